Background: an optimization exercise with open tools, aiming at small area, a short achievable clock period and few clock cycles per item. Do not read the settings as production practice. Where RTL was checked, it was by simulation tests only, not by an equivalence proof against the original. The runs stand in the order in which they began. Some may have run side by side, so a run need not build on the results above it, and the first need not be the original design. The series may have gaps, and a smaller design here may also do less where the tests do not look. For runs 9 to 16, 18, 19, 21, 24, 27, 32, 33 and 35, only the layout was checked, not whether the RTL still works.

<file path="flow/run.sh">
#!/bin/bash
# synth_recipe.tcl (not shown) runs the flow's synth.tcl, then flattens the netlist and writes it again
# the make line also repeats each setting of config.mk as NAME=value (left out here)
make -C /OpenROAD-flow-scripts/flow DESIGN_CONFIG=/design/flow/config.mk WORK_HOME=/design/flow/orfs CLKGATE_MAP_FILE= SYNTH_SCRIPT=/design/flow/synth_recipe.tcl finish
</file>
<file path="flow/design.v">
`default_nettype none
package cpuArchPkg;
    typedef logic [7:0] dataWord;      
    typedef logic [7:0] progAddress;   
    typedef logic [1:0] regIndex;      
    typedef enum logic [3:0] {
        opAnd = 4'b0000,
        opOr  = 4'b0001,
        opNot = 4'b0010,
        opAdd = 4'b0011,
        opSub = 4'b0100,
        opLsr = 4'b0101,
        opLsl = 4'b0110,
        opInc = 4'b0111,
        opDec = 4'b1000,
        opBra = 4'b1001,
        opMov = 4'b1011,
        opLd  = 4'b1100
    } opcode;
    typedef struct packed {
        opcode      code;        
        logic [3:0] dst;         
        logic [3:0] srcFirst;    
        logic [3:0] srcSecond;   
    } instruction;
    typedef struct packed {
        dataWord r1;
        dataWord r2;
        dataWord r3;
        dataWord r4;
    } registerView;
endpackage
`default_nettype wire
`default_nettype none
package cpuControlPkg;
    typedef enum logic [3:0] {
        aluPassA   = 4'b0000,
        aluPassImm = 4'b0001,
        aluNot     = 4'b0010,
        aluAdd     = 4'b0100,
        aluSub     = 4'b0101,
        aluAnd     = 4'b0111,
        aluOr      = 4'b1000,
        aluLsl     = 4'b1011,
        aluLsr     = 4'b1100
    } aluOp;
    typedef enum logic [1:0] {
        rfHold      = 2'b00,
        rfLoad      = 2'b01,
        rfDecrement = 2'b10,
        rfIncrement = 2'b11
    } regFunc;
    typedef enum logic [1:0] {
        stIdle,
        stFetchLow,
        stFetchHigh,
        stExecute
    } seqState;
    typedef struct packed {
        regFunc  regFn;
        logic [1:0] target;    
        logic [1:0] srcA;
        logic [1:0] srcB;
        aluOp    op;
        logic [7:0] immediate;   
        logic    pcLoad;
    } controlWord;
endpackage
`default_nettype wire
`timescale 1ns/1ps
`default_nettype none
module programMemory
(
    input  logic       clock,
    input  logic       progWrite,
    input  cpuArchPkg::progAddress progAddr,
    input  cpuArchPkg::dataWord    progData,
    input  cpuArchPkg::progAddress fetchAddr,
    output cpuArchPkg::dataWord         fetchByte
);
    cpuArchPkg::dataWord mem [256];
    always_ff @(posedge clock) begin
        if (progWrite) begin
            mem[progAddr] <= progData;
        end
    end
    assign fetchByte = mem[fetchAddr];   
endmodule
`default_nettype wire
`timescale 1ns/1ps
`default_nettype none
module controlSequencer
(
    input  logic       clock,
    input  logic       arstN,
    input  logic       run,
    input  cpuArchPkg::dataWord    fetchByte,
    input  cpuControlPkg::controlWord ctrl,
    output cpuArchPkg::progAddress      fetchAddr,
    output cpuArchPkg::instruction      ir,
    output logic            execute,
    output cpuArchPkg::progAddress      pc,
    output logic            instrDone
);
    cpuControlPkg::seqState state;
    assign fetchAddr = pc;
    assign execute   = (state == cpuControlPkg::stExecute);
    assign instrDone = (state == cpuControlPkg::stExecute);   
    always_ff @(posedge clock or negedge arstN) begin
        if (!arstN) begin
            state <= cpuControlPkg::stIdle;
            pc    <= '0;
            ir    <= '0;
        end else begin
            case (state)
                cpuControlPkg::stIdle: begin
                    if (run) begin
                        state <= cpuControlPkg::stFetchLow;
                    end
                end
                cpuControlPkg::stFetchLow: begin
                    ir[7:0] <= fetchByte;   
                    pc      <= pc + 8'd1;
                    state   <= cpuControlPkg::stFetchHigh;
                end
                cpuControlPkg::stFetchHigh: begin
                    ir[15:8] <= fetchByte;
                    pc       <= pc + 8'd1;
                    state    <= cpuControlPkg::stExecute;
                end
                cpuControlPkg::stExecute: begin
                    if (ctrl.pcLoad) begin
                        pc <= cpuArchPkg::progAddress'(ctrl.immediate);   
                    end
                    if (run) begin
                        state <= cpuControlPkg::stFetchLow;
                    end else begin
                        state <= cpuControlPkg::stIdle;
                    end
                end
                default: begin
                    state <= cpuControlPkg::stIdle;
                end
            endcase
        end
    end
endmodule
`default_nettype wire
`timescale 1ns/1ps
`default_nettype none
module instructionDecoder
(
    input  cpuArchPkg::instruction ir,
    input  logic       execute,
    output cpuControlPkg::controlWord      ctrl
);
    always_comb begin
        ctrl.regFn     = cpuControlPkg::rfHold;
        ctrl.target    = ir.dst[1:0];
        ctrl.srcA      = ir.srcFirst[1:0];
        ctrl.srcB      = ir.srcSecond[1:0];
        ctrl.op        = cpuControlPkg::aluPassA;
        ctrl.immediate = {ir.srcFirst, ir.srcSecond};
        ctrl.pcLoad    = 1'b0;
        case (ir.code)
            cpuArchPkg::opAnd: begin
                ctrl.op    = cpuControlPkg::aluAnd;
                ctrl.regFn = cpuControlPkg::rfLoad;
            end
            cpuArchPkg::opOr: begin
                ctrl.op    = cpuControlPkg::aluOr;
                ctrl.regFn = cpuControlPkg::rfLoad;
            end
            cpuArchPkg::opNot: begin
                ctrl.op    = cpuControlPkg::aluNot;
                ctrl.regFn = cpuControlPkg::rfLoad;
            end
            cpuArchPkg::opAdd: begin
                ctrl.op    = cpuControlPkg::aluAdd;
                ctrl.regFn = cpuControlPkg::rfLoad;
            end
            cpuArchPkg::opSub: begin
                ctrl.op    = cpuControlPkg::aluSub;
                ctrl.regFn = cpuControlPkg::rfLoad;
            end
            cpuArchPkg::opLsr: begin
                ctrl.op    = cpuControlPkg::aluLsr;
                ctrl.regFn = cpuControlPkg::rfLoad;
            end
            cpuArchPkg::opLsl: begin
                ctrl.op    = cpuControlPkg::aluLsl;
                ctrl.regFn = cpuControlPkg::rfLoad;
            end
            cpuArchPkg::opMov: begin
                ctrl.op    = cpuControlPkg::aluPassA;
                ctrl.regFn = cpuControlPkg::rfLoad;
            end
            cpuArchPkg::opLd: begin
                ctrl.op    = cpuControlPkg::aluPassImm;   
                ctrl.regFn = cpuControlPkg::rfLoad;
            end
            cpuArchPkg::opInc: begin
                ctrl.target = ir.srcFirst[1:0];   
                ctrl.regFn  = cpuControlPkg::rfIncrement;
            end
            cpuArchPkg::opDec: begin
                ctrl.target = ir.srcFirst[1:0];
                ctrl.regFn  = cpuControlPkg::rfDecrement;
            end
            cpuArchPkg::opBra: begin
                ctrl.pcLoad = 1'b1;
            end
            default: begin
                ctrl.regFn = cpuControlPkg::rfHold;   
            end
        endcase
        if (!execute) begin
            ctrl.regFn  = cpuControlPkg::rfHold;
            ctrl.pcLoad = 1'b0;
        end
    end
endmodule
`default_nettype wire
`timescale 1ns/1ps
`default_nettype none
module generalRegister
(
    input  logic       clock,
    input  logic       arstN,
    input  cpuArchPkg::regIndex    index,
    input  cpuControlPkg::controlWord ctrl,
    input  cpuArchPkg::dataWord    result,
    output cpuArchPkg::dataWord         value
);
    always_ff @(posedge clock or negedge arstN) begin
        if (!arstN) begin
            value <= '0;
        end else if (ctrl.target == index) begin
            case (ctrl.regFn)
                cpuControlPkg::rfLoad:      value <= result;
                cpuControlPkg::rfIncrement: value <= value + 8'd1;   
                cpuControlPkg::rfDecrement: value <= value - 8'd1;   
                default:     value <= value;
            endcase
        end
    end
endmodule
`default_nettype wire
`timescale 1ns/1ps
`default_nettype none
module registerFile
(
    input  logic       clock,
    input  logic       arstN,
    input  cpuControlPkg::controlWord ctrl,
    input  cpuArchPkg::dataWord    result,
    output cpuArchPkg::dataWord         operandA,
    output cpuArchPkg::dataWord         operandB,
    output cpuArchPkg::registerView     regs
);
    cpuArchPkg::dataWord values [4];
    for (genvar i = 0; i < 4; i++) begin : gReg
        generalRegister i_generalRegister (
            .clock  (clock),
            .arstN  (arstN),
            .index  (cpuArchPkg::regIndex'(i)),
            .ctrl   (ctrl),
            .result (result),
            .value  (values[i])
        );
    end
    assign operandA = values[ctrl.srcA];
    assign operandB = values[ctrl.srcB];
    assign regs.r1 = values[0];
    assign regs.r2 = values[1];
    assign regs.r3 = values[2];
    assign regs.r4 = values[3];
endmodule
`default_nettype wire
`timescale 1ns/1ps
`default_nettype none
module alu
(
    input  cpuControlPkg::controlWord ctrl,
    input  cpuArchPkg::dataWord    operandA,
    input  cpuArchPkg::dataWord    operandB,
    output cpuArchPkg::dataWord         result
);
    always_comb begin
        case (ctrl.op)
            cpuControlPkg::aluAnd:     result = operandA & operandB;
            cpuControlPkg::aluOr:      result = operandA | operandB;
            cpuControlPkg::aluNot:     result = ~operandA;
            cpuControlPkg::aluAdd:     result = operandA + operandB;   
            cpuControlPkg::aluSub:     result = operandA - operandB;
            cpuControlPkg::aluLsr:     result = operandA >> 1;
            cpuControlPkg::aluLsl:     result = operandA << 1;
            cpuControlPkg::aluPassImm: result = ctrl.immediate;
            default:    result = operandA;   
        endcase
    end
endmodule
`default_nettype wire
`timescale 1ns/1ps
`default_nettype none
module cpuTop
(
    input  logic       clock,
    input  logic       arstN,
    input  logic       progWrite,
    input  logic [7:0] progAddr,
    input  logic [7:0] progData,
    input  logic       run,
    output logic [31:0] regs,          
    output logic [7:0] pc,
    output logic            instrDone
);
    cpuArchPkg::progAddress fetchAddr;
    cpuArchPkg::dataWord    fetchByte;
    cpuArchPkg::instruction ir;
    logic       execute;
    cpuControlPkg::controlWord ctrl;
    cpuArchPkg::dataWord    operandA;
    cpuArchPkg::dataWord    operandB;
    cpuArchPkg::dataWord    result;
    programMemory i_programMemory (
        .clock     (clock),
        .progWrite (progWrite),
        .progAddr  (progAddr),
        .progData  (progData),
        .fetchAddr (fetchAddr),
        .fetchByte (fetchByte)
    );
    controlSequencer i_controlSequencer (
        .clock     (clock),
        .arstN     (arstN),
        .run       (run),
        .fetchByte (fetchByte),
        .ctrl      (ctrl),
        .fetchAddr (fetchAddr),
        .ir        (ir),
        .execute   (execute),
        .pc        (pc),
        .instrDone (instrDone)
    );
    instructionDecoder i_instructionDecoder (
        .ir      (ir),
        .execute (execute),
        .ctrl    (ctrl)
    );
    registerFile i_registerFile (
        .clock    (clock),
        .arstN    (arstN),
        .ctrl     (ctrl),
        .result   (result),
        .operandA (operandA),
        .operandB (operandB),
        .regs     (regs)
    );
    alu i_alu (
        .ctrl     (ctrl),
        .operandA (operandA),
        .operandB (operandB),
        .result   (result)
    );
endmodule
`default_nettype wire
</file>
<file path="flow/config.mk">
export PLATFORM = sky130hd
export DESIGN_NAME = cpuTop
export DESIGN_NICKNAME = cpuTop
export VERILOG_FILES = /design/flow/design.v
export SDC_FILE = /design/flow/constraint.sdc
export NUM_CORES = 4
export LEC_CHECK = 0
export CAP_MARGIN = 20
export CORE_MARGIN = 2
export CORE_UTILIZATION = 40
export SLEW_MARGIN = 20
</file>
<file path="flow/constraint.sdc">
create_clock -name core_clock -period 9.0 [get_ports {clock}]
set_input_delay 1.8000 -clock core_clock [delete_from_list [all_inputs] [get_ports {clock}]]
set_output_delay 1.8000 -clock core_clock [all_outputs]
set_load 0.01 [all_outputs]
</file>
==> metrics.yaml, run 1 <==
synthesis:
  ys.flop_type: "edfxtp_1"
  synth_most_common_cell: "edfxtp_1"
  synth-edff-count: 2048
  syn_area_per_cell_um2: 19.7
  syn_area_um2: 84500
  ys_seq_area_frac: 0.744
  synthCells: 4293
  async_flop_share: 0.0266
  ys_types: 77
  synth_top_area_cell: "edfxtp_1"
  ys_ff_latch: 2104
  synth_warnings: 7
  yosysTopAreaCellShare: 0.728
  synth_area_leaders: "edfxtp_1, mux4_2, dfrtp_1"
  ys_top_cells_by_count: "edfxtp_1, mux4_2, nor2_1"
  synth_fp_nets: 4358
floorplan:
  die_height_um: 464
  core-area_um2: 210000
  dieArea_um2: 215000
  io_pins: 61
  die_x_um: 464
  initial_core_util: 0.403
  rows: 168
clocking:
  clock-sinks: 2104
  clockRootBuffer: "clkbuf_16"
  cts-buffers-inserted: 208
  ctsHoldBuffers: 0
  ctsHtreeMaxLevel: 4
  clk_pin_slew_worst_paths_ns: 0.06
  clock_latency_ns: 0.87
  cts_tree: "built"
  post_cts_resized: 0
  clk_path_buf_depth: 3
  postCtsSetupRepairBufs: 0
routing:
  vias_per_cell: 5.94
  antenna_left: 0
  drc: 0
  vias: 43800
  routed_wl_mm: 230
  drt-initial-drc-count: 5957
  wire_per_inst_um: 31.3
  firstDrtPassIters: 8
timing:
  finalSetupTns_ns: 0
  slew_headroom: 0.258
  skew_ns: 0.0573
  fin_crit_ns: 5.01
  tightest_slew_ns: 1.11
  min_period_over_period: 0.557
  fmax_mhz: 200
  rsz0062_at_grt: "false"
  slew_violations: 0
  hold_violations: 0
  setup_violations: 0
finish:
  drive_gt1_frac: 0.202
  syn_to_final_growth_pct: 12.2
  multi_input_area_um2: 20200
  regArea_um2: 62900
  fillers: 17800
  final_area_um2: 94800
  nets: 4466
min_path:
  hold_path.class: "register to register"
worst_setup_path:
  critPathCaptureType: "primary output"
  arrival_ns: 3.21
  start_kind: "register"
  crit_required_ns: 7.20
  cp_max_fo: 54
  path_class: "register to primary output"
placed_design:
  portBuffers: 60
  dp_hpwl_mm: 137
  place_congestion: 0.858
  dpl_cell_area_um2: 88200
global_routing:
  grt_max_degree: 161
  grt_pass1_vias: 43200
  grt_pass1_wl_mm: 328
  antenna_found_initial: 5
  grt_overflow: 0
  grt_use_total: 0.212
outcome:
  status: "no timing/DRC/antenna violations"
flow_run:
  cap_violations: 0
[worst paths after layout]
kind | slack [ns] | startpoint | to | cells after the start
max in group asynchronous | 7.21 | arstN | i_controlSequencer.pc[1] | 2
worst max register to register | 4.36 | i_controlSequencer.pc[2] | i_controlSequencer.ir[8] | 9
worst max-delay path | 3.99 | i_controlSequencer.pc[1] | pc[1] | 2
min in group asynchronous | 1.10 | arstN | async pin | 2
worst min register to register | 0.62 | i_controlSequencer.ir[7] | i_controlSequencer.ir[7] | 2
worst min-delay path | 0.62 | i_controlSequencer.ir[7] | i_controlSequencer.ir[7] | 2
[layout by cell type, fill, tap and decap left out, drive strengths merged, types with 10 or more instances in the layout]
master         instances
a211oi                14
nor3                  26
mux2i                121
nor2b                 29
a22oi                 93
inv                   40
nand2                109
clkdlybuf4s50         51
mux4                 516
clkinv                85
o21a                  11
dfrtp                 56
nand2b                13
nand3                 50
edfxtp              2048
xnor2                 16
a31oi                 22
clkbuf               270
o211ai                10
nand4                 11
ha                    40
a22o                  16
a221oi                30
or3                   10
o21ai                 89
a21oi                135
bufinv                15
buf                   93
o22ai                 21
nor2                 358
[per-stage QoR]
step	setup WS [ns]	util	hold WS [ns]	std cells
after floorplan	5.38	-	0.495	4293
after global placement	3.92	0.421	0.571	6995
after detailed placement	3.95	0.421	0.594	6995
after CTS	3.89	0.452	0.610	7366
after global routing	3.88	0.452	0.626	7367
final	3.99	0.452	0.619	7368
[worst max-delay path: stages (launching register included)]
cell             delay [ns]
dfrtp_4                0.81
buf_4                  0.77
clkdlybuf4s50_1        0.77
[cell families (layout without fill, tap and decap cells)]
group	count (synthesis)	count (layout)	share of synthesized area
compound gates	531	531	0.0419
mux	643	643	0.153
simple gates	657	657	0.0344
buf+inv	291	560	0.0175
other cells	0	1	0
xor+xnor	22	22	0.00228
fa+ha+maj	45	45	0.00711
flops	2104	2104	0.744
[metal layers]
layer / global-route usage / vias to the layer above / part of all wire
li1: - / 18000 / -
met1: 0.297 / 23300 / 0.40
met2: 0.331 / 2179 / 0.47
met3: 0.0433 / 389 / 0.091
met4: 0.0727 / 0 / 0.036
met5: 0 / - / 0
[registers in the layout, summed over array words and instances, names as in the netlist]
name and count:
i_controlSequencer.pc 8, i_controlSequencer.ir 14, i_programMemory.mem 2048, i_controlSequencer.state 2, i_registerFile.gReg.i_generalRegister.value 32
[cell type report]
type / count / share of cell area
Sequential cell: 2104 / 0.664
Clock buffer: 261 / 0.0574
Clock inverter: 110 / 0.0118
Inverter: 36 / 0.00145
Multi-Input combinational cell: 1898 / 0.213
Timing Repair Buffer: 153 / 0.0155
Tap cell: 2805 / 0.0370
Antenna cell: 1 / 0.0000264
Testbench counts, summed over its fixed seeds: cycles 28,832, instrs 9,600.
Power of run 1 is not shown: the default activity estimate is doubtful for this run.
==> inputs of run 2 (changes only) <==
==> flow/design.v (replaced) <==
`default_nettype none
package cpuArchPkg;
    typedef logic [7:0] dataWord;      
    typedef logic [7:0] progAddress;   
    typedef logic [1:0] regIndex;      
    typedef enum logic [3:0] {
        opAnd = 4'b0000,
        opOr  = 4'b0001,
        opNot = 4'b0010,
        opAdd = 4'b0011,
        opSub = 4'b0100,
        opLsr = 4'b0101,
        opLsl = 4'b0110,
        opInc = 4'b0111,
        opDec = 4'b1000,
        opBra = 4'b1001,
        opMov = 4'b1011,
        opLd  = 4'b1100
    } opcode;
    typedef struct packed {
        opcode      code;        
        logic [3:0] dst;         
        logic [3:0] srcFirst;    
        logic [3:0] srcSecond;   
    } instruction;
    typedef struct packed {
        dataWord r1;
        dataWord r2;
        dataWord r3;
        dataWord r4;
    } registerView;
endpackage
`default_nettype wire
`default_nettype none
package cpuControlPkg;
    typedef enum logic [3:0] {
        aluPassA   = 4'b0000,
        aluPassImm = 4'b0001,
        aluNot     = 4'b0010,
        aluAdd     = 4'b0100,
        aluSub     = 4'b0101,
        aluAnd     = 4'b0111,
        aluOr      = 4'b1000,
        aluLsl     = 4'b1011,
        aluLsr     = 4'b1100
    } aluOp;
    typedef enum logic [1:0] {
        rfHold      = 2'b00,
        rfLoad      = 2'b01,
        rfDecrement = 2'b10,
        rfIncrement = 2'b11
    } regFunc;
    typedef enum logic [1:0] {
        stIdle,
        stFetchLow,
        stFetchHigh,
        stExecute
    } seqState;
    typedef struct packed {
        regFunc  regFn;
        logic [1:0] target;    
        logic [1:0] srcA;
        logic [1:0] srcB;
        aluOp    op;
        logic [7:0] immediate;   
        logic    pcLoad;
    } controlWord;
endpackage
`default_nettype wire
`timescale 1ns/1ps
`default_nettype none
module programMemory
(
    input  logic       clock,
    input  logic       progWrite,
    input  logic [7:0] progAddr,
    input  logic [7:0] progData,
    input  logic [6:0] rowE,
    input  logic [6:0] rowO,
    output logic [7:0] byteE,
    output logic [7:0] byteO
);
    logic [7:0] memE [128];
    logic [7:0] memO [128];
    always_ff @(posedge clock) begin
        if (progWrite && !progAddr[0]) memE[progAddr[7:1]] <= progData;
        if (progWrite &&  progAddr[0]) memO[progAddr[7:1]] <= progData;
    end
    assign byteE = memE[rowE];
    assign byteO = memO[rowO];
endmodule
`default_nettype wire
`timescale 1ns/1ps
`default_nettype none
module cpuTop
(
    input  logic       clock,
    input  logic       arstN,
    input  logic       progWrite,
    input  logic [7:0] progAddr,
    input  logic [7:0] progData,
    input  logic       run,
    output logic [31:0] regs,          
    output logic [7:0] pc,
    output logic            instrDone
);
    logic [7:0] fetchPc;    
    logic       running;
    logic [7:0] byteE, byteO;
    logic [6:0] rowE, rowO;
    assign rowO = fetchPc[7:1];
    assign rowE = fetchPc[7:1] + 7'(fetchPc[0]);   
    programMemory i_programMemory (
        .clock     (clock),
        .progWrite (progWrite),
        .progAddr  (progAddr),
        .progData  (progData),
        .rowE      (rowE),
        .rowO      (rowO),
        .byteE     (byteE),
        .byteO     (byteO)
    );
    logic [7:0] fetchLo, fetchHi, nextPc;
    assign fetchLo = fetchPc[0] ? byteO : byteE;
    assign fetchHi = fetchPc[0] ? byteE : byteO;
    assign nextPc  = (fetchHi[7:4] == 4'h9) ? fetchLo : fetchPc + 8'd2;
    always_ff @(posedge clock or negedge arstN) begin
        if (!arstN) begin
            fetchPc <= '0;
            running <= 1'b0;
        end else begin
            running <= run;   
            if (run) fetchPc <= nextPc;
        end
    end
    logic [7:0] irE, irO;
    logic       irSwap;
    logic [7:0] pcQ;
    always_ff @(posedge clock) begin
        irE    <= byteE;
        irO    <= byteO;
        irSwap <= fetchPc[0];
    end
    always_ff @(posedge clock or negedge arstN) begin
        if (!arstN) pcQ <= '0;
        else        pcQ <= fetchPc;   
    end
    assign pc        = pcQ;
    assign instrDone = running;
    logic [7:0] lo, hi;
    assign lo = irSwap ? irO : irE;
    assign hi = irSwap ? irE : irO;
    logic [3:0] op;
    logic [1:0] d, a, b;
    assign op = hi[7:4];
    assign d  = hi[1:0];
    assign a  = lo[5:4];
    assign b  = lo[1:0];
    logic [7:0] r [4];
    logic [7:0] opA, opB, addB, sum, result;
    logic       cin;
    assign opA = r[a];
    assign opB = r[b];
    always_comb begin
        case (op)
            4'h4:    begin addB = ~opB;   cin = 1'b1; end   
            4'h7:    begin addB = 8'h01;  cin = 1'b0; end   
            4'h8:    begin addB = 8'hFF;  cin = 1'b0; end   
            default: begin addB = opB;    cin = 1'b0; end   
        endcase
    end
    assign sum = opA + addB + 8'(cin);
    always_comb begin
        case (op)
            4'h0:    result = opA & opB;
            4'h1:    result = opA | opB;
            4'h2:    result = ~opA;
            4'h5:    result = {1'b0, opA[7:1]};
            4'h6:    result = {opA[6:0], 1'b0};
            4'hC:    result = lo;
            4'hB:    result = opA;
            default: result = sum;   
        endcase
    end
    logic       wr;
    logic [1:0] dst;
    assign wr  = running && (op <= 4'h8 || op == 4'hB || op == 4'hC);
    assign dst = (op == 4'h7 || op == 4'h8) ? a : d;
    for (genvar i = 0; i < 4; i++) begin : gReg
        always_ff @(posedge clock or negedge arstN) begin
            if (!arstN)                          r[i] <= '0;
            else if (wr && dst == 2'(i))         r[i] <= result;
        end
    end
    assign regs = {r[0], r[1], r[2], r[3]};
endmodule
`default_nettype wire
==> run 2 against run 1 <==
Critical endpoint is now fetchPc[5]. Largest cell class unchanged. Count of clock-buffer cells in the layout down 12. Synthesized area shrank 0.87%. Via count shrank 7.2%. Non-clock buffer count down 11. Wire length fell by 11%. Highest routed layer unchanged. Critical path type is now register to register. Sequential share of layout area rose by 0.79 points. Global-route usage decreased by 1.9 points. Hold slack got worse by 0.066 ns.
==> metrics.yaml, run 2 <==
worst_setup_path:
  crit_required_ns: 9.70  # was 7.20 ns
  start_kind: "register"  # unchanged
  worstPathCellList: "ha_4 > ha_4 > buf_12 > nor2b_1 > a32oi_1 > a31oi_1 > o21ai_0 > a221oi_1 > a211oi_2 > a31oi_4 > mux2i_1 > a2bb2oi_1"  # was buf_4 > clkdlybuf4s50_1
  arrival_ns: 6.31  # was 3.21 ns
  max_stage_delay_ns: 0.82  # was 0.81 ns
  crit_start: "fetchPc[1]"  # was i_controlSequencer.pc[1]
  r2r-start: "fetchPc[1]"  # was i_controlSequencer.pc[2]
  path_class: "register to register"  # was register to primary output
  cp_slowest_cell: "ha_4"  # was dfrtp_4
  cp_max_fo: 71  # was 54
  crit_top_cell: "ha_4"
  critPathCaptureType: "register"  # was primary output
routing:
  routed_wl_mm: 206  # was 230 mm
  drt-initial-drc-count: 4733  # was 5957
  firstDrtPassIters: 7  # was 8
  vias: 40600  # was 43.8k
  wire_per_inst_um: 29.0  # was 31.3 um
  antenna_left: 0  # unchanged
  drc: 0  # unchanged
  vias_per_cell: 5.72  # was 5.94
finish:
  final_common_cell: "edfxtp_1"  # unchanged
  nets: 4155  # was 4466
  syn_to_final_growth_pct: 12.1  # was 12.2%
  final_cell_mix: "edfxtp_1, mux4_2, nor2_1, nand2_1, clkbuf_16"  # was edfxtp_1, mux4_2, nor2_1, clkbuf_16, a21oi_1
  drive_gt1_frac: 0.236  # was 0.202
floorplan:
  core-area_um2: 209000  # was 210000 um2
  die_x_um: 462  # was 464 um
  io_pins: 61  # unchanged
  rows: 168  # unchanged
  die_height_um: 462  # was 464 um
  dieArea_um2: 213000  # was 215000 um2
  initial_core_util: 0.401  # was 0.403
synthesis:
  synth_top_area_cell: "edfxtp_1"  # unchanged
  synthCells: 4000  # was 4293
  syn_area_per_cell_um2: 20.9  # was 19.7 um2
  ys_seq_area_frac: 0.753  # was 0.744
  ys_ff_latch: 2114  # was 2104
  async_flop_share: 0.0232  # was 0.0266
  yosysTopAreaCellShare: 0.734  # was 0.728
  synth_most_common_cell: "edfxtp_1"  # unchanged
  synth_fp_nets: 4031  # was 4358
  synth_warnings: 3  # was 7
  syn_area_um2: 83800  # was 84500 um2
  synth_area_leaders: "edfxtp_1, mux4_2, dfrtp_1"  # unchanged
  ys_types: 74  # was 77
  ys.flop_type: "edfxtp_1"  # unchanged
  synth-edff-count: 2048  # unchanged
  ys_top_cells_by_count: "edfxtp_1, mux4_2, nor2_1"  # unchanged
global_routing:
  grt_pass1_wl_mm: 298  # was 328 mm
  grt_use_total: 0.193  # was 0.212
  antenna_found_initial: 9  # was 5
  grt_overflow: 0  # unchanged
  grt_max_degree: 170  # was 161
  grt_pass1_vias: 40700  # was 43.2k
timing:
  tightest_slew_ns: 1.20  # was 1.11 ns
  slew_violations: 0  # unchanged
  min_period_over_period: 0.624  # was 0.557
  fmax_mhz: 178  # was 200 MHz
  finalSetupTns_ns: 0  # unchanged
  skew_ns: 0.0262  # was 0.0573 ns
  rsz0062_at_grt: "false"  # unchanged
  slew_headroom: 0.199  # was 0.258
  fin_crit_ns: 5.61  # was 5.01 ns
  hold_violations: 0  # unchanged
  setup_violations: 0  # unchanged
clocking:
  clockRootBuffer: "clkbuf_16"  # unchanged
  cts_tree: "built"  # unchanged
  clock-sinks: 2114  # was 2104
  ctsHoldBuffers: 0  # unchanged
  clk_path_buf_depth: 3  # unchanged
  clk_pin_slew_worst_paths_ns: 0.07  # was 0.06 ns
  clock_latency_ns: 0.87  # about the same
  cts-buffers-inserted: 200  # was 208
  postCtsSetupRepairBufs: 0  # unchanged
  post_cts_resized: 0  # unchanged
  ctsHtreeMaxLevel: 4  # unchanged
placed_design:
  portBuffers: 60  # unchanged
  dp_hpwl_mm: 122  # was 137 mm
  place_congestion: 0.817  # was 0.858
min_path:
  hold_path.class: "register to register"  # unchanged
  min_from: "fetchPc[3]"  # was i_controlSequencer.ir[7]
flow_run:
  cap_violations: 0  # unchanged
outcome:
  status: "no timing/DRC/antenna violations"  # unchanged
[run 2: through the flow]
step,cells,hold WS (ns),setup WS (ns),cell area (um2),utilization
2_1_floorplan,4000,0.355,4.87,83800,-
3_3_place_gp,6724,0.515,3.47,87500,0.419
3_5_place_dp,6724,0.518,3.47,87500,0.419
4_1_cts,7093,0.526,3.46,93900,0.449
5_1_grt,7099,0.529,3.22,93900,0.450
6_report,7099,0.553,3.39,93900,0.450
[run 2: routing by layer]
layer,wire length (um),global-route usage
met5,0,0
met4,5500,0.0581
met3,14000,0.0297
met2,98700,0.306
met1,87800,0.277
[run 2: final timing paths]
| kind | endpoint | slack, ns | cells after the start |
|---|---|---|---|
| setup / recovery | fetchPc[5] | 3.39 | 12 |
| hold / removal | pcQ[3] | 0.55 | 0 |
| setup reg to reg | fetchPc[5] | 3.39 | 12 |
| hold reg to reg | pcQ[3] | 0.55 | 0 |
| max in group asynchronous | fetchPc[1] | 7.32 | 2 |
| min in group asynchronous | r[0][5] | 1.10 | 2 |
[run 2: layout make-up]
class / count / area [um2]
diodes: 3 / 7.51
clock buffers: 249 / 5290
clock inverters: 120 / 1010
fillers: 17600 / 115000
inverters: 18 / 70.1
multi-input cells: 1648 / 19600
flip-flops and latches: 2114 / 63100
well taps: 2805 / 3510
repair buffers: 142 / 1410
[run 2: cell families (layout without fill, tap and decap cells)]
logic type               Yosys count  after routing  synth area share
flip-flops                      2114           2114             0.753
multiplexers                     735            735             0.176
AND/OR/NAND/NOR                  674            674            0.0337
buffers and inverters            238            529            0.0157
AO/OA/AOI/OAI                    211            211            0.0180
XOR/XNOR                          17             17           0.00187
adder cells (fa/ha/maj)           11             11           0.00182
other                              0              3                 0
[run 2: critical path: cells and delay by family, from the launching register on]
kind / cells / cell delay, ns
AO/OA/AOI/OAI: 7 / 2.08
multiplexers: 1 / 0.25
buffers and inverters: 1 / 0.45
AND/OR/NAND/NOR: 1 / 0.75
adder cells (fa/ha/maj): 2 / 1.11
flip-flops: 1 / 0.73
Testbench counts for the RTL of run 2, summed over its fixed seeds: cycles 9,632, instrs 9,600.
Power of run 2 is not shown: the default activity estimate is doubtful for this run.
==> inputs of run 3 (changes only) <==
--- a/flow/config.mk
+++ b/flow/config.mk
@@ -9,3 +9,4 @@
 export CORE_MARGIN = 2
 export CORE_UTILIZATION = 40
+export SETUP_SLACK_MARGIN = 5
 export SLEW_MARGIN = 20
==> run 3 against run 2 <==
Register-to-register slack gained 1.6 ns. Highest routed layer unchanged. Count of clock-buffer cells in the layout grew 2. Flip-flop and latch count is the same. Core utilization grew 1.3 points. Critical path depth shrank 8. Clock skew grew 0.0024 ns. Worst setup slack gained 1.5 ns. Sequential share of layout area shrank 1.9 points. Final cell count grew 1.6%. Critical endpoint is now i_programMemory.memO[15][7].
==> metrics.yaml, run 3 <==
floorplan:
  io_pins: 61  # unchanged
  rows: 168  # unchanged
  die_height_um: 462  # unchanged
  core-area_um2: 209000  # unchanged
  initial_core_util: 0.401  # unchanged
  die_x_um: 462  # unchanged
  dieArea_um2: 213000  # unchanged
flow_run:
  cap_violations: 0  # unchanged
synthesis:
  yosysTopAreaCellShare: 0.734  # unchanged
  async_flop_share: 0.0232  # unchanged
  synth_fp_nets: 4031  # unchanged
  synth_most_common_cell: "edfxtp_1"  # unchanged
  ys_ff_latch: 2114  # unchanged
  synth_warnings: 3  # unchanged
  syn_area_um2: 83800  # unchanged
  synth-edff-count: 2048  # unchanged
  syn_area_per_cell_um2: 20.9  # unchanged
  ys_top_cells_by_count: "edfxtp_1, mux4_2, nor2_1"  # unchanged
  ys_types: 74  # unchanged
  synth_top_area_cell: "edfxtp_1"  # unchanged
  synth_area_leaders: "edfxtp_1, mux4_2, dfrtp_1"  # unchanged
  ys.flop_type: "edfxtp_1"  # unchanged
  ys_seq_area_frac: 0.753  # unchanged
  synthCells: 4000  # unchanged
clocking:
  clk_path_buf_depth: 3  # unchanged
  clk_pin_slew_worst_paths_ns: 0.06  # was 0.07 ns
  clockRootBuffer: "clkbuf_16"  # unchanged
  cts_tree: "built"  # unchanged
  ctsHtreeMaxLevel: 4  # unchanged
  cts-buffers-inserted: 198  # was 200
  clock_latency_ns: 0.85  # was 0.87 ns
  ctsHoldBuffers: 0  # unchanged
  clock-sinks: 2114  # unchanged
routing:
  wire_per_inst_um: 30.7  # was 29.0 um
  vias: 42100  # was 40.6k
  drt-initial-drc-count: 5000  # was 4733
  firstDrtPassIters: 7  # unchanged
  antenna_left: 0  # unchanged
  drc: 0  # unchanged
  vias_per_cell: 5.84  # was 5.72
  routed_wl_mm: 222  # was 206 mm
finish:
  nets: 4277  # was 4155
  final_cell_mix: "edfxtp_1, mux4_2, clkbuf_16, nand2_1, nor2_1"  # was edfxtp_1, mux4_2, nor2_1, nand2_1, clkbuf_16
  final_area_um2: 96700  # was 93900 um2
  syn_to_final_growth_pct: 15.4  # was 12.1%
  final_common_cell: "edfxtp_1"  # unchanged
  drive_gt1_frac: 0.303  # was 0.236
  layout.cells.non_filler: 7212  # was 7099
worst_setup_path:
  path_class: "primary input to register"  # was register to register
  cp_max_fo: 16  # was 71
  start_kind: "primary input"  # was register
  arrival_ns: 4.62  # was 6.31 ns
  path_delay_family: "simple AND/OR/NAND/NOR gates"  # was compound AO/OA/AOI/OAI gates
  critPathCaptureType: "register"  # unchanged
  max_stage_delay_ns: 1.01  # was 0.82 ns
  worstPathCellList: "clkdlybuf4s50_1 > nor2b_1 > nand2_1 > nor2_1"  # was ha_4 > ha_4 > buf_12 > nor2b_1 > a32oi_1 > a31oi_1 > o21ai_0 > a221oi_1 > a211oi_2 > a31oi_4 > mux2i_1 > a2bb2oi_1
  cp.buffers_inverters: 1  # unchanged
  crit_required_ns: 9.47  # was 9.70 ns
  cp_slowest_cell: "nor2_1"  # was ha_4
placed_design:
  dpl_cell_area_um2: 87600  # was 87500 um2
  place_congestion: 0.809  # was 0.817
  portBuffers: 60  # unchanged
  dp.cells: 6723  # was 6724
  dp_hpwl_mm: 121  # was 122 mm
global_routing:
  grt_use_total: 0.204  # was 0.193
  grt_max_degree: 127  # was 170
  antenna_found_initial: 10  # was 9
  grt_pass1_vias: 41500  # was 40.7k
  grt_pass1_wl_mm: 312  # was 298 mm
  grt_overflow: 0  # unchanged
min_path:
  hold_path.class: "register to register"  # unchanged
timing:
  finalSetupTns_ns: 0  # unchanged
  tightest_slew_ns: 1.41  # was 1.20 ns
  hold_violations: 0  # unchanged
  min_period_over_period: 0.461  # was 0.624
  setup_violations: 0  # unchanged
  fmax_mhz: 241  # was 178 MHz
  rsz0062_at_grt: "true"  # was false
  slew_headroom: 0.0545  # was 0.199
  slew_violations: 0  # unchanged
  skew_ns: 0.0286  # was 0.0262 ns
  fin_crit_ns: 4.15  # was 5.61 ns
outcome:
  status: "no timing/DRC/antenna violations"  # unchanged
[run 3: changes by cell type in the layout (fill, tap and decap cells not counted), moves of 9 or more]
| cell | delta |
|---|---|
| bufbuf_16 | +12 |
| nor2_1 | -135 |
| nor2_2 | +129 |
| buf_12 | +10 |
| mux2i_1 | -16 |
| a21oi_1 | -9 |
| buf_4 | +55 |
| clkinv_1 | -9 |
| buf_16 | +23 |
| clkbuf_16 | +11 |
[run 3: worst paths after layout]
path / depth (start not counted) / startpoint / to / slack [ns]
setup / recovery: 4 / progAddr[4] / i_programMemory.memO[15][7] / 4.85
max in group asynchronous: 2 / arstN / fetchPc[4] / 7.32
hold reg to reg: 1 / r[0][4] / r[0][4] / 0.57
setup reg to reg: 11 / fetchPc[1] / fetchPc[2] / 5.03
min in group asynchronous: 2 / arstN / r[0][3] / 1.10
hold / removal: 1 / r[0][4] / r[0][4] / 0.57
[run 3: logic make-up after synthesis]
family | count (synthesis) | share of synthesized area
compound gates | 211 | 0.0180
mux | 735 | 0.176
simple gates | 674 | 0.0337
fa+ha+maj | 11 | 0.00182
xor+xnor | 17 | 0.00187
buf+inv | 238 | 0.0157
flops | 2114 | 0.753
[run 3: layout make-up]
class / count / area, um2
antenna: 2 / 5.00
clock buffer: 251 / 5320
clock inverter: 108 / 907
fill: 17300 / 112000
inverter: 18 / 80.1
multi-input combinational: 1649 / 20400
sequential: 2114 / 63100
tap: 2805 / 3510
timing repair buffer: 265 / 3450
[run 3: timing repair]
| item | 4_1_cts | 5_1_grt |
|---|---|---|
| cloned | 23 | 9 |
| pin swaps | 13 | 17 |
| endpoints found under the setup margin | 789 | 618 |
| gates resized for setup | 198 | 126 |
| setup buffers | 52 | 43 |
[run 3: stage by stage]
stage                     utilization  setup WS (ns)  hold slack [ns]
after floorplan                     -           5.07            0.355
after global placement          0.419           3.63            0.544
after detailed placement        0.419           3.57            0.552
after CTS                       0.458           4.90            0.566
after global routing            0.463           4.81            0.600
final                           0.463           4.85            0.566
[run 3: per-layer routing]
layer / wire length [um] / GRT usage / vias up
met5: 0 / 0 / -
met4: 5840 / 0.0580 / 0
met3: 17700 / 0.0407 / 317
met2: 107000 / 0.325 / 1947
met1: 91400 / 0.288 / 22800
li1: - / - / 17100
Power of run 3 is not shown: the default activity estimate is doubtful for this run.
==> inputs of run 4 (changes only) <==
--- a/flow/config.mk
+++ b/flow/config.mk
@@ -6,7 +6,8 @@
 export NUM_CORES = 4
 export LEC_CHECK = 0
+export ABC_CLOCK_PERIOD_IN_PS = 3000
 export CAP_MARGIN = 20
 export CORE_MARGIN = 2
-export CORE_UTILIZATION = 40
+export CORE_UTILIZATION = 60
 export SETUP_SLACK_MARGIN = 5
 export SLEW_MARGIN = 20
==> run 4 against run 3 <==
Sequential share of layout area about the same. Hold slack got worse by 0.012 ns. Synthesized area unchanged. Synthesized cell count unchanged. Clock skew decreased by 0.0055 ns. Register-to-register slack got worse by 0.06 ns. Final cell count decreased by 12%. Critical path type unchanged. Critical endpoint is now i_programMemory.memO[88][0]. Largest cell class unchanged.
==> metrics.yaml, run 4 <==
outcome:
  status: "no timing/DRC/antenna violations"  # unchanged
synthesis:
  syn_area_um2: 83800  # unchanged
  synth_top_area_cell: "edfxtp_1"  # unchanged
  synth_fp_nets: 4031  # unchanged
  synth_most_common_cell: "edfxtp_1"  # unchanged
  synth_warnings: 3  # unchanged
  synthCells: 4000  # unchanged
  synth-edff-count: 2048  # unchanged
  ys.flop_type: "edfxtp_1"  # unchanged
  syn_area_per_cell_um2: 20.9  # unchanged
  ys_top_cells_by_count: "edfxtp_1, mux4_2, nor2_1"  # unchanged
  ys_seq_area_frac: 0.753  # unchanged
  ys_types: 74  # unchanged
  synth_area_leaders: "edfxtp_1, mux4_2, dfrtp_1"  # unchanged
  async_flop_share: 0.0232  # unchanged
  yosysTopAreaCellShare: 0.734  # unchanged
  ys_ff_latch: 2114  # unchanged
clocking:
  clk_pin_slew_worst_paths_ns: 0.06  # about the same
  clock-sinks: 2114  # unchanged
  clock_latency_ns: 0.82  # was 0.85 ns
  cts-buffers-inserted: 205  # was 198
  clk_path_buf_depth: 3  # unchanged
  clockRootBuffer: "clkbuf_16"  # unchanged
  ctsHtreeMaxLevel: 4  # unchanged
  cts_tree: "built"  # unchanged
floorplan:
  core-area_um2: 139000  # was 209000 um2
  die_x_um: 378  # was 462 um
  dieArea_um2: 143000  # was 213000 um2
  die_height_um: 378  # was 462 um
  rows: 137  # was 168
  initial_core_util: 0.603  # was 0.401
  io_pins: 61  # unchanged
placed_design:
  dpl_cell_area_um2: 86300  # was 87600 um2
  place_congestion: 0.885  # was 0.809
  portBuffers: 60  # unchanged
  dp_hpwl_mm: 123  # was 121 mm
global_routing:
  grt_use_total: 0.309  # was 0.204
  grt_overflow: 0  # unchanged
  grt_pass1_vias: 43000  # was 41.5k
  antenna_found_initial: 3  # was 10
  grt_max_degree: 158  # was 127
  grt_pass1_wl_mm: 310  # was 312 mm
timing:
  rsz0062_at_grt: "true"  # unchanged
  slew_violations: 0  # unchanged
  fmax_mhz: 238  # was 241 MHz
  slew_headroom: 0.135  # was 0.0545
  tightest_slew_ns: 1.29  # was 1.41 ns
  fin_crit_ns: 4.20  # was 4.15 ns
  min_period_over_period: 0.466  # was 0.461
  skew_ns: 0.0231  # was 0.0286 ns
  finalSetupTns_ns: 0  # unchanged
  hold_violations: 0  # unchanged
  setup_violations: 0  # unchanged
routing:
  vias_per_cell: 6.77  # was 5.84
  drc: 0  # unchanged
  vias: 42900  # was 42.1k
  antenna_left: 0  # unchanged
  routed_wl_mm: 222  # about the same
  wire_per_inst_um: 35.1  # was 30.7 um
  firstDrtPassIters: 8  # was 7
  drt-initial-drc-count: 5677  # was 5000
worst_setup_path:
  arrival_ns: 4.63  # was 4.62 ns
  start_kind: "primary input"  # unchanged
  path_class: "primary input to register"  # unchanged
  critPathCaptureType: "register"  # unchanged
  cp_max_fo: 16  # unchanged
  crit_required_ns: 9.43  # was 9.47 ns
finish:
  final_common_cell: "edfxtp_1"  # unchanged
  drive_gt1_frac: 0.333  # was 0.303
  final_area_um2: 96800  # was 96700 um2
  nets: 4322  # was 4277
  final_cell_mix: "edfxtp_1, mux4_2, clkbuf_16, nor2_2, nand2_1"  # was edfxtp_1, mux4_2, clkbuf_16, nand2_1, nor2_1
  syn_to_final_growth_pct: 15.5  # was 15.4%
flow_run:
  cap_violations: 0  # unchanged
min_path:
  hold_path.class: "register to register"  # unchanged
[run 4: cell count changes in the layout (fill, tap and decap cells not counted), sizes merged]
| cell | delta |
|---|---|
| buf | +32 |
| clkinv | +16 |
| clkbuf | +8 |
| bufbuf | -4 |
| clkinvlp | +4 |
| bufinv | -3 |
| diode | +1 |
[run 4: logic make-up after synthesis]
family                     share of synthesized area
xor gates and xnor gates                     0.00187
muxes                                          0.176
adders and majority gates                    0.00182
buffers and inverters                         0.0157
and+or+nand+nor                               0.0337
AOI/OAI and AO/OA                             0.0180
DFF                                            0.753
[run 4: per-layer routing]
layer	routed length, um	GRT usage
met1	83700	0.432
met2	111000	0.504
met3	20100	0.0570
met4	6980	0.0968
met5	13	0
[run 4: timing repair]
action | in CTS | in global routing
hold buffers | 0 | 0
setup buffers | 57 | 73
endpoints found under the setup margin | 1274 | 1723
resized for setup | 268 | 214
pin swaps | 14 | 34
hold endpoints to repair | 0 | 0
cloned | 23 | 21
[run 4: path summary, 6_finish.rpt]
path | to | depth (start not counted) | slack [ns] | from
min in group asynchronous | r[0][0] | 2 | 1.16 | arstN
min | r[1][2] | 1 | 0.55 | r[1][2]
min reg2reg | r[1][2] | 1 | 0.55 | r[1][2]
max reg2reg | fetchPc[3] | 13 | 4.97 | fetchPc[1]
max in group asynchronous | fetchPc[4] | 2 | 7.24 | arstN
max | i_programMemory.memO[88][0] | 4 | 4.80 | progAddr[1]
[run 4: worst max-delay path: stages]
cell	delay, ns
clkdlybuf4s50_1	0.68
nor2_2	0.55
nand2_2	0.68
nor2_1	0.90
[run 4: area by class of cell]
type / count / area (um2)
clock inverter: 125 / 942
antenna: 3 / 7.51
inverter: 18 / 83.8
timing repair buffer: 303 / 4190
sequential: 2114 / 63100
fill: 8518 / 42300
tap: 1876 / 2350
multi-input combinational: 1649 / 20800
clock buffer: 249 / 5340
[run 4: metrics by stage]
stage | hold WS [ns] | setup slack (ns) | instances | utilization
2_1_floorplan | 0.355 | 5.07 | 4000 | -
3_3_place_gp | 0.538 | 3.71 | 5783 | 0.621
3_5_place_dp | 0.544 | 3.66 | 5784 | 0.621
4_1_cts | 0.557 | 4.74 | 6238 | 0.682
5_1_grt | 0.585 | 4.79 | 6334 | 0.696
6_report | 0.553 | 4.80 | 6337 | 0.696
Power of run 4 is not shown: the default activity estimate is doubtful for this run.
==> inputs of run 5 (changes only) <==
--- a/flow/design.v
+++ b/flow/design.v
@@ -105,6 +105,14 @@
     output logic            instrDone
 );
+    logic       wrQ;
+    logic [7:0] wrAddrQ, wrDataQ;
+    always_ff @(posedge clock) begin
+        wrQ     <= progWrite;
+        wrAddrQ <= progAddr;
+        wrDataQ <= progData;
+    end
     logic [7:0] fetchPc;    
-    logic       running;
+    logic       running;    
+    logic       starting;   
     logic [7:0] byteE, byteO;
     logic [6:0] rowE, rowO;
@@ -113,7 +121,7 @@
     programMemory i_programMemory (
         .clock     (clock),
-        .progWrite (progWrite),
-        .progAddr  (progAddr),
-        .progData  (progData),
+        .progWrite (wrQ),
+        .progAddr  (wrAddrQ),
+        .progData  (wrDataQ),
         .rowE      (rowE),
         .rowO      (rowO),
@@ -121,15 +129,21 @@
         .byteO     (byteO)
     );
-    logic [7:0] fetchLo, fetchHi, nextPc;
+    logic [7:0] fetchLo;
+    logic       isBra;
     assign fetchLo = fetchPc[0] ? byteO : byteE;
-    assign fetchHi = fetchPc[0] ? byteE : byteO;
-    assign nextPc  = (fetchHi[7:4] == 4'h9) ? fetchLo : fetchPc + 8'd2;
+    assign isBra   = fetchPc[0] ? (byteE[7:4] == 4'h9) : (byteO[7:4] == 4'h9);
+    logic go;
+    assign go = starting || (run && (running || !wrQ));
+    logic [7:0] seqPc;
+    assign seqPc = go ? fetchPc + 8'd2 : fetchPc;
     always_ff @(posedge clock or negedge arstN) begin
         if (!arstN) begin
-            fetchPc <= '0;
-            running <= 1'b0;
+            fetchPc  <= '0;
+            running  <= 1'b0;
+            starting <= 1'b0;
         end else begin
-            running <= run;   
-            if (run) fetchPc <= nextPc;
+            running  <= go;
+            starting <= !running && !starting && run && wrQ;
+            fetchPc  <= (go && isBra) ? fetchLo : seqPc;
         end
     end
--- a/flow/config.mk
+++ b/flow/config.mk
@@ -6,5 +6,4 @@
 export NUM_CORES = 4
 export LEC_CHECK = 0
-export ABC_CLOCK_PERIOD_IN_PS = 3000
 export CAP_MARGIN = 20
 export CORE_MARGIN = 2
==> run 5 against run 4 <==
Still clean. Via count shrank 2.1%. Wire length is 2.6% lower. Die area barely moved. Non-clock buffer count shrank 44. Global-route usage shrank 0.15 points. First-iteration DRC count fell by 9.0%. Critical path type is now register to register. Largest cell class unchanged.
==> metrics.yaml, run 5 <==
global_routing:
  grt_overflow: 0  # unchanged
  grt_max_degree: 189  # was 158
  antenna_found_initial: 3  # unchanged
  grt_pass1_vias: 42100  # was 43.0k
  grt_use_total: 0.308  # was 0.309
  grt_pass1_wl_mm: 307  # was 310 mm
finish:
  final_common_cell: "edfxtp_1"  # unchanged
  drive_gt1_frac: 0.285  # was 0.333
  fin_util: 0.688  # was 0.696
  final_cell_mix: "edfxtp_1, mux4_2, nor2_1, clkbuf_16, nand2_1"  # was edfxtp_1, mux4_2, clkbuf_16, nor2_2, nand2_1
  nets: 4212  # was 4322
  syn_to_final_growth_pct: 14.2  # was 15.5%
  fillers: 8632  # was 8518
placed_design:
  place_congestion: 0.870  # was 0.885
  portBuffers: 60  # unchanged
  dp_hpwl_mm: 123  # about the same
  pre_cts_ws_ns: 2.71  # was 3.66 ns
synthesis:
  ys.flop_type: "edfxtp_1"  # unchanged
  async_flop_share: 0.0235  # was 0.0232
  synthMuxAreaShare: 0.179  # was 0.176
  synth_most_common_cell: "edfxtp_1"  # unchanged
  synthCells: 3925  # was 4000
  yosysTopAreaCellShare: 0.733  # was 0.734
  synth_compound_area_frac: 0.0174  # was 0.0180
  syn_area_um2: 83900  # was 83800 um2
  synth_comb_area_leader: "multiplexers"  # unchanged
  synth-adder-area-share: 0.00182  # about the same
  synth_fp_nets: 3956  # was 4031
  synth_warnings: 3  # unchanged
  synthSimpleGateAreaFrac: 0.0296  # was 0.0337
  ys_seq_area_frac: 0.756  # was 0.753
  synth_area_leaders: "edfxtp_1, mux4_2, dfrtp_1"  # unchanged
  ys_top_cells_by_count: "edfxtp_1, mux4_2, nor2_1"  # unchanged
  synth_top_area_cell: "edfxtp_1"  # unchanged
  synth-edff-count: 2048  # unchanged
  ys_types: 81  # was 74
  ys_ff_latch: 2132  # was 2114
  synth_xor_area_frac: 0.00224  # was 0.00187
  syn_area_per_cell_um2: 21.4  # was 20.9 um2
worst_setup_path:
  crit_required_ns: 9.67  # was 9.43 ns
  arrival_ns: 4.76  # was 4.63 ns
  worstPathCellList: "ha_4 > ha_4 > buf_12 > buf_16 > mux4_2 > mux4_2 > nor2_4 > o32ai_2 > a41oi_2 > nand2_1 > o31ai_4 > buf_6 > buf_12 > mux2i_1 > a21oi_1"  # was clkdlybuf4s50_1 > nor2_2 > nand2_2 > nor2_1
  cp.buffers_inverters: 4  # was 1
  path_delay_family: "multiplexers"  # was simple AND/OR/NAND/NOR gates
  cp_max_fo: 11  # was 16
  start_kind: "register"  # was primary input
  critPathCaptureType: "register"  # unchanged
  cp_slowest_cell: "dfrtp_4"  # was nor2_1
  max_stage_delay_ns: 0.53  # was 0.90 ns
  path_class: "register to register"  # was primary input to register
routing:
  wire_per_inst_um: 34.8  # was 35.1 um
  firstDrtPassIters: 6  # was 8
  drt-initial-drc-count: 5165  # was 5677
  routed_wl_mm: 216  # was 222 mm
  drc: 0  # unchanged
  vias_per_cell: 6.74  # was 6.77
  antenna_left: 0  # unchanged
  vias: 42000  # was 42.9k
timing:
  hold_violations: 0  # unchanged
  finalSetupTns_ns: 0  # unchanged
  skew_ns: 0.0317  # was 0.0231 ns
  setup_violations: 0  # unchanged
  slew_violations: 0  # unchanged
  tightest_slew_ns: 1.24  # was 1.29 ns
  min_period_over_period: 0.455  # was 0.466
  fmax_mhz: 244  # was 238 MHz
  slew_headroom: 0.174  # was 0.135
  rsz0062_at_grt: "true"  # unchanged
  fin_ws_ns: 4.91  # was 4.80 ns
  fin_crit_ns: 4.09  # was 4.20 ns
outcome:
  status: "no timing/DRC/antenna violations"  # unchanged
floorplan:
  rows: 137  # unchanged
  die_height_um: 378  # about the same
  io_pins: 61  # unchanged
  initial_core_util: 0.603  # about the same
  die_x_um: 378  # about the same
  core-area_um2: 139000  # about the same
  dieArea_um2: 143000  # about the same
flow_run:
  cap_violations: 0  # unchanged
clocking:
  clockRootBuffer: "clkbuf_16"  # unchanged
  ctsHtreeMaxLevel: 4  # unchanged
  clock-sinks: 2132  # was 2114
  clk_path_buf_depth: 3  # unchanged
  cts-buffers-inserted: 205  # unchanged
  clk_pin_slew_worst_paths_ns: 0.06  # about the same
  cts_tree: "built"  # unchanged
  clock_latency_ns: 0.83  # was 0.82 ns
min_path:
  hold_path.class: "register to register"  # unchanged
[run 5: timing repair]
action / CTS / global route
cloned: 22 / 5
hold buffers: 0 / 0
setup endpoints to repair: 56 / 20
pin swaps: 13 / 16
gates resized for setup: 141 / 43
setup buffers: 69 / 24
[run 5: cell families after synthesis]
| family | count (synthesis) |
|---|---|
| flip-flops | 2132 |
| multiplexers | 745 |
| AND/OR/NAND/NOR | 586 |
| buffers and inverters | 231 |
| AO/OA/AOI/OAI | 202 |
| XOR/XNOR | 18 |
| adder cells (fa/ha/maj) | 11 |
[run 5: final timing paths]
kind | cells after the start | startpoint | end | slack, ns
worst max register to register | 15 | fetchPc[1] | fetchPc[2] | 4.91
worst min register to register | 1 | starting | starting | 0.45
worst min-delay path | 1 | starting | starting | 0.45
max in group asynchronous | 2 | arstN | fetchPc[5] | 7.31
worst max-delay path | 15 | fetchPc[1] | fetchPc[2] | 4.91
min in group asynchronous | 2 | arstN | r[3][4] | 1.13
[run 5: layer usage]
layer / vias to the layer above / wire length (um) / global-route usage
met5: - / 7 / 0
met4: 2 / 6860 / 0.0996
met3: 332 / 18900 / 0.0550
met2: 2184 / 107000 / 0.493
met1: 22600 / 84100 / 0.439
li1: 16900 / - / -
[run 5: stage by stage]
stage                     instances  hold WS [ns]  cell area, um2
final                          6229         0.448           95800
after global routing           6229         0.467           95800
after detailed placement       5728         0.436           86500
after CTS                      6197         0.443           95300
after floorplan                3925         0.352           83900
after global placement         5728         0.420           86500
[run 5: cell type report]
cell class,instances,area [um2],area share
Antenna cell,1,2.50,0.0000261
Clock buffer,259,5460,0.0570
Clock inverter,119,1160,0.0121
Inverter,21,90.1,0.000941
Multi-Input combinational cell,1562,19800,0.206
Sequential cell,2132,63500,0.663
Tap cell,1876,2350,0.0245
Timing Repair Buffer,259,3490,0.0364
Testbench counts for the RTL of run 5, summed over its fixed seeds: cycles 9,632, instrs 9,600.
Power of run 5 is not shown: the default activity estimate is doubtful for this run.
==> inputs of run 6 (changes only) <==
--- a/flow/config.mk
+++ b/flow/config.mk
@@ -8,5 +8,5 @@
 export CAP_MARGIN = 20
 export CORE_MARGIN = 2
-export CORE_UTILIZATION = 60
+export CORE_UTILIZATION = 40
 export SETUP_SLACK_MARGIN = 5
 export SLEW_MARGIN = 20
==> run 6 against run 5 <==
Synthesized area is the same. Via count shrank 1.8%. Critical endpoint is now fetchPc[7]. Highest routed layer unchanged. Final area grew 1.1%. Core utilization shrank 22 points. Final cell count grew 15%. Hold slack is essentially flat. Wire length shrank 1.0%. Clock skew grew 0.0099 ns. Critical path depth shrank 1. Die area grew 49%. Worst setup slack gained 0.10 ns. Synthesized cell count is the same.
==> metrics.yaml, run 6 <==
floorplan:
  initial_core_util: 0.401  # was 0.603
  rows: 168  # was 137
  core-area_um2: 209000  # was 139000 um2
  die_height_um: 462  # was 378 um
  die_x_um: 462  # was 378 um
  dieArea_um2: 213000  # was 143000 um2
  io_pins: 61  # unchanged
clocking:
  clock-sinks: 2132  # unchanged
  clk_path_buf_depth: 3  # unchanged
  clk_pin_slew_worst_paths_ns: 0.07  # was 0.06 ns
  ctsHoldBuffers: 0  # unchanged
  clock_latency_ns: 0.86  # was 0.83 ns
  ctsHtreeMaxLevel: 4  # unchanged
  cts-buffers-inserted: 207  # was 205
  cts_tree: "built"  # unchanged
  clockRootBuffer: "clkbuf_16"  # unchanged
finish:
  final_cell_mix: "edfxtp_1, mux4_2, nor2_1, clkbuf_16, nand2_1"  # unchanged
  syn_to_final_growth_pct: 15.5  # was 14.2%
  final_common_cell: "edfxtp_1"  # unchanged
  nets: 4207  # was 4212
  drive_gt1_frac: 0.278  # was 0.285
placed_design:
  dp_hpwl_mm: 122  # was 123 mm
  place_congestion: 0.815  # was 0.870
  portBuffers: 60  # unchanged
synthesis:
  synth-edff-count: 2048  # unchanged
  ys_seq_area_frac: 0.756  # unchanged
  ys_ff_latch: 2132  # unchanged
  synthCells: 3925  # unchanged
  synth_top_area_cell: "edfxtp_1"  # unchanged
  ys_types: 81  # unchanged
  synth_most_common_cell: "edfxtp_1"  # unchanged
  synth_warnings: 3  # unchanged
  yosysTopAreaCellShare: 0.733  # unchanged
  ys.flop_type: "edfxtp_1"  # unchanged
  syn_area_per_cell_um2: 21.4  # unchanged
  synth_area_leaders: "edfxtp_1, mux4_2, dfrtp_1"  # unchanged
  async_flop_share: 0.0235  # unchanged
  ys_top_cells_by_count: "edfxtp_1, mux4_2, nor2_1"  # unchanged
  synth_fp_nets: 3956  # unchanged
  syn_area_um2: 83900  # unchanged
routing:
  routed_wl_mm: 214  # was 216 mm
  drc: 0  # unchanged
  antenna_left: 0  # unchanged
  wire_per_inst_um: 29.9  # was 34.8 um
  vias_per_cell: 5.77  # was 6.74
  firstDrtPassIters: 5  # was 6
  drt-initial-drc-count: 4696  # was 5165
  vias: 41300  # was 42.0k
timing:
  fmax_mhz: 250  # was 244 MHz
  skew_ns: 0.0415  # was 0.0317 ns
  slew_headroom: 0.237  # was 0.174
  setup_violations: 0  # unchanged
  tightest_slew_ns: 1.14  # was 1.24 ns
  finalSetupTns_ns: 0  # unchanged
  rsz0062_at_grt: "true"  # unchanged
  fin_crit_ns: 3.99  # was 4.09 ns
  slew_violations: 0  # unchanged
  min_period_over_period: 0.444  # was 0.455
  hold_violations: 0  # unchanged
worst_setup_path:
  cp_max_fo: 16  # was 11
  path_class: "register to register"  # unchanged
  arrival_ns: 4.74  # was 4.76 ns
  critPathCaptureType: "register"  # unchanged
  cp_slowest_cell: "dfrtp_4"  # unchanged
  start_kind: "register"  # unchanged
  crit_required_ns: 9.75  # was 9.67 ns
  max_stage_delay_ns: 0.55  # was 0.53 ns
  worstPathCellList: "ha_4 > ha_4 > buf_12 > buf_4 > bufbuf_16 > mux4_2 > nand2_1 > a32oi_1 > nand4_1 > nand2_1 > a21oi_2 > o31ai_4 > mux2_4 > a22o_1"  # was ha_4 > ha_4 > buf_12 > buf_16 > mux4_2 > mux4_2 > nor2_4 > o32ai_2 > a41oi_2 > nand2_1 > o31ai_4 > buf_6 > buf_12 > mux2i_1 > a21oi_1
global_routing:
  grt_pass1_wl_mm: 304  # was 307 mm
  antenna_found_initial: 8  # was 3
  gr-max-usage-layer: "met2"  # unchanged
  grt_use_total: 0.198  # was 0.308
  grt_util_met2: 0.312  # was 0.493
  grt_pass1_vias: 40900  # was 42.1k
  grt_use_met3: 0.0340  # was 0.0550
  grt_overflow: 0  # unchanged
  met1_usage: 0.286  # was 0.439
  grt_max_degree: 178  # was 189
min_path:
  hold_path.class: "register to register"  # unchanged
outcome:
  status: "no timing/DRC/antenna violations"  # unchanged
flow_run:
  cap_violations: 0  # unchanged
## run 6: cell count changes in the layout (fill, tap and decap cells not counted), moves of 5 or more
cell | previous run | this run
mux2i_1 | 84 | 89
bufbuf_16 | 19 | 12
nor2_2 | 2 | 7
clkinv_1 | 38 | 49
clkinvlp_4 | 11 | 3
buf_4 | 111 | 106
nand2_2 | 6 | 1
clkbuf_1 | 46 | 52
clkbuf_16 | 214 | 223
clkinv_2 | 43 | 29
buf_12 | 24 | 30
nand2_1 | 154 | 159
## run 6: cell families (layout without fill, tap and decap cells)
logic type | count (synthesis) | in the layout | share of synthesized area
flip-flops | 2132 | 2132 | 0.756
multiplexers | 745 | 745 | 0.179
other | 0 | 3 | 0
AO/OA/AOI/OAI | 202 | 202 | 0.0174
buffers and inverters | 231 | 654 | 0.0141
AND/OR/NAND/NOR | 586 | 586 | 0.0296
XOR/XNOR | 18 | 18 | 0.00224
adder cells (fa/ha/maj) | 11 | 11 | 0.00182
## run 6: final timing paths
path / start / to / slack (ns) / depth (start not counted)
worst max register to register: fetchPc[1] / fetchPc[7] / 5.01 / 14
worst min-delay path: starting / starting / 0.45 / 1
min in group asynchronous: arstN / r[1][0] / 1.11 / 2
worst min register to register: starting / starting / 0.45 / 1
max in group asynchronous: arstN / fetchPc[4] / 7.25 / 2
worst max-delay path: fetchPc[1] / fetchPc[7] / 5.01 / 14
## run 6: worst max-delay path: cells and delay by family, from the launching register on
kind	cells	cell delay (ns)
and+or+nand+nor	3	0.46
muxes	2	0.58
buffers and inverters	3	0.63
DFF	1	0.55
adders and majority gates	2	0.52
AOI/OAI and AO/OA	4	1.14
## run 6: final cells by class
type | count | area, um2
Multi-Input combinational cell | 1562 | 19700
Inverter | 21 | 90.1
Sequential cell | 2132 | 63500
Tap cell | 2805 | 3510
Timing Repair Buffer | 252 | 3350
Clock inverter | 111 | 1090
Clock buffer | 270 | 5580
Antenna cell | 3 | 7.51
Fill cell | 17200 | 112000
## run 6: repair_timing
| action | in CTS | in global routing |
|---|---|---|
| cloned | 13 | 11 |
| setup endpoints to repair | 56 | 20 |
| setup buffers | 42 | 46 |
| pin swaps | 7 | 13 |
| resized for setup | 137 | 38 |
## run 6: through the flow
step,utilization,area [um2],hold WS (ns),setup WS [ns],std cells
5_1_grt,0.464,96800,0.474,4.95,7154
6_report,0.464,96800,0.448,5.01,7156
3_5_place_dp,0.420,87700,0.435,2.84,6659
2_1_floorplan,-,83900,0.352,5.00,3925
3_3_place_gp,0.420,87700,0.421,2.88,6659
4_1_cts,0.459,95900,0.447,4.95,7095
## run 6: routing by layer
metal  vias up  routed length [um]
li1      16900                   -
met1     22400               90700
met2      1709              102000
met3       305               15800
met4         6                5260
met5         -                  28
Power of run 6 is not shown: the default activity estimate is doubtful for this run.
==> inputs of run 7 (changes only) <==
--- a/flow/config.mk
+++ b/flow/config.mk
@@ -9,4 +9,5 @@
 export CORE_MARGIN = 2
 export CORE_UTILIZATION = 40
+export CTS_BUF_LIST = sky130_fd_sc_hd__clkbuf_4 sky130_fd_sc_hd__clkbuf_8
 export SETUP_SLACK_MARGIN = 5
 export SLEW_MARGIN = 20
==> run 7 against run 6 <==
Register-to-register slack about the same. Sequential share of layout area about the same. Via count increased by 2.1%. Maximum frequency decreased by 0.29%. First-iteration DRC count decreased by 0.53%. Synthesized cell count unchanged. Count of clock-buffer cells in the layout increased by 204. Critical path type unchanged.
==> metrics.yaml, run 7 <==
outcome:
  status: "no timing/DRC/antenna violations"  # unchanged
clocking:
  clk_pin_slew_worst_paths_ns: 0.06  # was 0.07 ns
  clockRootBuffer: "clkbuf_8"  # was clkbuf_16
  clock_latency_ns: 1.06  # was 0.86 ns
  cts_tree: "built"  # unchanged
  ctsHoldBuffers: 0  # unchanged
  cts-buffers-inserted: 355  # was 207
  clock-sinks: 2132  # unchanged
  clk_path_buf_depth: 4  # was 3
  ctsHtreeMaxLevel: 5  # was 4
placed_design:
  dp_hpwl_mm: 122  # unchanged
  place_congestion: 0.815  # unchanged
  portBuffers: 60  # unchanged
finish:
  final_cell_mix: "edfxtp_1, mux4_2, clkbuf_8, nor2_1, nand2_1"  # was edfxtp_1, mux4_2, nor2_1, clkbuf_16, nand2_1
  final_common_cell: "edfxtp_1"  # unchanged
  nets: 4366  # was 4207
  syn_to_final_growth_pct: 15.5  # about the same
  fillers: 17300  # was 17.2k
  drive_gt1_frac: 0.321  # was 0.278
timing:
  finalSetupTns_ns: 0  # unchanged
  slew_violations: 0  # unchanged
  min_period_over_period: 0.445  # was 0.444
  rsz0062_at_grt: "true"  # unchanged
  fin_crit_ns: 4.00  # was 3.99 ns
  slew_headroom: 0.238  # was 0.237
  hold_violations: 0  # unchanged
  tightest_slew_ns: 1.14  # about the same
  setup_violations: 0  # unchanged
  skew_ns: 0.0827  # was 0.0415 ns
  fmax_mhz: 250  # about the same
floorplan:
  rows: 168  # unchanged
  dieArea_um2: 213000  # unchanged
  initial_core_util: 0.401  # unchanged
  core-area_um2: 209000  # unchanged
  die_height_um: 462  # unchanged
  io_pins: 61  # unchanged
  die_x_um: 462  # unchanged
worst_setup_path:
  path_class: "register to register"  # unchanged
  start_kind: "register"  # unchanged
  crit_required_ns: 9.93  # was 9.75 ns
  cp_max_fo: 9  # was 16
  critPathCaptureType: "register"  # unchanged
  arrival_ns: 4.93  # was 4.74 ns
routing:
  firstDrtPassIters: 5  # unchanged
  routed_wl_mm: 216  # was 214 mm
  vias_per_cell: 5.71  # was 5.77
  drt-initial-drc-count: 4671  # was 4696
  vias: 42200  # was 41.3k
  wire_per_inst_um: 29.3  # was 29.9 um
  antenna_left: 0  # unchanged
  drc: 0  # unchanged
min_path:
  hold_path.class: "register to register"  # unchanged
global_routing:
  grt_use_total: 0.201  # was 0.198
  antenna_found_initial: 7  # was 8
  grt_pass1_wl_mm: 308  # was 304 mm
  grt_overflow: 0  # unchanged
  grt_pass1_vias: 42300  # was 40.9k
  grt_max_degree: 178  # unchanged
synthesis:
  synth_warnings: 3  # unchanged
  ys_top_cells_by_count: "edfxtp_1, mux4_2, nor2_1"  # unchanged
  synthCells: 3925  # unchanged
  synth_fp_nets: 3956  # unchanged
  ys.flop_type: "edfxtp_1"  # unchanged
  ys_ff_latch: 2132  # unchanged
  syn_area_um2: 83900  # unchanged
  ys_seq_area_frac: 0.756  # unchanged
  synth-edff-count: 2048  # unchanged
  synth_area_leaders: "edfxtp_1, mux4_2, dfrtp_1"  # unchanged
  synth_top_area_cell: "edfxtp_1"  # unchanged
  yosysTopAreaCellShare: 0.733  # unchanged
  syn_area_per_cell_um2: 21.4  # unchanged
  ys_types: 81  # unchanged
  synth_most_common_cell: "edfxtp_1"  # unchanged
  async_flop_share: 0.0235  # unchanged
flow_run:
  cap_violations: 0  # unchanged
## run 7: cell counts after synthesis
No cell type changed its count.
## run 7: final cells by class
class | count | area, um2 | share of cell area
Sequential cell | 2132 | 63500 | 0.655
Multi-Input combinational cell | 1562 | 19700 | 0.204
Clock buffer | 474 | 5860 | 0.0605
Tap cell | 2805 | 3510 | 0.0362
Timing Repair Buffer | 263 | 3410 | 0.0352
Clock inverter | 120 | 816 | 0.00842
Inverter | 21 | 90.1 | 0.000930
Antenna cell | 2 | 5.00 | 0.0000517
## run 7: metrics by stage
stage          hold slack, ns  setup slack, ns  cells  utilization  cell area (um2)
3_5_place_dp            0.435             2.84   6659        0.420            87700
5_1_grt                 0.476             4.93   7379        0.464            96900
6_report                0.441             5.00   7379        0.464            96900
2_1_floorplan           0.352             5.00   3925            -            83900
3_3_place_gp            0.421             2.88   6659        0.420            87700
4_1_cts                 0.443             4.96   7314        0.460            96000
## run 7: path summary, 6_finish.rpt
| check | from | end | slack, ns | depth (start not counted) |
|---|---|---|---|---|
| max | fetchPc[1] | fetchPc[7] | 5.00 | 13 |
| min | starting | starting | 0.44 | 1 |
| max reg2reg | fetchPc[1] | fetchPc[7] | 5.00 | 13 |
| min reg2reg | starting | starting | 0.44 | 1 |
| max in group asynchronous | arstN | fetchPc[4] | 7.49 | 2 |
| min in group asynchronous | arstN | r[1][0] | 0.91 | 2 |
## run 7: critical path: stages (launching register included)
cell     delay, ns
dfrtp_4       0.55
ha_4          0.37
buf_12        0.12
buf_16        0.14
buf_12        0.13
mux4_2        0.49
mux4_2        0.55
nor2_4        0.12
o32ai_4       0.14
a41oi_4       0.28
nand2_2       0.11
o31ai_4       0.28
mux2_4        0.33
a22o_1        0.22
## run 7: routing by layer
metal,vias up,routed length [um],track usage
met2,1873,103000,0.313
met3,386,17000,0.0388
met5,-,28,0
met4,6,6190,0.0618
met1,22700,90300,0.286
li1,17200,-,-
## run 7: cell families after synthesis
family                     Yosys count  share of synthesized area
DFF                               2132                      0.756
muxes                              745                      0.179
and+or+nand+nor                    586                     0.0296
buffers and inverters              231                     0.0141
AOI/OAI and AO/OA                  202                     0.0174
xor gates and xnor gates            18                    0.00224
adders and majority gates           11                    0.00182
## run 7: timing repair
item | CTS | global route
resized for setup | 137 | 36
hold endpoints to repair | 0 | 0
setup buffers | 45 | 55
setup endpoints to repair | 56 | 20
cloned | 16 | 7
pin swaps | 9 | 14
Power of run 7 is not shown: the default activity estimate is doubtful for this run.
==> inputs of run 8 (changes only) <==
--- a/flow/config.mk
+++ b/flow/config.mk
@@ -9,5 +9,6 @@
 export CORE_MARGIN = 2
 export CORE_UTILIZATION = 40
-export CTS_BUF_LIST = sky130_fd_sc_hd__clkbuf_4 sky130_fd_sc_hd__clkbuf_8
+export CTS_BUF_LIST = sky130_fd_sc_hd__clkbuf_8
+export CTS_CLUSTER_SIZE = 30
 export SETUP_SLACK_MARGIN = 5
 export SLEW_MARGIN = 20
==> run 8 against run 7 <==
Synthesized cell count did not move. First-iteration DRC count is 2.5% lower. Wire length up 0.18%. Non-clock buffer count shrank 3.
==> metrics.yaml, run 8 <==
synthesis:
  ys_types: 81  # unchanged
  synth_compound_area_frac: 0.0174  # unchanged
  synth_fp_nets: 3956  # unchanged
  synth_warnings: 3  # unchanged
  synth_xor_area_frac: 0.00224  # unchanged
  synth_comb_area_leader: "multiplexers"  # unchanged
  syn_area_per_cell_um2: 21.4  # unchanged
  syn_area_um2: 83900  # unchanged
  synthMuxAreaShare: 0.179  # unchanged
  synthCells: 3925  # unchanged
  ys.flop_type: "edfxtp_1"  # unchanged
  ys_top_cells_by_count: "edfxtp_1, mux4_2, nor2_1"  # unchanged
  synthSimpleGateAreaFrac: 0.0296  # unchanged
  synth_area_leaders: "edfxtp_1, mux4_2, dfrtp_1"  # unchanged
  synth_most_common_cell: "edfxtp_1"  # unchanged
  async_flop_share: 0.0235  # unchanged
  synth_top_area_cell: "edfxtp_1"  # unchanged
  yosysTopAreaCellShare: 0.733  # unchanged
  ys_ff_latch: 2132  # unchanged
  ys_seq_area_frac: 0.756  # unchanged
  synth-edff-count: 2048  # unchanged
  synth-adder-area-share: 0.00182  # unchanged
timing:
  min_period_over_period: 0.445  # about the same
  skew_ns: 0.0817  # was 0.0827 ns
  tightest_slew_ns: 1.16  # was 1.14 ns
  fin_crit_ns: 4.00  # about the same
  fmax_mhz: 250  # about the same
  rsz0062_at_grt: "true"  # unchanged
  hold_violations: 0  # unchanged
  slew_violations: 0  # unchanged
  setup_violations: 0  # unchanged
  finalSetupTns_ns: 0  # unchanged
  slew_headroom: 0.227  # was 0.238
floorplan:
  initial_core_util: 0.401  # unchanged
  die_height_um: 462  # unchanged
  core-area_um2: 209000  # unchanged
  io_pins: 61  # unchanged
  dieArea_um2: 213000  # unchanged
  rows: 168  # unchanged
  die_x_um: 462  # unchanged
placed_design:
  portBuffers: 60  # unchanged
  place_congestion: 0.815  # unchanged
  dp_hpwl_mm: 122  # unchanged
worst_setup_path:
  path_delay_family: "compound AO/OA/AOI/OAI gates"  # was multiplexers
  r2r-start: "fetchPc[1]"  # unchanged
  critPathCaptureType: "register"  # unchanged
  cp.buffers_inverters: 4  # was 3
  crit_required_ns: 9.93  # about the same
  rr_endpoint: "fetchPc[5]"  # was fetchPc[7]
  r2r_slack_ns: 5.00  # about the same
  max_stage_delay_ns: 0.57  # was 0.55 ns
  rr_worst_depth: 15  # was 13
  cp_slowest_cell: "dfrtp_4"  # unchanged
  worstPathCellList: "ha_4 > ha_4 > buf_12 > buf_4 > clkbuf_16 > mux4_2 > mux2i_1 > a22oi_1 > nand4_1 > nand2_1 > a21oi_2 > o31ai_4 > buf_4 > mux2i_1 > a22o_1"  # was ha_4 > buf_12 > buf_16 > buf_12 > mux4_2 > mux4_2 > nor2_4 > o32ai_4 > a41oi_4 > nand2_2 > o31ai_4 > mux2_4 > a22o_1
  path_class: "register to register"  # unchanged
  cp_max_fo: 13  # was 9
  start_kind: "register"  # unchanged
  arrival_ns: 4.93  # about the same
clocking:
  clock-sinks: 2132  # unchanged
  cts_tree: "built"  # unchanged
  clockRootBuffer: "clkbuf_8"  # unchanged
  ctsHtreeMaxLevel: 5  # unchanged
  ctsHoldBuffers: 0  # unchanged
  clock_latency_ns: 1.06  # about the same
  clk_pin_slew_worst_paths_ns: 0.06  # about the same
  clk_path_buf_depth: 4  # unchanged
  cts-buffers-inserted: 355  # unchanged
min_path:
  min_from: "starting"  # unchanged
  min_to: "starting"  # unchanged
  whs_path_depth: 1  # unchanged
  hold_path.class: "register to register"  # unchanged
routing:
  vias: 42100  # was 42.2k
  wire_per_inst_um: 29.3  # about the same
  routed_wl_mm: 216  # about the same
  antenna_left: 0  # unchanged
  drc: 0  # unchanged
  vias_per_cell: 5.70  # was 5.71
  firstDrtPassIters: 5  # unchanged
  drt-initial-drc-count: 4555  # was 4671
global_routing:
  grt_pass1_vias: 42300  # about the same
  grt_overflow: 0  # unchanged
  antenna_found_initial: 8  # was 7
  grt_max_degree: 178  # unchanged
  grt_use_total: 0.200  # was 0.201
  grt_pass1_wl_mm: 308  # about the same
finish:
  multi_input_area_um2: 19800  # was 19700 um2
  nets: 4363  # was 4366
  fin_util: 0.462  # was 0.464
  drive_gt1_frac: 0.298  # was 0.321
  final_cell_mix: "edfxtp_1, mux4_2, clkbuf_8, nor2_1, nand2_1"  # unchanged
  syn_to_final_growth_pct: 15.1  # was 15.5%
  fillers: 17400  # was 17.3k
  final_common_cell: "edfxtp_1"  # unchanged
  regArea_um2: 63500  # unchanged
flow_run:
  cap_violations: 0  # unchanged
outcome:
  status: "no timing/DRC/antenna violations"  # unchanged
-- run 8: cell counts after synthesis --
Identical to the previous run, type by type.
-- run 8: what timing repair did --
item | 4_1_cts | 5_1_grt
setup buffers | 45 | 51
resized for setup | 138 | 41
pin swaps | 9 | 13
hold endpoints to repair | 0 | 0
gates cloned | 16 | 8
setup endpoints to repair | 56 | 20
-- run 8: worst max-delay path by stage --
stage / from / endpoint / cells after the start
detailed placement: fetchPc[1] / fetchPc[7] / 12
global placement: fetchPc[1] / fetchPc[7] / 12
floorplan: fetchPc[0] / fetchPc[0] / 15
CTS: fetchPc[1] / fetchPc[7] / 11
finish: fetchPc[1] / fetchPc[5] / 15
global route: fetchPc[1] / fetchPc[7] / 12
-- run 8: layer usage --
layer | track usage | wire, um | vias to the layer above
li1 | - | - | 17200
met1 | 0.285 | 91400 | 22600
met2 | 0.314 | 103000 | 1901
met3 | 0.0396 | 16500 | 372
met4 | 0.0614 | 5940 | 8
met5 | 0 | 40 | -
-- run 8: cell families after synthesis --
kind of cell | after synthesis
flops | 2132
mux | 745
simple gates | 586
buf+inv | 231
compound gates | 202
xor+xnor | 18
fa+ha+maj | 11
-- run 8: final cells by class --
type	count	area share
Sequential cell	2132	0.657
Multi-Input combinational cell	1562	0.205
Clock buffer	368	0.0525
Tap cell	2805	0.0363
Timing Repair Buffer	260	0.0356
Clock inverter	226	0.0126
Inverter	21	0.000933
Antenna cell	4	0.000104
-- run 8: worst reg2reg max path, delay by kind of cell (launching register included) --
kind	cells	cell delay (ns)
simple gates	2	0.32
buf+inv	4	0.80
mux	3	0.77
compound gates	4	0.89
fa+ha+maj	2	0.53
flops	1	0.57
-- run 8: per-stage QoR --
step | setup slack, ns | instances | area [um2] | hold WS [ns]
2_1_floorplan | 5.00 | 3925 | 83900 | 0.352
3_3_place_gp | 2.88 | 6659 | 87700 | 0.421
3_5_place_dp | 2.84 | 6659 | 87700 | 0.435
4_1_cts | 4.96 | 7314 | 95600 | 0.443
5_1_grt | 4.91 | 7377 | 96600 | 0.476
6_report | 5.00 | 7378 | 96600 | 0.443
Power of run 8 is not shown: the default activity estimate is doubtful for this run.
==> inputs of run 9 (changes only) <==
--- a/flow/design.v
+++ b/flow/design.v
@@ -112,11 +112,9 @@
         wrDataQ <= progData;
     end
-    logic [7:0] fetchPc;    
+    logic [7:0] fetchPc;
+    logic [6:0] rowE;       
     logic       running;    
     logic       starting;   
     logic [7:0] byteE, byteO;
-    logic [6:0] rowE, rowO;
-    assign rowO = fetchPc[7:1];
-    assign rowE = fetchPc[7:1] + 7'(fetchPc[0]);   
     programMemory i_programMemory (
         .clock     (clock),
@@ -125,19 +123,28 @@
         .progData  (wrDataQ),
         .rowE      (rowE),
-        .rowO      (rowO),
+        .rowO      (fetchPc[7:1]),
         .byteE     (byteE),
         .byteO     (byteO)
     );
     logic [7:0] fetchLo;
+    logic [6:0] fetchLoInc;   
+    logic [6:0] incE, incO;
     logic       isBra;
-    assign fetchLo = fetchPc[0] ? byteO : byteE;
-    assign isBra   = fetchPc[0] ? (byteE[7:4] == 4'h9) : (byteO[7:4] == 4'h9);
+    assign incE       = byteE[7:1] + 7'd1;
+    assign incO       = byteO[7:1] + 7'd1;
+    assign fetchLo    = fetchPc[0] ? byteO : byteE;
+    assign fetchLoInc = fetchPc[0] ? incO : incE;
+    assign isBra      = fetchPc[0] ? (byteE[7:4] == 4'h9) : (byteO[7:4] == 4'h9);
     logic go;
     assign go = starting || (run && (running || !wrQ));
     logic [7:0] seqPc;
-    assign seqPc = go ? fetchPc + 8'd2 : fetchPc;
+    logic [6:0] seqRowE, braRowE;
+    assign seqPc   = go ? fetchPc + 8'd2 : fetchPc;
+    assign seqRowE = go ? rowE + 7'd1 : rowE;
+    assign braRowE = fetchLo[0] ? fetchLoInc : fetchLo[7:1];
     always_ff @(posedge clock or negedge arstN) begin
         if (!arstN) begin
             fetchPc  <= '0;
+            rowE     <= '0;
             running  <= 1'b0;
             starting <= 1'b0;
@@ -146,4 +153,5 @@
             starting <= !running && !starting && run && wrQ;
             fetchPc  <= (go && isBra) ? fetchLo : seqPc;
+            rowE     <= (go && isBra) ? braRowE : seqRowE;
         end
     end
--- a/flow/config.mk
+++ b/flow/config.mk
@@ -9,6 +9,4 @@
 export CORE_MARGIN = 2
 export CORE_UTILIZATION = 40
-export CTS_BUF_LIST = sky130_fd_sc_hd__clkbuf_8
-export CTS_CLUSTER_SIZE = 30
 export SETUP_SLACK_MARGIN = 5
 export SLEW_MARGIN = 20
==> run 9 against run 8 <==
Non-clock buffer count shrank 43. Wire length grew 8.9%. Sequential share of layout area shrank 0.22 points. Critical path depth shrank 2. Count of clock-buffer cells in the layout shrank 105. Final area grew 0.62%. Synthesized area grew 1.7%. Register-to-register slack lost 0.05 ns. Clock skew shrank 0.046 ns. Hold slack lost 0.0060 ns. Global-route usage grew 1.3 points. Die area grew 1.7%. Critical path type unchanged. Critical endpoint is now rowE[1]. Largest cell class unchanged. Highest routed layer unchanged.
==> metrics.yaml, run 9 <==
outcome:
  status: "no timing/DRC/antenna violations"  # unchanged
timing:
  skew_ns: 0.0362  # was 0.0817 ns
  tightest_slew_ns: 1.15  # was 1.16 ns
  rsz0062_at_grt: "false"  # was true
  slew_headroom: 0.234  # was 0.227
  min_period_over_period: 0.450  # was 0.445
  setup_violations: 0  # unchanged
  hold_violations: 0  # unchanged
  finalSetupTns_ns: 0  # unchanged
  fmax_mhz: 247  # was 250 MHz
  fin_crit_ns: 4.05  # was 4.00 ns
  fin_ws_ns: 4.95  # was 5.00 ns
  slew_violations: 0  # unchanged
global_routing:
  grt_use_total: 0.213  # was 0.200
  grt_pass1_wl_mm: 331  # was 308 mm
  grt_max_degree: 207  # was 178
  antenna_found_initial: 10  # was 8
  grt_pass1_vias: 43500  # was 42.3k
  grt_overflow: 0  # unchanged
synthesis:
  ys_ff_latch: 2139  # was 2132
  yosysTopAreaCellShare: 0.721  # was 0.733
  synth_area_leaders: "edfxtp_1, mux4_2, mux2i_1"  # was edfxtp_1, mux4_2, dfrtp_1
  synth-edff-count: 2048  # unchanged
  synth_top_area_cell: "edfxtp_1"  # unchanged
  syn_area_um2: 85300  # was 83900 um2
  synth_fp_nets: 4286  # was 3956
  ys_seq_area_frac: 0.746  # was 0.756
  ys_top_cells_by_count: "edfxtp_1, mux4_2, nor2_1"  # unchanged
  async_flop_share: 0.0266  # was 0.0235
  synth_warnings: 3  # unchanged
  ys.flop_type: "edfxtp_1"  # unchanged
  synthCells: 4255  # was 3925
  ys_types: 96  # was 81
  synth_most_common_cell: "edfxtp_1"  # unchanged
  syn_area_per_cell_um2: 20.0  # was 21.4 um2
routing:
  antenna_left: 0  # unchanged
  drt-initial-drc-count: 5565  # was 4555
  firstDrtPassIters: 25  # was 5
  routed_wl_mm: 236  # was 216 mm
  drc: 0  # unchanged
  vias_per_cell: 5.95  # was 5.70
  wire_per_inst_um: 31.6  # was 29.3 um
  vias: 44400  # was 42.1k
placed_design:
  portBuffers: 60  # unchanged
  pre_cts_ws_ns: 3.48  # was 2.84 ns
  dp_hpwl_mm: 133  # was 122 mm
  place_congestion: 0.865  # was 0.815
flow_run:
  cap_violations: 0  # unchanged
worst_setup_path:
  arrival_ns: 4.76  # was 4.93 ns
  critPathCaptureType: "register"  # unchanged
  cp_max_fo: 9  # was 13
  path_class: "register to register"  # unchanged
  start_kind: "register"  # unchanged
  crit_required_ns: 9.71  # was 9.93 ns
floorplan:
  initial_core_util: 0.402  # was 0.401
  die_height_um: 466  # was 462 um
  die_x_um: 466  # was 462 um
  core-area_um2: 212000  # was 209000 um2
  rows: 169  # was 168
  io_pins: 61  # unchanged
  dieArea_um2: 217000  # was 213000 um2
finish:
  fin_util: 0.458  # was 0.462
  final_cell_mix: "edfxtp_1, mux4_2, nor2_1, mux2i_1, clkbuf_16"  # was edfxtp_1, mux4_2, clkbuf_8, nor2_1, nand2_1
  syn_to_final_growth_pct: 13.9  # was 15.1%
  final_common_cell: "edfxtp_1"  # unchanged
  drive_gt1_frac: 0.232  # was 0.298
  nets: 4478  # was 4363
clocking:
  cts-buffers-inserted: 207  # was 355
  ctsHoldBuffers: 0  # unchanged
  clk_path_buf_depth: 3  # was 4
  ctsHtreeMaxLevel: 4  # was 5
  clock_latency_ns: 0.87  # was 1.06 ns
  cts_tree: "built"  # unchanged
  clockRootBuffer: "clkbuf_16"  # was clkbuf_8
  clk_pin_slew_worst_paths_ns: 0.06  # about the same
  clock-sinks: 2139  # was 2132
min_path:
  hold_path.class: "register to register"  # unchanged
==> run 9: cell count changes after synthesis, moves of 23 or more <==
| cell | change |
|---|---|
| mux2i_1 | +204 |
| mux4_2 | -187 |
| a22oi_1 | +48 |
| buf_2 | -30 |
| o221ai_1 | +30 |
| mux4_1 | +29 |
| a21oi_1 | +28 |
| buf_6 | +24 |
| buf_12 | +23 |
| nand2_1 | -23 |
==> run 9: logic make-up (layout without fill, tap and decap cells) <==
kind of cell	Yosys count	in the layout	synth area share
muxes	799	799	0.160
buffers and inverters	264	634	0.0224
and+or+nand+nor	607	607	0.0316
AOI/OAI and AO/OA	421	422	0.0367
adders and majority gates	11	11	0.00179
DFF	2139	2139	0.746
xor gates and xnor gates	14	14	0.00144
other	0	5	0
==> run 9: timing repair <==
item                                    CTS  global route
cloned                                   13             5
endpoints found under the setup margin   55            31
gates resized for setup                  94            66
pin swaps                                 3            11
setup buffers                            43            28
==> run 9: cell type report <==
class                           instances  area, um2
Fill cell                           17600     115000
Sequential cell                      2139      63700
Multi-Input combinational cell       1853      20300
Clock buffer                          263       5580
Tap cell                             2821       3530
Timing Repair Buffer                  217       2740
Clock inverter                        125       1150
Inverter                               29        130
Antenna cell                            5       12.5
==> run 9: stage by stage <==
stage | hold slack, ns | instances | cell area (um2)
after floorplan | 0.359 | 4255 | 85300
after global placement | 0.424 | 6968 | 88400
after detailed placement | 0.426 | 6969 | 88400
after CTS | 0.437 | 7413 | 96400
after global routing | 0.455 | 7449 | 97100
final | 0.437 | 7452 | 97200
==> run 9: layer usage <==
| metal | global-route usage | routed length [um] | up-vias |
|---|---|---|---|
| met2 | 0.332 | 110000 | 2204 |
| met1 | 0.307 | 99000 | 23800 |
| met4 | 0.0612 | 6450 | 2 |
| met5 | 0 | 10 | - |
| met3 | 0.0396 | 20200 | 346 |
| li1 | - | - | 18000 |
==> run 9: final timing paths <==
check                      startpoint          to  slack (ns)  depth (start not counted)
max reg2reg                fetchPc[1]     rowE[1]        4.95                         13
min reg2reg                  starting    starting        0.44                          1
min in group asynchronous       arstN     r[3][4]        1.12                          2
max                        fetchPc[1]     rowE[1]        4.95                         13
min                          starting    starting        0.44                          1
max in group asynchronous       arstN  fetchPc[3]        7.27                          2
==> run 9: critical path: stages, from the launching register on <==
cell and delay, ns:
dfrtp_4 0.48, buf_12 0.21, buf_16 0.17, buf_12 0.13
mux4_2 0.49, mux2i_2 0.33, o22a_1 0.19, nand4_1 0.39
o221ai_4 0.44, o31ai_4 0.17, ha_1 0.34, mux2_2 0.27
mux2i_1 0.15, a21oi_1 0.08
Power of run 9 is not shown: the default activity estimate is doubtful for this run.
==> inputs of run 10 (changes only) <==
==> flow/flow/run.sh (new file) <==
#!/bin/bash
# Own layout flow: the standard ORFS flow with a tighter timing-repair
# target (setup margin) and plain buffers on the ports. Same SDC and clock.
set -euo pipefail
bash standard.sh SETUP_SLACK_MARGIN=6.2 'BUFFER_PORTS_ARGS=-buffer_cell sky130_fd_sc_hd__buf_4' finish > run_make.log 2>&1
==> flow/standard.sh (new file) <==
#!/bin/bash
# synth_recipe.tcl (not shown) runs the flow's synth.tcl, then flattens the netlist and writes it again
# the make line also repeats each setting of config.mk as NAME=value (left out here)
make -C /OpenROAD-flow-scripts/flow DESIGN_CONFIG=/design/flow/config.mk WORK_HOME=/design/flow/orfs CLKGATE_MAP_FILE= SYNTH_SCRIPT=/design/flow/synth_recipe.tcl "${@:-finish}"
--- a/flow/config.mk
+++ b/flow/config.mk
@@ -9,4 +9,3 @@
 export CORE_MARGIN = 2
 export CORE_UTILIZATION = 40
-export SETUP_SLACK_MARGIN = 5
 export SLEW_MARGIN = 20
removed: flow/run.sh
==> run 10 against run 9 <==
Global-route usage increased by 0.65 points. Final cell count increased by 2.6%. Critical path type unchanged. Synthesized area is the same. Die area unchanged. Count of clock-buffer cells in the layout grew 14. Register-to-register slack better by 0.19 ns.
==> metrics.yaml, run 10 <==
timing:
  slew_headroom: 0.185  # was 0.234
  min_period_over_period: 0.429  # was 0.450
  skew_ns: 0.0324  # was 0.0362 ns
  hold_violations: 0  # unchanged
  setup_violations: 0  # unchanged
  fin_crit_ns: 3.86  # was 4.05 ns
  slew_violations: 0  # unchanged
  fmax_mhz: 259  # was 247 MHz
  rsz0062_at_grt: "true"  # was false
  finalSetupTns_ns: 0  # unchanged
  tightest_slew_ns: 1.22  # was 1.15 ns
clocking:
  ctsHtreeMaxLevel: 4  # unchanged
  ctsHoldBuffers: 0  # unchanged
  clock-sinks: 2139  # unchanged
  cts_tree: "built"  # unchanged
  clock_latency_ns: 0.86  # was 0.87 ns
  cts-buffers-inserted: 206  # was 207
  clockRootBuffer: "clkbuf_16"  # unchanged
  clk_pin_slew_worst_paths_ns: 0.06  # about the same
  clk_path_buf_depth: 3  # unchanged
finish:
  drive_gt1_frac: 0.348  # was 0.232
  syn_to_final_growth_pct: 19.1  # was 13.9%
  final_cell_mix: "edfxtp_1, mux4_2, mux2i_1, buf_4, clkbuf_16"  # was edfxtp_1, mux4_2, nor2_1, mux2i_1, clkbuf_16
  final_common_cell: "edfxtp_1"  # unchanged
  fin_util: 0.479  # was 0.458
  nets: 4688  # was 4478
synthesis:
  synth_fp_nets: 4286  # unchanged
  ys_types: 96  # unchanged
  synthCells: 4255  # unchanged
  ys_top_cells_by_count: "edfxtp_1, mux4_2, nor2_1"  # unchanged
  ys_seq_area_frac: 0.746  # unchanged
  synth_most_common_cell: "edfxtp_1"  # unchanged
  yosysTopAreaCellShare: 0.721  # unchanged
  synth-edff-count: 2048  # unchanged
  async_flop_share: 0.0266  # unchanged
  ys.flop_type: "edfxtp_1"  # unchanged
  synth_area_leaders: "edfxtp_1, mux4_2, mux2i_1"  # unchanged
  ys_ff_latch: 2139  # unchanged
  synth_top_area_cell: "edfxtp_1"  # unchanged
  syn_area_per_cell_um2: 20.0  # unchanged
  syn_area_um2: 85300  # unchanged
  synth_warnings: 3  # unchanged
routing:
  drt-initial-drc-count: 5598  # was 5565
  antenna_left: 0  # unchanged
  firstDrtPassIters: 20  # was 25
  wire_per_inst_um: 31.7  # was 31.6 um
  vias_per_cell: 5.94  # was 5.95
  vias: 45400  # was 44.4k
  routed_wl_mm: 242  # was 236 mm
  drc: 0  # unchanged
floorplan:
  die_height_um: 466  # unchanged
  rows: 169  # unchanged
  die_x_um: 466  # unchanged
  core-area_um2: 212000  # unchanged
  io_pins: 61  # unchanged
  dieArea_um2: 217000  # unchanged
  initial_core_util: 0.402  # unchanged
global_routing:
  antenna_found_initial: 6  # was 10
  grt_use_total: 0.219  # was 0.213
  grt_pass1_vias: 44700  # was 43.5k
  grt_overflow: 0  # unchanged
  grt_pass1_wl_mm: 341  # was 331 mm
  grt_max_degree: 181  # was 207
worst_setup_path:
  path_class: "register to register"  # unchanged
  arrival_ns: 4.56  # was 4.76 ns
  crit_required_ns: 9.70  # was 9.71 ns
  critPathCaptureType: "register"  # unchanged
  start_kind: "register"  # unchanged
  cp_max_fo: 47  # was 9
placed_design:
  portBuffers: 60  # unchanged
  place_congestion: 0.849  # was 0.865
  dp_hpwl_mm: 135  # was 133 mm
outcome:
  status: "no timing/DRC/antenna violations"  # unchanged
flow_run:
  cap_violations: 0  # unchanged
min_path:
  hold_path.class: "register to register"  # unchanged
run 10: stage by stage:
stage / instances / setup slack, ns / hold WS [ns] / instance area [um2]
CTS: 7562 / 5.27 / 0.458 / 99600
floorplan: 4255 / 5.30 / 0.359 / 85400
global placement: 6981 / 3.32 / 0.441 / 88300
finish: 7648 / 5.14 / 0.459 / 102000
global route: 7647 / 5.19 / 0.484 / 102000
detailed placement: 6985 / 3.70 / 0.450 / 88400
run 10: cell type report:
type | count | area, um2
clock buffer | 277 | 5620
fill | 17200 | 111000
antenna | 4 | 10.0
timing repair buffer | 429 | 5260
sequential | 2139 | 63700
multi-input combinational | 1852 | 22400
inverter | 29 | 153
tap | 2821 | 3530
clock inverter | 97 | 891
run 10: worst paths after layout:
kind                       slack [ns]  depth (start not counted)          to  startpoint
max reg2reg                      5.14                         12  fetchPc[3]     rowE[2]
min reg2reg                      0.46                          1    starting    starting
max                              5.14                         12  fetchPc[3]     rowE[2]
min                              0.46                          1    starting    starting
max in group asynchronous        7.24                          1  fetchPc[2]       arstN
min in group asynchronous        1.06                          1      pcQ[7]       arstN
run 10: layer usage:
layer	vias to the layer above	global-route usage	wire (um)
li1	18400	-	-
met1	24400	0.315	99400
met2	2202	0.344	115000
met3	380	0.0376	20400
met4	4	0.0672	7480
met5	-	0	27
run 10: timing repair:
item	in CTS	in global routing
resized for setup	562	270
gates cloned	31	9
endpoints found under the setup margin	1628	1205
pin swaps	53	61
setup buffers	172	73
run 10: logic make-up after synthesis:
logic type / Yosys count / share of synthesized area
flip-flops: 2139 / 0.746
multiplexers: 799 / 0.160
AND/OR/NAND/NOR: 607 / 0.0316
AO/OA/AOI/OAI: 421 / 0.0367
buffers and inverters: 264 / 0.0224
XOR/XNOR: 14 / 0.00144
adder cells (fa/ha/maj): 11 / 0.00179
run 10: worst max-delay path, cell delays in order, from the launching register on:
cell,delay (ns)
dfrtp_4,0.52
buf_16,0.19
nor2_2,0.68
nand2_1,0.19
a31oi_2,0.44
a2111oi_4,0.17
a21oi_2,0.20
nand2_1,0.15
o31ai_4,0.36
buf_6,0.19
buf_16,0.13
mux2i_1,0.19
a22oi_1,0.10
Power of run 10 is not shown: the default activity estimate is doubtful for this run.
==> inputs of run 11 (changes only) <==
--- a/flow/design.v
+++ b/flow/design.v
@@ -156,11 +156,8 @@
         end
     end
-    logic [7:0] irE, irO;
-    logic       irSwap;
-    logic [7:0] pcQ;
+    logic [15:0] ir;
+    logic [7:0]  pcQ;
     always_ff @(posedge clock) begin
-        irE    <= byteE;
-        irO    <= byteO;
-        irSwap <= fetchPc[0];
+        ir <= fetchPc[0] ? {byteE, byteO} : {byteO, byteE};
     end
     always_ff @(posedge clock or negedge arstN) begin
@@ -170,13 +167,12 @@
     assign pc        = pcQ;
     assign instrDone = running;
-    logic [7:0] lo, hi;
-    assign lo = irSwap ? irO : irE;
-    assign hi = irSwap ? irE : irO;
     logic [3:0] op;
     logic [1:0] d, a, b;
-    assign op = hi[7:4];
-    assign d  = hi[1:0];
-    assign a  = lo[5:4];
-    assign b  = lo[1:0];
+    logic [7:0] imm;
+    assign op  = ir[15:12];
+    assign d   = ir[9:8];
+    assign a   = ir[5:4];
+    assign b   = ir[1:0];
+    assign imm = ir[7:0];
     logic [7:0] r [4];
     logic [7:0] opA, opB, addB, sum, result;
@@ -192,5 +188,25 @@
         endcase
     end
-    assign sum = opA + addB + 8'(cin);
+    logic [7:0] g0, p0, gk, pk, gn, pn;
+    logic [8:0] carry;
+    always_comb begin
+        g0 = opA & addB;
+        p0 = opA ^ addB;
+        gk = g0;
+        pk = p0;
+        for (int s = 1; s < 8; s = s * 2) begin
+            gn = gk;
+            pn = pk;
+            for (int i = s; i < 8; i++) begin
+                gn[i] = gk[i] | (pk[i] & gk[i - s]);
+                pn[i] = pk[i] & pk[i - s];
+            end
+            gk = gn;
+            pk = pn;
+        end
+        carry[0] = cin;
+        for (int i = 0; i < 8; i++) carry[i + 1] = gk[i] | (pk[i] & cin);
+        sum = p0 ^ carry[7:0];
+    end
     always_comb begin
         case (op)
@@ -200,5 +216,5 @@
             4'h5:    result = {1'b0, opA[7:1]};
             4'h6:    result = {opA[6:0], 1'b0};
-            4'hC:    result = lo;
+            4'hC:    result = imm;
             4'hB:    result = opA;
             default: result = sum;   
--- a/flow/config.mk
+++ b/flow/config.mk
@@ -8,4 +8,4 @@
 export CAP_MARGIN = 20
 export CORE_MARGIN = 2
-export CORE_UTILIZATION = 40
+export CORE_UTILIZATION = 60
 export SLEW_MARGIN = 20
==> run 11 against run 10 <==
Non-clock buffer count fell by 5. Core utilization grew 23 points. First-iteration DRC count increased by 9.7%. Count of clock-buffer cells in the layout decreased by 4. Critical path depth rose by 3.
==> metrics.yaml, run 11 <==
global_routing:
  grt_pass1_vias: 44400  # was 44.7k
  grt_pass1_wl_mm: 335  # was 341 mm
  grt_use_total: 0.330  # was 0.219
  antenna_found_initial: 1  # was 6
  grt_max_degree: 201  # was 181
  grt_overflow: 0  # unchanged
flow_run:
  cap_violations: 0  # unchanged
synthesis:
  ys_top_cells_by_count: "edfxtp_1, mux4_2, nor2_1"  # unchanged
  ys_seq_area_frac: 0.748  # was 0.746
  synth-edff-count: 2048  # unchanged
  async_flop_share: 0.0267  # was 0.0266
  synthCells: 4313  # was 4255
  synth_warnings: 3  # unchanged
  ys.flop_type: "edfxtp_1"  # unchanged
  syn_area_per_cell_um2: 19.7  # was 20.0 um2
  ys_types: 85  # was 96
  synth_top_area_cell: "edfxtp_1"  # unchanged
  syn_area_um2: 84900  # was 85300 um2
  synth_most_common_cell: "edfxtp_1"  # unchanged
  yosysTopAreaCellShare: 0.724  # was 0.721
  synth_fp_nets: 4344  # was 4286
  synth_area_leaders: "edfxtp_1, mux4_2, mux2i_1"  # unchanged
  ys_ff_latch: 2136  # was 2139
worst_setup_path:
  crit_required_ns: 9.72  # was 9.70 ns
  start_kind: "register"  # unchanged
  path_class: "register to register"  # unchanged
  critPathCaptureType: "register"  # unchanged
  path_delay_family: "compound AO/OA/AOI/OAI gates"  # unchanged
  max_stage_delay_ns: 0.55  # was 0.68 ns
  arrival_ns: 4.58  # was 4.56 ns
  cp_slowest_cell: "dfrtp_4"  # was nor2_2
  worstPathCellList: "buf_8 > buf_16 > buf_12 > mux4_2 > a22o_4 > a221oi_4 > a221o_1 > a21oi_2 > a22oi_2 > inv_2 > ha_4 > and2_4 > and4b_1 > xor2_1 > a221o_1"  # was buf_16 > nor2_2 > nand2_1 > a31oi_2 > a2111oi_4 > a21oi_2 > nand2_1 > o31ai_4 > buf_6 > buf_16 > mux2i_1 > a22oi_1
  cp.buffers_inverters: 4  # was 3
  cp_max_fo: 6  # was 47
  crit_top_cell: "a221o_1"
clocking:
  clock-sinks: 2136  # was 2139
  ctsHoldBuffers: 0  # unchanged
  clock_latency_ns: 0.84  # was 0.86 ns
  clk_pin_slew_worst_paths_ns: 0.06  # about the same
  cts-buffers-inserted: 207  # was 206
  cts_tree: "built"  # unchanged
  clockRootBuffer: "clkbuf_16"  # unchanged
  ctsHtreeMaxLevel: 4  # unchanged
  clk_path_buf_depth: 3  # unchanged
finish:
  drive_gt1_frac: 0.327  # was 0.348
  antenna_cells: 0  # was 4
  syn_to_final_growth_pct: 17.7  # was 19.1%
  final_cell_mix: "edfxtp_1, mux4_2, buf_4, clkbuf_16, mux2i_1"  # was edfxtp_1, mux4_2, mux2i_1, buf_4, clkbuf_16
  final_common_cell: "edfxtp_1"  # unchanged
  nets: 4723  # was 4688
floorplan:
  io_pins: 61  # unchanged
  die_height_um: 380  # was 466 um
  dieArea_um2: 145000  # was 217000 um2
  rows: 138  # was 169
  core-area_um2: 141000  # was 212000 um2
  initial_core_util: 0.602  # was 0.402
  die_x_um: 380  # was 466 um
routing:
  antenna_left: 0  # unchanged
  vias_per_cell: 6.80  # was 5.94
  drt-initial-drc-count: 6140  # was 5598
  drc: 0  # unchanged
  routed_wl_mm: 241  # was 242 mm
  vias: 45900  # was 45.4k
  firstDrtPassIters: 6  # was 20
  wire_per_inst_um: 35.6  # was 31.7 um
timing:
  rsz0062_at_grt: "true"  # unchanged
  hold_violations: 0  # unchanged
  fin_crit_ns: 3.86  # about the same
  min_period_over_period: 0.429  # about the same
  slew_headroom: 0.128  # was 0.185
  skew_ns: 0.0373  # was 0.0324 ns
  finalSetupTns_ns: 0  # unchanged
  setup_violations: 0  # unchanged
  fmax_mhz: 259  # about the same
  slew_violations: 0  # unchanged
  tightest_slew_ns: 1.31  # was 1.22 ns
placed_design:
  portBuffers: 60  # unchanged
  place_congestion: 0.918  # was 0.849
  dp_hpwl_mm: 132  # was 135 mm
outcome:
  status: "no timing/DRC/antenna violations"  # unchanged
min_path:
  hold_path.class: "register to register"  # unchanged
## run 11: cell types whose count changed after synthesis, sizes merged, moves of 15 or more
cell	previous run	this run
mux2i	300	237
a22o	10	25
o21ai	49	65
a21oi	57	81
nor2b	24	41
clkbuf	71	100
nor3	11	29
## run 11: layout make-up
type                       instances  area, um2
clock inverter                   113        895
timing repair buffer             424       5420
multi-input combinational       1898      21900
sequential                      2136      63600
clock buffer                     273       5590
inverter                          25        101
tap                             1890       2360
fill                            8666      41100
## run 11: repair_timing
action / CTS / global route
gates resized for setup: 477 / 209
cloned: 38 / 10
endpoints found under the setup margin: 783 / 993
pin swaps: 66 / 53
setup buffers: 155 / 75
## run 11: final timing paths
path	start	to	slack, ns	cells past startpoint
max	fetchPc[1]	rowE[6]	5.14	15
min	starting	starting	0.46	1
max reg2reg	fetchPc[1]	rowE[6]	5.14	15
min reg2reg	starting	starting	0.46	1
max in group asynchronous	arstN	rowE[4]	7.18	2
min in group asynchronous	arstN	r[1][6]	0.93	1
## run 11: metal layers
metal  track usage  vias to the layer above  wire length (um)
met5             0                        -                 0
met4         0.117                        0              9710
met3        0.0564                      515             22100
met2         0.527                     2664            117000
met1         0.467                    24200             92100
li1              -                    18600                 -
## run 11: kinds of logic after synthesis
group / count (synthesis) / share of synthesized area
flip-flops: 2136 / 0.748
multiplexers: 737 / 0.154
AND/OR/NAND/NOR: 657 / 0.0345
AO/OA/AOI/OAI: 473 / 0.0398
buffers and inverters: 282 / 0.0198
XOR/XNOR: 17 / 0.00175
adder cells (fa/ha/maj): 11 / 0.00171
## run 11: per-stage QoR
step	instances	util	instance area [um2]	setup WS [ns]	hold WS (ns)
global route	6759	0.708	99900	5.10	0.470
global placement	6092	0.617	87000	3.67	0.441
CTS	6672	0.696	98200	5.23	0.457
detailed placement	6093	0.617	87100	3.61	0.449
finish	6759	0.708	99900	5.14	0.458
floorplan	4313	-	85200	5.52	0.349
Power of run 11 is not shown: the default activity estimate is doubtful for this run.
==> inputs of run 12 (changes only) <==
--- a/flow/config.mk
+++ b/flow/config.mk
@@ -8,4 +8,4 @@
 export CAP_MARGIN = 20
 export CORE_MARGIN = 2
-export CORE_UTILIZATION = 60
+export CORE_UTILIZATION = 40
 export SLEW_MARGIN = 20
==> run 12 against run 11 <==
Still clean on timing, DRC and antenna. Non-clock buffer count decreased by 3. Maximum frequency decreased by 0.92%. Critical path depth shrank 1. Sequential share of layout area fell by 0.91 points. Final cell count up 13%. Hold slack improved by 0.0097 ns. Die area rose by 49%. First-iteration DRC count decreased by 6.1%. Synthesized area is the same. Wire length about the same. Core utilization is 23 points lower. Global-route usage decreased by 11 points. Largest cell class unchanged.
==> metrics.yaml, run 12 <==
synthesis:
  ys_ff_latch: 2136  # unchanged
  ys_types: 85  # unchanged
  synthCells: 4313  # unchanged
  synth_fp_nets: 4344  # unchanged
  synth_top_area_cell: "edfxtp_1"  # unchanged
  ys_seq_area_frac: 0.748  # unchanged
  syn_area_um2: 84900  # unchanged
  yosysTopAreaCellShare: 0.724  # unchanged
  synth_most_common_cell: "edfxtp_1"  # unchanged
  async_flop_share: 0.0267  # unchanged
  synth_area_leaders: "edfxtp_1, mux4_2, mux2i_1"  # unchanged
  synth-edff-count: 2048  # unchanged
  synth_warnings: 3  # unchanged
  ys.flop_type: "edfxtp_1"  # unchanged
  ys_top_cells_by_count: "edfxtp_1, mux4_2, nor2_1"  # unchanged
  syn_area_per_cell_um2: 19.7  # unchanged
clocking:
  clk_path_buf_depth: 3  # unchanged
  ctsHtreeMaxLevel: 4  # unchanged
  cts_tree: "built"  # unchanged
  clk_pin_slew_worst_paths_ns: 0.06  # about the same
  clock-sinks: 2136  # unchanged
  cts-buffers-inserted: 201  # was 207
  clockRootBuffer: "clkbuf_16"  # unchanged
  clock_latency_ns: 0.85  # was 0.84 ns
finish:
  drive_gt1_frac: 0.348  # was 0.327
  fillers: 17400  # was 8666
  final_common_cell: "edfxtp_1"  # unchanged
  syn_to_final_growth_pct: 19.4  # was 17.7%
  nets: 4714  # was 4723
  antenna_cells: 0  # unchanged
  fin_util: 0.479  # was 0.708
  final_cell_mix: "edfxtp_1, mux4_2, buf_4, clkbuf_16, mux2i_1"  # unchanged
min_path:
  hold_path.class: "register to register"  # unchanged
  whs_path_depth: 1  # unchanged
outcome:
  status: "no timing/DRC/antenna violations"  # unchanged
routing:
  wire_per_inst_um: 31.4  # was 35.6 um
  vias: 45800  # was 45.9k
  drt-initial-drc-count: 5766  # was 6140
  vias_per_cell: 5.97  # was 6.80
  antenna_left: 0  # unchanged
  met3_length_mm: 19.2  # was 22.1 mm
  drc: 0  # unchanged
  wl_met2_mm: 117  # about the same
  top_layer: "met5"  # was met4
  met1_length_mm: 97.1  # was 92.1 mm
  firstDrtPassIters: 5  # was 6
  routed_wl_mm: 241  # about the same
global_routing:
  antenna_found_initial: 2  # was 1
  grt_max_degree: 177  # was 201
  grt_pass1_wl_mm: 339  # was 335 mm
  grt_use_total: 0.218  # was 0.330
  grt_overflow: 0  # unchanged
  grt_pass1_vias: 44900  # was 44.4k
floorplan:
  die_x_um: 465  # was 380 um
  dieArea_um2: 216000  # was 145000 um2
  core-area_um2: 211000  # was 141000 um2
  die_height_um: 465  # was 380 um
  rows: 169  # was 138
  io_pins: 61  # unchanged
  initial_core_util: 0.402  # was 0.602
worst_setup_path:
  path_class: "register to register"  # unchanged
  rr_worst_depth: 14  # was 15
  arrival_ns: 4.58  # about the same
  crit_top_cell: "buf_12"  # was a221o_1
  cp_max_fo: 7  # was 6
  cp_slowest_cell: "dfrtp_4"  # unchanged
  worstPathCellList: "buf_12 > buf_16 > or3b_4 > o221ai_2 > a221o_1 > o211ai_1 > a22o_1 > or3_4 > nor4_4 > buf_4 > o21ai_4 > buf_12 > mux2i_1 > a22oi_1"  # was buf_8 > buf_16 > buf_12 > mux4_2 > a22o_4 > a221oi_4 > a221o_1 > a21oi_2 > a22oi_2 > inv_2 > ha_4 > and2_4 > and4b_1 > xor2_1 > a221o_1
  start_kind: "register"  # unchanged
  critPathCaptureType: "register"  # unchanged
  crit_required_ns: 9.69  # was 9.72 ns
  max_stage_delay_ns: 0.50  # was 0.55 ns
timing:
  slew_headroom: 0.186  # was 0.128
  min_period_over_period: 0.433  # was 0.429
  skew_ns: 0.0380  # was 0.0373 ns
  hold_violations: 0  # unchanged
  fmax_mhz: 257  # was 259 MHz
  setup_violations: 0  # unchanged
  holdWs_ns: 0.467  # was 0.458 ns
  fin_crit_ns: 3.90  # was 3.86 ns
  tightest_slew_ns: 1.22  # was 1.31 ns
  slew_violations: 0  # unchanged
  finalSetupTns_ns: 0  # unchanged
  rsz0062_at_grt: "true"  # unchanged
placed_design:
  portBuffers: 60  # unchanged
  dp_hpwl_mm: 132  # about the same
  place_congestion: 0.834  # was 0.918
flow_run:
  cap_violations: 0  # unchanged
## run 12: worst paths after layout
path | from | end | slack, ns
setup / recovery | fetchPc[2] | fetchPc[3] | 5.10
hold / removal | starting | starting | 0.47
setup reg to reg | fetchPc[2] | fetchPc[3] | 5.10
hold reg to reg | starting | starting | 0.47
max in group asynchronous | arstN | fetchPc[2] | 7.27
min in group asynchronous | arstN | r[0][3] | 1.03
## run 12: cell type report
class	count	area [um2]	share of cell area
inverter	25	105	0.00104
clock inverter	103	903	0.00891
timing repair buffer	421	5260	0.0518
clock buffer	264	5450	0.0537
multi-input combinational	1898	22500	0.222
sequential	2136	63600	0.628
tap	2821	3530	0.0348
## run 12: cell families after synthesis
logic type / share of synthesized area
XOR/XNOR: 0.00175
AND/OR/NAND/NOR: 0.0345
multiplexers: 0.154
buffers and inverters: 0.0198
AO/OA/AOI/OAI: 0.0398
adder cells (fa/ha/maj): 0.00171
flip-flops: 0.748
## run 12: stage by stage
step | worst slack [ns] | cell area, um2 | std cells
floorplan | 5.52 | 85200 | 4313
detailed placement | 3.15 | 88200 | 7021
finish | 5.10 | 101000 | 7668
global placement | 3.10 | 88200 | 7021
CTS | 5.16 | 99000 | 7557
global route | 5.05 | 101000 | 7668
## run 12: per-layer routing
layer | global-route usage | vias up
met1 | 0.303 | 24600
met2 | 0.350 | 2218
met3 | 0.0374 | 420
met5 | 0 | -
li1 | - | 18600
met4 | 0.0672 | 2
## run 12: timing repair
item	CTS	global route
setup buffers	136	99
hold buffers	0	0
gates resized for setup	539	315
gates cloned	33	10
pin swaps	53	69
hold endpoints to repair	0	0
setup endpoints to repair	1426	1598
## run 12: critical path: cells and delay by family, from the launching register on
kind                   cells  cell delay [ns]
AOI/OAI and AO/OA          6             1.29
buffers and inverters      4             0.66
DFF                        1             0.50
muxes                      1             0.18
and+or+nand+nor            3             1.09
Power of run 12 is not shown: the default activity estimate is doubtful for this run.
==> inputs of run 13 (changes only) <==
--- a/flow/design.v
+++ b/flow/design.v
@@ -79,5 +79,7 @@
     input  logic [6:0] rowO,
     output logic [7:0] byteE,
-    output logic [7:0] byteO
+    output logic [7:0] byteO,
+    output logic       braE,    
+    output logic       braO     
 );
     logic [7:0] memE [128];
@@ -87,6 +89,16 @@
         if (progWrite &&  progAddr[0]) memO[progAddr[7:1]] <= progData;
     end
-    assign byteE = memE[rowE];
-    assign byteO = memO[rowO];
+    logic [8:0] grpE [32];
+    logic [8:0] grpO [32];
+    always_comb begin
+        for (int g = 0; g < 32; g++) begin
+            grpE[g][7:0] = memE[{g[4:0], rowE[1:0]}];
+            grpO[g][7:0] = memO[{g[4:0], rowO[1:0]}];
+            grpE[g][8]   = (grpE[g][7:4] == 4'h9);
+            grpO[g][8]   = (grpO[g][7:4] == 4'h9);
+        end
+    end
+    assign {braE, byteE} = grpE[rowE[6:2]];
+    assign {braO, byteO} = grpO[rowO[6:2]];
 endmodule
 `default_nettype wire
@@ -117,4 +129,5 @@
     logic       starting;   
     logic [7:0] byteE, byteO;
+    logic       braE, braO;
     programMemory i_programMemory (
         .clock     (clock),
@@ -125,5 +138,7 @@
         .rowO      (fetchPc[7:1]),
         .byteE     (byteE),
-        .byteO     (byteO)
+        .byteO     (byteO),
+        .braE      (braE),
+        .braO      (braO)
     );
     logic [7:0] fetchLo;
@@ -135,16 +150,24 @@
     assign fetchLo    = fetchPc[0] ? byteO : byteE;
     assign fetchLoInc = fetchPc[0] ? incO : incE;
-    assign isBra      = fetchPc[0] ? (byteE[7:4] == 4'h9) : (byteO[7:4] == 4'h9);
+    assign isBra      = fetchPc[0] ? braE : braO;
     logic go;
     assign go = starting || (run && (running || !wrQ));
-    logic [7:0] seqPc;
-    logic [6:0] seqRowE, braRowE;
+    logic [7:0] braPc, seqPc;
+    logic [6:0] braRowE, seqRowE;
+    assign braPc   = go ? fetchLo : fetchPc;
     assign seqPc   = go ? fetchPc + 8'd2 : fetchPc;
+    assign braRowE = go ? (fetchLo[0] ? fetchLoInc : fetchLo[7:1]) : rowE;
     assign seqRowE = go ? rowE + 7'd1 : rowE;
-    assign braRowE = fetchLo[0] ? fetchLoInc : fetchLo[7:1];
+    always_ff @(posedge clock) begin
+        if (!arstN) begin
+            fetchPc <= '0;
+            rowE    <= '0;
+        end else begin
+            fetchPc <= isBra ? braPc : seqPc;
+            rowE    <= isBra ? braRowE : seqRowE;
+        end
+    end
     always_ff @(posedge clock or negedge arstN) begin
         if (!arstN) begin
-            fetchPc  <= '0;
-            rowE     <= '0;
             running  <= 1'b0;
             starting <= 1'b0;
@@ -152,6 +175,4 @@
             running  <= go;
             starting <= !running && !starting && run && wrQ;
-            fetchPc  <= (go && isBra) ? fetchLo : seqPc;
-            rowE     <= (go && isBra) ? braRowE : seqRowE;
         end
     end
--- a/flow/config.mk
+++ b/flow/config.mk
@@ -8,4 +8,4 @@
 export CAP_MARGIN = 20
 export CORE_MARGIN = 2
-export CORE_UTILIZATION = 40
+export CORE_UTILIZATION = 60
 export SLEW_MARGIN = 20
==> run 13 against run 12 <==
Still clean on timing, DRC and antenna. Clock skew fell by 0.012 ns. Critical path depth is 2 higher. Global-route usage up 13 points. Highest routed layer unchanged.
==> metrics.yaml, run 13 <==
clocking:
  clk_pin_slew_worst_paths_ns: 0.07  # was 0.06 ns
  clk_path_buf_depth: 3  # unchanged
  ctsHoldBuffers: 0  # unchanged
  ctsHtreeMaxLevel: 4  # unchanged
  cts-buffers-inserted: 209  # was 201
  clockRootBuffer: "clkbuf_16"  # unchanged
  clock-sinks: 2140  # was 2136
  clock_latency_ns: 0.85  # about the same
  cts_tree: "built"  # unchanged
timing:
  skew_ns: 0.0256  # was 0.0380 ns
  min_period_over_period: 0.453  # was 0.433
  fin_crit_ns: 4.08  # was 3.90 ns
  slew_violations: 0  # unchanged
  finalSetupTns_ns: 0  # unchanged
  tightest_slew_ns: 1.13  # was 1.22 ns
  hold_violations: 0  # unchanged
  holdWs_ns: 0.433  # was 0.467 ns
  fmax_mhz: 245  # was 257 MHz
  setup_violations: 0  # unchanged
  slew_headroom: 0.249  # was 0.186
  rsz0062_at_grt: "true"  # unchanged
min_path:
  hold_path.class: "register to register"  # unchanged
  min_to: "pcQ[2]"  # was starting
  min_from: "fetchPc[2]"  # was starting
  whs_path_depth: 0  # was 1
flow_run:
  cap_violations: 0  # unchanged
floorplan:
  core-area_um2: 140000  # was 211000 um2
  die_x_um: 379  # was 465 um
  io_pins: 61  # unchanged
  initial_core_util: 0.604  # was 0.402
  die_height_um: 379  # was 465 um
  rows: 137  # was 169
  dieArea_um2: 144000  # was 216000 um2
worst_setup_path:
  path_class: "register to register"  # unchanged
  cp_max_fo: 6  # was 7
  rr_worst_depth: 16  # was 14
  start_kind: "register"  # unchanged
  worstPathCellList: "buf_6 > buf_12 > buf_16 > buf_4 > mux4_2 > nand3_1 > nand4_1 > nor4_2 > nand2_2 > a32oi_2 > nor4bb_4 > buf_4 > buf_12 > mux2i_2 > o21ai_1 > and2_1"  # was buf_12 > buf_16 > or3b_4 > o221ai_2 > a221o_1 > o211ai_1 > a22o_1 > or3_4 > nor4_4 > buf_4 > o21ai_4 > buf_12 > mux2i_1 > a22oi_1
  arrival_ns: 4.81  # was 4.58 ns
  path_depth: 16  # was 14
  max_stage_delay_ns: 0.47  # was 0.50 ns
  r2r_slack_ns: 4.92  # was 5.10 ns
  cp_slowest_cell: "mux4_2"  # was dfrtp_4
  crit_required_ns: 9.72  # was 9.69 ns
  path_delay_family: "simple AND/OR/NAND/NOR gates"  # was compound AO/OA/AOI/OAI gates
  critPathCaptureType: "register"  # unchanged
  cp.buffers_inverters: 6  # was 4
global_routing:
  grt_max_degree: 204  # was 177
  grt_overflow: 0  # unchanged
  antenna_found_initial: 7  # was 2
  grt_pass1_wl_mm: 344  # was 339 mm
  grt_pass1_vias: 44600  # was 44.9k
  grt_use_total: 0.347  # was 0.218
synthesis:
  synth_area_leaders: "edfxtp_1, mux4_2, nand3_1"  # was edfxtp_1, mux4_2, mux2i_1
  synth_warnings: 5  # was 3
  ys_types: 61  # was 85
  ys_ff_latch: 2140  # was 2136
  synth_most_common_cell: "edfxtp_1"  # unchanged
  ys_top_cells_by_count: "edfxtp_1, mux4_2, nand3_1"  # was edfxtp_1, mux4_2, nor2_1
  ys.flop_type: "edfxtp_1"  # unchanged
  yosysTopAreaCellShare: 0.729  # was 0.724
  ys_seq_area_frac: 0.754  # was 0.748
  synth-edff-count: 2048  # unchanged
  synth_fp_nets: 4376  # was 4344
  synthCells: 4345  # was 4313
  syn_area_per_cell_um2: 19.4  # was 19.7 um2
  async_flop_share: 0.0196  # was 0.0267
  synth_top_area_cell: "edfxtp_1"  # unchanged
  syn_area_um2: 84300  # was 84900 um2
finish:
  syn_to_final_growth_pct: 16.5  # was 19.4%
  final_common_cell: "edfxtp_1"  # unchanged
  drive_gt1_frac: 0.339  # was 0.348
  nets: 4660  # was 4714
  final_cell_mix: "edfxtp_1, mux4_2, nand3_1, clkbuf_16, buf_4"  # was edfxtp_1, mux4_2, buf_4, clkbuf_16, mux2i_1
routing:
  firstDrtPassIters: 6  # was 5
  antenna_left: 0  # unchanged
  vias: 46700  # was 45.8k
  drt-initial-drc-count: 7480  # was 5766
  drc: 0  # unchanged
  routed_wl_mm: 246  # was 241 mm
  wire_per_inst_um: 36.8  # was 31.4 um
  vias_per_cell: 6.99  # was 5.97
placed_design:
  place_congestion: 0.890  # was 0.834
  dp_hpwl_mm: 143  # was 132 mm
  portBuffers: 60  # unchanged
outcome:
  status: "no timing/DRC/antenna violations"  # unchanged
==> run 13: cell count changes in the layout (fill, tap and decap cells not counted), sizes merged, moves of 38 or more <==
cell | before | now
nand3 | 48 | 524
mux2i | 237 | 15
nand4 | 11 | 134
mux4 | 445 | 528
nand2 | 141 | 68
a21oi | 81 | 31
a22oi | 55 | 8
o221ai | 43 | 1
buf | 392 | 354
==> run 13: worst max-delay path by stage <==
stage                     startpoint    endpoint  slack (ns)
after floorplan             register     rowE[6]        5.75
after global placement      register     rowE[5]        3.48
after detailed placement    register  fetchPc[5]        3.72
after CTS                   register     rowE[6]        5.08
after global routing        register     rowE[5]        4.82
final                       register    register        4.92
==> run 13: logic make-up after synthesis <==
logic type | Yosys count | share of synthesized area
flops | 2140 | 0.754
fa+ha+maj | 12 | 0.00184
xor+xnor | 17 | 0.00177
mux | 579 | 0.148
buf+inv | 314 | 0.0179
simple gates | 1145 | 0.0665
compound gates | 138 | 0.0106
==> run 13: cell type report <==
type	count	area, um2
sequential	2140	63600
fill	8837	41300
multi-input combinational	1891	21200
clock buffer	265	5590
timing repair buffer	365	4420
tap	1876	2350
clock inverter	122	913
inverter	22	92.6
antenna	1	2.50
==> run 13: worst reg2reg max path, cell delays in order, from the launching register on <==
cell and delay [ns]:
dfxtp_4 0.42, buf_6 0.13, buf_12 0.14, buf_16 0.17, buf_4 0.12, mux4_2 0.47, nand3_1 0.10, nand4_1 0.38
nor4_2 0.44, nand2_2 0.21, a32oi_2 0.25, nor4bb_4 0.37, buf_4 0.19, buf_12 0.11, mux2i_2 0.20, o21ai_1 0.07
and2_1 0.20
==> run 13: per-layer routing <==
layer / routed length [um] / global-route usage / vias to the layer above
li1: - / - / 18500
met1: 98000 / 0.537 / 24800
met2: 109000 / 0.491 / 3123
met3: 32900 / 0.104 / 358
met4: 5440 / 0.0821 / 6
met5: 42 / 0 / -
==> run 13: through the flow <==
stage                     utilization  setup slack (ns)  instances  instance area [um2]
after floorplan                     -              5.75       4345                84600
after global placement          0.622              3.48       6087                86800
after detailed placement        0.622              3.72       6087                86800
after CTS                       0.694              5.08       6611                96800
after global routing            0.704              4.82       6681                98200
final                           0.704              4.92       6682                98200
==> run 13: repair_timing <==
item / in CTS / in global routing
setup buffers: 112 / 64
gates resized for setup: 405 / 185
cloned: 25 / 3
setup endpoints to repair: 1539 / 1534
pin swaps: 69 / 59
Power of run 13 is not shown: the default activity estimate is doubtful for this run.
==> inputs of run 14 (changes only) <==
--- a/flow/config.mk
+++ b/flow/config.mk
@@ -8,4 +8,4 @@
 export CAP_MARGIN = 20
 export CORE_MARGIN = 2
-export CORE_UTILIZATION = 60
+export CORE_UTILIZATION = 40
 export SLEW_MARGIN = 20
==> run 14 against run 13 <==
Still clean. Synthesized area stayed put. Clock skew is 0.023 ns higher. Final area is 2.8% higher. Maximum frequency is 3.3% higher. Die area is 49% higher. Wire length is 0.83% higher. Register-to-register slack better by 0.13 ns. Synthesized cell count stayed put. Count of clock-buffer cells in the layout is 15 lower. Critical path depth is 1 lower. Largest cell class unchanged.
==> metrics.yaml, run 14 <==
synthesis:
  yosysTopAreaCellShare: 0.729  # unchanged
  syn_area_per_cell_um2: 19.4  # unchanged
  ys_seq_area_frac: 0.754  # unchanged
  ys.flop_type: "edfxtp_1"  # unchanged
  synth_most_common_cell: "edfxtp_1"  # unchanged
  ys_types: 61  # unchanged
  synth_xor_area_frac: 0.00177  # unchanged
  synthSimpleGateAreaFrac: 0.0665  # unchanged
  synthCells: 4345  # unchanged
  synth_warnings: 5  # unchanged
  synth_area_leaders: "edfxtp_1, mux4_2, nand3_1"  # unchanged
  synth_fp_nets: 4376  # unchanged
  synth_compound_area_frac: 0.0106  # unchanged
  synthMuxAreaShare: 0.148  # unchanged
  async_flop_share: 0.0196  # unchanged
  ys_ff_latch: 2140  # unchanged
  syn_area_um2: 84300  # unchanged
  synth_top_area_cell: "edfxtp_1"  # unchanged
  synth-adder-area-share: 0.00184  # unchanged
  synth_comb_area_leader: "multiplexers"  # unchanged
  synth-edff-count: 2048  # unchanged
  ys_top_cells_by_count: "edfxtp_1, mux4_2, nand3_1"  # unchanged
clocking:
  ctsHtreeMaxLevel: 4  # unchanged
  clk_path_buf_depth: 3  # unchanged
  clock-sinks: 2140  # unchanged
  clk_pin_slew_worst_paths_ns: 0.06  # was 0.07 ns
  clockRootBuffer: "clkbuf_16"  # unchanged
  clock_latency_ns: 0.89  # was 0.85 ns
  cts-buffers-inserted: 212  # was 209
  cts_tree: "built"  # unchanged
worst_setup_path:
  path_class: "register to register"  # unchanged
  crit_required_ns: 9.81  # was 9.72 ns
  arrival_ns: 4.76  # was 4.81 ns
  rr_endpoint: "rowE[2]"
  cp_slowest_cell: "nor4_4"  # was mux4_2
  worstPathCellList: "buf_4 > buf_12 > mux4_2 > nand3_2 > nand4_1 > nor4_4 > nand2_2 > a32oi_2 > nor4bb_4 > buf_4 > buf_6 > buf_6 > nor2_2 > nor2_1 > o221a_1"  # was buf_6 > buf_12 > buf_16 > buf_4 > mux4_2 > nand3_1 > nand4_1 > nor4_2 > nand2_2 > a32oi_2 > nor4bb_4 > buf_4 > buf_12 > mux2i_2 > o21ai_1 > and2_1
  max_stage_delay_ns: 0.60  # was 0.47 ns
  r2r_slack_ns: 5.05  # was 4.92 ns
  critPathCaptureType: "register"  # unchanged
  start_kind: "register"  # unchanged
  cp_max_fo: 61  # was 6
  rr_worst_depth: 15  # was 16
finish:
  nets: 4698  # was 4660
  final_cell_mix: "edfxtp_1, mux4_2, nand3_1, buf_4, clkbuf_16"  # was edfxtp_1, mux4_2, nand3_1, clkbuf_16, buf_4
  fillers: 17000  # was 8837
  drive_gt1_frac: 0.357  # was 0.339
  syn_to_final_growth_pct: 19.7  # was 16.5%
  final_common_cell: "edfxtp_1"  # unchanged
timing:
  finalSetupTns_ns: 0  # unchanged
  fin_ws_ns: 5.05  # was 4.92 ns
  setup_violations: 0  # unchanged
  fin_crit_ns: 3.95  # was 4.08 ns
  tightest_slew_ns: 1.16  # was 1.13 ns
  fmax_mhz: 253  # was 245 MHz
  hold_violations: 0  # unchanged
  slew_headroom: 0.226  # was 0.249
  min_period_over_period: 0.439  # was 0.453
  skew_ns: 0.0487  # was 0.0256 ns
  rsz0062_at_grt: "true"  # unchanged
  holdWs_ns: 0.403  # was 0.433 ns
  slew_violations: 0  # unchanged
min_path:
  min_to: "pcQ[0]"  # was pcQ[2]
  hold_path.class: "register to register"  # unchanged
  whs_path_depth: 0  # unchanged
  min_from: "fetchPc[0]"  # was fetchPc[2]
global_routing:
  grt_overflow: 0  # unchanged
  grt_pass1_vias: 44900  # was 44.6k
  grt_max_degree: 197  # was 204
  antenna_found_initial: 9  # was 7
  grt_pass1_wl_mm: 349  # was 344 mm
  grt_use_total: 0.227  # was 0.347
placed_design:
  portBuffers: 60  # unchanged
  dp_hpwl_mm: 143  # about the same
  place_congestion: 0.881  # was 0.890
  pre_cts_ws_ns: 3.64  # was 3.72 ns
outcome:
  status: "no timing/DRC/antenna violations"  # unchanged
routing:
  wire_per_inst_um: 32.4  # was 36.8 um
  vias: 46400  # was 46.7k
  drc: 0  # unchanged
  routed_wl_mm: 248  # was 246 mm
  vias_per_cell: 6.05  # was 6.99
  drt-initial-drc-count: 6457  # was 7480
  antenna_left: 0  # unchanged
  firstDrtPassIters: 6  # unchanged
floorplan:
  die_x_um: 463  # was 379 um
  core-area_um2: 210000  # was 140000 um2
  dieArea_um2: 214000  # was 144000 um2
  initial_core_util: 0.402  # was 0.604
  rows: 168  # was 137
  io_pins: 61  # unchanged
  die_height_um: 463  # was 379 um
flow_run:
  cap_violations: 0  # unchanged
run 14: what timing repair did:
action,CTS,global route
pin swaps,79,75
endpoints found under the setup margin,1762,1256
hold buffers,0,0
setup buffers,155,59
resized for setup,522,191
cloned,29,1
run 14: logic make-up after synthesis:
| logic type | count (synthesis) |
|---|---|
| multiplexers | 579 |
| buffers and inverters | 314 |
| flip-flops | 2140 |
| XOR/XNOR | 17 |
| AO/OA/AOI/OAI | 138 |
| AND/OR/NAND/NOR | 1145 |
| adder cells (fa/ha/maj) | 12 |
run 14: layer usage:
layer	share of wire	global-route usage	routed length (um)	vias up
met5	0	0	0	-
met4	0.029	0.0619	7090	0
met3	0.10	0.0491	25500	362
li1	-	-	-	18600
met2	0.46	0.348	115000	2655
met1	0.40	0.329	100000	24800
run 14: how the worst max path moves through the flow:
stage,from,to,slack [ns],cells after the start
final,register,rowE[2],5.05,15
after global routing,register,rowE[5],4.98,17
after CTS,register,register,5.21,14
after detailed placement,register,rowE[5],3.64,11
after global placement,register,rowE[5],3.72,11
after floorplan,register,rowE[6],5.75,17
run 14: metrics by stage:
stage          cells  instance area (um2)   util
2_1_floorplan   4345                84600      -
3_3_place_gp    7010                87900  0.420
3_5_place_dp    7011                87900  0.420
4_1_cts         7594                99500  0.475
5_1_grt         7660               101000  0.482
6_report        7661               101000  0.482
run 14: critical path, delay by kind of cell (launching register included):
family	cells	cell delay, ns
AOI/OAI and AO/OA	2	0.47
muxes	1	0.46
buffers and inverters	5	0.87
and+or+nand+nor	7	1.63
DFF	1	0.38
run 14: cell type report:
type	instances	area [um2]	share of cell area
sequential	2140	63600	0.630
multi-input combinational	1892	21600	0.214
clock buffer	250	5510	0.0546
timing repair buffer	399	4780	0.0474
tap	2805	3510	0.0348
clock inverter	149	1810	0.0179
inverter	22	93.8	0.000930
antenna	4	10.0	0.0000992
Power of run 14 is not shown: the default activity estimate is doubtful for this run.
==> inputs of run 15 (changes only) <==
==> flow/run.sh (new file) <==
#!/bin/bash
# synth_recipe.tcl (not shown) runs the flow's synth.tcl, then flattens the netlist and writes it again
# the make line also repeats each setting of config.mk as NAME=value (left out here)
make -C /OpenROAD-flow-scripts/flow DESIGN_CONFIG=/design/flow/config.mk WORK_HOME=/design/flow/orfs CLKGATE_MAP_FILE= SYNTH_SCRIPT=/design/flow/synth_recipe.tcl finish
--- a/flow/config.mk
+++ b/flow/config.mk
@@ -9,3 +9,6 @@
 export CORE_MARGIN = 2
 export CORE_UTILIZATION = 40
+export CTS_CLUSTER_DIAMETER = 100
+export CTS_CLUSTER_SIZE = 25
+export SETUP_SLACK_MARGIN = 5
 export SLEW_MARGIN = 20
removed: flow/flow/run.sh
removed: flow/standard.sh
==> run 15 against run 14 <==
First-iteration DRC count up 2.1%. Clock skew up 0.025 ns. Wire length grew 0.81%. Maximum frequency decreased by 1.7%. Critical endpoint is now rowE[6]. Via count decreased by 2.4%. Worst setup slack worse by 0.068 ns. Critical path type unchanged. Flip-flop and latch count did not move. Final area shrank 7.3%. Synthesized area is the same. Sequential share of layout area grew 4.9 points. Non-clock buffer count decreased by 104.
==> metrics.yaml, run 15 <==
outcome:
  status: "no timing/DRC/antenna violations"  # unchanged
placed_design:
  place_congestion: 0.906  # was 0.881
  portBuffers: 60  # unchanged
  pre_cts_ws_ns: 3.72  # was 3.64 ns
  dp_hpwl_mm: 147  # was 143 mm
routing:
  vias_per_cell: 6.18  # was 6.05
  antenna_left: 0  # unchanged
  vias: 45300  # was 46.4k
  wire_per_inst_um: 34.1  # was 32.4 um
  firstDrtPassIters: 6  # unchanged
  drc: 0  # unchanged
  routed_wl_mm: 250  # was 248 mm
  drt-initial-drc-count: 6590  # was 6457
finish:
  final_cell_mix: "edfxtp_1, mux4_2, nand3_1, nor2_1, buf_4"  # was edfxtp_1, mux4_2, nand3_1, buf_4, clkbuf_16
  syn_to_final_growth_pct: 11.0  # was 19.7%
  fin_util: 0.447  # was 0.482
  drive_gt1_frac: 0.233  # was 0.357
  final_common_cell: "edfxtp_1"  # unchanged
  regArea_um2: 63600  # about the same
  nets: 4483  # was 4698
  fillers: 17800  # was 17.0k
  multi_input_area_um2: 19900  # was 21600 um2
floorplan:
  rows: 168  # unchanged
  die_height_um: 463  # unchanged
  die_x_um: 463  # unchanged
  initial_core_util: 0.402  # unchanged
  core-area_um2: 210000  # unchanged
  io_pins: 61  # unchanged
  dieArea_um2: 214000  # unchanged
synthesis:
  ys_seq_area_frac: 0.754  # unchanged
  syn_area_um2: 84300  # unchanged
  synth_warnings: 5  # unchanged
  synth_most_common_cell: "edfxtp_1"  # unchanged
  ys_top_cells_by_count: "edfxtp_1, mux4_2, nand3_1"  # unchanged
  yosysTopAreaCellShare: 0.729  # unchanged
  synthCells: 4345  # unchanged
  async_flop_share: 0.0196  # unchanged
  ys_types: 61  # unchanged
  synth_top_area_cell: "edfxtp_1"  # unchanged
  synth-edff-count: 2048  # unchanged
  ys.flop_type: "edfxtp_1"  # unchanged
  ys_ff_latch: 2140  # unchanged
  synth_fp_nets: 4376  # unchanged
  syn_area_per_cell_um2: 19.4  # unchanged
  synth_area_leaders: "edfxtp_1, mux4_2, nand3_1"  # unchanged
timing:
  tightest_slew_ns: 1.18  # was 1.16 ns
  finalSetupTns_ns: 0  # unchanged
  fin_crit_ns: 4.02  # was 3.95 ns
  min_period_over_period: 0.446  # was 0.439
  rsz0062_at_grt: "true"  # unchanged
  fmax_mhz: 249  # was 253 MHz
  slew_headroom: 0.214  # was 0.226
  setup_violations: 0  # unchanged
  hold_violations: 0  # unchanged
  slew_violations: 0  # unchanged
  fin_ws_ns: 4.98  # was 5.05 ns
  skew_ns: 0.0732  # was 0.0487 ns
clocking:
  clock_latency_ns: 0.82  # was 0.89 ns
  cts-buffers-inserted: 101  # was 212
  clk_path_buf_depth: 3  # unchanged
  clk_pin_slew_worst_paths_ns: 0.09  # was 0.06 ns
  ctsHtreeMaxLevel: 3  # was 4
  clock-sinks: 2140  # unchanged
  cts_tree: "built"  # unchanged
  clockRootBuffer: "clkbuf_16"  # unchanged
global_routing:
  grt_overflow: 0  # unchanged
  grt_pass1_wl_mm: 346  # was 349 mm
  grt_max_degree: 193  # was 197
  antenna_found_initial: 5  # was 9
  grt_pass1_vias: 43400  # was 44.9k
  grt_use_total: 0.226  # was 0.227
worst_setup_path:
  crit_required_ns: 9.69  # was 9.81 ns
  arrival_ns: 4.71  # was 4.76 ns
  critPathCaptureType: "register"  # unchanged
  cp_max_fo: 39  # was 61
  start_kind: "register"  # unchanged
  path_class: "register to register"  # unchanged
flow_run:
  cap_violations: 0  # unchanged
min_path:
  hold_path.class: "register to register"  # unchanged
==> run 15: changes by cell type in the layout (fill, tap and decap cells not counted), sizes merged <==
cell	delta
buf	-171
clkinv	-85
diode	-2
bufbuf	-2
clkbuf	-96
clkinvlp	-15
bufinv	-31
clkdlybuf4s50	+59
==> run 15: cell families after synthesis <==
family | synth area share
xor+xnor | 0.00177
compound gates | 0.0106
flops | 0.754
simple gates | 0.0665
mux | 0.148
fa+ha+maj | 0.00184
buf+inv | 0.0179
==> run 15: final timing paths <==
kind / startpoint / to / slack (ns) / cells after the start
hold / removal: fetchPc[0] / pcQ[0] / 0.34 / 0
max in group asynchronous: arstN / r[0][4] / 7.41 / 2
setup / recovery: fetchPc[4] / rowE[6] / 4.98 / 12
setup reg to reg: fetchPc[4] / rowE[6] / 4.98 / 12
min in group asynchronous: arstN / pcQ[2] / 1.12 / 2
hold reg to reg: fetchPc[0] / pcQ[0] / 0.34 / 0
==> run 15: layout make-up <==
type,instances,share of cell area
tap,2805,0.0375
clock buffer,144,0.0291
timing repair buffer,295,0.0371
antenna,2,0.0000535
clock inverter,18,0.00338
sequential,2140,0.680
inverter,22,0.000882
multi-input combinational,1892,0.212
==> run 15: critical path, cell delays in order, from the launching register on <==
cell and delay (ns):
dfxtp_2 0.64, nor2b_4 0.23, buf_4 0.42, buf_8 0.42, nand3_1 0.22, nand4_1 0.33
nor4_1 0.12, a21oi_2 0.34, mux2i_4 0.20, nor4b_1 0.44, and3b_1 0.24, xnor2_1 0.07
o21a_1 0.17
==> run 15: timing repair <==
action,4_1_cts,5_1_grt
gates resized for setup,75,77
pin swaps,12,35
endpoints found under the setup margin,38,31
setup buffers,31,80
hold buffers,0,0
gates cloned,16,11
==> run 15: metal layers <==
layer / vias to the layer above / share of wire / track usage
li1: 18000 / - / -
met1: 24200 / 0.40 / 0.331
met2: 2697 / 0.45 / 0.338
met3: 356 / 0.11 / 0.0486
met4: 4 / 0.033 / 0.0709
met5: - / 0.000096 / 0
==> run 15: per-stage QoR <==
step           hold WS (ns)  instances  area (um2)
3_3_place_gp          0.374       7014       88100
6_report              0.344       7318       93600
4_1_cts               0.351       7224       92300
3_5_place_dp          0.361       7015       88100
2_1_floorplan         0.329       4345       84300
5_1_grt               0.362       7317       93600
Power of run 15 is not shown: the default activity estimate is doubtful for this run.
==> inputs of run 16 (changes only) <==
--- a/flow/design.v
+++ b/flow/design.v
@@ -89,16 +89,21 @@
         if (progWrite &&  progAddr[0]) memO[progAddr[7:1]] <= progData;
     end
-    logic [8:0] grpE [32];
-    logic [8:0] grpO [32];
-    always_comb begin
-        for (int g = 0; g < 32; g++) begin
-            grpE[g][7:0] = memE[{g[4:0], rowE[1:0]}];
-            grpO[g][7:0] = memO[{g[4:0], rowO[1:0]}];
-            grpE[g][8]   = (grpE[g][7:4] == 4'h9);
-            grpO[g][8]   = (grpO[g][7:4] == 4'h9);
-        end
-    end
-    assign {braE, byteE} = grpE[rowE[6:2]];
-    assign {braO, byteO} = grpO[rowO[6:2]];
+    logic [127:0] selE, selO;
+    always_comb begin
+        selE = '0;
+        selO = '0;
+        selE[rowE] = 1'b1;
+        selO[rowO] = 1'b1;
+    end
+    always_comb begin
+        byteE = '0;
+        byteO = '0;
+        for (int i = 0; i < 128; i++) begin
+            byteE = byteE | (memE[i] & {8{selE[i]}});
+            byteO = byteO | (memO[i] & {8{selO[i]}});
+        end
+    end
+    assign braE = (byteE[7:4] == 4'h9);
+    assign braO = (byteO[7:4] == 4'h9);
 endmodule
 `default_nettype wire
==> flow/flow/run.sh (new file) <==
#!/bin/bash
# Own layout flow: the standard ORFS flow (standard.sh), except that the
# synthesis maps the combinational logic with an area-oriented ABC script
# (abc.script beside this file). Registers, SDC and clock are unchanged.
set -euo pipefail
here=$(cd "$(dirname "$0")" && pwd)
mkdir -p scripts_own
cp -r "$FLOW_HOME/scripts/." scripts_own/
cp "$here/abc.script" scripts_own/abc_area.script
bash standard.sh SCRIPTS_DIR="$PWD/scripts_own" ABC_AREA=1 finish > run_make.log 2>&1
==> flow/flow/abc.script (new file) <==
&get -n
&st
&syn2
&dch
&nf -R 1000
&put
==> flow/standard.sh (new file) <==
#!/bin/bash
# synth_recipe.tcl (not shown) runs the flow's synth.tcl, then flattens the netlist and writes it again
# the make line also repeats each setting of config.mk as NAME=value (left out here)
make -C /OpenROAD-flow-scripts/flow DESIGN_CONFIG=/design/flow/config.mk WORK_HOME=/design/flow/orfs CLKGATE_MAP_FILE= SYNTH_SCRIPT=/design/flow/synth_recipe.tcl "${@:-finish}"
removed: flow/run.sh
==> run 16 against run 15 <==
Register-to-register slack lost 0.91 ns. Maximum frequency is 18% lower. Flip-flop and latch count is 4 lower. Count of clock-buffer cells in the layout up 1. Synthesized cell count up 3.1%. Clock skew is 0.019 ns lower. Critical path depth grew 11. Sequential share of layout area increased by 0.85 points. Die area down 6.7%. First-iteration DRC count grew 63%. Worst setup slack got worse by 0.91 ns. Final area down 1.3%. Largest cell class unchanged.
==> metrics.yaml, run 16 <==
clocking:
  clockRootBuffer: "clkbuf_16"  # unchanged
  clk_pin_slew_worst_paths_ns: 0.10  # was 0.09 ns
  clk_path_buf_depth: 3  # unchanged
  ctsHtreeMaxLevel: 3  # unchanged
  clock_latency_ns: 0.83  # was 0.82 ns
  cts_tree: "built"  # unchanged
  ctsHoldBuffers: 0  # unchanged
  clock-sinks: 2136  # was 2140
  cts-buffers-inserted: 98  # was 101
floorplan:
  io_pins: 61  # unchanged
  die_height_um: 447  # was 463 um
  core-area_um2: 195000  # was 210000 um2
  rows: 162  # was 168
  initial_core_util: 0.403  # was 0.402
  die_x_um: 447  # was 463 um
  dieArea_um2: 200000  # was 214000 um2
worst_setup_path:
  start_kind: "register"  # unchanged
  worstPathCellList: "clkinv_4 > ha_4 > nand2b_4 > nor4_4 > buf_6 > xnor2_4 > nor2_4 > nand2_4 > buf_6 > nor2_2 > buf_6 > a222oi_1 > nand4_1 > nor4_2 > and3_4 > mux2i_4 > and2_4 > nand2_2 > clkinv_2 > nand4_1 > xnor2_1 > o21ai_1 > a21oi_1"  # was nor2b_4 > buf_4 > buf_8 > nand3_1 > nand4_1 > nor4_1 > a21oi_2 > mux2i_4 > nor4b_1 > and3b_1 > xnor2_1 > o21a_1
  crit_required_ns: 9.69  # about the same
  arrival_ns: 5.62  # was 4.71 ns
  path_delay_family: "simple AND/OR/NAND/NOR gates"  # unchanged
  max_stage_delay_ns: 1.06  # was 0.64 ns
  critPathCaptureType: "register"  # unchanged
  cp_max_fo: 4  # was 39
  cp_slowest_cell: "a222oi_1"  # was dfxtp_2
  cp.buffers_inverters: 5  # was 2
  r2r-start: "rowE[0]"  # was fetchPc[4]
  crit_start: "rowE[0]"  # was fetchPc[4]
  path_class: "register to register"  # unchanged
  crit_top_cell: "buf_6"
flow_run:
  cap_violations: 0  # unchanged
min_path:
  min_from: "starting"  # was fetchPc[0]
  hold_path.class: "register to register"  # unchanged
synthesis:
  synth_top_area_cell: "edfxtp_1"  # unchanged
  ys_ff_latch: 2136  # was 2140
  ys.flop_type: "edfxtp_1"  # unchanged
  syn_area_um2: 78600  # was 84300 um2
  ys_types: 46  # was 61
  ys_seq_area_frac: 0.807  # was 0.754
  synth_fp_nets: 4520  # was 4376
  synth-edff-count: 2048  # unchanged
  synth_area_leaders: "edfxtp_1, a22oi_1, nor2_1"  # was edfxtp_1, mux4_2, nand3_1
  synth_most_common_cell: "edfxtp_1"  # unchanged
  synthSimpleGateAreaFrac: 0.0675  # was 0.0665
  synthMuxAreaShare: 0.0112  # was 0.148
  synth_xor_area_frac: 0.00401  # was 0.00177
  ys_top_cells_by_count: "edfxtp_1, nor2_1, a22oi_1"  # was edfxtp_1, mux4_2, nand3_1
  syn_area_per_cell_um2: 17.5  # was 19.4 um2
  synth_comb_area_leader: "compound AO/OA/AOI/OAI gates"  # was multiplexers
  yosysTopAreaCellShare: 0.782  # was 0.729
  synth_compound_area_frac: 0.106  # was 0.0106
  synth-adder-area-share: 0.00312  # was 0.00184
  synth_warnings: 3  # was 5
  async_flop_share: 0.0197  # was 0.0196
  synthCells: 4481  # was 4345
finish:
  final_common_cell: "edfxtp_1"  # unchanged
  nets: 5155  # was 4483
  fillers: 16400  # was 17.8k
  regArea_um2: 63600  # about the same
  multi_input_area_um2: 18000  # was 19900 um2
  drive_gt1_frac: 0.213  # was 0.233
  final_cell_mix: "edfxtp_1, buf_4, nor2_1, a22oi_1, a222oi_1"  # was edfxtp_1, mux4_2, nand3_1, nor2_1, buf_4
  syn_to_final_growth_pct: 17.5  # was 11.0%
timing:
  fmax_mhz: 203  # was 249 MHz
  fin_crit_ns: 4.93  # was 4.02 ns
  setup_violations: 0  # unchanged
  rsz0062_at_grt: "true"  # unchanged
  tightest_slew_ns: 1.27  # was 1.18 ns
  hold_violations: 0  # unchanged
  slew_headroom: 0.149  # was 0.214
  skew_ns: 0.0540  # was 0.0732 ns
  slew_violations: 0  # unchanged
  min_period_over_period: 0.547  # was 0.446
  finalSetupTns_ns: 0  # unchanged
placed_design:
  dp_hpwl_mm: 221  # was 147 mm
  portBuffers: 60  # unchanged
  place_congestion: 1.10  # was 0.906
routing:
  routed_wl_mm: 325  # was 250 mm
  vias_per_cell: 6.79  # was 6.18
  drt-initial-drc-count: 10800  # was 6590
  antenna_left: 0  # unchanged
  firstDrtPassIters: 9  # was 6
  drc: 0  # unchanged
  wire_per_inst_um: 41.7  # was 34.1 um
  vias: 53000  # was 45.3k
global_routing:
  grt_pass1_vias: 48500  # was 43.4k
  grt_max_degree: 99  # was 193
  grt_pass1_wl_mm: 430  # was 346 mm
  grt_overflow: 0  # unchanged
  antenna_found_initial: 11  # was 5
  grt_use_total: 0.318  # was 0.226
outcome:
  status: "no timing/DRC/antenna violations"  # unchanged
==> run 16: final cells by class <==
type                    count  area share
flip-flops and latches   2136       0.688
multi-input cells        2339       0.195
repair buffers            531      0.0492
well taps                2624      0.0355
clock buffers             145      0.0287
clock inverters            15     0.00233
inverters                  10    0.000610
diodes                      8    0.000217
==> run 16: worst reg2reg max path, cell delays in order (launching register included) <==
cell and delay (ns):
dfxtp_4 0.38, clkinv_4 0.06, ha_4 0.16, nand2b_4 0.07, nor4_4 0.15, buf_6 0.17
xnor2_4 0.15, nor2_4 0.11, nand2_4 0.10, buf_6 0.12, nor2_2 0.04, buf_6 0.13
a222oi_1 1.06, nand4_1 0.49, nor4_2 0.45, and3_4 0.31, mux2i_4 0.09, and2_4 0.19
nand2_2 0.08, clkinv_2 0.08, nand4_1 0.10, xnor2_1 0.08, o21ai_1 0.16, a21oi_1 0.08
==> run 16: per-stage QoR <==
stage	cell area (um2)	cells	utilization	hold slack, ns	worst slack (ns)
global placement	84800	7434	0.434	0.418	2.06
detailed placement	84900	7441	0.435	0.423	2.08
global route	92400	7801	0.473	0.424	4.11
CTS	90700	7715	0.465	0.413	4.20
floorplan	78700	4481	-	0.404	4.91
finish	92400	7808	0.473	0.433	4.07
==> run 16: timing repair <==
item                       CTS  global route
pin swaps                  103            94
gates resized for setup    445           183
setup buffers              111            80
gates cloned                 3             1
setup endpoints to repair   41            37
==> run 16: layer usage <==
metal  vias up  routed length, um  track usage
met5         -                356      0.00513
met4        14              23200        0.176
met3       962              45900       0.0986
met2      4699             142000        0.474
met1     27200             114000        0.413
li1      20100                  -            -
==> run 16: worst paths after layout <==
| check | end | slack, ns | depth (start not counted) |
|---|---|---|---|
| setup / recovery | rowE[6] | 4.07 | 23 |
| hold / removal | starting | 0.43 | 1 |
| setup reg to reg | rowE[6] | 4.07 | 23 |
| hold reg to reg | starting | 0.43 | 1 |
| max in group asynchronous | pcQ[2] | 7.36 | 2 |
| min in group asynchronous | starting | 1.13 | 2 |
==> run 16: cells by family after synthesis <==
kind of cell,Yosys count
compound gates,1028
xor+xnor,36
fa+ha+maj,19
buf+inv,10
flops,2136
mux,64
simple gates,1188
Power of run 16 is not shown: the default activity estimate is doubtful for this run.
==> inputs of run 17 (changes only) <==
==> flow/design.v: back to that of run 5 <==
==> flow/run.sh (new file) <==
#!/bin/bash
# synth_recipe.tcl (not shown) runs the flow's synth.tcl, then flattens the netlist and writes it again
# the make line also repeats each setting of config.mk as NAME=value (left out here)
make -C /OpenROAD-flow-scripts/flow DESIGN_CONFIG=/design/flow/config.mk WORK_HOME=/design/flow/orfs CLKGATE_MAP_FILE= SYNTH_SCRIPT=/design/flow/synth_recipe.tcl finish
removed: flow/flow/run.sh
removed: flow/flow/abc.script
removed: flow/standard.sh
==> run 17 against run 16 <==
Still clean. Final area is 0.66% higher. Core utilization is 2.8 points lower. Final cell count decreased by 11%.
==> metrics.yaml, run 17 <==
global_routing:
  grt_pass1_vias: 39900  # was 48.5k
  antenna_found_initial: 7  # was 11
  grt_overflow: 0  # unchanged
  grt_max_degree: 178  # was 99
  grt_use_total: 0.195  # was 0.318
  grt_pass1_wl_mm: 300  # was 430 mm
routing:
  firstDrtPassIters: 5  # was 9
  vias_per_cell: 5.86  # was 6.79
  vias: 40600  # was 53.0k
  routed_wl_mm: 212  # was 325 mm
  drc: 0  # unchanged
  antenna_left: 0  # unchanged
  drt-initial-drc-count: 4806  # was 10.8k
  wire_per_inst_um: 30.6  # was 41.7 um
timing:
  slew_headroom: 0.230  # was 0.149
  tightest_slew_ns: 1.15  # was 1.27 ns
  skew_ns: 0.0516  # was 0.0540 ns
  fmax_mhz: 248  # was 203 MHz
  hold_violations: 0  # unchanged
  fin_crit_ns: 4.03  # was 4.93 ns
  setup_violations: 0  # unchanged
  slew_violations: 0  # unchanged
  rsz0062_at_grt: "true"  # unchanged
  finalSetupTns_ns: 0  # unchanged
  min_period_over_period: 0.448  # was 0.547
finish:
  fillers: 17600  # was 16.4k
  fin_util: 0.445  # was 0.473
  syn_to_final_growth_pct: 10.9  # was 17.5%
  nets: 4105  # was 5155
  final_cell_mix: "edfxtp_1, mux4_2, nor2_1, nand2_1, buf_4"  # was edfxtp_1, buf_4, nor2_1, a22oi_1, a222oi_1
  final_common_cell: "edfxtp_1"  # unchanged
  final_area_um2: 93000  # was 92400 um2
  layout.cells.non_filler: 6939  # was 7808
  drive_gt1_frac: 0.254  # was 0.213
synthesis:
  ys_ff_latch: 2132  # was 2136
  yosysTopAreaCellShare: 0.733  # was 0.782
  synth_area_leaders: "edfxtp_1, mux4_2, dfrtp_1"  # was edfxtp_1, a22oi_1, nor2_1
  synthCells: 3925  # was 4481
  synth_most_common_cell: "edfxtp_1"  # unchanged
  synth_top_area_cell: "edfxtp_1"  # unchanged
  synth-edff-count: 2048  # unchanged
  ys_top_cells_by_count: "edfxtp_1, mux4_2, nor2_1"  # was edfxtp_1, nor2_1, a22oi_1
  ys_seq_area_frac: 0.756  # was 0.807
  synth_warnings: 3  # unchanged
  async_flop_share: 0.0235  # was 0.0197
  synth_fp_nets: 3956  # was 4520
  syn_area_um2: 83900  # was 78600 um2
  syn_area_per_cell_um2: 21.4  # was 17.5 um2
  ys_types: 81  # was 46
  ys.flop_type: "edfxtp_1"  # unchanged
clocking:
  ctsHtreeMaxLevel: 3  # unchanged
  clk_pin_slew_worst_paths_ns: 0.11  # was 0.10 ns
  cts-buffers-inserted: 97  # was 98
  clock-sinks: 2132  # was 2136
  clk_path_buf_depth: 3  # unchanged
  clockRootBuffer: "clkbuf_16"  # unchanged
  cts_tree: "built"  # unchanged
  clock_latency_ns: 0.78  # was 0.83 ns
worst_setup_path:
  start_kind: "register"  # unchanged
  arrival_ns: 4.70  # was 5.62 ns
  cp_max_fo: 7  # was 4
  crit_start: "fetchPc[1]"  # was rowE[0]
  rr_worst_depth: 13  # was 23
  rr_endpoint: "fetchPc[7]"  # was rowE[6]
  path_class: "register to register"  # unchanged
  crit_required_ns: 9.67  # was 9.69 ns
  r2r_slack_ns: 4.97  # was 4.07 ns
  r2r-start: "fetchPc[1]"  # was rowE[0]
  critPathCaptureType: "register"  # unchanged
floorplan:
  initial_core_util: 0.401  # was 0.403
  dieArea_um2: 213000  # was 200000 um2
  rows: 168  # was 162
  die_x_um: 462  # was 447 um
  die_height_um: 462  # was 447 um
  core-area_um2: 209000  # was 195000 um2
  io_pins: 61  # unchanged
placed_design:
  dp.cells: 6659  # was 7441
  place_congestion: 0.815  # was 1.10
  dp_hpwl_mm: 122  # was 221 mm
  portBuffers: 60  # unchanged
  dpl_cell_area_um2: 87700  # was 84900 um2
min_path:
  min_from: "starting"  # unchanged
  min_to: "starting"  # unchanged
  hold_path.class: "register to register"  # unchanged
  whs_path_depth: 1  # unchanged
flow_run:
  cap_violations: 0  # unchanged
outcome:
  status: "no timing/DRC/antenna violations"  # unchanged
[run 17: through the flow]
| step | hold WS, ns | setup slack (ns) |
|---|---|---|
| floorplan | 0.352 | 5.00 |
| global placement | 0.421 | 2.88 |
| detailed placement | 0.435 | 2.84 |
| CTS | 0.449 | 4.95 |
| global route | 0.482 | 4.92 |
| finish | 0.448 | 4.97 |
[run 17: cells by family after synthesis]
| group | synth area share |
|---|---|
| fa+ha+maj | 0.00182 |
| mux | 0.179 |
| compound gates | 0.0174 |
| simple gates | 0.0296 |
| buf+inv | 0.0141 |
| flops | 0.756 |
| xor+xnor | 0.00224 |
[run 17: worst max path at each step]
stage	to	slack, ns	cells past startpoint
final	fetchPc[7]	4.97	13
after global routing	fetchPc[5]	4.92	13
after CTS	fetchPc[7]	4.95	13
after detailed placement	fetchPc[7]	2.84	12
after global placement	fetchPc[7]	2.88	12
after floorplan	fetchPc[0]	5.00	15
[run 17: worst max-delay path: stages (launching register included)]
cell	delay [ns]
dfrtp_4	0.55
ha_4	0.37
buf_12	0.16
buf_16	0.15
mux4_2	0.50
and3_4	0.20
a31oi_4	0.17
nand4_1	0.18
a32oi_4	0.42
o2bb2ai_4	0.15
nand2b_4	0.19
o31ai_4	0.31
mux2_4	0.33
a22o_1	0.22
[run 17: final cells by class]
| type | count | area, um2 | share of cell area |
|---|---|---|---|
| antenna | 1 | 2.50 | 0.0000269 |
| clock buffer | 149 | 2690 | 0.0289 |
| clock inverter | 9 | 108 | 0.00116 |
| inverter | 21 | 90.1 | 0.000969 |
| multi-input combinational | 1562 | 19700 | 0.212 |
| sequential | 2132 | 63500 | 0.683 |
| tap | 2805 | 3510 | 0.0377 |
| timing repair buffer | 260 | 3350 | 0.0361 |
[run 17: routing by layer]
layer | global-route usage | vias to the layer above | share of wire | wire [um]
met5 | 0 | - | 0.00014 | 30
met4 | 0.0485 | 6 | 0.023 | 4960
met3 | 0.0254 | 249 | 0.070 | 14900
met2 | 0.312 | 1669 | 0.48 | 102000
met1 | 0.285 | 22200 | 0.43 | 90600
li1 | - | 16500 | - | -
[run 17: repair_timing]
item                                    in CTS  in global routing
resized for setup                          134                 49
cloned                                      12                 11
hold buffers                                 0                  0
setup buffers                               44                 53
pin swaps                                    7                 11
endpoints found under the setup margin      56                 20
Testbench counts for the RTL of run 17, summed over its fixed seeds: cycles 9,632, instrs 9,600.
Power of run 17 is not shown: the default activity estimate is doubtful for this run.
==> inputs of run 18 (changes only) <==
--- a/flow/design.v
+++ b/flow/design.v
@@ -112,11 +112,12 @@
         wrDataQ <= progData;
     end
-    logic [7:0] fetchPc;    
-    logic       running;    
-    logic       starting;   
-    logic [7:0] byteE, byteO;
-    logic [6:0] rowE, rowO;
-    assign rowO = fetchPc[7:1];
-    assign rowE = fetchPc[7:1] + 7'(fetchPc[0]);   
+    logic [7:0]  fetchPc;
+    logic [6:0]  rowE;       
+    logic        running;    
+    logic        bubble;     
+    logic        starting;   
+    logic [7:0]  byteE, byteO;
+    logic [15:0] ir;         
+    logic [7:0]  pcQ;
     programMemory i_programMemory (
         .clock     (clock),
@@ -125,50 +126,52 @@
         .progData  (wrDataQ),
         .rowE      (rowE),
-        .rowO      (rowO),
+        .rowO      (fetchPc[7:1]),
         .byteE     (byteE),
         .byteO     (byteO)
     );
-    logic [7:0] fetchLo;
-    logic       isBra;
-    assign fetchLo = fetchPc[0] ? byteO : byteE;
-    assign isBra   = fetchPc[0] ? (byteE[7:4] == 4'h9) : (byteO[7:4] == 4'h9);
-    logic go;
-    assign go = starting || (run && (running || !wrQ));
-    logic [7:0] seqPc;
-    assign seqPc = go ? fetchPc + 8'd2 : fetchPc;
+    logic       exBra;     
+    logic       stopped;
+    logic       advance;   
+    logic [7:0] target;
+    assign exBra   = running && (ir[15:12] == 4'h9);
+    assign target  = ir[7:0];
+    assign stopped = !running && !bubble && !starting;
+    assign advance = bubble || starting || (running && !exBra && run) ||
+                     (stopped && run && !wrQ);
+    always_ff @(posedge clock) begin
+        ir <= fetchPc[0] ? {byteE, byteO} : {byteO, byteE};
+    end
     always_ff @(posedge clock or negedge arstN) begin
         if (!arstN) begin
             fetchPc  <= '0;
+            rowE     <= '0;
             running  <= 1'b0;
+            bubble   <= 1'b0;
             starting <= 1'b0;
+            pcQ      <= '0;
         end else begin
-            running  <= go;
-            starting <= !running && !starting && run && wrQ;
-            fetchPc  <= (go && isBra) ? fetchLo : seqPc;
+            running  <= advance;
+            bubble   <= exBra && run;
+            starting <= stopped && run && wrQ;
+            if (exBra) begin
+                fetchPc <= target;
+                rowE    <= target[7:1] + 7'(target[0]);
+            end else if (advance) begin
+                fetchPc <= fetchPc + 8'd2;
+                rowE    <= rowE + 7'd1;
+            end
+            pcQ <= exBra ? target : fetchPc;
         end
-    end
-    logic [7:0] irE, irO;
-    logic       irSwap;
-    logic [7:0] pcQ;
-    always_ff @(posedge clock) begin
-        irE    <= byteE;
-        irO    <= byteO;
-        irSwap <= fetchPc[0];
-    end
-    always_ff @(posedge clock or negedge arstN) begin
-        if (!arstN) pcQ <= '0;
-        else        pcQ <= fetchPc;   
     end
     assign pc        = pcQ;
     assign instrDone = running;
-    logic [7:0] lo, hi;
-    assign lo = irSwap ? irO : irE;
-    assign hi = irSwap ? irE : irO;
     logic [3:0] op;
     logic [1:0] d, a, b;
-    assign op = hi[7:4];
-    assign d  = hi[1:0];
-    assign a  = lo[5:4];
-    assign b  = lo[1:0];
+    logic [7:0] imm;
+    assign op  = ir[15:12];
+    assign d   = ir[9:8];
+    assign a   = ir[5:4];
+    assign b   = ir[1:0];
+    assign imm = ir[7:0];
     logic [7:0] r [4];
     logic [7:0] opA, opB, addB, sum, result;
@@ -184,5 +187,25 @@
         endcase
     end
-    assign sum = opA + addB + 8'(cin);
+    logic [7:0] g0, p0, gk, pk, gn, pn;
+    logic [8:0] carry;
+    always_comb begin
+        g0 = opA & addB;
+        p0 = opA ^ addB;
+        gk = g0;
+        pk = p0;
+        for (int s = 1; s < 8; s = s * 2) begin
+            gn = gk;
+            pn = pk;
+            for (int i = s; i < 8; i++) begin
+                gn[i] = gk[i] | (pk[i] & gk[i - s]);
+                pn[i] = pk[i] & pk[i - s];
+            end
+            gk = gn;
+            pk = pn;
+        end
+        carry[0] = cin;
+        for (int i = 0; i < 8; i++) carry[i + 1] = gk[i] | (pk[i] & cin);
+        sum = p0 ^ carry[7:0];
+    end
     always_comb begin
         case (op)
@@ -192,5 +215,5 @@
             4'h5:    result = {1'b0, opA[7:1]};
             4'h6:    result = {opA[6:0], 1'b0};
-            4'hC:    result = lo;
+            4'hC:    result = imm;
             4'hB:    result = opA;
             default: result = sum;   
==> flow/flow/run.sh (new file) <==
#!/bin/bash
# Own layout flow: the standard ORFS flow (standard.sh) with a tighter
# timing-repair target (setup margin) and plain buffers on the ports. Same
# SDC and clock period.
set -euo pipefail
bash standard.sh SETUP_SLACK_MARGIN=5.6 'BUFFER_PORTS_ARGS=-buffer_cell sky130_fd_sc_hd__buf_4' finish > run_make.log 2>&1
==> flow/standard.sh (new file) <==
#!/bin/bash
# synth_recipe.tcl (not shown) runs the flow's synth.tcl, then flattens the netlist and writes it again
# the make line also repeats each setting of config.mk as NAME=value (left out here)
make -C /OpenROAD-flow-scripts/flow DESIGN_CONFIG=/design/flow/config.mk WORK_HOME=/design/flow/orfs CLKGATE_MAP_FILE= SYNTH_SCRIPT=/design/flow/synth_recipe.tcl "${@:-finish}"
--- a/flow/config.mk
+++ b/flow/config.mk
@@ -11,4 +11,3 @@
 export CTS_CLUSTER_DIAMETER = 100
 export CTS_CLUSTER_SIZE = 25
-export SETUP_SLACK_MARGIN = 5
 export SLEW_MARGIN = 20
removed: flow/run.sh
==> run 18 against run 17 <==
Register-to-register slack better by 0.54 ns. Maximum frequency up 16%. Hold slack worse by 0.00091 ns. First-iteration DRC count up 13%. Flip-flop and latch count up 5. Die area up 0.41%. Wire length up 2.5%. Worst setup slack better by 0.54 ns. Core utilization down 0.69 points.
==> metrics.yaml, run 18 <==
clocking:
  ctsHtreeMaxLevel: 3  # unchanged
  clock_latency_ns: 0.77  # was 0.78 ns
  clk_pin_slew_worst_paths_ns: 0.10  # was 0.11 ns
  cts_tree: "built"  # unchanged
  clk_path_buf_depth: 3  # unchanged
  clockRootBuffer: "clkbuf_16"  # unchanged
  cts-buffers-inserted: 97  # unchanged
  clock-sinks: 2137  # was 2132
  ctsHoldBuffers: 0  # unchanged
min_path:
  whs_path_depth: 1  # unchanged
  hold_path.class: "register to register"  # unchanged
  min_from: "bubble"  # was starting
synthesis:
  synth_comb_area_leader: "multiplexers"  # unchanged
  ys_types: 81  # unchanged
  synthSimpleGateAreaFrac: 0.0332  # was 0.0296
  synth_area_leaders: "edfxtp_1, mux4_2, dfrtp_1"  # unchanged
  synth_xor_area_frac: 0.00218  # was 0.00224
  syn_area_um2: 84200  # was 83900 um2
  ys_ff_latch: 2137  # was 2132
  synth_warnings: 3  # unchanged
  synth-adder-area-share: 0.00256  # was 0.00182
  synth_top_area_cell: "edfxtp_1"  # unchanged
  synth-edff-count: 2048  # unchanged
  ys_seq_area_frac: 0.755  # was 0.756
  synthMuxAreaShare: 0.149  # was 0.179
  synthCells: 4231  # was 3925
  synth_compound_area_frac: 0.0423  # was 0.0174
  async_flop_share: 0.0271  # was 0.0235
  ys_top_cells_by_count: "edfxtp_1, mux4_2, nor2_1"  # unchanged
  ys.flop_type: "edfxtp_1"  # unchanged
  yosysTopAreaCellShare: 0.730  # was 0.733
  synth_fp_nets: 4266  # was 3956
  syn_area_per_cell_um2: 19.9  # was 21.4 um2
  synth_most_common_cell: "edfxtp_1"  # unchanged
timing:
  holdWs_ns: 0.447  # was 0.448 ns
  finalSetupTns_ns: 0  # unchanged
  hold_violations: 0  # unchanged
  skew_ns: 0.0358  # was 0.0516 ns
  fmax_mhz: 287  # was 248 MHz
  rsz0062_at_grt: "true"  # unchanged
  fin_crit_ns: 3.49  # was 4.03 ns
  setup_violations: 0  # unchanged
  tightest_slew_ns: 1.26  # was 1.15 ns
  min_period_over_period: 0.388  # was 0.448
  slew_violations: 0  # unchanged
  slew_headroom: 0.161  # was 0.230
global_routing:
  antenna_found_initial: 6  # was 7
  grt_pass1_wl_mm: 309  # was 300 mm
  grt_use_total: 0.198  # was 0.195
  grt_max_degree: 229  # was 178
  grt_overflow: 0  # unchanged
  grt_pass1_vias: 41700  # was 39.9k
worst_setup_path:
  crit_required_ns: 9.67  # about the same
  start_kind: "register"  # unchanged
  arrival_ns: 4.15  # was 4.70 ns
  crit_start: "ir[0]"  # was fetchPc[1]
  rr_endpoint: "r[0][3]"  # was fetchPc[7]
  r2r_slack_ns: 5.51  # was 4.97 ns
  r2r-start: "ir[0]"  # was fetchPc[1]
  cp_max_fo: 8  # was 7
  endpoint: "r[0][3]"  # was fetchPc[7]
  rr_worst_depth: 16  # was 13
  critPathCaptureType: "register"  # unchanged
  path_class: "register to register"  # unchanged
floorplan:
  initial_core_util: 0.402  # was 0.401
  die_height_um: 463  # was 462 um
  dieArea_um2: 214000  # was 213000 um2
  die_x_um: 463  # was 462 um
  core-area_um2: 209000  # about the same
  rows: 168  # unchanged
  io_pins: 61  # unchanged
routing:
  drt-initial-drc-count: 5453  # was 4806
  vias_per_cell: 5.95  # was 5.86
  vias: 42300  # was 40.6k
  firstDrtPassIters: 8  # was 5
  drc: 0  # unchanged
  antenna_left: 0  # unchanged
  routed_wl_mm: 217  # was 212 mm
  wire_per_inst_um: 30.6  # about the same
placed_design:
  portBuffers: 60  # unchanged
  place_congestion: 0.853  # was 0.815
  dp_hpwl_mm: 126  # was 122 mm
finish:
  final_cell_mix: "edfxtp_1, mux4_2, nor2_1, buf_4, mux2i_1"  # was edfxtp_1, mux4_2, nor2_1, nand2_1, buf_4
  syn_to_final_growth_pct: 8.92  # was 10.9%
  nets: 4296  # was 4105
  drive_gt1_frac: 0.218  # was 0.254
  final_common_cell: "edfxtp_1"  # unchanged
outcome:
  status: "no timing/DRC/antenna violations"  # unchanged
flow_run:
  cap_violations: 0  # unchanged
-- run 18: cell type report --
cell class	count	area [um2]
flip-flops and latches	2137	63600
fillers	17900	118000
well taps	2805	3510
multi-input cells	1818	19800
repair inverters	1	5.00
clock buffers	128	2610
repair buffers	189	2030
clock inverters	9	108
inverters	17	67.6
diodes	2	5.00
-- run 18: logic make-up after synthesis --
| group | count (synthesis) |
|---|---|
| compound gates | 498 |
| fa+ha+maj | 17 |
| flops | 2137 |
| simple gates | 621 |
| buf+inv | 276 |
| mux | 661 |
| xor+xnor | 21 |
-- run 18: worst min-delay path by stage --
stage	endpoint	slack [ns]
3_5_place_dp	starting	0.43
2_1_floorplan	starting	0.41
4_1_cts	starting	0.45
5_1_grt	starting	0.48
3_3_place_gp	starting	0.42
6_report	starting	0.45
-- run 18: critical path, stage by stage (launching register included) --
cell and delay, ns:
dfxtp_4 0.40, buf_4 0.15, ha_4 0.19, a222oi_1 0.32
nand2_1 0.15, o21ai_4 0.13, a21oi_2 0.10, a21oi_2 0.10
o21ai_1 0.08, ha_1 0.38, buf_4 0.17, buf_6 0.11
nand4_1 0.06, nand3_1 0.10, xor2_1 0.15, a2111o_1 0.48
mux2_4 0.30
-- run 18: metal layers --
metal	vias up	GRT usage	wire [um]
met5	-	0	41
met4	6	0.0523	6150
met3	287	0.0280	16100
met2	1818	0.315	103000
met1	22700	0.288	92100
li1	17400	-	-
-- run 18: repair_timing --
| action | CTS | global route |
|---|---|---|
| setup buffers | 32 | 12 |
| pin swaps | 4 | 25 |
| resized for setup | 65 | 65 |
| endpoints found under the setup margin | 133 | 161 |
| gates cloned | 6 | 1 |
-- run 18: metrics by stage --
stage	instances	utilization	instance area, um2	setup WS, ns
after detailed placement	6912	0.419	87700	4.50
after global placement	6912	0.419	87700	4.55
final	7106	0.438	91700	5.51
after floorplan	4231	-	84200	5.65
after CTS	7087	0.436	91200	5.45
after global routing	7105	0.438	91700	5.40
Power of run 18 is not shown: the default activity estimate is doubtful for this run.
==> inputs of run 19 (changes only) <==
--- a/flow/design.v
+++ b/flow/design.v
@@ -112,4 +112,5 @@
         wrDataQ <= progData;
     end
+    localparam int BTB = 2;
     logic [7:0]  fetchPc;
     logic [6:0]  rowE;       
@@ -119,4 +120,6 @@
     logic [7:0]  byteE, byteO;
     logic [15:0] ir;         
+    logic [7:0]  irPc;       
+    logic        irPred;     
     logic [7:0]  pcQ;
     programMemory i_programMemory (
@@ -130,15 +133,37 @@
         .byteO     (byteO)
     );
+    logic           btbValid [BTB];
+    logic [7:0]     btbPc    [BTB];
+    logic [7:0]     btbTgt   [BTB];
+    logic [$clog2(BTB > 1 ? BTB : 2)-1:0] btbNext;
+    logic       hit;
+    logic [7:0] hitTgt;
+    always_comb begin
+        hit     = 1'b0;
+        hitTgt  = '0;
+        for (int i = 0; i < BTB; i++) begin
+            if (btbValid[i] && btbPc[i] == fetchPc) begin
+                hit     = 1'b1;
+                hitTgt  = hitTgt | btbTgt[i];
+            end
+        end
+    end
     logic       exBra;     
+    logic       redirect;  
     logic       stopped;
     logic       advance;   
     logic [7:0] target;
-    assign exBra   = running && (ir[15:12] == 4'h9);
-    assign target  = ir[7:0];
-    assign stopped = !running && !bubble && !starting;
-    assign advance = bubble || starting || (running && !exBra && run) ||
-                     (stopped && run && !wrQ);
-    always_ff @(posedge clock) begin
-        ir <= fetchPc[0] ? {byteE, byteO} : {byteO, byteE};
+    logic [6:0] targetRowE;
+    assign exBra      = running && (ir[15:12] == 4'h9);
+    assign redirect   = exBra && !irPred;
+    assign target     = ir[7:0];
+    assign targetRowE = target[7:1] + 7'(target[0]);
+    assign stopped    = !running && !bubble && !starting;
+    assign advance    = bubble || starting || (running && !redirect && run) ||
+                        (stopped && run && !wrQ);
+    always_ff @(posedge clock) begin
+        ir     <= fetchPc[0] ? {byteE, byteO} : {byteO, byteE};
+        irPc   <= fetchPc;
+        irPred <= hit;
     end
     always_ff @(posedge clock or negedge arstN) begin
@@ -152,14 +177,31 @@
         end else begin
             running  <= advance;
-            bubble   <= exBra && run;
+            bubble   <= redirect && run;
             starting <= stopped && run && wrQ;
-            if (exBra) begin
+            if (redirect) begin
                 fetchPc <= target;
-                rowE    <= target[7:1] + 7'(target[0]);
+                rowE    <= targetRowE;
             end else if (advance) begin
-                fetchPc <= fetchPc + 8'd2;
-                rowE    <= rowE + 7'd1;
+                fetchPc <= hit ? hitTgt : fetchPc + 8'd2;
+                rowE    <= hit ? hitTgt[7:1] + 7'(hitTgt[0]) : rowE + 7'd1;
             end
             pcQ <= exBra ? target : fetchPc;
+        end
+    end
+    always_ff @(posedge clock or negedge arstN) begin
+        if (!arstN) begin
+            for (int i = 0; i < BTB; i++) btbValid[i] <= 1'b0;
+            btbNext <= '0;
+        end else if (wrQ) begin
+            for (int i = 0; i < BTB; i++) btbValid[i] <= 1'b0;
+        end else if (redirect) begin
+            btbValid[btbNext] <= 1'b1;
+            btbNext <= (BTB > 1) ? btbNext + 1'b1 : '0;
+        end
+    end
+    always_ff @(posedge clock) begin
+        if (redirect && !wrQ) begin
+            btbPc[btbNext]   <= irPc;
+            btbTgt[btbNext]  <= target;
         end
     end
==> run 19 against run 18 <==
Still clean on timing, DRC and antenna. Count of clock-buffer cells in the layout increased by 15. Non-clock buffer count increased by 9. Flip-flop and latch count is 44 higher. Sequential share of layout area shrank 0.39 points.
==> metrics.yaml, run 19 <==
outcome:
  status: "no timing/DRC/antenna violations"  # unchanged
worst_setup_path:
  path_class: "register to register"  # unchanged
  cp_max_fo: 16  # was 8
  crit_required_ns: 9.39  # was 9.67 ns
  r2r_slack_ns: 5.37  # was 5.51 ns
  max_stage_delay_ns: 0.88  # was 0.48 ns
  critPathCaptureType: "register"  # unchanged
  path_delay_family: "simple AND/OR/NAND/NOR gates"  # was compound AO/OA/AOI/OAI gates
  r2r-start: "wrQ"  # was ir[0]
  rr_endpoint: "i_programMemory.memO[60][3]"  # was r[0][3]
  cp.buffers_inverters: 1  # was 3
  rr_worst_depth: 4  # was 16
  cp_slowest_cell: "nor2_1"  # was a2111o_1
  worstPathCellList: "inv_1 > nor3b_1 > nand2_2 > nor2_1"  # was buf_4 > ha_4 > a222oi_1 > nand2_1 > o21ai_4 > a21oi_2 > a21oi_2 > o21ai_1 > ha_1 > buf_4 > buf_6 > nand4_1 > nand3_1 > xor2_1 > a2111o_1 > mux2_4
  arrival_ns: 4.02  # was 4.15 ns
  path_depth: 4  # was 16
  start_kind: "register"  # unchanged
synthesis:
  synth_comb_area_leader: "multiplexers"  # unchanged
  synthMuxAreaShare: 0.170  # was 0.149
  synth_area_leaders: "edfxtp_1, mux4_2, dfrtp_1"  # unchanged
  synth-edff-count: 2080  # was 2048
  synth_warnings: 4  # was 3
  synth_fp_nets: 4233  # was 4266
  synthCells: 4196  # was 4231
  ys_seq_area_frac: 0.751  # was 0.755
  synth_xor_area_frac: 0.00345  # was 0.00218
  async_flop_share: 0.0280  # was 0.0271
  syn_area_um2: 86300  # was 84200 um2
  synth_top_area_cell: "edfxtp_1"  # unchanged
  synth-adder-area-share: 0.00336  # was 0.00256
  yosysTopAreaCellShare: 0.724  # was 0.730
  ys_top_cells_by_count: "edfxtp_1, mux4_2, nor2_1"  # unchanged
  synth_compound_area_frac: 0.0259  # was 0.0423
  ys_ff_latch: 2181  # was 2137
  ys_types: 78  # was 81
  syn_area_per_cell_um2: 20.6  # was 19.9 um2
  synth_most_common_cell: "edfxtp_1"  # unchanged
  synthSimpleGateAreaFrac: 0.0305  # was 0.0332
  ys.flop_type: "edfxtp_1"  # unchanged
routing:
  vias: 42000  # was 42.3k
  vias_per_cell: 5.88  # was 5.95
  firstDrtPassIters: 6  # was 8
  antenna_left: 0  # unchanged
  routed_wl_mm: 214  # was 217 mm
  wire_per_inst_um: 30.0  # was 30.6 um
  drt-initial-drc-count: 5518  # was 5453
  drc: 0  # unchanged
global_routing:
  grt_use_total: 0.192  # was 0.198
  grt_pass1_vias: 41300  # was 41.7k
  grt_pass1_wl_mm: 305  # was 309 mm
  antenna_found_initial: 6  # unchanged
  grt_overflow: 0  # unchanged
  grt_max_degree: 189  # was 229
timing:
  tightest_slew_ns: 1.33  # was 1.26 ns
  hold_violations: 0  # unchanged
  skew_ns: 0.0342  # was 0.0358 ns
  fmax_mhz: 276  # was 287 MHz
  slew_violations: 0  # unchanged
  rsz0062_at_grt: "true"  # unchanged
  setup_violations: 0  # unchanged
  slew_headroom: 0.112  # was 0.161
  fin_crit_ns: 3.63  # was 3.49 ns
  finalSetupTns_ns: 0  # unchanged
  min_period_over_period: 0.403  # was 0.388
clocking:
  cts_tree: "built"  # unchanged
  cts-buffers-inserted: 99  # was 97
  clock-sinks: 2181  # was 2137
  ctsHtreeMaxLevel: 3  # unchanged
  clockRootBuffer: "clkbuf_16"  # unchanged
  clk_pin_slew_worst_paths_ns: 0.11  # was 0.10 ns
  clock_latency_ns: 0.78  # was 0.77 ns
  clk_path_buf_depth: 3  # unchanged
placed_design:
  portBuffers: 60  # unchanged
  dp_hpwl_mm: 124  # was 126 mm
  place_congestion: 0.868  # was 0.853
floorplan:
  die_x_um: 468  # was 463 um
  io_pins: 61  # unchanged
  dieArea_um2: 219000  # was 214000 um2
  rows: 170  # was 168
  core-area_um2: 214000  # was 209000 um2
  die_height_um: 468  # was 463 um
  initial_core_util: 0.402  # about the same
finish:
  drive_gt1_frac: 0.232  # was 0.218
  final_common_cell: "edfxtp_1"  # unchanged
  fillers: 18100  # was 17.9k
  nets: 4284  # was 4296
  final_cell_mix: "edfxtp_1, mux4_2, nor2_1, buf_4, mux2i_1"  # unchanged
  syn_to_final_growth_pct: 8.97  # was 8.92%
min_path:
  whs_path_depth: 1  # unchanged
  min_to: "starting"  # unchanged
  min_from: "bubble"  # unchanged
  hold_path.class: "register to register"  # unchanged
flow_run:
  cap_violations: 0  # unchanged
[run 19: cell types whose count changed after synthesis, sizes merged, moves of 16 or more]
cell,before,now
mux4,467,567
o21ai,70,89
nor3,16,32
buf,120,142
clkbuf,139,106
a21oi,76,47
o221ai,29,12
edfxtp,2048,2080
a22oi,115,25
o22ai,24,42
a22o,23,7
a221oi,23,4
mux2,57,34
[run 19: logic make-up (layout without fill, tap and decap cells)]
family                     count (synthesis)  in the layout
buffers and inverters                    269            370
other                                      0              1
DFF                                     2181           2181
adders and majority gates                 24             24
xor gates and xnor gates                  34             34
AOI/OAI and AO/OA                        340            340
and+or+nand+nor                          607            607
muxes                                    741            741
[run 19: per-layer routing]
metal / global-route usage / share of wire
met1: 0.281 / 0.43
met2: 0.301 / 0.47
met3: 0.0260 / 0.071
met4: 0.0568 / 0.029
met5: 0 / 0.00013
[run 19: worst max path at each step]
stage	from	endpoint	slack [ns]
global route	wrQ	i_programMemory.memO[57][5]	5.37
CTS	wrQ	i_programMemory.memO[44][6]	5.51
floorplan	ir[15]	r[0][7]	5.61
detailed placement	fetchPc[1]	ir[14]	4.60
finish	wrQ	i_programMemory.memO[60][3]	5.37
global placement	fetchPc[1]	ir[14]	4.56
[run 19: per-stage QoR]
stage	hold WS (ns)	instances	setup WS (ns)	cell area (um2)	utilization
2_1_floorplan	0.342	4196	5.61	86300	-
3_3_place_gp	0.407	6918	4.56	89700	0.418
3_5_place_dp	0.416	6918	4.60	89700	0.418
4_1_cts	0.434	7110	5.51	93600	0.436
5_1_grt	0.445	7136	5.37	94000	0.439
6_report	0.426	7136	5.37	94000	0.439
[run 19: cell type report]
class / count / area, um2 / share of cell area
antenna: 1 / 2.50 / 0.0000266
clock buffer: 143 / 2730 / 0.0290
clock inverter: 8 / 91.3 / 0.000971
inverter: 21 / 93.8 / 0.000998
multi-input combinational: 1746 / 20400 / 0.217
sequential: 2181 / 64900 / 0.690
tap: 2838 / 3550 / 0.0378
timing repair buffer: 198 / 2270 / 0.0241
[run 19: what timing repair did]
| action | CTS | global route |
|---|---|---|
| setup endpoints to repair | 168 | 272 |
| cloned | 9 | 5 |
| hold buffers | 0 | 0 |
| resized for setup | 76 | 51 |
| pin swaps | 3 | 24 |
| setup buffers | 32 | 19 |
Power of run 19 is not shown: the default activity estimate is doubtful for this run.
==> inputs of run 20 (changes only) <==
--- a/flow/design.v
+++ b/flow/design.v
@@ -136,5 +136,5 @@
     logic [7:0]     btbPc    [BTB];
     logic [7:0]     btbTgt   [BTB];
-    logic [$clog2(BTB > 1 ? BTB : 2)-1:0] btbNext;
+    logic           btbNext;   
     logic       hit;
     logic [7:0] hitTgt;
@@ -197,5 +197,5 @@
         end else if (redirect) begin
             btbValid[btbNext] <= 1'b1;
-            btbNext <= (BTB > 1) ? btbNext + 1'b1 : '0;
+            btbNext <= !btbNext;
         end
     end
==> run 20 against run 19 <==
Flip-flop and latch count did not move. Core utilization rose by 0.35 points. Synthesized cell count fell by 4.0%. Critical path depth rose by 1. Die area fell by 0.40%.
==> metrics.yaml, run 20 <==
outcome:
  status: "no timing/DRC/antenna violations"  # unchanged
clocking:
  clockRootBuffer: "clkbuf_16"  # unchanged
  clock-sinks: 2181  # unchanged
  clk_pin_slew_worst_paths_ns: 0.10  # was 0.11 ns
  ctsHoldBuffers: 0  # unchanged
  clk_path_buf_depth: 3  # unchanged
  ctsHtreeMaxLevel: 3  # unchanged
  cts-buffers-inserted: 99  # unchanged
  cts_tree: "built"  # unchanged
  clock_latency_ns: 0.79  # was 0.78 ns
global_routing:
  grt_max_degree: 205  # was 189
  antenna_found_initial: 7  # was 6
  grt_pass1_wl_mm: 301  # was 305 mm
  grt_pass1_vias: 40900  # was 41.3k
  grt_use_total: 0.190  # was 0.192
  grt_overflow: 0  # unchanged
worst_setup_path:
  rr_worst_depth: 5  # was 4
  cp_max_fo: 16  # unchanged
  r2r-start: "wrQ"  # unchanged
  endpoint: "i_programMemory.memO[24][3]"  # was i_programMemory.memO[60][3]
  start_kind: "register"  # unchanged
  arrival_ns: 3.82  # was 4.02 ns
  r2r_slack_ns: 5.55  # was 5.37 ns
  rr_endpoint: "i_programMemory.memO[24][3]"  # was i_programMemory.memO[60][3]
  path_class: "register to register"  # unchanged
  critPathCaptureType: "register"  # unchanged
  crit_start: "wrQ"  # unchanged
  crit_required_ns: 9.37  # was 9.39 ns
timing:
  slew_headroom: 0.243  # was 0.112
  min_period_over_period: 0.383  # was 0.403
  fin_crit_ns: 3.45  # was 3.63 ns
  setup_violations: 0  # unchanged
  hold_violations: 0  # unchanged
  skew_ns: 0.0498  # was 0.0342 ns
  rsz0062_at_grt: "true"  # unchanged
  fmax_mhz: 290  # was 276 MHz
  finalSetupTns_ns: 0  # unchanged
  holdWs_ns: 0.441  # was 0.426 ns
  tightest_slew_ns: 1.13  # was 1.33 ns
  slew_violations: 0  # unchanged
floorplan:
  dieArea_um2: 219000  # about the same
  core-area_um2: 214000  # about the same
  die_x_um: 468  # about the same
  io_pins: 61  # unchanged
  die_height_um: 468  # about the same
  rows: 170  # unchanged
  initial_core_util: 0.402  # about the same
placed_design:
  portBuffers: 60  # unchanged
  place_congestion: 0.847  # was 0.868
  dp_hpwl_mm: 124  # about the same
synthesis:
  ys_ff_latch: 2181  # unchanged
  ys_top_cells_by_count: "edfxtp_1, mux4_2, nor2_1"  # unchanged
  ys_types: 66  # was 78
  yosysTopAreaCellShare: 0.727  # was 0.724
  ys_seq_area_frac: 0.754  # was 0.751
  async_flop_share: 0.0280  # unchanged
  synth_fp_nets: 4066  # was 4233
  synth_warnings: 4  # unchanged
  syn_area_um2: 85900  # was 86300 um2
  synth-edff-count: 2080  # unchanged
  synth_area_leaders: "edfxtp_1, mux4_2, dfrtp_1"  # unchanged
  synthCells: 4029  # was 4196
  ys.flop_type: "edfxtp_1"  # unchanged
  synth_top_area_cell: "edfxtp_1"  # unchanged
  synth_most_common_cell: "edfxtp_1"  # unchanged
  syn_area_per_cell_um2: 21.3  # was 20.6 um2
routing:
  drc: 0  # unchanged
  antenna_left: 0  # unchanged
  routed_wl_mm: 211  # was 214 mm
  firstDrtPassIters: 6  # unchanged
  drt-initial-drc-count: 4918  # was 5518
  vias: 41000  # was 42.0k
  wire_per_inst_um: 30.1  # was 30.0 um
  vias_per_cell: 5.83  # was 5.88
finish:
  final_cell_mix: "edfxtp_1, mux4_2, nor2_1, buf_4, nand2_1"  # was edfxtp_1, mux4_2, nor2_1, buf_4, mux2i_1
  fillers: 18100  # about the same
  drive_gt1_frac: 0.273  # was 0.232
  final_common_cell: "edfxtp_1"  # unchanged
  syn_to_final_growth_pct: 10.1  # was 8.97%
  nets: 4170  # was 4284
flow_run:
  cap_violations: 0  # unchanged
min_path:
  hold_path.class: "register to register"  # unchanged
[run 20: routing by layer]
layer  global-route usage  vias to the layer above  wire length, um
met5                    0                        -               21
met4               0.0507                        4             5150
met3               0.0223                      208            14400
met2                0.303                     1589           102000
met1                0.279                    22300            90200
li1                     -                    16900                -
[run 20: worst min-delay path by stage]
stage	cells past startpoint	slack, ns	to	from
after floorplan	0	0.34	irPc[3]	fetchPc[3]
after global placement	0	0.41	btbPc[0][0]	irPc[0]
after detailed placement	0	0.41	btbPc[1][3]	irPc[3]
after CTS	0	0.44	btbPc[0][3]	irPc[3]
after global routing	0	0.45	btbPc[0][7]	irPc[7]
final	0	0.44	btbPc[0][0]	irPc[0]
[run 20: layout make-up]
| class | count | area (um2) | area share |
|---|---|---|---|
| diodes | 4 | 10.0 | 0.000106 |
| repair inverters | 1 | 7.51 | 0.0000794 |
| clock inverters | 11 | 143 | 0.00151 |
| multi-input cells | 1590 | 20400 | 0.216 |
| well taps | 2838 | 3550 | 0.0375 |
| clock buffers | 150 | 2720 | 0.0288 |
| repair buffers | 231 | 2720 | 0.0288 |
| inverters | 29 | 133 | 0.00140 |
| flip-flops and latches | 2181 | 64900 | 0.686 |
[run 20: logic make-up (layout without fill, tap and decap cells)]
group | count (synthesis) | after routing | synth area share
AO/OA/AOI/OAI | 257 | 257 | 0.0195
XOR/XNOR | 34 | 34 | 0.00347
adder cells (fa/ha/maj) | 19 | 19 | 0.00280
buffers and inverters | 258 | 422 | 0.0132
flip-flops | 2181 | 2181 | 0.754
multiplexers | 725 | 725 | 0.180
other | 0 | 4 | 0
AND/OR/NAND/NOR | 555 | 555 | 0.0273
[run 20: through the flow]
step           utilization  cell area [um2]  setup WS [ns]  instances
2_1_floorplan            -            85900           5.65       4029
3_3_place_gp         0.419            89600           4.11       6770
3_5_place_dp         0.419            89600           4.12       6770
4_1_cts              0.438            93800           5.34       6981
5_1_grt              0.442            94600           5.40       7033
6_report             0.442            94600           5.55       7035
[run 20: critical path, cell delays in order (launching register included)]
cell     delay (ns)
dfxtp_1        0.85
inv_1          0.33
nor3b_1        0.63
nand2_1        0.11
buf_4          0.30
nor2_1         0.81
[run 20: timing repair]
action | in CTS | in global routing
pin swaps | 15 | 25
setup endpoints to repair | 180 | 205
setup buffers | 37 | 42
gates resized for setup | 125 | 67
gates cloned | 13 | 7
Testbench counts for the RTL of run 20, summed over its fixed seeds: cycles 10,023, instrs 9,600.
Power of run 20 is not shown: the default activity estimate is doubtful for this run.
==> inputs of run 21 (changes only) <==
--- a/flow/design.v
+++ b/flow/design.v
@@ -72,18 +72,21 @@
 module programMemory
 (
-    input  logic       clock,
-    input  logic       progWrite,
-    input  logic [7:0] progAddr,
-    input  logic [7:0] progData,
-    input  logic [6:0] rowE,
-    input  logic [6:0] rowO,
-    output logic [7:0] byteE,
-    output logic [7:0] byteO
+    input  logic        clock,
+    input  logic [15:0] wrHi,
+    input  logic [7:0]  wrLoE,
+    input  logic [7:0]  wrLoO,
+    input  logic [7:0]  wrData,
+    input  logic [6:0]  rowE,
+    input  logic [6:0]  rowO,
+    output logic [7:0]  byteE,
+    output logic [7:0]  byteO
 );
     logic [7:0] memE [128];
     logic [7:0] memO [128];
     always_ff @(posedge clock) begin
-        if (progWrite && !progAddr[0]) memE[progAddr[7:1]] <= progData;
-        if (progWrite &&  progAddr[0]) memO[progAddr[7:1]] <= progData;
+        for (int r = 0; r < 128; r++) begin
+            if (wrHi[r / 8] && wrLoE[r % 8]) memE[r] <= wrData;
+            if (wrHi[r / 8] && wrLoO[r % 8]) memO[r] <= wrData;
+        end
     end
     assign byteE = memE[rowE];
@@ -105,10 +108,15 @@
     output logic            instrDone
 );
-    logic       wrQ;
-    logic [7:0] wrAddrQ, wrDataQ;
+    logic        wrQ;
+    logic [15:0] wrHi;
+    logic [7:0]  wrLoE, wrLoO, wrDataQ;
     always_ff @(posedge clock) begin
         wrQ     <= progWrite;
-        wrAddrQ <= progAddr;
         wrDataQ <= progData;
+        for (int i = 0; i < 16; i++) wrHi[i] <= (progAddr[7:4] == 4'(i));
+        for (int i = 0; i < 8; i++) begin
+            wrLoE[i] <= progWrite && !progAddr[0] && (progAddr[3:1] == 3'(i));
+            wrLoO[i] <= progWrite &&  progAddr[0] && (progAddr[3:1] == 3'(i));
+        end
     end
     localparam int BTB = 2;
@@ -125,7 +133,8 @@
     programMemory i_programMemory (
         .clock     (clock),
-        .progWrite (wrQ),
-        .progAddr  (wrAddrQ),
-        .progData  (wrDataQ),
+        .wrHi      (wrHi),
+        .wrLoE     (wrLoE),
+        .wrLoO     (wrLoO),
+        .wrData    (wrDataQ),
         .rowE      (rowE),
         .rowO      (fetchPc[7:1]),
==> run 21 against run 20 <==
Largest cell class unchanged. Flip-flop and latch count rose by 24. Core utilization rose by 2.6 points. Still clean on timing, DRC and antenna. Global-route usage rose by 26 points. Clock skew rose by 0.065 ns. Worst setup slack got worse by 1.2 ns. Hold slack got worse by 0.0039 ns. Critical path depth rose by 5. Final cell count rose by 27%. Critical endpoint is now ir[1]. Final area rose by 7.3%. Non-clock buffer count rose by 376. First-iteration DRC count rose to 3.2 times the previous value.
==> metrics.yaml, run 21 <==
floorplan:
  rows: 171  # was 170
  initial_core_util: 0.402  # about the same
  io_pins: 61  # unchanged
  core-area_um2: 217000  # was 214000 um2
  dieArea_um2: 221000  # was 219000 um2
  die_height_um: 471  # was 468 um
  die_x_um: 471  # was 468 um
routing:
  drt-initial-drc-count: 15900  # was 4918
  vias_per_cell: 7.56  # was 5.83
  drc: 0  # unchanged
  firstDrtPassIters: 11  # was 6
  routed_wl_mm: 508  # was 211 mm
  antenna_left: 0  # unchanged
  wire_per_inst_um: 56.7  # was 30.1 um
  vias: 67600  # was 41.0k
synthesis:
  synthCells: 5582  # was 4029
  synth_warnings: 6  # was 4
  ys_ff_latch: 2205  # was 2181
  synth_most_common_cell: "edfxtp_1"  # unchanged
  ys_seq_area_frac: 0.750  # was 0.754
  ys_types: 84  # was 66
  ys_top_cells_by_count: "edfxtp_1, a22oi_1, and3_1"  # was edfxtp_1, mux4_2, nor2_1
  ys.flop_type: "edfxtp_1"  # unchanged
  syn_area_um2: 87100  # was 85900 um2
  yosysTopAreaCellShare: 0.717  # was 0.727
  async_flop_share: 0.0277  # was 0.0280
  synth_fp_nets: 5625  # was 4066
  synth_area_leaders: "edfxtp_1, a22oi_1, and3_1"  # was edfxtp_1, mux4_2, dfrtp_1
  synth_top_area_cell: "edfxtp_1"  # unchanged
  synth-edff-count: 2080  # unchanged
  syn_area_per_cell_um2: 15.6  # was 21.3 um2
clocking:
  clk_pin_slew_worst_paths_ns: 0.10  # about the same
  clock_latency_ns: 0.90  # was 0.79 ns
  ctsHtreeMaxLevel: 3  # unchanged
  cts-buffers-inserted: 103  # was 99
  clk_path_buf_depth: 3  # unchanged
  clock-sinks: 2205  # was 2181
  cts_tree: "built"  # unchanged
  clockRootBuffer: "clkbuf_16"  # unchanged
finish:
  syn_to_final_growth_pct: 16.6  # was 10.1%
  drive_gt1_frac: 0.221  # was 0.273
  final_cell_mix: "edfxtp_1, buf_4, a22oi_1, and3_1, and2_1"  # was edfxtp_1, mux4_2, nor2_1, buf_4, nand2_1
  final_common_cell: "edfxtp_1"  # unchanged
  nets: 6010  # was 4170
  fillers: 18800  # was 18.1k
  fin_util: 0.468  # was 0.442
global_routing:
  grt_pass1_wl_mm: 638  # was 301 mm
  grt_use_total: 0.446  # was 0.190
  grt_pass1_vias: 59400  # was 40.9k
  antenna_found_initial: 82  # was 7
  grt_max_degree: 167  # was 205
  grt_overflow: 0  # unchanged
timing:
  fin_crit_ns: 4.67  # was 3.45 ns
  skew_ns: 0.115  # was 0.0498 ns
  setup_violations: 0  # unchanged
  slew_headroom: 0.111  # was 0.243
  rsz0062_at_grt: "true"  # unchanged
  finalSetupTns_ns: 0  # unchanged
  fmax_mhz: 214  # was 290 MHz
  min_period_over_period: 0.519  # was 0.383
  hold_violations: 0  # unchanged
  slew_violations: 0  # unchanged
  tightest_slew_ns: 1.33  # was 1.13 ns
  holdWs_ns: 0.437  # was 0.441 ns
worst_setup_path:
  arrival_ns: 5.39  # was 3.82 ns
  crit_required_ns: 9.72  # was 9.37 ns
  cp_max_fo: 26  # was 16
  path_class: "register to register"  # unchanged
  critPathCaptureType: "register"  # unchanged
  start_kind: "register"  # unchanged
placed_design:
  dp_hpwl_mm: 337  # was 124 mm
  portBuffers: 60  # unchanged
  place_congestion: 1.11  # was 0.847
min_path:
  hold_path.class: "register to register"  # unchanged
flow_run:
  cap_violations: 0  # unchanged
outcome:
  status: "no timing/DRC/antenna violations"  # unchanged
## run 21: cell types whose count changed after synthesis, moves of 121 or more
cell,before,now
nand3_1,37,224
nand4_1,5,151
and3_1,3,349
a2111oi_0,1,122
and2_1,8,301
nor2_1,317,179
clkbuf_1,120,263
a32oi_1,11,183
a22oi_1,14,484
mux4_2,651,8
## run 21: metal layers
layer,vias to the layer above,GRT usage,share of wire
met5,-,0.00260,0.00067
met4,32,0.408,0.12
met3,2080,0.179,0.16
met2,7803,0.614,0.40
met1,34200,0.531,0.33
li1,23600,-,-
## run 21: path summary, 6_finish.rpt
check,start,to,slack (ns),cells after the start
max,rowE[3],ir[1],4.33,10
min,irPc[2],btbPc[1][2],0.44,0
max reg2reg,rowE[3],ir[1],4.33,10
min reg2reg,irPc[2],btbPc[1][2],0.44,0
max in group asynchronous,arstN,fetchPc[6],7.25,1
min in group asynchronous,arstN,r[0][5],1.06,1
## run 21: layout make-up
type	count	area, um2	share of cell area
multi-input cells	3009	23500	0.231
flip-flops and latches	2205	65400	0.644
repair buffers	607	5780	0.0570
inverters	41	175	0.00173
diodes	74	185	0.00182
clock inverters	21	267	0.00263
clock buffers	134	2730	0.0268
well taps	2854	3570	0.0352
## run 21: cell families (layout without fill, tap and decap cells)
group,count (synthesis),after routing,share of synthesized area
muxes,83,83,0.0115
other,0,74,0
AOI/OAI and AO/OA,1109,1109,0.0985
adders and majority gates,24,24,0.00351
DFF,2205,2205,0.750
xor gates and xnor gates,32,32,0.00322
and+or+nand+nor,1761,1761,0.117
buffers and inverters,368,803,0.0169
## run 21: timing repair
| item | CTS | global route |
|---|---|---|
| hold buffers | 0 | 0 |
| gates resized for setup | 581 | 144 |
| setup endpoints to repair | 96 | 58 |
| cloned | 13 | 4 |
| setup buffers | 130 | 65 |
| pin swaps | 96 | 70 |
## run 21: critical path, stage by stage (launching register included)
cell     delay (ns)
dfrtp_1        0.36
buf_6          0.27
nor2_4         0.07
buf_4          0.25
nand3_1        0.18
nand4_1        0.90
or4_4          0.93
or4_4          0.51
nor4_4         0.48
mux2i_2        0.19
mux2_4         0.31
## run 21: stage by stage
| step | setup slack [ns] | instance area (um2) | cells |
|---|---|---|---|
| 6_report | 4.33 | 102000 | 8945 |
| 5_1_grt | 4.41 | 101000 | 8877 |
| 4_1_cts | 5.00 | 99900 | 8795 |
| 3_5_place_dp | 3.50 | 93000 | 8497 |
| 3_3_place_gp | 1.19 | 92900 | 8489 |
| 2_1_floorplan | 5.60 | 87200 | 5582 |
Power of run 21 is not shown: the default activity estimate is doubtful for this run.
==> inputs of run 22 (changes only) <==
--- a/flow/design.v
+++ b/flow/design.v
@@ -72,21 +72,18 @@
 module programMemory
 (
-    input  logic        clock,
-    input  logic [15:0] wrHi,
-    input  logic [7:0]  wrLoE,
-    input  logic [7:0]  wrLoO,
-    input  logic [7:0]  wrData,
-    input  logic [6:0]  rowE,
-    input  logic [6:0]  rowO,
-    output logic [7:0]  byteE,
-    output logic [7:0]  byteO
+    input  logic       clock,
+    input  logic       progWrite,
+    input  logic [7:0] progAddr,
+    input  logic [7:0] progData,
+    input  logic [6:0] rowE,
+    input  logic [6:0] rowO,
+    output logic [7:0] byteE,
+    output logic [7:0] byteO
 );
     logic [7:0] memE [128];
     logic [7:0] memO [128];
     always_ff @(posedge clock) begin
-        for (int r = 0; r < 128; r++) begin
-            if (wrHi[r / 8] && wrLoE[r % 8]) memE[r] <= wrData;
-            if (wrHi[r / 8] && wrLoO[r % 8]) memO[r] <= wrData;
-        end
+        if (progWrite && !progAddr[0]) memE[progAddr[7:1]] <= progData;
+        if (progWrite &&  progAddr[0]) memO[progAddr[7:1]] <= progData;
     end
     assign byteE = memE[rowE];
@@ -108,15 +105,10 @@
     output logic            instrDone
 );
-    logic        wrQ;
-    logic [15:0] wrHi;
-    logic [7:0]  wrLoE, wrLoO, wrDataQ;
+    logic       wrQ;
+    logic [7:0] wrAddrQ, wrDataQ;
     always_ff @(posedge clock) begin
         wrQ     <= progWrite;
+        wrAddrQ <= progAddr;
         wrDataQ <= progData;
-        for (int i = 0; i < 16; i++) wrHi[i] <= (progAddr[7:4] == 4'(i));
-        for (int i = 0; i < 8; i++) begin
-            wrLoE[i] <= progWrite && !progAddr[0] && (progAddr[3:1] == 3'(i));
-            wrLoO[i] <= progWrite &&  progAddr[0] && (progAddr[3:1] == 3'(i));
-        end
     end
     localparam int BTB = 2;
@@ -133,8 +125,7 @@
     programMemory i_programMemory (
         .clock     (clock),
-        .wrHi      (wrHi),
-        .wrLoE     (wrLoE),
-        .wrLoO     (wrLoO),
-        .wrData    (wrDataQ),
+        .progWrite (wrQ),
+        .progAddr  (wrAddrQ),
+        .progData  (wrDataQ),
         .rowE      (rowE),
         .rowO      (fetchPc[7:1]),
==> flow/flow/run.sh (replaced) <==
#!/bin/bash
# Own layout flow: the standard ORFS flow (standard.sh) with a tighter
# timing-repair target (setup margin) and plain buffers on the ports. Same
# SDC and clock period.
set -euo pipefail
bash standard.sh SETUP_SLACK_MARGIN=6.0 'BUFFER_PORTS_ARGS=-buffer_cell sky130_fd_sc_hd__buf_4' finish > run_make.log 2>&1
==> run 22 against run 21 <==
Non-clock buffer count down 267. Via count down 38%. Highest routed layer is now met4. Core utilization down 1.5 points. Synthesized cell count down 28%. Largest cell class unchanged.
==> metrics.yaml, run 22 <==
outcome:
  status: "no timing/DRC/antenna violations"  # unchanged
finish:
  nets: 4280  # was 6010
  drive_gt1_frac: 0.347  # was 0.221
  final_common_cell: "edfxtp_1"  # unchanged
  final_cell_mix: "edfxtp_1, mux4_2, buf_4, nor2_2, nor2_1"  # was edfxtp_1, buf_4, a22oi_1, and3_1, and2_1
  final_area_um2: 97100  # was 102000 um2
  syn_to_final_growth_pct: 13.0  # was 16.6%
clocking:
  cts_tree: "built"  # unchanged
  clock-sinks: 2181  # was 2205
  ctsHtreeMaxLevel: 3  # unchanged
  cts-buffers-inserted: 98  # was 103
  clockRootBuffer: "clkbuf_16"  # unchanged
  clock_latency_ns: 0.78  # was 0.90 ns
  clk_path_buf_depth: 3  # unchanged
  clk_pin_slew_worst_paths_ns: 0.11  # was 0.10 ns
worst_setup_path:
  start_kind: "register"  # unchanged
  arrival_ns: 4.03  # was 5.39 ns
  critPathCaptureType: "register"  # unchanged
  crit_required_ns: 9.65  # was 9.72 ns
  cp_max_fo: 7  # was 26
  path_class: "register to register"  # unchanged
timing:
  slew_headroom: 0.131  # was 0.111
  rsz0062_at_grt: "true"  # unchanged
  fin_ws_ns: 5.62  # was 4.33 ns
  slew_violations: 0  # unchanged
  min_period_over_period: 0.375  # was 0.519
  fmax_mhz: 296  # was 214 MHz
  setup_violations: 0  # unchanged
  fin_crit_ns: 3.38  # was 4.67 ns
  hold_violations: 0  # unchanged
  tightest_slew_ns: 1.30  # was 1.33 ns
  holdWs_ns: 0.432  # was 0.437 ns
  finalSetupTns_ns: 0  # unchanged
  skew_ns: 0.0486  # was 0.115 ns
floorplan:
  dieArea_um2: 219000  # was 221000 um2
  core-area_um2: 214000  # was 217000 um2
  die_height_um: 468  # was 471 um
  die_x_um: 468  # was 471 um
  rows: 170  # was 171
  initial_core_util: 0.402  # about the same
  io_pins: 61  # unchanged
synthesis:
  synth_fp_nets: 4066  # was 5625
  async_flop_share: 0.0280  # was 0.0277
  synthSimpleGateAreaFrac: 0.0273  # was 0.117
  ys_ff_latch: 2181  # was 2205
  ys_types: 66  # was 84
  synth_warnings: 4  # was 6
  ys_seq_area_frac: 0.754  # was 0.750
  synth-edff-count: 2080  # unchanged
  ys.flop_type: "edfxtp_1"  # unchanged
  synth_comb_area_leader: "multiplexers"  # was simple AND/OR/NAND/NOR gates
  synth-adder-area-share: 0.00280  # was 0.00351
  synth_area_leaders: "edfxtp_1, mux4_2, dfrtp_1"  # was edfxtp_1, a22oi_1, and3_1
  synth_top_area_cell: "edfxtp_1"  # unchanged
  synth_compound_area_frac: 0.0195  # was 0.0985
  ys_top_cells_by_count: "edfxtp_1, mux4_2, nor2_1"  # was edfxtp_1, a22oi_1, and3_1
  synthCells: 4029  # was 5582
  syn_area_per_cell_um2: 21.3  # was 15.6 um2
  synth_most_common_cell: "edfxtp_1"  # unchanged
  yosysTopAreaCellShare: 0.727  # was 0.717
  syn_area_um2: 85900  # was 87100 um2
  synthMuxAreaShare: 0.180  # was 0.0115
  synth_xor_area_frac: 0.00347  # was 0.00322
min_path:
  hold_path.class: "register to register"  # unchanged
routing:
  wire_per_inst_um: 30.7  # was 56.7 um
  firstDrtPassIters: 6  # was 11
  drc: 0  # unchanged
  drt-initial-drc-count: 4856  # was 15.9k
  routed_wl_mm: 219  # was 508 mm
  vias_per_cell: 5.88  # was 7.56
  vias: 42000  # was 67.6k
  antenna_left: 0  # unchanged
placed_design:
  place_congestion: 0.817  # was 1.11
  dp_hpwl_mm: 122  # was 337 mm
  pre_cts_ws_ns: 4.43  # was 3.50 ns
  portBuffers: 60  # unchanged
  dpl_cell_area_um2: 89700  # was 93000 um2
global_routing:
  grt_overflow: 0  # unchanged
  gr-max-usage-layer: "met2"  # unchanged
  grt_util_met2: 0.310  # was 0.614
  grt_pass1_vias: 41400  # was 59.4k
  met1_usage: 0.290  # was 0.531
  grt_use_total: 0.197  # was 0.446
  grt_pass1_wl_mm: 310  # was 638 mm
  grt_use_met3: 0.0290  # was 0.179
  antenna_found_initial: 1  # was 82
  grt_max_degree: 204  # was 167
flow_run:
  cap_violations: 0  # unchanged
[run 22: changes by cell type after synthesis, moves of 40 or more]
cell / previous run / this run
a2111oi_0: 122 / 1
a22oi_1: 484 / 14
a32oi_1: 183 / 11
and2_1: 301 / 8
and3_1: 349 / 3
buf_2: 30 / 70
clkbuf_1: 263 / 120
mux4_2: 8 / 651
nand3_1: 224 / 37
nand4_1: 151 / 5
nor2_1: 179 / 317
nor3_1: 90 / 18
nor4_1: 71 / 13
[run 22: per-stage QoR]
step / util / instances
final: 0.454 / 7143
after global routing: 0.454 / 7142
after CTS: 0.446 / 7054
after detailed placement: 0.419 / 6759
after global placement: 0.419 / 6757
after floorplan: - / 4029
[run 22: worst paths after layout]
path	start	end	slack, ns	cells after the start
worst min-delay path	irPc[0]	btbPc[0][0]	0.43	0
min in group asynchronous	arstN	pcQ[7]	1.11	1
worst max-delay path	ir[0]	r[0][7]	5.62	16
worst max register to register	ir[0]	r[0][7]	5.62	16
max in group asynchronous	arstN	rowE[2]	7.26	1
worst min register to register	irPc[0]	btbPc[0][0]	0.43	0
[run 22: repair_timing]
item,CTS,global route
resized for setup,333,182
endpoints found under the setup margin,1021,1204
setup buffers,110,72
hold buffers,0,0
pin swaps,39,42
gates cloned,25,14
[run 22: final cells by class]
type                    count  area [um2]
flip-flops and latches   2181       64900
well taps                2838        3550
repair buffers            340        4180
inverters                  29         156
diodes                      2        5.00
multi-input cells        1590       21500
fillers                 17800      117000
clock buffers             149        2700
clock inverters            11         133
repair inverters            3        18.8
[run 22: critical path: stages, from the launching register on]
cell      delay (ns)
dfxtp_4         0.46
inv_4           0.06
ha_4            0.19
a222oi_1        0.32
nand2_1         0.15
o21ai_4         0.12
nand2_1         0.08
a21oi_1         0.13
o21ai_1         0.09
ha_1            0.35
nand2_2         0.07
o211ai_1        0.29
a31oi_2         0.18
o21bai_1        0.20
xnor2_1         0.16
o21ai_2         0.10
mux2_4          0.29
[run 22: cell families (layout without fill, tap and decap cells)]
kind of cell,Yosys count,in the layout
DFF,2181,2181
and+or+nand+nor,555,555
muxes,725,725
AOI/OAI and AO/OA,257,257
other,0,2
buffers and inverters,258,532
xor gates and xnor gates,34,34
adders and majority gates,19,19
[run 22: layer usage]
metal	up-vias	share of wire
met5	-	0
met4	0	0.023
met3	237	0.073
met2	1660	0.48
met1	22900	0.43
li1	17200	-
Testbench counts for the RTL of run 22, summed over its fixed seeds: cycles 10,023, instrs 9,600.
Power of run 22 is not shown: the default activity estimate is doubtful for this run.
==> inputs of run 23 (changes only) <==
==> flow/flow/run.sh (replaced) <==
#!/bin/bash
# Own layout flow: the standard ORFS flow (standard.sh) with a tighter
# timing-repair target (setup margin) and plain buffers on the ports. Same
# SDC and clock period.
set -euo pipefail
bash standard.sh SETUP_SLACK_MARGIN=6.4 'BUFFER_PORTS_ARGS=-buffer_cell sky130_fd_sc_hd__buf_4' finish > run_make.log 2>&1
==> run 23 against run 22 <==
Highest routed layer unchanged. Global-route usage grew 0.29 points. Register-to-register slack gained 0.02 ns. Synthesized area is the same.
==> metrics.yaml, run 23 <==
global_routing:
  grt_overflow: 0  # unchanged
  grt_use_total: 0.200  # was 0.197
  grt_pass1_vias: 42000  # was 41.4k
  grt_pass1_wl_mm: 314  # was 310 mm
  antenna_found_initial: 2  # was 1
  grt_max_degree: 193  # was 204
timing:
  skew_ns: 0.0302  # was 0.0486 ns
  hold_violations: 0  # unchanged
  fin_crit_ns: 3.36  # was 3.38 ns
  min_period_over_period: 0.373  # was 0.375
  slew_violations: 0  # unchanged
  rsz0062_at_grt: "true"  # unchanged
  slew_headroom: 0.113  # was 0.131
  fmax_mhz: 298  # was 296 MHz
  tightest_slew_ns: 1.33  # was 1.30 ns
  setup_violations: 0  # unchanged
  holdWs_ns: 0.435  # was 0.432 ns
  finalSetupTns_ns: 0  # unchanged
worst_setup_path:
  rr_worst_depth: 9  # was 16
  cp_slowest_cell: "dfrtp_4"  # was dfxtp_4
  cp_max_fo: 6  # was 7
  r2r_slack_ns: 5.64  # was 5.62 ns
  max_stage_delay_ns: 0.61  # was 0.46 ns
  start_kind: "register"  # unchanged
  crit_top_cell: "mux4_2"  # was nand2_1
  worstPathCellList: "clkbuf_16 > buf_16 > buf_12 > mux4_2 > mux4_2 > mux4_2 > o21ai_4 > nand2_1 > o31a_1"  # was inv_4 > ha_4 > a222oi_1 > nand2_1 > o21ai_4 > nand2_1 > a21oi_1 > o21ai_1 > ha_1 > nand2_2 > o211ai_1 > a31oi_2 > o21bai_1 > xnor2_1 > o21ai_2 > mux2_4
  arrival_ns: 4.02  # was 4.03 ns
  critPathCaptureType: "register"  # unchanged
  crit_required_ns: 9.66  # was 9.65 ns
  crit_start: "fetchPc[1]"  # was ir[0]
  r2r-start: "fetchPc[1]"  # was ir[0]
  path_class: "register to register"  # unchanged
  rr_endpoint: "ir[6]"  # was r[0][7]
min_path:
  min_to: "btbPc[1][4]"  # was btbPc[0][0]
  hold_path.class: "register to register"  # unchanged
  min_from: "irPc[4]"  # was irPc[0]
  whs_path_depth: 0  # unchanged
synthesis:
  yosysTopAreaCellShare: 0.727  # unchanged
  syn_area_um2: 85900  # unchanged
  synth_top_area_cell: "edfxtp_1"  # unchanged
  ys.flop_type: "edfxtp_1"  # unchanged
  ys_seq_area_frac: 0.754  # unchanged
  synth_fp_nets: 4066  # unchanged
  syn_area_per_cell_um2: 21.3  # unchanged
  synthCells: 4029  # unchanged
  async_flop_share: 0.0280  # unchanged
  ys_types: 66  # unchanged
  synth_warnings: 4  # unchanged
  ys_top_cells_by_count: "edfxtp_1, mux4_2, nor2_1"  # unchanged
  synth-edff-count: 2080  # unchanged
  synth_area_leaders: "edfxtp_1, mux4_2, dfrtp_1"  # unchanged
  synth_most_common_cell: "edfxtp_1"  # unchanged
  ys_ff_latch: 2181  # unchanged
placed_design:
  place_congestion: 0.780  # was 0.817
  dp_hpwl_mm: 121  # was 122 mm
  portBuffers: 60  # unchanged
  dp.cells: 6757  # was 6759
outcome:
  status: "no timing/DRC/antenna violations"  # unchanged
finish:
  fin_util: 0.462  # was 0.454
  final_common_cell: "edfxtp_1"  # unchanged
  final_cell_mix: "edfxtp_1, mux4_2, nor2_4, buf_4, clkbuf_16"  # was edfxtp_1, mux4_2, buf_4, nor2_2, nor2_1
  drive_gt1_frac: 0.374  # was 0.347
  layout.cells.non_filler: 7144  # was 7143
  nets: 4283  # was 4280
  syn_to_final_growth_pct: 15.0  # was 13.0%
clocking:
  clock-sinks: 2181  # unchanged
  clockRootBuffer: "clkbuf_16"  # unchanged
  cts_tree: "built"  # unchanged
  cts-buffers-inserted: 99  # was 98
  ctsHtreeMaxLevel: 3  # unchanged
  clk_path_buf_depth: 3  # unchanged
  clock_latency_ns: 0.78  # about the same
  clk_pin_slew_worst_paths_ns: 0.11  # about the same
  ctsHoldBuffers: 0  # unchanged
floorplan:
  rows: 170  # unchanged
  initial_core_util: 0.402  # unchanged
  io_pins: 61  # unchanged
  dieArea_um2: 219000  # unchanged
  die_height_um: 468  # unchanged
  core-area_um2: 214000  # unchanged
  die_x_um: 468  # unchanged
routing:
  routed_wl_mm: 220  # was 219 mm
  firstDrtPassIters: 5  # was 6
  vias: 42000  # about the same
  drt-initial-drc-count: 4641  # was 4856
  wire_per_inst_um: 30.8  # was 30.7 um
  drc: 0  # unchanged
  vias_per_cell: 5.88  # about the same
  antenna_left: 0  # unchanged
flow_run:
  cap_violations: 0  # unchanged
-- run 23: cell counts after synthesis --
Identical to the previous run, type by type.
-- run 23: worst max-delay path, delay by kind of cell, from the launching register on --
family          cells  cell delay (ns)
buf+inv             3             0.53
compound gates      2             0.36
flops               1             0.61
simple gates        1             0.10
mux                 3             1.63
-- run 23: final cells by class --
| cell class | count | area (um2) |
|---|---|---|
| Fill cell | 17600 | 115000 |
| Clock buffer | 148 | 2730 |
| Multi-Input combinational cell | 1590 | 22800 |
| Timing Repair Buffer | 344 | 4540 |
| Timing Repair inverter | 1 | 7.51 |
| Antenna cell | 2 | 5.00 |
| Inverter | 29 | 146 |
| Sequential cell | 2181 | 64900 |
| Clock inverter | 11 | 144 |
| Tap cell | 2838 | 3550 |
-- run 23: metrics by stage --
step           worst slack, ns  instance area [um2]
6_report                  5.64                98800
3_5_place_dp              4.58                89800
5_1_grt                   5.55                98800
2_1_floorplan             6.02                86500
3_3_place_gp              4.59                89800
4_1_cts                   5.70                97000
-- run 23: per-layer routing --
layer / vias up / track usage / share of wire
li1: 17200 / - / -
met3: 266 / 0.0225 / 0.056
met4: 0 / 0.0468 / 0.026
met1: 23000 / 0.287 / 0.42
met5: - / 0 / 0
met2: 1505 / 0.329 / 0.50
-- run 23: repair_timing --
action / CTS / global route
resized for setup: 582 / 237
endpoints found under the setup margin: 2363 / 1729
gates cloned: 32 / 7
pin swaps: 54 / 39
hold endpoints to repair: 0 / 0
setup buffers: 131 / 52
-- run 23: kinds of logic after synthesis --
logic type | after synthesis | synth area share
flip-flops | 2181 | 0.754
AO/OA/AOI/OAI | 257 | 0.0195
XOR/XNOR | 34 | 0.00347
adder cells (fa/ha/maj) | 19 | 0.00280
buffers and inverters | 258 | 0.0132
AND/OR/NAND/NOR | 555 | 0.0273
multiplexers | 725 | 0.180
-- run 23: how the worst max path moves through the flow --
stage                      endpoint  cells after the start  slack, ns
final                         ir[6]                      9       5.64
after global routing        r[2][6]                     14       5.55
after CTS                 instrDone                      1       5.70
after detailed placement      ir[1]                      7       4.58
after global placement        ir[9]                      7       4.59
after floorplan             r[0][7]                     17       6.02
Power of run 23 is not shown: the default activity estimate is doubtful for this run.
==> inputs of run 24 (changes only) <==
--- a/flow/design.v
+++ b/flow/design.v
@@ -78,4 +78,6 @@
     input  logic [6:0] rowE,
     input  logic [6:0] rowO,
+    input  logic [3:0] rowE1h,   
+    input  logic [3:0] rowO1h,   
     output logic [7:0] byteE,
     output logic [7:0] byteO
@@ -87,6 +89,18 @@
         if (progWrite &&  progAddr[0]) memO[progAddr[7:1]] <= progData;
     end
-    assign byteE = memE[rowE];
-    assign byteO = memO[rowO];
+    logic [7:0] grpE [32];
+    logic [7:0] grpO [32];
+    always_comb begin
+        for (int g = 0; g < 32; g++) begin
+            grpE[g] = '0;
+            grpO[g] = '0;
+            for (int k = 0; k < 4; k++) begin
+                grpE[g] = grpE[g] | (memE[4 * g + k] & {8{rowE1h[k]}});
+                grpO[g] = grpO[g] | (memO[4 * g + k] & {8{rowO1h[k]}});
+            end
+        end
+    end
+    assign byteE = grpE[rowE[6:2]];
+    assign byteO = grpO[rowO[6:2]];
 endmodule
 `default_nettype wire
@@ -115,4 +129,6 @@
     logic [7:0]  fetchPc;
     logic [6:0]  rowE;       
+    logic [3:0]  rowE1h;     
+    logic [3:0]  rowO1h;     
     logic        running;    
     logic        bubble;     
@@ -130,4 +146,6 @@
         .rowE      (rowE),
         .rowO      (fetchPc[7:1]),
+        .rowE1h    (rowE1h),
+        .rowO1h    (rowO1h),
         .byteE     (byteE),
         .byteO     (byteO)
@@ -139,4 +157,6 @@
     logic       hit;
     logic [7:0] hitTgt;
+    logic [6:0] hitRowE;
+    assign hitRowE = hitTgt[7:1] + 7'(hitTgt[0]);
     always_comb begin
         hit     = 1'b0;
@@ -171,4 +191,6 @@
             fetchPc  <= '0;
             rowE     <= '0;
+            rowE1h   <= 4'b0001;
+            rowO1h   <= 4'b0001;
             running  <= 1'b0;
             bubble   <= 1'b0;
@@ -182,7 +204,16 @@
                 fetchPc <= target;
                 rowE    <= targetRowE;
+                rowE1h  <= 4'b0001 << targetRowE[1:0];
+                rowO1h  <= 4'b0001 << target[2:1];
+            end else if (advance && hit) begin
+                fetchPc <= hitTgt;
+                rowE    <= hitRowE;
+                rowE1h  <= 4'b0001 << hitRowE[1:0];
+                rowO1h  <= 4'b0001 << hitTgt[2:1];
             end else if (advance) begin
-                fetchPc <= hit ? hitTgt : fetchPc + 8'd2;
-                rowE    <= hit ? hitTgt[7:1] + 7'(hitTgt[0]) : rowE + 7'd1;
+                fetchPc <= fetchPc + 8'd2;
+                rowE    <= rowE + 7'd1;
+                rowE1h  <= {rowE1h[2:0], rowE1h[3]};
+                rowO1h  <= {rowO1h[2:0], rowO1h[3]};
             end
             pcQ <= exBra ? target : fetchPc;
==> flow/flow/run.sh (replaced) <==
#!/bin/bash
# Own layout flow: the standard ORFS flow (standard.sh) with a tighter
# timing-repair target (setup margin) and plain buffers on the ports. Same
# SDC and clock period.
set -euo pipefail
bash standard.sh SETUP_SLACK_MARGIN=5.6 'BUFFER_PORTS_ARGS=-buffer_cell sky130_fd_sc_hd__buf_4' finish > run_make.log 2>&1
==> run 24 against run 23 <==
Still clean on timing, DRC and antenna. Critical path depth shrank 1. Core utilization shrank 2.0 points. Clock skew grew 0.020 ns. Global-route usage grew 2.6 points. Maximum frequency shrank 3.8%. Final area shrank 8.3%. First-iteration DRC count grew 46%. Via count grew 15%. Highest routed layer unchanged.
==> metrics.yaml, run 24 <==
outcome:
  status: "no timing/DRC/antenna violations"  # unchanged
synthesis:
  synth_comb_area_leader: "compound AO/OA/AOI/OAI gates"  # was multiplexers
  yosysTopAreaCellShare: 0.755  # was 0.727
  synth_area_leaders: "edfxtp_1, a22o_1, a221oi_1"  # was edfxtp_1, mux4_2, dfrtp_1
  synthMuxAreaShare: 0.00929  # was 0.180
  synth_top_area_cell: "edfxtp_1"  # unchanged
  synth-edff-count: 2080  # unchanged
  synth_xor_area_frac: 0.00349  # was 0.00347
  synthSimpleGateAreaFrac: 0.0380  # was 0.0273
  synth_warnings: 6  # was 4
  ys.flop_type: "edfxtp_1"  # unchanged
  synth-adder-area-share: 0.00303  # was 0.00280
  synthCells: 4843  # was 4029
  synth_compound_area_frac: 0.144  # was 0.0195
  synth_fp_nets: 4880  # was 4066
  syn_area_um2: 82700  # was 85900 um2
  syn_area_per_cell_um2: 17.1  # was 21.3 um2
  synth_most_common_cell: "edfxtp_1"  # unchanged
  ys_ff_latch: 2189  # was 2181
  ys_types: 71  # was 66
  async_flop_share: 0.0315  # was 0.0280
  ys_seq_area_frac: 0.786  # was 0.754
  ys_top_cells_by_count: "edfxtp_1, a22o_1, a221oi_1"  # was edfxtp_1, mux4_2, nor2_1
flow_run:
  cap_violations: 0  # unchanged
clocking:
  ctsHtreeMaxLevel: 3  # unchanged
  clk_path_buf_depth: 3  # unchanged
  cts-buffers-inserted: 100  # was 99
  clock-sinks: 2189  # was 2181
  clock_latency_ns: 0.79  # was 0.78 ns
  clk_pin_slew_worst_paths_ns: 0.10  # was 0.11 ns
  clockRootBuffer: "clkbuf_16"  # unchanged
  cts_tree: "built"  # unchanged
  ctsHoldBuffers: 0  # unchanged
global_routing:
  grt_overflow: 0  # unchanged
  grt_pass1_wl_mm: 347  # was 314 mm
  antenna_found_initial: 5  # was 2
  grt_max_degree: 205  # was 193
  grt_use_total: 0.226  # was 0.200
  grt_pass1_vias: 46200  # was 42.0k
worst_setup_path:
  worstPathCellList: "buf_12 > a22o_1 > a221oi_1 > o22ai_1 > nor4_1 > nand4_1 > nand2_1 > mux2i_1"  # was clkbuf_16 > buf_16 > buf_12 > mux4_2 > mux4_2 > mux4_2 > o21ai_4 > nand2_1 > o31a_1
  rr_endpoint: "ir[1]"  # was ir[6]
  cp_slowest_cell: "dfstp_4"  # was dfrtp_4
  cp_max_fo: 94  # was 6
  r2r_slack_ns: 5.51  # was 5.64 ns
  critPathCaptureType: "register"  # unchanged
  cp.buffers_inverters: 1  # was 3
  arrival_ns: 4.13  # was 4.02 ns
  start_kind: "register"  # unchanged
  path_delay_family: "simple AND/OR/NAND/NOR gates"  # was multiplexers
  rr_worst_depth: 8  # was 9
  path_class: "register to register"  # unchanged
  r2r-start: "rowO1h[0]"  # was fetchPc[1]
  crit_required_ns: 9.64  # was 9.66 ns
  max_stage_delay_ns: 0.66  # was 0.61 ns
timing:
  tightest_slew_ns: 1.16  # was 1.33 ns
  min_period_over_period: 0.388  # was 0.373
  slew_violations: 0  # unchanged
  hold_violations: 0  # unchanged
  slew_headroom: 0.222  # was 0.113
  skew_ns: 0.0501  # was 0.0302 ns
  setup_violations: 0  # unchanged
  finalSetupTns_ns: 0  # unchanged
  fmax_mhz: 287  # was 298 MHz
  rsz0062_at_grt: "true"  # unchanged
  fin_crit_ns: 3.49  # was 3.36 ns
routing:
  drt-initial-drc-count: 6760  # was 4641
  routed_wl_mm: 244  # was 220 mm
  wire_per_inst_um: 32.4  # was 30.8 um
  drc: 0  # unchanged
  antenna_left: 0  # unchanged
  firstDrtPassIters: 12  # was 5
  vias_per_cell: 6.41  # was 5.88
  vias: 48400  # was 42.0k
min_path:
  min_to: "btbPc[0][0]"  # was btbPc[1][4]
  whs_path_depth: 0  # unchanged
  hold_path.class: "register to register"  # unchanged
  min_from: "irPc[0]"  # was irPc[4]
finish:
  drive_gt1_frac: 0.115  # was 0.374
  final_cell_mix: "edfxtp_1, a22o_1, a221oi_1, nor2_1, o22ai_1"  # was edfxtp_1, mux4_2, nor2_4, buf_4, clkbuf_16
  final_common_cell: "edfxtp_1"  # unchanged
  fin_util: 0.442  # was 0.462
  syn_to_final_growth_pct: 9.62  # was 15.0%
  nets: 4834  # was 4283
  fillers: 17600  # about the same
floorplan:
  io_pins: 61  # unchanged
  rows: 166  # was 170
  core-area_um2: 205000  # was 214000 um2
  die_height_um: 459  # was 468 um
  dieArea_um2: 210000  # was 219000 um2
  initial_core_util: 0.403  # was 0.402
  die_x_um: 459  # was 468 um
placed_design:
  portBuffers: 60  # unchanged
  place_congestion: 0.965  # was 0.780
  dp_hpwl_mm: 146  # was 121 mm
==> run 24: changes by cell type after synthesis, sizes merged, moves of 15 or more <==
cell	delta
mux4	-643
a221oi	+470
a22o	+470
o22ai	+221
clkbuf	+123
a22oi	+80
nor4	+46
nand2	+26
buf	-24
nand4	+19
nand3	+16
a21oi	+15
mux2i	-15
==> run 24: how the worst max path moves through the flow <==
stage,startpoint,endpoint,slack (ns),cells after the start
6_report,rowO1h[0],ir[1],5.51,8
2_1_floorplan,ir[1],r[0][7],5.72,17
3_3_place_gp,ir[15],rowE[5],4.79,10
4_1_cts,wrQ,i_programMemory.memO[102][2],5.40,4
5_1_grt,rowE1h[1],ir[1],5.50,8
3_5_place_dp,ir[15],rowE[5],4.81,10
==> run 24: what timing repair did <==
action | CTS | global route
cloned | 2 | 0
pin swaps | 11 | 34
endpoints found under the setup margin | 446 | 295
gates resized for setup | 141 | 103
setup buffers | 14 | 20
==> run 24: final cells by class <==
type	count	area [um2]	share of cell area
flip-flops and latches	2189	65100	0.718
repair buffers	179	1730	0.0191
multi-input cells	2304	17500	0.193
clock inverters	10	151	0.00167
diodes	2	5.00	0.0000552
inverters	23	100	0.00110
well taps	2688	3360	0.0371
clock buffers	150	2750	0.0304
==> run 24: worst register-to-register path, stage by stage (launching register included) <==
cell and delay, ns:
dfstp_4 0.66, buf_12 0.30, a22o_1 0.56, a221oi_1 0.38
o22ai_1 0.29, nor4_1 0.45, nand4_1 0.41, nand2_1 0.22
mux2i_1 0.09
==> run 24: cell families after synthesis <==
| kind of cell | Yosys count |
|---|---|
| buf+inv | 351 |
| compound gates | 1503 |
| simple gates | 685 |
| mux | 62 |
| fa+ha+maj | 20 |
| flops | 2189 |
| xor+xnor | 33 |
==> run 24: metal layers <==
layer	track usage	vias up	share of wire
li1	-	20200	-
met5	0	-	0
met3	0.0412	423	0.090
met4	0.0800	0	0.041
met2	0.353	2436	0.46
met1	0.316	25300	0.41
==> run 24: metrics by stage <==
stage	std cells	cell area, um2	hold slack (ns)	setup slack, ns
3_5_place_dp	7347	86100	0.413	4.81
2_1_floorplan	4843	82700	0.342	5.72
3_3_place_gp	7344	86100	0.405	4.79
5_1_grt	7543	90700	0.450	5.50
4_1_cts	7523	89900	0.437	5.40
6_report	7545	90700	0.437	5.51
Power of run 24 is not shown: the default activity estimate is doubtful for this run.
==> inputs of run 25 (changes only) <==
--- a/flow/design.v
+++ b/flow/design.v
@@ -78,6 +78,6 @@
     input  logic [6:0] rowE,
     input  logic [6:0] rowO,
-    input  logic [3:0] rowE1h,   
-    input  logic [3:0] rowO1h,   
+    input  logic [7:0] rowE1h,   
+    input  logic [7:0] rowO1h,   
     output logic [7:0] byteE,
     output logic [7:0] byteO
@@ -89,18 +89,18 @@
         if (progWrite &&  progAddr[0]) memO[progAddr[7:1]] <= progData;
     end
-    logic [7:0] grpE [32];
-    logic [7:0] grpO [32];
+    logic [7:0] grpE [16];
+    logic [7:0] grpO [16];
     always_comb begin
-        for (int g = 0; g < 32; g++) begin
+        for (int g = 0; g < 16; g++) begin
             grpE[g] = '0;
             grpO[g] = '0;
-            for (int k = 0; k < 4; k++) begin
-                grpE[g] = grpE[g] | (memE[4 * g + k] & {8{rowE1h[k]}});
-                grpO[g] = grpO[g] | (memO[4 * g + k] & {8{rowO1h[k]}});
+            for (int k = 0; k < 8; k++) begin
+                grpE[g] = grpE[g] | (memE[8 * g + k] & {8{rowE1h[k]}});
+                grpO[g] = grpO[g] | (memO[8 * g + k] & {8{rowO1h[k]}});
             end
         end
     end
-    assign byteE = grpE[rowE[6:2]];
-    assign byteO = grpO[rowO[6:2]];
+    assign byteE = grpE[rowE[6:3]];
+    assign byteO = grpO[rowO[6:3]];
 endmodule
 `default_nettype wire
@@ -129,6 +129,6 @@
     logic [7:0]  fetchPc;
     logic [6:0]  rowE;       
-    logic [3:0]  rowE1h;     
-    logic [3:0]  rowO1h;     
+    logic [7:0]  rowE1h;     
+    logic [7:0]  rowO1h;     
     logic        running;    
     logic        bubble;     
@@ -191,6 +191,6 @@
             fetchPc  <= '0;
             rowE     <= '0;
-            rowE1h   <= 4'b0001;
-            rowO1h   <= 4'b0001;
+            rowE1h   <= 8'b0000_0001;
+            rowO1h   <= 8'b0000_0001;
             running  <= 1'b0;
             bubble   <= 1'b0;
@@ -204,16 +204,16 @@
                 fetchPc <= target;
                 rowE    <= targetRowE;
-                rowE1h  <= 4'b0001 << targetRowE[1:0];
-                rowO1h  <= 4'b0001 << target[2:1];
+                rowE1h  <= 8'b0000_0001 << targetRowE[2:0];
+                rowO1h  <= 8'b0000_0001 << target[3:1];
             end else if (advance && hit) begin
                 fetchPc <= hitTgt;
                 rowE    <= hitRowE;
-                rowE1h  <= 4'b0001 << hitRowE[1:0];
-                rowO1h  <= 4'b0001 << hitTgt[2:1];
+                rowE1h  <= 8'b0000_0001 << hitRowE[2:0];
+                rowO1h  <= 8'b0000_0001 << hitTgt[3:1];
             end else if (advance) begin
                 fetchPc <= fetchPc + 8'd2;
                 rowE    <= rowE + 7'd1;
-                rowE1h  <= {rowE1h[2:0], rowE1h[3]};
-                rowO1h  <= {rowO1h[2:0], rowO1h[3]};
+                rowE1h  <= {rowE1h[6:0], rowE1h[7]};
+                rowO1h  <= {rowO1h[6:0], rowO1h[7]};
             end
             pcQ <= exBra ? target : fetchPc;
==> run 25 against run 24 <==
Critical path depth rose by 7. Final cell count fell by 0.64%. First-iteration DRC count rose by 0.90%. Clock skew fell by 0.0061 ns. Maximum frequency rose by 2.1%. Global-route usage fell by 0.82 points. Worst setup slack improved by 0.073 ns. Hold slack improved by 0.0034 ns. Synthesized area fell by 0.59%. Count of clock-buffer cells in the layout fell by 1. Die area fell by 0.58%. Final area fell by 1.3%.
==> metrics.yaml, run 25 <==
synthesis:
  synth_fp_nets: 4835  # was 4880
  ys_top_cells_by_count: "edfxtp_1, a22oi_1, nor2_1"  # was edfxtp_1, a22o_1, a221oi_1
  ys_types: 80  # was 71
  syn_area_per_cell_um2: 17.1  # about the same
  ys.flop_type: "edfxtp_1"  # unchanged
  yosysTopAreaCellShare: 0.760  # was 0.755
  syn_area_um2: 82200  # was 82700 um2
  ys_seq_area_frac: 0.793  # was 0.786
  synth_comb_area_leader: "compound AO/OA/AOI/OAI gates"  # unchanged
  synth_most_common_cell: "edfxtp_1"  # unchanged
  synth_xor_area_frac: 0.00341  # was 0.00349
  ys_ff_latch: 2197  # was 2189
  synth_area_leaders: "edfxtp_1, a22oi_1, a22o_1"  # was edfxtp_1, a22o_1, a221oi_1
  synthSimpleGateAreaFrac: 0.0379  # was 0.0380
  synth_compound_area_frac: 0.139  # was 0.144
  synthCells: 4798  # was 4843
  synth-edff-count: 2080  # unchanged
  synth_warnings: 6  # unchanged
  synthMuxAreaShare: 0.00849  # was 0.00929
  async_flop_share: 0.0350  # was 0.0315
  synth-adder-area-share: 0.00292  # was 0.00303
  synth_top_area_cell: "edfxtp_1"  # unchanged
clocking:
  clock-sinks: 2197  # was 2189
  clockRootBuffer: "clkbuf_16"  # unchanged
  ctsHtreeMaxLevel: 3  # unchanged
  clk_pin_slew_worst_paths_ns: 0.11  # was 0.10 ns
  cts_tree: "built"  # unchanged
  clock_latency_ns: 0.79  # about the same
  cts-buffers-inserted: 102  # was 100
  clk_path_buf_depth: 3  # unchanged
worst_setup_path:
  arrival_ns: 4.09  # was 4.13 ns
  path_class: "register to register"  # unchanged
  crit_required_ns: 9.67  # was 9.64 ns
  start_kind: "register"  # unchanged
  critPathCaptureType: "register"  # unchanged
  cp_max_fo: 7  # was 94
  rr_worst_depth: 15  # was 8
floorplan:
  dieArea_um2: 209000  # was 210000 um2
  io_pins: 61  # unchanged
  die_x_um: 457  # was 459 um
  die_height_um: 457  # was 459 um
  core-area_um2: 204000  # was 205000 um2
  initial_core_util: 0.402  # was 0.403
  rows: 166  # unchanged
timing:
  rsz0062_at_grt: "true"  # unchanged
  hold_violations: 0  # unchanged
  skew_ns: 0.0439  # was 0.0501 ns
  fin_crit_ns: 3.41  # was 3.49 ns
  tightest_slew_ns: 1.18  # was 1.16 ns
  finalSetupTns_ns: 0  # unchanged
  min_period_over_period: 0.379  # was 0.388
  slew_violations: 0  # unchanged
  slew_headroom: 0.214  # was 0.222
  setup_violations: 0  # unchanged
  fin_ws_ns: 5.59  # was 5.51 ns
  fmax_mhz: 293  # was 287 MHz
outcome:
  status: "no timing/DRC/antenna violations"  # unchanged
global_routing:
  grt_pass1_wl_mm: 333  # was 347 mm
  grt_max_degree: 193  # was 205
  grt_overflow: 0  # unchanged
  grt_use_total: 0.217  # was 0.226
  antenna_found_initial: 4  # was 5
  grt_pass1_vias: 44800  # was 46.2k
routing:
  firstDrtPassIters: 8  # was 12
  vias_per_cell: 6.33  # was 6.41
  drt-initial-drc-count: 6821  # was 6760
  drc: 0  # unchanged
  antenna_left: 0  # unchanged
  routed_wl_mm: 236  # was 244 mm
  wire_per_inst_um: 31.5  # was 32.4 um
  vias: 47400  # was 48.4k
min_path:
  whs_path_depth: 0  # unchanged
  hold_path.class: "register to register"  # unchanged
finish:
  final_cell_mix: "edfxtp_1, a22oi_1, nor2_1, a22o_1, a221oi_1"  # was edfxtp_1, a22o_1, a221oi_1, nor2_1, o22ai_1
  layout.cells.non_filler: 7497  # was 7545
  drive_gt1_frac: 0.0938  # was 0.115
  final_common_cell: "edfxtp_1"  # unchanged
  fillers: 17700  # was 17.6k
  syn_to_final_growth_pct: 8.82  # was 9.62%
  nets: 4783  # was 4834
placed_design:
  place_congestion: 0.880  # was 0.965
  dp.cells: 7299  # was 7347
  dp_hpwl_mm: 134  # was 146 mm
  pre_cts_ws_ns: 4.94  # was 4.81 ns
  portBuffers: 60  # unchanged
flow_run:
  cap_violations: 0  # unchanged
-- run 25: changes by cell type in the layout (fill, tap and decap cells not counted), sizes merged, moves of 20 or more --
cell    change
a22oi     +471
nand4      +20
a221oi    -227
nand2      -41
o22ai     -231
buf        -24
a31oi     +223
a21oi      -24
a22o      -230
-- run 25: kinds of logic after synthesis --
family                     after synthesis
xor gates and xnor gates                32
buffers and inverters                  331
DFF                                   2197
and+or+nand+nor                        663
muxes                                   55
adders and majority gates               19
AOI/OAI and AO/OA                     1501
-- run 25: layout make-up --
type	instances	area, um2	area share
Clock buffer	149	2730	0.0305
Timing Repair inverter	1	5.00	0.0000559
Antenna cell	2	5.00	0.0000559
Multi-Input combinational cell	2271	16300	0.182
Inverter	19	90.1	0.00101
Timing Repair Buffer	154	1420	0.0158
Sequential cell	2197	65300	0.730
Tap cell	2688	3360	0.0376
Clock inverter	16	256	0.00287
-- run 25: worst max-delay path, cell delays in order, from the launching register on --
cell        delay (ns)
dfxtp_4           0.43
clkinvlp_4        0.14
ha_4              0.21
a222oi_1          0.39
nand2_1           0.17
o21ai_4           0.12
nor2_1            0.06
a21oi_1           0.13
o21ai_1           0.08
ha_1              0.33
o21ai_2           0.08
o21ai_2           0.19
a41o_1            0.30
a211oi_2          0.08
nand3b_1          0.29
mux2_4            0.31
-- run 25: what timing repair did --
action	4_1_cts	5_1_grt
gates cloned	1	1
setup endpoints to repair	58	72
setup buffers	10	19
resized for setup	61	51
pin swaps	6	19
hold buffers	0	0
-- run 25: final timing paths --
path	start	endpoint	slack (ns)
worst max-delay path	ir[0]	r[3][7]	5.59
worst min-delay path	irPc[1]	btbPc[1][1]	0.44
worst max register to register	ir[0]	r[3][7]	5.59
worst min register to register	irPc[1]	btbPc[1][1]	0.44
max in group asynchronous	arstN	rowO1h[3]	6.89
min in group asynchronous	arstN	r[1][4]	0.91
-- run 25: layer usage --
metal  routed length (um)  vias up  track usage
met5                   42        -            0
met4                 6900        6       0.0601
met3                19100      345       0.0324
met2               113000     2355        0.351
met1                97000    24900        0.307
li1                     -    19900            -
-- run 25: through the flow --
stage / utilization / hold slack [ns] / area (um2)
4_1_cts: 0.436 / 0.438 / 89000
2_1_floorplan: - / 0.342 / 82200
5_1_grt: 0.438 / 0.437 / 89500
3_5_place_dp: 0.419 / 0.412 / 85700
6_report: 0.438 / 0.440 / 89500
3_3_place_gp: 0.419 / 0.409 / 85700
Testbench counts for the RTL of run 25, summed over its fixed seeds: cycles 10,023, instrs 9,600.
Power of run 25 is not shown: the default activity estimate is doubtful for this run.
==> inputs of run 26 (changes only) <==
--- a/flow/config.mk
+++ b/flow/config.mk
@@ -6,4 +6,5 @@
 export NUM_CORES = 4
 export LEC_CHECK = 0
+export ABC_CLOCK_PERIOD_IN_PS = 3400
 export CAP_MARGIN = 20
 export CORE_MARGIN = 2
==> run 26 against run 25 <==
Still clean on timing, DRC and antenna. Final area is the same. Flip-flop and latch count did not move. Core utilization unchanged. Global-route usage unchanged. Non-clock buffer count unchanged. Count of clock-buffer cells in the layout unchanged. Critical endpoint unchanged.
==> metrics.yaml, run 26 <==
global_routing:
  grt_pass1_wl_mm: 333  # unchanged
  grt_pass1_vias: 44800  # unchanged
  grt_max_degree: 193  # unchanged
  antenna_found_initial: 4  # unchanged
  grt_overflow: 0  # unchanged
  grt_use_total: 0.217  # unchanged
clocking:
  cts_tree: "built"  # unchanged
  clockRootBuffer: "clkbuf_16"  # unchanged
  ctsHtreeMaxLevel: 3  # unchanged
  cts-buffers-inserted: 102  # unchanged
  clk_pin_slew_worst_paths_ns: 0.11  # about the same
  clk_path_buf_depth: 3  # unchanged
  clock_latency_ns: 0.79  # about the same
  clock-sinks: 2197  # unchanged
routing:
  wire_per_inst_um: 31.5  # unchanged
  routed_wl_mm: 236  # unchanged
  antenna_left: 0  # unchanged
  drt-initial-drc-count: 6821  # unchanged
  drc: 0  # unchanged
  vias_per_cell: 6.33  # unchanged
  firstDrtPassIters: 8  # unchanged
  vias: 47400  # unchanged
min_path:
  whs_path_depth: 0  # unchanged
  min_from: "irPc[1]"  # unchanged
  hold_path.class: "register to register"  # unchanged
  min_to: "btbPc[1][1]"  # unchanged
finish:
  multi_input_area_um2: 16300  # unchanged
  regArea_um2: 65300  # unchanged
  fillers: 17700  # unchanged
  syn_to_final_growth_pct: 8.82  # unchanged
  final_cell_mix: "edfxtp_1, a22oi_1, nor2_1, a22o_1, a221oi_1"  # unchanged
  final_common_cell: "edfxtp_1"  # unchanged
  nets: 4783  # unchanged
  drive_gt1_frac: 0.0938  # unchanged
  layout.cells.non_filler: 7497  # unchanged
  fin_util: 0.438  # unchanged
synthesis:
  async_flop_share: 0.0350  # unchanged
  ys_top_cells_by_count: "edfxtp_1, a22oi_1, nor2_1"  # unchanged
  syn_area_um2: 82200  # unchanged
  synth_top_area_cell: "edfxtp_1"  # unchanged
  ys_seq_area_frac: 0.793  # unchanged
  synth-edff-count: 2080  # unchanged
  ys.flop_type: "edfxtp_1"  # unchanged
  synth_area_leaders: "edfxtp_1, a22oi_1, a22o_1"  # unchanged
  ys_ff_latch: 2197  # unchanged
  ys_types: 80  # unchanged
  synthCells: 4798  # unchanged
  synth_most_common_cell: "edfxtp_1"  # unchanged
  yosysTopAreaCellShare: 0.760  # unchanged
  synth_warnings: 6  # unchanged
  synth_fp_nets: 4835  # unchanged
  syn_area_per_cell_um2: 17.1  # unchanged
worst_setup_path:
  critPathCaptureType: "register"  # unchanged
  r2r_slack_ns: 5.59  # about the same
  worstPathCellList: "clkinvlp_4 > ha_4 > a222oi_1 > nand2_1 > o21ai_4 > nor2_1 > a21oi_1 > o21ai_1 > ha_1 > o21ai_2 > o21ai_2 > a41o_1 > a211oi_2 > nand3b_1 > mux2_4"  # unchanged
  max_stage_delay_ns: 0.43  # about the same
  rr_endpoint: "r[3][7]"  # unchanged
  cp.buffers_inverters: 1  # unchanged
  cp_max_fo: 7  # unchanged
  crit_top_cell: "o21ai_2"  # unchanged
  r2r-start: "ir[0]"  # unchanged
  crit_required_ns: 9.67  # about the same
  rr_worst_depth: 15  # unchanged
  path_delay_family: "compound AO/OA/AOI/OAI gates"  # unchanged
  start_kind: "register"  # unchanged
  arrival_ns: 4.09  # about the same
  path_class: "register to register"  # unchanged
  cp_slowest_cell: "dfxtp_4"  # unchanged
timing:
  finalSetupTns_ns: 0  # unchanged
  rsz0062_at_grt: "true"  # unchanged
  hold_violations: 0  # unchanged
  min_period_over_period: 0.379  # unchanged
  slew_violations: 0  # unchanged
  fmax_mhz: 293  # unchanged
  tightest_slew_ns: 1.18  # unchanged
  skew_ns: 0.0439  # unchanged
  setup_violations: 0  # unchanged
  slew_headroom: 0.214  # unchanged
  fin_crit_ns: 3.41  # unchanged
outcome:
  status: "no timing/DRC/antenna violations"  # unchanged
floorplan:
  die_height_um: 457  # unchanged
  die_x_um: 457  # unchanged
  rows: 166  # unchanged
  dieArea_um2: 209000  # unchanged
  initial_core_util: 0.402  # unchanged
  io_pins: 61  # unchanged
  core-area_um2: 204000  # unchanged
placed_design:
  place_congestion: 0.880  # unchanged
  dp.cells: 7299  # unchanged
  portBuffers: 60  # unchanged
  dp_hpwl_mm: 134  # unchanged
flow_run:
  cap_violations: 0  # unchanged
run 26: cell counts in the layout (fill, tap and decap cells not counted):
Identical to the previous run, type by type.
run 26: per-layer routing:
metal / global-route usage / up-vias / wire, um
met5: 0 / - / 42
met4: 0.0601 / 6 / 6900
li1: - / 19900 / -
met3: 0.0324 / 345 / 19100
met2: 0.351 / 2355 / 113000
met1: 0.307 / 24900 / 97000
run 26: cell type report:
cell class / instances / share of cell area
flip-flops and latches: 2197 / 0.730
multi-input cells: 2271 / 0.182
well taps: 2688 / 0.0376
clock buffers: 149 / 0.0305
repair buffers: 154 / 0.0158
clock inverters: 16 / 0.00287
inverters: 19 / 0.00101
repair inverters: 1 / 0.0000559
diodes: 2 / 0.0000559
run 26: worst max-delay path by stage:
stage / from / endpoint / slack [ns] / cells past startpoint
after floorplan: ir[12] / r[0][6] / 5.65 / 14
after global placement: rowE1h[7] / ir[8] / 5.01 / 8
after detailed placement: fetchPc[0] / rowE[4] / 4.94 / 10
after CTS: ir[14] / rowE[4] / 5.60 / 9
after global routing: ir[0] / r[3][7] / 5.42 / 15
final: ir[0] / r[3][7] / 5.59 / 15
run 26: repair_timing:
| action | CTS | global route |
|---|---|---|
| cloned | 1 | 1 |
| endpoints found under the setup margin | 58 | 72 |
| setup buffers | 10 | 19 |
| resized for setup | 61 | 51 |
| hold buffers | 0 | 0 |
| pin swaps | 6 | 19 |
| endpoints found under the hold margin | 0 | 0 |
run 26: through the flow:
step / hold slack (ns) / instance area, um2 / worst slack, ns
6_report: 0.440 / 89500 / 5.59
5_1_grt: 0.437 / 89500 / 5.42
4_1_cts: 0.438 / 89000 / 5.60
3_5_place_dp: 0.412 / 85700 / 4.94
3_3_place_gp: 0.409 / 85700 / 5.01
2_1_floorplan: 0.342 / 82200 / 5.65
run 26: cells by family after synthesis:
family	Yosys count	share of synthesized area
xor gates and xnor gates	32	0.00341
muxes	55	0.00849
DFF	2197	0.793
adders and majority gates	19	0.00292
and+or+nand+nor	663	0.0379
buffers and inverters	331	0.0153
AOI/OAI and AO/OA	1501	0.139
Power of run 26 is not shown: the default activity estimate is doubtful for this run.
==> inputs of run 27 (changes only) <==
--- a/flow/design.v
+++ b/flow/design.v
@@ -126,5 +126,5 @@
         wrDataQ <= progData;
     end
-    localparam int BTB = 2;
+    localparam int BTB = 4;
     logic [7:0]  fetchPc;
     logic [6:0]  rowE;       
@@ -154,5 +154,5 @@
     logic [7:0]     btbPc    [BTB];
     logic [7:0]     btbTgt   [BTB];
-    logic           btbNext;   
+    logic [1:0]     btbNext;   
     logic       hit;
     logic [7:0] hitTgt;
@@ -228,5 +228,5 @@
         end else if (redirect) begin
             btbValid[btbNext] <= 1'b1;
-            btbNext <= !btbNext;
+            btbNext <= btbNext + 2'd1;
         end
     end
--- a/flow/config.mk
+++ b/flow/config.mk
@@ -6,5 +6,4 @@
 export NUM_CORES = 4
 export LEC_CHECK = 0
-export ABC_CLOCK_PERIOD_IN_PS = 3400
 export CAP_MARGIN = 20
 export CORE_MARGIN = 2
==> run 27 against run 26 <==
Wire length up 1.4%. Sequential share of layout area shrank 0.24 points. Flip-flop and latch count is 35 higher. Hold slack gained 0.048 ns. Register-to-register slack got worse by 0.18 ns. Core utilization grew 0.17 points. Non-clock buffer count grew 38. Die area rose by 1.8%. Critical endpoint is now r[1][7].
==> metrics.yaml, run 27 <==
synthesis:
  ys.flop_type: "edfxtp_1"  # unchanged
  syn_area_um2: 83700  # was 82200 um2
  synthCells: 4914  # was 4798
  synth-edff-count: 2112  # was 2080
  ys_top_cells_by_count: "edfxtp_1, a22oi_1, nor2_1"  # unchanged
  synth_warnings: 6  # unchanged
  ys_ff_latch: 2232  # was 2197
  synth_most_common_cell: "edfxtp_1"  # unchanged
  syn_area_per_cell_um2: 17.0  # was 17.1 um2
  ys_seq_area_frac: 0.791  # was 0.793
  synth_fp_nets: 4955  # was 4835
  ys_types: 77  # was 80
  synth_top_area_cell: "edfxtp_1"  # unchanged
  async_flop_share: 0.0358  # was 0.0350
  yosysTopAreaCellShare: 0.758  # was 0.760
  synth_area_leaders: "edfxtp_1, a22oi_1, a221oi_1"  # was edfxtp_1, a22oi_1, a22o_1
finish:
  nets: 4934  # was 4783
  final_cell_mix: "edfxtp_1, a22oi_1, nor2_1, a221oi_1, a22o_1"  # was edfxtp_1, a22oi_1, nor2_1, a22o_1, a221oi_1
  final_common_cell: "edfxtp_1"  # unchanged
  drive_gt1_frac: 0.0950  # was 0.0938
  syn_to_final_growth_pct: 8.93  # was 8.82%
timing:
  setup_violations: 0  # unchanged
  holdWs_ns: 0.488  # was 0.440 ns
  finalSetupTns_ns: 0  # unchanged
  tightest_slew_ns: 1.27  # was 1.18 ns
  slew_headroom: 0.155  # was 0.214
  skew_ns: 0.0484  # was 0.0439 ns
  fmax_mhz: 278  # was 293 MHz
  hold_violations: 0  # unchanged
  slew_violations: 0  # unchanged
  rsz0062_at_grt: "true"  # unchanged
  min_period_over_period: 0.399  # was 0.379
  fin_crit_ns: 3.59  # was 3.41 ns
flow_run:
  cap_violations: 0  # unchanged
worst_setup_path:
  critPathCaptureType: "register"  # unchanged
  cp_max_fo: 8  # was 7
  start_kind: "register"  # unchanged
  path_class: "register to register"  # unchanged
  arrival_ns: 4.26  # was 4.09 ns
  crit_required_ns: 9.67  # about the same
clocking:
  clock-sinks: 2232  # was 2197
  cts-buffers-inserted: 101  # was 102
  ctsHtreeMaxLevel: 3  # unchanged
  clock_latency_ns: 0.80  # was 0.79 ns
  ctsHoldBuffers: 0  # unchanged
  cts_tree: "built"  # unchanged
  clk_pin_slew_worst_paths_ns: 0.10  # was 0.11 ns
  clockRootBuffer: "clkbuf_16"  # unchanged
  clk_path_buf_depth: 3  # unchanged
floorplan:
  io_pins: 61  # unchanged
  core-area_um2: 207000  # was 204000 um2
  rows: 167  # was 166
  dieArea_um2: 213000  # was 209000 um2
  die_x_um: 461  # was 457 um
  die_height_um: 461  # was 457 um
  initial_core_util: 0.403  # was 0.402
placed_design:
  place_congestion: 0.881  # was 0.880
  dp_hpwl_mm: 141  # was 134 mm
  portBuffers: 60  # unchanged
routing:
  routed_wl_mm: 239  # was 236 mm
  vias: 48600  # was 47.4k
  antenna_left: 0  # unchanged
  wire_per_inst_um: 30.9  # was 31.5 um
  vias_per_cell: 6.28  # was 6.33
  drc: 0  # unchanged
  drt-initial-drc-count: 6896  # was 6821
  firstDrtPassIters: 8  # unchanged
global_routing:
  grt_pass1_wl_mm: 341  # was 333 mm
  antenna_found_initial: 3  # was 4
  grt_max_degree: 222  # was 193
  grt_overflow: 0  # unchanged
  grt_use_total: 0.219  # was 0.217
  grt_pass1_vias: 45800  # was 44.8k
min_path:
  hold_path.class: "register to register"  # unchanged
outcome:
  status: "no timing/DRC/antenna violations"  # unchanged
## run 27: timing repair
action	4_1_cts	5_1_grt
resized for setup	71	37
endpoints found under the hold margin	0	0
pin swaps	13	24
setup buffers	11	27
endpoints found under the setup margin	74	52
## run 27: per-stage QoR
step	setup slack [ns]	cell area, um2	instances	utilization
after global placement	4.50	87300	7540	0.421
after detailed placement	4.53	87400	7540	0.421
after global routing	5.30	91200	7745	0.440
after floorplan	5.70	83700	4914	-
final	5.41	91200	7746	0.440
after CTS	5.52	90700	7717	0.437
## run 27: logic make-up after synthesis
| group | Yosys count | share of synthesized area |
|---|---|---|
| DFF | 2232 | 0.791 |
| AOI/OAI and AO/OA | 1492 | 0.136 |
| and+or+nand+nor | 710 | 0.0397 |
| buffers and inverters | 356 | 0.0168 |
| muxes | 51 | 0.00773 |
| xor gates and xnor gates | 48 | 0.00520 |
| adders and majority gates | 25 | 0.00371 |
## run 27: layout make-up
cell class | instances | area (um2)
diodes | 2 | 5.00
clock buffers | 153 | 2770
clock inverters | 13 | 176
fillers | 18000 | 116000
inverters | 40 | 159
multi-input cells | 2326 | 16600
flip-flops and latches | 2232 | 66300
well taps | 2788 | 3490
repair buffers | 192 | 1640
## run 27: worst paths after layout
| kind | startpoint | end | slack (ns) | cells after the start |
|---|---|---|---|---|
| worst max-delay path | ir[1] | r[1][7] | 5.41 | 16 |
| worst min-delay path | irPc[4] | btbPc[0][4] | 0.49 | 0 |
| worst max register to register | ir[1] | r[1][7] | 5.41 | 16 |
| worst min register to register | irPc[4] | btbPc[0][4] | 0.49 | 0 |
| max in group asynchronous | arstN | rowE1h[3] | 7.33 | 1 |
| min in group asynchronous | arstN | btbNext[0] | 1.07 | 1 |
## run 27: worst max-delay path: stages (launching register included)
cell        delay, ns
dfxtp_4          0.42
clkinvlp_4       0.14
ha_4             0.22
a222oi_1         0.37
nand2_1          0.15
o21ai_4          0.12
inv_1            0.07
o21ai_1          0.14
o221ai_1         0.14
ha_1             0.36
nand2_1          0.08
o211ai_1         0.30
a31oi_2          0.19
o21bai_1         0.18
xnor2_1          0.16
o21ai_2          0.10
mux2_4           0.31
## run 27: per-layer routing
metal / vias to the layer above / GRT usage / routed length [um]
met2: 2652 / 0.340 / 111000
met3: 280 / 0.0387 / 23100
met5: - / 0 / 22
met1: 25400 / 0.320 / 99300
li1: 20300 / - / -
met4: 4 / 0.0561 / 5550
Power of run 27 is not shown: the default activity estimate is doubtful for this run.
==> inputs of run 28 (changes only) <==
--- a/flow/design.v
+++ b/flow/design.v
@@ -126,5 +126,5 @@
         wrDataQ <= progData;
     end
-    localparam int BTB = 4;
+    localparam int BTB = 2;
     logic [7:0]  fetchPc;
     logic [6:0]  rowE;       
@@ -154,5 +154,5 @@
     logic [7:0]     btbPc    [BTB];
     logic [7:0]     btbTgt   [BTB];
-    logic [1:0]     btbNext;   
+    logic           btbNext;   
     logic       hit;
     logic [7:0] hitTgt;
@@ -228,5 +228,5 @@
         end else if (redirect) begin
             btbValid[btbNext] <= 1'b1;
-            btbNext <= btbNext + 2'd1;
+            btbNext <= !btbNext;
         end
     end
--- a/flow/config.mk
+++ b/flow/config.mk
@@ -8,5 +8,5 @@
 export CAP_MARGIN = 20
 export CORE_MARGIN = 2
-export CORE_UTILIZATION = 40
+export CORE_UTILIZATION = 55
 export CTS_CLUSTER_DIAMETER = 100
 export CTS_CLUSTER_SIZE = 25
==> run 28 against run 27 <==
Maximum frequency grew 4.0%. Final cell count shrank 13%. Register-to-register slack gained 0.14 ns. Sequential share of layout area grew 1.0 points. Flip-flop and latch count shrank 35. Synthesized area shrank 1.8%. Worst setup slack gained 0.14 ns. Final area shrank 3.0%.
==> metrics.yaml, run 28 <==
timing:
  finalSetupTns_ns: 0  # unchanged
  fin_crit_ns: 3.45  # was 3.59 ns
  holdWs_ns: 0.437  # was 0.488 ns
  fmax_mhz: 290  # was 278 MHz
  hold_violations: 0  # unchanged
  setup_violations: 0  # unchanged
  slew_headroom: 0.205  # was 0.155
  skew_ns: 0.0451  # was 0.0484 ns
  rsz0062_at_grt: "true"  # unchanged
  tightest_slew_ns: 1.19  # was 1.27 ns
  slew_violations: 0  # unchanged
  min_period_over_period: 0.384  # was 0.399
floorplan:
  core-area_um2: 148000  # was 207000 um2
  initial_core_util: 0.555  # was 0.403
  rows: 141  # was 167
  die_height_um: 391  # was 461 um
  dieArea_um2: 153000  # was 213000 um2
  io_pins: 61  # unchanged
  die_x_um: 391  # was 461 um
worst_setup_path:
  path_delay_family: "compound AO/OA/AOI/OAI gates"  # unchanged
  start_kind: "register"  # unchanged
  path_class: "register to register"  # unchanged
  cp_slowest_cell: "dfrtp_4"  # was dfxtp_4
  crit_required_ns: 9.60  # was 9.67 ns
  cp.buffers_inverters: 1  # was 2
  cp_max_fo: 78  # was 8
  worstPathCellList: "buf_12 > a22o_1 > a221oi_1 > a31oi_2 > nor4_4 > nand4_1 > nand2_1 > o21ai_0"  # was clkinvlp_4 > ha_4 > a222oi_1 > nand2_1 > o21ai_4 > inv_1 > o21ai_1 > o221ai_1 > ha_1 > nand2_1 > o211ai_1 > a31oi_2 > o21bai_1 > xnor2_1 > o21ai_2 > mux2_4
  critPathCaptureType: "register"  # unchanged
  arrival_ns: 4.05  # was 4.26 ns
  max_stage_delay_ns: 0.68  # was 0.42 ns
synthesis:
  synth_most_common_cell: "edfxtp_1"  # unchanged
  ys_seq_area_frac: 0.793  # was 0.791
  ys_top_cells_by_count: "edfxtp_1, a22oi_1, nor2_1"  # unchanged
  synth-edff-count: 2080  # was 2112
  synth_area_leaders: "edfxtp_1, a22oi_1, a22o_1"  # was edfxtp_1, a22oi_1, a221oi_1
  syn_area_um2: 82200  # was 83700 um2
  synth_top_area_cell: "edfxtp_1"  # unchanged
  syn_area_per_cell_um2: 17.1  # was 17.0 um2
  synth_warnings: 6  # unchanged
  async_flop_share: 0.0350  # was 0.0358
  ys_types: 80  # was 77
  ys.flop_type: "edfxtp_1"  # unchanged
  ys_ff_latch: 2197  # was 2232
  yosysTopAreaCellShare: 0.760  # was 0.758
  synthCells: 4798  # was 4914
  synth_fp_nets: 4835  # was 4955
finish:
  layout.cells.non_filler: 6740  # was 7746
  syn_to_final_growth_pct: 7.64  # was 8.93%
  final_area_um2: 88500  # was 91200 um2
  antenna_cells: 0  # was 2
  nets: 4796  # was 4934
  drive_gt1_frac: 0.0933  # was 0.0950
  final_cell_mix: "edfxtp_1, a22oi_1, nor2_1, a22o_1, a221oi_1"  # was edfxtp_1, a22oi_1, nor2_1, a221oi_1, a22o_1
  final_common_cell: "edfxtp_1"  # unchanged
  fillers: 10800  # was 18.0k
clocking:
  clock_latency_ns: 0.77  # was 0.80 ns
  ctsHoldBuffers: 0  # unchanged
  clockRootBuffer: "clkbuf_16"  # unchanged
  clk_pin_slew_worst_paths_ns: 0.10  # about the same
  clock-sinks: 2197  # was 2232
  cts-buffers-inserted: 99  # was 101
  clk_path_buf_depth: 3  # unchanged
  cts_tree: "built"  # unchanged
  ctsHtreeMaxLevel: 3  # unchanged
routing:
  wire_per_inst_um: 34.2  # was 30.9 um
  drc: 0  # unchanged
  routed_wl_mm: 231  # was 239 mm
  vias_per_cell: 7.03  # was 6.28
  firstDrtPassIters: 6  # was 8
  vias: 47400  # was 48.6k
  antenna_left: 0  # unchanged
  drt-initial-drc-count: 6511  # was 6896
placed_design:
  portBuffers: 60  # unchanged
  place_congestion: 0.900  # was 0.881
  dp_hpwl_mm: 131  # was 141 mm
  dpl_cell_area_um2: 84800  # was 87400 um2
  dp.cells: 6560  # was 7540
flow_run:
  cap_violations: 0  # unchanged
global_routing:
  grt_pass1_wl_mm: 327  # was 341 mm
  grt_use_total: 0.296  # was 0.219
  grt_pass1_vias: 44200  # was 45.8k
  grt_overflow: 0  # unchanged
  antenna_found_initial: 1  # was 3
  grt_max_degree: 214  # was 222
min_path:
  hold_path.class: "register to register"  # unchanged
outcome:
  status: "no timing/DRC/antenna violations"  # unchanged
## run 28: cell count changes after synthesis, sizes merged, moves of 13 or more
cell / delta
a31oi: -30
edfxtp: -32
nor2: -14
xnor2: -18
inv: -24
a41oi: +15
a22oi: +40
a221oi: -20
a22o: -13
nand2: -18
## run 28: worst paths after layout
path | from | slack, ns | to | cells past startpoint
worst max-delay path | rowE1h[1] | 5.55 | ir[6] | 8
worst min register to register | irPc[0] | 0.44 | btbPc[0][0] | 0
max in group asynchronous | arstN | 6.92 | rowE1h[5] | 2
min in group asynchronous | arstN | 0.92 | r[1][2] | 1
worst max register to register | rowE1h[1] | 5.55 | ir[6] | 8
worst min-delay path | irPc[0] | 0.44 | btbPc[0][0] | 0
## run 28: metrics by stage
stage	utilization	worst slack [ns]
after floorplan	-	5.65
after global placement	0.573	4.85
after detailed placement	0.573	4.94
after CTS	0.595	5.60
after global routing	0.598	5.46
final	0.598	5.55
## run 28: repair_timing
action                     in CTS  in global routing
pin swaps                       6                 14
setup endpoints to repair      57                 48
cloned                          0                  2
resized for setup              70                 50
setup buffers                  10                 16
## run 28: routing by layer
layer / track usage / part of all wire / vias up
met2: 0.450 / 0.46 / 2450
met5: 0 / 0 / -
met3: 0.0460 / 0.094 / 288
met1: 0.459 / 0.42 / 24700
met4: 0.0615 / 0.023 / 0
li1: - / - / 19900
## run 28: cell type report
type	count	area [um2]	area share
clock buffers	145	2670	0.0302
clock inverters	7	91.3	0.00103
inverters	19	90.1	0.00102
multi-input cells	2272	16400	0.185
flip-flops and latches	2197	65300	0.738
well taps	1930	2410	0.0273
repair buffers	170	1550	0.0175
## run 28: cell families (layout without fill, tap and decap cells)
group,count (synthesis),in the layout,synth area share
AO/OA/AOI/OAI,1501,1502,0.139
XOR/XNOR,32,32,0.00341
adder cells (fa/ha/maj),19,19,0.00292
buffers and inverters,331,341,0.0153
flip-flops,2197,2197,0.793
multiplexers,55,55,0.00849
AND/OR/NAND/NOR,663,664,0.0379
Testbench counts for the RTL of run 28, summed over its fixed seeds: cycles 10,023, instrs 9,600.
Power of run 28 is not shown: the default activity estimate is doubtful for this run.
==> inputs of run 29 (changes only) <==
==> flow/flow/run.sh (replaced) <==
#!/bin/bash
# Own layout flow: the standard ORFS flow (standard.sh) with a tighter
# timing-repair target (setup margin) and plain buffers on the ports. Same
# SDC and clock period.
set -euo pipefail
bash standard.sh SETUP_SLACK_MARGIN=5.4 'BUFFER_PORTS_ARGS=-buffer_cell sky130_fd_sc_hd__buf_4' finish > run_make.log 2>&1
--- a/flow/config.mk
+++ b/flow/config.mk
@@ -8,5 +8,5 @@
 export CAP_MARGIN = 20
 export CORE_MARGIN = 2
-export CORE_UTILIZATION = 55
+export CORE_UTILIZATION = 40
 export CTS_CLUSTER_DIAMETER = 100
 export CTS_CLUSTER_SIZE = 25
==> run 29 against run 28 <==
Sequential share of layout area is 0.49 points lower. Final cell count is 11% higher. Final area is 0.66% higher. Core utilization is 16 points lower. Flip-flop and latch count stayed put. First-iteration DRC count is 1.1% higher. Wire length is 1.9% higher. Non-clock buffer count is 27 lower. Synthesized area stayed put. Clock skew is 0.0064 ns lower. Critical path type unchanged. Highest routed layer is now met5.
==> metrics.yaml, run 29 <==
worst_setup_path:
  cp_slowest_cell: "nor4_1"  # was dfrtp_4
  crit_required_ns: 9.64  # was 9.60 ns
  worstPathCellList: "buf_12 > buf_4 > a221oi_1 > a31oi_1 > nor4_1 > nand4_1 > nand2_1 > o21ai_0"  # was buf_12 > a22o_1 > a221oi_1 > a31oi_2 > nor4_4 > nand4_1 > nand2_1 > o21ai_0
  max_stage_delay_ns: 0.74  # was 0.68 ns
  path_class: "register to register"  # unchanged
  arrival_ns: 4.27  # was 4.05 ns
  path_delay_family: "simple AND/OR/NAND/NOR gates"  # was compound AO/OA/AOI/OAI gates
  critPathCaptureType: "register"  # unchanged
  cp.buffers_inverters: 2  # was 1
  start_kind: "register"  # unchanged
  cp_max_fo: 82  # was 78
finish:
  antenna_cells: 0  # unchanged
  syn_to_final_growth_pct: 8.35  # was 7.64%
  final_cell_mix: "edfxtp_1, a22oi_1, nor2_1, a22o_1, a221oi_1"  # unchanged
  regArea_um2: 65300  # unchanged
  multi_input_area_um2: 16100  # was 16400 um2
  drive_gt1_frac: 0.0859  # was 0.0933
  fillers: 17800  # was 10.8k
  final_area_um2: 89100  # was 88500 um2
  nets: 4772  # was 4796
  final_common_cell: "edfxtp_1"  # unchanged
routing:
  vias: 47300  # was 47.4k
  drc: 0  # unchanged
  wire_per_inst_um: 31.4  # was 34.2 um
  antenna_left: 0  # unchanged
  routed_wl_mm: 235  # was 231 mm
  firstDrtPassIters: 6  # unchanged
  vias_per_cell: 6.31  # was 7.03
  drt-initial-drc-count: 6581  # was 6511
global_routing:
  antenna_found_initial: 5  # was 1
  grt_overflow: 0  # unchanged
  grt_pass1_vias: 44800  # was 44.2k
  grt_max_degree: 193  # was 214
  grt_use_total: 0.217  # was 0.296
  grt_pass1_wl_mm: 333  # was 327 mm
flow_run:
  cap_violations: 0  # unchanged
timing:
  slew_headroom: 0.231  # was 0.205
  min_period_over_period: 0.403  # was 0.384
  setup_violations: 0  # unchanged
  hold_violations: 0  # unchanged
  slew_violations: 0  # unchanged
  finalSetupTns_ns: 0  # unchanged
  rsz0062_at_grt: "true"  # unchanged
  holdWs_ns: 0.433  # was 0.437 ns
  fmax_mhz: 276  # was 290 MHz
  tightest_slew_ns: 1.15  # was 1.19 ns
  skew_ns: 0.0388  # was 0.0451 ns
  fin_crit_ns: 3.63  # was 3.45 ns
clocking:
  cts_tree: "built"  # unchanged
  cts-buffers-inserted: 102  # was 99
  clk_pin_slew_worst_paths_ns: 0.11  # was 0.10 ns
  ctsHtreeMaxLevel: 3  # unchanged
  clock-sinks: 2197  # unchanged
  clock_latency_ns: 0.79  # was 0.77 ns
  clockRootBuffer: "clkbuf_16"  # unchanged
  ctsHoldBuffers: 0  # unchanged
  clk_path_buf_depth: 3  # unchanged
synthesis:
  ys_seq_area_frac: 0.793  # unchanged
  synth_top_area_cell: "edfxtp_1"  # unchanged
  ys_types: 80  # unchanged
  ys.flop_type: "edfxtp_1"  # unchanged
  synth_warnings: 6  # unchanged
  syn_area_per_cell_um2: 17.1  # unchanged
  ys_top_cells_by_count: "edfxtp_1, a22oi_1, nor2_1"  # unchanged
  synth-edff-count: 2080  # unchanged
  synth_most_common_cell: "edfxtp_1"  # unchanged
  synth_fp_nets: 4835  # unchanged
  synth_area_leaders: "edfxtp_1, a22oi_1, a22o_1"  # unchanged
  yosysTopAreaCellShare: 0.760  # unchanged
  async_flop_share: 0.0350  # unchanged
  ys_ff_latch: 2197  # unchanged
  synthCells: 4798  # unchanged
  syn_area_um2: 82200  # unchanged
floorplan:
  io_pins: 61  # unchanged
  die_x_um: 457  # was 391 um
  core-area_um2: 204000  # was 148000 um2
  rows: 166  # was 141
  initial_core_util: 0.402  # was 0.555
  dieArea_um2: 209000  # was 153000 um2
  die_height_um: 457  # was 391 um
placed_design:
  place_congestion: 0.880  # was 0.900
  portBuffers: 60  # unchanged
  dpl_cell_area_um2: 85700  # was 84800 um2
  dp_hpwl_mm: 134  # was 131 mm
min_path:
  hold_path.class: "register to register"  # unchanged
outcome:
  status: "no timing/DRC/antenna violations"  # unchanged
-- run 29: cell families after synthesis --
logic type	after synthesis	synth area share
fa+ha+maj	19	0.00292
mux	55	0.00849
xor+xnor	32	0.00341
buf+inv	331	0.0153
compound gates	1501	0.139
flops	2197	0.793
simple gates	663	0.0379
-- run 29: worst register-to-register path, stage by stage (launching register included) --
cell      delay [ns]
dfrtp_4         0.64
buf_12          0.30
buf_4           0.56
a221oi_1        0.41
a31oi_1         0.20
nor4_1          0.74
nand4_1         0.31
nand2_1         0.26
o21ai_0         0.10
-- run 29: routing by layer --
metal | vias up | global-route usage | share of wire
met5 | - | 0 | 0.00023
met2 | 2448 | 0.351 | 0.48
met1 | 24600 | 0.307 | 0.41
met4 | 8 | 0.0580 | 0.028
met3 | 342 | 0.0334 | 0.086
li1 | 19800 | - | -
-- run 29: stage by stage --
| stage | utilization | setup slack [ns] | instances |
|---|---|---|---|
| 2_1_floorplan | - | 5.65 | 4798 |
| 3_3_place_gp | 0.419 | 5.01 | 7299 |
| 3_5_place_dp | 0.419 | 4.94 | 7299 |
| 4_1_cts | 0.434 | 5.41 | 7467 |
| 5_1_grt | 0.436 | 5.39 | 7484 |
| 6_report | 0.436 | 5.37 | 7484 |
-- run 29: area by class of cell --
class | instances | share of cell area
Sequential cell | 2197 | 0.733
Multi-Input combinational cell | 2272 | 0.180
Tap cell | 2688 | 0.0378
Clock buffer | 149 | 0.0306
Timing Repair Buffer | 143 | 0.0145
Clock inverter | 16 | 0.00288
Inverter | 19 | 0.000927
-- run 29: final timing paths --
path	from	end	slack, ns	depth (start not counted)
max in group asynchronous	arstN	rowO1h[5]	6.91	2
hold / removal	irPc[1]	btbPc[1][1]	0.43	0
setup reg to reg	rowE1h[4]	ir[3]	5.37	8
setup / recovery	rowE1h[4]	ir[3]	5.37	8
hold reg to reg	irPc[1]	btbPc[1][1]	0.43	0
min in group asynchronous	arstN	r[0][1]	0.92	1
-- run 29: timing repair --
action	4_1_cts	5_1_grt
setup buffers	3	14
pin swaps	0	7
gates cloned	0	2
gates resized for setup	24	37
setup endpoints to repair	43	46
Power of run 29 is not shown: the default activity estimate is doubtful for this run.
==> inputs of run 30 (changes only) <==
==> flow/flow/run.sh (replaced) <==
#!/bin/bash
# Own layout flow: the standard ORFS flow (standard.sh) with a tighter
# timing-repair target (setup margin) and plain buffers on the ports. Same
# SDC and clock period.
set -euo pipefail
bash standard.sh SETUP_SLACK_MARGIN=5.8 'BUFFER_PORTS_ARGS=-buffer_cell sky130_fd_sc_hd__buf_4' finish > run_make.log 2>&1
==> run 30 against run 29 <==
Flip-flop and latch count unchanged. Maximum frequency up 8.9%. Critical path type unchanged. Synthesized area unchanged. Critical path depth down 4. Register-to-register slack better by 0.30 ns. Critical endpoint is now i_programMemory.memE[52][7]. Core utilization up 0.80 points. Via count up 1.2%. Global-route usage up 0.36 points. Count of clock-buffer cells in the layout down 30.
==> metrics.yaml, run 30 <==
worst_setup_path:
  cp_max_fo: 16  # was 82
  worstPathCellList: "inv_1 > nor3_1 > nand2_2 > nor2_2"  # was buf_12 > buf_4 > a221oi_1 > a31oi_1 > nor4_1 > nand4_1 > nand2_1 > o21ai_0
  max_stage_delay_ns: 0.89  # was 0.74 ns
  rr_worst_depth: 4  # was 8
  arrival_ns: 3.75  # was 4.27 ns
  path_delay_family: "simple AND/OR/NAND/NOR gates"  # unchanged
  cp_slowest_cell: "nor2_2"  # was nor4_1
  r2r-start: "wrQ"  # was rowE1h[4]
  r2r_slack_ns: 5.67  # was 5.37 ns
  crit_start: "wrQ"  # was rowE1h[4]
  path_depth: 4  # was 8
  start_kind: "register"  # unchanged
  path_class: "register to register"  # unchanged
  crit_required_ns: 9.42  # was 9.64 ns
  rr_endpoint: "i_programMemory.memE[52][7]"  # was ir[3]
  cp.buffers_inverters: 1  # was 2
  endpoint: "i_programMemory.memE[52][7]"  # was ir[3]
  critPathCaptureType: "register"  # unchanged
timing:
  min_period_over_period: 0.370  # was 0.403
  skew_ns: 0.0476  # was 0.0388 ns
  hold_violations: 0  # unchanged
  finalSetupTns_ns: 0  # unchanged
  rsz0062_at_grt: "true"  # unchanged
  fin_ws_ns: 5.67  # was 5.37 ns
  fin_crit_ns: 3.33  # was 3.63 ns
  tightest_slew_ns: 1.20  # was 1.15 ns
  setup_violations: 0  # unchanged
  slew_violations: 0  # unchanged
  fmax_mhz: 300  # was 276 MHz
  slew_headroom: 0.200  # was 0.231
routing:
  routed_wl_mm: 242  # was 235 mm
  firstDrtPassIters: 8  # was 6
  vias: 47800  # was 47.3k
  wire_per_inst_um: 32.1  # was 31.4 um
  vias_per_cell: 6.35  # was 6.31
  drc: 0  # unchanged
  antenna_left: 0  # unchanged
  drt-initial-drc-count: 6700  # was 6581
clocking:
  clock_latency_ns: 0.81  # was 0.79 ns
  ctsHtreeMaxLevel: 3  # unchanged
  cts-buffers-inserted: 101  # was 102
  ctsHoldBuffers: 0  # unchanged
  clockRootBuffer: "clkbuf_16"  # unchanged
  clk_pin_slew_worst_paths_ns: 0.11  # about the same
  cts_tree: "built"  # unchanged
  clk_path_buf_depth: 3  # unchanged
  clock-sinks: 2197  # unchanged
global_routing:
  antenna_found_initial: 8  # was 5
  grt_pass1_vias: 45400  # was 44.8k
  grt_overflow: 0  # unchanged
  grt_pass1_wl_mm: 339  # was 333 mm
  grt_max_degree: 193  # unchanged
  grt_use_total: 0.221  # was 0.217
placed_design:
  place_congestion: 0.863  # was 0.880
  pre_cts_ws_ns: 5.01  # was 4.94 ns
  portBuffers: 60  # unchanged
  dp_hpwl_mm: 136  # was 134 mm
  dpl_cell_area_um2: 85700  # about the same
synthesis:
  synth_most_common_cell: "edfxtp_1"  # unchanged
  async_flop_share: 0.0350  # unchanged
  ys_top_cells_by_count: "edfxtp_1, a22oi_1, nor2_1"  # unchanged
  synth_warnings: 6  # unchanged
  ys_types: 80  # unchanged
  synthCells: 4798  # unchanged
  syn_area_per_cell_um2: 17.1  # unchanged
  syn_area_um2: 82200  # unchanged
  synth_top_area_cell: "edfxtp_1"  # unchanged
  yosysTopAreaCellShare: 0.760  # unchanged
  synth-edff-count: 2080  # unchanged
  synth_area_leaders: "edfxtp_1, a22oi_1, a22o_1"  # unchanged
  ys.flop_type: "edfxtp_1"  # unchanged
  ys_seq_area_frac: 0.793  # unchanged
  ys_ff_latch: 2197  # unchanged
  synth_fp_nets: 4835  # unchanged
finish:
  drive_gt1_frac: 0.138  # was 0.0859
  fin_util: 0.444  # was 0.436
  final_common_cell: "edfxtp_1"  # unchanged
  fillers: 17600  # was 17.8k
  syn_to_final_growth_pct: 10.3  # was 8.35%
  final_cell_mix: "edfxtp_1, a22oi_1, a22o_1, a221oi_1, a31oi_1"  # was edfxtp_1, a22oi_1, nor2_1, a22o_1, a221oi_1
  final_area_um2: 90700  # was 89100 um2
  nets: 4844  # was 4772
floorplan:
  io_pins: 61  # unchanged
  initial_core_util: 0.402  # unchanged
  die_height_um: 457  # unchanged
  rows: 166  # unchanged
  die_x_um: 457  # unchanged
  dieArea_um2: 209000  # unchanged
  core-area_um2: 204000  # unchanged
min_path:
  hold_path.class: "register to register"  # unchanged
  whs_path_depth: 0  # unchanged
flow_run:
  cap_violations: 0  # unchanged
outcome:
  status: "no timing/DRC/antenna violations"  # unchanged
-- run 30: cell counts after synthesis --
No cell type changed its count.
-- run 30: worst min path at each step --
stage,startpoint,to
finish,irPc[6],btbPc[1][6]
global route,irPc[4],btbPc[1][4]
CTS,irPc[6],btbPc[1][6]
detailed placement,irPc[0],btbPc[1][0]
global placement,irPc[0],btbPc[0][0]
floorplan,fetchPc[0],irPc[0]
-- run 30: worst register-to-register path: cells and delay by family (launching register included) --
family	cells	cell delay, ns
DFF	1	0.49
buffers and inverters	1	0.14
and+or+nand+nor	3	2.32
-- run 30: cells by family (layout without fill, tap and decap cells) --
family | after synthesis | in the layout | share of synthesized area
flops | 2197 | 2197 | 0.793
compound gates | 1501 | 1501 | 0.139
simple gates | 663 | 664 | 0.0379
buf+inv | 331 | 370 | 0.0153
mux | 55 | 55 | 0.00849
xor+xnor | 32 | 32 | 0.00341
fa+ha+maj | 19 | 19 | 0.00292
other cells | 0 | 5 | 0
-- run 30: per-stage QoR --
| stage | hold WS, ns | cells |
|---|---|---|
| after floorplan | 0.342 | 4798 |
| after global placement | 0.409 | 7304 |
| after detailed placement | 0.415 | 7304 |
| after CTS | 0.438 | 7493 |
| after global routing | 0.442 | 7528 |
| final | 0.438 | 7531 |
-- run 30: area by class of cell --
type / instances / area [um2] / share of cell area
sequential: 2197 / 65300 / 0.720
antenna: 5 / 12.5 / 0.000138
timing repair inverter: 1 / 7.51 / 0.0000827
tap: 2688 / 3360 / 0.0371
clock inverter: 15 / 256 / 0.00283
multi-input combinational: 2271 / 16900 / 0.186
inverter: 19 / 88.8 / 0.000979
timing repair buffer: 216 / 2180 / 0.0240
clock buffer: 119 / 2590 / 0.0286
-- run 30: what timing repair did --
action | 4_1_cts | 5_1_grt
pin swaps | 24 | 24
resized for setup | 212 | 113
endpoints found under the hold margin | 0 | 0
gates cloned | 1 | 3
setup endpoints to repair | 712 | 801
setup buffers | 54 | 29
-- run 30: per-layer routing --
metal	vias to the layer above	wire length, um	global-route usage
met5	-	13	0
met1	25000	97800	0.314
li1	20000	-	-
met3	315	21100	0.0326
met2	2513	115000	0.354
met4	2	7230	0.0617
Power of run 30 is not shown: the default activity estimate is doubtful for this run.
==> inputs of run 31 (changes only) <==
==> flow/flow/run.sh (replaced) <==
#!/bin/bash
# Own layout flow: the standard ORFS flow (standard.sh) with a tighter
# timing-repair target (setup margin) and plain buffers on the ports. Same
# SDC and clock period.
set -euo pipefail
bash standard.sh SETUP_SLACK_MARGIN=6.0 'BUFFER_PORTS_ARGS=-buffer_cell sky130_fd_sc_hd__buf_4' finish > run_make.log 2>&1
==> run 31 against run 30 <==
Non-clock buffer count increased by 44. Die area unchanged. Synthesized area unchanged. Via count increased by 1.3%. Count of clock-buffer cells in the layout increased by 30. Final cell count increased by 0.96%. Global-route usage increased by 1.0 points. Register-to-register slack got worse by 0.02 ns. Hold slack got worse by 0.0021 ns. Flip-flop and latch count unchanged. Clock skew increased by 0.013 ns. Wire length increased by 3.4%.
==> metrics.yaml, run 31 <==
routing:
  antenna_left: 0  # unchanged
  routed_wl_mm: 250  # was 242 mm
  wire_per_inst_um: 32.9  # was 32.1 um
  drc: 0  # unchanged
  drt-initial-drc-count: 6653  # was 6700
  vias: 48400  # was 47.8k
  firstDrtPassIters: 9  # was 8
  vias_per_cell: 6.37  # was 6.35
synthesis:
  syn_area_per_cell_um2: 17.1  # unchanged
  ys_top_cells_by_count: "edfxtp_1, a22oi_1, nor2_1"  # unchanged
  ys_ff_latch: 2197  # unchanged
  synthSimpleGateAreaFrac: 0.0379  # unchanged
  synthCells: 4798  # unchanged
  synth_xor_area_frac: 0.00341  # unchanged
  synth_area_leaders: "edfxtp_1, a22oi_1, a22o_1"  # unchanged
  synth_most_common_cell: "edfxtp_1"  # unchanged
  yosysTopAreaCellShare: 0.760  # unchanged
  ys_seq_area_frac: 0.793  # unchanged
  synth_fp_nets: 4835  # unchanged
  ys_types: 80  # unchanged
  synth-adder-area-share: 0.00292  # unchanged
  synth_warnings: 6  # unchanged
  async_flop_share: 0.0350  # unchanged
  synth_compound_area_frac: 0.139  # unchanged
  synthMuxAreaShare: 0.00849  # unchanged
  syn_area_um2: 82200  # unchanged
  synth_comb_area_leader: "compound AO/OA/AOI/OAI gates"  # unchanged
  synth_top_area_cell: "edfxtp_1"  # unchanged
  ys.flop_type: "edfxtp_1"  # unchanged
  synth-edff-count: 2080  # unchanged
timing:
  finalSetupTns_ns: 0  # unchanged
  slew_headroom: 0.116  # was 0.200
  hold_violations: 0  # unchanged
  tightest_slew_ns: 1.32  # was 1.20 ns
  skew_ns: 0.0608  # was 0.0476 ns
  fin_crit_ns: 3.35  # was 3.33 ns
  setup_violations: 0  # unchanged
  rsz0062_at_grt: "true"  # unchanged
  fin_ws_ns: 5.65  # was 5.67 ns
  min_period_over_period: 0.372  # was 0.370
  fmax_mhz: 298  # was 300 MHz
  slew_violations: 0  # unchanged
floorplan:
  core-area_um2: 204000  # unchanged
  io_pins: 61  # unchanged
  die_height_um: 457  # unchanged
  dieArea_um2: 209000  # unchanged
  rows: 166  # unchanged
  die_x_um: 457  # unchanged
  initial_core_util: 0.402  # unchanged
global_routing:
  grt_use_total: 0.231  # was 0.221
  antenna_found_initial: 7  # was 8
  grt_pass1_vias: 46200  # was 45.4k
  grt_pass1_wl_mm: 350  # was 339 mm
  grt_max_degree: 185  # was 193
  grt_overflow: 0  # unchanged
finish:
  nets: 4889  # was 4844
  final_area_um2: 92300  # was 90700 um2
  drive_gt1_frac: 0.164  # was 0.138
  fillers: 17600  # about the same
  layout.cells.non_filler: 7603  # was 7531
  multi_input_area_um2: 17500  # was 16900 um2
  syn_to_final_growth_pct: 12.3  # was 10.3%
  final_cell_mix: "edfxtp_1, a22oi_1, a22o_1, a221oi_1, a31oi_1"  # unchanged
  final_common_cell: "edfxtp_1"  # unchanged
  regArea_um2: 65300  # unchanged
flow_run:
  cap_violations: 0  # unchanged
placed_design:
  place_congestion: 0.868  # was 0.863
  dp_hpwl_mm: 135  # was 136 mm
  portBuffers: 60  # unchanged
  pre_cts_ws_ns: 4.84  # was 5.01 ns
  dp.cells: 7299  # was 7304
  dpl_cell_area_um2: 85700  # about the same
worst_setup_path:
  rr_endpoint: "r[0][7]"  # was i_programMemory.memE[52][7]
  arrival_ns: 4.04  # was 3.75 ns
  worstPathCellList: "clkinvlp_4 > ha_4 > a222oi_1 > nand2_1 > o21ai_4 > nand2_1 > a21oi_1 > o21ai_1 > ha_2 > o21ai_2 > o21ai_2 > a41o_1 > a211oi_1 > nand3b_1 > mux2_2"  # was inv_1 > nor3_1 > nand2_2 > nor2_2
  crit_start: "ir[0]"  # was wrQ
  path_depth: 15  # was 4
  max_stage_delay_ns: 0.41  # was 0.89 ns
  critPathCaptureType: "register"  # unchanged
  path_delay_family: "compound AO/OA/AOI/OAI gates"  # was simple AND/OR/NAND/NOR gates
  endpoint: "r[0][7]"  # was i_programMemory.memE[52][7]
  cp_slowest_cell: "dfxtp_4"  # was nor2_2
  cp.buffers_inverters: 1  # unchanged
  r2r_slack_ns: 5.65  # was 5.67 ns
  crit_required_ns: 9.69  # was 9.42 ns
  rr_worst_depth: 15  # was 4
  start_kind: "register"  # unchanged
  cp_max_fo: 7  # was 16
  path_class: "register to register"  # unchanged
  r2r-start: "ir[0]"  # was wrQ
clocking:
  cts_tree: "built"  # unchanged
  clockRootBuffer: "clkbuf_16"  # unchanged
  clk_path_buf_depth: 3  # unchanged
  ctsHoldBuffers: 0  # unchanged
  ctsHtreeMaxLevel: 3  # unchanged
  clk_pin_slew_worst_paths_ns: 0.11  # about the same
  clock-sinks: 2197  # unchanged
  clock_latency_ns: 0.81  # about the same
  cts-buffers-inserted: 103  # was 101
outcome:
  status: "no timing/DRC/antenna violations"  # unchanged
min_path:
  hold_path.class: "register to register"  # unchanged
[run 31: changes by cell type in the layout (fill, tap and decap cells not counted), moves of 10 or more]
cell	previous run	this run
buf_4	143	156
nor2_4	1	22
nor2_2	113	145
clkbuf_1	18	44
nor2_1	199	146
buf_16	6	16
[run 31: worst min path at each step]
stage / start / endpoint / cells past startpoint
after global routing: irPc[4] / btbPc[1][4] / 0
after CTS: irPc[3] / btbPc[1][3] / 0
after floorplan: fetchPc[0] / irPc[0] / 0
after global placement: irPc[2] / btbPc[1][2] / 0
final: irPc[3] / btbPc[1][3] / 0
after detailed placement: irPc[6] / btbPc[1][6] / 0
[run 31: routing by layer]
layer | vias to the layer above | track usage | share of wire
met1 | 25400 | 0.321 | 0.40
met3 | 349 | 0.0393 | 0.088
met4 | 2 | 0.0785 | 0.037
li1 | 20100 | - | -
met2 | 2577 | 0.369 | 0.48
met5 | - | 0 | 0.000052
[run 31: worst register-to-register path: stages (launching register included)]
cell        delay, ns
dfxtp_4          0.41
clkinvlp_4       0.17
ha_4             0.24
a222oi_1         0.33
nand2_1          0.15
o21ai_4          0.11
nand2_1          0.07
a21oi_1          0.14
o21ai_1          0.09
ha_2             0.37
o21ai_2          0.08
o21ai_2          0.16
a41o_1           0.25
a211oi_1         0.06
nand3b_1         0.28
mux2_2           0.31
[run 31: logic make-up (layout without fill, tap and decap cells)]
kind of cell	count (synthesis)	after routing
multiplexers	55	55
other	0	3
adder cells (fa/ha/maj)	19	19
flip-flops	2197	2197
XOR/XNOR	32	32
AND/OR/NAND/NOR	663	664
buffers and inverters	331	444
AO/OA/AOI/OAI	1501	1501
[run 31: timing repair]
action,in CTS,in global routing
endpoints found under the hold margin,0,0
pin swaps,47,37
setup endpoints to repair,886,1471
setup buffers,92,34
gates resized for setup,309,170
gates cloned,10,0
[run 31: layout make-up]
class,count,share of cell area
sequential,2197,0.707
multi-input combinational,2271,0.190
tap,2688,0.0364
timing repair buffer,260,0.0323
clock buffer,149,0.0302
clock inverter,16,0.00276
inverter,19,0.000921
antenna,3,0.0000813
[run 31: per-stage QoR]
step	utilization	hold slack, ns
finish	0.452	0.436
floorplan	-	0.342
CTS	0.447	0.435
global route	0.452	0.445
detailed placement	0.419	0.413
global placement	0.419	0.405
Power of run 31 is not shown: the default activity estimate is doubtful for this run.
==> inputs of run 32 (changes only) <==
--- a/flow/design.v
+++ b/flow/design.v
@@ -126,5 +126,5 @@
         wrDataQ <= progData;
     end
-    localparam int BTB = 2;
+    localparam int BTB = 4;
     logic [7:0]  fetchPc;
     logic [6:0]  rowE;       
@@ -154,5 +154,5 @@
     logic [7:0]     btbPc    [BTB];
     logic [7:0]     btbTgt   [BTB];
-    logic           btbNext;   
+    logic [1:0]     btbNext;   
     logic       hit;
     logic [7:0] hitTgt;
@@ -228,5 +228,5 @@
         end else if (redirect) begin
             btbValid[btbNext] <= 1'b1;
-            btbNext <= !btbNext;
+            btbNext <= btbNext + 2'd1;
         end
     end
==> flow/flow/run.sh (replaced) <==
#!/bin/bash
# Own layout flow: the standard ORFS flow (standard.sh) with a tighter
# timing-repair target (setup margin) and plain buffers on the ports. Same
# SDC and clock period.
set -euo pipefail
bash standard.sh SETUP_SLACK_MARGIN=5.8 'BUFFER_PORTS_ARGS=-buffer_cell sky130_fd_sc_hd__buf_4' finish > run_make.log 2>&1
==> run 32 against run 31 <==
Global-route usage is 0.48 points lower. Die area is 1.8% higher. Maximum frequency is 5.3% lower. Synthesized cell count is 2.4% higher. Final cell count is 2.5% higher. Clock skew is 0.027 ns lower. Non-clock buffer count is 38 lower. Final area is 0.14% higher. Critical path depth is 1 higher. Hold slack better by 0.056 ns. Core utilization is 0.62 points lower. First-iteration DRC count is 10% higher.
==> metrics.yaml, run 32 <==
outcome:
  status: "no timing/DRC/antenna violations"  # unchanged
synthesis:
  ys_top_cells_by_count: "edfxtp_1, a22oi_1, nor2_1"  # unchanged
  synth_most_common_cell: "edfxtp_1"  # unchanged
  synth_fp_nets: 4955  # was 4835
  yosysTopAreaCellShare: 0.758  # was 0.760
  syn_area_um2: 83700  # was 82200 um2
  synth_top_area_cell: "edfxtp_1"  # unchanged
  synth-edff-count: 2112  # was 2080
  ys_seq_area_frac: 0.791  # was 0.793
  ys_ff_latch: 2232  # was 2197
  syn_area_per_cell_um2: 17.0  # was 17.1 um2
  ys.flop_type: "edfxtp_1"  # unchanged
  synth_compound_area_frac: 0.136  # was 0.139
  synthSimpleGateAreaFrac: 0.0397  # was 0.0379
  synth_area_leaders: "edfxtp_1, a22oi_1, a221oi_1"  # was edfxtp_1, a22oi_1, a22o_1
  synthMuxAreaShare: 0.00773  # was 0.00849
  synth_xor_area_frac: 0.00520  # was 0.00341
  ys_types: 77  # was 80
  synth_comb_area_leader: "compound AO/OA/AOI/OAI gates"  # unchanged
  synth_warnings: 6  # unchanged
  synthCells: 4914  # was 4798
  synth-adder-area-share: 0.00371  # was 0.00292
  async_flop_share: 0.0358  # was 0.0350
flow_run:
  cap_violations: 0  # unchanged
finish:
  multi_input_area_um2: 17200  # was 17500 um2
  syn_to_final_growth_pct: 10.4  # was 12.3%
  drive_gt1_frac: 0.124  # was 0.164
  nets: 4965  # was 4889
  fillers: 17700  # was 17.6k
  final_common_cell: "edfxtp_1"  # unchanged
  final_cell_mix: "edfxtp_1, a22oi_1, nor2_1, a221oi_1, a22o_1"  # was edfxtp_1, a22oi_1, a22o_1, a221oi_1, a31oi_1
  regArea_um2: 66400  # was 65300 um2
placed_design:
  place_congestion: 0.870  # was 0.868
  portBuffers: 60  # unchanged
  dp_hpwl_mm: 139  # was 135 mm
worst_setup_path:
  path_delay_family: "compound AO/OA/AOI/OAI gates"  # unchanged
  r2r_slack_ns: 5.46  # was 5.65 ns
  crit_top_cell: "nand2_1"
  rr_endpoint: "r[3][6]"  # was r[0][7]
  rr_worst_depth: 16  # was 15
  start_kind: "register"  # unchanged
  cp.buffers_inverters: 2  # was 1
  path_class: "register to register"  # unchanged
  r2r-start: "ir[1]"  # was ir[0]
  arrival_ns: 4.19  # was 4.04 ns
  crit_required_ns: 9.65  # was 9.69 ns
  worstPathCellList: "clkinvlp_4 > ha_4 > a222oi_1 > nand2_1 > o21ai_4 > nor2_1 > a21oi_1 > o221ai_1 > ha_1 > nand2_1 > o211ai_1 > a31oi_2 > buf_4 > xnor2_1 > o22a_1 > mux2_4"  # was clkinvlp_4 > ha_4 > a222oi_1 > nand2_1 > o21ai_4 > nand2_1 > a21oi_1 > o21ai_1 > ha_2 > o21ai_2 > o21ai_2 > a41o_1 > a211oi_1 > nand3b_1 > mux2_2
  critPathCaptureType: "register"  # unchanged
  max_stage_delay_ns: 0.42  # was 0.41 ns
  cp_slowest_cell: "dfxtp_4"  # unchanged
  cp_max_fo: 7  # unchanged
floorplan:
  rows: 167  # was 166
  io_pins: 61  # unchanged
  dieArea_um2: 213000  # was 209000 um2
  die_x_um: 461  # was 457 um
  initial_core_util: 0.403  # was 0.402
  die_height_um: 461  # was 457 um
  core-area_um2: 207000  # was 204000 um2
clocking:
  clock-sinks: 2232  # was 2197
  cts_tree: "built"  # unchanged
  clk_pin_slew_worst_paths_ns: 0.11  # about the same
  ctsHoldBuffers: 0  # unchanged
  clock_latency_ns: 0.79  # was 0.81 ns
  clockRootBuffer: "clkbuf_16"  # unchanged
  ctsHtreeMaxLevel: 3  # unchanged
  cts-buffers-inserted: 101  # was 103
  clk_path_buf_depth: 3  # unchanged
timing:
  slew_violations: 0  # unchanged
  setup_violations: 0  # unchanged
  holdWs_ns: 0.493  # was 0.436 ns
  fin_crit_ns: 3.54  # was 3.35 ns
  hold_violations: 0  # unchanged
  min_period_over_period: 0.393  # was 0.372
  rsz0062_at_grt: "true"  # unchanged
  skew_ns: 0.0334  # was 0.0608 ns
  tightest_slew_ns: 1.21  # was 1.32 ns
  slew_headroom: 0.193  # was 0.116
  finalSetupTns_ns: 0  # unchanged
  fmax_mhz: 283  # was 298 MHz
min_path:
  whs_path_depth: 1  # was 0
  hold_path.class: "register to register"  # unchanged
  min_to: "starting"  # was btbPc[1][3]
  min_from: "bubble"  # was irPc[3]
global_routing:
  grt_pass1_wl_mm: 350  # about the same
  antenna_found_initial: 3  # was 7
  grt_overflow: 0  # unchanged
  grt_use_total: 0.226  # was 0.231
  grt_pass1_vias: 46200  # about the same
  grt_max_degree: 193  # was 185
routing:
  vias_per_cell: 6.30  # was 6.37
  firstDrtPassIters: 7  # was 9
  antenna_left: 0  # unchanged
  drt-initial-drc-count: 7321  # was 6653
  vias: 49100  # was 48.4k
  wire_per_inst_um: 31.8  # was 32.9 um
  drc: 0  # unchanged
  routed_wl_mm: 248  # was 250 mm
==> run 32: cell types whose count changed after synthesis, sizes merged, moves of 11 or more <==
cell,delta
inv,+24
a22oi,-40
a31oi,+30
a22o,+13
nor2,+14
a221oi,+20
o21ai,-11
edfxtp,+32
a41oi,-15
xnor2,+18
nand2,+18
==> run 32: worst max path at each step <==
stage / depth (start not counted) / end / from
after floorplan: 17 / r[0][7] / ir[1]
after global placement: 8 / ir[15] / rowO1h[2]
after detailed placement: 9 / rowO1h[2] / ir[15]
after CTS: 14 / r[1][7] / ir[1]
after global routing: 14 / r[1][6] / ir[1]
final: 16 / r[3][6] / ir[1]
==> run 32: repair_timing <==
item | CTS | global route
endpoints found under the setup margin | 556 | 525
gates cloned | 3 | 1
gates resized for setup | 192 | 78
pin swaps | 25 | 25
setup buffers | 58 | 23
==> run 32: metrics by stage <==
step	utilization	setup WS, ns	instances	instance area [um2]
after floorplan	-	5.81	4914	83700
after global placement	0.421	4.64	7523	87300
after detailed placement	0.421	4.80	7523	87300
after CTS	0.442	5.54	7767	91800
after global routing	0.446	5.37	7793	92500
final	0.446	5.46	7795	92500
==> run 32: cell families (layout without fill, tap and decap cells) <==
kind of cell / after synthesis / after routing
buf+inv: 356 / 445
compound gates: 1492 / 1492
xor+xnor: 48 / 48
fa+ha+maj: 25 / 25
flops: 2232 / 2232
simple gates: 710 / 711
other cells: 0 / 3
mux: 51 / 51
==> run 32: cell type report <==
cell class / count / area share
multi-input combinational: 2327 / 0.186
timing repair buffer: 222 / 0.0243
inverter: 40 / 0.00171
antenna: 3 / 0.0000812
tap: 2788 / 0.0377
clock inverter: 9 / 0.00129
sequential: 2232 / 0.718
clock buffer: 174 / 0.0314
==> run 32: per-layer routing <==
metal,track usage,share of wire,routed length (um),up-vias
li1,-,-,-,20400
met1,0.327,0.41,101000,25700
met2,0.358,0.47,116000,2690
met3,0.0336,0.096,23800,331
met4,0.0593,0.025,6270,2
met5,0,0.000052,13,-
Power of run 32 is not shown: the default activity estimate is doubtful for this run.
==> inputs of run 33 (changes only) <==
--- a/flow/design.v
+++ b/flow/design.v
@@ -126,5 +126,5 @@
         wrDataQ <= progData;
     end
-    localparam int BTB = 4;
+    localparam int BTB = 3;
     logic [7:0]  fetchPc;
     logic [6:0]  rowE;       
@@ -228,5 +228,5 @@
         end else if (redirect) begin
             btbValid[btbNext] <= 1'b1;
-            btbNext <= btbNext + 2'd1;
+            btbNext <= (btbNext == 2'd2) ? 2'd0 : btbNext + 2'd1;
         end
     end
==> run 33 against run 32 <==
Core utilization down 0.093 points. Clock skew rose by 0.0040 ns. Flip-flop and latch count is 17 lower. Wire length fell by 0.35%. Critical endpoint is now i_programMemory.memO[92][5]. Highest routed layer unchanged.
==> metrics.yaml, run 33 <==
clocking:
  ctsHtreeMaxLevel: 3  # unchanged
  cts-buffers-inserted: 100  # was 101
  clock-sinks: 2215  # was 2232
  clock_latency_ns: 0.78  # was 0.79 ns
  clockRootBuffer: "clkbuf_16"  # unchanged
  clk_path_buf_depth: 3  # unchanged
  clk_pin_slew_worst_paths_ns: 0.10  # was 0.11 ns
  cts_tree: "built"  # unchanged
timing:
  finalSetupTns_ns: 0  # unchanged
  hold_violations: 0  # unchanged
  slew_violations: 0  # unchanged
  setup_violations: 0  # unchanged
  tightest_slew_ns: 1.23  # was 1.21 ns
  fin_crit_ns: 3.30  # was 3.54 ns
  fmax_mhz: 303  # was 283 MHz
  skew_ns: 0.0374  # was 0.0334 ns
  min_period_over_period: 0.367  # was 0.393
  rsz0062_at_grt: "true"  # unchanged
  slew_headroom: 0.179  # was 0.193
synthesis:
  synth_fp_nets: 4922  # was 4955
  syn_area_per_cell_um2: 17.0  # about the same
  ys_types: 79  # was 77
  ys_seq_area_frac: 0.792  # was 0.791
  synth_top_area_cell: "edfxtp_1"  # unchanged
  synth_warnings: 6  # unchanged
  ys.flop_type: "edfxtp_1"  # unchanged
  yosysTopAreaCellShare: 0.758  # about the same
  synthCells: 4885  # was 4914
  synth_area_leaders: "edfxtp_1, a22oi_1, a221oi_1"  # unchanged
  synth-edff-count: 2096  # was 2112
  ys_ff_latch: 2215  # was 2232
  ys_top_cells_by_count: "edfxtp_1, a22oi_1, nor2_1"  # unchanged
  syn_area_um2: 83000  # was 83700 um2
  synth_most_common_cell: "edfxtp_1"  # unchanged
  async_flop_share: 0.0357  # was 0.0358
floorplan:
  initial_core_util: 0.402  # was 0.403
  core-area_um2: 207000  # about the same
  io_pins: 61  # unchanged
  dieArea_um2: 211000  # was 213000 um2
  die_x_um: 460  # was 461 um
  die_height_um: 460  # was 461 um
  rows: 167  # unchanged
placed_design:
  dp.cells: 7403  # was 7523
  place_congestion: 0.847  # was 0.870
  dpl_cell_area_um2: 86400  # was 87300 um2
  portBuffers: 60  # unchanged
  dp_hpwl_mm: 135  # was 139 mm
global_routing:
  grt_overflow: 0  # unchanged
  grt_max_degree: 195  # was 193
  grt_pass1_wl_mm: 345  # was 350 mm
  antenna_found_initial: 5  # was 3
  grt_pass1_vias: 45800  # was 46.2k
  grt_use_total: 0.223  # was 0.226
finish:
  layout.cells.non_filler: 7669  # was 7795
  final_common_cell: "edfxtp_1"  # unchanged
  fillers: 17600  # was 17.7k
  final_area_um2: 91900  # was 92500 um2
  nets: 4952  # was 4965
  syn_to_final_growth_pct: 10.7  # was 10.4%
  drive_gt1_frac: 0.135  # was 0.124
  final_cell_mix: "edfxtp_1, a22oi_1, nor2_1, a221oi_1, a22o_1"  # unchanged
worst_setup_path:
  cp_max_fo: 16  # was 7
  arrival_ns: 3.71  # was 4.19 ns
  crit_required_ns: 9.41  # was 9.65 ns
  critPathCaptureType: "register"  # unchanged
  path_class: "register to register"  # unchanged
  start_kind: "register"  # unchanged
routing:
  wire_per_inst_um: 32.2  # was 31.8 um
  drt-initial-drc-count: 6814  # was 7321
  antenna_left: 0  # unchanged
  drc: 0  # unchanged
  firstDrtPassIters: 7  # unchanged
  vias_per_cell: 6.38  # was 6.30
  routed_wl_mm: 247  # was 248 mm
  vias: 48900  # was 49.1k
min_path:
  hold_path.class: "register to register"  # unchanged
flow_run:
  cap_violations: 0  # unchanged
outcome:
  status: "no timing/DRC/antenna violations"  # unchanged
## run 33: changes by cell type after synthesis, sizes merged, moves of 14 or more
cell	delta
inv	-18
o211ai	+16
a221oi	-22
buf	+27
a22o	-22
a41oi	+16
a21oi	+19
nor4	-16
clkbuf	-22
nor2	+14
a22oi	+37
edfxtp	-16
a31oi	-28
## run 33: layer usage
layer  vias to the layer above  global-route usage  routed length [um]
li1                      20300                   -                   -
met1                     25500               0.322              100000
met2                      2792               0.348              115000
met3                       345              0.0355               24400
met4                         4              0.0677                6990
met5                         -                   0                  27
## run 33: through the flow
| stage | hold slack [ns] | util | setup slack, ns |
|---|---|---|---|
| final | 0.463 | 0.445 | 5.70 |
| after global routing | 0.477 | 0.445 | 5.54 |
| after CTS | 0.459 | 0.440 | 5.77 |
| after detailed placement | 0.438 | 0.418 | 4.69 |
| after global placement | 0.430 | 0.418 | 4.70 |
| after floorplan | 0.348 | - | 5.84 |
## run 33: final cells by class
| type | instances | area [um2] | share of cell area |
|---|---|---|---|
| sequential | 2215 | 65800 | 0.717 |
| multi-input combinational | 2326 | 17100 | 0.186 |
| tap | 2704 | 3380 | 0.0368 |
| clock buffer | 140 | 2720 | 0.0296 |
| timing repair buffer | 248 | 2600 | 0.0283 |
| clock inverter | 10 | 125 | 0.00136 |
| inverter | 24 | 103 | 0.00112 |
| antenna | 2 | 5.00 | 0.0000545 |
## run 33: final timing paths
check / startpoint / end / slack (ns) / cells after the start
worst max-delay path: wrAddrQ[7] / i_programMemory.memO[92][5] / 5.70 / 3
worst min-delay path: irPc[6] / btbPc[2][6] / 0.46 / 0
min in group asynchronous: arstN / pcQ[6] / 0.95 / 1
worst max register to register: wrAddrQ[7] / i_programMemory.memO[92][5] / 5.70 / 3
max in group asynchronous: arstN / rowE1h[2] / 6.97 / 2
worst min register to register: irPc[6] / btbPc[2][6] / 0.46 / 0
## run 33: logic make-up (layout without fill, tap and decap cells)
logic type      after synthesis  in the layout  synth area share
compound gates             1519           1519             0.139
xor+xnor                     41             41           0.00442
fa+ha+maj                    17             17           0.00265
buf+inv                     345            422            0.0165
flops                      2215           2215             0.792
mux                          38             38           0.00612
other cells                   0              2                 0
simple gates                710            711            0.0396
## run 33: repair_timing
action | 4_1_cts | 5_1_grt
setup endpoints to repair | 541 | 406
setup buffers | 74 | 34
cloned | 3 | 3
hold buffers | 0 | 0
resized for setup | 195 | 112
pin swaps | 22 | 29
## run 33: critical path, stage by stage, from the launching register on
cell and delay [ns]:
dfxtp_1 0.63, nor2b_1 0.30, nand3_1 0.88, nor2_1 1.10
Power of run 33 is not shown: the default activity estimate is doubtful for this run.
==> inputs of run 34 (changes only) <==
--- a/flow/design.v
+++ b/flow/design.v
@@ -126,5 +126,5 @@
         wrDataQ <= progData;
     end
-    localparam int BTB = 3;
+    localparam int BTB = 2;
     logic [7:0]  fetchPc;
     logic [6:0]  rowE;       
@@ -154,5 +154,5 @@
     logic [7:0]     btbPc    [BTB];
     logic [7:0]     btbTgt   [BTB];
-    logic [1:0]     btbNext;   
+    logic           btbNext;   
     logic       hit;
     logic [7:0] hitTgt;
@@ -228,5 +228,5 @@
         end else if (redirect) begin
             btbValid[btbNext] <= 1'b1;
-            btbNext <= (btbNext == 2'd2) ? 2'd0 : btbNext + 2'd1;
+            btbNext <= !btbNext;
         end
     end
--- a/flow/config.mk
+++ b/flow/config.mk
@@ -8,5 +8,5 @@
 export CAP_MARGIN = 20
 export CORE_MARGIN = 2
-export CORE_UTILIZATION = 40
+export CORE_UTILIZATION = 50
 export CTS_CLUSTER_DIAMETER = 100
 export CTS_CLUSTER_SIZE = 25
==> run 34 against run 33 <==
Final cell count down 8.3%. Synthesized area down 0.93%. Die area down 21%. Maximum frequency down 2.9%. Wire length down 5.4%. First-iteration DRC count down 2.6%. Core utilization up 11 points. Sequential share of layout area up 1.1 points. Synthesized cell count down 1.8%. Non-clock buffer count down 24. Count of clock-buffer cells in the layout down 7. Clock skew up 0.013 ns.
==> metrics.yaml, run 34 <==
outcome:
  status: "no timing/DRC/antenna violations"  # unchanged
clocking:
  clock_latency_ns: 0.77  # was 0.78 ns
  clock-sinks: 2197  # was 2215
  ctsHoldBuffers: 0  # unchanged
  clk_path_buf_depth: 3  # unchanged
  cts_tree: "built"  # unchanged
  ctsHtreeMaxLevel: 3  # unchanged
  cts-buffers-inserted: 100  # unchanged
  clockRootBuffer: "clkbuf_16"  # unchanged
  clk_pin_slew_worst_paths_ns: 0.10  # about the same
synthesis:
  synth_fp_nets: 4835  # was 4922
  ys_types: 80  # was 79
  synthMuxAreaShare: 0.00849  # was 0.00612
  synth_most_common_cell: "edfxtp_1"  # unchanged
  yosysTopAreaCellShare: 0.760  # was 0.758
  synth-edff-count: 2080  # was 2096
  synth_xor_area_frac: 0.00341  # was 0.00442
  synthCells: 4798  # was 4885
  async_flop_share: 0.0350  # was 0.0357
  ys_seq_area_frac: 0.793  # was 0.792
  synthSimpleGateAreaFrac: 0.0379  # was 0.0396
  synth_warnings: 6  # unchanged
  synth-adder-area-share: 0.00292  # was 0.00265
  synth_area_leaders: "edfxtp_1, a22oi_1, a22o_1"  # was edfxtp_1, a22oi_1, a221oi_1
  syn_area_um2: 82200  # was 83000 um2
  ys_top_cells_by_count: "edfxtp_1, a22oi_1, nor2_1"  # unchanged
  synth_compound_area_frac: 0.139  # about the same
  syn_area_per_cell_um2: 17.1  # was 17.0 um2
  synth_comb_area_leader: "compound AO/OA/AOI/OAI gates"  # unchanged
  ys_ff_latch: 2197  # was 2215
  synth_top_area_cell: "edfxtp_1"  # unchanged
  ys.flop_type: "edfxtp_1"  # unchanged
floorplan:
  core-area_um2: 163000  # was 207000 um2
  die_x_um: 410  # was 460 um
  dieArea_um2: 168000  # was 211000 um2
  initial_core_util: 0.505  # was 0.402
  rows: 148  # was 167
  io_pins: 61  # unchanged
  die_height_um: 410  # was 460 um
finish:
  final_area_um2: 89700  # was 91900 um2
  regArea_um2: 65300  # was 65800 um2
  syn_to_final_growth_pct: 9.13  # was 10.7%
  fillers: 12700  # was 17.6k
  drive_gt1_frac: 0.116  # was 0.135
  multi_input_area_um2: 16700  # was 17100 um2
  nets: 4851  # was 4952
  final_common_cell: "edfxtp_1"  # unchanged
  final_cell_mix: "edfxtp_1, a22oi_1, nor2_1, a22o_1, a221oi_1"  # was edfxtp_1, a22oi_1, nor2_1, a221oi_1, a22o_1
timing:
  fin_crit_ns: 3.40  # was 3.30 ns
  fmax_mhz: 294  # was 303 MHz
  rsz0062_at_grt: "true"  # unchanged
  finalSetupTns_ns: 0  # unchanged
  tightest_slew_ns: 1.14  # was 1.23 ns
  min_period_over_period: 0.378  # was 0.367
  slew_violations: 0  # unchanged
  skew_ns: 0.0500  # was 0.0374 ns
  hold_violations: 0  # unchanged
  slew_headroom: 0.241  # was 0.179
  setup_violations: 0  # unchanged
routing:
  antenna_left: 0  # unchanged
  firstDrtPassIters: 6  # was 7
  wire_per_inst_um: 33.2  # was 32.2 um
  vias_per_cell: 6.75  # was 6.38
  vias: 47500  # was 48.9k
  drc: 0  # unchanged
  drt-initial-drc-count: 6638  # was 6814
  routed_wl_mm: 234  # was 247 mm
placed_design:
  portBuffers: 60  # unchanged
  dp_hpwl_mm: 131  # was 135 mm
  dpl_cell_area_um2: 85100  # was 86400 um2
  place_congestion: 0.869  # was 0.847
worst_setup_path:
  worstPathCellList: "clkinvlp_4 > ha_4 > a222oi_1 > a21oi_4 > mux2i_1 > o211ai_1 > ha_1 > nor3_2 > nor2_2 > a31oi_1 > xor2_1 > o221ai_2 > mux2_4"  # was nor2b_1 > nand3_1 > nor2_1
  cp_slowest_cell: "a222oi_1"  # was nor2_1
  critPathCaptureType: "register"  # unchanged
  cp_max_fo: 7  # was 16
  max_stage_delay_ns: 0.49  # was 1.10 ns
  r2r_slack_ns: 5.60  # was 5.70 ns
  crit_required_ns: 9.65  # was 9.41 ns
  start_kind: "register"  # unchanged
  arrival_ns: 4.05  # was 3.71 ns
  path_class: "register to register"  # unchanged
global_routing:
  grt_pass1_wl_mm: 331  # was 345 mm
  grt_max_degree: 177  # was 195
  grt_pass1_vias: 44800  # was 45.8k
  grt_overflow: 0  # unchanged
  antenna_found_initial: 3  # was 5
  grt_use_total: 0.271  # was 0.223
min_path:
  hold_path.class: "register to register"  # unchanged
flow_run:
  cap_violations: 0  # unchanged
-- run 34: routing by layer --
metal  share of wire  GRT usage
met1            0.42      0.410
met2            0.46      0.418
met3           0.093     0.0436
met4           0.024     0.0602
met5        0.000060          0
-- run 34: layout make-up --
type / instances / area share
well taps: 2175 / 0.0303
inverters: 19 / 0.000990
clock buffers: 133 / 0.0297
repair inverters: 1 / 0.0000837
clock inverters: 10 / 0.00170
diodes: 2 / 0.0000558
repair buffers: 224 / 0.0233
flip-flops and latches: 2197 / 0.728
multi-input cells: 2271 / 0.186
-- run 34: path summary, 6_finish.rpt --
path | startpoint | endpoint | cells after the start
setup / recovery | ir[0] | r[2][6] | 13
hold / removal | irPc[5] | btbPc[1][5] | 0
setup reg to reg | ir[0] | r[2][6] | 13
hold reg to reg | irPc[5] | btbPc[1][5] | 0
max in group asynchronous | arstN | rowO1h[3] | 2
min in group asynchronous | arstN | r[1][1] | 1
-- run 34: cell families (layout without fill, tap and decap cells) --
logic type      after synthesis  after routing
compound gates             1501           1501
buf+inv                     331            387
xor+xnor                     32             32
flops                      2197           2197
fa+ha+maj                    19             19
simple gates                663            664
other cells                   0              2
mux                          55             55
-- run 34: metrics by stage --
step | hold WS [ns] | worst slack [ns] | cells | util
global route | 0.447 | 5.46 | 7030 | 0.551
floorplan | 0.342 | 5.81 | 4798 | -
detailed placement | 0.415 | 4.89 | 6802 | 0.522
finish | 0.436 | 5.60 | 7032 | 0.551
global placement | 0.409 | 4.91 | 6801 | 0.522
CTS | 0.439 | 5.68 | 7005 | 0.547
-- run 34: repair_timing --
| item | 4_1_cts | 5_1_grt |
|---|---|---|
| gates resized for setup | 118 | 81 |
| cloned | 1 | 1 |
| setup endpoints to repair | 213 | 228 |
| pin swaps | 35 | 30 |
| setup buffers | 59 | 24 |
-- run 34: critical path, delay by kind of cell (launching register included) --
kind                       cells  cell delay (ns)
muxes                          2             0.47
and+or+nand+nor                2             0.31
xor gates and xnor gates       1             0.22
adders and majority gates      2             0.61
AOI/OAI and AO/OA              5             1.10
buffers and inverters          1             0.17
DFF                            1             0.41
Testbench counts for the RTL of run 34, summed over its fixed seeds: cycles 10,023, instrs 9,600.
Power of run 34 is not shown: the default activity estimate is doubtful for this run.
==> inputs of run 35 (changes only) <==
--- a/flow/design.v
+++ b/flow/design.v
@@ -138,5 +138,4 @@
     logic [7:0]  irPc;       
     logic        irPred;     
-    logic [7:0]  pcQ;
     programMemory i_programMemory (
         .clock     (clock),
@@ -184,5 +183,4 @@
     always_ff @(posedge clock) begin
         ir     <= fetchPc[0] ? {byteE, byteO} : {byteO, byteE};
-        irPc   <= fetchPc;
         irPred <= hit;
     end
@@ -196,5 +194,5 @@
             bubble   <= 1'b0;
             starting <= 1'b0;
-            pcQ      <= '0;
+            irPc     <= '0;
         end else begin
             running  <= advance;
@@ -217,5 +215,5 @@
                 rowO1h  <= {rowO1h[6:0], rowO1h[7]};
             end
-            pcQ <= exBra ? target : fetchPc;
+            irPc <= exBra ? target : fetchPc;
         end
     end
@@ -237,5 +235,5 @@
         end
     end
-    assign pc        = pcQ;
+    assign pc        = irPc;
     assign instrDone = running;
     logic [3:0] op;
--- a/flow/config.mk
+++ b/flow/config.mk
@@ -8,5 +8,5 @@
 export CAP_MARGIN = 20
 export CORE_MARGIN = 2
-export CORE_UTILIZATION = 50
+export CORE_UTILIZATION = 40
 export CTS_CLUSTER_DIAMETER = 100
 export CTS_CLUSTER_SIZE = 25
==> run 35 against run 34 <==
First-iteration DRC count is 10% lower. Wire length is 0.39% higher. Core utilization is 11 points lower. Highest routed layer unchanged.
==> metrics.yaml, run 35 <==
worst_setup_path:
  path_class: "register to register"  # unchanged
  r2r_slack_ns: 5.58  # was 5.60 ns
  crit_top_cell: "o211ai_1"
  crit_start: "ir[1]"  # was ir[0]
  worstPathCellList: "clkinvlp_4 > ha_4 > a222oi_1 > mux2i_4 > mux2i_1 > o211ai_1 > ha_1 > nand2_2 > o211ai_1 > a31oi_2 > o21bai_1 > xnor2_1 > o21ai_2 > mux2_4"  # was clkinvlp_4 > ha_4 > a222oi_1 > a21oi_4 > mux2i_1 > o211ai_1 > ha_1 > nor3_2 > nor2_2 > a31oi_1 > xor2_1 > o221ai_2 > mux2_4
  rr_endpoint: "r[3][7]"  # was r[2][6]
  path_delay_family: "compound AO/OA/AOI/OAI gates"  # unchanged
  r2r-start: "ir[1]"  # was ir[0]
  arrival_ns: 4.08  # was 4.05 ns
  endpoint: "r[3][7]"  # was r[2][6]
  cp_max_fo: 7  # unchanged
  crit_required_ns: 9.66  # was 9.65 ns
  path_depth: 14  # was 13
  cp_slowest_cell: "a222oi_1"  # unchanged
  start_kind: "register"  # unchanged
  rr_worst_depth: 14  # was 13
  critPathCaptureType: "register"  # unchanged
  cp.buffers_inverters: 1  # unchanged
  max_stage_delay_ns: 0.46  # was 0.49 ns
floorplan:
  dieArea_um2: 209000  # was 168000 um2
  die_x_um: 457  # was 410 um
  initial_core_util: 0.402  # was 0.505
  io_pins: 61  # unchanged
  core-area_um2: 204000  # was 163000 um2
  die_height_um: 457  # was 410 um
  rows: 166  # was 148
synthesis:
  synth-edff-count: 2080  # unchanged
  ys_top_cells_by_count: "edfxtp_1, a22oi_1, nor2_1"  # unchanged
  synth_most_common_cell: "edfxtp_1"  # unchanged
  syn_area_um2: 82200  # about the same
  ys.flop_type: "edfxtp_1"  # unchanged
  synthCells: 4808  # was 4798
  syn_area_per_cell_um2: 17.1  # about the same
  synth_area_leaders: "edfxtp_1, a22oi_1, a221oi_1"  # was edfxtp_1, a22oi_1, a22o_1
  async_flop_share: 0.0352  # was 0.0350
  yosysTopAreaCellShare: 0.760  # about the same
  ys_types: 88  # was 80
  synth_top_area_cell: "edfxtp_1"  # unchanged
  ys_ff_latch: 2189  # was 2197
  synth_fp_nets: 4845  # was 4835
  ys_seq_area_frac: 0.791  # was 0.793
  synth_warnings: 6  # unchanged
global_routing:
  grt_use_total: 0.216  # was 0.271
  grt_pass1_vias: 45200  # was 44.8k
  grt_max_degree: 185  # was 177
  grt_pass1_wl_mm: 333  # was 331 mm
  antenna_found_initial: 4  # was 3
  grt_overflow: 0  # unchanged
clocking:
  clk_pin_slew_worst_paths_ns: 0.10  # about the same
  clock_latency_ns: 0.80  # was 0.77 ns
  cts_tree: "built"  # unchanged
  clockRootBuffer: "clkbuf_16"  # unchanged
  cts-buffers-inserted: 103  # was 100
  ctsHoldBuffers: 0  # unchanged
  clk_path_buf_depth: 3  # unchanged
  clock-sinks: 2189  # was 2197
  ctsHtreeMaxLevel: 3  # unchanged
routing:
  wire_per_inst_um: 31.0  # was 33.2 um
  vias: 47400  # was 47.5k
  met3_length_mm: 20.7  # was 21.7 mm
  wl_met2_mm: 112  # was 108 mm
  routed_wl_mm: 235  # was 234 mm
  top_layer: "met5"  # unchanged
  antenna_left: 0  # unchanged
  drt-initial-drc-count: 5977  # was 6638
  drc: 0  # unchanged
  vias_per_cell: 6.26  # was 6.75
  met1_length_mm: 95.8  # was 98.2 mm
  firstDrtPassIters: 7  # was 6
timing:
  setup_violations: 0  # unchanged
  skew_ns: 0.0588  # was 0.0500 ns
  holdWs_ns: 0.488  # was 0.436 ns
  rsz0062_at_grt: "true"  # unchanged
  fin_crit_ns: 3.42  # was 3.40 ns
  tightest_slew_ns: 1.21  # was 1.14 ns
  slew_violations: 0  # unchanged
  slew_headroom: 0.189  # was 0.241
  fin_ws_ns: 5.58  # was 5.60 ns
  hold_violations: 0  # unchanged
  fmax_mhz: 292  # was 294 MHz
  finalSetupTns_ns: 0  # unchanged
  min_period_over_period: 0.380  # was 0.378
flow_run:
  cap_violations: 0  # unchanged
finish:
  drive_gt1_frac: 0.121  # was 0.116
  layout.cells.non_filler: 7563  # was 7032
  nets: 4856  # was 4851
  syn_to_final_growth_pct: 10.1  # was 9.13%
  final_common_cell: "edfxtp_1"  # unchanged
  final_cell_mix: "edfxtp_1, a22oi_1, nor2_1, a22o_1, a221oi_1"  # unchanged
placed_design:
  dp_hpwl_mm: 133  # was 131 mm
  pre_cts_ws_ns: 4.72  # was 4.89 ns
  portBuffers: 60  # unchanged
  place_congestion: 0.860  # was 0.869
  dp.cells: 7311  # was 6802
min_path:
  hold_path.class: "register to register"  # unchanged
outcome:
  status: "no timing/DRC/antenna violations"  # unchanged
-- run 35: changes by cell type in the layout (fill, tap and decap cells not counted), moves of 8 or more --
cell      previous run  this run
buf_4              179       163
nor2_2              19        45
buf_6               18        26
a41oi_1             16         1
a221oi_1           241       259
a31oi_1            213       233
dfxtp_1             30        21
a22o_1             246       262
nor2_1             293       281
a31oi_2             14        23
nand2_1             95       112
a22oi_1            564       521
-- run 35: final cells by class --
| class | count | area (um2) |
|---|---|---|
| diodes | 2 | 5.00 |
| clock buffers | 142 | 2750 |
| clock inverters | 17 | 312 |
| fillers | 17600 | 114000 |
| inverters | 18 | 78.8 |
| multi-input cells | 2287 | 16700 |
| flip-flops and latches | 2189 | 65100 |
| well taps | 2688 | 3360 |
| repair buffers | 220 | 2180 |
-- run 35: cells by family after synthesis --
logic type	Yosys count	share of synthesized area
multiplexers	59	0.00895
XOR/XNOR	36	0.00402
AO/OA/AOI/OAI	1485	0.138
AND/OR/NAND/NOR	685	0.0387
buffers and inverters	334	0.0164
flip-flops	2189	0.791
adder cells (fa/ha/maj)	20	0.00307
-- run 35: how the worst min path moves through the flow --
stage	startpoint	end	slack (ns)	cells after the start
3_3_place_gp	btbValid[1]	btbValid[1]	0.45	1
3_5_place_dp	btbValid[1]	btbValid[1]	0.46	1
4_1_cts	btbValid[1]	btbValid[1]	0.49	1
6_report	btbValid[1]	btbValid[1]	0.49	1
5_1_grt	irPc[2]	btbPc[0][2]	0.51	0
2_1_floorplan	ir[4]	btbTgt[0][4]	0.42	0
-- run 35: repair_timing --
item                                    4_1_cts  5_1_grt
pin swaps                                    22       21
gates cloned                                  0        3
endpoints found under the setup margin      238      589
setup buffers                                60       25
gates resized for setup                     135       73
-- run 35: metal layers --
layer  track usage  vias up
li1              -    19900
met1         0.305    24700
met2         0.348     2376
met3        0.0348      325
met4        0.0587        6
met5             0        -
-- run 35: per-stage QoR --
stage,cell area [um2],utilization
floorplan,82300,-
global placement,85600,0.419
detailed placement,85600,0.419
finish,90500,0.443
CTS,89800,0.440
global route,90500,0.443
Power of run 35 is not shown: the default activity estimate is doubtful for this run.

what the ideal ports hide:
The results above use ideal ports. As a check the final layouts listed here were re-extracted and re-timed, cells and wires unchanged. Step 1 sets driving cells, clkbuf_16 on the clock port and buf_2 on the other inputs (assumed; they add their load-dependent delay and slew). Step 2 also shifts input and output timing later by t, the mid clock arrival at the registers, as if the neighbouring blocks saw the same clock. a / b / c = ideal / step 1 / step 2; a / b = the first two.
| run | t (ns) | setup WS [ns] | worst hold slack (ns) | latest minus earliest clock arrival (ns) | pins driven straight from the clock port |
|---|---|---|---|---|---|
| run 1 | 0.912 | 3.989 / 3.898 / 3.948 | 0.619 / 0.619 / 0.619 | 0.094 / 0.093 | 1 |
| run 2 | 0.939 | 3.386 / 3.386 / 3.386 | 0.553 / 0.553 / 0.553 | 0.040 / 0.040 | 1 |
| run 3 | 0.928 | 4.850 / 4.817 / 3.889 | 0.566 / 0.566 / 0.566 | 0.040 / 0.040 | 1 |
| run 4 | 0.883 | 4.805 / 4.819 / 3.936 | 0.553 / 0.553 / 0.553 | 0.032 / 0.031 | 1 |
| run 5 | 0.903 | 4.907 / 4.907 / 4.907 | 0.448 / 0.448 / 0.448 | 0.037 / 0.037 | 1 |
| run 6 | 0.928 | 5.007 / 5.007 / 5.007 | 0.448 / 0.448 / 0.448 | 0.044 / 0.045 | 1 |
| run 7 | 1.111 | 4.995 / 4.995 / 4.995 | 0.441 / 0.441 / 0.441 | 0.092 / 0.092 | 1 |
| run 8 | 1.118 | 4.999 / 4.999 / 4.999 | 0.443 / 0.443 / 0.443 | 0.091 / 0.091 | 1 |
| run 9 | 0.946 | 4.950 / 4.950 / 4.500 | 0.437 / 0.437 / 0.437 | 0.042 / 0.042 | 1 |
| run 10 | 0.939 | 5.143 / 5.143 / 5.143 | 0.459 / 0.459 / 0.459 | 0.040 / 0.040 | 1 |
| run 11 | 0.910 | 5.139 / 5.139 / 4.414 | 0.458 / 0.458 / 0.458 | 0.039 / 0.038 | 1 |
| run 12 | 0.915 | 5.104 / 5.104 / 5.102 | 0.467 / 0.467 / 0.467 | 0.038 / 0.038 | 1 |
| run 13 | 0.903 | 4.920 / 4.920 / 4.920 | 0.433 / 0.433 / 0.433 | 0.037 / 0.037 | 1 |
| run 14 | 0.951 | 5.050 / 5.050 / 4.803 | 0.403 / 0.403 / 0.403 | 0.059 / 0.060 | 1 |
| run 15 | 0.875 | 4.982 / 4.982 / 4.940 | 0.344 / 0.344 / 0.344 | 0.084 / 0.085 | 1 |
| run 16 | 0.884 | 4.075 / 4.075 / 4.075 | 0.433 / 0.433 / 0.433 | 0.058 / 0.058 | 1 |
| run 17 | 0.847 | 4.970 / 4.970 / 4.970 | 0.448 / 0.448 / 0.448 | 0.055 / 0.055 | 1 |
| run 18 | 0.849 | 5.511 / 5.511 / 5.511 | 0.447 / 0.447 / 0.447 | 0.041 / 0.041 | 1 |
| run 19 | 0.847 | 5.374 / 5.374 / 5.374 | 0.426 / 0.426 / 0.426 | 0.041 / 0.041 | 1 |
| run 20 | 0.855 | 5.550 / 5.550 / 5.377 | 0.441 / 0.441 / 0.441 | 0.050 / 0.050 | 1 |
| run 21 | 0.944 | 4.333 / 4.333 / 4.333 | 0.437 / 0.437 / 0.437 | 0.116 / 0.116 | 1 |
| run 22 | 0.843 | 5.624 / 5.624 / 5.624 | 0.432 / 0.432 / 0.432 | 0.050 / 0.050 | 1 |
| run 23 | 0.845 | 5.643 / 5.643 / 5.643 | 0.435 / 0.435 / 0.435 | 0.040 / 0.040 | 1 |
| run 24 | 0.851 | 5.512 / 5.512 / 5.512 | 0.437 / 0.437 / 0.437 | 0.052 / 0.052 | 1 |
| run 25 | 0.852 | 5.585 / 5.584 / 5.383 | 0.440 / 0.440 / 0.440 | 0.050 / 0.050 | 1 |
| run 26 | 0.852 | 5.585 / 5.584 / 5.383 | 0.440 / 0.440 / 0.440 | 0.050 / 0.050 | 1 |
| run 27 | 0.855 | 5.408 / 5.408 / 5.373 | 0.488 / 0.488 / 0.488 | 0.052 / 0.052 | 1 |
| run 28 | 0.831 | 5.546 / 5.546 / 5.487 | 0.437 / 0.437 / 0.437 | 0.047 / 0.047 | 1 |
| run 29 | 0.849 | 5.371 / 5.371 / 5.371 | 0.433 / 0.433 / 0.433 | 0.047 / 0.047 | 1 |
| run 30 | 0.873 | 5.668 / 5.649 / 5.254 | 0.438 / 0.438 / 0.438 | 0.053 / 0.053 | 1 |
| run 31 | 0.865 | 5.650 / 5.650 / 5.593 | 0.436 / 0.436 / 0.436 | 0.064 / 0.063 | 1 |
| run 32 | 0.871 | 5.462 / 5.462 / 5.381 | 0.493 / 0.493 / 0.493 | 0.033 / 0.033 | 1 |
| run 33 | 0.854 | 5.697 / 5.697 / 5.395 | 0.463 / 0.463 / 0.463 | 0.041 / 0.042 | 1 |
| run 34 | 0.830 | 5.599 / 5.599 / 5.471 | 0.436 / 0.436 / 0.436 | 0.055 / 0.056 | 1 |
| run 35 | 0.857 | 5.577 / 5.577 / 5.393 | 0.488 / 0.488 / 0.488 | 0.059 / 0.059 | 1 |
After both steps setup and hold are still met in every run listed. For run 3, which loses most, drivers alone change the setup slack by -0.033 ns; drivers and shift together by -0.961 ns.
